From an optimization exercise on the open Yosys and OpenROAD flow, aimed at small area and a short achievable clock period; shortcuts taken in it are not production practice. RTL that was checked went through simulation tests only; none was proved equivalent to the original. The runs stand in the order in which they began. Some may have run side by side, so a run need not build on the results above it, and the first need not be the original design. The series may have gaps, and a smaller design here may also do less where the tests do not look. Function not checked in runs 7, 10, 12, 16 and 19: the RTL went through the layout flow alone. The clock port is modelled as an ideal driver; clocking choices that lean on that would not hold on a real chip.

[design/flow/design.v]
package qft_pkg;
    localparam int AMP_W    = 8;
    localparam int FRAC_W   = 4;
    localparam int N_QUBITS = 3;
    localparam int N_STATES = 1 << N_QUBITS;
    localparam int VEC_W    = AMP_W * N_STATES;
    localparam int PROD_W = 18;
    localparam logic signed [AMP_W-1:0] H_SCALE = 8'sd11;
    localparam logic signed [AMP_W-1:0] COS_PI_2 = 8'sd0;
    localparam logic signed [AMP_W-1:0] SIN_PI_2 = 8'sd16;
    localparam logic signed [AMP_W-1:0] COS_PI_4 = 8'sd11;
    localparam logic signed [AMP_W-1:0] SIN_PI_4 = 8'sd11;
    localparam int STAGE_LAT = 2;
    localparam int QFT_LAT   = 6 * STAGE_LAT + 1;
    localparam logic signed [PROD_W-1:0] AMP_MAX = 18'sd127;
    localparam logic signed [PROD_W-1:0] AMP_MIN = -18'sd128;
endpackage
`timescale 1ns/1ps
module hadamard_stage
#(
    parameter int QUBIT = 0
) (
    input  logic                       clk,
    input  logic                       rst_n,
    input  logic                       in_valid,
    input  logic [qft_pkg::VEC_W-1:0]  in_re,
    input  logic [qft_pkg::VEC_W-1:0]  in_im,
    output logic                       out_valid,
    output logic [qft_pkg::VEC_W-1:0]  out_re,
    output logic [qft_pkg::VEC_W-1:0]  out_im
);
    localparam int MASK = 1 << QUBIT;
    function automatic logic [qft_pkg::AMP_W-1:0] sat_amp(input logic signed [qft_pkg::PROD_W-1:0] x);
        if (x > qft_pkg::AMP_MAX) begin
            sat_amp = 8'h7f;
        end else if (x < qft_pkg::AMP_MIN) begin
            sat_amp = 8'h80;
        end else begin
            sat_amp = x[qft_pkg::AMP_W-1:0];
        end
    endfunction
    logic [qft_pkg::STAGE_LAT-1:0] valid_q;
    always_ff @(posedge clk or negedge rst_n) begin
        if (!rst_n) begin
            valid_q <= '0;
        end else begin
            valid_q <= {valid_q[qft_pkg::STAGE_LAT-2:0], in_valid};
        end
    end
    assign out_valid = valid_q[qft_pkg::STAGE_LAT-1];
    for (genvar i = 0; i < qft_pkg::N_STATES; i++) begin : g_amp
        localparam int LO = i & ~MASK;
        localparam int HI = i | MASK;
        logic signed [qft_pkg::PROD_W-1:0] lo_re, hi_re, lo_im, hi_im;
        logic signed [qft_pkg::PROD_W-1:0] re_s_q;
        logic signed [qft_pkg::PROD_W-1:0] im_s_q;
        logic signed [qft_pkg::PROD_W-1:0] re_scaled;
        logic signed [qft_pkg::PROD_W-1:0] im_scaled;
        logic [qft_pkg::AMP_W-1:0]         re_q;
        logic [qft_pkg::AMP_W-1:0]         im_q;
        assign lo_re = qft_pkg::PROD_W'($signed(in_re[qft_pkg::AMP_W*LO +: qft_pkg::AMP_W]));
        assign hi_re = qft_pkg::PROD_W'($signed(in_re[qft_pkg::AMP_W*HI +: qft_pkg::AMP_W]));
        assign lo_im = qft_pkg::PROD_W'($signed(in_im[qft_pkg::AMP_W*LO +: qft_pkg::AMP_W]));
        assign hi_im = qft_pkg::PROD_W'($signed(in_im[qft_pkg::AMP_W*HI +: qft_pkg::AMP_W]));
        always_ff @(posedge clk or negedge rst_n) begin
            if (!rst_n) begin
                re_s_q <= '0;
                im_s_q <= '0;
            end else if (i == LO) begin
                re_s_q <= lo_re + hi_re;
                im_s_q <= lo_im + hi_im;
            end else begin
                re_s_q <= lo_re - hi_re;
                im_s_q <= lo_im - hi_im;
            end
        end
        assign re_scaled = (re_s_q * qft_pkg::PROD_W'(qft_pkg::H_SCALE)) >>> qft_pkg::FRAC_W;
        assign im_scaled = (im_s_q * qft_pkg::PROD_W'(qft_pkg::H_SCALE)) >>> qft_pkg::FRAC_W;
        always_ff @(posedge clk or negedge rst_n) begin
            if (!rst_n) begin
                re_q <= '0;
                im_q <= '0;
            end else begin
                re_q <= sat_amp(re_scaled);
                im_q <= sat_amp(im_scaled);
            end
        end
        assign out_re[qft_pkg::AMP_W*i +: qft_pkg::AMP_W] = re_q;
        assign out_im[qft_pkg::AMP_W*i +: qft_pkg::AMP_W] = im_q;
    end
endmodule
`timescale 1ns/1ps
module cphase_stage
#(
    parameter int                       CTRL   = 0,
    parameter int                       TARGET = 1,
    parameter logic signed [7:0]        COS_K  = qft_pkg::COS_PI_2,
    parameter logic signed [7:0]        SIN_K  = qft_pkg::SIN_PI_2
) (
    input  logic                       clk,
    input  logic                       rst_n,
    input  logic                       in_valid,
    input  logic [qft_pkg::VEC_W-1:0]  in_re,
    input  logic [qft_pkg::VEC_W-1:0]  in_im,
    output logic                       out_valid,
    output logic [qft_pkg::VEC_W-1:0]  out_re,
    output logic [qft_pkg::VEC_W-1:0]  out_im
);
    localparam int CT_MASK = (1 << CTRL) | (1 << TARGET);
    function automatic logic [qft_pkg::AMP_W-1:0] sat_amp(input logic signed [qft_pkg::PROD_W-1:0] x);
        if (x > qft_pkg::AMP_MAX) begin
            sat_amp = 8'h7f;
        end else if (x < qft_pkg::AMP_MIN) begin
            sat_amp = 8'h80;
        end else begin
            sat_amp = x[qft_pkg::AMP_W-1:0];
        end
    endfunction
    logic [qft_pkg::STAGE_LAT-1:0] valid_q;
    always_ff @(posedge clk or negedge rst_n) begin
        if (!rst_n) begin
            valid_q <= '0;
        end else begin
            valid_q <= {valid_q[qft_pkg::STAGE_LAT-2:0], in_valid};
        end
    end
    assign out_valid = valid_q[qft_pkg::STAGE_LAT-1];
    for (genvar i = 0; i < qft_pkg::N_STATES; i++) begin : g_amp
        logic [qft_pkg::AMP_W-1:0] re_q;
        logic [qft_pkg::AMP_W-1:0] im_q;
        if ((i & CT_MASK) == CT_MASK) begin : g_rot
            logic signed [qft_pkg::PROD_W-1:0] in_re_w;
            logic signed [qft_pkg::PROD_W-1:0] in_im_w;
            logic signed [qft_pkg::PROD_W-1:0] re_cos_q;
            logic signed [qft_pkg::PROD_W-1:0] im_sin_q;
            logic signed [qft_pkg::PROD_W-1:0] re_sin_q;
            logic signed [qft_pkg::PROD_W-1:0] im_cos_q;
            logic signed [qft_pkg::PROD_W-1:0] re_rot;
            logic signed [qft_pkg::PROD_W-1:0] im_rot;
            assign in_re_w = qft_pkg::PROD_W'($signed(in_re[qft_pkg::AMP_W*i +: qft_pkg::AMP_W]));
            assign in_im_w = qft_pkg::PROD_W'($signed(in_im[qft_pkg::AMP_W*i +: qft_pkg::AMP_W]));
            always_ff @(posedge clk or negedge rst_n) begin
                if (!rst_n) begin
                    re_cos_q <= '0;
                    im_sin_q <= '0;
                    re_sin_q <= '0;
                    im_cos_q <= '0;
                end else begin
                    re_cos_q <= in_re_w * qft_pkg::PROD_W'(COS_K);
                    im_sin_q <= in_im_w * qft_pkg::PROD_W'(SIN_K);
                    re_sin_q <= in_re_w * qft_pkg::PROD_W'(SIN_K);
                    im_cos_q <= in_im_w * qft_pkg::PROD_W'(COS_K);
                end
            end
            assign re_rot = (re_cos_q - im_sin_q) >>> qft_pkg::FRAC_W;
            assign im_rot = (re_sin_q + im_cos_q) >>> qft_pkg::FRAC_W;
            always_ff @(posedge clk or negedge rst_n) begin
                if (!rst_n) begin
                    re_q <= '0;
                    im_q <= '0;
                end else begin
                    re_q <= sat_amp(re_rot);
                    im_q <= sat_amp(im_rot);
                end
            end
        end else begin : g_pass
            logic [qft_pkg::AMP_W-1:0] re_d_q;
            logic [qft_pkg::AMP_W-1:0] im_d_q;
            always_ff @(posedge clk or negedge rst_n) begin
                if (!rst_n) begin
                    re_d_q <= '0;
                    im_d_q <= '0;
                    re_q   <= '0;
                    im_q   <= '0;
                end else begin
                    re_d_q <= in_re[qft_pkg::AMP_W*i +: qft_pkg::AMP_W];
                    im_d_q <= in_im[qft_pkg::AMP_W*i +: qft_pkg::AMP_W];
                    re_q   <= re_d_q;
                    im_q   <= im_d_q;
                end
            end
        end
        assign out_re[qft_pkg::AMP_W*i +: qft_pkg::AMP_W] = re_q;
        assign out_im[qft_pkg::AMP_W*i +: qft_pkg::AMP_W] = im_q;
    end
endmodule
`timescale 1ns/1ps
module qft3_top
(
    input  logic        clk,
    input  logic        rst_n,
    input  logic        valid_i,
    input  logic [63:0] re_i,
    input  logic [63:0] im_i,
    output logic        valid_o,
    output logic [63:0] re_o,
    output logic [63:0] im_o
);
    logic         st0_valid, st1_valid, st2_valid, st3_valid, st4_valid, st5_valid, st6_valid;
    logic [63:0]  st0_re, st1_re, st2_re, st3_re, st4_re, st5_re, st6_re;
    logic [63:0]  st0_im, st1_im, st2_im, st3_im, st4_im, st5_im, st6_im;
    assign st0_valid = valid_i;
    assign st0_re    = re_i;
    assign st0_im    = im_i;
    hadamard_stage #(
        .QUBIT (2)
    ) u_h2 (
        .clk       (clk),
        .rst_n     (rst_n),
        .in_valid  (st0_valid),
        .in_re     (st0_re),
        .in_im     (st0_im),
        .out_valid (st1_valid),
        .out_re    (st1_re),
        .out_im    (st1_im)
    );
    cphase_stage #(
        .CTRL   (1),
        .TARGET (2),
        .COS_K  (qft_pkg::COS_PI_2),
        .SIN_K  (qft_pkg::SIN_PI_2)
    ) u_cp12 (
        .clk       (clk),
        .rst_n     (rst_n),
        .in_valid  (st1_valid),
        .in_re     (st1_re),
        .in_im     (st1_im),
        .out_valid (st2_valid),
        .out_re    (st2_re),
        .out_im    (st2_im)
    );
    cphase_stage #(
        .CTRL   (0),
        .TARGET (2),
        .COS_K  (qft_pkg::COS_PI_4),
        .SIN_K  (qft_pkg::SIN_PI_4)
    ) u_cp02 (
        .clk       (clk),
        .rst_n     (rst_n),
        .in_valid  (st2_valid),
        .in_re     (st2_re),
        .in_im     (st2_im),
        .out_valid (st3_valid),
        .out_re    (st3_re),
        .out_im    (st3_im)
    );
    hadamard_stage #(
        .QUBIT (1)
    ) u_h1 (
        .clk       (clk),
        .rst_n     (rst_n),
        .in_valid  (st3_valid),
        .in_re     (st3_re),
        .in_im     (st3_im),
        .out_valid (st4_valid),
        .out_re    (st4_re),
        .out_im    (st4_im)
    );
    cphase_stage #(
        .CTRL   (0),
        .TARGET (1),
        .COS_K  (qft_pkg::COS_PI_2),
        .SIN_K  (qft_pkg::SIN_PI_2)
    ) u_cp01 (
        .clk       (clk),
        .rst_n     (rst_n),
        .in_valid  (st4_valid),
        .in_re     (st4_re),
        .in_im     (st4_im),
        .out_valid (st5_valid),
        .out_re    (st5_re),
        .out_im    (st5_im)
    );
    hadamard_stage #(
        .QUBIT (0)
    ) u_h0 (
        .clk       (clk),
        .rst_n     (rst_n),
        .in_valid  (st5_valid),
        .in_re     (st5_re),
        .in_im     (st5_im),
        .out_valid (st6_valid),
        .out_re    (st6_re),
        .out_im    (st6_im)
    );
    always_ff @(posedge clk or negedge rst_n) begin
        if (!rst_n) begin
            valid_o <= 1'b0;
            re_o    <= '0;
            im_o    <= '0;
        end else begin
            valid_o <= st6_valid;
            for (int i = 0; i < qft_pkg::N_STATES; i++) begin
                re_o[qft_pkg::AMP_W*i +: qft_pkg::AMP_W] <= st6_re[qft_pkg::AMP_W*(((i & 1) << 2) | (i & 2) | ((i >> 2) & 1)) +: qft_pkg::AMP_W];
                im_o[qft_pkg::AMP_W*i +: qft_pkg::AMP_W] <= st6_im[qft_pkg::AMP_W*(((i & 1) << 2) | (i & 2) | ((i >> 2) & 1)) +: qft_pkg::AMP_W];
            end
        end
    end
endmodule
[design/flow/run.sh]
#!/bin/bash
# synth_recipe.tcl (not shown) runs the flow's synth.tcl, then flattens the netlist and writes it again
# the make line also repeats each setting of config.mk as NAME=value (left out here)
make -C /OpenROAD-flow-scripts/flow DESIGN_CONFIG=/design/flow/config.mk WORK_HOME=/design/flow/orfs CLKGATE_MAP_FILE= SYNTH_SCRIPT=/design/flow/synth_recipe.tcl finish
[design/flow/config.mk]
export PLATFORM = sky130hd
export DESIGN_NAME = qft3_top
export DESIGN_NICKNAME = qft3_top
export VERILOG_FILES = /design/flow/design.v
export SDC_FILE = /design/flow/constraint.sdc
export NUM_CORES = 4
export LEC_CHECK = 0
export CAP_MARGIN = 20
export CORE_MARGIN = 2
export CORE_UTILIZATION = 40
export SLEW_MARGIN = 20
[design/flow/constraint.sdc]
create_clock -name core_clock -period 4.0 [get_ports {clk}]
set_input_delay 0.8000 -clock core_clock [delete_from_list [all_inputs] [get_ports {clk}]]
set_output_delay 0.8000 -clock core_clock [all_outputs]
set_load 0.01 [all_outputs]
==> results of run 1 <==
==> cells by family after synthesis <==
group / after synthesis / synth area share
flip-flops: 1721 / 0.4230
AO/OA/AOI/OAI: 1748 / 0.1109
AND/OR/NAND/NOR: 1463 / 0.06696
multiplexers: 84 / 0.008468
adder cells (fa/ha/maj): 1837 / 0.2485
XOR/XNOR: 909 / 0.07820
buffers and inverters: 1734 / 0.06395
==> what timing repair did <==
action                                  CTS  global route
hold buffers                              1             0
endpoints found under the hold margin    28             0
setup buffers                             0             1
endpoints found under the setup margin    0           132
gates resized for setup                   0            46
==> per-stage QoR <==
step	instance area (sq um)	setup slack (ns)	utilization	hold slack (ns)	std cells
floorplan	101800	0.3053	-	0.3312	9496
global placement	109300	0.1905	0.4307	0.3311	13150
finish	116100	0.1964	0.4577	0.3227	13500
CTS	115900	0.02811	0.4567	0.3081	13500
global route	116100	0.0002705	0.4577	0.3380	13500
detailed placement	109300	0.05356	0.4307	0.3347	13150
==> state kept, by name, indices dropped and copies added, names as in the netlist, 68 cells and up <==
| signal | count |
|---|---|
| u_h1.g_amp.re_s_q | 68 |
| u_h0.g_amp.re_s_q | 68 |
| u_h1.g_amp.im_s_q | 68 |
| u_h2.g_amp.re_s_q | 68 |
| u_h0.g_amp.im_s_q | 68 |
| u_h2.g_amp.im_s_q | 68 |
==> area by class of cell <==
| cell class | instances | area (sq um) | area share |
|---|---|---|---|
| antenna | 2 | 5.005 | 0.00004310 |
| clock buffer | 232 | 5132 | 0.04420 |
| clock inverter | 115 | 1460 | 0.01257 |
| inverter | 1681 | 6310 | 0.05434 |
| multi-input combinational | 6041 | 52470 | 0.4519 |
| sequential | 1721 | 43070 | 0.3709 |
| tap | 3366 | 4212 | 0.03627 |
| timing repair buffer | 340 | 3458 | 0.02978 |
==> cells in the mapped netlist, types with 9 or more instances <==
master / number
a211o_1: 21
a211oi_1: 33
a21o_1: 291
a21oi_1: 441
a221oi_1: 10
a31o_2: 25
a31oi_1: 53
a41o_1: 30
a41oi_1: 18
and2_1: 23
and3_1: 69
clkbuf_1: 50
dfrtp_1: 1721
fa_1: 308
ha_1: 1528
inv_1: 1681
mux2_2: 14
mux2i_1: 67
nand2_1: 407
nand2b_1: 82
nand3_1: 64
nand4_1: 16
nor2_1: 482
nor2b_1: 127
nor3_1: 86
nor3b_1: 15
nor4_1: 12
o2111ai_1: 12
o211ai_1: 27
o21a_1: 55
o21ai_0: 380
o21ai_1: 69
o21ba_2: 10
o21bai_1: 121
o22ai_1: 19
o31a_1: 9
o31ai_1: 20
or2_1: 12
or2_2: 32
or3_1: 11
xnor2_1: 642
xor2_1: 267
==> worst register-to-register path, delay by kind of cell, from the launching register on <==
family / cells / cell delay [ns]
fa+ha+maj: 3 / 1.12
compound gates: 5 / 0.98
simple gates: 3 / 0.97
flops: 1 / 0.42
xor+xnor: 1 / 0.16
buf+inv: 2 / 0.09
==> layer usage <==
layer | vias up | part of all wire
li1 | 32000 | -
met1 | 29970 | 0.48
met2 | 659 | 0.47
met3 | 239 | 0.028
met4 | 0 | 0.020
met5 | - | 0
==> worst paths after layout <==
path | cells past startpoint | slack (ns) | endpoint
hold reg to reg | 0 | 0.32 | u_cp02.g_amp[4].g_pass.re_d_q[3]
setup reg to reg | 14 | 0.20 | u_h1.g_amp[7].re_q[1]
setup / recovery | 14 | 0.20 | u_h1.g_amp[7].re_q[1]
max in group asynchronous | 3 | 2.15 | u_cp02.g_amp[0].g_pass.im_d_q[3]
hold / removal | 0 | 0.32 | u_cp02.g_amp[4].g_pass.re_d_q[3]
min in group asynchronous | 2 | 0.63 | re_o[22]
==> impl_metrics.csv, run 1 <==
group,metric,value,unit
logic_synthesis,ys_ff_latch,1721,
cells_and_area,drive_above_1_share,0.05410,
cells_and_area,final_common_cell,"dfrtp_1",
cells_and_area,fill_cells,23310,
placement,place_congestion,0.8535,
clock_network,cts_tree,"done",
logic_synthesis,avgSynthCellArea,10.72,sq um
timing,slew_headroom,0.3922,
floorplanning,start_util,0.4013,
setup_path,cp_cell_sequence,"ha_1 > inv_1 > fa_1 > inv_1 > ha_1 > a21o_1 > a31o_1 > a41oi_2 > a21oi_1 > or2_1 > xor2_1 > or4b_1 > nand4_2 > a21o_1",
setup_path,required,4.75,ns
logic_synthesis,syn-num-nets,11460,
grt,grt_pass1_vias,65900,
run_status,status,"finished clean",
timing,max_freq,262.9,MHz
routing,wire_per_inst,13.74,um
routing,vias_per_cell,4.658,
grt,overflow,0,
routing,drc_errors,0,
cells_and_area,nets,11940,
setup_path,critPathMaxStageDelay,0.50,ns
logic_synthesis,ys.flop_type,"dfrtp_1",
floorplanning,rows,185,
timing,fin_crit_sh,0.9509,
floorplanning,dieArea,258600,sq um
timing,fin_setup_tns,0,ns
setup_path,cp-start-kind,"flop",
logic_synthesis,synth.area.top_cells,"dfrtp_1 (42%), ha_1 (19%), inv_1 (6.2%)",
grt,grt_use_met2,0.2492,
logic_synthesis,netlist.area_leader.share,0.4230,
floorplanning,die_w,508.5,um
logic_synthesis,async_reset_ff_frac,1.000,
routing,first_iter_violations,2590,
logic_synthesis,ys_seq_area_frac,0.4230,
setup_path,crit_start,"u_h1.g_amp[7].re_s_q[4]",
timing,finalSetupViolations,0,
setup_path,critPathSlowestCell,"fa_1",
clock_network,clock_latency,0.83,ns
placement,dpl.hpwl,148700,um
cells_and_area,area_growth_syn_to_layout,14.06,%
timing,slew_viol_final,0,
grt,grt_util_met1,0.1972,
cells_and_area,final_cell_mix,"dfrtp_1 (1721), inv_1 (1681), ha_1 (1528)",
grt,grt_antenna_before_repair,6,
floorplanning,pin_count,260,
logic_synthesis,synth_area_leader_cell,"dfrtp_1",
placement,portBuffers,259,
min_path,holdCritStartpoint,"u_cp12.g_amp[4].re_q[3]",
min_path,worstHoldPathType,"reg2reg",
setup_path,worstPathArrival,4.55,ns
logic_synthesis,syn-instance-count,9496,
setup_path,crit_path_end_kind,"flop",
clock_network,cts_buffers,187,
routing,dr.pass1.iters,7,
grt,grtUsageMet3,0.01986,
floorplanning,die_h,508.5,um
timing,rsz0062_at_grt,"false",
routing,vias,62870,
job,maxCapViolations,0,
timing,finalHoldViolCount,0,
setup_path,worst-setup-path-type,"reg2reg",
clock_network,htreeDepth,4,
grt,grt_pass1_wl,319000,um
clock_network,clk_pin_slew_worst_paths,0.06,ns
logic_synthesis,syn_area,101800,sq um
routing,ant_nets,0,
grt,grt_use_total,0.1468,
grt,grt_max_degree,112,
setup_path,cp_max_fo,7,
logic_synthesis,ys.warnings.count,7,
logic_synthesis,ys_types,94,
clock_network,cts.sinks,1721,
grt,top_usage_layer,"met2",
timing,tightest_slew,0.9117,ns
clock_network,cts_buffer_depth,3,
setup_path,worstReg2RegStart,"u_h1.g_amp[7].re_s_q[4]",
setup_path,path_buf_inv,2,
logic_synthesis,synth_edf_count,0,
clock_network,cts_root_buf,"clkbuf_16",
setup_path,path_delay_family,"adder cells",
floorplanning,fp.coreArea,253700,sq um
timing,period_needed,3.804,ns
timing,clock_skew,0.02789,ns
routing,wirelength,185400,um
Power of run 1 is not shown: default switching activity piles up to over one toggle a cycle in this logic, so the estimate is an artifact.
==> run 2, diff against run 1 <==
==> design/flow/design.v (replaced) <==
package qft_pkg;
    localparam int AMP_W = 8;
endpackage
`timescale 1ns/1ps
module qft_add9
(
    input  logic [8:0] a,
    input  logic [8:0] b,
    input  logic       k,
    output logic [8:0] t
);
    assign t = a + b + 9'(k);
endmodule
module qft_scale
#(
    parameter bit NEG = 1'b0
) (
    input  logic [8:0] t,
    output logic [7:0] y,
    output logic       m80
);
    logic [11:0] u, x2, x3, s1, c1, p;
    logic        ge187, le_m187, hi, lo;
    assign u  = NEG ? ~{{3{t[8]}}, t} : {{3{t[8]}}, t};
    assign x2 = {u[10:0], 1'b0};
    assign x3 = {u[8:0], 3'b000};
    assign s1 = u ^ x2 ^ x3;
    assign c1 = {((u[10:0] & x2[10:0]) | (x3[10:0] & (u[10:0] ^ x2[10:0]))), 1'b0};
    assign p  = s1 + c1 + (NEG ? 12'd11 : 12'd0);
    assign ge187   = ~t[8] & t[7] & (t[6] | (t[5] & t[4] & t[3] & (t[2] | (t[1] & t[0]))));
    assign le_m187 =  t[8] & ~t[7] & (~t[6] | (~t[5] & ~t[4] & ~t[3] & (~t[2] | ~t[1])));
    assign hi = NEG ? le_m187 : ge187;
    assign lo = NEG ? ge187 : le_m187;
    assign y  = hi ? 8'h7f : (lo ? 8'h80 : p[11:4]);
    assign m80 = lo | (t[8:1] == 8'hA3);
endmodule
module qft_bfly
#(
    parameter bit NEG = 1'b0
) (
    input  logic [8:0] a,
    input  logic [8:0] b,
    input  logic       k,
    output logic [7:0] y,
    output logic       m80
);
    logic [8:0] t;
    qft_add9 u_add (.a(a), .b(b), .k(k), .t(t));
    qft_scale #(.NEG(NEG)) u_scale (.t(t), .y(y), .m80(m80));
endmodule
`timescale 1ns/1ps
module qft3_top
(
    input  logic        clk,
    input  logic        rst_n,
    input  logic        valid_i,
    input  logic [63:0] re_i,
    input  logic [63:0] im_i,
    output logic        valid_o,
    output logic [63:0] re_o,
    output logic [63:0] im_o
);
    logic [7:0] v_q;
    always_ff @(posedge clk or negedge rst_n) begin
        if (!rst_n) v_q <= '0;
        else        v_q <= {v_q[6:0], valid_i};
    end
    assign valid_o = v_q[7];
    logic [7:0] x_re0, x_im0;
    logic [7:0] x_re1, x_im1;
    logic [7:0] x_re2, x_im2;
    logic [7:0] x_re3, x_im3;
    logic [7:0] x_re4, x_im4;
    logic [7:0] x_re5, x_im5;
    logic [7:0] x_re6, x_im6;
    logic [7:0] x_re7, x_im7;
    logic [7:0] u1_h2_re0;
    logic       u1_h2_re0_m80;
    logic [8:0] u1_h2_re0_t;
    logic [7:0] u2_h2_im0;
    logic       u2_h2_im0_m80;
    logic [8:0] u2_h2_im0_t;
    logic [7:0] u3_h2_re4;
    logic       u3_h2_re4_m80;
    logic [8:0] u3_h2_re4_t;
    logic [7:0] u4_h2_im4;
    logic       u4_h2_im4_m80;
    logic [8:0] u4_h2_im4_t;
    logic [7:0] u5_h2_re1;
    logic       u5_h2_re1_m80;
    logic [8:0] u5_h2_re1_t;
    logic [7:0] u6_h2_im1;
    logic       u6_h2_im1_m80;
    logic [8:0] u6_h2_im1_t;
    logic [7:0] u7_h2_re5;
    logic       u7_h2_re5_m80;
    logic [8:0] u7_h2_re5_t;
    logic [7:0] u8_h2_im5;
    logic       u8_h2_im5_m80;
    logic [8:0] u8_h2_im5_t;
    logic [7:0] u9_h2_re2;
    logic       u9_h2_re2_m80;
    logic [8:0] u9_h2_re2_t;
    logic [7:0] u10_h2_im2;
    logic       u10_h2_im2_m80;
    logic [8:0] u10_h2_im2_t;
    logic [7:0] u11_h2_re6;
    logic       u11_h2_re6_m80;
    logic [8:0] u11_h2_re6_t;
    logic [7:0] u12_h2_im6;
    logic       u12_h2_im6_m80;
    logic [8:0] u12_h2_im6_t;
    logic [7:0] u13_h2_re3;
    logic       u13_h2_re3_m80;
    logic [8:0] u13_h2_re3_t;
    logic [7:0] u14_h2_im3;
    logic       u14_h2_im3_m80;
    logic [8:0] u14_h2_im3_t;
    logic [7:0] u15_h2_re7;
    logic       u15_h2_re7_m80;
    logic [8:0] u15_h2_re7_t;
    logic [7:0] u16_h2_im7;
    logic       u16_h2_im7_m80;
    logic [8:0] u16_h2_im7_t;
    logic [7:0] u17_cp_re5;
    logic       u17_cp_re5_m80;
    logic [8:0] u17_cp_re5_t;
    logic [7:0] u18_cp_im5;
    logic       u18_cp_im5_m80;
    logic [8:0] u18_cp_im5_t;
    logic [7:0] u19_cp_re7;
    logic       u19_cp_re7_m80;
    logic [8:0] u19_cp_re7_t;
    logic [7:0] u20_cp_im7;
    logic       u20_cp_im7_m80;
    logic [8:0] u20_cp_im7_t;
    logic [7:0] u21_h1_re0;
    logic       u21_h1_re0_m80;
    logic [8:0] u21_h1_re0_t;
    logic [7:0] u22_h1_im0;
    logic       u22_h1_im0_m80;
    logic [8:0] u22_h1_im0_t;
    logic [7:0] u23_h1_re2;
    logic       u23_h1_re2_m80;
    logic [8:0] u23_h1_re2_t;
    logic [7:0] u24_h1_im2;
    logic       u24_h1_im2_m80;
    logic [8:0] u24_h1_im2_t;
    logic [7:0] u25_h1_re1;
    logic       u25_h1_re1_m80;
    logic [8:0] u25_h1_re1_t;
    logic [7:0] u26_h1_im1;
    logic       u26_h1_im1_m80;
    logic [8:0] u26_h1_im1_t;
    logic [7:0] u27_h1_re3;
    logic       u27_h1_re3_m80;
    logic [8:0] u27_h1_re3_t;
    logic [7:0] u28_h1_im3;
    logic       u28_h1_im3_m80;
    logic [8:0] u28_h1_im3_t;
    logic [7:0] u29_h1_re4;
    logic       u29_h1_re4_m80;
    logic [8:0] u29_h1_re4_t;
    logic [7:0] u30_h1_im4;
    logic       u30_h1_im4_m80;
    logic [8:0] u30_h1_im4_t;
    logic [7:0] u31_h1_re6;
    logic       u31_h1_re6_m80;
    logic [8:0] u31_h1_re6_t;
    logic [7:0] u32_h1_im6;
    logic       u32_h1_im6_m80;
    logic [8:0] u32_h1_im6_t;
    logic [7:0] u33_h1_re5;
    logic       u33_h1_re5_m80;
    logic [8:0] u33_h1_re5_t;
    logic [7:0] u34_h1_im5;
    logic       u34_h1_im5_m80;
    logic [8:0] u34_h1_im5_t;
    logic [7:0] u35_h1_re7;
    logic       u35_h1_re7_m80;
    logic [8:0] u35_h1_re7_t;
    logic [7:0] u36_h1_im7;
    logic       u36_h1_im7_m80;
    logic [8:0] u36_h1_im7_t;
    logic [7:0] u37_h0_re0;
    logic       u37_h0_re0_m80;
    logic [8:0] u37_h0_re0_t;
    logic [7:0] u38_h0_im0;
    logic       u38_h0_im0_m80;
    logic [8:0] u38_h0_im0_t;
    logic [7:0] u39_h0_re1;
    logic       u39_h0_re1_m80;
    logic [8:0] u39_h0_re1_t;
    logic [7:0] u40_h0_im1;
    logic       u40_h0_im1_m80;
    logic [8:0] u40_h0_im1_t;
    logic [7:0] u41_h0_re2;
    logic       u41_h0_re2_m80;
    logic [8:0] u41_h0_re2_t;
    logic [7:0] u42_h0_im2;
    logic       u42_h0_im2_m80;
    logic [8:0] u42_h0_im2_t;
    logic [7:0] u43_h0_re3;
    logic       u43_h0_re3_m80;
    logic [8:0] u43_h0_re3_t;
    logic [7:0] u44_h0_im3;
    logic       u44_h0_im3_m80;
    logic [8:0] u44_h0_im3_t;
    logic [7:0] u45_h0_re4;
    logic       u45_h0_re4_m80;
    logic [8:0] u45_h0_re4_t;
    logic [7:0] u46_h0_im4;
    logic       u46_h0_im4_m80;
    logic [8:0] u46_h0_im4_t;
    logic [7:0] u47_h0_re5;
    logic       u47_h0_re5_m80;
    logic [8:0] u47_h0_re5_t;
    logic [7:0] u48_h0_im5;
    logic       u48_h0_im5_m80;
    logic [8:0] u48_h0_im5_t;
    logic [7:0] u49_h0_re6;
    logic       u49_h0_re6_m80;
    logic [8:0] u49_h0_re6_t;
    logic [7:0] u50_h0_im6;
    logic       u50_h0_im6_m80;
    logic [8:0] u50_h0_im6_t;
    logic [7:0] u51_h0_re7;
    logic       u51_h0_re7_m80;
    logic [8:0] u51_h0_re7_t;
    logic [7:0] u52_h0_im7;
    logic       u52_h0_im7_m80;
    logic [8:0] u52_h0_im7_t;
    logic [8:0] u1_h2_re0_t_d1;
    logic [8:0] u2_h2_im0_t_d1;
    logic [8:0] u3_h2_re4_t_d1;
    logic [8:0] u4_h2_im4_t_d1;
    logic [8:0] u5_h2_re1_t_d1;
    logic [8:0] u6_h2_im1_t_d1;
    logic [8:0] u7_h2_re5_t_d1;
    logic [8:0] u8_h2_im5_t_d1;
    logic [8:0] u9_h2_re2_t_d1;
    logic [8:0] u10_h2_im2_t_d1;
    logic [8:0] u11_h2_re6_t_d1;
    logic [8:0] u12_h2_im6_t_d1;
    logic [8:0] u13_h2_re3_t_d1;
    logic [8:0] u14_h2_im3_t_d1;
    logic [8:0] u15_h2_re7_t_d1;
    logic [8:0] u16_h2_im7_t_d1;
    logic [7:0] u7_h2_re5_d2;
    logic [7:0] u8_h2_im5_d2;
    logic [8:0] u17_cp_re5_t_d3;
    logic [8:0] u18_cp_im5_t_d3;
    logic [7:0] u16_h2_im7_d2;
    logic       u16_h2_im7_m80_d2;
    logic [7:0] u15_h2_re7_d2;
    logic [8:0] u19_cp_re7_t_d3;
    logic [8:0] u20_cp_im7_t_d3;
    logic [7:0] u1_h2_re0_d2;
    logic [7:0] u1_h2_re0_d3;
    logic [7:0] u1_h2_re0_d4;
    logic [7:0] u9_h2_re2_d2;
    logic [7:0] u9_h2_re2_d3;
    logic [7:0] u9_h2_re2_d4;
    logic [8:0] u21_h1_re0_t_d5;
    logic [7:0] u2_h2_im0_d2;
    logic [7:0] u2_h2_im0_d3;
    logic [7:0] u2_h2_im0_d4;
    logic [7:0] u10_h2_im2_d2;
    logic [7:0] u10_h2_im2_d3;
    logic [7:0] u10_h2_im2_d4;
    logic [8:0] u22_h1_im0_t_d5;
    logic [8:0] u23_h1_re2_t_d5;
    logic [8:0] u24_h1_im2_t_d5;
    logic [7:0] u5_h2_re1_d2;
    logic [7:0] u5_h2_re1_d3;
    logic [7:0] u5_h2_re1_d4;
    logic [7:0] u13_h2_re3_d2;
    logic [7:0] u13_h2_re3_d3;
    logic [7:0] u13_h2_re3_d4;
    logic [8:0] u25_h1_re1_t_d5;
    logic [7:0] u6_h2_im1_d2;
    logic [7:0] u6_h2_im1_d3;
    logic [7:0] u6_h2_im1_d4;
    logic [7:0] u14_h2_im3_d2;
    logic [7:0] u14_h2_im3_d3;
    logic [7:0] u14_h2_im3_d4;
    logic [8:0] u26_h1_im1_t_d5;
    logic [8:0] u27_h1_re3_t_d5;
    logic [8:0] u28_h1_im3_t_d5;
    logic [7:0] u3_h2_re4_d2;
    logic [7:0] u3_h2_re4_d3;
    logic [7:0] u3_h2_re4_d4;
    logic [7:0] u12_h2_im6_d2;
    logic [7:0] u12_h2_im6_d3;
    logic [7:0] u12_h2_im6_d4;
    logic       u12_h2_im6_m80_d2;
    logic       u12_h2_im6_m80_d3;
    logic       u12_h2_im6_m80_d4;
    logic [8:0] u29_h1_re4_t_d5;
    logic [7:0] u4_h2_im4_d2;
    logic [7:0] u4_h2_im4_d3;
    logic [7:0] u4_h2_im4_d4;
    logic [7:0] u11_h2_re6_d2;
    logic [7:0] u11_h2_re6_d3;
    logic [7:0] u11_h2_re6_d4;
    logic [8:0] u30_h1_im4_t_d5;
    logic [8:0] u31_h1_re6_t_d5;
    logic [8:0] u32_h1_im6_t_d5;
    logic [7:0] u17_cp_re5_d4;
    logic [7:0] u19_cp_re7_d4;
    logic [8:0] u33_h1_re5_t_d5;
    logic [7:0] u18_cp_im5_d4;
    logic [7:0] u20_cp_im7_d4;
    logic [8:0] u34_h1_im5_t_d5;
    logic [8:0] u35_h1_re7_t_d5;
    logic [8:0] u36_h1_im7_t_d5;
    logic [7:0] u21_h1_re0_d6;
    logic [7:0] u25_h1_re1_d6;
    logic [8:0] u37_h0_re0_t_d7;
    logic [7:0] u22_h1_im0_d6;
    logic [7:0] u26_h1_im1_d6;
    logic [8:0] u38_h0_im0_t_d7;
    logic [8:0] u39_h0_re1_t_d7;
    logic [8:0] u40_h0_im1_t_d7;
    logic [7:0] u23_h1_re2_d6;
    logic [7:0] u28_h1_im3_d6;
    logic       u28_h1_im3_m80_d6;
    logic [8:0] u41_h0_re2_t_d7;
    logic [7:0] u24_h1_im2_d6;
    logic [7:0] u27_h1_re3_d6;
    logic [8:0] u42_h0_im2_t_d7;
    logic [8:0] u43_h0_re3_t_d7;
    logic [8:0] u44_h0_im3_t_d7;
    logic [7:0] u29_h1_re4_d6;
    logic [7:0] u33_h1_re5_d6;
    logic [8:0] u45_h0_re4_t_d7;
    logic [7:0] u30_h1_im4_d6;
    logic [7:0] u34_h1_im5_d6;
    logic [8:0] u46_h0_im4_t_d7;
    logic [8:0] u47_h0_re5_t_d7;
    logic [8:0] u48_h0_im5_t_d7;
    logic [7:0] u31_h1_re6_d6;
    logic [7:0] u36_h1_im7_d6;
    logic       u36_h1_im7_m80_d6;
    logic [8:0] u49_h0_re6_t_d7;
    logic [7:0] u32_h1_im6_d6;
    logic [7:0] u35_h1_re7_d6;
    logic [8:0] u50_h0_im6_t_d7;
    logic [8:0] u51_h0_re7_t_d7;
    logic [8:0] u52_h0_im7_t_d7;
    logic [7:0] u37_h0_re0_d8;
    logic [7:0] u38_h0_im0_d8;
    logic [7:0] u45_h0_re4_d8;
    logic [7:0] u46_h0_im4_d8;
    logic [7:0] u41_h0_re2_d8;
    logic [7:0] u42_h0_im2_d8;
    logic [7:0] u49_h0_re6_d8;
    logic [7:0] u50_h0_im6_d8;
    logic [7:0] u39_h0_re1_d8;
    logic [7:0] u40_h0_im1_d8;
    logic [7:0] u47_h0_re5_d8;
    logic [7:0] u48_h0_im5_d8;
    logic [7:0] u43_h0_re3_d8;
    logic [7:0] u44_h0_im3_d8;
    logic [7:0] u51_h0_re7_d8;
    logic [7:0] u52_h0_im7_d8;
    assign x_re0 = re_i[7:0];
    assign x_im0 = im_i[7:0];
    assign x_re1 = re_i[15:8];
    assign x_im1 = im_i[15:8];
    assign x_re2 = re_i[23:16];
    assign x_im2 = im_i[23:16];
    assign x_re3 = re_i[31:24];
    assign x_im3 = im_i[31:24];
    assign x_re4 = re_i[39:32];
    assign x_im4 = im_i[39:32];
    assign x_re5 = re_i[47:40];
    assign x_im5 = im_i[47:40];
    assign x_re6 = re_i[55:48];
    assign x_im6 = im_i[55:48];
    assign x_re7 = re_i[63:56];
    assign x_im7 = im_i[63:56];
    qft_add9 u_u1_h2_re0_a (.a({x_re0[7], x_re0}), .b({x_re4[7], x_re4}), .k(1'b0), .t(u1_h2_re0_t));
    qft_scale #(.NEG(0)) u_u1_h2_re0_s (.t(u1_h2_re0_t_d1), .y(u1_h2_re0), .m80(u1_h2_re0_m80));
    qft_add9 u_u2_h2_im0_a (.a({x_im0[7], x_im0}), .b({x_im4[7], x_im4}), .k(1'b0), .t(u2_h2_im0_t));
    qft_scale #(.NEG(0)) u_u2_h2_im0_s (.t(u2_h2_im0_t_d1), .y(u2_h2_im0), .m80(u2_h2_im0_m80));
    qft_add9 u_u3_h2_re4_a (.a({x_re0[7], x_re0}), .b(~{x_re4[7], x_re4}), .k(1'b1), .t(u3_h2_re4_t));
    qft_scale #(.NEG(0)) u_u3_h2_re4_s (.t(u3_h2_re4_t_d1), .y(u3_h2_re4), .m80(u3_h2_re4_m80));
    qft_add9 u_u4_h2_im4_a (.a({x_im0[7], x_im0}), .b(~{x_im4[7], x_im4}), .k(1'b1), .t(u4_h2_im4_t));
    qft_scale #(.NEG(0)) u_u4_h2_im4_s (.t(u4_h2_im4_t_d1), .y(u4_h2_im4), .m80(u4_h2_im4_m80));
    qft_add9 u_u5_h2_re1_a (.a({x_re1[7], x_re1}), .b({x_re5[7], x_re5}), .k(1'b0), .t(u5_h2_re1_t));
    qft_scale #(.NEG(0)) u_u5_h2_re1_s (.t(u5_h2_re1_t_d1), .y(u5_h2_re1), .m80(u5_h2_re1_m80));
    qft_add9 u_u6_h2_im1_a (.a({x_im1[7], x_im1}), .b({x_im5[7], x_im5}), .k(1'b0), .t(u6_h2_im1_t));
    qft_scale #(.NEG(0)) u_u6_h2_im1_s (.t(u6_h2_im1_t_d1), .y(u6_h2_im1), .m80(u6_h2_im1_m80));
    qft_add9 u_u7_h2_re5_a (.a({x_re1[7], x_re1}), .b(~{x_re5[7], x_re5}), .k(1'b1), .t(u7_h2_re5_t));
    qft_scale #(.NEG(0)) u_u7_h2_re5_s (.t(u7_h2_re5_t_d1), .y(u7_h2_re5), .m80(u7_h2_re5_m80));
    qft_add9 u_u8_h2_im5_a (.a({x_im1[7], x_im1}), .b(~{x_im5[7], x_im5}), .k(1'b1), .t(u8_h2_im5_t));
    qft_scale #(.NEG(0)) u_u8_h2_im5_s (.t(u8_h2_im5_t_d1), .y(u8_h2_im5), .m80(u8_h2_im5_m80));
    qft_add9 u_u9_h2_re2_a (.a({x_re2[7], x_re2}), .b({x_re6[7], x_re6}), .k(1'b0), .t(u9_h2_re2_t));
    qft_scale #(.NEG(0)) u_u9_h2_re2_s (.t(u9_h2_re2_t_d1), .y(u9_h2_re2), .m80(u9_h2_re2_m80));
    qft_add9 u_u10_h2_im2_a (.a({x_im2[7], x_im2}), .b({x_im6[7], x_im6}), .k(1'b0), .t(u10_h2_im2_t));
    qft_scale #(.NEG(0)) u_u10_h2_im2_s (.t(u10_h2_im2_t_d1), .y(u10_h2_im2), .m80(u10_h2_im2_m80));
    qft_add9 u_u11_h2_re6_a (.a({x_re2[7], x_re2}), .b(~{x_re6[7], x_re6}), .k(1'b1), .t(u11_h2_re6_t));
    qft_scale #(.NEG(0)) u_u11_h2_re6_s (.t(u11_h2_re6_t_d1), .y(u11_h2_re6), .m80(u11_h2_re6_m80));
    qft_add9 u_u12_h2_im6_a (.a({x_im2[7], x_im2}), .b(~{x_im6[7], x_im6}), .k(1'b1), .t(u12_h2_im6_t));
    qft_scale #(.NEG(0)) u_u12_h2_im6_s (.t(u12_h2_im6_t_d1), .y(u12_h2_im6), .m80(u12_h2_im6_m80));
    qft_add9 u_u13_h2_re3_a (.a({x_re3[7], x_re3}), .b({x_re7[7], x_re7}), .k(1'b0), .t(u13_h2_re3_t));
    qft_scale #(.NEG(0)) u_u13_h2_re3_s (.t(u13_h2_re3_t_d1), .y(u13_h2_re3), .m80(u13_h2_re3_m80));
    qft_add9 u_u14_h2_im3_a (.a({x_im3[7], x_im3}), .b({x_im7[7], x_im7}), .k(1'b0), .t(u14_h2_im3_t));
    qft_scale #(.NEG(0)) u_u14_h2_im3_s (.t(u14_h2_im3_t_d1), .y(u14_h2_im3), .m80(u14_h2_im3_m80));
    qft_add9 u_u15_h2_re7_a (.a({x_re3[7], x_re3}), .b(~{x_re7[7], x_re7}), .k(1'b1), .t(u15_h2_re7_t));
    qft_scale #(.NEG(0)) u_u15_h2_re7_s (.t(u15_h2_re7_t_d1), .y(u15_h2_re7), .m80(u15_h2_re7_m80));
    qft_add9 u_u16_h2_im7_a (.a({x_im3[7], x_im3}), .b(~{x_im7[7], x_im7}), .k(1'b1), .t(u16_h2_im7_t));
    qft_scale #(.NEG(0)) u_u16_h2_im7_s (.t(u16_h2_im7_t_d1), .y(u16_h2_im7), .m80(u16_h2_im7_m80));
    qft_add9 u_u17_cp_re5_a (.a({u7_h2_re5_d2[7], u7_h2_re5_d2}), .b(~{u8_h2_im5_d2[7], u8_h2_im5_d2}), .k(1'b1), .t(u17_cp_re5_t));
    qft_scale #(.NEG(0)) u_u17_cp_re5_s (.t(u17_cp_re5_t_d3), .y(u17_cp_re5), .m80(u17_cp_re5_m80));
    qft_add9 u_u18_cp_im5_a (.a({u7_h2_re5_d2[7], u7_h2_re5_d2}), .b({u8_h2_im5_d2[7], u8_h2_im5_d2}), .k(1'b0), .t(u18_cp_im5_t));
    qft_scale #(.NEG(0)) u_u18_cp_im5_s (.t(u18_cp_im5_t_d3), .y(u18_cp_im5), .m80(u18_cp_im5_m80));
    qft_add9 u_u19_cp_re7_a (.a({u16_h2_im7_d2[7], u16_h2_im7_d2}), .b({u15_h2_re7_d2[7], u15_h2_re7_d2}), .k(u16_h2_im7_m80_d2), .t(u19_cp_re7_t));
    qft_scale #(.NEG(1)) u_u19_cp_re7_s (.t(u19_cp_re7_t_d3), .y(u19_cp_re7), .m80(u19_cp_re7_m80));
    qft_add9 u_u20_cp_im7_a (.a(~{u16_h2_im7_d2[7], u16_h2_im7_d2}), .b({u15_h2_re7_d2[7], u15_h2_re7_d2}), .k(~u16_h2_im7_m80_d2), .t(u20_cp_im7_t));
    qft_scale #(.NEG(0)) u_u20_cp_im7_s (.t(u20_cp_im7_t_d3), .y(u20_cp_im7), .m80(u20_cp_im7_m80));
    qft_add9 u_u21_h1_re0_a (.a({u1_h2_re0_d4[7], u1_h2_re0_d4}), .b({u9_h2_re2_d4[7], u9_h2_re2_d4}), .k(1'b0), .t(u21_h1_re0_t));
    qft_scale #(.NEG(0)) u_u21_h1_re0_s (.t(u21_h1_re0_t_d5), .y(u21_h1_re0), .m80(u21_h1_re0_m80));
    qft_add9 u_u22_h1_im0_a (.a({u2_h2_im0_d4[7], u2_h2_im0_d4}), .b({u10_h2_im2_d4[7], u10_h2_im2_d4}), .k(1'b0), .t(u22_h1_im0_t));
    qft_scale #(.NEG(0)) u_u22_h1_im0_s (.t(u22_h1_im0_t_d5), .y(u22_h1_im0), .m80(u22_h1_im0_m80));
    qft_add9 u_u23_h1_re2_a (.a({u1_h2_re0_d4[7], u1_h2_re0_d4}), .b(~{u9_h2_re2_d4[7], u9_h2_re2_d4}), .k(1'b1), .t(u23_h1_re2_t));
    qft_scale #(.NEG(0)) u_u23_h1_re2_s (.t(u23_h1_re2_t_d5), .y(u23_h1_re2), .m80(u23_h1_re2_m80));
    qft_add9 u_u24_h1_im2_a (.a({u2_h2_im0_d4[7], u2_h2_im0_d4}), .b(~{u10_h2_im2_d4[7], u10_h2_im2_d4}), .k(1'b1), .t(u24_h1_im2_t));
    qft_scale #(.NEG(0)) u_u24_h1_im2_s (.t(u24_h1_im2_t_d5), .y(u24_h1_im2), .m80(u24_h1_im2_m80));
    qft_add9 u_u25_h1_re1_a (.a({u5_h2_re1_d4[7], u5_h2_re1_d4}), .b({u13_h2_re3_d4[7], u13_h2_re3_d4}), .k(1'b0), .t(u25_h1_re1_t));
    qft_scale #(.NEG(0)) u_u25_h1_re1_s (.t(u25_h1_re1_t_d5), .y(u25_h1_re1), .m80(u25_h1_re1_m80));
    qft_add9 u_u26_h1_im1_a (.a({u6_h2_im1_d4[7], u6_h2_im1_d4}), .b({u14_h2_im3_d4[7], u14_h2_im3_d4}), .k(1'b0), .t(u26_h1_im1_t));
    qft_scale #(.NEG(0)) u_u26_h1_im1_s (.t(u26_h1_im1_t_d5), .y(u26_h1_im1), .m80(u26_h1_im1_m80));
    qft_add9 u_u27_h1_re3_a (.a({u5_h2_re1_d4[7], u5_h2_re1_d4}), .b(~{u13_h2_re3_d4[7], u13_h2_re3_d4}), .k(1'b1), .t(u27_h1_re3_t));
    qft_scale #(.NEG(0)) u_u27_h1_re3_s (.t(u27_h1_re3_t_d5), .y(u27_h1_re3), .m80(u27_h1_re3_m80));
    qft_add9 u_u28_h1_im3_a (.a({u6_h2_im1_d4[7], u6_h2_im1_d4}), .b(~{u14_h2_im3_d4[7], u14_h2_im3_d4}), .k(1'b1), .t(u28_h1_im3_t));
    qft_scale #(.NEG(0)) u_u28_h1_im3_s (.t(u28_h1_im3_t_d5), .y(u28_h1_im3), .m80(u28_h1_im3_m80));
    qft_add9 u_u29_h1_re4_a (.a({u3_h2_re4_d4[7], u3_h2_re4_d4}), .b(~{u12_h2_im6_d4[7], u12_h2_im6_d4}), .k(~u12_h2_im6_m80_d4), .t(u29_h1_re4_t));
    qft_scale #(.NEG(0)) u_u29_h1_re4_s (.t(u29_h1_re4_t_d5), .y(u29_h1_re4), .m80(u29_h1_re4_m80));
    qft_add9 u_u30_h1_im4_a (.a({u4_h2_im4_d4[7], u4_h2_im4_d4}), .b({u11_h2_re6_d4[7], u11_h2_re6_d4}), .k(1'b0), .t(u30_h1_im4_t));
    qft_scale #(.NEG(0)) u_u30_h1_im4_s (.t(u30_h1_im4_t_d5), .y(u30_h1_im4), .m80(u30_h1_im4_m80));
    qft_add9 u_u31_h1_re6_a (.a({u3_h2_re4_d4[7], u3_h2_re4_d4}), .b({u12_h2_im6_d4[7], u12_h2_im6_d4}), .k(u12_h2_im6_m80_d4), .t(u31_h1_re6_t));
    qft_scale #(.NEG(0)) u_u31_h1_re6_s (.t(u31_h1_re6_t_d5), .y(u31_h1_re6), .m80(u31_h1_re6_m80));
    qft_add9 u_u32_h1_im6_a (.a({u4_h2_im4_d4[7], u4_h2_im4_d4}), .b(~{u11_h2_re6_d4[7], u11_h2_re6_d4}), .k(1'b1), .t(u32_h1_im6_t));
    qft_scale #(.NEG(0)) u_u32_h1_im6_s (.t(u32_h1_im6_t_d5), .y(u32_h1_im6), .m80(u32_h1_im6_m80));
    qft_add9 u_u33_h1_re5_a (.a({u17_cp_re5_d4[7], u17_cp_re5_d4}), .b({u19_cp_re7_d4[7], u19_cp_re7_d4}), .k(1'b0), .t(u33_h1_re5_t));
    qft_scale #(.NEG(0)) u_u33_h1_re5_s (.t(u33_h1_re5_t_d5), .y(u33_h1_re5), .m80(u33_h1_re5_m80));
    qft_add9 u_u34_h1_im5_a (.a({u18_cp_im5_d4[7], u18_cp_im5_d4}), .b({u20_cp_im7_d4[7], u20_cp_im7_d4}), .k(1'b0), .t(u34_h1_im5_t));
    qft_scale #(.NEG(0)) u_u34_h1_im5_s (.t(u34_h1_im5_t_d5), .y(u34_h1_im5), .m80(u34_h1_im5_m80));
    qft_add9 u_u35_h1_re7_a (.a({u17_cp_re5_d4[7], u17_cp_re5_d4}), .b(~{u19_cp_re7_d4[7], u19_cp_re7_d4}), .k(1'b1), .t(u35_h1_re7_t));
    qft_scale #(.NEG(0)) u_u35_h1_re7_s (.t(u35_h1_re7_t_d5), .y(u35_h1_re7), .m80(u35_h1_re7_m80));
    qft_add9 u_u36_h1_im7_a (.a({u18_cp_im5_d4[7], u18_cp_im5_d4}), .b(~{u20_cp_im7_d4[7], u20_cp_im7_d4}), .k(1'b1), .t(u36_h1_im7_t));
    qft_scale #(.NEG(0)) u_u36_h1_im7_s (.t(u36_h1_im7_t_d5), .y(u36_h1_im7), .m80(u36_h1_im7_m80));
    qft_add9 u_u37_h0_re0_a (.a({u21_h1_re0_d6[7], u21_h1_re0_d6}), .b({u25_h1_re1_d6[7], u25_h1_re1_d6}), .k(1'b0), .t(u37_h0_re0_t));
    qft_scale #(.NEG(0)) u_u37_h0_re0_s (.t(u37_h0_re0_t_d7), .y(u37_h0_re0), .m80(u37_h0_re0_m80));
    qft_add9 u_u38_h0_im0_a (.a({u22_h1_im0_d6[7], u22_h1_im0_d6}), .b({u26_h1_im1_d6[7], u26_h1_im1_d6}), .k(1'b0), .t(u38_h0_im0_t));
    qft_scale #(.NEG(0)) u_u38_h0_im0_s (.t(u38_h0_im0_t_d7), .y(u38_h0_im0), .m80(u38_h0_im0_m80));
    qft_add9 u_u39_h0_re1_a (.a({u21_h1_re0_d6[7], u21_h1_re0_d6}), .b(~{u25_h1_re1_d6[7], u25_h1_re1_d6}), .k(1'b1), .t(u39_h0_re1_t));
    qft_scale #(.NEG(0)) u_u39_h0_re1_s (.t(u39_h0_re1_t_d7), .y(u39_h0_re1), .m80(u39_h0_re1_m80));
    qft_add9 u_u40_h0_im1_a (.a({u22_h1_im0_d6[7], u22_h1_im0_d6}), .b(~{u26_h1_im1_d6[7], u26_h1_im1_d6}), .k(1'b1), .t(u40_h0_im1_t));
    qft_scale #(.NEG(0)) u_u40_h0_im1_s (.t(u40_h0_im1_t_d7), .y(u40_h0_im1), .m80(u40_h0_im1_m80));
    qft_add9 u_u41_h0_re2_a (.a({u23_h1_re2_d6[7], u23_h1_re2_d6}), .b(~{u28_h1_im3_d6[7], u28_h1_im3_d6}), .k(~u28_h1_im3_m80_d6), .t(u41_h0_re2_t));
    qft_scale #(.NEG(0)) u_u41_h0_re2_s (.t(u41_h0_re2_t_d7), .y(u41_h0_re2), .m80(u41_h0_re2_m80));
    qft_add9 u_u42_h0_im2_a (.a({u24_h1_im2_d6[7], u24_h1_im2_d6}), .b({u27_h1_re3_d6[7], u27_h1_re3_d6}), .k(1'b0), .t(u42_h0_im2_t));
    qft_scale #(.NEG(0)) u_u42_h0_im2_s (.t(u42_h0_im2_t_d7), .y(u42_h0_im2), .m80(u42_h0_im2_m80));
    qft_add9 u_u43_h0_re3_a (.a({u23_h1_re2_d6[7], u23_h1_re2_d6}), .b({u28_h1_im3_d6[7], u28_h1_im3_d6}), .k(u28_h1_im3_m80_d6), .t(u43_h0_re3_t));
    qft_scale #(.NEG(0)) u_u43_h0_re3_s (.t(u43_h0_re3_t_d7), .y(u43_h0_re3), .m80(u43_h0_re3_m80));
    qft_add9 u_u44_h0_im3_a (.a({u24_h1_im2_d6[7], u24_h1_im2_d6}), .b(~{u27_h1_re3_d6[7], u27_h1_re3_d6}), .k(1'b1), .t(u44_h0_im3_t));
    qft_scale #(.NEG(0)) u_u44_h0_im3_s (.t(u44_h0_im3_t_d7), .y(u44_h0_im3), .m80(u44_h0_im3_m80));
    qft_add9 u_u45_h0_re4_a (.a({u29_h1_re4_d6[7], u29_h1_re4_d6}), .b({u33_h1_re5_d6[7], u33_h1_re5_d6}), .k(1'b0), .t(u45_h0_re4_t));
    qft_scale #(.NEG(0)) u_u45_h0_re4_s (.t(u45_h0_re4_t_d7), .y(u45_h0_re4), .m80(u45_h0_re4_m80));
    qft_add9 u_u46_h0_im4_a (.a({u30_h1_im4_d6[7], u30_h1_im4_d6}), .b({u34_h1_im5_d6[7], u34_h1_im5_d6}), .k(1'b0), .t(u46_h0_im4_t));
    qft_scale #(.NEG(0)) u_u46_h0_im4_s (.t(u46_h0_im4_t_d7), .y(u46_h0_im4), .m80(u46_h0_im4_m80));
    qft_add9 u_u47_h0_re5_a (.a({u29_h1_re4_d6[7], u29_h1_re4_d6}), .b(~{u33_h1_re5_d6[7], u33_h1_re5_d6}), .k(1'b1), .t(u47_h0_re5_t));
    qft_scale #(.NEG(0)) u_u47_h0_re5_s (.t(u47_h0_re5_t_d7), .y(u47_h0_re5), .m80(u47_h0_re5_m80));
    qft_add9 u_u48_h0_im5_a (.a({u30_h1_im4_d6[7], u30_h1_im4_d6}), .b(~{u34_h1_im5_d6[7], u34_h1_im5_d6}), .k(1'b1), .t(u48_h0_im5_t));
    qft_scale #(.NEG(0)) u_u48_h0_im5_s (.t(u48_h0_im5_t_d7), .y(u48_h0_im5), .m80(u48_h0_im5_m80));
    qft_add9 u_u49_h0_re6_a (.a({u31_h1_re6_d6[7], u31_h1_re6_d6}), .b(~{u36_h1_im7_d6[7], u36_h1_im7_d6}), .k(~u36_h1_im7_m80_d6), .t(u49_h0_re6_t));
    qft_scale #(.NEG(0)) u_u49_h0_re6_s (.t(u49_h0_re6_t_d7), .y(u49_h0_re6), .m80(u49_h0_re6_m80));
    qft_add9 u_u50_h0_im6_a (.a({u32_h1_im6_d6[7], u32_h1_im6_d6}), .b({u35_h1_re7_d6[7], u35_h1_re7_d6}), .k(1'b0), .t(u50_h0_im6_t));
    qft_scale #(.NEG(0)) u_u50_h0_im6_s (.t(u50_h0_im6_t_d7), .y(u50_h0_im6), .m80(u50_h0_im6_m80));
    qft_add9 u_u51_h0_re7_a (.a({u31_h1_re6_d6[7], u31_h1_re6_d6}), .b({u36_h1_im7_d6[7], u36_h1_im7_d6}), .k(u36_h1_im7_m80_d6), .t(u51_h0_re7_t));
    qft_scale #(.NEG(0)) u_u51_h0_re7_s (.t(u51_h0_re7_t_d7), .y(u51_h0_re7), .m80(u51_h0_re7_m80));
    qft_add9 u_u52_h0_im7_a (.a({u32_h1_im6_d6[7], u32_h1_im6_d6}), .b(~{u35_h1_re7_d6[7], u35_h1_re7_d6}), .k(1'b1), .t(u52_h0_im7_t));
    qft_scale #(.NEG(0)) u_u52_h0_im7_s (.t(u52_h0_im7_t_d7), .y(u52_h0_im7), .m80(u52_h0_im7_m80));
    assign re_o[7:0] = u37_h0_re0_d8;
    assign im_o[7:0] = u38_h0_im0_d8;
    assign re_o[15:8] = u45_h0_re4_d8;
    assign im_o[15:8] = u46_h0_im4_d8;
    assign re_o[23:16] = u41_h0_re2_d8;
    assign im_o[23:16] = u42_h0_im2_d8;
    assign re_o[31:24] = u49_h0_re6_d8;
    assign im_o[31:24] = u50_h0_im6_d8;
    assign re_o[39:32] = u39_h0_re1_d8;
    assign im_o[39:32] = u40_h0_im1_d8;
    assign re_o[47:40] = u47_h0_re5_d8;
    assign im_o[47:40] = u48_h0_im5_d8;
    assign re_o[55:48] = u43_h0_re3_d8;
    assign im_o[55:48] = u44_h0_im3_d8;
    assign re_o[63:56] = u51_h0_re7_d8;
    assign im_o[63:56] = u52_h0_im7_d8;
    always_ff @(posedge clk) begin
        u1_h2_re0_t_d1 <= u1_h2_re0_t;
        u2_h2_im0_t_d1 <= u2_h2_im0_t;
        u3_h2_re4_t_d1 <= u3_h2_re4_t;
        u4_h2_im4_t_d1 <= u4_h2_im4_t;
        u5_h2_re1_t_d1 <= u5_h2_re1_t;
        u6_h2_im1_t_d1 <= u6_h2_im1_t;
        u7_h2_re5_t_d1 <= u7_h2_re5_t;
        u8_h2_im5_t_d1 <= u8_h2_im5_t;
        u9_h2_re2_t_d1 <= u9_h2_re2_t;
        u10_h2_im2_t_d1 <= u10_h2_im2_t;
        u11_h2_re6_t_d1 <= u11_h2_re6_t;
        u12_h2_im6_t_d1 <= u12_h2_im6_t;
        u13_h2_re3_t_d1 <= u13_h2_re3_t;
        u14_h2_im3_t_d1 <= u14_h2_im3_t;
        u15_h2_re7_t_d1 <= u15_h2_re7_t;
        u16_h2_im7_t_d1 <= u16_h2_im7_t;
        u7_h2_re5_d2 <= u7_h2_re5;
        u8_h2_im5_d2 <= u8_h2_im5;
        u17_cp_re5_t_d3 <= u17_cp_re5_t;
        u18_cp_im5_t_d3 <= u18_cp_im5_t;
        u16_h2_im7_d2 <= u16_h2_im7;
        u16_h2_im7_m80_d2 <= u16_h2_im7_m80;
        u15_h2_re7_d2 <= u15_h2_re7;
        u19_cp_re7_t_d3 <= u19_cp_re7_t;
        u20_cp_im7_t_d3 <= u20_cp_im7_t;
        u1_h2_re0_d2 <= u1_h2_re0;
        u1_h2_re0_d3 <= u1_h2_re0_d2;
        u1_h2_re0_d4 <= u1_h2_re0_d3;
        u9_h2_re2_d2 <= u9_h2_re2;
        u9_h2_re2_d3 <= u9_h2_re2_d2;
        u9_h2_re2_d4 <= u9_h2_re2_d3;
        u21_h1_re0_t_d5 <= u21_h1_re0_t;
        u2_h2_im0_d2 <= u2_h2_im0;
        u2_h2_im0_d3 <= u2_h2_im0_d2;
        u2_h2_im0_d4 <= u2_h2_im0_d3;
        u10_h2_im2_d2 <= u10_h2_im2;
        u10_h2_im2_d3 <= u10_h2_im2_d2;
        u10_h2_im2_d4 <= u10_h2_im2_d3;
        u22_h1_im0_t_d5 <= u22_h1_im0_t;
        u23_h1_re2_t_d5 <= u23_h1_re2_t;
        u24_h1_im2_t_d5 <= u24_h1_im2_t;
        u5_h2_re1_d2 <= u5_h2_re1;
        u5_h2_re1_d3 <= u5_h2_re1_d2;
        u5_h2_re1_d4 <= u5_h2_re1_d3;
        u13_h2_re3_d2 <= u13_h2_re3;
        u13_h2_re3_d3 <= u13_h2_re3_d2;
        u13_h2_re3_d4 <= u13_h2_re3_d3;
        u25_h1_re1_t_d5 <= u25_h1_re1_t;
        u6_h2_im1_d2 <= u6_h2_im1;
        u6_h2_im1_d3 <= u6_h2_im1_d2;
        u6_h2_im1_d4 <= u6_h2_im1_d3;
        u14_h2_im3_d2 <= u14_h2_im3;
        u14_h2_im3_d3 <= u14_h2_im3_d2;
        u14_h2_im3_d4 <= u14_h2_im3_d3;
        u26_h1_im1_t_d5 <= u26_h1_im1_t;
        u27_h1_re3_t_d5 <= u27_h1_re3_t;
        u28_h1_im3_t_d5 <= u28_h1_im3_t;
        u3_h2_re4_d2 <= u3_h2_re4;
        u3_h2_re4_d3 <= u3_h2_re4_d2;
        u3_h2_re4_d4 <= u3_h2_re4_d3;
        u12_h2_im6_d2 <= u12_h2_im6;
        u12_h2_im6_d3 <= u12_h2_im6_d2;
        u12_h2_im6_d4 <= u12_h2_im6_d3;
        u12_h2_im6_m80_d2 <= u12_h2_im6_m80;
        u12_h2_im6_m80_d3 <= u12_h2_im6_m80_d2;
        u12_h2_im6_m80_d4 <= u12_h2_im6_m80_d3;
        u29_h1_re4_t_d5 <= u29_h1_re4_t;
        u4_h2_im4_d2 <= u4_h2_im4;
        u4_h2_im4_d3 <= u4_h2_im4_d2;
        u4_h2_im4_d4 <= u4_h2_im4_d3;
        u11_h2_re6_d2 <= u11_h2_re6;
        u11_h2_re6_d3 <= u11_h2_re6_d2;
        u11_h2_re6_d4 <= u11_h2_re6_d3;
        u30_h1_im4_t_d5 <= u30_h1_im4_t;
        u31_h1_re6_t_d5 <= u31_h1_re6_t;
        u32_h1_im6_t_d5 <= u32_h1_im6_t;
        u17_cp_re5_d4 <= u17_cp_re5;
        u19_cp_re7_d4 <= u19_cp_re7;
        u33_h1_re5_t_d5 <= u33_h1_re5_t;
        u18_cp_im5_d4 <= u18_cp_im5;
        u20_cp_im7_d4 <= u20_cp_im7;
        u34_h1_im5_t_d5 <= u34_h1_im5_t;
        u35_h1_re7_t_d5 <= u35_h1_re7_t;
        u36_h1_im7_t_d5 <= u36_h1_im7_t;
        u21_h1_re0_d6 <= u21_h1_re0;
        u25_h1_re1_d6 <= u25_h1_re1;
        u37_h0_re0_t_d7 <= u37_h0_re0_t;
        u22_h1_im0_d6 <= u22_h1_im0;
        u26_h1_im1_d6 <= u26_h1_im1;
        u38_h0_im0_t_d7 <= u38_h0_im0_t;
        u39_h0_re1_t_d7 <= u39_h0_re1_t;
        u40_h0_im1_t_d7 <= u40_h0_im1_t;
        u23_h1_re2_d6 <= u23_h1_re2;
        u28_h1_im3_d6 <= u28_h1_im3;
        u28_h1_im3_m80_d6 <= u28_h1_im3_m80;
        u41_h0_re2_t_d7 <= u41_h0_re2_t;
        u24_h1_im2_d6 <= u24_h1_im2;
        u27_h1_re3_d6 <= u27_h1_re3;
        u42_h0_im2_t_d7 <= u42_h0_im2_t;
        u43_h0_re3_t_d7 <= u43_h0_re3_t;
        u44_h0_im3_t_d7 <= u44_h0_im3_t;
        u29_h1_re4_d6 <= u29_h1_re4;
        u33_h1_re5_d6 <= u33_h1_re5;
        u45_h0_re4_t_d7 <= u45_h0_re4_t;
        u30_h1_im4_d6 <= u30_h1_im4;
        u34_h1_im5_d6 <= u34_h1_im5;
        u46_h0_im4_t_d7 <= u46_h0_im4_t;
        u47_h0_re5_t_d7 <= u47_h0_re5_t;
        u48_h0_im5_t_d7 <= u48_h0_im5_t;
        u31_h1_re6_d6 <= u31_h1_re6;
        u36_h1_im7_d6 <= u36_h1_im7;
        u36_h1_im7_m80_d6 <= u36_h1_im7_m80;
        u49_h0_re6_t_d7 <= u49_h0_re6_t;
        u32_h1_im6_d6 <= u32_h1_im6;
        u35_h1_re7_d6 <= u35_h1_re7;
        u50_h0_im6_t_d7 <= u50_h0_im6_t;
        u51_h0_re7_t_d7 <= u51_h0_re7_t;
        u52_h0_im7_t_d7 <= u52_h0_im7_t;
        u37_h0_re0_d8 <= u37_h0_re0;
        u38_h0_im0_d8 <= u38_h0_im0;
        u45_h0_re4_d8 <= u45_h0_re4;
        u46_h0_im4_d8 <= u46_h0_im4;
        u41_h0_re2_d8 <= u41_h0_re2;
        u42_h0_im2_d8 <= u42_h0_im2;
        u49_h0_re6_d8 <= u49_h0_re6;
        u50_h0_im6_d8 <= u50_h0_im6;
        u39_h0_re1_d8 <= u39_h0_re1;
        u40_h0_im1_d8 <= u40_h0_im1;
        u47_h0_re5_d8 <= u47_h0_re5;
        u48_h0_im5_d8 <= u48_h0_im5;
        u43_h0_re3_d8 <= u43_h0_re3;
        u44_h0_im3_d8 <= u44_h0_im3;
        u51_h0_re7_d8 <= u51_h0_re7;
        u52_h0_im7_d8 <= u52_h0_im7;
    end
endmodule
==> impl_metrics.csv, run 2 <==
group,metric,value,unit
cells_and_area,final_common_cell,"ha_1",
cells_and_area,stdcell_count,9198,
setup_path,worstReg2RegStart,"u34_h1_im5_t_d5[0]",
grt,grt_use_total,0.1528,
logic_synthesis,ys_ff_latch,1068,
clock_network,clock_latency,0.75,ns
job,maxCapViolations,0,
clock_network,cts_buffer_depth,3,
logic_synthesis,ys.warnings.count,1,
placement,portBuffers,259,
setup_path,reg2regPathDepth,8,
routing,dr.pass1.iters,5,
routing,wirelength,128700,um
timing,finalHoldViolCount,0,
placement,dpl.hpwl,106700,um
grt,overflow,0,
setup_path,cp_max_fo,6,
timing,slew_headroom,0.3196,
timing,slew_viol_final,0,
clock_network,cts_tree,"done",
clock_network,cts.sinks,1068,
floorplanning,die_h,409.4,um
logic_synthesis,ys_types,60,
logic_synthesis,ys_seq_area_frac,0.3259,
logic_synthesis,synth.area.top_cells,"dfxtp_1 (32%), ha_1 (21%), fa_1 (11%)",
grt,grt_pass1_vias,43580,
clock_network,clk_pin_slew_worst_paths,0.06,ns
setup_path,required,4.61,ns
clock_network,cts_buffers,117,
grt,grt_max_degree,18,
timing,finalSetupViolations,0,
routing,vias_per_cell,4.749,
floorplanning,fp.coreArea,163000,sq um
cells_and_area,final_area,75200,sq um
timing,fin_setup_tns,0,ns
setup_path,cp-start-kind,"flop",
floorplanning,rows,148,
logic_synthesis,avgSynthCellArea,9.998,sq um
cells_and_area,drive_above_1_share,0.03874,
floorplanning,dieArea,167600,sq um
placement,dp_cells,8978,
logic_synthesis,synthMostInstantiatedCell,"ha_1",
timing,tightest_slew,1.010,ns
floorplanning,start_util,0.4034,
routing,first_iter_violations,1611,
logic_synthesis,syn-num-nets,8184,
routing,wire_per_inst,13.99,um
logic_synthesis,synth_commonest_cells,"ha_1 (1106), dfxtp_1 (1060), inv_1 (780), o21ai_0 (493), fa_1 (372)",
clock_network,cts_resized,0,
run_status,status,"finished clean",
placement,post_dp_cell_area,70940,sq um
cells_and_area,final_cell_mix,"ha_1 (1106), dfxtp_1 (1060), inv_1 (780)",
logic_synthesis,ys.flop_type,"dfxtp_1",
min_path,holdPathStages,0,
timing,period_needed,2.844,ns
setup_path,crit_start,"u34_h1_im5_t_d5[0]",
timing,fin_crit_sh,0.7111,
min_path,worstHoldPathType,"reg2reg",
placement,place_congestion,0.8302,
cells_and_area,area_growth_syn_to_layout,14.39,%
setup_path,rrSetupSlack,1.16,ns
timing,max_freq,351.6,MHz
setup_path,worstSetupEndpoint,"u36_h1_im7_d6[6]",
logic_synthesis,netlist.area_leader.share,0.3228,
routing,ant_nets,0,
logic_synthesis,async_reset_ff_frac,0.007491,
routing,vias,43680,
setup_path,r2r-end,"u36_h1_im7_d6[6]",
logic_synthesis,synth_area_leader_cell,"dfxtp_1",
clock_network,postCtsSetupBuffers,0,
timing,clock_skew,0.03383,ns
grt,grt_antenna_before_repair,3,
logic_synthesis,synth_edf_count,0,
clock_network,holdBufCountCts,0,
logic_synthesis,syn_area,65740,sq um
logic_synthesis,syn-instance-count,6575,
cells_and_area,nets,8531,
floorplanning,die_w,409.4,um
clock_network,htreeDepth,3,
grt,grt_pass1_wl,214600,um
setup_path,worst-setup-path-type,"reg2reg",
timing,rsz0062_at_grt,"false",
setup_path,worstPathArrival,3.46,ns
clock_network,cts_root_buf,"clkbuf_16",
floorplanning,pin_count,260,
setup_path,crit_path_end_kind,"flop",
routing,drc_errors,0,
==> run 2: changes by cell type after synthesis, sizes merged, moves of 73 or more <==
cell   before   now
nand2     407   223
nor2b     127   200
nor3       86   173
a21oi     443   296
a21o      291    40
xnor2     642   306
ha       1528  1106
dfxtp       0  1060
inv      1681   780
dfrtp    1721     8
o21ai     452   552
nor2      482   362
==> run 2: worst min-delay path by stage <==
stage	end	slack, ns	start
3_5_place_dp	u10_h2_im2_d3[4]	0.31	u10_h2_im2_d2[4]
3_3_place_gp	u6_h2_im1_d3[4]	0.31	u6_h2_im1_d2[4]
6_report	u10_h2_im2_d4[5]	0.32	u10_h2_im2_d3[5]
4_1_cts	v_q[7]	0.27	rst_n
2_1_floorplan	u10_h2_im2_d3[0]	0.31	u10_h2_im2_d2[0]
5_1_grt	v_q[4]	0.32	rst_n
==> run 2: area by class of cell <==
type                    instances  area, sq um
repair buffers                262         2615
clock buffers                 156         3254
fillers                     15330        87760
inverters                     780         2928
well taps                    2175         2721
multi-input cells            4693        41260
flip-flops and latches       1068        21420
diodes                          2        5.005
clock inverters                62        992.2
==> run 2: per-stage QoR <==
step / hold WS (ns) / setup slack, ns / utilization
after floorplan: 0.3096 / 1.410 / -
after global placement: 0.3105 / 0.9157 / 0.4354
after detailed placement: 0.3121 / 0.9453 / 0.4354
after CTS: 0.2655 / 1.143 / 0.4614
after global routing: 0.3207 / 0.9330 / 0.4614
final: 0.3163 / 1.156 / 0.4614
==> run 2: metal layers <==
layer	global-route usage	vias to the layer above	share of wire
met5	0	-	0.00010
met4	0.04659	2	0.025
met3	0.02158	171	0.033
met2	0.2545	482	0.46
met1	0.2045	20180	0.49
li1	-	22840	-
==> run 2: critical path, cell delays in order, from the launching register on <==
cell and delay (ns):
dfxtp_1 0.53, fa_1 0.46, ha_1 0.29, nand4_1 0.15
a2111oi_1 0.65, a311o_1 0.31, a21oi_1 0.11, xnor2_1 0.15
o21ai_1 0.07
==> run 2: logic make-up after synthesis <==
group,after synthesis,synth area share
adder cells (fa/ha/maj),1478,0.3238
AO/OA/AOI/OAI,1413,0.1356
AND/OR/NAND/NOR,1217,0.09026
flip-flops,1068,0.3259
buffers and inverters,814,0.04650
XOR/XNOR,583,0.07768
multiplexers,2,0.0003045
Power of run 2 is left out for the same reason.
==> run 3, diff against run 2 <==
--- a/design/flow/design.v
+++ b/design/flow/design.v
@@ -11,29 +11,62 @@
 );
     assign t = a + b + 9'(k);
 endmodule
-module qft_scale
+module qft_pre
 #(
     parameter bit NEG = 1'b0
 ) (
-    input  logic [8:0] t,
-    output logic [7:0] y,
-    output logic       m80
+    input  logic [8:0]  t,
+    output logic [11:0] s2,
+    output logic [11:0] c2,
+    output logic        hi,
+    output logic        lo,
+    output logic        m80
 );
-    logic [11:0] u, x2, x3, s1, c1, p;
-    logic        ge187, le_m187, hi, lo;
-    assign u  = NEG ? ~{{3{t[8]}}, t} : {{3{t[8]}}, t};
-    assign x2 = {u[10:0], 1'b0};
-    assign x3 = {u[8:0], 3'b000};
+    logic [11:0] u, x2, x3, s1, c1;
+    logic        ge187, le_m187;
+    assign u  = {{3{t[8]}}, t};
+    if (NEG) begin : g_neg
+        assign x2 = {u[9:0], 2'b00};
+        assign x3 = {~u[7:0], 4'b1111};
+    end else begin : g_pos
+        assign x2 = {u[10:0], 1'b0};
+        assign x3 = {u[8:0], 3'b000};
+    end
     assign s1 = u ^ x2 ^ x3;
-    assign c1 = {((u[10:0] & x2[10:0]) | (x3[10:0] & (u[10:0] ^ x2[10:0]))), 1'b0};
-    assign p  = s1 + c1 + (NEG ? 12'd11 : 12'd0);
+    assign c1 = {((u[10:0] & x2[10:0]) | (x3[10:0] & (u[10:0] ^ x2[10:0]))), NEG};
+    assign s2 = s1;
+    assign c2 = c1;
     assign ge187   = ~t[8] & t[7] & (t[6] | (t[5] & t[4] & t[3] & (t[2] | (t[1] & t[0]))));
     assign le_m187 =  t[8] & ~t[7] & (~t[6] | (~t[5] & ~t[4] & ~t[3] & (~t[2] | ~t[1])));
     assign hi = NEG ? le_m187 : ge187;
     assign lo = NEG ? ge187 : le_m187;
-    assign y  = hi ? 8'h7f : (lo ? 8'h80 : p[11:4]);
     assign m80 = lo | (t[8:1] == 8'hA3);
 endmodule
+module qft_post
+(
+    input  logic [11:0] s2,
+    input  logic [11:0] c2,
+    input  logic        hi,
+    input  logic        lo,
+    output logic [7:0]  y
+);
+    logic [11:0] p;
+    assign p = s2 + c2;
+    assign y = hi ? 8'h7f : (lo ? 8'h80 : p[11:4]);
+endmodule
+module qft_scale
+#(
+    parameter bit NEG = 1'b0
+) (
+    input  logic [8:0] t,
+    output logic [7:0] y,
+    output logic       m80
+);
+    logic [11:0] s2, c2;
+    logic        hi, lo;
+    qft_pre #(.NEG(NEG)) u_pre (.t(t), .s2(s2), .c2(c2), .hi(hi), .lo(lo), .m80(m80));
+    qft_post u_post (.s2(s2), .c2(c2), .hi(hi), .lo(lo), .y(y));
+endmodule
 module qft_bfly
 #(
     parameter bit NEG = 1'b0
==> impl_metrics.csv, run 3 <==
group,metric,value,unit
timing,rsz0062_at_grt,"false",
routing,wire_per_inst,14.27,um
setup_path,cp-start-kind,"flop",
clock_network,clk_pin_slew_worst_paths,0.06,ns
logic_synthesis,synth_commonest_cells,"ha_1 (1095), dfxtp_1 (1060), inv_1 (726), o21ai_0 (512), a21oi_1 (425)",
setup_path,cp_max_fo,5,
clock_network,htreeDepth,3,
setup_path,rrSetupSlack,1.24,ns
setup_path,reg2regPathDepth,8,
setup_path,crit_path_end_kind,"flop",
routing,dr.pass1.iters,5,
logic_synthesis,synth_edf_count,0,
logic_synthesis,ys_types,62,
timing,slew_viol_final,0,
grt,grt_pass1_wl,221200,um
grt,overflow,0,
grt,grt_use_total,0.1555,
cells_and_area,nets,8590,
timing,max_freq,362.1,MHz
setup_path,crit_start,"u17_cp_re5_t_d3[3]",
clock_network,cts_resized,0,
setup_path,worstPathArrival,3.37,ns
clock_network,cts.sinks,1068,
logic_synthesis,netlist.area_leader.share,0.3186,
timing,slew_headroom,0.5347,
placement,portBuffers,259,
floorplanning,fp.coreArea,165200,sq um
setup_path,required,4.61,ns
clock_network,cts_buffers,118,
logic_synthesis,ys.warnings.count,1,
timing,period_needed,2.762,ns
grt,grt_antenna_before_repair,5,
cells_and_area,drive_above_1_share,0.03975,
logic_synthesis,syn-instance-count,6653,
setup_path,critPathMaxStageDelay,0.49,ns
floorplanning,pin_count,260,
placement,dpl.hpwl,108500,um
clock_network,holdBufCountCts,0,
routing,drc_errors,0,
clock_network,cts_buffer_depth,3,
clock_network,postCtsSetupBuffers,0,
job,maxCapViolations,0,
timing,tightest_slew,0.6964,ns
routing,ant_nets,0,
floorplanning,die_w,412.1,um
setup_path,worst-setup-path-type,"reg2reg",
routing,vias_per_cell,4.855,
logic_synthesis,synth_area_leader_cell,"dfxtp_1",
clock_network,cts_tree,"done",
cells_and_area,area_growth_syn_to_layout,14.23,%
logic_synthesis,ys_ff_latch,1068,
timing,finalHoldViolCount,0,
floorplanning,rows,149,
timing,fin_setup_tns,0,ns
cells_and_area,final_common_cell,"ha_1",
logic_synthesis,ys.flop_type,"dfxtp_1",
setup_path,r2r-end,"u17_cp_re5_d4[6]",
floorplanning,dieArea,169800,sq um
grt,grt_max_degree,18,
timing,clock_skew,0.03403,ns
routing,wirelength,132500,um
setup_path,critPathSlowestCell,"dfxtp_1",
logic_synthesis,synthMostInstantiatedCell,"ha_1",
floorplanning,die_h,412.1,um
logic_synthesis,ys_seq_area_frac,0.3216,
run_status,status,"finished clean",
clock_network,cts_root_buf,"clkbuf_16",
setup_path,worstReg2RegStart,"u17_cp_re5_t_d3[3]",
grt,grt_pass1_vias,44670,
logic_synthesis,avgSynthCellArea,10.01,sq um
logic_synthesis,synth.area.top_cells,"dfxtp_1 (32%), ha_1 (21%), fa_1 (11%)",
setup_path,cp_cell_sequence,"fa_1 > ha_1 > a41o_1 > and2_1 > a31o_2 > o22ai_2 > xnor2_1 > o21ai_0",
cells_and_area,num_antenna_cells,0,
floorplanning,start_util,0.4033,
min_path,worstHoldPathType,"in2async",
routing,first_iter_violations,1850,
timing,finalSetupViolations,0,
logic_synthesis,async_reset_ff_frac,0.007491,
logic_synthesis,syn-num-nets,8251,
cells_and_area,final_cell_mix,"ha_1 (1095), dfxtp_1 (1060), inv_1 (726)",
routing,vias,45070,
placement,place_congestion,0.8594,
logic_synthesis,syn_area,66620,sq um
clock_network,clock_latency,0.76,ns
timing,fin_crit_sh,0.6904,
-- run 3: changes by cell type after synthesis, moves of 42 or more --
cell / previous run / this run
nor3_1: 173 / 46
nor2b_1: 200 / 129
and3_1: 46 / 1
a41o_1: 4 / 50
xnor2_1: 306 / 354
nor4_1: 1 / 43
inv_1: 780 / 726
a21oi_1: 290 / 425
-- run 3: final cells by class --
cell class	instances	area, sq um
Clock buffer	153	3284
Timing Repair Buffer	263	2623
Clock inverter	70	1003
Tap cell	2189	2739
Multi-Input combinational cell	4815	42300
Inverter	726	2725
Fill cell	15640	89080
Sequential cell	1068	21420
-- run 3: cells by family (layout without fill, tap and decap cells) --
group,count (synthesis),in the layout,synth area share
flip-flops,1068,1068,0.3216
AND/OR/NAND/NOR,1035,1035,0.07440
XOR/XNOR,612,612,0.08046
AO/OA/AOI/OAI,1701,1701,0.1627
adder cells (fa/ha/maj),1467,1467,0.3175
buffers and inverters,770,1212,0.04344
-- run 3: critical path: cells and delay by family (launching register included) --
family                     cells  cell delay, ns
AOI/OAI and AO/OA              4            1.10
xor gates and xnor gates       1            0.09
adders and majority gates      2            0.76
DFF                            1            0.49
and+or+nand+nor                1            0.19
-- run 3: worst max-delay path by stage --
stage | endpoint | depth (start not counted) | slack (ns)
floorplan | u38_h0_im0_d8[7] | 8 | 1.57
global placement | u8_h2_im5_t_d1[8] | 10 | 1.06
detailed placement | u8_h2_im5_t_d1[8] | 10 | 1.06
CTS | u39_h0_re1_d8[7] | 7 | 1.27
global route | u39_h0_re1_d8[5] | 7 | 1.08
finish | u17_cp_re5_d4[6] | 8 | 1.24
-- run 3: per-stage QoR --
step	util	area (sq um)	hold WS (ns)	std cells	setup slack, ns
finish	0.4607	76100	0.3152	9284	1.238
global route	0.4607	76100	0.2976	9284	1.082
CTS	0.4607	76100	0.2390	9284	1.265
detailed placement	0.4347	71810	0.3121	9061	1.065
global placement	0.4347	71810	0.3110	9061	1.062
floorplan	-	66620	0.3096	6653	1.572
-- run 3: layer usage --
metal	up-vias	wire, um	track usage
li1	23420	-	-
met1	20950	65560	0.2137
met2	537	59510	0.2535
met3	164	4407	0.02125
met4	0	3012	0.04606
met5	-	0	0
Power of run 3 is left out for the same reason.
==> run 4, diff against run 3 <==
--- a/design/flow/config.mk
+++ b/design/flow/config.mk
@@ -8,4 +8,5 @@
 export CAP_MARGIN = 20
 export CORE_MARGIN = 2
 export CORE_UTILIZATION = 40
+export SETUP_SLACK_MARGIN = 1.6
 export SLEW_MARGIN = 20
==> impl_metrics.csv, run 4 <==
group,metric,value,unit
cells_and_area,nets,8704,
grt,grt_use_total,0.1585,
timing,rsz0062_at_grt,"true",
setup_path,crit_path_end_kind,"flop",
timing,fin_setup_tns,0,ns
placement,dpl.hpwl,109000,um
floorplanning,die_w,412.1,um
timing,layout_setup_ws,1.574,ns
logic_synthesis,syn_area,66620,sq um
routing,vias,45990,
logic_synthesis,synth_area_leader_cell,"dfxtp_1",
routing,wirelength,137200,um
logic_synthesis,ys_types,62,
timing,clock_skew,0.05796,ns
cells_and_area,fill_cells,15510,
routing,vias_per_cell,4.894,
setup_path,cp-start-kind,"flop",
cells_and_area,drive_above_1_share,0.1235,
timing,period_needed,2.426,ns
timing,finalSetupViolations,0,
timing,slew_headroom,0.1825,
placement,place_congestion,0.8633,
cells_and_area,num_antenna_cells,0,
floorplanning,fp.coreArea,165200,sq um
floorplanning,die_h,412.1,um
setup_path,worstPathArrival,3.02,ns
cells_and_area,final_cell_mix,"ha_1 (1064), dfxtp_1 (768), inv_1 (724)",
clock_network,htreeDepth,3,
floorplanning,pin_count,260,
logic_synthesis,syn-instance-count,6653,
grt,grt_pass1_wl,224700,um
setup_path,reg2regPathDepth,7,
setup_path,required,4.59,ns
setup_path,worstReg2RegStart,"u27_h1_re3_t_d5[3]",
clock_network,cts_buffer_depth,3,
logic_synthesis,async_reset_ff_frac,0.007491,
setup_path,worst-setup-path-type,"reg2reg",
grt,grt_pass1_vias,45660,
grt,overflow,0,
setup_path,r2r-end,"u27_h1_re3_d6[7]",
run_status,status,"finished clean",
timing,fin_crit_sh,0.6064,
routing,drc_errors,0,
cells_and_area,final_common_cell,"ha_1",
cells_and_area,seq_area,22030,sq um
clock_network,holdBufCountCts,0,
clock_network,cts_buffers,117,
job,maxCapViolations,0,
grt,grt_antenna_before_repair,3,
clock_network,clk_pin_slew_worst_paths,0.06,ns
setup_path,crit_start,"u27_h1_re3_t_d5[3]",
floorplanning,start_util,0.4033,
min_path,worstHoldPathType,"reg2reg",
placement,portBuffers,259,
logic_synthesis,synth_edf_count,0,
timing,finalHoldViolCount,0,
logic_synthesis,ys.warnings.count,1,
logic_synthesis,synthMostInstantiatedCell,"ha_1",
logic_synthesis,avgSynthCellArea,10.01,sq um
floorplanning,rows,149,
timing,max_freq,412.3,MHz
floorplanning,dieArea,169800,sq um
routing,wire_per_inst,14.60,um
setup_path,worstSetupEndpoint,"u27_h1_re3_d6[7]",
logic_synthesis,ys_ff_latch,1068,
cells_and_area,multi_input_area,43750,sq um
routing,ant_nets,0,
routing,dr.pass1.iters,5,
timing,slew_viol_final,0,
logic_synthesis,ys_seq_area_frac,0.3216,
setup_path,rrSetupSlack,1.57,ns
logic_synthesis,synth.area.top_cells,"dfxtp_1 (32%), ha_1 (21%), fa_1 (11%)",
routing,first_iter_violations,2006,
logic_synthesis,ys.flop_type,"dfxtp_1",
clock_network,cts_tree,"done",
clock_network,clock_latency,0.76,ns
placement,post-place-ws,1.084,ns
logic_synthesis,synth_commonest_cells,"ha_1 (1095), dfxtp_1 (1060), inv_1 (726), o21ai_0 (512), a21oi_1 (425)",
logic_synthesis,netlist.area_leader.share,0.3186,
cells_and_area,area_growth_syn_to_layout,18.43,%
clock_network,cts_root_buf,"clkbuf_16",
setup_path,cp_max_fo,5,
clock_network,cts.sinks,1068,
timing,tightest_slew,1.215,ns
logic_synthesis,syn-num-nets,8251,
grt,grt_max_degree,18,
run 4: cell count changes in the layout (fill, tap and decap cells not counted), moves of 48 or more:
cell / delta
a21oi_2: +60
dfxtp_2: +193
clkdlybuf4s50_1: -129
o21ai_0: -48
a21oi_1: -65
dlygate4sd2_1: +129
buf_4: +109
dfxtp_4: +99
dfxtp_1: -292
run 4: cell families (layout without fill, tap and decap cells):
group / count (synthesis) / count (layout) / synth area share
flip-flops: 1068 / 1068 / 0.3216
adder cells (fa/ha/maj): 1467 / 1467 / 0.3175
AND/OR/NAND/NOR: 1035 / 1035 / 0.07440
AO/OA/AOI/OAI: 1701 / 1701 / 0.1627
XOR/XNOR: 612 / 612 / 0.08046
buffers and inverters: 770 / 1326 / 0.04344
run 4: routing by layer:
metal | vias to the layer above | wire length, um | GRT usage
li1 | 23660 | - | -
met1 | 21550 | 66540 | 0.2132
met2 | 593 | 62300 | 0.2611
met3 | 189 | 4692 | 0.02231
met4 | 0 | 3660 | 0.05216
met5 | - | 0 | 0
run 4: how the worst min path moves through the flow:
stage / from / to / slack (ns) / depth (start not counted)
6_report: u12_h2_im6_d3[3] / u12_h2_im6_d4[3] / 0.31 / 0
2_1_floorplan: u10_h2_im2_d2[0] / u10_h2_im2_d3[0] / 0.31 / 0
5_1_grt: u11_h2_re6_d3[3] / u11_h2_re6_d4[3] / 0.30 / 0
4_1_cts: rst_n / v_q[7] / 0.26 / 1
3_5_place_dp: u10_h2_im2_d2[0] / u10_h2_im2_d3[0] / 0.31 / 0
3_3_place_gp: u10_h2_im2_d2[1] / u10_h2_im2_d3[1] / 0.31 / 0
run 4: final cells by class:
type,instances,share of cell area
clock inverter,83,0.01470
multi-input combinational,4815,0.5546
sequential,1068,0.2793
timing repair buffer,378,0.04242
clock buffer,139,0.03968
tap,2189,0.03472
inverter,726,0.03457
run 4: critical path: stages, from the launching register on:
cell and delay [ns]:
dfxtp_4 0.37, fa_1 0.47, ha_1 0.38, a21oi_1 0.21, nand3_2 0.14, o31ai_4 0.22, nor3b_2 0.07, o41a_1 0.42
run 4: metrics by stage:
stage | hold slack (ns) | instance area [sq um] | cells | utilization
finish | 0.3118 | 78890 | 9398 | 0.4776
global route | 0.2990 | 78890 | 9398 | 0.4776
CTS | 0.2574 | 77160 | 9326 | 0.4671
detailed placement | 0.3121 | 71840 | 9062 | 0.4349
global placement | 0.3104 | 71840 | 9062 | 0.4349
floorplan | 0.3096 | 66640 | 6653 | -
run 4: timing repair:
action,CTS,global route
pin swaps,65,159
resized for setup,473,339
endpoints found under the hold margin,0,0
setup endpoints to repair,302,197
setup buffers,42,72
Power of run 4 is left out for the same reason.
==> run 5, diff against run 4 <==
--- a/design/flow/config.mk
+++ b/design/flow/config.mk
@@ -8,5 +8,7 @@
 export CAP_MARGIN = 20
 export CORE_MARGIN = 2
 export CORE_UTILIZATION = 40
+export CTS_BUF_LIST = sky130_fd_sc_hd__clkbuf_8
+export CTS_CLUSTER_SIZE = 30
 export SETUP_SLACK_MARGIN = 1.6
 export SLEW_MARGIN = 20
==> impl_metrics.csv, run 5 <==
group,metric,value,unit
routing,dr.pass1.iters,5,
grt,grt_pass1_wl,226100,um
clock_network,cts_buffers,185,
logic_synthesis,synth_commonest_cells,"ha_1 (1095), dfxtp_1 (1060), inv_1 (726), o21ai_0 (512), a21oi_1 (425)",
routing,first_iter_violations,1919,
routing,vias_per_cell,4.886,
logic_synthesis,synthMostInstantiatedCell,"ha_1",
logic_synthesis,ys_ff_latch,1068,
floorplanning,die_w,412.1,um
floorplanning,fp.coreArea,165200,sq um
logic_synthesis,ys.warnings.count,1,
logic_synthesis,netlist.area_leader.share,0.3186,
grt,grt_antenna_before_repair,3,
timing,rsz0062_at_grt,"true",
cells_and_area,area_growth_syn_to_layout,18.13,%
clock_network,cts.sinks,1068,
logic_synthesis,syn-instance-count,6653,
logic_synthesis,avgSynthCellArea,10.01,sq um
logic_synthesis,syn-num-nets,8251,
setup_path,path_buf_inv,0,
setup_path,worst-setup-path-type,"reg2reg",
setup_path,cp-start-kind,"flop",
setup_path,r2r-end,"u27_h1_re3_d6[7]",
job,maxCapViolations,0,
timing,max_freq,410.7,MHz
logic_synthesis,ys_seq_area_frac,0.3216,
grt,grt_use_total,0.1598,
cells_and_area,fill_cells,15620,
timing,clock_skew,0.04294,ns
routing,drc_errors,0,
setup_path,critPathMaxStageDelay,0.54,ns
routing,wire_per_inst,14.49,um
timing,fin_crit_sh,0.6087,
timing,finalHoldViolCount,0,
timing,period_needed,2.435,ns
placement,place_congestion,0.8633,
timing,tightest_slew,1.174,ns
setup_path,critPathSlowestCell,"fa_1",
cells_and_area,final_cell_mix,"ha_1 (1064), inv_1 (759), dfxtp_1 (748)",
routing,wirelength,138000,um
setup_path,crit_path_end_kind,"flop",
floorplanning,die_h,412.1,um
floorplanning,pin_count,260,
setup_path,reg2regPathDepth,7,
logic_synthesis,syn_area,66620,sq um
clock_network,cts_root_buf,"clkbuf_8",
logic_synthesis,synth.area.top_cells,"dfxtp_1 (32%), ha_1 (21%), fa_1 (11%)",
run_status,status,"finished clean",
clock_network,clk_pin_slew_worst_paths,0.06,ns
timing,slew_headroom,0.2102,
min_path,worstHoldPathType,"in2async",
logic_synthesis,ys.flop_type,"dfxtp_1",
clock_network,holdBufCountCts,0,
timing,finalSetupViolations,0,
setup_path,cp_max_fo,5,
cells_and_area,multi_input_area,43700,sq um
logic_synthesis,synth_area_leader_cell,"dfxtp_1",
logic_synthesis,synth_edf_count,0,
clock_network,cts_buffer_depth,3,
logic_synthesis,ys_types,62,
floorplanning,start_util,0.4033,
grt,grt_max_degree,17,
timing,fin_setup_tns,0,ns
setup_path,required,4.76,ns
placement,dpl.hpwl,109000,um
setup_path,rrSetupSlack,1.57,ns
floorplanning,dieArea,169800,sq um
clock_network,htreeDepth,4,
setup_path,worstReg2RegStart,"u27_h1_re3_t_d5[3]",
floorplanning,rows,149,
cells_and_area,seq_area,22080,sq um
cells_and_area,drive_above_1_share,0.1487,
setup_path,cp_cell_sequence,"fa_1 > ha_2 > a21oi_1 > nand3_2 > o31ai_4 > nor3b_2 > o41a_1",
clock_network,clock_latency,0.95,ns
placement,portBuffers,259,
clock_network,cts_tree,"done",
logic_synthesis,async_reset_ff_frac,0.007491,
setup_path,path_delay_family,"compound AO/OA/AOI/OAI gates",
cells_and_area,nets,8775,
routing,ant_nets,0,
grt,overflow,0,
setup_path,worstPathArrival,3.19,ns
routing,vias,46530,
grt,grt_pass1_vias,46360,
timing,slew_viol_final,0,
cells_and_area,final_common_cell,"ha_1",
run 5: cell counts after synthesis:
No cell type changed its count.
run 5: cell families (layout without fill, tap and decap cells):
family,after synthesis,in the layout,synth area share
AND/OR/NAND/NOR,1035,1035,0.07440
XOR/XNOR,612,612,0.08046
adder cells (fa/ha/maj),1467,1467,0.3175
buffers and inverters,770,1448,0.04344
other,0,3,0
flip-flops,1068,1068,0.3216
AO/OA/AOI/OAI,1701,1701,0.1627
run 5: repair_timing:
item / in CTS / in global routing
pin swaps: 67 / 170
gates resized for setup: 765 / 357
setup buffers: 42 / 75
endpoints found under the hold margin: 0 / 0
setup endpoints to repair: 301 / 198
run 5: worst reg2reg max path, delay by kind of cell (launching register included):
| kind | cells | cell delay, ns |
|---|---|---|
| compound gates | 3 | 0.86 |
| fa+ha+maj | 2 | 0.85 |
| flops | 1 | 0.37 |
| simple gates | 2 | 0.22 |
run 5: how the worst max path moves through the flow:
stage	cells past startpoint	startpoint	slack, ns	to
2_1_floorplan	8	u20_cp_im7_t_d3[3]	1.60	u20_cp_im7_d4[7]
3_3_place_gp	9	re_i[16]	1.11	u9_h2_re2_t_d1[8]
3_5_place_dp	10	re_i[8]	1.08	u7_h2_re5_t_d1[8]
4_1_cts	1	u46_h0_im4_d8[6]	1.48	im_o[14]
5_1_grt	8	u34_h1_im5_t_d5[0]	1.48	u36_h1_im7_d6[7]
6_report	7	u27_h1_re3_t_d5[3]	1.57	u27_h1_re3_d6[7]
run 5: stage by stage:
step	cell area, sq um	utilization	hold slack, ns	setup WS (ns)	std cells
3_5_place_dp	71840	0.4349	0.3121	1.084	9062
4_1_cts	76940	0.4658	0.02617	1.475	9445
5_1_grt	78690	0.4764	0.1038	1.478	9523
2_1_floorplan	66640	-	0.3096	1.602	6653
6_report	78690	0.4764	0.1495	1.565	9523
3_3_place_gp	71840	0.4349	0.3104	1.111	9062
run 5: final cells by class:
cell class | count | area share
Multi-Input combinational cell | 4815 | 0.5553
Sequential cell | 1068 | 0.2806
Timing Repair Buffer | 381 | 0.04089
Clock buffer | 223 | 0.03900
Tap cell | 2189 | 0.03480
Inverter | 726 | 0.03466
Clock inverter | 118 | 0.01463
Antenna cell | 3 | 0.00009540
run 5: layer usage:
layer	GRT usage	part of all wire	vias up
met3	0.02674	0.033	229
met1	0.2125	0.48	21830
met2	0.2655	0.46	634
li1	-	-	23830
met5	0	0	-
met4	0.04713	0.022	0
Power of run 5 is left out for the same reason.
==> run 6, diff against run 5 <==
--- a/design/flow/config.mk
+++ b/design/flow/config.mk
@@ -8,7 +8,5 @@
 export CAP_MARGIN = 20
 export CORE_MARGIN = 2
 export CORE_UTILIZATION = 40
-export CTS_BUF_LIST = sky130_fd_sc_hd__clkbuf_8
-export CTS_CLUSTER_SIZE = 30
-export SETUP_SLACK_MARGIN = 1.6
+export SETUP_SLACK_MARGIN = 2.0
 export SLEW_MARGIN = 20
==> impl_metrics.csv, run 6 <==
group,metric,value,unit
run_status,status,"finished clean",
cells_and_area,multi_input_area,48170,sq um
setup_path,worst-setup-path-type,"reg2reg",
timing,tightest_slew,1.057,ns
grt,grt_max_degree,17,
setup_path,cp-start-kind,"flop",
floorplanning,fp.coreArea,165200,sq um
cells_and_area,seq_area,22420,sq um
grt,overflow,0,
logic_synthesis,synthMostInstantiatedCell,"ha_1",
job,maxCapViolations,0,
floorplanning,rows,149,
routing,ant_nets,0,
logic_synthesis,avgSynthCellArea,10.01,sq um
grt,grt_pass1_wl,235500,um
logic_synthesis,ys_ff_latch,1068,
routing,drc_errors,0,
logic_synthesis,synth_commonest_cells,"ha_1 (1095), dfxtp_1 (1060), inv_1 (726), o21ai_0 (512), a21oi_1 (425)",
clock_network,cts_root_buf,"clkbuf_16",
grt,grt_pass1_vias,47270,
clock_network,htreeDepth,3,
timing,fin_setup_tns,0,ns
clock_network,cts_buffers,117,
setup_path,r2r-end,"u29_h1_re4_d6[7]",
placement,place_congestion,0.8360,
cells_and_area,final_common_cell,"ha_1",
setup_path,required,4.58,ns
logic_synthesis,ys.warnings.count,1,
min_path,holdPathEnd,"u4_h2_im4_d4[3]",
routing,vias,47390,
cells_and_area,area_growth_syn_to_layout,29.31,%
timing,slew_viol_final,0,
routing,first_iter_violations,1663,
routing,wirelength,144000,um
logic_synthesis,ys_types,62,
timing,rsz0062_at_grt,"true",
logic_synthesis,synth.area.top_cells,"dfxtp_1 (32%), ha_1 (21%), fa_1 (11%)",
clock_network,cts_buffer_depth,3,
floorplanning,start_util,0.4033,
logic_synthesis,async_reset_ff_frac,0.007491,
setup_path,crit_path_end_kind,"flop",
cells_and_area,final_cell_mix,"ha_1 (971), inv_1 (694), dfxtp_1 (612)",
floorplanning,dieArea,169800,sq um
floorplanning,pin_count,260,
logic_synthesis,netlist.area_leader.share,0.3186,
min_path,worstHoldPathType,"reg2reg",
min_path,holdCritStartpoint,"u4_h2_im4_d3[3]",
cells_and_area,fill_cells,14700,
logic_synthesis,synth_area_leader_cell,"dfxtp_1",
min_path,holdPathStages,0,
setup_path,worstReg2RegStart,"u29_h1_re4_t_d5[4]",
setup_path,rrSetupSlack,1.61,ns
timing,fin_crit_sh,0.5977,
timing,finalHoldViolCount,0,
logic_synthesis,ys_seq_area_frac,0.3216,
logic_synthesis,syn-instance-count,6653,
cells_and_area,nets,8964,
setup_path,cp_max_fo,5,
routing,vias_per_cell,4.906,
logic_synthesis,ys.flop_type,"dfxtp_1",
timing,slew_headroom,0.2941,
routing,dr.pass1.iters,5,
floorplanning,die_h,412.1,um
setup_path,reg2regPathDepth,7,
timing,max_freq,418.3,MHz
clock_network,clock_latency,0.75,ns
grt,grt_use_total,0.1644,
setup_path,worstPathArrival,2.97,ns
logic_synthesis,synth_edf_count,0,
grt,grt_antenna_before_repair,5,
logic_synthesis,syn-num-nets,8251,
floorplanning,die_w,412.1,um
clock_network,cts_tree,"done",
timing,period_needed,2.391,ns
cells_and_area,drive_above_1_share,0.2757,
placement,dpl.hpwl,108700,um
logic_synthesis,syn_area,66620,sq um
routing,wire_per_inst,14.91,um
timing,clock_skew,0.02491,ns
timing,finalSetupViolations,0,
clock_network,cts.sinks,1068,
clock_network,clk_pin_slew_worst_paths,0.07,ns
placement,portBuffers,259,
==> run 6: cell types whose count changed in the layout (fill, tap and decap cells not counted), moves of 83 or more <==
cell	previous run	this run
o21ai_0	459	165
o21ai_1	100	327
clkbuf_8	223	15
buf_6	5	199
dfxtp_1	748	612
clkbuf_16	0	125
buf_4	117	240
a21oi_1	364	246
ha_1	1064	971
xnor2_1	353	260
xnor2_2	1	92
ha_4	23	106
==> run 6: per-stage QoR <==
| step | util | cells | setup WS [ns] | cell area (sq um) | hold WS [ns] |
|---|---|---|---|---|---|
| floorplan | - | 6653 | 1.720 | 68670 | 0.3096 |
| global placement | 0.4470 | 9058 | 1.048 | 73840 | 0.3103 |
| detailed placement | 0.4470 | 9058 | 1.070 | 73840 | 0.3121 |
| CTS | 0.4976 | 9554 | 1.591 | 82200 | 0.2565 |
| global route | 0.5215 | 9659 | 1.522 | 86140 | 0.3202 |
| finish | 0.5215 | 9659 | 1.609 | 86140 | 0.3212 |
==> run 6: final cells by class <==
cell class	instances	share of cell area
clock buffer	154	0.03932
inverter	726	0.03236
clock inverter	68	0.01015
antenna	1	0.00002905
tap	2189	0.03180
multi-input combinational	4815	0.5592
sequential	1068	0.2603
timing repair buffer	638	0.06684
==> run 6: cell families (layout without fill, tap and decap cells) <==
logic type               count (synthesis)  in the layout  synth area share
AO/OA/AOI/OAI                         1701           1701            0.1627
XOR/XNOR                               612            612           0.08046
adder cells (fa/ha/maj)               1467           1467            0.3175
buffers and inverters                  770           1586           0.04344
flip-flops                            1068           1068            0.3216
other                                    0              1                 0
AND/OR/NAND/NOR                       1035           1035           0.07440
==> run 6: how the worst max path moves through the flow <==
stage,from,endpoint,slack [ns]
floorplan,u42_h0_im2_t_d7[2],u42_h0_im2_d8[7],1.72
detailed placement,re_i[16],u9_h2_re2_t_d1[8],1.07
CTS,u29_h1_re4_t_d5[2],u29_h1_re4_d6[7],1.59
global placement,im_i[8],u8_h2_im5_t_d1[8],1.05
global route,u23_h1_re2_t_d5[2],u23_h1_re2_d6[7],1.52
finish,u29_h1_re4_t_d5[4],u29_h1_re4_d6[7],1.61
==> run 6: critical path, cell delays in order, from the launching register on <==
cell and delay, ns:
dfxtp_2 0.37, fa_1 0.48, ha_1 0.43, o21ai_0 0.26, nand2b_1 0.13, o31ai_4 0.08, nor3b_1 0.09, o41a_1 0.38
==> run 6: per-layer routing <==
layer  track usage  part of all wire  vias to the layer above
li1              -                 -                    24200
met1        0.2249              0.48                    22480
met2        0.2721              0.47                      553
met3       0.02182             0.030                      163
met4       0.04348             0.020                        0
met5             0                 0                        -
==> run 6: what timing repair did <==
item / CTS / global route
endpoints found under the setup margin: 516 / 632
resized for setup: 1296 / 801
setup buffers: 274 / 104
hold buffers: 0 / 0
pin swaps: 389 / 370
Power of run 6 is left out for the same reason.
==> run 7, diff against run 6 <==
--- a/design/flow/design.v
+++ b/design/flow/design.v
@@ -9,7 +9,111 @@
     input  logic       k,
     output logic [8:0] t
 );
-    assign t = a + b + 9'(k);
+    logic [9:0] c_g, c_p;
+    assign c_g[0] = k;
+    assign c_p[0] = 1'b0;
+    assign c_g[1] = a[0] & b[0];
+    assign c_p[1] = a[0] ^ b[0];
+    assign c_g[2] = a[1] & b[1];
+    assign c_p[2] = a[1] ^ b[1];
+    assign c_g[3] = a[2] & b[2];
+    assign c_p[3] = a[2] ^ b[2];
+    assign c_g[4] = a[3] & b[3];
+    assign c_p[4] = a[3] ^ b[3];
+    assign c_g[5] = a[4] & b[4];
+    assign c_p[5] = a[4] ^ b[4];
+    assign c_g[6] = a[5] & b[5];
+    assign c_p[6] = a[5] ^ b[5];
+    assign c_g[7] = a[6] & b[6];
+    assign c_p[7] = a[6] ^ b[6];
+    assign c_g[8] = a[7] & b[7];
+    assign c_p[8] = a[7] ^ b[7];
+    assign c_g[9] = a[8] & b[8];
+    assign c_p[9] = a[8] ^ b[8];
+    logic c_G1, c_P1;
+    assign c_G1 = c_g[1] | (c_p[1] & c_g[0]);
+    assign c_P1 = c_p[1] & c_p[0];
+    logic c_G2, c_P2;
+    assign c_G2 = c_g[2] | (c_p[2] & c_g[1]);
+    assign c_P2 = c_p[2] & c_p[1];
+    logic c_G3, c_P3;
+    assign c_G3 = c_g[3] | (c_p[3] & c_g[2]);
+    assign c_P3 = c_p[3] & c_p[2];
+    logic c_G4, c_P4;
+    assign c_G4 = c_g[4] | (c_p[4] & c_g[3]);
+    assign c_P4 = c_p[4] & c_p[3];
+    logic c_G5, c_P5;
+    assign c_G5 = c_g[5] | (c_p[5] & c_g[4]);
+    assign c_P5 = c_p[5] & c_p[4];
+    logic c_G6, c_P6;
+    assign c_G6 = c_g[6] | (c_p[6] & c_g[5]);
+    assign c_P6 = c_p[6] & c_p[5];
+    logic c_G7, c_P7;
+    assign c_G7 = c_g[7] | (c_p[7] & c_g[6]);
+    assign c_P7 = c_p[7] & c_p[6];
+    logic c_G8, c_P8;
+    assign c_G8 = c_g[8] | (c_p[8] & c_g[7]);
+    assign c_P8 = c_p[8] & c_p[7];
+    logic c_G9, c_P9;
+    assign c_G9 = c_g[9] | (c_p[9] & c_g[8]);
+    assign c_P9 = c_p[9] & c_p[8];
+    logic c_G10, c_P10;
+    assign c_G10 = c_G2 | (c_P2 & c_g[0]);
+    assign c_P10 = c_P2 & c_p[0];
+    logic c_G11, c_P11;
+    assign c_G11 = c_G3 | (c_P3 & c_G1);
+    assign c_P11 = c_P3 & c_P1;
+    logic c_G12, c_P12;
+    assign c_G12 = c_G4 | (c_P4 & c_G2);
+    assign c_P12 = c_P4 & c_P2;
+    logic c_G13, c_P13;
+    assign c_G13 = c_G5 | (c_P5 & c_G3);
+    assign c_P13 = c_P5 & c_P3;
+    logic c_G14, c_P14;
+    assign c_G14 = c_G6 | (c_P6 & c_G4);
+    assign c_P14 = c_P6 & c_P4;
+    logic c_G15, c_P15;
+    assign c_G15 = c_G7 | (c_P7 & c_G5);
+    assign c_P15 = c_P7 & c_P5;
+    logic c_G16, c_P16;
+    assign c_G16 = c_G8 | (c_P8 & c_G6);
+    assign c_P16 = c_P8 & c_P6;
+    logic c_G17, c_P17;
+    assign c_G17 = c_G9 | (c_P9 & c_G7);
+    assign c_P17 = c_P9 & c_P7;
+    logic c_G18, c_P18;
+    assign c_G18 = c_G12 | (c_P12 & c_g[0]);
+    assign c_P18 = c_P12 & c_p[0];
+    logic c_G19, c_P19;
+    assign c_G19 = c_G13 | (c_P13 & c_G1);
+    assign c_P19 = c_P13 & c_P1;
+    logic c_G20, c_P20;
+    assign c_G20 = c_G14 | (c_P14 & c_G10);
+    assign c_P20 = c_P14 & c_P10;
+    logic c_G21, c_P21;
+    assign c_G21 = c_G15 | (c_P15 & c_G11);
+    assign c_P21 = c_P15 & c_P11;
+    logic c_G22, c_P22;
+    assign c_G22 = c_G16 | (c_P16 & c_G12);
+    assign c_P22 = c_P16 & c_P12;
+    logic c_G23, c_P23;
+    assign c_G23 = c_G17 | (c_P17 & c_G13);
+    assign c_P23 = c_P17 & c_P13;
+    logic c_G24, c_P24;
+    assign c_G24 = c_G22 | (c_P22 & c_g[0]);
+    assign c_P24 = c_P22 & c_p[0];
+    logic c_G25, c_P25;
+    assign c_G25 = c_G23 | (c_P23 & c_G1);
+    assign c_P25 = c_P23 & c_P1;
+    assign t[0] = c_p[1] ^ c_g[0];
+    assign t[1] = c_p[2] ^ c_G1;
+    assign t[2] = c_p[3] ^ c_G10;
+    assign t[3] = c_p[4] ^ c_G11;
+    assign t[4] = c_p[5] ^ c_G18;
+    assign t[5] = c_p[6] ^ c_G19;
+    assign t[6] = c_p[7] ^ c_G20;
+    assign t[7] = c_p[8] ^ c_G21;
+    assign t[8] = c_p[9] ^ c_G24;
 endmodule
 module qft_pre
 #(
@@ -51,7 +155,156 @@
     output logic [7:0]  y
 );
     logic [11:0] p;
-    assign p = s2 + c2;
+    logic [12:0] d_g, d_p;
+    assign d_g[0] = 1'b0;
+    assign d_p[0] = 1'b0;
+    assign d_g[1] = s2[0] & c2[0];
+    assign d_p[1] = s2[0] ^ c2[0];
+    assign d_g[2] = s2[1] & c2[1];
+    assign d_p[2] = s2[1] ^ c2[1];
+    assign d_g[3] = s2[2] & c2[2];
+    assign d_p[3] = s2[2] ^ c2[2];
+    assign d_g[4] = s2[3] & c2[3];
+    assign d_p[4] = s2[3] ^ c2[3];
+    assign d_g[5] = s2[4] & c2[4];
+    assign d_p[5] = s2[4] ^ c2[4];
+    assign d_g[6] = s2[5] & c2[5];
+    assign d_p[6] = s2[5] ^ c2[5];
+    assign d_g[7] = s2[6] & c2[6];
+    assign d_p[7] = s2[6] ^ c2[6];
+    assign d_g[8] = s2[7] & c2[7];
+    assign d_p[8] = s2[7] ^ c2[7];
+    assign d_g[9] = s2[8] & c2[8];
+    assign d_p[9] = s2[8] ^ c2[8];
+    assign d_g[10] = s2[9] & c2[9];
+    assign d_p[10] = s2[9] ^ c2[9];
+    assign d_g[11] = s2[10] & c2[10];
+    assign d_p[11] = s2[10] ^ c2[10];
+    assign d_g[12] = s2[11] & c2[11];
+    assign d_p[12] = s2[11] ^ c2[11];
+    logic d_G1, d_P1;
+    assign d_G1 = d_g[1] | (d_p[1] & d_g[0]);
+    assign d_P1 = d_p[1] & d_p[0];
+    logic d_G2, d_P2;
+    assign d_G2 = d_g[2] | (d_p[2] & d_g[1]);
+    assign d_P2 = d_p[2] & d_p[1];
+    logic d_G3, d_P3;
+    assign d_G3 = d_g[3] | (d_p[3] & d_g[2]);
+    assign d_P3 = d_p[3] & d_p[2];
+    logic d_G4, d_P4;
+    assign d_G4 = d_g[4] | (d_p[4] & d_g[3]);
+    assign d_P4 = d_p[4] & d_p[3];
+    logic d_G5, d_P5;
+    assign d_G5 = d_g[5] | (d_p[5] & d_g[4]);
+    assign d_P5 = d_p[5] & d_p[4];
+    logic d_G6, d_P6;
+    assign d_G6 = d_g[6] | (d_p[6] & d_g[5]);
+    assign d_P6 = d_p[6] & d_p[5];
+    logic d_G7, d_P7;
+    assign d_G7 = d_g[7] | (d_p[7] & d_g[6]);
+    assign d_P7 = d_p[7] & d_p[6];
+    logic d_G8, d_P8;
+    assign d_G8 = d_g[8] | (d_p[8] & d_g[7]);
+    assign d_P8 = d_p[8] & d_p[7];
+    logic d_G9, d_P9;
+    assign d_G9 = d_g[9] | (d_p[9] & d_g[8]);
+    assign d_P9 = d_p[9] & d_p[8];
+    logic d_G10, d_P10;
+    assign d_G10 = d_g[10] | (d_p[10] & d_g[9]);
+    assign d_P10 = d_p[10] & d_p[9];
+    logic d_G11, d_P11;
+    assign d_G11 = d_g[11] | (d_p[11] & d_g[10]);
+    assign d_P11 = d_p[11] & d_p[10];
+    logic d_G12, d_P12;
+    assign d_G12 = d_g[12] | (d_p[12] & d_g[11]);
+    assign d_P12 = d_p[12] & d_p[11];
+    logic d_G13, d_P13;
+    assign d_G13 = d_G2 | (d_P2 & d_g[0]);
+    assign d_P13 = d_P2 & d_p[0];
+    logic d_G14, d_P14;
+    assign d_G14 = d_G3 | (d_P3 & d_G1);
+    assign d_P14 = d_P3 & d_P1;
+    logic d_G15, d_P15;
+    assign d_G15 = d_G4 | (d_P4 & d_G2);
+    assign d_P15 = d_P4 & d_P2;
+    logic d_G16, d_P16;
+    assign d_G16 = d_G5 | (d_P5 & d_G3);
+    assign d_P16 = d_P5 & d_P3;
+    logic d_G17, d_P17;
+    assign d_G17 = d_G6 | (d_P6 & d_G4);
+    assign d_P17 = d_P6 & d_P4;
+    logic d_G18, d_P18;
+    assign d_G18 = d_G7 | (d_P7 & d_G5);
+    assign d_P18 = d_P7 & d_P5;
+    logic d_G19, d_P19;
+    assign d_G19 = d_G8 | (d_P8 & d_G6);
+    assign d_P19 = d_P8 & d_P6;
+    logic d_G20, d_P20;
+    assign d_G20 = d_G9 | (d_P9 & d_G7);
+    assign d_P20 = d_P9 & d_P7;
+    logic d_G21, d_P21;
+    assign d_G21 = d_G10 | (d_P10 & d_G8);
+    assign d_P21 = d_P10 & d_P8;
+    logic d_G22, d_P22;
+    assign d_G22 = d_G11 | (d_P11 & d_G9);
+    assign d_P22 = d_P11 & d_P9;
+    logic d_G23, d_P23;
+    assign d_G23 = d_G12 | (d_P12 & d_G10);
+    assign d_P23 = d_P12 & d_P10;
+    logic d_G24, d_P24;
+    assign d_G24 = d_G15 | (d_P15 & d_g[0]);
+    assign d_P24 = d_P15 & d_p[0];
+    logic d_G25, d_P25;
+    assign d_G25 = d_G16 | (d_P16 & d_G1);
+    assign d_P25 = d_P16 & d_P1;
+    logic d_G26, d_P26;
+    assign d_G26 = d_G17 | (d_P17 & d_G13);
+    assign d_P26 = d_P17 & d_P13;
+    logic d_G27, d_P27;
+    assign d_G27 = d_G18 | (d_P18 & d_G14);
+    assign d_P27 = d_P18 & d_P14;
+    logic d_G28, d_P28;
+    assign d_G28 = d_G19 | (d_P19 & d_G15);
+    assign d_P28 = d_P19 & d_P15;
+    logic d_G29, d_P29;
+    assign d_G29 = d_G20 | (d_P20 & d_G16);
+    assign d_P29 = d_P20 & d_P16;
+    logic d_G30, d_P30;
+    assign d_G30 = d_G21 | (d_P21 & d_G17);
+    assign d_P30 = d_P21 & d_P17;
+    logic d_G31, d_P31;
+    assign d_G31 = d_G22 | (d_P22 & d_G18);
+    assign d_P31 = d_P22 & d_P18;
+    logic d_G32, d_P32;
+    assign d_G32 = d_G23 | (d_P23 & d_G19);
+    assign d_P32 = d_P23 & d_P19;
+    logic d_G33, d_P33;
+    assign d_G33 = d_G28 | (d_P28 & d_g[0]);
+    assign d_P33 = d_P28 & d_p[0];
+    logic d_G34, d_P34;
+    assign d_G34 = d_G29 | (d_P29 & d_G1);
+    assign d_P34 = d_P29 & d_P1;
+    logic d_G35, d_P35;
+    assign d_G35 = d_G30 | (d_P30 & d_G13);
+    assign d_P35 = d_P30 & d_P13;
+    logic d_G36, d_P36;
+    assign d_G36 = d_G31 | (d_P31 & d_G14);
+    assign d_P36 = d_P31 & d_P14;
+    logic d_G37, d_P37;
+    assign d_G37 = d_G32 | (d_P32 & d_G24);
+    assign d_P37 = d_P32 & d_P24;
+    assign p[0] = d_p[1] ^ d_g[0];
+    assign p[1] = d_p[2] ^ d_G1;
+    assign p[2] = d_p[3] ^ d_G13;
+    assign p[3] = d_p[4] ^ d_G14;
+    assign p[4] = d_p[5] ^ d_G24;
+    assign p[5] = d_p[6] ^ d_G25;
+    assign p[6] = d_p[7] ^ d_G26;
+    assign p[7] = d_p[8] ^ d_G27;
+    assign p[8] = d_p[9] ^ d_G33;
+    assign p[9] = d_p[10] ^ d_G34;
+    assign p[10] = d_p[11] ^ d_G35;
+    assign p[11] = d_p[12] ^ d_G36;
     assign y = hi ? 8'h7f : (lo ? 8'h80 : p[11:4]);
 endmodule
 module qft_scale
--- a/design/flow/config.mk
+++ b/design/flow/config.mk
@@ -8,5 +8,5 @@
 export CAP_MARGIN = 20
 export CORE_MARGIN = 2
 export CORE_UTILIZATION = 40
-export SETUP_SLACK_MARGIN = 2.0
+export SETUP_SLACK_MARGIN = 1.6
 export SLEW_MARGIN = 20
==> impl_metrics.csv, run 7 <==
group,metric,value,unit
cells_and_area,final_cell_mix,"ha_1 (1067), inv_1 (738), dfxtp_1 (730)",
setup_path,worst-setup-path-type,"reg2reg",
logic_synthesis,syn-instance-count,6729,
setup_path,path_buf_inv,0,
timing,tightest_slew,0.9653,ns
timing,period_needed,2.524,ns
logic_synthesis,synth_commonest_cells,"ha_1 (1133), dfxtp_1 (1059), inv_1 (744), o21ai_0 (457), a21oi_1 (415)",
grt,grt_antenna_before_repair,2,
setup_path,crit_path_end_kind,"flop",
routing,vias,46750,
floorplanning,rows,150,
logic_synthesis,async_reset_ff_frac,0.007498,
grt,grt_pass1_vias,46630,
timing,slew_headroom,0.3551,
clock_network,cts_buffers,114,
timing,fin_crit_sh,0.6311,
floorplanning,die_h,413.7,um
logic_synthesis,avgSynthCellArea,9.976,sq um
placement,dpl.hpwl,111100,um
setup_path,cp_max_fo,4,
cells_and_area,area_growth_syn_to_layout,20.62,%
clock_network,clk_pin_slew_worst_paths,0.06,ns
timing,rsz0062_at_grt,"true",
clock_network,cts.sinks,1067,
routing,first_iter_violations,1755,
setup_path,cp-start-kind,"flop",
min_path,holdCritStartpoint,"u10_h2_im2_d2[4]",
floorplanning,dieArea,171100,sq um
setup_path,cp_cell_sequence,"fa_1 > ha_4 > o21a_1 > o22ai_2 > nor2b_2 > a311o_1 > a2111oi_4 > nor2_1",
routing,wirelength,141500,um
logic_synthesis,ys_types,68,
timing,finalHoldViolCount,0,
setup_path,required,4.61,ns
clock_network,cts_tree,"done",
routing,ant_nets,0,
setup_path,path_delay_family,"compound AO/OA/AOI/OAI gates",
floorplanning,start_util,0.4023,
logic_synthesis,synth_area_leader_cell,"dfxtp_1",
clock_network,clock_latency,0.73,ns
floorplanning,fp.coreArea,166800,sq um
logic_synthesis,synth.area.top_cells,"dfxtp_1 (32%), ha_1 (21%), fa_1 (10%)",
floorplanning,die_w,413.7,um
grt,grt_pass1_wl,230300,um
routing,dr.pass1.iters,5,
cells_and_area,drive_above_1_share,0.1627,
timing,finalSetupViolations,0,
logic_synthesis,ys_seq_area_frac,0.3188,
timing,slew_viol_final,0,
setup_path,r2r-end,"u21_h1_re0_d6[7]",
logic_synthesis,synthMostInstantiatedCell,"ha_1",
logic_synthesis,ys.flop_type,"dfxtp_1",
logic_synthesis,ys.warnings.count,1,
clock_network,cts_root_buf,"clkbuf_16",
timing,clock_skew,0.02957,ns
timing,max_freq,396.2,MHz
placement,place_congestion,0.8568,
logic_synthesis,ys_ff_latch,1067,
setup_path,worstReg2RegStart,"u21_h1_re0_t_d5[1]",
cells_and_area,final_common_cell,"ha_1",
routing,vias_per_cell,4.884,
setup_path,critPathMaxStageDelay,0.59,ns
cells_and_area,nets,8878,
grt,grt_use_total,0.1614,
logic_synthesis,syn-num-nets,8338,
setup_path,rrSetupSlack,1.48,ns
clock_network,htreeDepth,3,
routing,wire_per_inst,14.79,um
clock_network,cts_buffer_depth,3,
grt,grt_max_degree,16,
timing,fin_setup_tns,0,ns
job,maxCapViolations,0,
logic_synthesis,syn_area,67130,sq um
logic_synthesis,synth_edf_count,0,
run_status,status,"finished clean",
floorplanning,pin_count,260,
min_path,holdPathStages,0,
min_path,worstHoldPathType,"reg2reg",
routing,drc_errors,0,
setup_path,worstPathArrival,3.14,ns
grt,overflow,0,
logic_synthesis,netlist.area_leader.share,0.3158,
placement,portBuffers,259,
min_path,holdPathEnd,"u10_h2_im2_d3[4]",
setup_path,critPathSlowestCell,"fa_1",
setup_path,reg2regPathDepth,8,
-- run 7: cell count changes after synthesis, sizes merged, moves of 34 or more --
cell    delta
nor3     +117
or2       +72
o21ai     -57
a211oi    -54
nand3     -48
o31a      +44
ha        +38
o21bai    -37
o41a      -37
nand4     -34
-- run 7: metrics by stage --
| step | setup slack, ns | area, sq um | std cells | hold WS, ns | utilization |
|---|---|---|---|---|---|
| floorplan | 1.534 | 67600 | 6729 | 0.3096 | - |
| global placement | 0.9344 | 72730 | 9131 | 0.3121 | 0.4359 |
| detailed placement | 0.9058 | 72730 | 9131 | 0.3121 | 0.4359 |
| CTS | 1.366 | 78780 | 9502 | 0.2873 | 0.4722 |
| global route | 1.366 | 80970 | 9569 | 0.3144 | 0.4853 |
| finish | 1.476 | 80970 | 9571 | 0.2988 | 0.4853 |
-- run 7: how the worst max path moves through the flow --
stage                                  start  cells after the start           endpoint
after detailed placement             re_i[0]                      9  u3_h2_re4_t_d1[8]
after global routing      u28_h1_im3_t_d5[2]                      9   u28_h1_im3_d6[5]
final                     u21_h1_re0_t_d5[1]                      8   u21_h1_re0_d6[7]
after global placement               re_i[0]                      9  u3_h2_re4_t_d1[8]
after CTS                 u29_h1_re4_t_d5[3]                      8   u29_h1_re4_d6[7]
after floorplan           u16_h2_im7_t_d1[0]                      8   u16_h2_im7_d2[4]
-- run 7: logic make-up (layout without fill, tap and decap cells) --
| group | after synthesis | count (layout) | share of synthesized area |
|---|---|---|---|
| buffers and inverters | 808 | 1444 | 0.04529 |
| flip-flops | 1067 | 1067 | 0.3188 |
| other | 0 | 2 | 0 |
| XOR/XNOR | 600 | 600 | 0.07828 |
| adder cells (fa/ha/maj) | 1478 | 1478 | 0.3141 |
| multiplexers | 6 | 6 | 0.0008947 |
| AND/OR/NAND/NOR | 1090 | 1090 | 0.07783 |
| AO/OA/AOI/OAI | 1680 | 1680 | 0.1649 |
-- run 7: final cells by class --
cell class                 instances  area (sq um)
timing repair buffer             488          4274
fill                           15340         85870
sequential                      1067         22130
antenna                            2         5.005
inverter                         744          2795
tap                             2204          2758
clock buffer                     146          3196
multi-input combinational       4854         44930
clock inverter                    66         885.9
-- run 7: layer usage --
layer	up-vias	share of wire	global-route usage
li1	24060	-	-
met1	22020	0.48	0.2151
met2	502	0.47	0.2752
met3	169	0.029	0.02036
met4	0	0.019	0.04132
met5	-	0	0
-- run 7: repair_timing --
item | CTS | global route
pin swaps | 164 | 222
setup buffers | 159 | 67
hold buffers | 0 | 0
setup endpoints to repair | 342 | 215
resized for setup | 498 | 431
Power of run 7 is left out for the same reason.
==> run 8, diff against run 7 <==
==> design/flow/design.v: back to that of run 3 <==
--- a/design/flow/config.mk
+++ b/design/flow/config.mk
@@ -8,5 +8,7 @@
 export CAP_MARGIN = 20
 export CORE_MARGIN = 2
 export CORE_UTILIZATION = 40
+export CTS_CLUSTER_DIAMETER = 150
+export CTS_CLUSTER_SIZE = 24
 export SETUP_SLACK_MARGIN = 1.6
 export SLEW_MARGIN = 20
==> impl_metrics.csv, run 8 <==
group,metric,value,unit
timing,rsz0062_at_grt,"true",
clock_network,cts.sinks,1068,
setup_path,cp.depth,8,
routing,drc_errors,0,
run_status,status,"finished clean",
timing,max_freq,409.1,MHz
logic_synthesis,synth.area.top_cells,"dfxtp_1 (32%), ha_1 (21%), fa_1 (11%)",
setup_path,cp_max_fo,5,
clock_network,holdBufCountCts,0,
routing,first_iter_violations,2070,
logic_synthesis,syn_area,66620,sq um
logic_synthesis,syn-instance-count,6653,
clock_network,clk_pin_slew_worst_paths,0.11,ns
setup_path,reg2regPathDepth,8,
timing,fin_setup_tns,0,ns
routing,wire_per_inst,14.70,um
cells_and_area,drive_above_1_share,0.1068,
timing,fin_crit_sh,0.6111,
logic_synthesis,synth_area_leader_cell,"dfxtp_1",
grt,grt_pass1_wl,221900,um
floorplanning,pin_count,260,
grt,overflow,0,
setup_path,crit_path_end_kind,"flop",
cells_and_area,nets,8644,
grt,grt_antenna_before_repair,5,
routing,wirelength,135800,um
min_path,worstHoldPathType,"reg2reg",
clock_network,cts_buffer_depth,3,
setup_path,worstReg2RegStart,"u32_h1_im6_t_d5[0]",
job,maxCapViolations,0,
setup_path,critPathSlowestCell,"fa_1",
logic_synthesis,ys.warnings.count,1,
grt,grt_pass1_vias,45010,
cells_and_area,stdcell_count,9237,
timing,finalHoldViolCount,0,
setup_path,cp-start-kind,"flop",
routing,ant_nets,0,
setup_path,required,4.54,ns
routing,dr.pass1.iters,7,
timing,tightest_slew,1.221,ns
timing,slew_viol_final,0,
timing,slew_headroom,0.1787,
setup_path,cp_cell_sequence,"fa_1 > ha_1 > a41o_1 > o21ba_4 > a41o_1 > a21oi_2 > nor2_1 > o31a_1",
logic_synthesis,synthMostInstantiatedCell,"ha_1",
floorplanning,dieArea,169800,sq um
grt,grt_use_total,0.1557,
placement,dp_cells,9062,
clock_network,htreeDepth,2,
setup_path,crit_start,"u32_h1_im6_t_d5[0]",
logic_synthesis,avgSynthCellArea,10.01,sq um
setup_path,worstPathArrival,2.98,ns
timing,finalSetupViolations,0,
setup_path,path_buf_inv,0,
routing,vias,45500,
min_path,holdPathStages,0,
placement,dpl.hpwl,109000,um
placement,portBuffers,259,
clock_network,cts_buffers,50,
min_path,holdCritStartpoint,"u14_h2_im3_d3[0]",
floorplanning,start_util,0.4033,
clock_network,cts_root_buf,"clkbuf_16",
setup_path,path_delay_family,"compound AO/OA/AOI/OAI gates",
logic_synthesis,ys_seq_area_frac,0.3216,
cells_and_area,final_core_util,0.4609,
logic_synthesis,synth_commonest_cells,"ha_1 (1095), dfxtp_1 (1060), inv_1 (726), o21ai_0 (512), a21oi_1 (425)",
floorplanning,die_h,412.1,um
placement,place_congestion,0.8633,
clock_network,clock_latency,0.70,ns
logic_synthesis,ys_types,62,
setup_path,crit_top_cell,"a41o_1",
logic_synthesis,synth_edf_count,0,
logic_synthesis,syn-num-nets,8251,
logic_synthesis,async_reset_ff_frac,0.007491,
cells_and_area,num_antenna_cells,0,
grt,grt_max_degree,26,
floorplanning,rows,149,
timing,period_needed,2.444,ns
logic_synthesis,netlist.area_leader.share,0.3186,
logic_synthesis,ys.flop_type,"dfxtp_1",
cells_and_area,final_common_cell,"ha_1",
floorplanning,die_w,412.1,um
cells_and_area,area_growth_syn_to_layout,14.27,%
routing,vias_per_cell,4.926,
timing,hold_slack,0.3035,ns
clock_network,cts_tree,"done",
setup_path,critPathMaxStageDelay,0.47,ns
cells_and_area,final_cell_mix,"ha_1 (1068), dfxtp_1 (756), inv_1 (725)",
setup_path,worst-setup-path-type,"reg2reg",
logic_synthesis,ys_ff_latch,1068,
floorplanning,fp.coreArea,165200,sq um
timing,clock_skew,0.05485,ns
## run 8: kinds of logic (layout without fill, tap and decap cells)
logic type	count (synthesis)	count (layout)	synth area share
AOI/OAI and AO/OA	1701	1701	0.1627
adders and majority gates	1467	1467	0.3175
xor gates and xnor gates	612	612	0.08046
DFF	1068	1068	0.3216
buffers and inverters	770	1165	0.04344
and+or+nand+nor	1035	1035	0.07440
## run 8: routing by layer
layer,vias up,track usage,wire (um)
met2,501,0.2610,62160
li1,23420,-,-
met4,0,0.03864,3188
met1,21450,0.2132,66550
met3,132,0.01747,3907
met5,-,0,0
## run 8: through the flow
step | area [sq um] | worst slack, ns
2_1_floorplan | 66640 | 1.602
3_3_place_gp | 71840 | 1.111
3_5_place_dp | 71840 | 1.084
4_1_cts | 74350 | 1.504
5_1_grt | 76120 | 1.489
6_report | 76120 | 1.556
## run 8: final timing paths
| check | endpoint | slack, ns |
|---|---|---|
| max in group asynchronous | v_q[4] | 3.37 |
| worst min-delay path | u14_h2_im3_d4[0] | 0.30 |
| worst min register to register | u14_h2_im3_d4[0] | 0.30 |
| min in group asynchronous | v_q[7] | 0.38 |
| worst max-delay path | u32_h1_im6_d6[7] | 1.56 |
| worst max register to register | u32_h1_im6_d6[7] | 1.56 |
## run 8: layout make-up
cell class              count  area [sq um]
inverters                 726          2728
clock inverters             2         27.53
well taps                2189          2739
flip-flops and latches   1068         22090
multi-input cells        4815         43770
fillers                 15710         89050
repair buffers            385          3498
clock buffers              52          1269
## run 8: timing repair
action                     CTS  global route
setup endpoints to repair  248           206
gates resized for setup    435           368
gates cloned                 0             0
pin swaps                   66           183
setup buffers               54            67
## run 8: worst register-to-register path, cell delays in order, from the launching register on
cell and delay (ns):
dfxtp_4 0.37, fa_1 0.47, ha_1 0.30, a41o_1 0.20
o21ba_4 0.22, a41o_1 0.20, a21oi_2 0.17, nor2_1 0.06
o31a_1 0.29
Power of run 8 is left out for the same reason.
==> run 9, diff against run 8 <==
--- a/design/flow/config.mk
+++ b/design/flow/config.mk
@@ -7,8 +7,8 @@
 export LEC_CHECK = 0
 export CAP_MARGIN = 20
 export CORE_MARGIN = 2
-export CORE_UTILIZATION = 40
-export CTS_CLUSTER_DIAMETER = 150
-export CTS_CLUSTER_SIZE = 24
+export CORE_UTILIZATION = 55
+export CTS_CLUSTER_DIAMETER = 200
+export CTS_CLUSTER_SIZE = 30
 export SETUP_SLACK_MARGIN = 1.6
 export SLEW_MARGIN = 20
==> impl_metrics.csv, run 9 <==
group,metric,value,unit
run_status,status,"finished clean",
routing,first_iter_violations,1886,
routing,wire_per_inst,15.20,um
logic_synthesis,synth-compound-area-share,0.1627,
cells_and_area,final_area,75460,sq um
job,maxCapViolations,0,
floorplanning,pin_count,260,
floorplanning,die_w,352.0,um
logic_synthesis,netlist.area_leader.share,0.3186,
setup_path,reg2regPathDepth,8,
placement,post-place-ws,1.070,ns
logic_synthesis,synthSimpleGateAreaFrac,0.07440,
routing,ant_nets,0,
setup_path,worstPathArrival,2.96,ns
logic_synthesis,syn-instance-count,6653,
placement,place_congestion,0.8464,
logic_synthesis,ys_ff_latch,1068,
clock_network,clock_latency,0.67,ns
timing,finalSetupViolations,0,
timing,max_freq,411.2,MHz
floorplanning,rows,127,
routing,met1_length,66000,um
clock_network,clk_pin_slew_worst_paths,0.12,ns
setup_path,crit_path_end_kind,"flop",
logic_synthesis,synth_edf_count,0,
min_path,worstHoldPathType,"reg2reg",
timing,clock_skew,0.02494,ns
setup_path,required,4.53,ns
grt,grt_pass1_vias,43600,
logic_synthesis,synth.area.mux_share,0,
grt,grt_use_total,0.2073,
logic_synthesis,synth_area_leader_cell,"dfxtp_1",
logic_synthesis,ys.warnings.count,1,
routing,wl_met2,60220,um
logic_synthesis,avgSynthCellArea,10.01,sq um
clock_network,holdBufCountCts,0,
routing,wirelength,131700,um
logic_synthesis,synth_commonest_cells,"ha_1 (1095), dfxtp_1 (1060), inv_1 (726), o21ai_0 (512), a21oi_1 (425)",
floorplanning,fp.coreArea,120000,sq um
clock_network,cts_buffer_depth,3,
placement,portBuffers,259,
timing,layout_setup_ws,1.568,ns
timing,fin_setup_tns,0,ns
logic_synthesis,syn-num-nets,8251,
timing,finalHoldViolCount,0,
logic_synthesis,yosys.area_share.xor_xnor,0.08046,
logic_synthesis,ys_types,62,
logic_synthesis,synth.area.top_cells,"dfxtp_1 (32%), ha_1 (21%), fa_1 (11%)",
cells_and_area,final_common_cell,"ha_1",
placement,dpl.hpwl,104800,um
routing,vias_per_cell,5.219,
timing,period_needed,2.432,ns
grt,grt_antenna_before_repair,1,
setup_path,cp-start-kind,"flop",
grt,grt_max_degree,32,
logic_synthesis,async_reset_ff_frac,0.007491,
setup_path,cp_cell_sequence,"fa_1 > ha_1 > a41o_1 > nand4_1 > nand3_2 > o31ai_4 > nor3b_1 > o41a_1",
logic_synthesis,ys.flop_type,"dfxtp_1",
clock_network,cts_tree,"done",
setup_path,worst-setup-path-type,"reg2reg",
timing,tightest_slew,0.7556,ns
floorplanning,start_util,0.5553,
timing,hold_slack,0.3184,ns
grt,grt_pass1_wl,217500,um
logic_synthesis,synth_adder_area_share,0.3175,
clock_network,cts_root_buf,"clkbuf_16",
grt,overflow,0,
floorplanning,dieArea,123900,sq um
routing,drc_errors,0,
setup_path,critPathMaxStageDelay,0.49,ns
timing,slew_headroom,0.4952,
clock_network,htreeDepth,2,
min_path,holdPathStages,0,
routing,dr.pass1.iters,5,
logic_synthesis,syn_area,66620,sq um
routing,wl_met3,3457,um
routing,vias,45190,
clock_network,cts.sinks,1068,
cells_and_area,drive_above_1_share,0.1066,
cells_and_area,area_growth_syn_to_layout,13.28,%
cells_and_area,nets,8640,
setup_path,critPathSlowestCell,"fa_1",
setup_path,cp_max_fo,4,
floorplanning,die_h,352.0,um
logic_synthesis,ys_seq_area_frac,0.3216,
clock_network,cts_buffers,41,
timing,fin_crit_sh,0.6080,
cells_and_area,fill_cells,10190,
cells_and_area,final_cell_mix,"ha_1 (1059), dfxtp_1 (768), inv_1 (724)",
logic_synthesis,synth_comb_area_leader,"adder cells",
placement,post_dp_cell_area,71110,sq um
timing,rsz0062_at_grt,"true",
logic_synthesis,synthMostInstantiatedCell,"ha_1",
timing,slew_viol_final,0,
routing,highest_layer,"met4",
[run 9: cell count changes in the layout (fill, tap and decap cells not counted), sizes merged]
cell	previous run	this run
diode	0	1
dlygate4sd2	69	13
buf	126	131
dlymetal6s2s	8	4
clkbuf	52	45
clkdlybuf4s50	182	242
[run 9: layout make-up]
| class | count | area [sq um] | area share |
|---|---|---|---|
| multi-input combinational | 4815 | 43890 | 0.5816 |
| sequential | 1068 | 22120 | 0.2931 |
| timing repair buffer | 390 | 3601 | 0.04772 |
| inverter | 726 | 2725 | 0.03611 |
| tap | 1612 | 2017 | 0.02673 |
| clock buffer | 45 | 1084 | 0.01436 |
| clock inverter | 2 | 25.02 | 0.0003316 |
| antenna | 1 | 2.502 | 0.00003316 |
[run 9: per-stage QoR]
step,instances,utilization
after floorplan,6653,-
after global placement,8484,0.5927
after detailed placement,8484,0.5927
after CTS,8599,0.6134
after global routing,8658,0.6290
final,8659,0.6290
[run 9: what timing repair did]
action	in CTS	in global routing
cloned	0	0
pin swaps	75	165
gates resized for setup	372	394
setup buffers	68	59
setup endpoints to repair	193	211
[run 9: cells by family (layout without fill, tap and decap cells)]
logic type | count (synthesis) | in the layout
AOI/OAI and AO/OA | 1701 | 1701
adders and majority gates | 1467 | 1467
DFF | 1068 | 1068
and+or+nand+nor | 1035 | 1035
buffers and inverters | 770 | 1163
xor gates and xnor gates | 612 | 612
other | 0 | 1
[run 9: routing by layer]
metal / global-route usage / vias to the layer above
met2: 0.3423 / 518
met3: 0.02052 / 108
li1: - / 23440
met4: 0.03408 / 0
met1: 0.2982 / 21120
met5: 0 / -
[run 9: path summary, 6_finish.rpt]
kind | from | to | slack [ns]
worst max-delay path | u27_h1_re3_t_d5[0] | u27_h1_re3_d6[7] | 1.57
worst min-delay path | u12_h2_im6_d3[0] | u12_h2_im6_d4[0] | 0.32
worst max register to register | u27_h1_re3_t_d5[0] | u27_h1_re3_d6[7] | 1.57
worst min register to register | u12_h2_im6_d3[0] | u12_h2_im6_d4[0] | 0.32
max in group asynchronous | rst_n | v_q[3] | 3.36
min in group asynchronous | rst_n | v_q[5] | 0.39
[run 9: critical path, delay by kind of cell, from the launching register on]
kind,cells,cell delay (ns)
AOI/OAI and AO/OA,3,0.83
adders and majority gates,2,0.79
DFF,1,0.39
and+or+nand+nor,3,0.28
Power of run 9 is left out for the same reason.
==> run 10, diff against run 9 <==
==> design/flow/design.v (replaced) <==
package qft_pkg;
    localparam int AMP_W = 8;
endpackage
`timescale 1ns/1ps
module qft_add9
(
    input  logic [8:0] a,
    input  logic [8:0] b,
    input  logic       k,
    output logic [8:0] t
);
    logic [9:0] c_g, c_p;
    assign c_g[0] = k;
    assign c_p[0] = 1'b0;
    assign c_g[1] = a[0] & b[0];
    assign c_p[1] = a[0] ^ b[0];
    assign c_g[2] = a[1] & b[1];
    assign c_p[2] = a[1] ^ b[1];
    assign c_g[3] = a[2] & b[2];
    assign c_p[3] = a[2] ^ b[2];
    assign c_g[4] = a[3] & b[3];
    assign c_p[4] = a[3] ^ b[3];
    assign c_g[5] = a[4] & b[4];
    assign c_p[5] = a[4] ^ b[4];
    assign c_g[6] = a[5] & b[5];
    assign c_p[6] = a[5] ^ b[5];
    assign c_g[7] = a[6] & b[6];
    assign c_p[7] = a[6] ^ b[6];
    assign c_g[8] = a[7] & b[7];
    assign c_p[8] = a[7] ^ b[7];
    assign c_g[9] = a[8] & b[8];
    assign c_p[9] = a[8] ^ b[8];
    logic c_G1, c_P1;
    assign c_G1 = c_g[1] | (c_p[1] & c_g[0]);
    assign c_P1 = c_p[1] & c_p[0];
    logic c_G2, c_P2;
    assign c_G2 = c_g[2] | (c_p[2] & c_g[1]);
    assign c_P2 = c_p[2] & c_p[1];
    logic c_G3, c_P3;
    assign c_G3 = c_g[3] | (c_p[3] & c_g[2]);
    assign c_P3 = c_p[3] & c_p[2];
    logic c_G4, c_P4;
    assign c_G4 = c_g[4] | (c_p[4] & c_g[3]);
    assign c_P4 = c_p[4] & c_p[3];
    logic c_G5, c_P5;
    assign c_G5 = c_g[5] | (c_p[5] & c_g[4]);
    assign c_P5 = c_p[5] & c_p[4];
    logic c_G6, c_P6;
    assign c_G6 = c_g[6] | (c_p[6] & c_g[5]);
    assign c_P6 = c_p[6] & c_p[5];
    logic c_G7, c_P7;
    assign c_G7 = c_g[7] | (c_p[7] & c_g[6]);
    assign c_P7 = c_p[7] & c_p[6];
    logic c_G8, c_P8;
    assign c_G8 = c_g[8] | (c_p[8] & c_g[7]);
    assign c_P8 = c_p[8] & c_p[7];
    logic c_G9, c_P9;
    assign c_G9 = c_g[9] | (c_p[9] & c_g[8]);
    assign c_P9 = c_p[9] & c_p[8];
    logic c_G10, c_P10;
    assign c_G10 = c_G2 | (c_P2 & c_g[0]);
    assign c_P10 = c_P2 & c_p[0];
    logic c_G11, c_P11;
    assign c_G11 = c_G3 | (c_P3 & c_G1);
    assign c_P11 = c_P3 & c_P1;
    logic c_G12, c_P12;
    assign c_G12 = c_G4 | (c_P4 & c_G2);
    assign c_P12 = c_P4 & c_P2;
    logic c_G13, c_P13;
    assign c_G13 = c_G5 | (c_P5 & c_G3);
    assign c_P13 = c_P5 & c_P3;
    logic c_G14, c_P14;
    assign c_G14 = c_G6 | (c_P6 & c_G4);
    assign c_P14 = c_P6 & c_P4;
    logic c_G15, c_P15;
    assign c_G15 = c_G7 | (c_P7 & c_G5);
    assign c_P15 = c_P7 & c_P5;
    logic c_G16, c_P16;
    assign c_G16 = c_G8 | (c_P8 & c_G6);
    assign c_P16 = c_P8 & c_P6;
    logic c_G17, c_P17;
    assign c_G17 = c_G9 | (c_P9 & c_G7);
    assign c_P17 = c_P9 & c_P7;
    logic c_G18, c_P18;
    assign c_G18 = c_G12 | (c_P12 & c_g[0]);
    assign c_P18 = c_P12 & c_p[0];
    logic c_G19, c_P19;
    assign c_G19 = c_G13 | (c_P13 & c_G1);
    assign c_P19 = c_P13 & c_P1;
    logic c_G20, c_P20;
    assign c_G20 = c_G14 | (c_P14 & c_G10);
    assign c_P20 = c_P14 & c_P10;
    logic c_G21, c_P21;
    assign c_G21 = c_G15 | (c_P15 & c_G11);
    assign c_P21 = c_P15 & c_P11;
    logic c_G22, c_P22;
    assign c_G22 = c_G16 | (c_P16 & c_G12);
    assign c_P22 = c_P16 & c_P12;
    logic c_G23, c_P23;
    assign c_G23 = c_G17 | (c_P17 & c_G13);
    assign c_P23 = c_P17 & c_P13;
    logic c_G24, c_P24;
    assign c_G24 = c_G22 | (c_P22 & c_g[0]);
    assign c_P24 = c_P22 & c_p[0];
    logic c_G25, c_P25;
    assign c_G25 = c_G23 | (c_P23 & c_G1);
    assign c_P25 = c_P23 & c_P1;
    assign t[0] = c_p[1] ^ c_g[0];
    assign t[1] = c_p[2] ^ c_G1;
    assign t[2] = c_p[3] ^ c_G10;
    assign t[3] = c_p[4] ^ c_G11;
    assign t[4] = c_p[5] ^ c_G18;
    assign t[5] = c_p[6] ^ c_G19;
    assign t[6] = c_p[7] ^ c_G20;
    assign t[7] = c_p[8] ^ c_G21;
    assign t[8] = c_p[9] ^ c_G24;
endmodule
module qft_pre
#(
    parameter bit NEG = 1'b0
) (
    input  logic [8:0]  t,
    output logic [11:0] s2,
    output logic [11:0] c2,
    output logic        hi,
    output logic        lo,
    output logic        m80
);
    logic [11:0] u, x2, x3, s1, c1;
    logic        ge187, le_m187;
    assign u  = {{3{t[8]}}, t};
    if (NEG) begin : g_neg
        assign x2 = {u[9:0], 2'b00};
        assign x3 = {~u[7:0], 4'b1111};
    end else begin : g_pos
        assign x2 = {u[10:0], 1'b0};
        assign x3 = {u[8:0], 3'b000};
    end
    assign s1 = u ^ x2 ^ x3;
    assign c1 = {((u[10:0] & x2[10:0]) | (x3[10:0] & (u[10:0] ^ x2[10:0]))), NEG};
    assign s2 = s1;
    assign c2 = c1;
    assign ge187   = ~t[8] & t[7] & (t[6] | (t[5] & t[4] & t[3] & (t[2] | (t[1] & t[0]))));
    assign le_m187 =  t[8] & ~t[7] & (~t[6] | (~t[5] & ~t[4] & ~t[3] & (~t[2] | ~t[1])));
    assign hi = NEG ? le_m187 : ge187;
    assign lo = NEG ? ge187 : le_m187;
    assign m80 = lo | (t[8:1] == 8'hA3);
endmodule
module qft_post
(
    input  logic [11:0] s2,
    input  logic [11:0] c2,
    input  logic        hi,
    input  logic        lo,
    output logic [7:0]  y
);
    logic [11:0] p;
    assign p = s2 + c2;
    assign y = hi ? 8'h7f : (lo ? 8'h80 : p[11:4]);
endmodule
module qft_scale
#(
    parameter bit NEG = 1'b0
) (
    input  logic [8:0] t,
    output logic [7:0] y,
    output logic       m80
);
    logic [11:0] s2, c2;
    logic        hi, lo;
    qft_pre #(.NEG(NEG)) u_pre (.t(t), .s2(s2), .c2(c2), .hi(hi), .lo(lo), .m80(m80));
    qft_post u_post (.s2(s2), .c2(c2), .hi(hi), .lo(lo), .y(y));
endmodule
module qft_scale_raw
#(
    parameter bit NEG = 1'b0
) (
    input  logic [8:0] t,
    output logic [7:0] yr,
    output logic       hi,
    output logic       lo,
    output logic       m80
);
    logic [11:0] s2, c2, p;
    qft_pre #(.NEG(NEG)) u_pre (.t(t), .s2(s2), .c2(c2), .hi(hi), .lo(lo), .m80(m80));
    assign p = s2 + c2;
    assign yr = p[11:4];
endmodule
module qft_sat
(
    input  logic [7:0] yr,
    input  logic       hi,
    input  logic       lo,
    output logic [7:0] y
);
    assign y = hi ? 8'h7f : (lo ? 8'h80 : yr);
endmodule
module qft_bfly
#(
    parameter bit NEG = 1'b0
) (
    input  logic [8:0] a,
    input  logic [8:0] b,
    input  logic       k,
    output logic [7:0] y,
    output logic       m80
);
    logic [8:0] t;
    qft_add9 u_add (.a(a), .b(b), .k(k), .t(t));
    qft_scale #(.NEG(NEG)) u_scale (.t(t), .y(y), .m80(m80));
endmodule
`timescale 1ns/1ps
module qft3_top
(
    input  logic        clk,
    input  logic        rst_n,
    input  logic        valid_i,
    input  logic [63:0] re_i,
    input  logic [63:0] im_i,
    output logic        valid_o,
    output logic [63:0] re_o,
    output logic [63:0] im_o
);
    logic [7:0] v_q;
    always_ff @(posedge clk or negedge rst_n) begin
        if (!rst_n) v_q <= '0;
        else        v_q <= {v_q[6:0], valid_i};
    end
    assign valid_o = v_q[7];
    logic [7:0] x_re0, x_im0;
    logic [7:0] x_re1, x_im1;
    logic [7:0] x_re2, x_im2;
    logic [7:0] x_re3, x_im3;
    logic [7:0] x_re4, x_im4;
    logic [7:0] x_re5, x_im5;
    logic [7:0] x_re6, x_im6;
    logic [7:0] x_re7, x_im7;
    logic [7:0] u1_h2_re0;
    logic       u1_h2_re0_m80;
    logic [8:0] u1_h2_re0_t;
    logic [10:0] u1_h2_re0_r;
    logic [7:0] u2_h2_im0;
    logic       u2_h2_im0_m80;
    logic [8:0] u2_h2_im0_t;
    logic [10:0] u2_h2_im0_r;
    logic [7:0] u3_h2_re4;
    logic       u3_h2_re4_m80;
    logic [8:0] u3_h2_re4_t;
    logic [10:0] u3_h2_re4_r;
    logic [7:0] u4_h2_im4;
    logic       u4_h2_im4_m80;
    logic [8:0] u4_h2_im4_t;
    logic [10:0] u4_h2_im4_r;
    logic [7:0] u5_h2_re1;
    logic       u5_h2_re1_m80;
    logic [8:0] u5_h2_re1_t;
    logic [10:0] u5_h2_re1_r;
    logic [7:0] u6_h2_im1;
    logic       u6_h2_im1_m80;
    logic [8:0] u6_h2_im1_t;
    logic [10:0] u6_h2_im1_r;
    logic [7:0] u7_h2_re5;
    logic       u7_h2_re5_m80;
    logic [8:0] u7_h2_re5_t;
    logic [10:0] u7_h2_re5_r;
    logic [7:0] u8_h2_im5;
    logic       u8_h2_im5_m80;
    logic [8:0] u8_h2_im5_t;
    logic [10:0] u8_h2_im5_r;
    logic [7:0] u9_h2_re2;
    logic       u9_h2_re2_m80;
    logic [8:0] u9_h2_re2_t;
    logic [10:0] u9_h2_re2_r;
    logic [7:0] u10_h2_im2;
    logic       u10_h2_im2_m80;
    logic [8:0] u10_h2_im2_t;
    logic [10:0] u10_h2_im2_r;
    logic [7:0] u11_h2_re6;
    logic       u11_h2_re6_m80;
    logic [8:0] u11_h2_re6_t;
    logic [10:0] u11_h2_re6_r;
    logic [7:0] u12_h2_im6;
    logic       u12_h2_im6_m80;
    logic [8:0] u12_h2_im6_t;
    logic [10:0] u12_h2_im6_r;
    logic [7:0] u13_h2_re3;
    logic       u13_h2_re3_m80;
    logic [8:0] u13_h2_re3_t;
    logic [10:0] u13_h2_re3_r;
    logic [7:0] u14_h2_im3;
    logic       u14_h2_im3_m80;
    logic [8:0] u14_h2_im3_t;
    logic [10:0] u14_h2_im3_r;
    logic [7:0] u15_h2_re7;
    logic       u15_h2_re7_m80;
    logic [8:0] u15_h2_re7_t;
    logic [10:0] u15_h2_re7_r;
    logic [7:0] u16_h2_im7;
    logic       u16_h2_im7_m80;
    logic [8:0] u16_h2_im7_t;
    logic [10:0] u16_h2_im7_r;
    logic [7:0] u17_cp_re5;
    logic       u17_cp_re5_m80;
    logic [8:0] u17_cp_re5_t;
    logic [10:0] u17_cp_re5_r;
    logic [7:0] u18_cp_im5;
    logic       u18_cp_im5_m80;
    logic [8:0] u18_cp_im5_t;
    logic [10:0] u18_cp_im5_r;
    logic [7:0] u19_cp_re7;
    logic       u19_cp_re7_m80;
    logic [8:0] u19_cp_re7_t;
    logic [10:0] u19_cp_re7_r;
    logic [7:0] u20_cp_im7;
    logic       u20_cp_im7_m80;
    logic [8:0] u20_cp_im7_t;
    logic [10:0] u20_cp_im7_r;
    logic [7:0] u21_h1_re0;
    logic       u21_h1_re0_m80;
    logic [8:0] u21_h1_re0_t;
    logic [10:0] u21_h1_re0_r;
    logic [7:0] u22_h1_im0;
    logic       u22_h1_im0_m80;
    logic [8:0] u22_h1_im0_t;
    logic [10:0] u22_h1_im0_r;
    logic [7:0] u23_h1_re2;
    logic       u23_h1_re2_m80;
    logic [8:0] u23_h1_re2_t;
    logic [10:0] u23_h1_re2_r;
    logic [7:0] u24_h1_im2;
    logic       u24_h1_im2_m80;
    logic [8:0] u24_h1_im2_t;
    logic [10:0] u24_h1_im2_r;
    logic [7:0] u25_h1_re1;
    logic       u25_h1_re1_m80;
    logic [8:0] u25_h1_re1_t;
    logic [10:0] u25_h1_re1_r;
    logic [7:0] u26_h1_im1;
    logic       u26_h1_im1_m80;
    logic [8:0] u26_h1_im1_t;
    logic [10:0] u26_h1_im1_r;
    logic [7:0] u27_h1_re3;
    logic       u27_h1_re3_m80;
    logic [8:0] u27_h1_re3_t;
    logic [10:0] u27_h1_re3_r;
    logic [7:0] u28_h1_im3;
    logic       u28_h1_im3_m80;
    logic [8:0] u28_h1_im3_t;
    logic [10:0] u28_h1_im3_r;
    logic [7:0] u29_h1_re4;
    logic       u29_h1_re4_m80;
    logic [8:0] u29_h1_re4_t;
    logic [10:0] u29_h1_re4_r;
    logic [7:0] u30_h1_im4;
    logic       u30_h1_im4_m80;
    logic [8:0] u30_h1_im4_t;
    logic [10:0] u30_h1_im4_r;
    logic [7:0] u31_h1_re6;
    logic       u31_h1_re6_m80;
    logic [8:0] u31_h1_re6_t;
    logic [10:0] u31_h1_re6_r;
    logic [7:0] u32_h1_im6;
    logic       u32_h1_im6_m80;
    logic [8:0] u32_h1_im6_t;
    logic [10:0] u32_h1_im6_r;
    logic [7:0] u33_h1_re5;
    logic       u33_h1_re5_m80;
    logic [8:0] u33_h1_re5_t;
    logic [10:0] u33_h1_re5_r;
    logic [7:0] u34_h1_im5;
    logic       u34_h1_im5_m80;
    logic [8:0] u34_h1_im5_t;
    logic [10:0] u34_h1_im5_r;
    logic [7:0] u35_h1_re7;
    logic       u35_h1_re7_m80;
    logic [8:0] u35_h1_re7_t;
    logic [10:0] u35_h1_re7_r;
    logic [7:0] u36_h1_im7;
    logic       u36_h1_im7_m80;
    logic [8:0] u36_h1_im7_t;
    logic [10:0] u36_h1_im7_r;
    logic [7:0] u37_h0_re0;
    logic       u37_h0_re0_m80;
    logic [8:0] u37_h0_re0_t;
    logic [10:0] u37_h0_re0_r;
    logic [7:0] u38_h0_im0;
    logic       u38_h0_im0_m80;
    logic [8:0] u38_h0_im0_t;
    logic [10:0] u38_h0_im0_r;
    logic [7:0] u39_h0_re1;
    logic       u39_h0_re1_m80;
    logic [8:0] u39_h0_re1_t;
    logic [10:0] u39_h0_re1_r;
    logic [7:0] u40_h0_im1;
    logic       u40_h0_im1_m80;
    logic [8:0] u40_h0_im1_t;
    logic [10:0] u40_h0_im1_r;
    logic [7:0] u41_h0_re2;
    logic       u41_h0_re2_m80;
    logic [8:0] u41_h0_re2_t;
    logic [10:0] u41_h0_re2_r;
    logic [7:0] u42_h0_im2;
    logic       u42_h0_im2_m80;
    logic [8:0] u42_h0_im2_t;
    logic [10:0] u42_h0_im2_r;
    logic [7:0] u43_h0_re3;
    logic       u43_h0_re3_m80;
    logic [8:0] u43_h0_re3_t;
    logic [10:0] u43_h0_re3_r;
    logic [7:0] u44_h0_im3;
    logic       u44_h0_im3_m80;
    logic [8:0] u44_h0_im3_t;
    logic [10:0] u44_h0_im3_r;
    logic [7:0] u45_h0_re4;
    logic       u45_h0_re4_m80;
    logic [8:0] u45_h0_re4_t;
    logic [10:0] u45_h0_re4_r;
    logic [7:0] u46_h0_im4;
    logic       u46_h0_im4_m80;
    logic [8:0] u46_h0_im4_t;
    logic [10:0] u46_h0_im4_r;
    logic [7:0] u47_h0_re5;
    logic       u47_h0_re5_m80;
    logic [8:0] u47_h0_re5_t;
    logic [10:0] u47_h0_re5_r;
    logic [7:0] u48_h0_im5;
    logic       u48_h0_im5_m80;
    logic [8:0] u48_h0_im5_t;
    logic [10:0] u48_h0_im5_r;
    logic [7:0] u49_h0_re6;
    logic       u49_h0_re6_m80;
    logic [8:0] u49_h0_re6_t;
    logic [10:0] u49_h0_re6_r;
    logic [7:0] u50_h0_im6;
    logic       u50_h0_im6_m80;
    logic [8:0] u50_h0_im6_t;
    logic [10:0] u50_h0_im6_r;
    logic [7:0] u51_h0_re7;
    logic       u51_h0_re7_m80;
    logic [8:0] u51_h0_re7_t;
    logic [10:0] u51_h0_re7_r;
    logic [7:0] u52_h0_im7;
    logic       u52_h0_im7_m80;
    logic [8:0] u52_h0_im7_t;
    logic [10:0] u52_h0_im7_r;
    logic [8:0] u1_h2_re0_t_d1;
    logic [10:0] u1_h2_re0_r_d2;
    logic [8:0] u2_h2_im0_t_d1;
    logic [10:0] u2_h2_im0_r_d2;
    logic [8:0] u3_h2_re4_t_d1;
    logic [10:0] u3_h2_re4_r_d2;
    logic [8:0] u4_h2_im4_t_d1;
    logic [10:0] u4_h2_im4_r_d2;
    logic [8:0] u5_h2_re1_t_d1;
    logic [10:0] u5_h2_re1_r_d2;
    logic [8:0] u6_h2_im1_t_d1;
    logic [10:0] u6_h2_im1_r_d2;
    logic [8:0] u7_h2_re5_t_d1;
    logic [10:0] u7_h2_re5_r_d2;
    logic [8:0] u8_h2_im5_t_d1;
    logic [10:0] u8_h2_im5_r_d2;
    logic [8:0] u9_h2_re2_t_d1;
    logic [10:0] u9_h2_re2_r_d2;
    logic [8:0] u10_h2_im2_t_d1;
    logic [10:0] u10_h2_im2_r_d2;
    logic [8:0] u11_h2_re6_t_d1;
    logic [10:0] u11_h2_re6_r_d2;
    logic [8:0] u12_h2_im6_t_d1;
    logic [10:0] u12_h2_im6_r_d2;
    logic [8:0] u13_h2_re3_t_d1;
    logic [10:0] u13_h2_re3_r_d2;
    logic [8:0] u14_h2_im3_t_d1;
    logic [10:0] u14_h2_im3_r_d2;
    logic [8:0] u15_h2_re7_t_d1;
    logic [10:0] u15_h2_re7_r_d2;
    logic [8:0] u16_h2_im7_t_d1;
    logic [10:0] u16_h2_im7_r_d2;
    logic [8:0] u17_cp_re5_t_d3;
    logic [10:0] u17_cp_re5_r_d4;
    logic [8:0] u18_cp_im5_t_d3;
    logic [10:0] u18_cp_im5_r_d4;
    logic [8:0] u19_cp_re7_t_d3;
    logic [10:0] u19_cp_re7_r_d4;
    logic [8:0] u20_cp_im7_t_d3;
    logic [10:0] u20_cp_im7_r_d4;
    logic [7:0] u1_h2_re0_d3;
    logic [7:0] u1_h2_re0_d4;
    logic [7:0] u9_h2_re2_d3;
    logic [7:0] u9_h2_re2_d4;
    logic [8:0] u21_h1_re0_t_d5;
    logic [10:0] u21_h1_re0_r_d6;
    logic [7:0] u2_h2_im0_d3;
    logic [7:0] u2_h2_im0_d4;
    logic [7:0] u10_h2_im2_d3;
    logic [7:0] u10_h2_im2_d4;
    logic [8:0] u22_h1_im0_t_d5;
    logic [10:0] u22_h1_im0_r_d6;
    logic [8:0] u23_h1_re2_t_d5;
    logic [10:0] u23_h1_re2_r_d6;
    logic [8:0] u24_h1_im2_t_d5;
    logic [10:0] u24_h1_im2_r_d6;
    logic [7:0] u5_h2_re1_d3;
    logic [7:0] u5_h2_re1_d4;
    logic [7:0] u13_h2_re3_d3;
    logic [7:0] u13_h2_re3_d4;
    logic [8:0] u25_h1_re1_t_d5;
    logic [10:0] u25_h1_re1_r_d6;
    logic [7:0] u6_h2_im1_d3;
    logic [7:0] u6_h2_im1_d4;
    logic [7:0] u14_h2_im3_d3;
    logic [7:0] u14_h2_im3_d4;
    logic [8:0] u26_h1_im1_t_d5;
    logic [10:0] u26_h1_im1_r_d6;
    logic [8:0] u27_h1_re3_t_d5;
    logic [10:0] u27_h1_re3_r_d6;
    logic [8:0] u28_h1_im3_t_d5;
    logic [10:0] u28_h1_im3_r_d6;
    logic [7:0] u3_h2_re4_d3;
    logic [7:0] u3_h2_re4_d4;
    logic [7:0] u12_h2_im6_d3;
    logic [7:0] u12_h2_im6_d4;
    logic       u12_h2_im6_m80_d3;
    logic       u12_h2_im6_m80_d4;
    logic [8:0] u29_h1_re4_t_d5;
    logic [10:0] u29_h1_re4_r_d6;
    logic [7:0] u4_h2_im4_d3;
    logic [7:0] u4_h2_im4_d4;
    logic [7:0] u11_h2_re6_d3;
    logic [7:0] u11_h2_re6_d4;
    logic [8:0] u30_h1_im4_t_d5;
    logic [10:0] u30_h1_im4_r_d6;
    logic [8:0] u31_h1_re6_t_d5;
    logic [10:0] u31_h1_re6_r_d6;
    logic [8:0] u32_h1_im6_t_d5;
    logic [10:0] u32_h1_im6_r_d6;
    logic [8:0] u33_h1_re5_t_d5;
    logic [10:0] u33_h1_re5_r_d6;
    logic [8:0] u34_h1_im5_t_d5;
    logic [10:0] u34_h1_im5_r_d6;
    logic [8:0] u35_h1_re7_t_d5;
    logic [10:0] u35_h1_re7_r_d6;
    logic [8:0] u36_h1_im7_t_d5;
    logic [10:0] u36_h1_im7_r_d6;
    logic [8:0] u37_h0_re0_t_d7;
    logic [10:0] u37_h0_re0_r_d8;
    logic [8:0] u38_h0_im0_t_d7;
    logic [10:0] u38_h0_im0_r_d8;
    logic [8:0] u39_h0_re1_t_d7;
    logic [10:0] u39_h0_re1_r_d8;
    logic [8:0] u40_h0_im1_t_d7;
    logic [10:0] u40_h0_im1_r_d8;
    logic [8:0] u41_h0_re2_t_d7;
    logic [10:0] u41_h0_re2_r_d8;
    logic [8:0] u42_h0_im2_t_d7;
    logic [10:0] u42_h0_im2_r_d8;
    logic [8:0] u43_h0_re3_t_d7;
    logic [10:0] u43_h0_re3_r_d8;
    logic [8:0] u44_h0_im3_t_d7;
    logic [10:0] u44_h0_im3_r_d8;
    logic [8:0] u45_h0_re4_t_d7;
    logic [10:0] u45_h0_re4_r_d8;
    logic [8:0] u46_h0_im4_t_d7;
    logic [10:0] u46_h0_im4_r_d8;
    logic [8:0] u47_h0_re5_t_d7;
    logic [10:0] u47_h0_re5_r_d8;
    logic [8:0] u48_h0_im5_t_d7;
    logic [10:0] u48_h0_im5_r_d8;
    logic [8:0] u49_h0_re6_t_d7;
    logic [10:0] u49_h0_re6_r_d8;
    logic [8:0] u50_h0_im6_t_d7;
    logic [10:0] u50_h0_im6_r_d8;
    logic [8:0] u51_h0_re7_t_d7;
    logic [10:0] u51_h0_re7_r_d8;
    logic [8:0] u52_h0_im7_t_d7;
    logic [10:0] u52_h0_im7_r_d8;
    assign x_re0 = re_i[7:0];
    assign x_im0 = im_i[7:0];
    assign x_re1 = re_i[15:8];
    assign x_im1 = im_i[15:8];
    assign x_re2 = re_i[23:16];
    assign x_im2 = im_i[23:16];
    assign x_re3 = re_i[31:24];
    assign x_im3 = im_i[31:24];
    assign x_re4 = re_i[39:32];
    assign x_im4 = im_i[39:32];
    assign x_re5 = re_i[47:40];
    assign x_im5 = im_i[47:40];
    assign x_re6 = re_i[55:48];
    assign x_im6 = im_i[55:48];
    assign x_re7 = re_i[63:56];
    assign x_im7 = im_i[63:56];
    qft_add9 u_u1_h2_re0_a (.a({x_re0[7], x_re0}), .b({x_re4[7], x_re4}), .k(1'b0), .t(u1_h2_re0_t));
    qft_scale_raw #(.NEG(0)) u_u1_h2_re0_s (.t(u1_h2_re0_t_d1), .yr(u1_h2_re0_r[7:0]), .hi(u1_h2_re0_r[8]), .lo(u1_h2_re0_r[9]), .m80(u1_h2_re0_r[10]));
    qft_sat u_u1_h2_re0_q (.yr(u1_h2_re0_r_d2[7:0]), .hi(u1_h2_re0_r_d2[8]), .lo(u1_h2_re0_r_d2[9]), .y(u1_h2_re0));
    assign u1_h2_re0_m80 = u1_h2_re0_r_d2[10];
    qft_add9 u_u2_h2_im0_a (.a({x_im0[7], x_im0}), .b({x_im4[7], x_im4}), .k(1'b0), .t(u2_h2_im0_t));
    qft_scale_raw #(.NEG(0)) u_u2_h2_im0_s (.t(u2_h2_im0_t_d1), .yr(u2_h2_im0_r[7:0]), .hi(u2_h2_im0_r[8]), .lo(u2_h2_im0_r[9]), .m80(u2_h2_im0_r[10]));
    qft_sat u_u2_h2_im0_q (.yr(u2_h2_im0_r_d2[7:0]), .hi(u2_h2_im0_r_d2[8]), .lo(u2_h2_im0_r_d2[9]), .y(u2_h2_im0));
    assign u2_h2_im0_m80 = u2_h2_im0_r_d2[10];
    qft_add9 u_u3_h2_re4_a (.a({x_re0[7], x_re0}), .b(~{x_re4[7], x_re4}), .k(1'b1), .t(u3_h2_re4_t));
    qft_scale_raw #(.NEG(0)) u_u3_h2_re4_s (.t(u3_h2_re4_t_d1), .yr(u3_h2_re4_r[7:0]), .hi(u3_h2_re4_r[8]), .lo(u3_h2_re4_r[9]), .m80(u3_h2_re4_r[10]));
    qft_sat u_u3_h2_re4_q (.yr(u3_h2_re4_r_d2[7:0]), .hi(u3_h2_re4_r_d2[8]), .lo(u3_h2_re4_r_d2[9]), .y(u3_h2_re4));
    assign u3_h2_re4_m80 = u3_h2_re4_r_d2[10];
    qft_add9 u_u4_h2_im4_a (.a({x_im0[7], x_im0}), .b(~{x_im4[7], x_im4}), .k(1'b1), .t(u4_h2_im4_t));
    qft_scale_raw #(.NEG(0)) u_u4_h2_im4_s (.t(u4_h2_im4_t_d1), .yr(u4_h2_im4_r[7:0]), .hi(u4_h2_im4_r[8]), .lo(u4_h2_im4_r[9]), .m80(u4_h2_im4_r[10]));
    qft_sat u_u4_h2_im4_q (.yr(u4_h2_im4_r_d2[7:0]), .hi(u4_h2_im4_r_d2[8]), .lo(u4_h2_im4_r_d2[9]), .y(u4_h2_im4));
    assign u4_h2_im4_m80 = u4_h2_im4_r_d2[10];
    qft_add9 u_u5_h2_re1_a (.a({x_re1[7], x_re1}), .b({x_re5[7], x_re5}), .k(1'b0), .t(u5_h2_re1_t));
    qft_scale_raw #(.NEG(0)) u_u5_h2_re1_s (.t(u5_h2_re1_t_d1), .yr(u5_h2_re1_r[7:0]), .hi(u5_h2_re1_r[8]), .lo(u5_h2_re1_r[9]), .m80(u5_h2_re1_r[10]));
    qft_sat u_u5_h2_re1_q (.yr(u5_h2_re1_r_d2[7:0]), .hi(u5_h2_re1_r_d2[8]), .lo(u5_h2_re1_r_d2[9]), .y(u5_h2_re1));
    assign u5_h2_re1_m80 = u5_h2_re1_r_d2[10];
    qft_add9 u_u6_h2_im1_a (.a({x_im1[7], x_im1}), .b({x_im5[7], x_im5}), .k(1'b0), .t(u6_h2_im1_t));
    qft_scale_raw #(.NEG(0)) u_u6_h2_im1_s (.t(u6_h2_im1_t_d1), .yr(u6_h2_im1_r[7:0]), .hi(u6_h2_im1_r[8]), .lo(u6_h2_im1_r[9]), .m80(u6_h2_im1_r[10]));
    qft_sat u_u6_h2_im1_q (.yr(u6_h2_im1_r_d2[7:0]), .hi(u6_h2_im1_r_d2[8]), .lo(u6_h2_im1_r_d2[9]), .y(u6_h2_im1));
    assign u6_h2_im1_m80 = u6_h2_im1_r_d2[10];
    qft_add9 u_u7_h2_re5_a (.a({x_re1[7], x_re1}), .b(~{x_re5[7], x_re5}), .k(1'b1), .t(u7_h2_re5_t));
    qft_scale_raw #(.NEG(0)) u_u7_h2_re5_s (.t(u7_h2_re5_t_d1), .yr(u7_h2_re5_r[7:0]), .hi(u7_h2_re5_r[8]), .lo(u7_h2_re5_r[9]), .m80(u7_h2_re5_r[10]));
    qft_sat u_u7_h2_re5_q (.yr(u7_h2_re5_r_d2[7:0]), .hi(u7_h2_re5_r_d2[8]), .lo(u7_h2_re5_r_d2[9]), .y(u7_h2_re5));
    assign u7_h2_re5_m80 = u7_h2_re5_r_d2[10];
    qft_add9 u_u8_h2_im5_a (.a({x_im1[7], x_im1}), .b(~{x_im5[7], x_im5}), .k(1'b1), .t(u8_h2_im5_t));
    qft_scale_raw #(.NEG(0)) u_u8_h2_im5_s (.t(u8_h2_im5_t_d1), .yr(u8_h2_im5_r[7:0]), .hi(u8_h2_im5_r[8]), .lo(u8_h2_im5_r[9]), .m80(u8_h2_im5_r[10]));
    qft_sat u_u8_h2_im5_q (.yr(u8_h2_im5_r_d2[7:0]), .hi(u8_h2_im5_r_d2[8]), .lo(u8_h2_im5_r_d2[9]), .y(u8_h2_im5));
    assign u8_h2_im5_m80 = u8_h2_im5_r_d2[10];
    qft_add9 u_u9_h2_re2_a (.a({x_re2[7], x_re2}), .b({x_re6[7], x_re6}), .k(1'b0), .t(u9_h2_re2_t));
    qft_scale_raw #(.NEG(0)) u_u9_h2_re2_s (.t(u9_h2_re2_t_d1), .yr(u9_h2_re2_r[7:0]), .hi(u9_h2_re2_r[8]), .lo(u9_h2_re2_r[9]), .m80(u9_h2_re2_r[10]));
    qft_sat u_u9_h2_re2_q (.yr(u9_h2_re2_r_d2[7:0]), .hi(u9_h2_re2_r_d2[8]), .lo(u9_h2_re2_r_d2[9]), .y(u9_h2_re2));
    assign u9_h2_re2_m80 = u9_h2_re2_r_d2[10];
    qft_add9 u_u10_h2_im2_a (.a({x_im2[7], x_im2}), .b({x_im6[7], x_im6}), .k(1'b0), .t(u10_h2_im2_t));
    qft_scale_raw #(.NEG(0)) u_u10_h2_im2_s (.t(u10_h2_im2_t_d1), .yr(u10_h2_im2_r[7:0]), .hi(u10_h2_im2_r[8]), .lo(u10_h2_im2_r[9]), .m80(u10_h2_im2_r[10]));
    qft_sat u_u10_h2_im2_q (.yr(u10_h2_im2_r_d2[7:0]), .hi(u10_h2_im2_r_d2[8]), .lo(u10_h2_im2_r_d2[9]), .y(u10_h2_im2));
    assign u10_h2_im2_m80 = u10_h2_im2_r_d2[10];
    qft_add9 u_u11_h2_re6_a (.a({x_re2[7], x_re2}), .b(~{x_re6[7], x_re6}), .k(1'b1), .t(u11_h2_re6_t));
    qft_scale_raw #(.NEG(0)) u_u11_h2_re6_s (.t(u11_h2_re6_t_d1), .yr(u11_h2_re6_r[7:0]), .hi(u11_h2_re6_r[8]), .lo(u11_h2_re6_r[9]), .m80(u11_h2_re6_r[10]));
    qft_sat u_u11_h2_re6_q (.yr(u11_h2_re6_r_d2[7:0]), .hi(u11_h2_re6_r_d2[8]), .lo(u11_h2_re6_r_d2[9]), .y(u11_h2_re6));
    assign u11_h2_re6_m80 = u11_h2_re6_r_d2[10];
    qft_add9 u_u12_h2_im6_a (.a({x_im2[7], x_im2}), .b(~{x_im6[7], x_im6}), .k(1'b1), .t(u12_h2_im6_t));
    qft_scale_raw #(.NEG(0)) u_u12_h2_im6_s (.t(u12_h2_im6_t_d1), .yr(u12_h2_im6_r[7:0]), .hi(u12_h2_im6_r[8]), .lo(u12_h2_im6_r[9]), .m80(u12_h2_im6_r[10]));
    qft_sat u_u12_h2_im6_q (.yr(u12_h2_im6_r_d2[7:0]), .hi(u12_h2_im6_r_d2[8]), .lo(u12_h2_im6_r_d2[9]), .y(u12_h2_im6));
    assign u12_h2_im6_m80 = u12_h2_im6_r_d2[10];
    qft_add9 u_u13_h2_re3_a (.a({x_re3[7], x_re3}), .b({x_re7[7], x_re7}), .k(1'b0), .t(u13_h2_re3_t));
    qft_scale_raw #(.NEG(0)) u_u13_h2_re3_s (.t(u13_h2_re3_t_d1), .yr(u13_h2_re3_r[7:0]), .hi(u13_h2_re3_r[8]), .lo(u13_h2_re3_r[9]), .m80(u13_h2_re3_r[10]));
    qft_sat u_u13_h2_re3_q (.yr(u13_h2_re3_r_d2[7:0]), .hi(u13_h2_re3_r_d2[8]), .lo(u13_h2_re3_r_d2[9]), .y(u13_h2_re3));
    assign u13_h2_re3_m80 = u13_h2_re3_r_d2[10];
    qft_add9 u_u14_h2_im3_a (.a({x_im3[7], x_im3}), .b({x_im7[7], x_im7}), .k(1'b0), .t(u14_h2_im3_t));
    qft_scale_raw #(.NEG(0)) u_u14_h2_im3_s (.t(u14_h2_im3_t_d1), .yr(u14_h2_im3_r[7:0]), .hi(u14_h2_im3_r[8]), .lo(u14_h2_im3_r[9]), .m80(u14_h2_im3_r[10]));
    qft_sat u_u14_h2_im3_q (.yr(u14_h2_im3_r_d2[7:0]), .hi(u14_h2_im3_r_d2[8]), .lo(u14_h2_im3_r_d2[9]), .y(u14_h2_im3));
    assign u14_h2_im3_m80 = u14_h2_im3_r_d2[10];
    qft_add9 u_u15_h2_re7_a (.a({x_re3[7], x_re3}), .b(~{x_re7[7], x_re7}), .k(1'b1), .t(u15_h2_re7_t));
    qft_scale_raw #(.NEG(0)) u_u15_h2_re7_s (.t(u15_h2_re7_t_d1), .yr(u15_h2_re7_r[7:0]), .hi(u15_h2_re7_r[8]), .lo(u15_h2_re7_r[9]), .m80(u15_h2_re7_r[10]));
    qft_sat u_u15_h2_re7_q (.yr(u15_h2_re7_r_d2[7:0]), .hi(u15_h2_re7_r_d2[8]), .lo(u15_h2_re7_r_d2[9]), .y(u15_h2_re7));
    assign u15_h2_re7_m80 = u15_h2_re7_r_d2[10];
    qft_add9 u_u16_h2_im7_a (.a({x_im3[7], x_im3}), .b(~{x_im7[7], x_im7}), .k(1'b1), .t(u16_h2_im7_t));
    qft_scale_raw #(.NEG(0)) u_u16_h2_im7_s (.t(u16_h2_im7_t_d1), .yr(u16_h2_im7_r[7:0]), .hi(u16_h2_im7_r[8]), .lo(u16_h2_im7_r[9]), .m80(u16_h2_im7_r[10]));
    qft_sat u_u16_h2_im7_q (.yr(u16_h2_im7_r_d2[7:0]), .hi(u16_h2_im7_r_d2[8]), .lo(u16_h2_im7_r_d2[9]), .y(u16_h2_im7));
    assign u16_h2_im7_m80 = u16_h2_im7_r_d2[10];
    qft_add9 u_u17_cp_re5_a (.a({u7_h2_re5[7], u7_h2_re5}), .b(~{u8_h2_im5[7], u8_h2_im5}), .k(1'b1), .t(u17_cp_re5_t));
    qft_scale_raw #(.NEG(0)) u_u17_cp_re5_s (.t(u17_cp_re5_t_d3), .yr(u17_cp_re5_r[7:0]), .hi(u17_cp_re5_r[8]), .lo(u17_cp_re5_r[9]), .m80(u17_cp_re5_r[10]));
    qft_sat u_u17_cp_re5_q (.yr(u17_cp_re5_r_d4[7:0]), .hi(u17_cp_re5_r_d4[8]), .lo(u17_cp_re5_r_d4[9]), .y(u17_cp_re5));
    assign u17_cp_re5_m80 = u17_cp_re5_r_d4[10];
    qft_add9 u_u18_cp_im5_a (.a({u7_h2_re5[7], u7_h2_re5}), .b({u8_h2_im5[7], u8_h2_im5}), .k(1'b0), .t(u18_cp_im5_t));
    qft_scale_raw #(.NEG(0)) u_u18_cp_im5_s (.t(u18_cp_im5_t_d3), .yr(u18_cp_im5_r[7:0]), .hi(u18_cp_im5_r[8]), .lo(u18_cp_im5_r[9]), .m80(u18_cp_im5_r[10]));
    qft_sat u_u18_cp_im5_q (.yr(u18_cp_im5_r_d4[7:0]), .hi(u18_cp_im5_r_d4[8]), .lo(u18_cp_im5_r_d4[9]), .y(u18_cp_im5));
    assign u18_cp_im5_m80 = u18_cp_im5_r_d4[10];
    qft_add9 u_u19_cp_re7_a (.a({u16_h2_im7[7], u16_h2_im7}), .b({u15_h2_re7[7], u15_h2_re7}), .k(u16_h2_im7_m80), .t(u19_cp_re7_t));
    qft_scale_raw #(.NEG(1)) u_u19_cp_re7_s (.t(u19_cp_re7_t_d3), .yr(u19_cp_re7_r[7:0]), .hi(u19_cp_re7_r[8]), .lo(u19_cp_re7_r[9]), .m80(u19_cp_re7_r[10]));
    qft_sat u_u19_cp_re7_q (.yr(u19_cp_re7_r_d4[7:0]), .hi(u19_cp_re7_r_d4[8]), .lo(u19_cp_re7_r_d4[9]), .y(u19_cp_re7));
    assign u19_cp_re7_m80 = u19_cp_re7_r_d4[10];
    qft_add9 u_u20_cp_im7_a (.a(~{u16_h2_im7[7], u16_h2_im7}), .b({u15_h2_re7[7], u15_h2_re7}), .k(~u16_h2_im7_m80), .t(u20_cp_im7_t));
    qft_scale_raw #(.NEG(0)) u_u20_cp_im7_s (.t(u20_cp_im7_t_d3), .yr(u20_cp_im7_r[7:0]), .hi(u20_cp_im7_r[8]), .lo(u20_cp_im7_r[9]), .m80(u20_cp_im7_r[10]));
    qft_sat u_u20_cp_im7_q (.yr(u20_cp_im7_r_d4[7:0]), .hi(u20_cp_im7_r_d4[8]), .lo(u20_cp_im7_r_d4[9]), .y(u20_cp_im7));
    assign u20_cp_im7_m80 = u20_cp_im7_r_d4[10];
    qft_add9 u_u21_h1_re0_a (.a({u1_h2_re0_d4[7], u1_h2_re0_d4}), .b({u9_h2_re2_d4[7], u9_h2_re2_d4}), .k(1'b0), .t(u21_h1_re0_t));
    qft_scale_raw #(.NEG(0)) u_u21_h1_re0_s (.t(u21_h1_re0_t_d5), .yr(u21_h1_re0_r[7:0]), .hi(u21_h1_re0_r[8]), .lo(u21_h1_re0_r[9]), .m80(u21_h1_re0_r[10]));
    qft_sat u_u21_h1_re0_q (.yr(u21_h1_re0_r_d6[7:0]), .hi(u21_h1_re0_r_d6[8]), .lo(u21_h1_re0_r_d6[9]), .y(u21_h1_re0));
    assign u21_h1_re0_m80 = u21_h1_re0_r_d6[10];
    qft_add9 u_u22_h1_im0_a (.a({u2_h2_im0_d4[7], u2_h2_im0_d4}), .b({u10_h2_im2_d4[7], u10_h2_im2_d4}), .k(1'b0), .t(u22_h1_im0_t));
    qft_scale_raw #(.NEG(0)) u_u22_h1_im0_s (.t(u22_h1_im0_t_d5), .yr(u22_h1_im0_r[7:0]), .hi(u22_h1_im0_r[8]), .lo(u22_h1_im0_r[9]), .m80(u22_h1_im0_r[10]));
    qft_sat u_u22_h1_im0_q (.yr(u22_h1_im0_r_d6[7:0]), .hi(u22_h1_im0_r_d6[8]), .lo(u22_h1_im0_r_d6[9]), .y(u22_h1_im0));
    assign u22_h1_im0_m80 = u22_h1_im0_r_d6[10];
    qft_add9 u_u23_h1_re2_a (.a({u1_h2_re0_d4[7], u1_h2_re0_d4}), .b(~{u9_h2_re2_d4[7], u9_h2_re2_d4}), .k(1'b1), .t(u23_h1_re2_t));
    qft_scale_raw #(.NEG(0)) u_u23_h1_re2_s (.t(u23_h1_re2_t_d5), .yr(u23_h1_re2_r[7:0]), .hi(u23_h1_re2_r[8]), .lo(u23_h1_re2_r[9]), .m80(u23_h1_re2_r[10]));
    qft_sat u_u23_h1_re2_q (.yr(u23_h1_re2_r_d6[7:0]), .hi(u23_h1_re2_r_d6[8]), .lo(u23_h1_re2_r_d6[9]), .y(u23_h1_re2));
    assign u23_h1_re2_m80 = u23_h1_re2_r_d6[10];
    qft_add9 u_u24_h1_im2_a (.a({u2_h2_im0_d4[7], u2_h2_im0_d4}), .b(~{u10_h2_im2_d4[7], u10_h2_im2_d4}), .k(1'b1), .t(u24_h1_im2_t));
    qft_scale_raw #(.NEG(0)) u_u24_h1_im2_s (.t(u24_h1_im2_t_d5), .yr(u24_h1_im2_r[7:0]), .hi(u24_h1_im2_r[8]), .lo(u24_h1_im2_r[9]), .m80(u24_h1_im2_r[10]));
    qft_sat u_u24_h1_im2_q (.yr(u24_h1_im2_r_d6[7:0]), .hi(u24_h1_im2_r_d6[8]), .lo(u24_h1_im2_r_d6[9]), .y(u24_h1_im2));
    assign u24_h1_im2_m80 = u24_h1_im2_r_d6[10];
    qft_add9 u_u25_h1_re1_a (.a({u5_h2_re1_d4[7], u5_h2_re1_d4}), .b({u13_h2_re3_d4[7], u13_h2_re3_d4}), .k(1'b0), .t(u25_h1_re1_t));
    qft_scale_raw #(.NEG(0)) u_u25_h1_re1_s (.t(u25_h1_re1_t_d5), .yr(u25_h1_re1_r[7:0]), .hi(u25_h1_re1_r[8]), .lo(u25_h1_re1_r[9]), .m80(u25_h1_re1_r[10]));
    qft_sat u_u25_h1_re1_q (.yr(u25_h1_re1_r_d6[7:0]), .hi(u25_h1_re1_r_d6[8]), .lo(u25_h1_re1_r_d6[9]), .y(u25_h1_re1));
    assign u25_h1_re1_m80 = u25_h1_re1_r_d6[10];
    qft_add9 u_u26_h1_im1_a (.a({u6_h2_im1_d4[7], u6_h2_im1_d4}), .b({u14_h2_im3_d4[7], u14_h2_im3_d4}), .k(1'b0), .t(u26_h1_im1_t));
    qft_scale_raw #(.NEG(0)) u_u26_h1_im1_s (.t(u26_h1_im1_t_d5), .yr(u26_h1_im1_r[7:0]), .hi(u26_h1_im1_r[8]), .lo(u26_h1_im1_r[9]), .m80(u26_h1_im1_r[10]));
    qft_sat u_u26_h1_im1_q (.yr(u26_h1_im1_r_d6[7:0]), .hi(u26_h1_im1_r_d6[8]), .lo(u26_h1_im1_r_d6[9]), .y(u26_h1_im1));
    assign u26_h1_im1_m80 = u26_h1_im1_r_d6[10];
    qft_add9 u_u27_h1_re3_a (.a({u5_h2_re1_d4[7], u5_h2_re1_d4}), .b(~{u13_h2_re3_d4[7], u13_h2_re3_d4}), .k(1'b1), .t(u27_h1_re3_t));
    qft_scale_raw #(.NEG(0)) u_u27_h1_re3_s (.t(u27_h1_re3_t_d5), .yr(u27_h1_re3_r[7:0]), .hi(u27_h1_re3_r[8]), .lo(u27_h1_re3_r[9]), .m80(u27_h1_re3_r[10]));
    qft_sat u_u27_h1_re3_q (.yr(u27_h1_re3_r_d6[7:0]), .hi(u27_h1_re3_r_d6[8]), .lo(u27_h1_re3_r_d6[9]), .y(u27_h1_re3));
    assign u27_h1_re3_m80 = u27_h1_re3_r_d6[10];
    qft_add9 u_u28_h1_im3_a (.a({u6_h2_im1_d4[7], u6_h2_im1_d4}), .b(~{u14_h2_im3_d4[7], u14_h2_im3_d4}), .k(1'b1), .t(u28_h1_im3_t));
    qft_scale_raw #(.NEG(0)) u_u28_h1_im3_s (.t(u28_h1_im3_t_d5), .yr(u28_h1_im3_r[7:0]), .hi(u28_h1_im3_r[8]), .lo(u28_h1_im3_r[9]), .m80(u28_h1_im3_r[10]));
    qft_sat u_u28_h1_im3_q (.yr(u28_h1_im3_r_d6[7:0]), .hi(u28_h1_im3_r_d6[8]), .lo(u28_h1_im3_r_d6[9]), .y(u28_h1_im3));
    assign u28_h1_im3_m80 = u28_h1_im3_r_d6[10];
    qft_add9 u_u29_h1_re4_a (.a({u3_h2_re4_d4[7], u3_h2_re4_d4}), .b(~{u12_h2_im6_d4[7], u12_h2_im6_d4}), .k(~u12_h2_im6_m80_d4), .t(u29_h1_re4_t));
    qft_scale_raw #(.NEG(0)) u_u29_h1_re4_s (.t(u29_h1_re4_t_d5), .yr(u29_h1_re4_r[7:0]), .hi(u29_h1_re4_r[8]), .lo(u29_h1_re4_r[9]), .m80(u29_h1_re4_r[10]));
    qft_sat u_u29_h1_re4_q (.yr(u29_h1_re4_r_d6[7:0]), .hi(u29_h1_re4_r_d6[8]), .lo(u29_h1_re4_r_d6[9]), .y(u29_h1_re4));
    assign u29_h1_re4_m80 = u29_h1_re4_r_d6[10];
    qft_add9 u_u30_h1_im4_a (.a({u4_h2_im4_d4[7], u4_h2_im4_d4}), .b({u11_h2_re6_d4[7], u11_h2_re6_d4}), .k(1'b0), .t(u30_h1_im4_t));
    qft_scale_raw #(.NEG(0)) u_u30_h1_im4_s (.t(u30_h1_im4_t_d5), .yr(u30_h1_im4_r[7:0]), .hi(u30_h1_im4_r[8]), .lo(u30_h1_im4_r[9]), .m80(u30_h1_im4_r[10]));
    qft_sat u_u30_h1_im4_q (.yr(u30_h1_im4_r_d6[7:0]), .hi(u30_h1_im4_r_d6[8]), .lo(u30_h1_im4_r_d6[9]), .y(u30_h1_im4));
    assign u30_h1_im4_m80 = u30_h1_im4_r_d6[10];
    qft_add9 u_u31_h1_re6_a (.a({u3_h2_re4_d4[7], u3_h2_re4_d4}), .b({u12_h2_im6_d4[7], u12_h2_im6_d4}), .k(u12_h2_im6_m80_d4), .t(u31_h1_re6_t));
    qft_scale_raw #(.NEG(0)) u_u31_h1_re6_s (.t(u31_h1_re6_t_d5), .yr(u31_h1_re6_r[7:0]), .hi(u31_h1_re6_r[8]), .lo(u31_h1_re6_r[9]), .m80(u31_h1_re6_r[10]));
    qft_sat u_u31_h1_re6_q (.yr(u31_h1_re6_r_d6[7:0]), .hi(u31_h1_re6_r_d6[8]), .lo(u31_h1_re6_r_d6[9]), .y(u31_h1_re6));
    assign u31_h1_re6_m80 = u31_h1_re6_r_d6[10];
    qft_add9 u_u32_h1_im6_a (.a({u4_h2_im4_d4[7], u4_h2_im4_d4}), .b(~{u11_h2_re6_d4[7], u11_h2_re6_d4}), .k(1'b1), .t(u32_h1_im6_t));
    qft_scale_raw #(.NEG(0)) u_u32_h1_im6_s (.t(u32_h1_im6_t_d5), .yr(u32_h1_im6_r[7:0]), .hi(u32_h1_im6_r[8]), .lo(u32_h1_im6_r[9]), .m80(u32_h1_im6_r[10]));
    qft_sat u_u32_h1_im6_q (.yr(u32_h1_im6_r_d6[7:0]), .hi(u32_h1_im6_r_d6[8]), .lo(u32_h1_im6_r_d6[9]), .y(u32_h1_im6));
    assign u32_h1_im6_m80 = u32_h1_im6_r_d6[10];
    qft_add9 u_u33_h1_re5_a (.a({u17_cp_re5[7], u17_cp_re5}), .b({u19_cp_re7[7], u19_cp_re7}), .k(1'b0), .t(u33_h1_re5_t));
    qft_scale_raw #(.NEG(0)) u_u33_h1_re5_s (.t(u33_h1_re5_t_d5), .yr(u33_h1_re5_r[7:0]), .hi(u33_h1_re5_r[8]), .lo(u33_h1_re5_r[9]), .m80(u33_h1_re5_r[10]));
    qft_sat u_u33_h1_re5_q (.yr(u33_h1_re5_r_d6[7:0]), .hi(u33_h1_re5_r_d6[8]), .lo(u33_h1_re5_r_d6[9]), .y(u33_h1_re5));
    assign u33_h1_re5_m80 = u33_h1_re5_r_d6[10];
    qft_add9 u_u34_h1_im5_a (.a({u18_cp_im5[7], u18_cp_im5}), .b({u20_cp_im7[7], u20_cp_im7}), .k(1'b0), .t(u34_h1_im5_t));
    qft_scale_raw #(.NEG(0)) u_u34_h1_im5_s (.t(u34_h1_im5_t_d5), .yr(u34_h1_im5_r[7:0]), .hi(u34_h1_im5_r[8]), .lo(u34_h1_im5_r[9]), .m80(u34_h1_im5_r[10]));
    qft_sat u_u34_h1_im5_q (.yr(u34_h1_im5_r_d6[7:0]), .hi(u34_h1_im5_r_d6[8]), .lo(u34_h1_im5_r_d6[9]), .y(u34_h1_im5));
    assign u34_h1_im5_m80 = u34_h1_im5_r_d6[10];
    qft_add9 u_u35_h1_re7_a (.a({u17_cp_re5[7], u17_cp_re5}), .b(~{u19_cp_re7[7], u19_cp_re7}), .k(1'b1), .t(u35_h1_re7_t));
    qft_scale_raw #(.NEG(0)) u_u35_h1_re7_s (.t(u35_h1_re7_t_d5), .yr(u35_h1_re7_r[7:0]), .hi(u35_h1_re7_r[8]), .lo(u35_h1_re7_r[9]), .m80(u35_h1_re7_r[10]));
    qft_sat u_u35_h1_re7_q (.yr(u35_h1_re7_r_d6[7:0]), .hi(u35_h1_re7_r_d6[8]), .lo(u35_h1_re7_r_d6[9]), .y(u35_h1_re7));
    assign u35_h1_re7_m80 = u35_h1_re7_r_d6[10];
    qft_add9 u_u36_h1_im7_a (.a({u18_cp_im5[7], u18_cp_im5}), .b(~{u20_cp_im7[7], u20_cp_im7}), .k(1'b1), .t(u36_h1_im7_t));
    qft_scale_raw #(.NEG(0)) u_u36_h1_im7_s (.t(u36_h1_im7_t_d5), .yr(u36_h1_im7_r[7:0]), .hi(u36_h1_im7_r[8]), .lo(u36_h1_im7_r[9]), .m80(u36_h1_im7_r[10]));
    qft_sat u_u36_h1_im7_q (.yr(u36_h1_im7_r_d6[7:0]), .hi(u36_h1_im7_r_d6[8]), .lo(u36_h1_im7_r_d6[9]), .y(u36_h1_im7));
    assign u36_h1_im7_m80 = u36_h1_im7_r_d6[10];
    qft_add9 u_u37_h0_re0_a (.a({u21_h1_re0[7], u21_h1_re0}), .b({u25_h1_re1[7], u25_h1_re1}), .k(1'b0), .t(u37_h0_re0_t));
    qft_scale_raw #(.NEG(0)) u_u37_h0_re0_s (.t(u37_h0_re0_t_d7), .yr(u37_h0_re0_r[7:0]), .hi(u37_h0_re0_r[8]), .lo(u37_h0_re0_r[9]), .m80(u37_h0_re0_r[10]));
    qft_sat u_u37_h0_re0_q (.yr(u37_h0_re0_r_d8[7:0]), .hi(u37_h0_re0_r_d8[8]), .lo(u37_h0_re0_r_d8[9]), .y(u37_h0_re0));
    assign u37_h0_re0_m80 = u37_h0_re0_r_d8[10];
    qft_add9 u_u38_h0_im0_a (.a({u22_h1_im0[7], u22_h1_im0}), .b({u26_h1_im1[7], u26_h1_im1}), .k(1'b0), .t(u38_h0_im0_t));
    qft_scale_raw #(.NEG(0)) u_u38_h0_im0_s (.t(u38_h0_im0_t_d7), .yr(u38_h0_im0_r[7:0]), .hi(u38_h0_im0_r[8]), .lo(u38_h0_im0_r[9]), .m80(u38_h0_im0_r[10]));
    qft_sat u_u38_h0_im0_q (.yr(u38_h0_im0_r_d8[7:0]), .hi(u38_h0_im0_r_d8[8]), .lo(u38_h0_im0_r_d8[9]), .y(u38_h0_im0));
    assign u38_h0_im0_m80 = u38_h0_im0_r_d8[10];
    qft_add9 u_u39_h0_re1_a (.a({u21_h1_re0[7], u21_h1_re0}), .b(~{u25_h1_re1[7], u25_h1_re1}), .k(1'b1), .t(u39_h0_re1_t));
    qft_scale_raw #(.NEG(0)) u_u39_h0_re1_s (.t(u39_h0_re1_t_d7), .yr(u39_h0_re1_r[7:0]), .hi(u39_h0_re1_r[8]), .lo(u39_h0_re1_r[9]), .m80(u39_h0_re1_r[10]));
    qft_sat u_u39_h0_re1_q (.yr(u39_h0_re1_r_d8[7:0]), .hi(u39_h0_re1_r_d8[8]), .lo(u39_h0_re1_r_d8[9]), .y(u39_h0_re1));
    assign u39_h0_re1_m80 = u39_h0_re1_r_d8[10];
    qft_add9 u_u40_h0_im1_a (.a({u22_h1_im0[7], u22_h1_im0}), .b(~{u26_h1_im1[7], u26_h1_im1}), .k(1'b1), .t(u40_h0_im1_t));
    qft_scale_raw #(.NEG(0)) u_u40_h0_im1_s (.t(u40_h0_im1_t_d7), .yr(u40_h0_im1_r[7:0]), .hi(u40_h0_im1_r[8]), .lo(u40_h0_im1_r[9]), .m80(u40_h0_im1_r[10]));
    qft_sat u_u40_h0_im1_q (.yr(u40_h0_im1_r_d8[7:0]), .hi(u40_h0_im1_r_d8[8]), .lo(u40_h0_im1_r_d8[9]), .y(u40_h0_im1));
    assign u40_h0_im1_m80 = u40_h0_im1_r_d8[10];
    qft_add9 u_u41_h0_re2_a (.a({u23_h1_re2[7], u23_h1_re2}), .b(~{u28_h1_im3[7], u28_h1_im3}), .k(~u28_h1_im3_m80), .t(u41_h0_re2_t));
    qft_scale_raw #(.NEG(0)) u_u41_h0_re2_s (.t(u41_h0_re2_t_d7), .yr(u41_h0_re2_r[7:0]), .hi(u41_h0_re2_r[8]), .lo(u41_h0_re2_r[9]), .m80(u41_h0_re2_r[10]));
    qft_sat u_u41_h0_re2_q (.yr(u41_h0_re2_r_d8[7:0]), .hi(u41_h0_re2_r_d8[8]), .lo(u41_h0_re2_r_d8[9]), .y(u41_h0_re2));
    assign u41_h0_re2_m80 = u41_h0_re2_r_d8[10];
    qft_add9 u_u42_h0_im2_a (.a({u24_h1_im2[7], u24_h1_im2}), .b({u27_h1_re3[7], u27_h1_re3}), .k(1'b0), .t(u42_h0_im2_t));
    qft_scale_raw #(.NEG(0)) u_u42_h0_im2_s (.t(u42_h0_im2_t_d7), .yr(u42_h0_im2_r[7:0]), .hi(u42_h0_im2_r[8]), .lo(u42_h0_im2_r[9]), .m80(u42_h0_im2_r[10]));
    qft_sat u_u42_h0_im2_q (.yr(u42_h0_im2_r_d8[7:0]), .hi(u42_h0_im2_r_d8[8]), .lo(u42_h0_im2_r_d8[9]), .y(u42_h0_im2));
    assign u42_h0_im2_m80 = u42_h0_im2_r_d8[10];
    qft_add9 u_u43_h0_re3_a (.a({u23_h1_re2[7], u23_h1_re2}), .b({u28_h1_im3[7], u28_h1_im3}), .k(u28_h1_im3_m80), .t(u43_h0_re3_t));
    qft_scale_raw #(.NEG(0)) u_u43_h0_re3_s (.t(u43_h0_re3_t_d7), .yr(u43_h0_re3_r[7:0]), .hi(u43_h0_re3_r[8]), .lo(u43_h0_re3_r[9]), .m80(u43_h0_re3_r[10]));
    qft_sat u_u43_h0_re3_q (.yr(u43_h0_re3_r_d8[7:0]), .hi(u43_h0_re3_r_d8[8]), .lo(u43_h0_re3_r_d8[9]), .y(u43_h0_re3));
    assign u43_h0_re3_m80 = u43_h0_re3_r_d8[10];
    qft_add9 u_u44_h0_im3_a (.a({u24_h1_im2[7], u24_h1_im2}), .b(~{u27_h1_re3[7], u27_h1_re3}), .k(1'b1), .t(u44_h0_im3_t));
    qft_scale_raw #(.NEG(0)) u_u44_h0_im3_s (.t(u44_h0_im3_t_d7), .yr(u44_h0_im3_r[7:0]), .hi(u44_h0_im3_r[8]), .lo(u44_h0_im3_r[9]), .m80(u44_h0_im3_r[10]));
    qft_sat u_u44_h0_im3_q (.yr(u44_h0_im3_r_d8[7:0]), .hi(u44_h0_im3_r_d8[8]), .lo(u44_h0_im3_r_d8[9]), .y(u44_h0_im3));
    assign u44_h0_im3_m80 = u44_h0_im3_r_d8[10];
    qft_add9 u_u45_h0_re4_a (.a({u29_h1_re4[7], u29_h1_re4}), .b({u33_h1_re5[7], u33_h1_re5}), .k(1'b0), .t(u45_h0_re4_t));
    qft_scale_raw #(.NEG(0)) u_u45_h0_re4_s (.t(u45_h0_re4_t_d7), .yr(u45_h0_re4_r[7:0]), .hi(u45_h0_re4_r[8]), .lo(u45_h0_re4_r[9]), .m80(u45_h0_re4_r[10]));
    qft_sat u_u45_h0_re4_q (.yr(u45_h0_re4_r_d8[7:0]), .hi(u45_h0_re4_r_d8[8]), .lo(u45_h0_re4_r_d8[9]), .y(u45_h0_re4));
    assign u45_h0_re4_m80 = u45_h0_re4_r_d8[10];
    qft_add9 u_u46_h0_im4_a (.a({u30_h1_im4[7], u30_h1_im4}), .b({u34_h1_im5[7], u34_h1_im5}), .k(1'b0), .t(u46_h0_im4_t));
    qft_scale_raw #(.NEG(0)) u_u46_h0_im4_s (.t(u46_h0_im4_t_d7), .yr(u46_h0_im4_r[7:0]), .hi(u46_h0_im4_r[8]), .lo(u46_h0_im4_r[9]), .m80(u46_h0_im4_r[10]));
    qft_sat u_u46_h0_im4_q (.yr(u46_h0_im4_r_d8[7:0]), .hi(u46_h0_im4_r_d8[8]), .lo(u46_h0_im4_r_d8[9]), .y(u46_h0_im4));
    assign u46_h0_im4_m80 = u46_h0_im4_r_d8[10];
    qft_add9 u_u47_h0_re5_a (.a({u29_h1_re4[7], u29_h1_re4}), .b(~{u33_h1_re5[7], u33_h1_re5}), .k(1'b1), .t(u47_h0_re5_t));
    qft_scale_raw #(.NEG(0)) u_u47_h0_re5_s (.t(u47_h0_re5_t_d7), .yr(u47_h0_re5_r[7:0]), .hi(u47_h0_re5_r[8]), .lo(u47_h0_re5_r[9]), .m80(u47_h0_re5_r[10]));
    qft_sat u_u47_h0_re5_q (.yr(u47_h0_re5_r_d8[7:0]), .hi(u47_h0_re5_r_d8[8]), .lo(u47_h0_re5_r_d8[9]), .y(u47_h0_re5));
    assign u47_h0_re5_m80 = u47_h0_re5_r_d8[10];
    qft_add9 u_u48_h0_im5_a (.a({u30_h1_im4[7], u30_h1_im4}), .b(~{u34_h1_im5[7], u34_h1_im5}), .k(1'b1), .t(u48_h0_im5_t));
    qft_scale_raw #(.NEG(0)) u_u48_h0_im5_s (.t(u48_h0_im5_t_d7), .yr(u48_h0_im5_r[7:0]), .hi(u48_h0_im5_r[8]), .lo(u48_h0_im5_r[9]), .m80(u48_h0_im5_r[10]));
    qft_sat u_u48_h0_im5_q (.yr(u48_h0_im5_r_d8[7:0]), .hi(u48_h0_im5_r_d8[8]), .lo(u48_h0_im5_r_d8[9]), .y(u48_h0_im5));
    assign u48_h0_im5_m80 = u48_h0_im5_r_d8[10];
    qft_add9 u_u49_h0_re6_a (.a({u31_h1_re6[7], u31_h1_re6}), .b(~{u36_h1_im7[7], u36_h1_im7}), .k(~u36_h1_im7_m80), .t(u49_h0_re6_t));
    qft_scale_raw #(.NEG(0)) u_u49_h0_re6_s (.t(u49_h0_re6_t_d7), .yr(u49_h0_re6_r[7:0]), .hi(u49_h0_re6_r[8]), .lo(u49_h0_re6_r[9]), .m80(u49_h0_re6_r[10]));
    qft_sat u_u49_h0_re6_q (.yr(u49_h0_re6_r_d8[7:0]), .hi(u49_h0_re6_r_d8[8]), .lo(u49_h0_re6_r_d8[9]), .y(u49_h0_re6));
    assign u49_h0_re6_m80 = u49_h0_re6_r_d8[10];
    qft_add9 u_u50_h0_im6_a (.a({u32_h1_im6[7], u32_h1_im6}), .b({u35_h1_re7[7], u35_h1_re7}), .k(1'b0), .t(u50_h0_im6_t));
    qft_scale_raw #(.NEG(0)) u_u50_h0_im6_s (.t(u50_h0_im6_t_d7), .yr(u50_h0_im6_r[7:0]), .hi(u50_h0_im6_r[8]), .lo(u50_h0_im6_r[9]), .m80(u50_h0_im6_r[10]));
    qft_sat u_u50_h0_im6_q (.yr(u50_h0_im6_r_d8[7:0]), .hi(u50_h0_im6_r_d8[8]), .lo(u50_h0_im6_r_d8[9]), .y(u50_h0_im6));
    assign u50_h0_im6_m80 = u50_h0_im6_r_d8[10];
    qft_add9 u_u51_h0_re7_a (.a({u31_h1_re6[7], u31_h1_re6}), .b({u36_h1_im7[7], u36_h1_im7}), .k(u36_h1_im7_m80), .t(u51_h0_re7_t));
    qft_scale_raw #(.NEG(0)) u_u51_h0_re7_s (.t(u51_h0_re7_t_d7), .yr(u51_h0_re7_r[7:0]), .hi(u51_h0_re7_r[8]), .lo(u51_h0_re7_r[9]), .m80(u51_h0_re7_r[10]));
    qft_sat u_u51_h0_re7_q (.yr(u51_h0_re7_r_d8[7:0]), .hi(u51_h0_re7_r_d8[8]), .lo(u51_h0_re7_r_d8[9]), .y(u51_h0_re7));
    assign u51_h0_re7_m80 = u51_h0_re7_r_d8[10];
    qft_add9 u_u52_h0_im7_a (.a({u32_h1_im6[7], u32_h1_im6}), .b(~{u35_h1_re7[7], u35_h1_re7}), .k(1'b1), .t(u52_h0_im7_t));
    qft_scale_raw #(.NEG(0)) u_u52_h0_im7_s (.t(u52_h0_im7_t_d7), .yr(u52_h0_im7_r[7:0]), .hi(u52_h0_im7_r[8]), .lo(u52_h0_im7_r[9]), .m80(u52_h0_im7_r[10]));
    qft_sat u_u52_h0_im7_q (.yr(u52_h0_im7_r_d8[7:0]), .hi(u52_h0_im7_r_d8[8]), .lo(u52_h0_im7_r_d8[9]), .y(u52_h0_im7));
    assign u52_h0_im7_m80 = u52_h0_im7_r_d8[10];
    assign re_o[7:0] = u37_h0_re0;
    assign im_o[7:0] = u38_h0_im0;
    assign re_o[15:8] = u45_h0_re4;
    assign im_o[15:8] = u46_h0_im4;
    assign re_o[23:16] = u41_h0_re2;
    assign im_o[23:16] = u42_h0_im2;
    assign re_o[31:24] = u49_h0_re6;
    assign im_o[31:24] = u50_h0_im6;
    assign re_o[39:32] = u39_h0_re1;
    assign im_o[39:32] = u40_h0_im1;
    assign re_o[47:40] = u47_h0_re5;
    assign im_o[47:40] = u48_h0_im5;
    assign re_o[55:48] = u43_h0_re3;
    assign im_o[55:48] = u44_h0_im3;
    assign re_o[63:56] = u51_h0_re7;
    assign im_o[63:56] = u52_h0_im7;
    always_ff @(posedge clk) begin
        u1_h2_re0_t_d1 <= u1_h2_re0_t;
        u1_h2_re0_r_d2 <= u1_h2_re0_r;
        u2_h2_im0_t_d1 <= u2_h2_im0_t;
        u2_h2_im0_r_d2 <= u2_h2_im0_r;
        u3_h2_re4_t_d1 <= u3_h2_re4_t;
        u3_h2_re4_r_d2 <= u3_h2_re4_r;
        u4_h2_im4_t_d1 <= u4_h2_im4_t;
        u4_h2_im4_r_d2 <= u4_h2_im4_r;
        u5_h2_re1_t_d1 <= u5_h2_re1_t;
        u5_h2_re1_r_d2 <= u5_h2_re1_r;
        u6_h2_im1_t_d1 <= u6_h2_im1_t;
        u6_h2_im1_r_d2 <= u6_h2_im1_r;
        u7_h2_re5_t_d1 <= u7_h2_re5_t;
        u7_h2_re5_r_d2 <= u7_h2_re5_r;
        u8_h2_im5_t_d1 <= u8_h2_im5_t;
        u8_h2_im5_r_d2 <= u8_h2_im5_r;
        u9_h2_re2_t_d1 <= u9_h2_re2_t;
        u9_h2_re2_r_d2 <= u9_h2_re2_r;
        u10_h2_im2_t_d1 <= u10_h2_im2_t;
        u10_h2_im2_r_d2 <= u10_h2_im2_r;
        u11_h2_re6_t_d1 <= u11_h2_re6_t;
        u11_h2_re6_r_d2 <= u11_h2_re6_r;
        u12_h2_im6_t_d1 <= u12_h2_im6_t;
        u12_h2_im6_r_d2 <= u12_h2_im6_r;
        u13_h2_re3_t_d1 <= u13_h2_re3_t;
        u13_h2_re3_r_d2 <= u13_h2_re3_r;
        u14_h2_im3_t_d1 <= u14_h2_im3_t;
        u14_h2_im3_r_d2 <= u14_h2_im3_r;
        u15_h2_re7_t_d1 <= u15_h2_re7_t;
        u15_h2_re7_r_d2 <= u15_h2_re7_r;
        u16_h2_im7_t_d1 <= u16_h2_im7_t;
        u16_h2_im7_r_d2 <= u16_h2_im7_r;
        u17_cp_re5_t_d3 <= u17_cp_re5_t;
        u17_cp_re5_r_d4 <= u17_cp_re5_r;
        u18_cp_im5_t_d3 <= u18_cp_im5_t;
        u18_cp_im5_r_d4 <= u18_cp_im5_r;
        u19_cp_re7_t_d3 <= u19_cp_re7_t;
        u19_cp_re7_r_d4 <= u19_cp_re7_r;
        u20_cp_im7_t_d3 <= u20_cp_im7_t;
        u20_cp_im7_r_d4 <= u20_cp_im7_r;
        u1_h2_re0_d3 <= u1_h2_re0;
        u1_h2_re0_d4 <= u1_h2_re0_d3;
        u9_h2_re2_d3 <= u9_h2_re2;
        u9_h2_re2_d4 <= u9_h2_re2_d3;
        u21_h1_re0_t_d5 <= u21_h1_re0_t;
        u21_h1_re0_r_d6 <= u21_h1_re0_r;
        u2_h2_im0_d3 <= u2_h2_im0;
        u2_h2_im0_d4 <= u2_h2_im0_d3;
        u10_h2_im2_d3 <= u10_h2_im2;
        u10_h2_im2_d4 <= u10_h2_im2_d3;
        u22_h1_im0_t_d5 <= u22_h1_im0_t;
        u22_h1_im0_r_d6 <= u22_h1_im0_r;
        u23_h1_re2_t_d5 <= u23_h1_re2_t;
        u23_h1_re2_r_d6 <= u23_h1_re2_r;
        u24_h1_im2_t_d5 <= u24_h1_im2_t;
        u24_h1_im2_r_d6 <= u24_h1_im2_r;
        u5_h2_re1_d3 <= u5_h2_re1;
        u5_h2_re1_d4 <= u5_h2_re1_d3;
        u13_h2_re3_d3 <= u13_h2_re3;
        u13_h2_re3_d4 <= u13_h2_re3_d3;
        u25_h1_re1_t_d5 <= u25_h1_re1_t;
        u25_h1_re1_r_d6 <= u25_h1_re1_r;
        u6_h2_im1_d3 <= u6_h2_im1;
        u6_h2_im1_d4 <= u6_h2_im1_d3;
        u14_h2_im3_d3 <= u14_h2_im3;
        u14_h2_im3_d4 <= u14_h2_im3_d3;
        u26_h1_im1_t_d5 <= u26_h1_im1_t;
        u26_h1_im1_r_d6 <= u26_h1_im1_r;
        u27_h1_re3_t_d5 <= u27_h1_re3_t;
        u27_h1_re3_r_d6 <= u27_h1_re3_r;
        u28_h1_im3_t_d5 <= u28_h1_im3_t;
        u28_h1_im3_r_d6 <= u28_h1_im3_r;
        u3_h2_re4_d3 <= u3_h2_re4;
        u3_h2_re4_d4 <= u3_h2_re4_d3;
        u12_h2_im6_d3 <= u12_h2_im6;
        u12_h2_im6_d4 <= u12_h2_im6_d3;
        u12_h2_im6_m80_d3 <= u12_h2_im6_m80;
        u12_h2_im6_m80_d4 <= u12_h2_im6_m80_d3;
        u29_h1_re4_t_d5 <= u29_h1_re4_t;
        u29_h1_re4_r_d6 <= u29_h1_re4_r;
        u4_h2_im4_d3 <= u4_h2_im4;
        u4_h2_im4_d4 <= u4_h2_im4_d3;
        u11_h2_re6_d3 <= u11_h2_re6;
        u11_h2_re6_d4 <= u11_h2_re6_d3;
        u30_h1_im4_t_d5 <= u30_h1_im4_t;
        u30_h1_im4_r_d6 <= u30_h1_im4_r;
        u31_h1_re6_t_d5 <= u31_h1_re6_t;
        u31_h1_re6_r_d6 <= u31_h1_re6_r;
        u32_h1_im6_t_d5 <= u32_h1_im6_t;
        u32_h1_im6_r_d6 <= u32_h1_im6_r;
        u33_h1_re5_t_d5 <= u33_h1_re5_t;
        u33_h1_re5_r_d6 <= u33_h1_re5_r;
        u34_h1_im5_t_d5 <= u34_h1_im5_t;
        u34_h1_im5_r_d6 <= u34_h1_im5_r;
        u35_h1_re7_t_d5 <= u35_h1_re7_t;
        u35_h1_re7_r_d6 <= u35_h1_re7_r;
        u36_h1_im7_t_d5 <= u36_h1_im7_t;
        u36_h1_im7_r_d6 <= u36_h1_im7_r;
        u37_h0_re0_t_d7 <= u37_h0_re0_t;
        u37_h0_re0_r_d8 <= u37_h0_re0_r;
        u38_h0_im0_t_d7 <= u38_h0_im0_t;
        u38_h0_im0_r_d8 <= u38_h0_im0_r;
        u39_h0_re1_t_d7 <= u39_h0_re1_t;
        u39_h0_re1_r_d8 <= u39_h0_re1_r;
        u40_h0_im1_t_d7 <= u40_h0_im1_t;
        u40_h0_im1_r_d8 <= u40_h0_im1_r;
        u41_h0_re2_t_d7 <= u41_h0_re2_t;
        u41_h0_re2_r_d8 <= u41_h0_re2_r;
        u42_h0_im2_t_d7 <= u42_h0_im2_t;
        u42_h0_im2_r_d8 <= u42_h0_im2_r;
        u43_h0_re3_t_d7 <= u43_h0_re3_t;
        u43_h0_re3_r_d8 <= u43_h0_re3_r;
        u44_h0_im3_t_d7 <= u44_h0_im3_t;
        u44_h0_im3_r_d8 <= u44_h0_im3_r;
        u45_h0_re4_t_d7 <= u45_h0_re4_t;
        u45_h0_re4_r_d8 <= u45_h0_re4_r;
        u46_h0_im4_t_d7 <= u46_h0_im4_t;
        u46_h0_im4_r_d8 <= u46_h0_im4_r;
        u47_h0_re5_t_d7 <= u47_h0_re5_t;
        u47_h0_re5_r_d8 <= u47_h0_re5_r;
        u48_h0_im5_t_d7 <= u48_h0_im5_t;
        u48_h0_im5_r_d8 <= u48_h0_im5_r;
        u49_h0_re6_t_d7 <= u49_h0_re6_t;
        u49_h0_re6_r_d8 <= u49_h0_re6_r;
        u50_h0_im6_t_d7 <= u50_h0_im6_t;
        u50_h0_im6_r_d8 <= u50_h0_im6_r;
        u51_h0_re7_t_d7 <= u51_h0_re7_t;
        u51_h0_re7_r_d8 <= u51_h0_re7_r;
        u52_h0_im7_t_d7 <= u52_h0_im7_t;
        u52_h0_im7_r_d8 <= u52_h0_im7_r;
    end
endmodule
==> design/flow/config.mk (replaced) <==
export PLATFORM = sky130hd
export DESIGN_NAME = qft3_top
export DESIGN_NICKNAME = qft3_top
export VERILOG_FILES = /design/flow/design.v
export SDC_FILE = /design/flow/constraint.sdc
export NUM_CORES = 4
export LEC_CHECK = 0
export CAP_MARGIN = 20
export CORE_MARGIN = 2
export CORE_UTILIZATION = 40
export CTS_CLUSTER_DIAMETER = 150
export CTS_CLUSTER_SIZE = 24
export SETUP_SLACK_MARGIN = 1.8
export SLEW_MARGIN = 20
==> impl_metrics.csv, run 10 <==
group,metric,value,unit
run_status,status,"finished clean",
routing,vias,47250,
clock_network,cts_tree,"done",
setup_path,worstPathArrival,3.01,ns
timing,max_freq,421.5,MHz
timing,slew_headroom,0.6806,
cells_and_area,fill_cells,16020,
logic_synthesis,ys.warnings.count,1,
job,maxCapViolations,0,
cells_and_area,num_antenna_cells,0,
clock_network,holdBufCountCts,0,
floorplanning,die_h,423.5,um
routing,dr.pass1.iters,5,
logic_synthesis,ys_ff_latch,1177,
setup_path,critPathMaxStageDelay,0.54,ns
placement,dpl.hpwl,111600,um
placement,portBuffers,259,
cells_and_area,area_growth_syn_to_layout,18.85,%
grt,grt_pass1_wl,236900,um
cells_and_area,final_common_cell,"ha_1",
setup_path,worst-setup-path-type,"reg2reg",
logic_synthesis,synth_area_leader_cell,"dfxtp_1",
routing,wirelength,143800,um
min_path,worstHoldPathType,"reg2reg",
timing,slew_viol_final,0,
routing,wire_per_inst,14.54,um
logic_synthesis,syn-num-nets,8556,
timing,finalHoldViolCount,0,
floorplanning,die_w,423.5,um
timing,rsz0062_at_grt,"true",
setup_path,critPathSlowestCell,"fa_1",
floorplanning,fp.coreArea,174400,sq um
logic_synthesis,ys_seq_area_frac,0.3352,
logic_synthesis,netlist.area_leader.share,0.3324,
setup_path,crit_path_end_kind,"flop",
logic_synthesis,synth.area.mux_share,0.0001422,
grt,grt_pass1_vias,48310,
routing,first_iter_violations,1604,
logic_synthesis,synth_comb_area_leader,"adder cells",
floorplanning,rows,153,
logic_synthesis,async_reset_ff_frac,0.006797,
logic_synthesis,ys_types,67,
clock_network,cts_buffer_depth,3,
setup_path,cp-start-kind,"flop",
grt,grt_antenna_before_repair,1,
logic_synthesis,synth_edf_count,0,
routing,ant_nets,0,
setup_path,cp_max_fo,4,
logic_synthesis,synth.area.top_cells,"dfxtp_1 (33%), ha_1 (21%), fa_1 (9.8%)",
clock_network,htreeDepth,2,
logic_synthesis,yosys.area_share.xor_xnor,0.07775,
logic_synthesis,synth_commonest_cells,"dfxtp_1 (1169), ha_1 (1165), inv_1 (761), nor2_1 (593), xnor2_1 (401)",
clock_network,cts_root_buf,"clkbuf_16",
cells_and_area,nets,9195,
logic_synthesis,synthMostInstantiatedCell,"dfxtp_1",
timing,finalSetupViolations,0,
timing,fin_crit_sh,0.5931,
floorplanning,dieArea,179400,sq um
logic_synthesis,synth-compound-area-share,0.1578,
timing,clock_skew,0.02978,ns
grt,grt_max_degree,26,
grt,overflow,0,
logic_synthesis,synth_adder_area_share,0.3046,
setup_path,required,4.64,ns
logic_synthesis,avgSynthCellArea,10.18,sq um
clock_network,cts.sinks,1177,
cells_and_area,drive_above_1_share,0.2178,
timing,fin_setup_tns,0,ns
routing,drc_errors,0,
cells_and_area,final_cell_mix,"ha_1 (1060), dfxtp_1 (752), inv_1 (701)",
clock_network,clock_latency,0.72,ns
clock_network,cts_buffers,56,
timing,period_needed,2.372,ns
setup_path,path_delay_family,"compound AO/OA/AOI/OAI gates",
clock_network,clk_pin_slew_worst_paths,0.10,ns
timing,tightest_slew,0.4792,ns
routing,vias_per_cell,4.776,
floorplanning,pin_count,260,
placement,place_congestion,0.8486,
setup_path,cp_cell_sequence,"fa_1 > ha_1 > a41o_1 > o22ai_2 > nor2b_2 > a311o_1 > a21oi_2 > xor2_1",
logic_synthesis,ys.flop_type,"dfxtp_1",
floorplanning,start_util,0.4037,
logic_synthesis,syn_area,70410,sq um
grt,grt_use_total,0.1562,
setup_path,path_buf_inv,0,
logic_synthesis,synthSimpleGateAreaFrac,0.07862,
logic_synthesis,syn-instance-count,6917,
==> run 10: changes by cell type after synthesis, moves of 48 or more <==
cell / delta
dfxtp_1: +109
o21a_1: +134
nand2_1: -131
ha_1: +70
a21o_1: +306
o21ai_0: -374
a21boi_1: -51
clkbuf_1: +49
nor2_1: +258
a21boi_0: +50
o21ai_1: -58
nor3_1: +48
==> run 10: final cells by class <==
type / instances / area, sq um / area share
Sequential cell: 1177 / 24630 / 0.2943
Multi-Input combinational cell: 4881 / 46260 / 0.5528
Tap cell: 2325 / 2909 / 0.03477
Clock inverter: 6 / 92.59 / 0.001107
Inverter: 761 / 2924 / 0.03494
Clock buffer: 64 / 1453 / 0.01736
Timing Repair Buffer: 679 / 5414 / 0.06470
==> run 10: worst register-to-register path, stage by stage (launching register included) <==
cell and delay [ns]:
dfxtp_4 0.38, fa_1 0.54, ha_1 0.22, a41o_1 0.26, o22ai_2 0.17, nor2b_2 0.07
a311o_1 0.34, a21oi_2 0.16, xor2_1 0.15
==> run 10: final timing paths <==
kind | startpoint | end | slack, ns | cells after the start
worst max-delay path | u6_h2_im1_t_d1[2] | u6_h2_im1_r_d2[6] | 1.63 | 8
worst min-delay path | u12_h2_im6_m80_d3 | u12_h2_im6_m80_d4 | 0.32 | 0
worst max register to register | u6_h2_im1_t_d1[2] | u6_h2_im1_r_d2[6] | 1.63 | 8
worst min register to register | u12_h2_im6_m80_d3 | u12_h2_im6_m80_d4 | 0.32 | 0
max in group asynchronous | rst_n | v_q[0] | 3.40 | 1
min in group asynchronous | rst_n | v_q[7] | 0.34 | 1
==> run 10: logic make-up after synthesis <==
family          count (synthesis)
xor+xnor                      625
compound gates               1572
fa+ha+maj                    1508
flops                        1177
mux                             1
simple gates                 1175
buf+inv                       859
==> run 10: timing repair <==
item,CTS,global route
pin swaps,274,291
setup buffers,297,123
setup endpoints to repair,375,435
gates resized for setup,1079,505
==> run 10: metrics by stage <==
step / hold WS [ns] / cell area [sq um] / util / worst slack (ns) / cells
after floorplan: 0.3096 / 70930 / - / 1.787 / 6917
after global placement: 0.3110 / 76060 / 0.4361 / 1.154 / 9403
after detailed placement: 0.3121 / 76060 / 0.4361 / 1.100 / 9403
after CTS: 0.2831 / 80870 / 0.4637 / 1.575 / 9770
after global routing: 0.3283 / 83680 / 0.4798 / 1.493 / 9893
final: 0.3226 / 83680 / 0.4798 / 1.628 / 9893
==> run 10: layer usage <==
layer  wire (um)  GRT usage
met1       70970     0.2152
met2       67430     0.2673
met3        3400    0.01570
met4        2018    0.02669
met5           0          0
Power of run 10 is left out for the same reason.
==> run 11, diff against run 10 <==
==> design/flow/design.v: back to that of run 3 <==
--- a/design/flow/config.mk
+++ b/design/flow/config.mk
@@ -10,5 +10,5 @@
 export CORE_UTILIZATION = 40
 export CTS_CLUSTER_DIAMETER = 150
 export CTS_CLUSTER_SIZE = 24
-export SETUP_SLACK_MARGIN = 1.8
+export SETUP_SLACK_MARGIN = 1.4
 export SLEW_MARGIN = 20
==> impl_metrics.csv, run 11 <==
group,metric,value,unit
min_path,worstHoldPathType,"reg2reg",
job,maxCapViolations,0,
clock_network,cts_tree,"done",
grt,grt_use_total,0.1526,
timing,finalHoldViolCount,0,
placement,portBuffers,259,
setup_path,critPathSlowestCell,"fa_1",
setup_path,cp-start-kind,"flop",
logic_synthesis,netlist.area_leader.share,0.3186,
setup_path,required,4.56,ns
cells_and_area,drive_above_1_share,0.04572,
floorplanning,die_h,412.1,um
setup_path,worst-setup-path-type,"reg2reg",
clock_network,cts_root_buf,"clkbuf_16",
grt,overflow,0,
cells_and_area,final_area,73590,sq um
min_path,holdPathStages,0,
timing,fin_setup_tns,0,ns
routing,ant_nets,0,
logic_synthesis,synth_commonest_cells,"ha_1 (1095), dfxtp_1 (1060), inv_1 (726), o21ai_0 (512), a21oi_1 (425)",
timing,finalSetupViolations,0,
cells_and_area,area_growth_syn_to_layout,10.47,%
logic_synthesis,ys_seq_area_frac,0.3216,
floorplanning,die_w,412.1,um
logic_synthesis,syn-instance-count,6653,
routing,wire_per_inst,14.39,um
min_path,holdCritStartpoint,"u1_h2_re0_d3[6]",
logic_synthesis,synthMostInstantiatedCell,"ha_1",
setup_path,cp_max_fo,5,
setup_path,crit_path_end_kind,"flop",
setup_path,rrSetupSlack,1.44,ns
cells_and_area,final_cell_mix,"ha_1 (1095), dfxtp_1 (906), inv_1 (726)",
routing,wirelength,131200,um
min_path,holdPathEnd,"u1_h2_re0_d4[6]",
timing,period_needed,2.557,ns
floorplanning,rows,149,
routing,first_iter_violations,1815,
setup_path,cp_cell_sequence,"fa_1 > ha_1 > a41o_1 > o21ba_1 > a41o_1 > a21oi_2 > nor2_1 > o31a_1",
run_status,status,"finished clean",
grt,grt_max_degree,26,
cells_and_area,num_antenna_cells,0,
routing,vias,44580,
placement,post_dp_cell_area,71810,sq um
setup_path,worstPathArrival,3.11,ns
cells_and_area,nets,8525,
setup_path,r2r-end,"u31_h1_re6_d6[7]",
cells_and_area,multi_input_area,42470,sq um
timing,slew_headroom,0.5158,
clock_network,cts_buffer_depth,3,
logic_synthesis,avgSynthCellArea,10.01,sq um
clock_network,clk_pin_slew_worst_paths,0.10,ns
logic_synthesis,syn-num-nets,8251,
routing,vias_per_cell,4.887,
clock_network,htreeDepth,2,
floorplanning,start_util,0.4033,
logic_synthesis,syn_area,66620,sq um
timing,max_freq,391.1,MHz
placement,dpl.hpwl,108500,um
logic_synthesis,synth_area_leader_cell,"dfxtp_1",
timing,rsz0062_at_grt,"true",
grt,grt_pass1_vias,43960,
timing,clock_skew,0.01984,ns
logic_synthesis,synth_edf_count,0,
setup_path,critPathMaxStageDelay,0.43,ns
timing,slew_viol_final,0,
logic_synthesis,ys.flop_type,"dfxtp_1",
cells_and_area,seq_area,21650,sq um
clock_network,clock_latency,0.69,ns
cells_and_area,fill_cells,15830,
clock_network,cts.sinks,1068,
clock_network,cts_buffers,51,
setup_path,reg2regPathDepth,8,
placement,place_congestion,0.8594,
floorplanning,fp.coreArea,165200,sq um
logic_synthesis,ys.warnings.count,1,
routing,drc_errors,0,
floorplanning,dieArea,169800,sq um
logic_synthesis,ys_types,62,
cells_and_area,final_common_cell,"ha_1",
clock_network,holdBufCountCts,0,
grt,grt_pass1_wl,218400,um
logic_synthesis,ys_ff_latch,1068,
routing,dr.pass1.iters,5,
grt,grt_antenna_before_repair,6,
floorplanning,pin_count,260,
logic_synthesis,synth.area.top_cells,"dfxtp_1 (32%), ha_1 (21%), fa_1 (11%)",
timing,fin_crit_sh,0.6393,
logic_synthesis,async_reset_ff_frac,0.007491,
setup_path,worstReg2RegStart,"u31_h1_re6_t_d5[3]",
setup_path,crit_top_cell,"a41o_1",
timing,tightest_slew,0.7247,ns
==> run 11: cells by family after synthesis <==
kind of cell / after synthesis / share of synthesized area
compound gates: 1701 / 0.1627
fa+ha+maj: 1467 / 0.3175
flops: 1068 / 0.3216
simple gates: 1035 / 0.07440
buf+inv: 770 / 0.04344
xor+xnor: 612 / 0.08046
==> run 11: metal layers <==
metal,track usage,vias to the layer above,part of all wire
li1,-,23180,-
met1,0.2139,20860,0.50
met2,0.2531,433,0.45
met3,0.01671,111,0.028
met4,0.03146,0,0.018
met5,0,-,0
==> run 11: cell type report <==
type / count / area share
Inverter: 726 / 0.03703
Multi-Input combinational cell: 4815 / 0.5771
Timing Repair Buffer: 265 / 0.03584
Sequential cell: 1068 / 0.2941
Clock buffer: 52 / 0.01739
Tap cell: 2189 / 0.03722
Clock inverter: 7 / 0.001275
==> run 11: critical path, delay by kind of cell, from the launching register on <==
family | cells | cell delay [ns]
fa+ha+maj | 2 | 0.73
compound gates | 5 | 1.24
simple gates | 1 | 0.06
flops | 1 | 0.41
==> run 11: worst max-delay path by stage <==
stage | end | depth (start not counted) | startpoint
finish | u31_h1_re6_d6[7] | 8 | u31_h1_re6_t_d5[3]
global placement | u8_h2_im5_t_d1[8] | 10 | im_i[8]
floorplan | u38_h0_im0_d8[7] | 8 | u38_h0_im0_t_d7[4]
global route | u19_cp_re7_d4[7] | 8 | u19_cp_re7_t_d3[4]
detailed placement | u8_h2_im5_t_d1[8] | 10 | im_i[8]
CTS | u40_h0_im1_d8[7] | 7 | u40_h0_im1_t_d7[3]
==> run 11: per-stage QoR <==
| step | utilization | setup WS [ns] | cells | hold slack (ns) |
|---|---|---|---|---|
| after floorplan | - | 1.572 | 6653 | 0.3096 |
| after detailed placement | 0.4347 | 1.065 | 9061 | 0.3121 |
| after CTS | 0.4435 | 1.402 | 9120 | 0.3051 |
| after global placement | 0.4347 | 1.062 | 9061 | 0.3110 |
| final | 0.4455 | 1.443 | 9122 | 0.3214 |
| after global routing | 0.4455 | 1.291 | 9122 | 0.3275 |
==> run 11: timing repair <==
action / in CTS / in global routing
resized for setup: 36 / 174
pin swaps: 0 / 12
hold endpoints to repair: 0 / 0
setup buffers: 0 / 2
setup endpoints to repair: 40 / 125
Power of run 11 is left out for the same reason.
==> run 12, diff against run 11 <==
--- a/design/flow/design.v
+++ b/design/flow/design.v
@@ -11,6 +11,86 @@
 );
     assign t = a + b + 9'(k);
 endmodule
+module qft_add9b
+(
+    input  logic [8:0] a,
+    input  logic [8:0] b,
+    input  logic       k,
+    output logic [8:0] t
+);
+    logic [9:0] c_g, c_p;
+    assign c_g[0] = k;
+    assign c_p[0] = 1'b0;
+    assign c_g[1] = a[0] & b[0];
+    assign c_p[1] = a[0] ^ b[0];
+    assign c_g[2] = a[1] & b[1];
+    assign c_p[2] = a[1] ^ b[1];
+    assign c_g[3] = a[2] & b[2];
+    assign c_p[3] = a[2] ^ b[2];
+    assign c_g[4] = a[3] & b[3];
+    assign c_p[4] = a[3] ^ b[3];
+    assign c_g[5] = a[4] & b[4];
+    assign c_p[5] = a[4] ^ b[4];
+    assign c_g[6] = a[5] & b[5];
+    assign c_p[6] = a[5] ^ b[5];
+    assign c_g[7] = a[6] & b[6];
+    assign c_p[7] = a[6] ^ b[6];
+    assign c_g[8] = a[7] & b[7];
+    assign c_p[8] = a[7] ^ b[7];
+    assign c_g[9] = a[8] & b[8];
+    assign c_p[9] = a[8] ^ b[8];
+    logic c_G1, c_P1;
+    assign c_G1 = c_g[1] | (c_p[1] & c_g[0]);
+    assign c_P1 = c_p[1] & c_p[0];
+    logic c_G2, c_P2;
+    assign c_G2 = c_g[3] | (c_p[3] & c_g[2]);
+    assign c_P2 = c_p[3] & c_p[2];
+    logic c_G3, c_P3;
+    assign c_G3 = c_g[5] | (c_p[5] & c_g[4]);
+    assign c_P3 = c_p[5] & c_p[4];
+    logic c_G4, c_P4;
+    assign c_G4 = c_g[7] | (c_p[7] & c_g[6]);
+    assign c_P4 = c_p[7] & c_p[6];
+    logic c_G5, c_P5;
+    assign c_G5 = c_g[9] | (c_p[9] & c_g[8]);
+    assign c_P5 = c_p[9] & c_p[8];
+    logic c_G6, c_P6;
+    assign c_G6 = c_G2 | (c_P2 & c_G1);
+    assign c_P6 = c_P2 & c_P1;
+    logic c_G7, c_P7;
+    assign c_G7 = c_G4 | (c_P4 & c_G3);
+    assign c_P7 = c_P4 & c_P3;
+    logic c_G8, c_P8;
+    assign c_G8 = c_G7 | (c_P7 & c_G6);
+    assign c_P8 = c_P7 & c_P6;
+    logic c_G9, c_P9;
+    assign c_G9 = c_G3 | (c_P3 & c_G6);
+    assign c_P9 = c_P3 & c_P6;
+    logic c_G10, c_P10;
+    assign c_G10 = c_G5 | (c_P5 & c_G8);
+    assign c_P10 = c_P5 & c_P8;
+    logic c_G11, c_P11;
+    assign c_G11 = c_g[2] | (c_p[2] & c_G1);
+    assign c_P11 = c_p[2] & c_P1;
+    logic c_G12, c_P12;
+    assign c_G12 = c_g[4] | (c_p[4] & c_G6);
+    assign c_P12 = c_p[4] & c_P6;
+    logic c_G13, c_P13;
+    assign c_G13 = c_g[6] | (c_p[6] & c_G9);
+    assign c_P13 = c_p[6] & c_P9;
+    logic c_G14, c_P14;
+    assign c_G14 = c_g[8] | (c_p[8] & c_G8);
+    assign c_P14 = c_p[8] & c_P8;
+    assign t[0] = c_p[1] ^ c_g[0];
+    assign t[1] = c_p[2] ^ c_G1;
+    assign t[2] = c_p[3] ^ c_G11;
+    assign t[3] = c_p[4] ^ c_G6;
+    assign t[4] = c_p[5] ^ c_G12;
+    assign t[5] = c_p[6] ^ c_G9;
+    assign t[6] = c_p[7] ^ c_G13;
+    assign t[7] = c_p[8] ^ c_G8;
+    assign t[8] = c_p[9] ^ c_G14;
+endmodule
 module qft_pre
 #(
     parameter bit NEG = 1'b0
@@ -67,6 +147,30 @@
     qft_pre #(.NEG(NEG)) u_pre (.t(t), .s2(s2), .c2(c2), .hi(hi), .lo(lo), .m80(m80));
     qft_post u_post (.s2(s2), .c2(c2), .hi(hi), .lo(lo), .y(y));
 endmodule
+module qft_scale_raw
+#(
+    parameter bit NEG = 1'b0
+) (
+    input  logic [8:0] t,
+    output logic [7:0] yr,
+    output logic       hi,
+    output logic       lo,
+    output logic       m80
+);
+    logic [11:0] s2, c2, p;
+    qft_pre #(.NEG(NEG)) u_pre (.t(t), .s2(s2), .c2(c2), .hi(hi), .lo(lo), .m80(m80));
+    assign p = s2 + c2;
+    assign yr = p[11:4];
+endmodule
+module qft_sat
+(
+    input  logic [7:0] yr,
+    input  logic       hi,
+    input  logic       lo,
+    output logic [7:0] y
+);
+    assign y = hi ? 8'h7f : (lo ? 8'h80 : yr);
+endmodule
 module qft_bfly
 #(
     parameter bit NEG = 1'b0
@@ -445,77 +549,77 @@
     qft_scale #(.NEG(0)) u_u15_h2_re7_s (.t(u15_h2_re7_t_d1), .y(u15_h2_re7), .m80(u15_h2_re7_m80));
     qft_add9 u_u16_h2_im7_a (.a({x_im3[7], x_im3}), .b(~{x_im7[7], x_im7}), .k(1'b1), .t(u16_h2_im7_t));
     qft_scale #(.NEG(0)) u_u16_h2_im7_s (.t(u16_h2_im7_t_d1), .y(u16_h2_im7), .m80(u16_h2_im7_m80));
-    qft_add9 u_u17_cp_re5_a (.a({u7_h2_re5_d2[7], u7_h2_re5_d2}), .b(~{u8_h2_im5_d2[7], u8_h2_im5_d2}), .k(1'b1), .t(u17_cp_re5_t));
+    qft_add9b u_u17_cp_re5_a (.a({u7_h2_re5_d2[7], u7_h2_re5_d2}), .b(~{u8_h2_im5_d2[7], u8_h2_im5_d2}), .k(1'b1), .t(u17_cp_re5_t));
     qft_scale #(.NEG(0)) u_u17_cp_re5_s (.t(u17_cp_re5_t_d3), .y(u17_cp_re5), .m80(u17_cp_re5_m80));
-    qft_add9 u_u18_cp_im5_a (.a({u7_h2_re5_d2[7], u7_h2_re5_d2}), .b({u8_h2_im5_d2[7], u8_h2_im5_d2}), .k(1'b0), .t(u18_cp_im5_t));
+    qft_add9b u_u18_cp_im5_a (.a({u7_h2_re5_d2[7], u7_h2_re5_d2}), .b({u8_h2_im5_d2[7], u8_h2_im5_d2}), .k(1'b0), .t(u18_cp_im5_t));
     qft_scale #(.NEG(0)) u_u18_cp_im5_s (.t(u18_cp_im5_t_d3), .y(u18_cp_im5), .m80(u18_cp_im5_m80));
-    qft_add9 u_u19_cp_re7_a (.a({u16_h2_im7_d2[7], u16_h2_im7_d2}), .b({u15_h2_re7_d2[7], u15_h2_re7_d2}), .k(u16_h2_im7_m80_d2), .t(u19_cp_re7_t));
+    qft_add9b u_u19_cp_re7_a (.a({u16_h2_im7_d2[7], u16_h2_im7_d2}), .b({u15_h2_re7_d2[7], u15_h2_re7_d2}), .k(u16_h2_im7_m80_d2), .t(u19_cp_re7_t));
     qft_scale #(.NEG(1)) u_u19_cp_re7_s (.t(u19_cp_re7_t_d3), .y(u19_cp_re7), .m80(u19_cp_re7_m80));
-    qft_add9 u_u20_cp_im7_a (.a(~{u16_h2_im7_d2[7], u16_h2_im7_d2}), .b({u15_h2_re7_d2[7], u15_h2_re7_d2}), .k(~u16_h2_im7_m80_d2), .t(u20_cp_im7_t));
+    qft_add9b u_u20_cp_im7_a (.a(~{u16_h2_im7_d2[7], u16_h2_im7_d2}), .b({u15_h2_re7_d2[7], u15_h2_re7_d2}), .k(~u16_h2_im7_m80_d2), .t(u20_cp_im7_t));
     qft_scale #(.NEG(0)) u_u20_cp_im7_s (.t(u20_cp_im7_t_d3), .y(u20_cp_im7), .m80(u20_cp_im7_m80));
-    qft_add9 u_u21_h1_re0_a (.a({u1_h2_re0_d4[7], u1_h2_re0_d4}), .b({u9_h2_re2_d4[7], u9_h2_re2_d4}), .k(1'b0), .t(u21_h1_re0_t));
+    qft_add9b u_u21_h1_re0_a (.a({u1_h2_re0_d4[7], u1_h2_re0_d4}), .b({u9_h2_re2_d4[7], u9_h2_re2_d4}), .k(1'b0), .t(u21_h1_re0_t));
     qft_scale #(.NEG(0)) u_u21_h1_re0_s (.t(u21_h1_re0_t_d5), .y(u21_h1_re0), .m80(u21_h1_re0_m80));
-    qft_add9 u_u22_h1_im0_a (.a({u2_h2_im0_d4[7], u2_h2_im0_d4}), .b({u10_h2_im2_d4[7], u10_h2_im2_d4}), .k(1'b0), .t(u22_h1_im0_t));
+    qft_add9b u_u22_h1_im0_a (.a({u2_h2_im0_d4[7], u2_h2_im0_d4}), .b({u10_h2_im2_d4[7], u10_h2_im2_d4}), .k(1'b0), .t(u22_h1_im0_t));
     qft_scale #(.NEG(0)) u_u22_h1_im0_s (.t(u22_h1_im0_t_d5), .y(u22_h1_im0), .m80(u22_h1_im0_m80));
-    qft_add9 u_u23_h1_re2_a (.a({u1_h2_re0_d4[7], u1_h2_re0_d4}), .b(~{u9_h2_re2_d4[7], u9_h2_re2_d4}), .k(1'b1), .t(u23_h1_re2_t));
+    qft_add9b u_u23_h1_re2_a (.a({u1_h2_re0_d4[7], u1_h2_re0_d4}), .b(~{u9_h2_re2_d4[7], u9_h2_re2_d4}), .k(1'b1), .t(u23_h1_re2_t));
     qft_scale #(.NEG(0)) u_u23_h1_re2_s (.t(u23_h1_re2_t_d5), .y(u23_h1_re2), .m80(u23_h1_re2_m80));
-    qft_add9 u_u24_h1_im2_a (.a({u2_h2_im0_d4[7], u2_h2_im0_d4}), .b(~{u10_h2_im2_d4[7], u10_h2_im2_d4}), .k(1'b1), .t(u24_h1_im2_t));
+    qft_add9b u_u24_h1_im2_a (.a({u2_h2_im0_d4[7], u2_h2_im0_d4}), .b(~{u10_h2_im2_d4[7], u10_h2_im2_d4}), .k(1'b1), .t(u24_h1_im2_t));
     qft_scale #(.NEG(0)) u_u24_h1_im2_s (.t(u24_h1_im2_t_d5), .y(u24_h1_im2), .m80(u24_h1_im2_m80));
-    qft_add9 u_u25_h1_re1_a (.a({u5_h2_re1_d4[7], u5_h2_re1_d4}), .b({u13_h2_re3_d4[7], u13_h2_re3_d4}), .k(1'b0), .t(u25_h1_re1_t));
+    qft_add9b u_u25_h1_re1_a (.a({u5_h2_re1_d4[7], u5_h2_re1_d4}), .b({u13_h2_re3_d4[7], u13_h2_re3_d4}), .k(1'b0), .t(u25_h1_re1_t));
     qft_scale #(.NEG(0)) u_u25_h1_re1_s (.t(u25_h1_re1_t_d5), .y(u25_h1_re1), .m80(u25_h1_re1_m80));
-    qft_add9 u_u26_h1_im1_a (.a({u6_h2_im1_d4[7], u6_h2_im1_d4}), .b({u14_h2_im3_d4[7], u14_h2_im3_d4}), .k(1'b0), .t(u26_h1_im1_t));
+    qft_add9b u_u26_h1_im1_a (.a({u6_h2_im1_d4[7], u6_h2_im1_d4}), .b({u14_h2_im3_d4[7], u14_h2_im3_d4}), .k(1'b0), .t(u26_h1_im1_t));
     qft_scale #(.NEG(0)) u_u26_h1_im1_s (.t(u26_h1_im1_t_d5), .y(u26_h1_im1), .m80(u26_h1_im1_m80));
-    qft_add9 u_u27_h1_re3_a (.a({u5_h2_re1_d4[7], u5_h2_re1_d4}), .b(~{u13_h2_re3_d4[7], u13_h2_re3_d4}), .k(1'b1), .t(u27_h1_re3_t));
+    qft_add9b u_u27_h1_re3_a (.a({u5_h2_re1_d4[7], u5_h2_re1_d4}), .b(~{u13_h2_re3_d4[7], u13_h2_re3_d4}), .k(1'b1), .t(u27_h1_re3_t));
     qft_scale #(.NEG(0)) u_u27_h1_re3_s (.t(u27_h1_re3_t_d5), .y(u27_h1_re3), .m80(u27_h1_re3_m80));
-    qft_add9 u_u28_h1_im3_a (.a({u6_h2_im1_d4[7], u6_h2_im1_d4}), .b(~{u14_h2_im3_d4[7], u14_h2_im3_d4}), .k(1'b1), .t(u28_h1_im3_t));
+    qft_add9b u_u28_h1_im3_a (.a({u6_h2_im1_d4[7], u6_h2_im1_d4}), .b(~{u14_h2_im3_d4[7], u14_h2_im3_d4}), .k(1'b1), .t(u28_h1_im3_t));
     qft_scale #(.NEG(0)) u_u28_h1_im3_s (.t(u28_h1_im3_t_d5), .y(u28_h1_im3), .m80(u28_h1_im3_m80));
-    qft_add9 u_u29_h1_re4_a (.a({u3_h2_re4_d4[7], u3_h2_re4_d4}), .b(~{u12_h2_im6_d4[7], u12_h2_im6_d4}), .k(~u12_h2_im6_m80_d4), .t(u29_h1_re4_t));
+    qft_add9b u_u29_h1_re4_a (.a({u3_h2_re4_d4[7], u3_h2_re4_d4}), .b(~{u12_h2_im6_d4[7], u12_h2_im6_d4}), .k(~u12_h2_im6_m80_d4), .t(u29_h1_re4_t));
     qft_scale #(.NEG(0)) u_u29_h1_re4_s (.t(u29_h1_re4_t_d5), .y(u29_h1_re4), .m80(u29_h1_re4_m80));
-    qft_add9 u_u30_h1_im4_a (.a({u4_h2_im4_d4[7], u4_h2_im4_d4}), .b({u11_h2_re6_d4[7], u11_h2_re6_d4}), .k(1'b0), .t(u30_h1_im4_t));
+    qft_add9b u_u30_h1_im4_a (.a({u4_h2_im4_d4[7], u4_h2_im4_d4}), .b({u11_h2_re6_d4[7], u11_h2_re6_d4}), .k(1'b0), .t(u30_h1_im4_t));
     qft_scale #(.NEG(0)) u_u30_h1_im4_s (.t(u30_h1_im4_t_d5), .y(u30_h1_im4), .m80(u30_h1_im4_m80));
-    qft_add9 u_u31_h1_re6_a (.a({u3_h2_re4_d4[7], u3_h2_re4_d4}), .b({u12_h2_im6_d4[7], u12_h2_im6_d4}), .k(u12_h2_im6_m80_d4), .t(u31_h1_re6_t));
+    qft_add9b u_u31_h1_re6_a (.a({u3_h2_re4_d4[7], u3_h2_re4_d4}), .b({u12_h2_im6_d4[7], u12_h2_im6_d4}), .k(u12_h2_im6_m80_d4), .t(u31_h1_re6_t));
     qft_scale #(.NEG(0)) u_u31_h1_re6_s (.t(u31_h1_re6_t_d5), .y(u31_h1_re6), .m80(u31_h1_re6_m80));
-    qft_add9 u_u32_h1_im6_a (.a({u4_h2_im4_d4[7], u4_h2_im4_d4}), .b(~{u11_h2_re6_d4[7], u11_h2_re6_d4}), .k(1'b1), .t(u32_h1_im6_t));
+    qft_add9b u_u32_h1_im6_a (.a({u4_h2_im4_d4[7], u4_h2_im4_d4}), .b(~{u11_h2_re6_d4[7], u11_h2_re6_d4}), .k(1'b1), .t(u32_h1_im6_t));
     qft_scale #(.NEG(0)) u_u32_h1_im6_s (.t(u32_h1_im6_t_d5), .y(u32_h1_im6), .m80(u32_h1_im6_m80));
-    qft_add9 u_u33_h1_re5_a (.a({u17_cp_re5_d4[7], u17_cp_re5_d4}), .b({u19_cp_re7_d4[7], u19_cp_re7_d4}), .k(1'b0), .t(u33_h1_re5_t));
+    qft_add9b u_u33_h1_re5_a (.a({u17_cp_re5_d4[7], u17_cp_re5_d4}), .b({u19_cp_re7_d4[7], u19_cp_re7_d4}), .k(1'b0), .t(u33_h1_re5_t));
     qft_scale #(.NEG(0)) u_u33_h1_re5_s (.t(u33_h1_re5_t_d5), .y(u33_h1_re5), .m80(u33_h1_re5_m80));
-    qft_add9 u_u34_h1_im5_a (.a({u18_cp_im5_d4[7], u18_cp_im5_d4}), .b({u20_cp_im7_d4[7], u20_cp_im7_d4}), .k(1'b0), .t(u34_h1_im5_t));
+    qft_add9b u_u34_h1_im5_a (.a({u18_cp_im5_d4[7], u18_cp_im5_d4}), .b({u20_cp_im7_d4[7], u20_cp_im7_d4}), .k(1'b0), .t(u34_h1_im5_t));
     qft_scale #(.NEG(0)) u_u34_h1_im5_s (.t(u34_h1_im5_t_d5), .y(u34_h1_im5), .m80(u34_h1_im5_m80));
-    qft_add9 u_u35_h1_re7_a (.a({u17_cp_re5_d4[7], u17_cp_re5_d4}), .b(~{u19_cp_re7_d4[7], u19_cp_re7_d4}), .k(1'b1), .t(u35_h1_re7_t));
+    qft_add9b u_u35_h1_re7_a (.a({u17_cp_re5_d4[7], u17_cp_re5_d4}), .b(~{u19_cp_re7_d4[7], u19_cp_re7_d4}), .k(1'b1), .t(u35_h1_re7_t));
     qft_scale #(.NEG(0)) u_u35_h1_re7_s (.t(u35_h1_re7_t_d5), .y(u35_h1_re7), .m80(u35_h1_re7_m80));
-    qft_add9 u_u36_h1_im7_a (.a({u18_cp_im5_d4[7], u18_cp_im5_d4}), .b(~{u20_cp_im7_d4[7], u20_cp_im7_d4}), .k(1'b1), .t(u36_h1_im7_t));
+    qft_add9b u_u36_h1_im7_a (.a({u18_cp_im5_d4[7], u18_cp_im5_d4}), .b(~{u20_cp_im7_d4[7], u20_cp_im7_d4}), .k(1'b1), .t(u36_h1_im7_t));
     qft_scale #(.NEG(0)) u_u36_h1_im7_s (.t(u36_h1_im7_t_d5), .y(u36_h1_im7), .m80(u36_h1_im7_m80));
-    qft_add9 u_u37_h0_re0_a (.a({u21_h1_re0_d6[7], u21_h1_re0_d6}), .b({u25_h1_re1_d6[7], u25_h1_re1_d6}), .k(1'b0), .t(u37_h0_re0_t));
+    qft_add9b u_u37_h0_re0_a (.a({u21_h1_re0_d6[7], u21_h1_re0_d6}), .b({u25_h1_re1_d6[7], u25_h1_re1_d6}), .k(1'b0), .t(u37_h0_re0_t));
     qft_scale #(.NEG(0)) u_u37_h0_re0_s (.t(u37_h0_re0_t_d7), .y(u37_h0_re0), .m80(u37_h0_re0_m80));
-    qft_add9 u_u38_h0_im0_a (.a({u22_h1_im0_d6[7], u22_h1_im0_d6}), .b({u26_h1_im1_d6[7], u26_h1_im1_d6}), .k(1'b0), .t(u38_h0_im0_t));
+    qft_add9b u_u38_h0_im0_a (.a({u22_h1_im0_d6[7], u22_h1_im0_d6}), .b({u26_h1_im1_d6[7], u26_h1_im1_d6}), .k(1'b0), .t(u38_h0_im0_t));
     qft_scale #(.NEG(0)) u_u38_h0_im0_s (.t(u38_h0_im0_t_d7), .y(u38_h0_im0), .m80(u38_h0_im0_m80));
-    qft_add9 u_u39_h0_re1_a (.a({u21_h1_re0_d6[7], u21_h1_re0_d6}), .b(~{u25_h1_re1_d6[7], u25_h1_re1_d6}), .k(1'b1), .t(u39_h0_re1_t));
+    qft_add9b u_u39_h0_re1_a (.a({u21_h1_re0_d6[7], u21_h1_re0_d6}), .b(~{u25_h1_re1_d6[7], u25_h1_re1_d6}), .k(1'b1), .t(u39_h0_re1_t));
     qft_scale #(.NEG(0)) u_u39_h0_re1_s (.t(u39_h0_re1_t_d7), .y(u39_h0_re1), .m80(u39_h0_re1_m80));
-    qft_add9 u_u40_h0_im1_a (.a({u22_h1_im0_d6[7], u22_h1_im0_d6}), .b(~{u26_h1_im1_d6[7], u26_h1_im1_d6}), .k(1'b1), .t(u40_h0_im1_t));
+    qft_add9b u_u40_h0_im1_a (.a({u22_h1_im0_d6[7], u22_h1_im0_d6}), .b(~{u26_h1_im1_d6[7], u26_h1_im1_d6}), .k(1'b1), .t(u40_h0_im1_t));
     qft_scale #(.NEG(0)) u_u40_h0_im1_s (.t(u40_h0_im1_t_d7), .y(u40_h0_im1), .m80(u40_h0_im1_m80));
-    qft_add9 u_u41_h0_re2_a (.a({u23_h1_re2_d6[7], u23_h1_re2_d6}), .b(~{u28_h1_im3_d6[7], u28_h1_im3_d6}), .k(~u28_h1_im3_m80_d6), .t(u41_h0_re2_t));
+    qft_add9b u_u41_h0_re2_a (.a({u23_h1_re2_d6[7], u23_h1_re2_d6}), .b(~{u28_h1_im3_d6[7], u28_h1_im3_d6}), .k(~u28_h1_im3_m80_d6), .t(u41_h0_re2_t));
     qft_scale #(.NEG(0)) u_u41_h0_re2_s (.t(u41_h0_re2_t_d7), .y(u41_h0_re2), .m80(u41_h0_re2_m80));
-    qft_add9 u_u42_h0_im2_a (.a({u24_h1_im2_d6[7], u24_h1_im2_d6}), .b({u27_h1_re3_d6[7], u27_h1_re3_d6}), .k(1'b0), .t(u42_h0_im2_t));
+    qft_add9b u_u42_h0_im2_a (.a({u24_h1_im2_d6[7], u24_h1_im2_d6}), .b({u27_h1_re3_d6[7], u27_h1_re3_d6}), .k(1'b0), .t(u42_h0_im2_t));
     qft_scale #(.NEG(0)) u_u42_h0_im2_s (.t(u42_h0_im2_t_d7), .y(u42_h0_im2), .m80(u42_h0_im2_m80));
-    qft_add9 u_u43_h0_re3_a (.a({u23_h1_re2_d6[7], u23_h1_re2_d6}), .b({u28_h1_im3_d6[7], u28_h1_im3_d6}), .k(u28_h1_im3_m80_d6), .t(u43_h0_re3_t));
+    qft_add9b u_u43_h0_re3_a (.a({u23_h1_re2_d6[7], u23_h1_re2_d6}), .b({u28_h1_im3_d6[7], u28_h1_im3_d6}), .k(u28_h1_im3_m80_d6), .t(u43_h0_re3_t));
     qft_scale #(.NEG(0)) u_u43_h0_re3_s (.t(u43_h0_re3_t_d7), .y(u43_h0_re3), .m80(u43_h0_re3_m80));
-    qft_add9 u_u44_h0_im3_a (.a({u24_h1_im2_d6[7], u24_h1_im2_d6}), .b(~{u27_h1_re3_d6[7], u27_h1_re3_d6}), .k(1'b1), .t(u44_h0_im3_t));
+    qft_add9b u_u44_h0_im3_a (.a({u24_h1_im2_d6[7], u24_h1_im2_d6}), .b(~{u27_h1_re3_d6[7], u27_h1_re3_d6}), .k(1'b1), .t(u44_h0_im3_t));
     qft_scale #(.NEG(0)) u_u44_h0_im3_s (.t(u44_h0_im3_t_d7), .y(u44_h0_im3), .m80(u44_h0_im3_m80));
-    qft_add9 u_u45_h0_re4_a (.a({u29_h1_re4_d6[7], u29_h1_re4_d6}), .b({u33_h1_re5_d6[7], u33_h1_re5_d6}), .k(1'b0), .t(u45_h0_re4_t));
+    qft_add9b u_u45_h0_re4_a (.a({u29_h1_re4_d6[7], u29_h1_re4_d6}), .b({u33_h1_re5_d6[7], u33_h1_re5_d6}), .k(1'b0), .t(u45_h0_re4_t));
     qft_scale #(.NEG(0)) u_u45_h0_re4_s (.t(u45_h0_re4_t_d7), .y(u45_h0_re4), .m80(u45_h0_re4_m80));
-    qft_add9 u_u46_h0_im4_a (.a({u30_h1_im4_d6[7], u30_h1_im4_d6}), .b({u34_h1_im5_d6[7], u34_h1_im5_d6}), .k(1'b0), .t(u46_h0_im4_t));
+    qft_add9b u_u46_h0_im4_a (.a({u30_h1_im4_d6[7], u30_h1_im4_d6}), .b({u34_h1_im5_d6[7], u34_h1_im5_d6}), .k(1'b0), .t(u46_h0_im4_t));
     qft_scale #(.NEG(0)) u_u46_h0_im4_s (.t(u46_h0_im4_t_d7), .y(u46_h0_im4), .m80(u46_h0_im4_m80));
-    qft_add9 u_u47_h0_re5_a (.a({u29_h1_re4_d6[7], u29_h1_re4_d6}), .b(~{u33_h1_re5_d6[7], u33_h1_re5_d6}), .k(1'b1), .t(u47_h0_re5_t));
+    qft_add9b u_u47_h0_re5_a (.a({u29_h1_re4_d6[7], u29_h1_re4_d6}), .b(~{u33_h1_re5_d6[7], u33_h1_re5_d6}), .k(1'b1), .t(u47_h0_re5_t));
     qft_scale #(.NEG(0)) u_u47_h0_re5_s (.t(u47_h0_re5_t_d7), .y(u47_h0_re5), .m80(u47_h0_re5_m80));
-    qft_add9 u_u48_h0_im5_a (.a({u30_h1_im4_d6[7], u30_h1_im4_d6}), .b(~{u34_h1_im5_d6[7], u34_h1_im5_d6}), .k(1'b1), .t(u48_h0_im5_t));
+    qft_add9b u_u48_h0_im5_a (.a({u30_h1_im4_d6[7], u30_h1_im4_d6}), .b(~{u34_h1_im5_d6[7], u34_h1_im5_d6}), .k(1'b1), .t(u48_h0_im5_t));
     qft_scale #(.NEG(0)) u_u48_h0_im5_s (.t(u48_h0_im5_t_d7), .y(u48_h0_im5), .m80(u48_h0_im5_m80));
-    qft_add9 u_u49_h0_re6_a (.a({u31_h1_re6_d6[7], u31_h1_re6_d6}), .b(~{u36_h1_im7_d6[7], u36_h1_im7_d6}), .k(~u36_h1_im7_m80_d6), .t(u49_h0_re6_t));
+    qft_add9b u_u49_h0_re6_a (.a({u31_h1_re6_d6[7], u31_h1_re6_d6}), .b(~{u36_h1_im7_d6[7], u36_h1_im7_d6}), .k(~u36_h1_im7_m80_d6), .t(u49_h0_re6_t));
     qft_scale #(.NEG(0)) u_u49_h0_re6_s (.t(u49_h0_re6_t_d7), .y(u49_h0_re6), .m80(u49_h0_re6_m80));
-    qft_add9 u_u50_h0_im6_a (.a({u32_h1_im6_d6[7], u32_h1_im6_d6}), .b({u35_h1_re7_d6[7], u35_h1_re7_d6}), .k(1'b0), .t(u50_h0_im6_t));
+    qft_add9b u_u50_h0_im6_a (.a({u32_h1_im6_d6[7], u32_h1_im6_d6}), .b({u35_h1_re7_d6[7], u35_h1_re7_d6}), .k(1'b0), .t(u50_h0_im6_t));
     qft_scale #(.NEG(0)) u_u50_h0_im6_s (.t(u50_h0_im6_t_d7), .y(u50_h0_im6), .m80(u50_h0_im6_m80));
-    qft_add9 u_u51_h0_re7_a (.a({u31_h1_re6_d6[7], u31_h1_re6_d6}), .b({u36_h1_im7_d6[7], u36_h1_im7_d6}), .k(u36_h1_im7_m80_d6), .t(u51_h0_re7_t));
+    qft_add9b u_u51_h0_re7_a (.a({u31_h1_re6_d6[7], u31_h1_re6_d6}), .b({u36_h1_im7_d6[7], u36_h1_im7_d6}), .k(u36_h1_im7_m80_d6), .t(u51_h0_re7_t));
     qft_scale #(.NEG(0)) u_u51_h0_re7_s (.t(u51_h0_re7_t_d7), .y(u51_h0_re7), .m80(u51_h0_re7_m80));
-    qft_add9 u_u52_h0_im7_a (.a({u32_h1_im6_d6[7], u32_h1_im6_d6}), .b(~{u35_h1_re7_d6[7], u35_h1_re7_d6}), .k(1'b1), .t(u52_h0_im7_t));
+    qft_add9b u_u52_h0_im7_a (.a({u32_h1_im6_d6[7], u32_h1_im6_d6}), .b(~{u35_h1_re7_d6[7], u35_h1_re7_d6}), .k(1'b1), .t(u52_h0_im7_t));
     qft_scale #(.NEG(0)) u_u52_h0_im7_s (.t(u52_h0_im7_t_d7), .y(u52_h0_im7), .m80(u52_h0_im7_m80));
     assign re_o[7:0] = u37_h0_re0_d8;
     assign im_o[7:0] = u38_h0_im0_d8;
--- a/design/flow/config.mk
+++ b/design/flow/config.mk
@@ -10,5 +10,5 @@
 export CORE_UTILIZATION = 40
 export CTS_CLUSTER_DIAMETER = 150
 export CTS_CLUSTER_SIZE = 24
-export SETUP_SLACK_MARGIN = 1.4
+export SETUP_SLACK_MARGIN = 1.6
 export SLEW_MARGIN = 20
==> impl_metrics.csv, run 12 <==
group,metric,value,unit
floorplanning,fp.coreArea,165000,sq um
timing,max_freq,414.3,MHz
timing,rsz0062_at_grt,"true",
timing,slew_headroom,0.3661,
logic_synthesis,syn-instance-count,6334,
placement,place_congestion,0.8423,
job,maxCapViolations,0,
floorplanning,die_h,411.8,um
routing,wirelength,133400,um
logic_synthesis,async_reset_ff_frac,0.007491,
routing,vias,43000,
clock_network,cts_buffers,50,
setup_path,cp_max_fo,3,
grt,grt_max_degree,26,
setup_path,crit_top_cell,"inv_1",
logic_synthesis,ys_types,63,
logic_synthesis,ys_ff_latch,1068,
clock_network,clock_latency,0.69,ns
floorplanning,start_util,0.4032,
timing,fin_setup_tns,0,ns
placement,post-place-ws,1.089,ns
setup_path,worstReg2RegStart,"u12_h2_im6_d4[1]",
cells_and_area,fill_cells,15240,
logic_synthesis,netlist.area_leader.share,0.3190,
setup_path,r2r-end,"u29_h1_re4_t_d5[7]",
setup_path,worst-setup-path-type,"reg2reg",
logic_synthesis,synth.area.mux_share,0,
min_path,holdCritStartpoint,"u4_h2_im4_d2[4]",
logic_synthesis,synthMostInstantiatedCell,"dfxtp_1",
setup_path,cp_cell_sequence,"inv_1 > ha_1 > a21o_1 > a21oi_1 > nor2b_1 > o21a_1 > o41ai_4 > fa_1 > inv_1",
cells_and_area,area_growth_syn_to_layout,15.60,%
logic_synthesis,syn_area,66530,sq um
floorplanning,die_w,411.8,um
clock_network,cts_buffer_depth,3,
logic_synthesis,synthSimpleGateAreaFrac,0.06284,
logic_synthesis,ys_seq_area_frac,0.3220,
min_path,worstHoldPathType,"reg2reg",
clock_network,holdBufCountCts,0,
cells_and_area,nets,8482,
routing,wl_met2,61560,um
routing,wire_per_inst,14.87,um
routing,first_iter_violations,1710,
setup_path,worstSetupEndpoint,"u29_h1_re4_t_d5[7]",
timing,slew_viol_final,0,
logic_synthesis,avgSynthCellArea,10.50,sq um
logic_synthesis,ys.flop_type,"dfxtp_1",
clock_network,cts.sinks,1068,
setup_path,rrSetupSlack,1.59,ns
cells_and_area,drive_above_1_share,0.1310,
timing,clock_skew,0.03303,ns
cells_and_area,final_common_cell,"ha_1",
logic_synthesis,yosys.area_share.xor_xnor,0.07228,
grt,grt_pass1_vias,42880,
setup_path,critPathSlowestCell,"fa_1",
timing,layout_setup_ws,1.587,ns
routing,drc_errors,0,
logic_synthesis,synth_area_leader_cell,"dfxtp_1",
floorplanning,pin_count,260,
clock_network,htreeDepth,2,
min_path,holdPathStages,0,
timing,tightest_slew,0.9410,ns
setup_path,critPathMaxStageDelay,0.53,ns
timing,finalSetupViolations,0,
run_status,status,"finished clean",
routing,ant_nets,0,
timing,finalHoldViolCount,0,
logic_synthesis,synth_adder_area_share,0.3554,
clock_network,clk_pin_slew_worst_paths,0.09,ns
logic_synthesis,syn-num-nets,8043,
floorplanning,dieArea,169600,sq um
logic_synthesis,synth_comb_area_leader,"adder cells",
floorplanning,rows,149,
routing,vias_per_cell,4.795,
setup_path,crit_start,"u12_h2_im6_d4[1]",
setup_path,crit_path_end_kind,"flop",
logic_synthesis,synth-compound-area-share,0.1386,
setup_path,required,4.61,ns
routing,dr.pass1.iters,5,
grt,overflow,0,
routing,met1_length,64710,um
placement,portBuffers,259,
timing,fin_crit_sh,0.6034,
clock_network,cts_root_buf,"clkbuf_16",
routing,highest_layer,"met5",
logic_synthesis,synth_commonest_cells,"dfxtp_1 (1060), ha_1 (1059), inv_1 (855), fa_1 (519), o21ai_0 (448)",
logic_synthesis,ys.warnings.count,1,
clock_network,cts_tree,"done",
cells_and_area,final_cell_mix,"ha_1 (999), inv_1 (851), dfxtp_1 (697)",
placement,dpl.hpwl,107300,um
routing,wl_met3,3940,um
setup_path,worstPathArrival,3.02,ns
grt,grt_pass1_wl,216100,um
timing,period_needed,2.413,ns
setup_path,reg2regPathDepth,9,
grt,grt_use_total,0.1539,
setup_path,cp-start-kind,"flop",
logic_synthesis,synth.area.top_cells,"dfxtp_1 (32%), ha_1 (20%), fa_1 (16%)",
grt,grt_antenna_before_repair,5,
logic_synthesis,synth_edf_count,0,
[run 12: cell types whose count changed after synthesis, moves of 31 or more]
cell      before   now
a211oi_1      58    18
fa_1         372   519
a21oi_1      425   370
o21bai_1     116    84
xnor2_1      354   273
nor4_1        43    12
nand2_1      248   160
nor2_1       335   288
nor2b_1      129    92
nand3_1       59    21
inv_1        726   855
o21ai_0      512   448
ha_1        1095  1059
[run 12: logic make-up after synthesis]
family,after synthesis
flops,1068
buf+inv,867
simple gates,838
compound gates,1434
fa+ha+maj,1578
xor+xnor,549
[run 12: repair_timing]
item                                    in CTS  in global routing
resized for setup                          475                444
setup buffers                               73                 67
endpoints found under the hold margin        0                  0
pin swaps                                   92                258
gates cloned                                 0                  0
endpoints found under the setup margin     266                257
[run 12: worst min path at each step]
| stage | endpoint |
|---|---|
| floorplan | u10_h2_im2_d3[0] |
| global placement | u5_h2_re1_d3[4] |
| detailed placement | u10_h2_im2_d4[2] |
| CTS | u4_h2_im4_d3[4] |
| global route | u4_h2_im4_d3[4] |
| finish | u4_h2_im4_d3[4] |
[run 12: metrics by stage]
| step | hold WS (ns) | area [sq um] | cells | utilization |
|---|---|---|---|---|
| after floorplan | 0.3096 | 66590 | 6334 | - |
| after global placement | 0.3104 | 71880 | 8770 | 0.4357 |
| after detailed placement | 0.3121 | 71880 | 8770 | 0.4357 |
| after CTS | 0.3124 | 74650 | 8899 | 0.4525 |
| after global routing | 0.3107 | 76900 | 8968 | 0.4661 |
| final | 0.3083 | 76900 | 8969 | 0.4661 |
[run 12: cell type report]
type,count,area (sq um),area share
clock inverter,3,47.55,0.0006183
antenna,3,7.507,0.00009762
multi-input combinational,4399,43740,0.5687
inverter,855,3209,0.04173
tap,2189,2739,0.03562
timing repair buffer,399,3647,0.04743
sequential,1068,22230,0.2891
clock buffer,53,1284,0.01669
[run 12: worst max-delay path, delay by kind of cell (launching register included)]
kind / cells / cell delay [ns]
adder cells (fa/ha/maj): 2 / 0.83
flip-flops: 1 / 0.34
AO/OA/AOI/OAI: 4 / 0.95
AND/OR/NAND/NOR: 1 / 0.08
buffers and inverters: 2 / 0.16
[run 12: metal layers]
layer,up-vias,track usage
met5,-,0
met2,403,0.2546
li1,21840,-
met3,130,0.02005
met4,2,0.03859
met1,20630,0.2118
Power of run 12 is left out for the same reason.
==> run 13, diff against run 12 <==
==> design/flow/design.v: back to that of run 3 <==
==> design/flow/flow/run.sh (new file) <==
#!/bin/bash
# Standard layout, but with the smallest buffer on the ports. Each tool's output goes to its own log here.
set -euo pipefail
export BUFFER_PORTS_ARGS="-buffer_cell sky130_fd_sc_hd__buf_1"
bash standard.sh synth > synth.log 2>&1
bash standard.sh finish > layout.log 2>&1
==> design/flow/standard.sh (new file) <==
#!/bin/bash
# synth_recipe.tcl (not shown) runs the flow's synth.tcl, then flattens the netlist and writes it again
# the make line also repeats each setting of config.mk as NAME=value (left out here)
make -C /OpenROAD-flow-scripts/flow DESIGN_CONFIG=/design/flow/config.mk WORK_HOME=/design/flow/orfs CLKGATE_MAP_FILE= SYNTH_SCRIPT=/design/flow/synth_recipe.tcl "${@:-finish}"
removed: design/flow/run.sh
==> impl_metrics.csv, run 13 <==
group,metric,value,unit
clock_network,cts_buffer_depth,3,
routing,wire_per_inst,14.63,um
setup_path,required,4.56,ns
clock_network,clock_latency,0.70,ns
logic_synthesis,ys_types,62,
timing,fin_crit_sh,0.5979,
cells_and_area,area_growth_syn_to_layout,11.58,%
grt,overflow,0,
cells_and_area,final_common_cell,"ha_1",
setup_path,worst-setup-path-type,"reg2reg",
timing,slew_headroom,0.4454,
timing,fin_setup_tns,0,ns
timing,clock_skew,0.02304,ns
logic_synthesis,syn_area,66620,sq um
clock_network,cts_tree,"done",
grt,grt_antenna_before_repair,7,
cells_and_area,final_cell_mix,"ha_1 (1061), dfxtp_1 (765), inv_1 (725)",
placement,dpl.hpwl,108300,um
grt,grt_max_degree,26,
logic_synthesis,synth.area.top_cells,"dfxtp_1 (32%), ha_1 (21%), fa_1 (11%)",
min_path,worstHoldPathType,"in2reg",
cells_and_area,nets,8625,
timing,slew_viol_final,0,
routing,vias,45250,
logic_synthesis,synth_edf_count,0,
placement,post_dp_cell_area,70220,sq um
placement,place_congestion,0.8598,
logic_synthesis,synthMostInstantiatedCell,"ha_1",
logic_synthesis,ys.flop_type,"dfxtp_1",
floorplanning,die_h,412.1,um
floorplanning,die_w,412.1,um
grt,grt_use_total,0.1541,
cells_and_area,fill_cells,15740,
cells_and_area,final_area,74330,sq um
logic_synthesis,syn-instance-count,6653,
clock_network,htreeDepth,2,
routing,wirelength,134900,um
setup_path,cp_max_fo,3,
placement,portBuffers,259,
job,maxCapViolations,0,
grt,grt_pass1_vias,44140,
placement,dp_cells,9062,
routing,dr.pass1.iters,5,
logic_synthesis,ys.warnings.count,1,
timing,rsz0062_at_grt,"true",
floorplanning,dieArea,169800,sq um
timing,finalSetupViolations,0,
timing,finalHoldViolCount,0,
logic_synthesis,synth_commonest_cells,"ha_1 (1095), dfxtp_1 (1060), inv_1 (726), o21ai_0 (512), a21oi_1 (425)",
run_status,status,"finished clean",
clock_network,cts_buffers,50,
clock_network,cts_root_buf,"clkbuf_16",
floorplanning,rows,149,
floorplanning,fp.coreArea,165200,sq um
timing,period_needed,2.392,ns
setup_path,cp-start-kind,"flop",
routing,ant_nets,0,
logic_synthesis,async_reset_ff_frac,0.007491,
timing,tightest_slew,0.8301,ns
logic_synthesis,avgSynthCellArea,10.01,sq um
cells_and_area,stdcell_count,9221,
logic_synthesis,ys_seq_area_frac,0.3216,
grt,grt_pass1_wl,219200,um
floorplanning,pin_count,260,
routing,vias_per_cell,4.907,
routing,drc_errors,0,
logic_synthesis,netlist.area_leader.share,0.3186,
clock_network,cts.sinks,1068,
timing,max_freq,418.1,MHz
setup_path,worstPathArrival,2.96,ns
logic_synthesis,synth_area_leader_cell,"dfxtp_1",
logic_synthesis,ys_ff_latch,1068,
floorplanning,start_util,0.4033,
cells_and_area,drive_above_1_share,0.1001,
routing,first_iter_violations,1877,
setup_path,crit_path_end_kind,"flop",
clock_network,clk_pin_slew_worst_paths,0.10,ns
logic_synthesis,syn-num-nets,8251,
-- run 13: changes by cell type after synthesis, moves of 40 or more --
cell,before,now
a211oi_1,18,58
fa_1,519,372
xnor2_1,273,354
o21ai_0,448,512
nand2_1,160,248
nor2_1,288,335
a21oi_1,370,425
inv_1,855,726
-- run 13: what timing repair did --
action | CTS | global route
resized for setup | 315 | 363
pin swaps | 56 | 143
hold buffers | 1 | 0
hold endpoints to repair | 8 | 0
setup endpoints to repair | 165 | 191
setup buffers | 37 | 64
-- run 13: kinds of logic (layout without fill, tap and decap cells) --
family                   Yosys count  after routing  share of synthesized area
AO/OA/AOI/OAI                   1701           1701                     0.1627
adder cells (fa/ha/maj)         1467           1467                     0.3175
flip-flops                      1068           1068                     0.3216
AND/OR/NAND/NOR                 1035           1035                    0.07440
buffers and inverters            770           1147                    0.04344
XOR/XNOR                         612            612                    0.08046
other                              0              2                          0
-- run 13: worst max-delay path: stages, from the launching register on --
cell     delay, ns
dfxtp_4       0.36
buf_4         0.15
fa_1          0.54
ha_1          0.23
a41o_1        0.20
nand4_1       0.15
buf_4         0.14
nand2_2       0.06
a21oi_2       0.17
xor2_1        0.15
o21ai_0       0.09
-- run 13: final timing paths --
kind,from,end,slack (ns),depth (start not counted)
min in group asynchronous,rst_n,v_q[3],0.56,2
worst min register to register,u1_h2_re0_d3[2],u1_h2_re0_d4[2],0.32,0
worst max register to register,u24_h1_im2_t_d5[0],u22_h1_im0_d6[4],1.61,10
max in group asynchronous,rst_n,v_q[5],3.16,2
worst max-delay path,u24_h1_im2_t_d5[0],u22_h1_im0_d6[4],1.61,10
worst min-delay path,valid_i,v_q[0],0.21,1
-- run 13: through the flow --
| step | hold slack (ns) | worst slack, ns | util |
|---|---|---|---|
| 5_1_grt | 0.1718 | 1.478 | 0.4500 |
| 3_5_place_dp | 0.3121 | 1.294 | 0.4251 |
| 6_report | 0.2130 | 1.608 | 0.4500 |
| 3_3_place_gp | 0.3111 | 1.373 | 0.4251 |
| 4_1_cts | 0.1534 | 1.543 | 0.4392 |
| 2_1_floorplan | 0.3096 | 1.602 | - |
-- run 13: final cells by class --
class	count	area, sq um	area share
Clock inverter	4	50.05	0.0006733
Antenna cell	2	5.005	0.00006733
Sequential cell	1068	22090	0.2972
Tap cell	2189	2739	0.03685
Multi-Input combinational cell	4815	43670	0.5876
Timing Repair Buffer	366	1793	0.02412
Inverter	726	2725	0.03666
Clock buffer	51	1255	0.01688
-- run 13: per-layer routing --
layer	vias up	share of wire	GRT usage
met5	-	0.00048	0
met4	10	0.023	0.03631
met3	128	0.032	0.02056
met2	483	0.45	0.2533
met1	21280	0.49	0.2137
li1	23350	-	-
Power of run 13 is left out for the same reason.
==> run 14, diff against run 13 <==
==> design/flow/flow/run.sh (replaced) <==
#!/bin/bash
# The standard layout with two changes:
#  - the ports get the smallest buffer (buf_1) instead of the default one;
#  - after clock tree synthesis, flops inside the pipeline whose incoming paths are
#    tighter than their outgoing ones get one clock buffer of delay (useful skew between
#    internal registers only; flops fed by the inputs and the valid chain are left alone).
# Each tool's output goes to a log of its own in this folder.
set -euo pipefail
export BUFFER_PORTS_ARGS="-buffer_cell sky130_fd_sc_hd__buf_1"
bash standard.sh synth > synth.log 2>&1
bash standard.sh cts > place_cts.log 2>&1
R=orfs/results/sky130hd/qft3_top/base
PLATFORM_DIR="$FLOW_HOME/platforms/sky130hd" IN_ODB=$R/4_cts.odb IN_SDC=$R/4_cts.sdc OUT_ODB=$R/4_cts.odb \
  SKEW_DELTA=0.08 SKEW_BUF=sky130_fd_sc_hd__clkbuf_1 SKEW_BELOW=1.8 \
  SKEW_IO_PATTERNS='*_h2_*_t_d1* v_q*' \
  openroad -no_init -exit flow/skew.tcl > skew.log 2>&1
bash standard.sh finish > route_finish.log 2>&1
==> design/flow/flow/skew.tcl (new file) <==
# Useful skew for the internal register-to-register paths: give a flop whose incoming
# paths are tighter than its outgoing ones a small clock delay (one buffer on its clock
# pin). Flops that capture from input ports or launch to output ports are left alone.
set plat $::env(PLATFORM_DIR)
read_lef $plat/lef/sky130_fd_sc_hd.tlef
read_lef $plat/lef/sky130_fd_sc_hd_merged.lef
read_liberty $plat/lib/sky130_fd_sc_hd__tt_025C_1v80.lib
read_db $::env(IN_ODB)
read_sdc $::env(IN_SDC)
source $plat/setRC.tcl
set_propagated_clock [all_clocks]
estimate_parasitics -placement
puts "before: worst slack [format %.3f [sta::worst_slack -max]] hold [format %.3f [sta::worst_slack -min]]"
set delta $::env(SKEW_DELTA)
set bufm $::env(SKEW_BUF)
set block [ord::get_db_block]
set master [[ord::get_db] findMaster $bufm]
# flops next to the ports
# (by name: the first stage's sums, the output stage and the valid chain)
set io_pat $::env(SKEW_IO_PATTERNS)
set chosen {}
foreach reg [all_registers -edge_triggered -cells] {
  set n [get_full_name $reg]
  set skip 0
  foreach p $io_pat { if {[string match $p $n]} { set skip 1 } }
  if {$skip} continue
  set d [get_pins -of_objects $reg -filter "name==D"]
  set q [get_pins -of_objects $reg -filter "name==Q"]
  if {$d eq "" || $q eq ""} continue
  set sin [get_property $d slack_max]
  set sout [get_property $q slack_max]
  if {$sin + $delta < $sout - $delta && $sin < $::env(SKEW_BELOW)} { lappend chosen [sta::sta_to_db_inst $reg] }
}
puts "flops to delay: [llength $chosen]"
set k 0
foreach inst $chosen {
  set ck [$inst findITerm CLK]
  set cnet [$ck getNet]
  set b [odb::dbInst_create $block $master "skewbuf_$k"]
  set net [odb::dbNet_create $block "skewclk_$k"]
  $net setSigType CLOCK
  $ck disconnect
  $ck connect $net
  [$b findITerm A] connect $cnet
  [$b findITerm X] connect $net
  set loc [$inst getLocation]
  $b setLocation [lindex $loc 0] [lindex $loc 1]
  $b setPlacementStatus PLACED
  incr k
}
global_connect
detailed_placement
check_placement
estimate_parasitics -placement
puts "after: worst slack [format %.3f [sta::worst_slack -max]] hold [format %.3f [sta::worst_slack -min]]"
if {[info exists ::env(OUT_ODB)]} { write_db $::env(OUT_ODB) }
==> impl_metrics.csv, run 14 <==
group,metric,value,unit
cells_and_area,area_growth_syn_to_layout,11.06,%
cells_and_area,drive_above_1_share,0.07228,
setup_path,worstPathArrival,2.99,ns
clock_network,cts.sinks,1068,
setup_path,cp-start-kind,"flop",
grt,grt_pass1_vias,44680,
timing,max_freq,431.0,MHz
placement,dpl.hpwl,108300,um
logic_synthesis,ys_types,62,
setup_path,critPathMaxStageDelay,0.46,ns
min_path,worstHoldPathType,"in2reg",
timing,slew_viol_final,0,
routing,vias,45830,
placement,post-place-ws,1.294,ns
routing,wirelength,134000,um
cells_and_area,stdcell_count,9400,
logic_synthesis,synthMostInstantiatedCell,"ha_1",
clock_network,cts_buffers,50,
clock_network,cts_tree,"done",
timing,layout_setup_ws,1.680,ns
timing,fin_crit_sh,0.5800,
logic_synthesis,avgSynthCellArea,10.01,sq um
logic_synthesis,synth_area_leader_cell,"dfxtp_1",
placement,dp_cells,9062,
grt,grt_antenna_before_repair,6,
placement,place_congestion,0.8598,
logic_synthesis,syn-num-nets,8251,
routing,wire_per_inst,14.25,um
logic_synthesis,syn_area,66620,sq um
job,maxCapViolations,0,
cells_and_area,final_cell_mix,"ha_1 (1081), dfxtp_1 (819), inv_1 (726)",
floorplanning,die_w,412.1,um
floorplanning,start_util,0.4033,
floorplanning,pin_count,260,
logic_synthesis,ys_seq_area_frac,0.3216,
logic_synthesis,synth_commonest_cells,"ha_1 (1095), dfxtp_1 (1060), inv_1 (726), o21ai_0 (512), a21oi_1 (425)",
setup_path,worst-setup-path-type,"reg2reg",
logic_synthesis,netlist.area_leader.share,0.3186,
clock_network,cts_buffer_depth,3,
clock_network,clock_latency,0.79,ns
timing,rsz0062_at_grt,"true",
routing,ant_nets,0,
routing,drc_errors,0,
clock_network,clk_pin_slew_worst_paths,0.10,ns
grt,grt_max_degree,26,
setup_path,crit_path_end_kind,"flop",
floorplanning,rows,149,
routing,dr.pass1.iters,5,
logic_synthesis,async_reset_ff_frac,0.007491,
grt,overflow,0,
timing,clock_skew,0.1136,ns
logic_synthesis,synth_edf_count,0,
setup_path,cp_cell_sequence,"inv_1 > fa_1 > ha_1 > a21oi_2 > nor2_1 > a211oi_1 > o31ai_1 > xnor2_1 > o21ai_1",
cells_and_area,fill_cells,15920,
floorplanning,die_h,412.1,um
timing,finalHoldViolCount,0,
timing,tightest_slew,0.7983,ns
routing,first_iter_violations,1816,
cells_and_area,nets,8803,
timing,finalSetupViolations,0,
logic_synthesis,ys_ff_latch,1068,
floorplanning,fp.coreArea,165200,sq um
clock_network,cts_root_buf,"clkbuf_16",
logic_synthesis,ys.warnings.count,1,
timing,slew_headroom,0.4667,
setup_path,cp_max_fo,5,
logic_synthesis,syn-instance-count,6653,
setup_path,critPathSlowestCell,"fa_1",
timing,fin_setup_tns,0,ns
placement,portBuffers,259,
cells_and_area,seq_area,21890,sq um
floorplanning,dieArea,169800,sq um
cells_and_area,multi_input_area,43050,sq um
grt,grt_pass1_wl,220600,um
setup_path,required,4.67,ns
grt,grt_use_total,0.1550,
logic_synthesis,synth.area.top_cells,"dfxtp_1 (32%), ha_1 (21%), fa_1 (11%)",
logic_synthesis,ys.flop_type,"dfxtp_1",
routing,vias_per_cell,4.875,
run_status,status,"finished clean",
timing,period_needed,2.320,ns
cells_and_area,final_common_cell,"ha_1",
clock_network,htreeDepth,2,
==> run 14: per-stage QoR <==
stage,hold slack [ns],utilization,area (sq um)
floorplan,0.3096,-,66640
global route,0.1672,0.4479,73980
finish,0.2151,0.4479,73980
detailed placement,0.3121,0.4251,70220
global placement,0.3111,0.4251,70220
CTS,0.1534,0.4392,72550
==> run 14: final timing paths <==
| kind | start | cells past startpoint | slack (ns) | endpoint |
|---|---|---|---|---|
| worst max-delay path | u19_cp_re7_t_d3[3] | 9 | 1.68 | u19_cp_re7_d4[6] |
| worst min-delay path | valid_i | 1 | 0.22 | v_q[0] |
| worst max register to register | u19_cp_re7_t_d3[3] | 9 | 1.68 | u19_cp_re7_d4[6] |
| worst min register to register | u6_h2_im1_d3[1] | 0 | 0.32 | u6_h2_im1_d4[1] |
| max in group asynchronous | rst_n | 2 | 3.15 | v_q[4] |
| min in group asynchronous | rst_n | 2 | 0.56 | v_q[3] |
==> run 14: critical path: cells and delay by family (launching register included) <==
kind	cells	cell delay [ns]
flops	1	0.42
compound gates	4	0.73
fa+ha+maj	2	0.85
xor+xnor	1	0.14
simple gates	1	0.06
buf+inv	1	0.12
==> run 14: area by class of cell <==
| class | count | area share |
|---|---|---|
| buffer | 225 | 0.01142 |
| clock buffer | 51 | 0.01696 |
| tap | 2189 | 0.03702 |
| clock inverter | 4 | 0.0006765 |
| multi-input combinational | 4815 | 0.5819 |
| sequential | 1068 | 0.2959 |
| antenna | 3 | 0.0001015 |
| timing repair buffer | 319 | 0.01926 |
| inverter | 726 | 0.03683 |
==> run 14: repair_timing <==
item                                    CTS  global route
endpoints found under the setup margin  165           107
hold endpoints to repair                  8             0
pin swaps                                56            38
gates resized for setup                 315           126
cloned                                    0             0
hold buffers                              1             0
setup buffers                            37            17
==> run 14: layer usage <==
metal / share of wire / routed length [um] / global-route usage / vias to the layer above
li1: - / - / - / 23690
met1: 0.50 / 66600 / 0.2141 / 21530
met2: 0.45 / 60160 / 0.2562 / 470
met3: 0.030 / 4044 / 0.02056 / 124
met4: 0.023 / 3144 / 0.03631 / 8
met5: 0.00038 / 51 / 0 / -
==> run 14: cell families after synthesis <==
| family | Yosys count | share of synthesized area |
|---|---|---|
| AOI/OAI and AO/OA | 1701 | 0.1627 |
| adders and majority gates | 1467 | 0.3175 |
| DFF | 1068 | 0.3216 |
| and+or+nand+nor | 1035 | 0.07440 |
| buffers and inverters | 770 | 0.04344 |
| xor gates and xnor gates | 612 | 0.08046 |
Power of run 14 is left out for the same reason.
==> run 15, diff against run 14 <==
--- a/design/flow/flow/run.sh
+++ b/design/flow/flow/run.sh
@@ -11,7 +11,7 @@
 bash standard.sh cts > place_cts.log 2>&1
 R=orfs/results/sky130hd/qft3_top/base
 PLATFORM_DIR="$FLOW_HOME/platforms/sky130hd" IN_ODB=$R/4_cts.odb IN_SDC=$R/4_cts.sdc OUT_ODB=$R/4_cts.odb \
-  SKEW_DELTA=0.08 SKEW_BUF=sky130_fd_sc_hd__clkbuf_1 SKEW_BELOW=1.8 \
+  SKEW_DELTA=0.08 SKEW_BUF=sky130_fd_sc_hd__clkbuf_1 SKEW_BELOW=2.0 \
   SKEW_IO_PATTERNS='*_h2_*_t_d1* v_q*' \
   openroad -no_init -exit flow/skew.tcl > skew.log 2>&1
 bash standard.sh finish > route_finish.log 2>&1
--- a/design/flow/config.mk
+++ b/design/flow/config.mk
@@ -10,5 +10,5 @@
 export CORE_UTILIZATION = 40
 export CTS_CLUSTER_DIAMETER = 150
 export CTS_CLUSTER_SIZE = 24
-export SETUP_SLACK_MARGIN = 1.6
+export SETUP_SLACK_MARGIN = 1.8
 export SLEW_MARGIN = 20
==> impl_metrics.csv, run 15 <==
group,metric,value,unit
run_status,status,"finished clean",
placement,post-place-ws,1.429,ns
setup_path,cp-start-kind,"flop",
placement,place_congestion,0.8462,
routing,drc_errors,0,
logic_synthesis,synth_edf_count,0,
setup_path,crit_path_end_kind,"flop",
logic_synthesis,syn-num-nets,8251,
timing,max_freq,435.5,MHz
logic_synthesis,ys_ff_latch,1068,
cells_and_area,drive_above_1_share,0.1474,
routing,wirelength,139400,um
cells_and_area,seq_area,22220,sq um
floorplanning,start_util,0.4033,
clock_network,clk_pin_slew_worst_paths,0.10,ns
cells_and_area,final_common_cell,"ha_1",
setup_path,required,4.64,ns
timing,clock_skew,0.1239,ns
placement,portBuffers,259,
grt,grt_max_degree,26,
floorplanning,rows,149,
timing,tightest_slew,0.7508,ns
timing,fin_setup_tns,0,ns
logic_synthesis,ys_types,62,
placement,dpl.hpwl,109300,um
setup_path,worstPathArrival,2.94,ns
timing,rsz0062_at_grt,"true",
grt,grt_antenna_before_repair,3,
timing,finalHoldViolCount,0,
routing,ant_nets,0,
cells_and_area,nets,9070,
floorplanning,dieArea,169800,sq um
setup_path,cp_max_fo,4,
floorplanning,die_h,412.1,um
clock_network,cts_buffer_depth,3,
clock_network,htreeDepth,2,
logic_synthesis,synthMostInstantiatedCell,"ha_1",
timing,layout_setup_ws,1.704,ns
routing,wire_per_inst,14.41,um
routing,vias,47030,
clock_network,cts_buffers,50,
cells_and_area,area_growth_syn_to_layout,17.52,%
logic_synthesis,async_reset_ff_frac,0.007491,
min_path,worstHoldPathType,"in2reg",
routing,first_iter_violations,1929,
logic_synthesis,synth_commonest_cells,"ha_1 (1095), dfxtp_1 (1060), inv_1 (726), o21ai_0 (512), a21oi_1 (425)",
setup_path,worst-setup-path-type,"reg2reg",
logic_synthesis,ys.flop_type,"dfxtp_1",
cells_and_area,fill_cells,15550,
floorplanning,die_w,412.1,um
logic_synthesis,syn-instance-count,6653,
timing,fin_crit_sh,0.5740,
routing,vias_per_cell,4.859,
routing,dr.pass1.iters,5,
clock_network,cts_root_buf,"clkbuf_16",
logic_synthesis,avgSynthCellArea,10.01,sq um
cells_and_area,final_cell_mix,"ha_1 (1037), inv_1 (720), dfxtp_1 (720)",
logic_synthesis,synth.area.top_cells,"dfxtp_1 (32%), ha_1 (21%), fa_1 (11%)",
timing,slew_viol_final,0,
logic_synthesis,syn_area,66620,sq um
clock_network,cts.sinks,1068,
timing,slew_headroom,0.4984,
clock_network,cts_tree,"done",
logic_synthesis,ys_seq_area_frac,0.3216,
grt,overflow,0,
grt,grt_pass1_vias,46260,
cells_and_area,multi_input_area,45070,sq um
logic_synthesis,ys.warnings.count,1,
grt,grt_pass1_wl,228500,um
floorplanning,fp.coreArea,165200,sq um
floorplanning,pin_count,260,
timing,finalSetupViolations,0,
logic_synthesis,netlist.area_leader.share,0.3186,
timing,period_needed,2.296,ns
clock_network,clock_latency,0.80,ns
logic_synthesis,synth_area_leader_cell,"dfxtp_1",
job,maxCapViolations,0,
grt,grt_use_total,0.1597,
==> run 15: cell count changes in the layout (fill, tap and decap cells not counted), moves of 81 or more <==
| cell | before | now |
|---|---|---|
| o21ai_0 | 495 | 342 |
| clkbuf_1 | 226 | 307 |
| dfxtp_4 | 67 | 149 |
| o21ai_1 | 70 | 208 |
| a21oi_1 | 393 | 303 |
| buf_4 | 59 | 220 |
| dfxtp_1 | 819 | 720 |
==> run 15: metal layers <==
layer | vias up | track usage | share of wire
met5 | - | 0 | 0.000093
met2 | 472 | 0.2704 | 0.47
met4 | 2 | 0.02932 | 0.016
li1 | 24300 | - | -
met3 | 115 | 0.01671 | 0.027
met1 | 22140 | 0.2211 | 0.49
==> run 15: final timing paths <==
kind,start,endpoint,slack (ns),cells past startpoint
worst max register to register,u18_cp_im5_t_d3[0],u18_cp_im5_d4[7],1.70,8
max in group asynchronous,rst_n,v_q[0],3.17,2
min in group asynchronous,rst_n,v_q[7],0.55,2
worst min-delay path,valid_i,v_q[0],0.21,1
worst min register to register,u10_h2_im2_d3[1],u10_h2_im2_d4[1],0.31,0
worst max-delay path,u18_cp_im5_t_d3[0],u18_cp_im5_d4[7],1.70,8
==> run 15: worst max-delay path, stage by stage, from the launching register on <==
cell	delay, ns
dfxtp_4	0.38
fa_1	0.54
ha_1	0.23
a41o_1	0.23
nand4_1	0.12
nand3_2	0.15
o31ai_4	0.24
nor3b_1	0.08
o41a_1	0.31
==> run 15: logic make-up after synthesis <==
logic type	after synthesis	synth area share
fa+ha+maj	1467	0.3175
simple gates	1035	0.07440
compound gates	1701	0.1627
flops	1068	0.3216
buf+inv	770	0.04344
xor+xnor	612	0.08046
==> run 15: timing repair <==
action	CTS	global route
setup buffers	196	61
hold buffers	1	0
hold endpoints to repair	8	0
gates resized for setup	515	352
endpoints found under the setup margin	248	283
pin swaps	309	242
==> run 15: area by class of cell <==
class,count,share of cell area
multi-input combinational,4815,0.5757
sequential,1068,0.2838
timing repair buffer,517,0.03932
tap,2189,0.03499
inverter,726,0.03481
clock buffer,63,0.01661
buffer,294,0.01410
clock inverter,5,0.0006233
antenna,2,0.00006393
==> run 15: stage by stage <==
step           hold WS [ns]  area, sq um    util  instances
6_report             0.2110        78290  0.4740       9679
5_1_grt              0.1666        78280  0.4739       9677
4_1_cts              0.1496        75450  0.4568       9322
3_5_place_dp         0.3121        71050  0.4301       9057
3_3_place_gp         0.3105        71050  0.4301       9057
2_1_floorplan        0.3096        67500       -       6653
Power of run 15 is left out for the same reason.
==> run 16, diff against run 15 <==
==> design/flow/design.v: back to that of run 7 <==
--- a/design/flow/flow/run.sh
+++ b/design/flow/flow/run.sh
@@ -11,7 +11,7 @@
 bash standard.sh cts > place_cts.log 2>&1
 R=orfs/results/sky130hd/qft3_top/base
 PLATFORM_DIR="$FLOW_HOME/platforms/sky130hd" IN_ODB=$R/4_cts.odb IN_SDC=$R/4_cts.sdc OUT_ODB=$R/4_cts.odb \
-  SKEW_DELTA=0.08 SKEW_BUF=sky130_fd_sc_hd__clkbuf_1 SKEW_BELOW=2.0 \
+  SKEW_DELTA=0.08 SKEW_BUF=sky130_fd_sc_hd__clkbuf_1 SKEW_BELOW=1.8 \
   SKEW_IO_PATTERNS='*_h2_*_t_d1* v_q*' \
   openroad -no_init -exit flow/skew.tcl > skew.log 2>&1
 bash standard.sh finish > route_finish.log 2>&1
--- a/design/flow/config.mk
+++ b/design/flow/config.mk
@@ -10,5 +10,5 @@
 export CORE_UTILIZATION = 40
 export CTS_CLUSTER_DIAMETER = 150
 export CTS_CLUSTER_SIZE = 24
-export SETUP_SLACK_MARGIN = 1.8
+export SETUP_SLACK_MARGIN = 1.6
 export SLEW_MARGIN = 20
==> impl_metrics.csv, run 16 <==
group,metric,value,unit
run_status,status,"finished clean",
min_path,worstHoldPathType,"in2reg",
timing,rsz0062_at_grt,"true",
clock_network,htreeDepth,2,
clock_network,cts_buffers,50,
logic_synthesis,synth_commonest_cells,"ha_1 (1133), dfxtp_1 (1059), inv_1 (744), o21ai_0 (457), a21oi_1 (415)",
logic_synthesis,async_reset_ff_frac,0.007498,
routing,ant_nets,0,
cells_and_area,drive_above_1_share,0.1176,
logic_synthesis,synthSimpleGateAreaFrac,0.07783,
setup_path,cp-start-kind,"flop",
floorplanning,rows,150,
setup_path,rrSetupSlack,1.56,ns
logic_synthesis,yosys.area_share.xor_xnor,0.07828,
floorplanning,fp.coreArea,166800,sq um
cells_and_area,nets,9042,
clock_network,cts_root_buf,"clkbuf_16",
setup_path,critPathSlowestCell,"fa_1",
floorplanning,start_util,0.4023,
logic_synthesis,synth_area_leader_cell,"dfxtp_1",
cells_and_area,final_common_cell,"ha_1",
placement,place_congestion,0.8503,
logic_synthesis,syn-instance-count,6729,
cells_and_area,final_cell_mix,"ha_1 (1094), dfxtp_1 (777), inv_1 (738)",
clock_network,clk_pin_slew_worst_paths,0.11,ns
placement,portBuffers,259,
clock_network,cts_tree,"done",
setup_path,worst-setup-path-type,"reg2reg",
routing,dr.pass1.iters,5,
grt,grt_use_total,0.1583,
logic_synthesis,syn_area,67130,sq um
logic_synthesis,synth_adder_area_share,0.3141,
cells_and_area,seq_area,22010,sq um
setup_path,cp_cell_sequence,"fa_1 > ha_4 > o21a_1 > o22ai_2 > nor2b_2 > a311o_2 > buf_4 > xnor2_2 > o21ai_1",
routing,wire_per_inst,14.22,um
logic_synthesis,ys.flop_type,"dfxtp_1",
setup_path,r2r-end,"u28_h1_im3_d6[5]",
logic_synthesis,avgSynthCellArea,9.976,sq um
setup_path,worstPathArrival,3.13,ns
floorplanning,pin_count,260,
logic_synthesis,synth-compound-area-share,0.1649,
setup_path,critPathMaxStageDelay,0.57,ns
timing,max_freq,409.6,MHz
logic_synthesis,ys_ff_latch,1067,
setup_path,cp_max_fo,4,
logic_synthesis,synthMostInstantiatedCell,"ha_1",
logic_synthesis,ys_seq_area_frac,0.3188,
timing,slew_viol_final,0,
timing,hold_slack,0.2109,ns
floorplanning,dieArea,171100,sq um
routing,wirelength,137200,um
timing,finalHoldViolCount,0,
timing,finalSetupViolations,0,
routing,first_iter_violations,1607,
timing,clock_skew,0.1141,ns
timing,fin_setup_tns,0,ns
timing,fin_crit_sh,0.6103,
clock_network,cts_buffer_depth,3,
logic_synthesis,synth.area.mux_share,0.0008946,
grt,overflow,0,
logic_synthesis,ys_types,68,
setup_path,crit_path_end_kind,"flop",
routing,vias,46890,
logic_synthesis,netlist.area_leader.share,0.3158,
timing,slew_headroom,0.2962,
routing,drc_errors,0,
logic_synthesis,synth.area.top_cells,"dfxtp_1 (32%), ha_1 (21%), fa_1 (10%)",
grt,grt_pass1_vias,46280,
cells_and_area,multi_input_area,44070,sq um
logic_synthesis,syn-num-nets,8338,
placement,dp_cells,9130,
floorplanning,die_w,413.7,um
grt,grt_pass1_wl,227200,um
min_path,holdCritStartpoint,"valid_i",
timing,period_needed,2.441,ns
logic_synthesis,ys.warnings.count,1,
setup_path,reg2regPathDepth,9,
job,maxCapViolations,0,
placement,dpl.hpwl,109900,um
floorplanning,die_h,413.7,um
cells_and_area,area_growth_syn_to_layout,13.89,%
logic_synthesis,synth_edf_count,0,
logic_synthesis,synth_comb_area_leader,"adder cells",
timing,tightest_slew,1.046,ns
cells_and_area,stdcell_count,9647,
min_path,holdPathStages,1,
grt,grt_max_degree,26,
routing,vias_per_cell,4.860,
min_path,holdPathEnd,"v_q[0]",
clock_network,clock_latency,0.78,ns
cells_and_area,final_core_util,0.4582,
setup_path,required,4.69,ns
grt,grt_antenna_before_repair,5,
setup_path,worstReg2RegStart,"u28_h1_im3_t_d5[3]",
clock_network,cts.sinks,1067,
cells_and_area,fill_cells,15820,
==> run 16: cell families (layout without fill, tap and decap cells) <==
kind of cell,Yosys count,count (layout)
AOI/OAI and AO/OA,1680,1680
xor gates and xnor gates,600,600
adders and majority gates,1478,1478
buffers and inverters,808,1521
DFF,1067,1067
muxes,6,6
other,0,1
and+or+nand+nor,1090,1090
==> run 16: repair_timing <==
action                     in CTS  in global routing
gates cloned                    0                  0
hold endpoints to repair        8                  0
gates resized for setup       360                173
pin swaps                     142                 92
hold buffers                    1                  0
setup buffers                 155                 39
setup endpoints to repair     214                128
==> run 16: cell type report <==
class / instances / area share
diodes: 1 / 0.00003273
plain buffers: 260 / 0.01276
clock buffers: 56 / 0.01707
clock inverters: 5 / 0.0006055
inverters: 744 / 0.03653
multi-input cells: 4854 / 0.5764
flip-flops and latches: 1067 / 0.2879
well taps: 2204 / 0.03607
repair buffers: 456 / 0.03265
==> run 16: worst max path at each step <==
stage                       start                to  slack [ns]
3_5_place_dp    u7_h2_re5_t_d1[0]   u5_h2_re1_d2[7]        1.28
2_1_floorplan  u16_h2_im7_t_d1[0]  u16_h2_im7_d2[4]        1.53
4_1_cts        u23_h1_re2_t_d5[3]  u23_h1_re2_d6[7]        1.45
3_3_place_gp    u7_h2_re5_t_d1[0]   u5_h2_re1_d2[7]        1.38
5_1_grt        u28_h1_im3_t_d5[3]  u28_h1_im3_d6[7]        1.47
6_report       u28_h1_im3_t_d5[3]  u28_h1_im3_d6[5]        1.56
==> run 16: critical path: cells and delay by family (launching register included) <==
| kind | cells | cell delay (ns) |
|---|---|---|
| xor+xnor | 1 | 0.12 |
| fa+ha+maj | 2 | 0.78 |
| flops | 1 | 0.38 |
| buf+inv | 1 | 0.16 |
| simple gates | 1 | 0.07 |
| compound gates | 4 | 0.94 |
==> run 16: per-stage QoR <==
step           cell area [sq um]  setup slack, ns
4_1_cts                    74510            1.453
3_5_place_dp               71100            1.282
3_3_place_gp               71100            1.377
2_1_floorplan              67600            1.534
5_1_grt                    76460            1.472
6_report                   76460            1.559
==> run 16: routing by layer <==
metal,track usage,vias up,share of wire
met3,0.01390,125,0.023
li1,-,24270,-
met2,0.2694,459,0.46
met1,0.2177,22040,0.49
met5,0,-,0
met4,0.03392,0,0.020
Power of run 16 is left out for the same reason.
==> run 17, diff against run 16 <==
==> design/flow/design.v: back to that of run 3 <==
--- a/design/flow/config.mk
+++ b/design/flow/config.mk
@@ -8,7 +8,7 @@
 export CAP_MARGIN = 20
 export CORE_MARGIN = 2
 export CORE_UTILIZATION = 40
-export CTS_CLUSTER_DIAMETER = 150
-export CTS_CLUSTER_SIZE = 24
+export CTS_CLUSTER_DIAMETER = 180
+export CTS_CLUSTER_SIZE = 30
 export SETUP_SLACK_MARGIN = 1.6
 export SLEW_MARGIN = 20
==> impl_metrics.csv, run 17 <==
group,metric,value,unit
grt,grt_pass1_vias,44660,
setup_path,cp-start-kind,"flop",
logic_synthesis,synthMostInstantiatedCell,"ha_1",
logic_synthesis,syn-num-nets,8251,
timing,finalSetupViolations,0,
logic_synthesis,synth_commonest_cells,"ha_1 (1095), dfxtp_1 (1060), inv_1 (726), o21ai_0 (512), a21oi_1 (425)",
clock_network,cts_root_buf,"clkbuf_16",
routing,vias_per_cell,4.865,
cells_and_area,area_growth_syn_to_layout,11.00,%
cells_and_area,drive_above_1_share,0.07400,
clock_network,cts_buffer_depth,3,
grt,grt_pass1_wl,219700,um
clock_network,cts_tree,"done",
job,maxCapViolations,0,
clock_network,cts_buffers,41,
setup_path,crit_path_end_kind,"flop",
clock_network,clk_pin_slew_worst_paths,0.12,ns
floorplanning,dieArea,169800,sq um
clock_network,clock_latency,0.77,ns
setup_path,path_delay_family,"compound AO/OA/AOI/OAI gates",
logic_synthesis,syn-instance-count,6653,
setup_path,cp_cell_sequence,"fa_1 > ha_1 > a41o_1 > nand4_1 > nand3_2 > o31ai_4 > nor3b_1 > o41a_1",
setup_path,critPathSlowestCell,"fa_1",
clock_network,htreeDepth,2,
timing,finalHoldViolCount,0,
routing,wire_per_inst,14.19,um
routing,wirelength,133500,um
timing,slew_viol_final,0,
setup_path,crit_start,"u27_h1_re3_t_d5[0]",
logic_synthesis,ys_seq_area_frac,0.3216,
setup_path,reg2regPathDepth,8,
logic_synthesis,ys.flop_type,"dfxtp_1",
logic_synthesis,syn_area,66620,sq um
setup_path,r2r-end,"u27_h1_re3_d6[7]",
logic_synthesis,synth_comb_area_leader,"adder cells",
grt,overflow,0,
run_status,status,"finished clean",
logic_synthesis,synth_adder_area_share,0.3175,
logic_synthesis,ys_types,62,
timing,clock_skew,0.1239,ns
placement,place_congestion,0.8598,
grt,grt_use_total,0.1542,
logic_synthesis,synth_edf_count,0,
routing,vias,45770,
logic_synthesis,ys.warnings.count,1,
timing,fin_setup_tns,0,ns
routing,met1_length,66360,um
floorplanning,die_w,412.1,um
cells_and_area,final_common_cell,"ha_1",
setup_path,cp.depth,8,
routing,dr.pass1.iters,7,
floorplanning,fp.coreArea,165200,sq um
timing,fin_crit_sh,0.5923,
setup_path,rrSetupSlack,1.63,ns
timing,slew_headroom,0.4737,
timing,max_freq,422.1,MHz
cells_and_area,final_cell_mix,"ha_1 (1081), dfxtp_1 (818), inv_1 (726)",
routing,wl_met2,60170,um
logic_synthesis,synth_area_leader_cell,"dfxtp_1",
min_path,worstHoldPathType,"in2reg",
placement,dpl.hpwl,108300,um
cells_and_area,fill_cells,15890,
routing,first_iter_violations,1806,
timing,rsz0062_at_grt,"true",
cells_and_area,nets,8811,
setup_path,critPathMaxStageDelay,0.54,ns
clock_network,cts.sinks,1068,
setup_path,worstSetupEndpoint,"u27_h1_re3_d6[7]",
setup_path,cp_max_fo,3,
setup_path,worstPathArrival,3.00,ns
floorplanning,die_h,412.1,um
logic_synthesis,async_reset_ff_frac,0.007491,
routing,wl_met3,3992,um
setup_path,worst-setup-path-type,"reg2reg",
floorplanning,pin_count,260,
timing,period_needed,2.369,ns
logic_synthesis,synth.area.mux_share,0,
logic_synthesis,synth-compound-area-share,0.1627,
logic_synthesis,synthSimpleGateAreaFrac,0.07440,
logic_synthesis,ys_ff_latch,1068,
floorplanning,rows,149,
routing,drc_errors,0,
grt,grt_max_degree,32,
timing,tightest_slew,0.7877,ns
setup_path,required,4.63,ns
setup_path,path_buf_inv,0,
logic_synthesis,synth.area.top_cells,"dfxtp_1 (32%), ha_1 (21%), fa_1 (11%)",
routing,highest_layer,"met5",
routing,ant_nets,0,
logic_synthesis,netlist.area_leader.share,0.3186,
logic_synthesis,avgSynthCellArea,10.01,sq um
placement,portBuffers,259,
logic_synthesis,yosys.area_share.xor_xnor,0.08046,
grt,grt_antenna_before_repair,8,
setup_path,worstReg2RegStart,"u27_h1_re3_t_d5[0]",
floorplanning,start_util,0.4033,
run 17: how the worst min path moves through the flow:
| stage | endpoint | slack, ns | from | cells past startpoint |
|---|---|---|---|---|
| after global placement | u10_h2_im2_d3[2] | 0.31 | u10_h2_im2_d2[2] | 0 |
| after floorplan | u10_h2_im2_d3[0] | 0.31 | u10_h2_im2_d2[0] | 0 |
| after CTS | v_q[0] | 0.16 | valid_i | 1 |
| after global routing | v_q[0] | 0.18 | valid_i | 1 |
| after detailed placement | u10_h2_im2_d3[0] | 0.31 | u10_h2_im2_d2[0] | 0 |
| final | v_q[0] | 0.22 | valid_i | 1 |
run 17: cell type report:
cell class                      count  area [sq um]  share of cell area
Tap cell                         2189          2739             0.03704
Clock inverter                      2         25.02           0.0003384
Multi-Input combinational cell   4815         43070              0.5825
Clock buffer                       44          1080             0.01460
Sequential cell                  1068         21900              0.2961
Inverter                          726          2725             0.03685
Antenna cell                        2         5.005          0.00006768
Timing Repair Buffer              336          1556             0.02105
Buffer                            225         844.6             0.01142
run 17: cell families after synthesis:
group	after synthesis
adder cells (fa/ha/maj)	1467
XOR/XNOR	612
flip-flops	1068
AND/OR/NAND/NOR	1035
AO/OA/AOI/OAI	1701
buffers and inverters	770
run 17: worst reg2reg max path, cell delays in order (launching register included):
cell and delay, ns:
dfxtp_4 0.38, fa_1 0.54, ha_1 0.23, a41o_1 0.23, nand4_1 0.09, nand3_2 0.13, o31ai_4 0.29, nor3b_1 0.08
o41a_1 0.39
run 17: routing by layer:
metal / GRT usage / up-vias
li1: - / 23710
met1: 0.2134 / 21480
met2: 0.2564 / 450
met3: 0.01881 / 113
met4: 0.03480 / 8
met5: 0 / -
run 17: through the flow:
stage | cells | cell area (sq um) | worst slack [ns] | hold slack (ns) | utilization
floorplan | 6653 | 66640 | 1.602 | 0.3096 | -
global placement | 9062 | 70220 | 1.373 | 0.3111 | 0.4251
detailed placement | 9062 | 70220 | 1.294 | 0.3121 | 0.4251
CTS | 9158 | 72450 | 1.488 | 0.1626 | 0.4386
global route | 9406 | 73940 | 1.544 | 0.1778 | 0.4476
finish | 9407 | 73940 | 1.631 | 0.2239 | 0.4477
run 17: repair_timing:
item                                   in CTS  in global routing
gates resized for setup                   316                138
setup endpoints to repair                 165                106
pin swaps                                  61                 40
setup buffers                              49                 22
hold buffers                                1                  0
endpoints found under the hold margin       8                  0
Power of run 17 is left out for the same reason.
==> run 18, diff against run 17 <==
--- a/design/flow/config.mk
+++ b/design/flow/config.mk
@@ -8,7 +8,7 @@
 export CAP_MARGIN = 20
 export CORE_MARGIN = 2
 export CORE_UTILIZATION = 40
-export CTS_CLUSTER_DIAMETER = 180
-export CTS_CLUSTER_SIZE = 30
-export SETUP_SLACK_MARGIN = 1.6
+export CTS_CLUSTER_DIAMETER = 150
+export CTS_CLUSTER_SIZE = 24
+export SETUP_SLACK_MARGIN = 1.5
 export SLEW_MARGIN = 20
==> impl_metrics.csv, run 18 <==
group,metric,value,unit
logic_synthesis,synthSimpleGateAreaFrac,0.07440,
logic_synthesis,synth.area.mux_share,0,
setup_path,required,4.66,ns
cells_and_area,final_common_cell,"ha_1",
cells_and_area,nets,8795,
timing,clock_skew,0.1381,ns
logic_synthesis,synth_area_leader_cell,"dfxtp_1",
grt,grtUsageMet3,0.01755,
routing,wirelength,131500,um
clock_network,cts.sinks,1068,
setup_path,cp_max_fo,6,
setup_path,crit_path_end_kind,"flop",
grt,grt_pass1_vias,44500,
grt,overflow,0,
cells_and_area,seq_area,21660,sq um
grt,grt_antenna_before_repair,3,
logic_synthesis,synthMostInstantiatedCell,"ha_1",
logic_synthesis,synth-compound-area-share,0.1627,
logic_synthesis,ys_types,62,
logic_synthesis,netlist.area_leader.share,0.3186,
clock_network,cts_root_buf,"clkbuf_16",
routing,drc_errors,0,
placement,dpl.hpwl,107600,um
routing,first_iter_violations,1833,
timing,slew_viol_final,0,
timing,fin_setup_tns,0,ns
setup_path,critPathMaxStageDelay,0.55,ns
logic_synthesis,synth_comb_area_leader,"adder cells",
floorplanning,rows,149,
logic_synthesis,synth.area.top_cells,"dfxtp_1 (32%), ha_1 (21%), fa_1 (11%)",
timing,hold_slack,0.2212,ns
run_status,status,"finished clean",
setup_path,worst-setup-path-type,"reg2reg",
placement,portBuffers,259,
logic_synthesis,avgSynthCellArea,10.01,sq um
setup_path,cp_cell_sequence,"fa_1 > ha_1 > a41o_1 > and2_1 > a31o_2 > o22ai_2 > nor2_1 > o31a_1",
logic_synthesis,synth_commonest_cells,"ha_1 (1095), dfxtp_1 (1060), inv_1 (726), o21ai_0 (512), a21oi_1 (425)",
timing,rsz0062_at_grt,"true",
logic_synthesis,async_reset_ff_frac,0.007491,
placement,place_congestion,0.8517,
grt,grt_use_met2,0.2551,
timing,slew_headroom,0.2696,
floorplanning,pin_count,260,
floorplanning,start_util,0.4033,
setup_path,cp-start-kind,"flop",
cells_and_area,multi_input_area,42470,sq um
setup_path,critPathSlowestCell,"fa_1",
floorplanning,dieArea,169800,sq um
setup_path,worstPathArrival,3.07,ns
cells_and_area,fill_cells,15950,
clock_network,clk_pin_slew_worst_paths,0.09,ns
logic_synthesis,syn-instance-count,6653,
routing,wire_per_inst,14.00,um
setup_path,rrSetupSlack,1.59,ns
logic_synthesis,syn-num-nets,8251,
logic_synthesis,ys_seq_area_frac,0.3216,
logic_synthesis,ys.flop_type,"dfxtp_1",
logic_synthesis,ys.warnings.count,1,
job,maxCapViolations,0,
min_path,worstHoldPathType,"in2reg",
logic_synthesis,yosys.area_share.xor_xnor,0.08046,
floorplanning,fp.coreArea,165200,sq um
logic_synthesis,synth_adder_area_share,0.3175,
grt,grt_util_met1,0.2162,
logic_synthesis,synth_edf_count,0,
timing,max_freq,414.3,MHz
cells_and_area,num_antenna_cells,0,
grt,grt_use_total,0.1535,
routing,dr.pass1.iters,5,
routing,vias,45430,
clock_network,cts_buffers,50,
floorplanning,die_w,412.1,um
routing,vias_per_cell,4.837,
placement,dp_cells,9059,
timing,fin_crit_sh,0.6034,
timing,finalHoldViolCount,0,
grt,grt_max_degree,26,
logic_synthesis,ys_ff_latch,1068,
clock_network,clock_latency,0.79,ns
timing,tightest_slew,1.086,ns
grt,grt_pass1_wl,220000,um
clock_network,cts_buffer_depth,3,
cells_and_area,final_cell_mix,"ha_1 (1094), dfxtp_1 (887), inv_1 (726)",
clock_network,htreeDepth,2,
timing,period_needed,2.413,ns
cells_and_area,area_growth_syn_to_layout,9.570,%
floorplanning,die_h,412.1,um
logic_synthesis,syn_area,66620,sq um
clock_network,cts_tree,"done",
timing,finalSetupViolations,0,
cells_and_area,drive_above_1_share,0.04484,
routing,ant_nets,0,
grt,top_usage_layer,"met2",
cells_and_area,stdcell_count,9392,
[run 18: per-layer routing]
metal	share of wire	routed length (um)
met5	0	0
met4	0.015	1995
met3	0.030	3898
met2	0.45	59450
met1	0.50	66110
[run 18: final cells by class]
| class | instances | area share |
|---|---|---|
| Multi-Input combinational cell | 4815 | 0.5819 |
| Sequential cell | 1068 | 0.2967 |
| Tap cell | 2189 | 0.03752 |
| Inverter | 726 | 0.03734 |
| Clock buffer | 57 | 0.01865 |
| Buffer | 274 | 0.01409 |
| Timing Repair Buffer | 262 | 0.01366 |
| Clock inverter | 1 | 0.0001200 |
[run 18: cells by family (layout without fill, tap and decap cells)]
logic type               after synthesis  in the layout
AND/OR/NAND/NOR                     1035           1035
adder cells (fa/ha/maj)             1467           1467
buffers and inverters                770           1320
XOR/XNOR                             612            612
flip-flops                          1068           1068
AO/OA/AOI/OAI                       1701           1701
[run 18: path summary, 6_finish.rpt]
kind / start / endpoint / cells after the start
worst max-delay path: u18_cp_im5_t_d3[0] / u17_cp_re5_d4[7] / 8
worst min-delay path: valid_i / v_q[0] / 1
worst max register to register: u18_cp_im5_t_d3[0] / u17_cp_re5_d4[7] / 8
worst min register to register: u12_h2_im6_d3[0] / u12_h2_im6_d4[0] / 0
max in group asynchronous: rst_n / v_q[3] / 2
min in group asynchronous: rst_n / v_q[6] / 2
[run 18: critical path, delay by kind of cell, from the launching register on]
| kind | cells | cell delay, ns |
|---|---|---|
| compound gates | 4 | 0.99 |
| fa+ha+maj | 2 | 0.77 |
| flops | 1 | 0.39 |
| simple gates | 2 | 0.26 |
[run 18: through the flow]
| step | area [sq um] | setup WS (ns) | utilization |
|---|---|---|---|
| 6_report | 72990 | 1.587 | 0.4419 |
| 5_1_grt | 72990 | 1.483 | 0.4419 |
| 4_1_cts | 71740 | 1.501 | 0.4343 |
| 3_5_place_dp | 70170 | 1.330 | 0.4248 |
| 3_3_place_gp | 70170 | 1.381 | 0.4248 |
| 2_1_floorplan | 66620 | 1.572 | - |
[run 18: repair_timing]
action	4_1_cts	5_1_grt
setup endpoints to repair	81	75
gates resized for setup	107	108
hold buffers	1	0
pin swaps	1	5
hold endpoints to repair	8	0
setup buffers	0	0
Power of run 18 is left out for the same reason.
==> run 19, diff against run 18 <==
==> design/flow/design.v (replaced) <==
package qft_pkg;
    localparam int AMP_W = 8;
endpackage
`timescale 1ns/1ps
module qft_add9
(
    input  logic [8:0] a,
    input  logic [8:0] b,
    input  logic       k,
    output logic [8:0] t
);
    assign t = a + b + 9'(k);
endmodule
module qft_add9b
(
    input  logic [8:0] a,
    input  logic [8:0] b,
    input  logic       k,
    output logic [8:0] t
);
    logic [9:0] c_g, c_p;
    assign c_g[0] = k;
    assign c_p[0] = 1'b0;
    assign c_g[1] = a[0] & b[0];
    assign c_p[1] = a[0] ^ b[0];
    assign c_g[2] = a[1] & b[1];
    assign c_p[2] = a[1] ^ b[1];
    assign c_g[3] = a[2] & b[2];
    assign c_p[3] = a[2] ^ b[2];
    assign c_g[4] = a[3] & b[3];
    assign c_p[4] = a[3] ^ b[3];
    assign c_g[5] = a[4] & b[4];
    assign c_p[5] = a[4] ^ b[4];
    assign c_g[6] = a[5] & b[5];
    assign c_p[6] = a[5] ^ b[5];
    assign c_g[7] = a[6] & b[6];
    assign c_p[7] = a[6] ^ b[6];
    assign c_g[8] = a[7] & b[7];
    assign c_p[8] = a[7] ^ b[7];
    assign c_g[9] = a[8] & b[8];
    assign c_p[9] = a[8] ^ b[8];
    logic c_G1, c_P1;
    assign c_G1 = c_g[1] | (c_p[1] & c_g[0]);
    assign c_P1 = c_p[1] & c_p[0];
    logic c_G2, c_P2;
    assign c_G2 = c_g[3] | (c_p[3] & c_g[2]);
    assign c_P2 = c_p[3] & c_p[2];
    logic c_G3, c_P3;
    assign c_G3 = c_g[5] | (c_p[5] & c_g[4]);
    assign c_P3 = c_p[5] & c_p[4];
    logic c_G4, c_P4;
    assign c_G4 = c_g[7] | (c_p[7] & c_g[6]);
    assign c_P4 = c_p[7] & c_p[6];
    logic c_G5, c_P5;
    assign c_G5 = c_g[9] | (c_p[9] & c_g[8]);
    assign c_P5 = c_p[9] & c_p[8];
    logic c_G6, c_P6;
    assign c_G6 = c_G2 | (c_P2 & c_G1);
    assign c_P6 = c_P2 & c_P1;
    logic c_G7, c_P7;
    assign c_G7 = c_G4 | (c_P4 & c_G3);
    assign c_P7 = c_P4 & c_P3;
    logic c_G8, c_P8;
    assign c_G8 = c_G7 | (c_P7 & c_G6);
    assign c_P8 = c_P7 & c_P6;
    logic c_G9, c_P9;
    assign c_G9 = c_G3 | (c_P3 & c_G6);
    assign c_P9 = c_P3 & c_P6;
    logic c_G10, c_P10;
    assign c_G10 = c_G5 | (c_P5 & c_G8);
    assign c_P10 = c_P5 & c_P8;
    logic c_G11, c_P11;
    assign c_G11 = c_g[2] | (c_p[2] & c_G1);
    assign c_P11 = c_p[2] & c_P1;
    logic c_G12, c_P12;
    assign c_G12 = c_g[4] | (c_p[4] & c_G6);
    assign c_P12 = c_p[4] & c_P6;
    logic c_G13, c_P13;
    assign c_G13 = c_g[6] | (c_p[6] & c_G9);
    assign c_P13 = c_p[6] & c_P9;
    logic c_G14, c_P14;
    assign c_G14 = c_g[8] | (c_p[8] & c_G8);
    assign c_P14 = c_p[8] & c_P8;
    assign t[0] = c_p[1] ^ c_g[0];
    assign t[1] = c_p[2] ^ c_G1;
    assign t[2] = c_p[3] ^ c_G11;
    assign t[3] = c_p[4] ^ c_G6;
    assign t[4] = c_p[5] ^ c_G12;
    assign t[5] = c_p[6] ^ c_G9;
    assign t[6] = c_p[7] ^ c_G13;
    assign t[7] = c_p[8] ^ c_G8;
    assign t[8] = c_p[9] ^ c_G14;
endmodule
module qft_add9x2
(
    input  logic [8:0] a,
    input  logic [8:0] b,
    input  logic       kp,
    input  logic       km,
    output logic [8:0] tp,
    output logic [8:0] tm
);
    logic [8:0] c_x;
    assign c_x[0] = a[0] ^ b[0];
    assign c_x[1] = a[1] ^ b[1];
    assign c_x[2] = a[2] ^ b[2];
    assign c_x[3] = a[3] ^ b[3];
    assign c_x[4] = a[4] ^ b[4];
    assign c_x[5] = a[5] ^ b[5];
    assign c_x[6] = a[6] ^ b[6];
    assign c_x[7] = a[7] ^ b[7];
    assign c_x[8] = a[8] ^ b[8];
    logic cp_G1, cp_P1;
    assign cp_G1 = (a[0] & b[0]) | (c_x[0] & (kp));
    assign cp_P1 = c_x[0] & 1'b0;
    logic cp_G2, cp_P2;
    assign cp_G2 = (a[1] & b[1]) | (c_x[1] & (a[0] & b[0]));
    assign cp_P2 = c_x[1] & c_x[0];
    logic cp_G3, cp_P3;
    assign cp_G3 = (a[2] & b[2]) | (c_x[2] & (a[1] & b[1]));
    assign cp_P3 = c_x[2] & c_x[1];
    logic cp_G4, cp_P4;
    assign cp_G4 = (a[3] & b[3]) | (c_x[3] & (a[2] & b[2]));
    assign cp_P4 = c_x[3] & c_x[2];
    logic cp_G5, cp_P5;
    assign cp_G5 = (a[4] & b[4]) | (c_x[4] & (a[3] & b[3]));
    assign cp_P5 = c_x[4] & c_x[3];
    logic cp_G6, cp_P6;
    assign cp_G6 = (a[5] & b[5]) | (c_x[5] & (a[4] & b[4]));
    assign cp_P6 = c_x[5] & c_x[4];
    logic cp_G7, cp_P7;
    assign cp_G7 = (a[6] & b[6]) | (c_x[6] & (a[5] & b[5]));
    assign cp_P7 = c_x[6] & c_x[5];
    logic cp_G8, cp_P8;
    assign cp_G8 = (a[7] & b[7]) | (c_x[7] & (a[6] & b[6]));
    assign cp_P8 = c_x[7] & c_x[6];
    logic cp_G9, cp_P9;
    assign cp_G9 = (a[8] & b[8]) | (c_x[8] & (a[7] & b[7]));
    assign cp_P9 = c_x[8] & c_x[7];
    logic cp_G10, cp_P10;
    assign cp_G10 = cp_G2 | (cp_P2 & (kp));
    assign cp_P10 = cp_P2 & 1'b0;
    logic cp_G11, cp_P11;
    assign cp_G11 = cp_G3 | (cp_P3 & cp_G1);
    assign cp_P11 = cp_P3 & cp_P1;
    logic cp_G12, cp_P12;
    assign cp_G12 = cp_G4 | (cp_P4 & cp_G2);
    assign cp_P12 = cp_P4 & cp_P2;
    logic cp_G13, cp_P13;
    assign cp_G13 = cp_G5 | (cp_P5 & cp_G3);
    assign cp_P13 = cp_P5 & cp_P3;
    logic cp_G14, cp_P14;
    assign cp_G14 = cp_G6 | (cp_P6 & cp_G4);
    assign cp_P14 = cp_P6 & cp_P4;
    logic cp_G15, cp_P15;
    assign cp_G15 = cp_G7 | (cp_P7 & cp_G5);
    assign cp_P15 = cp_P7 & cp_P5;
    logic cp_G16, cp_P16;
    assign cp_G16 = cp_G8 | (cp_P8 & cp_G6);
    assign cp_P16 = cp_P8 & cp_P6;
    logic cp_G17, cp_P17;
    assign cp_G17 = cp_G9 | (cp_P9 & cp_G7);
    assign cp_P17 = cp_P9 & cp_P7;
    logic cp_G18, cp_P18;
    assign cp_G18 = cp_G12 | (cp_P12 & (kp));
    assign cp_P18 = cp_P12 & 1'b0;
    logic cp_G19, cp_P19;
    assign cp_G19 = cp_G13 | (cp_P13 & cp_G1);
    assign cp_P19 = cp_P13 & cp_P1;
    logic cp_G20, cp_P20;
    assign cp_G20 = cp_G14 | (cp_P14 & cp_G10);
    assign cp_P20 = cp_P14 & cp_P10;
    logic cp_G21, cp_P21;
    assign cp_G21 = cp_G15 | (cp_P15 & cp_G11);
    assign cp_P21 = cp_P15 & cp_P11;
    logic cp_G22, cp_P22;
    assign cp_G22 = cp_G16 | (cp_P16 & cp_G12);
    assign cp_P22 = cp_P16 & cp_P12;
    logic cp_G23, cp_P23;
    assign cp_G23 = cp_G17 | (cp_P17 & cp_G13);
    assign cp_P23 = cp_P17 & cp_P13;
    logic cp_G24, cp_P24;
    assign cp_G24 = cp_G22 | (cp_P22 & (kp));
    assign cp_P24 = cp_P22 & 1'b0;
    logic cp_G25, cp_P25;
    assign cp_G25 = cp_G23 | (cp_P23 & cp_G1);
    assign cp_P25 = cp_P23 & cp_P1;
    logic cm_G1, cm_P1;
    assign cm_G1 = (a[0] & ~b[0]) | (~c_x[0] & (km));
    assign cm_P1 = ~c_x[0] & 1'b0;
    logic cm_G2, cm_P2;
    assign cm_G2 = (a[1] & ~b[1]) | (~c_x[1] & (a[0] & ~b[0]));
    assign cm_P2 = ~c_x[1] & ~c_x[0];
    logic cm_G3, cm_P3;
    assign cm_G3 = (a[2] & ~b[2]) | (~c_x[2] & (a[1] & ~b[1]));
    assign cm_P3 = ~c_x[2] & ~c_x[1];
    logic cm_G4, cm_P4;
    assign cm_G4 = (a[3] & ~b[3]) | (~c_x[3] & (a[2] & ~b[2]));
    assign cm_P4 = ~c_x[3] & ~c_x[2];
    logic cm_G5, cm_P5;
    assign cm_G5 = (a[4] & ~b[4]) | (~c_x[4] & (a[3] & ~b[3]));
    assign cm_P5 = ~c_x[4] & ~c_x[3];
    logic cm_G6, cm_P6;
    assign cm_G6 = (a[5] & ~b[5]) | (~c_x[5] & (a[4] & ~b[4]));
    assign cm_P6 = ~c_x[5] & ~c_x[4];
    logic cm_G7, cm_P7;
    assign cm_G7 = (a[6] & ~b[6]) | (~c_x[6] & (a[5] & ~b[5]));
    assign cm_P7 = ~c_x[6] & ~c_x[5];
    logic cm_G8, cm_P8;
    assign cm_G8 = (a[7] & ~b[7]) | (~c_x[7] & (a[6] & ~b[6]));
    assign cm_P8 = ~c_x[7] & ~c_x[6];
    logic cm_G9, cm_P9;
    assign cm_G9 = (a[8] & ~b[8]) | (~c_x[8] & (a[7] & ~b[7]));
    assign cm_P9 = ~c_x[8] & ~c_x[7];
    logic cm_G10, cm_P10;
    assign cm_G10 = cm_G2 | (cm_P2 & (km));
    assign cm_P10 = cm_P2 & 1'b0;
    logic cm_G11, cm_P11;
    assign cm_G11 = cm_G3 | (cm_P3 & cm_G1);
    assign cm_P11 = cm_P3 & cm_P1;
    logic cm_G12, cm_P12;
    assign cm_G12 = cm_G4 | (cm_P4 & cm_G2);
    assign cm_P12 = cm_P4 & cm_P2;
    logic cm_G13, cm_P13;
    assign cm_G13 = cm_G5 | (cm_P5 & cm_G3);
    assign cm_P13 = cm_P5 & cm_P3;
    logic cm_G14, cm_P14;
    assign cm_G14 = cm_G6 | (cm_P6 & cm_G4);
    assign cm_P14 = cm_P6 & cm_P4;
    logic cm_G15, cm_P15;
    assign cm_G15 = cm_G7 | (cm_P7 & cm_G5);
    assign cm_P15 = cm_P7 & cm_P5;
    logic cm_G16, cm_P16;
    assign cm_G16 = cm_G8 | (cm_P8 & cm_G6);
    assign cm_P16 = cm_P8 & cm_P6;
    logic cm_G17, cm_P17;
    assign cm_G17 = cm_G9 | (cm_P9 & cm_G7);
    assign cm_P17 = cm_P9 & cm_P7;
    logic cm_G18, cm_P18;
    assign cm_G18 = cm_G12 | (cm_P12 & (km));
    assign cm_P18 = cm_P12 & 1'b0;
    logic cm_G19, cm_P19;
    assign cm_G19 = cm_G13 | (cm_P13 & cm_G1);
    assign cm_P19 = cm_P13 & cm_P1;
    logic cm_G20, cm_P20;
    assign cm_G20 = cm_G14 | (cm_P14 & cm_G10);
    assign cm_P20 = cm_P14 & cm_P10;
    logic cm_G21, cm_P21;
    assign cm_G21 = cm_G15 | (cm_P15 & cm_G11);
    assign cm_P21 = cm_P15 & cm_P11;
    logic cm_G22, cm_P22;
    assign cm_G22 = cm_G16 | (cm_P16 & cm_G12);
    assign cm_P22 = cm_P16 & cm_P12;
    logic cm_G23, cm_P23;
    assign cm_G23 = cm_G17 | (cm_P17 & cm_G13);
    assign cm_P23 = cm_P17 & cm_P13;
    logic cm_G24, cm_P24;
    assign cm_G24 = cm_G22 | (cm_P22 & (km));
    assign cm_P24 = cm_P22 & 1'b0;
    logic cm_G25, cm_P25;
    assign cm_G25 = cm_G23 | (cm_P23 & cm_G1);
    assign cm_P25 = cm_P23 & cm_P1;
    assign tp[0] = c_x[0] ^ (kp);
    assign tm[0] = ~c_x[0] ^ (km);
    assign tp[1] = c_x[1] ^ cp_G1;
    assign tm[1] = ~c_x[1] ^ cm_G1;
    assign tp[2] = c_x[2] ^ cp_G10;
    assign tm[2] = ~c_x[2] ^ cm_G10;
    assign tp[3] = c_x[3] ^ cp_G11;
    assign tm[3] = ~c_x[3] ^ cm_G11;
    assign tp[4] = c_x[4] ^ cp_G18;
    assign tm[4] = ~c_x[4] ^ cm_G18;
    assign tp[5] = c_x[5] ^ cp_G19;
    assign tm[5] = ~c_x[5] ^ cm_G19;
    assign tp[6] = c_x[6] ^ cp_G20;
    assign tm[6] = ~c_x[6] ^ cm_G20;
    assign tp[7] = c_x[7] ^ cp_G21;
    assign tm[7] = ~c_x[7] ^ cm_G21;
    assign tp[8] = c_x[8] ^ cp_G24;
    assign tm[8] = ~c_x[8] ^ cm_G24;
endmodule
module qft_pre
#(
    parameter bit NEG = 1'b0
) (
    input  logic [8:0]  t,
    output logic [11:0] s2,
    output logic [11:0] c2,
    output logic        hi,
    output logic        lo,
    output logic        m80
);
    logic [11:0] u, x2, x3, s1, c1;
    logic        ge187, le_m187;
    assign u  = {{3{t[8]}}, t};
    if (NEG) begin : g_neg
        assign x2 = {u[9:0], 2'b00};
        assign x3 = {~u[7:0], 4'b1111};
    end else begin : g_pos
        assign x2 = {u[10:0], 1'b0};
        assign x3 = {u[8:0], 3'b000};
    end
    assign s1 = u ^ x2 ^ x3;
    assign c1 = {((u[10:0] & x2[10:0]) | (x3[10:0] & (u[10:0] ^ x2[10:0]))), NEG};
    assign s2 = s1;
    assign c2 = c1;
    assign ge187   = ~t[8] & t[7] & (t[6] | (t[5] & t[4] & t[3] & (t[2] | (t[1] & t[0]))));
    assign le_m187 =  t[8] & ~t[7] & (~t[6] | (~t[5] & ~t[4] & ~t[3] & (~t[2] | ~t[1])));
    assign hi = NEG ? le_m187 : ge187;
    assign lo = NEG ? ge187 : le_m187;
    assign m80 = lo | (t[8:1] == 8'hA3);
endmodule
module qft_post
(
    input  logic [11:0] s2,
    input  logic [11:0] c2,
    input  logic        hi,
    input  logic        lo,
    output logic [7:0]  y
);
    logic [11:0] p;
    assign p = s2 + c2;
    assign y = hi ? 8'h7f : (lo ? 8'h80 : p[11:4]);
endmodule
module qft_scale
#(
    parameter bit NEG = 1'b0
) (
    input  logic [8:0] t,
    output logic [7:0] y,
    output logic       m80
);
    logic [11:0] s2, c2;
    logic        hi, lo;
    qft_pre #(.NEG(NEG)) u_pre (.t(t), .s2(s2), .c2(c2), .hi(hi), .lo(lo), .m80(m80));
    qft_post u_post (.s2(s2), .c2(c2), .hi(hi), .lo(lo), .y(y));
endmodule
module qft_scale_raw
#(
    parameter bit NEG = 1'b0
) (
    input  logic [8:0] t,
    output logic [7:0] yr,
    output logic       hi,
    output logic       lo,
    output logic       m80
);
    logic [11:0] s2, c2, p;
    qft_pre #(.NEG(NEG)) u_pre (.t(t), .s2(s2), .c2(c2), .hi(hi), .lo(lo), .m80(m80));
    assign p = s2 + c2;
    assign yr = p[11:4];
endmodule
module qft_sat
(
    input  logic [7:0] yr,
    input  logic       hi,
    input  logic       lo,
    output logic [7:0] y
);
    assign y = hi ? 8'h7f : (lo ? 8'h80 : yr);
endmodule
module qft_bfly
#(
    parameter bit NEG = 1'b0
) (
    input  logic [8:0] a,
    input  logic [8:0] b,
    input  logic       k,
    output logic [7:0] y,
    output logic       m80
);
    logic [8:0] t;
    qft_add9 u_add (.a(a), .b(b), .k(k), .t(t));
    qft_scale #(.NEG(NEG)) u_scale (.t(t), .y(y), .m80(m80));
endmodule
`timescale 1ns/1ps
module qft3_top
(
    input  logic        clk,
    input  logic        rst_n,
    input  logic        valid_i,
    input  logic [63:0] re_i,
    input  logic [63:0] im_i,
    output logic        valid_o,
    output logic [63:0] re_o,
    output logic [63:0] im_o
);
    logic [7:0] v_q;
    always_ff @(posedge clk or negedge rst_n) begin
        if (!rst_n) v_q <= '0;
        else        v_q <= {v_q[6:0], valid_i};
    end
    assign valid_o = v_q[7];
    logic [7:0] x_re0, x_im0;
    logic [7:0] x_re1, x_im1;
    logic [7:0] x_re2, x_im2;
    logic [7:0] x_re3, x_im3;
    logic [7:0] x_re4, x_im4;
    logic [7:0] x_re5, x_im5;
    logic [7:0] x_re6, x_im6;
    logic [7:0] x_re7, x_im7;
    logic [7:0] u1_h2_re0;
    logic       u1_h2_re0_m80;
    logic [8:0] u1_h2_re0_t;
    logic [7:0] u2_h2_re4;
    logic       u2_h2_re4_m80;
    logic [8:0] u2_h2_re4_t;
    logic [7:0] u3_h2_im0;
    logic       u3_h2_im0_m80;
    logic [8:0] u3_h2_im0_t;
    logic [7:0] u4_h2_im4;
    logic       u4_h2_im4_m80;
    logic [8:0] u4_h2_im4_t;
    logic [7:0] u5_h2_re1;
    logic       u5_h2_re1_m80;
    logic [8:0] u5_h2_re1_t;
    logic [7:0] u6_h2_re5;
    logic       u6_h2_re5_m80;
    logic [8:0] u6_h2_re5_t;
    logic [7:0] u7_h2_im1;
    logic       u7_h2_im1_m80;
    logic [8:0] u7_h2_im1_t;
    logic [7:0] u8_h2_im5;
    logic       u8_h2_im5_m80;
    logic [8:0] u8_h2_im5_t;
    logic [7:0] u9_h2_re2;
    logic       u9_h2_re2_m80;
    logic [8:0] u9_h2_re2_t;
    logic [7:0] u10_h2_re6;
    logic       u10_h2_re6_m80;
    logic [8:0] u10_h2_re6_t;
    logic [7:0] u11_h2_im2;
    logic       u11_h2_im2_m80;
    logic [8:0] u11_h2_im2_t;
    logic [7:0] u12_h2_im6;
    logic       u12_h2_im6_m80;
    logic [8:0] u12_h2_im6_t;
    logic [7:0] u13_h2_re3;
    logic       u13_h2_re3_m80;
    logic [8:0] u13_h2_re3_t;
    logic [7:0] u14_h2_re7;
    logic       u14_h2_re7_m80;
    logic [8:0] u14_h2_re7_t;
    logic [7:0] u15_h2_im3;
    logic       u15_h2_im3_m80;
    logic [8:0] u15_h2_im3_t;
    logic [7:0] u16_h2_im7;
    logic       u16_h2_im7_m80;
    logic [8:0] u16_h2_im7_t;
    logic [7:0] u17_cp_im5;
    logic       u17_cp_im5_m80;
    logic [8:0] u17_cp_im5_t;
    logic [7:0] u18_cp_re5;
    logic       u18_cp_re5_m80;
    logic [8:0] u18_cp_re5_t;
    logic [7:0] u19_cp_im7;
    logic       u19_cp_im7_m80;
    logic [8:0] u19_cp_im7_t;
    logic [7:0] u20_cp_re7;
    logic       u20_cp_re7_m80;
    logic [8:0] u20_cp_re7_t;
    logic [7:0] u21_h1_re0;
    logic       u21_h1_re0_m80;
    logic [8:0] u21_h1_re0_t;
    logic [7:0] u22_h1_re2;
    logic       u22_h1_re2_m80;
    logic [8:0] u22_h1_re2_t;
    logic [7:0] u23_h1_im0;
    logic       u23_h1_im0_m80;
    logic [8:0] u23_h1_im0_t;
    logic [7:0] u24_h1_im2;
    logic       u24_h1_im2_m80;
    logic [8:0] u24_h1_im2_t;
    logic [7:0] u25_h1_re1;
    logic       u25_h1_re1_m80;
    logic [8:0] u25_h1_re1_t;
    logic [7:0] u26_h1_re3;
    logic       u26_h1_re3_m80;
    logic [8:0] u26_h1_re3_t;
    logic [7:0] u27_h1_im1;
    logic       u27_h1_im1_m80;
    logic [8:0] u27_h1_im1_t;
    logic [7:0] u28_h1_im3;
    logic       u28_h1_im3_m80;
    logic [8:0] u28_h1_im3_t;
    logic [7:0] u29_h1_re4;
    logic       u29_h1_re4_m80;
    logic [8:0] u29_h1_re4_t;
    logic [7:0] u30_h1_re6;
    logic       u30_h1_re6_m80;
    logic [8:0] u30_h1_re6_t;
    logic [7:0] u31_h1_im4;
    logic       u31_h1_im4_m80;
    logic [8:0] u31_h1_im4_t;
    logic [7:0] u32_h1_im6;
    logic       u32_h1_im6_m80;
    logic [8:0] u32_h1_im6_t;
    logic [7:0] u33_h1_re5;
    logic       u33_h1_re5_m80;
    logic [8:0] u33_h1_re5_t;
    logic [7:0] u34_h1_re7;
    logic       u34_h1_re7_m80;
    logic [8:0] u34_h1_re7_t;
    logic [7:0] u35_h1_im5;
    logic       u35_h1_im5_m80;
    logic [8:0] u35_h1_im5_t;
    logic [7:0] u36_h1_im7;
    logic       u36_h1_im7_m80;
    logic [8:0] u36_h1_im7_t;
    logic [7:0] u37_h0_re0;
    logic       u37_h0_re0_m80;
    logic [8:0] u37_h0_re0_t;
    logic [7:0] u38_h0_re1;
    logic       u38_h0_re1_m80;
    logic [8:0] u38_h0_re1_t;
    logic [7:0] u39_h0_im0;
    logic       u39_h0_im0_m80;
    logic [8:0] u39_h0_im0_t;
    logic [7:0] u40_h0_im1;
    logic       u40_h0_im1_m80;
    logic [8:0] u40_h0_im1_t;
    logic [7:0] u41_h0_re2;
    logic       u41_h0_re2_m80;
    logic [8:0] u41_h0_re2_t;
    logic [7:0] u42_h0_re3;
    logic       u42_h0_re3_m80;
    logic [8:0] u42_h0_re3_t;
    logic [7:0] u43_h0_im2;
    logic       u43_h0_im2_m80;
    logic [8:0] u43_h0_im2_t;
    logic [7:0] u44_h0_im3;
    logic       u44_h0_im3_m80;
    logic [8:0] u44_h0_im3_t;
    logic [7:0] u45_h0_re4;
    logic       u45_h0_re4_m80;
    logic [8:0] u45_h0_re4_t;
    logic [7:0] u46_h0_re5;
    logic       u46_h0_re5_m80;
    logic [8:0] u46_h0_re5_t;
    logic [7:0] u47_h0_im4;
    logic       u47_h0_im4_m80;
    logic [8:0] u47_h0_im4_t;
    logic [7:0] u48_h0_im5;
    logic       u48_h0_im5_m80;
    logic [8:0] u48_h0_im5_t;
    logic [7:0] u49_h0_re6;
    logic       u49_h0_re6_m80;
    logic [8:0] u49_h0_re6_t;
    logic [7:0] u50_h0_re7;
    logic       u50_h0_re7_m80;
    logic [8:0] u50_h0_re7_t;
    logic [7:0] u51_h0_im6;
    logic       u51_h0_im6_m80;
    logic [8:0] u51_h0_im6_t;
    logic [7:0] u52_h0_im7;
    logic       u52_h0_im7_m80;
    logic [8:0] u52_h0_im7_t;
    logic [8:0] u1_h2_re0_t_d1;
    logic [8:0] u2_h2_re4_t_d1;
    logic [8:0] u3_h2_im0_t_d1;
    logic [8:0] u4_h2_im4_t_d1;
    logic [8:0] u5_h2_re1_t_d1;
    logic [8:0] u6_h2_re5_t_d1;
    logic [8:0] u7_h2_im1_t_d1;
    logic [8:0] u8_h2_im5_t_d1;
    logic [8:0] u9_h2_re2_t_d1;
    logic [8:0] u10_h2_re6_t_d1;
    logic [8:0] u11_h2_im2_t_d1;
    logic [8:0] u12_h2_im6_t_d1;
    logic [8:0] u13_h2_re3_t_d1;
    logic [8:0] u14_h2_re7_t_d1;
    logic [8:0] u15_h2_im3_t_d1;
    logic [8:0] u16_h2_im7_t_d1;
    logic [7:0] u6_h2_re5_d2;
    logic [7:0] u8_h2_im5_d2;
    logic [8:0] u17_cp_im5_t_d3;
    logic [8:0] u18_cp_re5_t_d3;
    logic [7:0] u16_h2_im7_d2;
    logic       u16_h2_im7_m80_d2;
    logic [7:0] u14_h2_re7_d2;
    logic [8:0] u19_cp_im7_t_d3;
    logic [8:0] u20_cp_re7_t_d3;
    logic [7:0] u1_h2_re0_d2;
    logic [7:0] u1_h2_re0_d3;
    logic [7:0] u1_h2_re0_d4;
    logic [7:0] u9_h2_re2_d2;
    logic [7:0] u9_h2_re2_d3;
    logic [7:0] u9_h2_re2_d4;
    logic [8:0] u21_h1_re0_t_d5;
    logic [8:0] u22_h1_re2_t_d5;
    logic [7:0] u3_h2_im0_d2;
    logic [7:0] u3_h2_im0_d3;
    logic [7:0] u3_h2_im0_d4;
    logic [7:0] u11_h2_im2_d2;
    logic [7:0] u11_h2_im2_d3;
    logic [7:0] u11_h2_im2_d4;
    logic [8:0] u23_h1_im0_t_d5;
    logic [8:0] u24_h1_im2_t_d5;
    logic [7:0] u5_h2_re1_d2;
    logic [7:0] u5_h2_re1_d3;
    logic [7:0] u5_h2_re1_d4;
    logic [7:0] u13_h2_re3_d2;
    logic [7:0] u13_h2_re3_d3;
    logic [7:0] u13_h2_re3_d4;
    logic [8:0] u25_h1_re1_t_d5;
    logic [8:0] u26_h1_re3_t_d5;
    logic [7:0] u7_h2_im1_d2;
    logic [7:0] u7_h2_im1_d3;
    logic [7:0] u7_h2_im1_d4;
    logic [7:0] u15_h2_im3_d2;
    logic [7:0] u15_h2_im3_d3;
    logic [7:0] u15_h2_im3_d4;
    logic [8:0] u27_h1_im1_t_d5;
    logic [8:0] u28_h1_im3_t_d5;
    logic [7:0] u2_h2_re4_d2;
    logic [7:0] u2_h2_re4_d3;
    logic [7:0] u2_h2_re4_d4;
    logic [7:0] u12_h2_im6_d2;
    logic [7:0] u12_h2_im6_d3;
    logic [7:0] u12_h2_im6_d4;
    logic       u12_h2_im6_m80_d2;
    logic       u12_h2_im6_m80_d3;
    logic       u12_h2_im6_m80_d4;
    logic [8:0] u29_h1_re4_t_d5;
    logic [8:0] u30_h1_re6_t_d5;
    logic [7:0] u4_h2_im4_d2;
    logic [7:0] u4_h2_im4_d3;
    logic [7:0] u4_h2_im4_d4;
    logic [7:0] u10_h2_re6_d2;
    logic [7:0] u10_h2_re6_d3;
    logic [7:0] u10_h2_re6_d4;
    logic [8:0] u31_h1_im4_t_d5;
    logic [8:0] u32_h1_im6_t_d5;
    logic [7:0] u18_cp_re5_d4;
    logic [7:0] u20_cp_re7_d4;
    logic [8:0] u33_h1_re5_t_d5;
    logic [8:0] u34_h1_re7_t_d5;
    logic [7:0] u17_cp_im5_d4;
    logic [7:0] u19_cp_im7_d4;
    logic [8:0] u35_h1_im5_t_d5;
    logic [8:0] u36_h1_im7_t_d5;
    logic [7:0] u21_h1_re0_d6;
    logic [7:0] u25_h1_re1_d6;
    logic [8:0] u37_h0_re0_t_d7;
    logic [8:0] u38_h0_re1_t_d7;
    logic [7:0] u23_h1_im0_d6;
    logic [7:0] u27_h1_im1_d6;
    logic [8:0] u39_h0_im0_t_d7;
    logic [8:0] u40_h0_im1_t_d7;
    logic [7:0] u22_h1_re2_d6;
    logic [7:0] u28_h1_im3_d6;
    logic       u28_h1_im3_m80_d6;
    logic [8:0] u41_h0_re2_t_d7;
    logic [8:0] u42_h0_re3_t_d7;
    logic [7:0] u24_h1_im2_d6;
    logic [7:0] u26_h1_re3_d6;
    logic [8:0] u43_h0_im2_t_d7;
    logic [8:0] u44_h0_im3_t_d7;
    logic [7:0] u29_h1_re4_d6;
    logic [7:0] u33_h1_re5_d6;
    logic [8:0] u45_h0_re4_t_d7;
    logic [8:0] u46_h0_re5_t_d7;
    logic [7:0] u31_h1_im4_d6;
    logic [7:0] u35_h1_im5_d6;
    logic [8:0] u47_h0_im4_t_d7;
    logic [8:0] u48_h0_im5_t_d7;
    logic [7:0] u30_h1_re6_d6;
    logic [7:0] u36_h1_im7_d6;
    logic       u36_h1_im7_m80_d6;
    logic [8:0] u49_h0_re6_t_d7;
    logic [8:0] u50_h0_re7_t_d7;
    logic [7:0] u32_h1_im6_d6;
    logic [7:0] u34_h1_re7_d6;
    logic [8:0] u51_h0_im6_t_d7;
    logic [8:0] u52_h0_im7_t_d7;
    logic [7:0] u37_h0_re0_d8;
    logic [7:0] u39_h0_im0_d8;
    logic [7:0] u45_h0_re4_d8;
    logic [7:0] u47_h0_im4_d8;
    logic [7:0] u41_h0_re2_d8;
    logic [7:0] u43_h0_im2_d8;
    logic [7:0] u49_h0_re6_d8;
    logic [7:0] u51_h0_im6_d8;
    logic [7:0] u38_h0_re1_d8;
    logic [7:0] u40_h0_im1_d8;
    logic [7:0] u46_h0_re5_d8;
    logic [7:0] u48_h0_im5_d8;
    logic [7:0] u42_h0_re3_d8;
    logic [7:0] u44_h0_im3_d8;
    logic [7:0] u50_h0_re7_d8;
    logic [7:0] u52_h0_im7_d8;
    assign x_re0 = re_i[7:0];
    assign x_im0 = im_i[7:0];
    assign x_re1 = re_i[15:8];
    assign x_im1 = im_i[15:8];
    assign x_re2 = re_i[23:16];
    assign x_im2 = im_i[23:16];
    assign x_re3 = re_i[31:24];
    assign x_im3 = im_i[31:24];
    assign x_re4 = re_i[39:32];
    assign x_im4 = im_i[39:32];
    assign x_re5 = re_i[47:40];
    assign x_im5 = im_i[47:40];
    assign x_re6 = re_i[55:48];
    assign x_im6 = im_i[55:48];
    assign x_re7 = re_i[63:56];
    assign x_im7 = im_i[63:56];
    qft_add9b u_u1_h2_re0_a (.a({x_re0[7], x_re0}), .b({x_re4[7], x_re4}), .k(1'b0), .t(u1_h2_re0_t));
    qft_scale #(.NEG(0)) u_u1_h2_re0_s (.t(u1_h2_re0_t_d1), .y(u1_h2_re0), .m80(u1_h2_re0_m80));
    qft_add9b u_u2_h2_re4_a (.a({x_re0[7], x_re0}), .b(~{x_re4[7], x_re4}), .k(1'b1), .t(u2_h2_re4_t));
    qft_scale #(.NEG(0)) u_u2_h2_re4_s (.t(u2_h2_re4_t_d1), .y(u2_h2_re4), .m80(u2_h2_re4_m80));
    qft_add9b u_u3_h2_im0_a (.a({x_im0[7], x_im0}), .b({x_im4[7], x_im4}), .k(1'b0), .t(u3_h2_im0_t));
    qft_scale #(.NEG(0)) u_u3_h2_im0_s (.t(u3_h2_im0_t_d1), .y(u3_h2_im0), .m80(u3_h2_im0_m80));
    qft_add9b u_u4_h2_im4_a (.a({x_im0[7], x_im0}), .b(~{x_im4[7], x_im4}), .k(1'b1), .t(u4_h2_im4_t));
    qft_scale #(.NEG(0)) u_u4_h2_im4_s (.t(u4_h2_im4_t_d1), .y(u4_h2_im4), .m80(u4_h2_im4_m80));
    qft_add9b u_u5_h2_re1_a (.a({x_re1[7], x_re1}), .b({x_re5[7], x_re5}), .k(1'b0), .t(u5_h2_re1_t));
    qft_scale #(.NEG(0)) u_u5_h2_re1_s (.t(u5_h2_re1_t_d1), .y(u5_h2_re1), .m80(u5_h2_re1_m80));
    qft_add9b u_u6_h2_re5_a (.a({x_re1[7], x_re1}), .b(~{x_re5[7], x_re5}), .k(1'b1), .t(u6_h2_re5_t));
    qft_scale #(.NEG(0)) u_u6_h2_re5_s (.t(u6_h2_re5_t_d1), .y(u6_h2_re5), .m80(u6_h2_re5_m80));
    qft_add9b u_u7_h2_im1_a (.a({x_im1[7], x_im1}), .b({x_im5[7], x_im5}), .k(1'b0), .t(u7_h2_im1_t));
    qft_scale #(.NEG(0)) u_u7_h2_im1_s (.t(u7_h2_im1_t_d1), .y(u7_h2_im1), .m80(u7_h2_im1_m80));
    qft_add9b u_u8_h2_im5_a (.a({x_im1[7], x_im1}), .b(~{x_im5[7], x_im5}), .k(1'b1), .t(u8_h2_im5_t));
    qft_scale #(.NEG(0)) u_u8_h2_im5_s (.t(u8_h2_im5_t_d1), .y(u8_h2_im5), .m80(u8_h2_im5_m80));
    qft_add9b u_u9_h2_re2_a (.a({x_re2[7], x_re2}), .b({x_re6[7], x_re6}), .k(1'b0), .t(u9_h2_re2_t));
    qft_scale #(.NEG(0)) u_u9_h2_re2_s (.t(u9_h2_re2_t_d1), .y(u9_h2_re2), .m80(u9_h2_re2_m80));
    qft_add9b u_u10_h2_re6_a (.a({x_re2[7], x_re2}), .b(~{x_re6[7], x_re6}), .k(1'b1), .t(u10_h2_re6_t));
    qft_scale #(.NEG(0)) u_u10_h2_re6_s (.t(u10_h2_re6_t_d1), .y(u10_h2_re6), .m80(u10_h2_re6_m80));
    qft_add9b u_u11_h2_im2_a (.a({x_im2[7], x_im2}), .b({x_im6[7], x_im6}), .k(1'b0), .t(u11_h2_im2_t));
    qft_scale #(.NEG(0)) u_u11_h2_im2_s (.t(u11_h2_im2_t_d1), .y(u11_h2_im2), .m80(u11_h2_im2_m80));
    qft_add9b u_u12_h2_im6_a (.a({x_im2[7], x_im2}), .b(~{x_im6[7], x_im6}), .k(1'b1), .t(u12_h2_im6_t));
    qft_scale #(.NEG(0)) u_u12_h2_im6_s (.t(u12_h2_im6_t_d1), .y(u12_h2_im6), .m80(u12_h2_im6_m80));
    qft_add9b u_u13_h2_re3_a (.a({x_re3[7], x_re3}), .b({x_re7[7], x_re7}), .k(1'b0), .t(u13_h2_re3_t));
    qft_scale #(.NEG(0)) u_u13_h2_re3_s (.t(u13_h2_re3_t_d1), .y(u13_h2_re3), .m80(u13_h2_re3_m80));
    qft_add9b u_u14_h2_re7_a (.a({x_re3[7], x_re3}), .b(~{x_re7[7], x_re7}), .k(1'b1), .t(u14_h2_re7_t));
    qft_scale #(.NEG(0)) u_u14_h2_re7_s (.t(u14_h2_re7_t_d1), .y(u14_h2_re7), .m80(u14_h2_re7_m80));
    qft_add9b u_u15_h2_im3_a (.a({x_im3[7], x_im3}), .b({x_im7[7], x_im7}), .k(1'b0), .t(u15_h2_im3_t));
    qft_scale #(.NEG(0)) u_u15_h2_im3_s (.t(u15_h2_im3_t_d1), .y(u15_h2_im3), .m80(u15_h2_im3_m80));
    qft_add9b u_u16_h2_im7_a (.a({x_im3[7], x_im3}), .b(~{x_im7[7], x_im7}), .k(1'b1), .t(u16_h2_im7_t));
    qft_scale #(.NEG(0)) u_u16_h2_im7_s (.t(u16_h2_im7_t_d1), .y(u16_h2_im7), .m80(u16_h2_im7_m80));
    qft_add9 u_u17_cp_im5_a (.a({u6_h2_re5_d2[7], u6_h2_re5_d2}), .b({u8_h2_im5_d2[7], u8_h2_im5_d2}), .k(1'b0), .t(u17_cp_im5_t));
    qft_scale #(.NEG(0)) u_u17_cp_im5_s (.t(u17_cp_im5_t_d3), .y(u17_cp_im5), .m80(u17_cp_im5_m80));
    qft_add9 u_u18_cp_re5_a (.a({u6_h2_re5_d2[7], u6_h2_re5_d2}), .b(~{u8_h2_im5_d2[7], u8_h2_im5_d2}), .k(1'b1), .t(u18_cp_re5_t));
    qft_scale #(.NEG(0)) u_u18_cp_re5_s (.t(u18_cp_re5_t_d3), .y(u18_cp_re5), .m80(u18_cp_re5_m80));
    qft_add9 u_u19_cp_im7_a (.a(~{u16_h2_im7_d2[7], u16_h2_im7_d2}), .b({u14_h2_re7_d2[7], u14_h2_re7_d2}), .k(~u16_h2_im7_m80_d2), .t(u19_cp_im7_t));
    qft_scale #(.NEG(0)) u_u19_cp_im7_s (.t(u19_cp_im7_t_d3), .y(u19_cp_im7), .m80(u19_cp_im7_m80));
    qft_add9 u_u20_cp_re7_a (.a({u16_h2_im7_d2[7], u16_h2_im7_d2}), .b({u14_h2_re7_d2[7], u14_h2_re7_d2}), .k(u16_h2_im7_m80_d2), .t(u20_cp_re7_t));
    qft_scale #(.NEG(1)) u_u20_cp_re7_s (.t(u20_cp_re7_t_d3), .y(u20_cp_re7), .m80(u20_cp_re7_m80));
    qft_add9 u_u21_h1_re0_a (.a({u1_h2_re0_d4[7], u1_h2_re0_d4}), .b({u9_h2_re2_d4[7], u9_h2_re2_d4}), .k(1'b0), .t(u21_h1_re0_t));
    qft_scale #(.NEG(0)) u_u21_h1_re0_s (.t(u21_h1_re0_t_d5), .y(u21_h1_re0), .m80(u21_h1_re0_m80));
    qft_add9 u_u22_h1_re2_a (.a({u1_h2_re0_d4[7], u1_h2_re0_d4}), .b(~{u9_h2_re2_d4[7], u9_h2_re2_d4}), .k(1'b1), .t(u22_h1_re2_t));
    qft_scale #(.NEG(0)) u_u22_h1_re2_s (.t(u22_h1_re2_t_d5), .y(u22_h1_re2), .m80(u22_h1_re2_m80));
    qft_add9 u_u23_h1_im0_a (.a({u3_h2_im0_d4[7], u3_h2_im0_d4}), .b({u11_h2_im2_d4[7], u11_h2_im2_d4}), .k(1'b0), .t(u23_h1_im0_t));
    qft_scale #(.NEG(0)) u_u23_h1_im0_s (.t(u23_h1_im0_t_d5), .y(u23_h1_im0), .m80(u23_h1_im0_m80));
    qft_add9 u_u24_h1_im2_a (.a({u3_h2_im0_d4[7], u3_h2_im0_d4}), .b(~{u11_h2_im2_d4[7], u11_h2_im2_d4}), .k(1'b1), .t(u24_h1_im2_t));
    qft_scale #(.NEG(0)) u_u24_h1_im2_s (.t(u24_h1_im2_t_d5), .y(u24_h1_im2), .m80(u24_h1_im2_m80));
    qft_add9 u_u25_h1_re1_a (.a({u5_h2_re1_d4[7], u5_h2_re1_d4}), .b({u13_h2_re3_d4[7], u13_h2_re3_d4}), .k(1'b0), .t(u25_h1_re1_t));
    qft_scale #(.NEG(0)) u_u25_h1_re1_s (.t(u25_h1_re1_t_d5), .y(u25_h1_re1), .m80(u25_h1_re1_m80));
    qft_add9 u_u26_h1_re3_a (.a({u5_h2_re1_d4[7], u5_h2_re1_d4}), .b(~{u13_h2_re3_d4[7], u13_h2_re3_d4}), .k(1'b1), .t(u26_h1_re3_t));
    qft_scale #(.NEG(0)) u_u26_h1_re3_s (.t(u26_h1_re3_t_d5), .y(u26_h1_re3), .m80(u26_h1_re3_m80));
    qft_add9 u_u27_h1_im1_a (.a({u7_h2_im1_d4[7], u7_h2_im1_d4}), .b({u15_h2_im3_d4[7], u15_h2_im3_d4}), .k(1'b0), .t(u27_h1_im1_t));
    qft_scale #(.NEG(0)) u_u27_h1_im1_s (.t(u27_h1_im1_t_d5), .y(u27_h1_im1), .m80(u27_h1_im1_m80));
    qft_add9 u_u28_h1_im3_a (.a({u7_h2_im1_d4[7], u7_h2_im1_d4}), .b(~{u15_h2_im3_d4[7], u15_h2_im3_d4}), .k(1'b1), .t(u28_h1_im3_t));
    qft_scale #(.NEG(0)) u_u28_h1_im3_s (.t(u28_h1_im3_t_d5), .y(u28_h1_im3), .m80(u28_h1_im3_m80));
    qft_add9 u_u29_h1_re4_a (.a({u2_h2_re4_d4[7], u2_h2_re4_d4}), .b(~{u12_h2_im6_d4[7], u12_h2_im6_d4}), .k(~u12_h2_im6_m80_d4), .t(u29_h1_re4_t));
    qft_scale #(.NEG(0)) u_u29_h1_re4_s (.t(u29_h1_re4_t_d5), .y(u29_h1_re4), .m80(u29_h1_re4_m80));
    qft_add9 u_u30_h1_re6_a (.a({u2_h2_re4_d4[7], u2_h2_re4_d4}), .b({u12_h2_im6_d4[7], u12_h2_im6_d4}), .k(u12_h2_im6_m80_d4), .t(u30_h1_re6_t));
    qft_scale #(.NEG(0)) u_u30_h1_re6_s (.t(u30_h1_re6_t_d5), .y(u30_h1_re6), .m80(u30_h1_re6_m80));
    qft_add9 u_u31_h1_im4_a (.a({u4_h2_im4_d4[7], u4_h2_im4_d4}), .b({u10_h2_re6_d4[7], u10_h2_re6_d4}), .k(1'b0), .t(u31_h1_im4_t));
    qft_scale #(.NEG(0)) u_u31_h1_im4_s (.t(u31_h1_im4_t_d5), .y(u31_h1_im4), .m80(u31_h1_im4_m80));
    qft_add9 u_u32_h1_im6_a (.a({u4_h2_im4_d4[7], u4_h2_im4_d4}), .b(~{u10_h2_re6_d4[7], u10_h2_re6_d4}), .k(1'b1), .t(u32_h1_im6_t));
    qft_scale #(.NEG(0)) u_u32_h1_im6_s (.t(u32_h1_im6_t_d5), .y(u32_h1_im6), .m80(u32_h1_im6_m80));
    qft_add9 u_u33_h1_re5_a (.a({u18_cp_re5_d4[7], u18_cp_re5_d4}), .b({u20_cp_re7_d4[7], u20_cp_re7_d4}), .k(1'b0), .t(u33_h1_re5_t));
    qft_scale #(.NEG(0)) u_u33_h1_re5_s (.t(u33_h1_re5_t_d5), .y(u33_h1_re5), .m80(u33_h1_re5_m80));
    qft_add9 u_u34_h1_re7_a (.a({u18_cp_re5_d4[7], u18_cp_re5_d4}), .b(~{u20_cp_re7_d4[7], u20_cp_re7_d4}), .k(1'b1), .t(u34_h1_re7_t));
    qft_scale #(.NEG(0)) u_u34_h1_re7_s (.t(u34_h1_re7_t_d5), .y(u34_h1_re7), .m80(u34_h1_re7_m80));
    qft_add9 u_u35_h1_im5_a (.a({u17_cp_im5_d4[7], u17_cp_im5_d4}), .b({u19_cp_im7_d4[7], u19_cp_im7_d4}), .k(1'b0), .t(u35_h1_im5_t));
    qft_scale #(.NEG(0)) u_u35_h1_im5_s (.t(u35_h1_im5_t_d5), .y(u35_h1_im5), .m80(u35_h1_im5_m80));
    qft_add9 u_u36_h1_im7_a (.a({u17_cp_im5_d4[7], u17_cp_im5_d4}), .b(~{u19_cp_im7_d4[7], u19_cp_im7_d4}), .k(1'b1), .t(u36_h1_im7_t));
    qft_scale #(.NEG(0)) u_u36_h1_im7_s (.t(u36_h1_im7_t_d5), .y(u36_h1_im7), .m80(u36_h1_im7_m80));
    qft_add9 u_u37_h0_re0_a (.a({u21_h1_re0_d6[7], u21_h1_re0_d6}), .b({u25_h1_re1_d6[7], u25_h1_re1_d6}), .k(1'b0), .t(u37_h0_re0_t));
    qft_scale #(.NEG(0)) u_u37_h0_re0_s (.t(u37_h0_re0_t_d7), .y(u37_h0_re0), .m80(u37_h0_re0_m80));
    qft_add9 u_u38_h0_re1_a (.a({u21_h1_re0_d6[7], u21_h1_re0_d6}), .b(~{u25_h1_re1_d6[7], u25_h1_re1_d6}), .k(1'b1), .t(u38_h0_re1_t));
    qft_scale #(.NEG(0)) u_u38_h0_re1_s (.t(u38_h0_re1_t_d7), .y(u38_h0_re1), .m80(u38_h0_re1_m80));
    qft_add9 u_u39_h0_im0_a (.a({u23_h1_im0_d6[7], u23_h1_im0_d6}), .b({u27_h1_im1_d6[7], u27_h1_im1_d6}), .k(1'b0), .t(u39_h0_im0_t));
    qft_scale #(.NEG(0)) u_u39_h0_im0_s (.t(u39_h0_im0_t_d7), .y(u39_h0_im0), .m80(u39_h0_im0_m80));
    qft_add9 u_u40_h0_im1_a (.a({u23_h1_im0_d6[7], u23_h1_im0_d6}), .b(~{u27_h1_im1_d6[7], u27_h1_im1_d6}), .k(1'b1), .t(u40_h0_im1_t));
    qft_scale #(.NEG(0)) u_u40_h0_im1_s (.t(u40_h0_im1_t_d7), .y(u40_h0_im1), .m80(u40_h0_im1_m80));
    qft_add9 u_u41_h0_re2_a (.a({u22_h1_re2_d6[7], u22_h1_re2_d6}), .b(~{u28_h1_im3_d6[7], u28_h1_im3_d6}), .k(~u28_h1_im3_m80_d6), .t(u41_h0_re2_t));
    qft_scale #(.NEG(0)) u_u41_h0_re2_s (.t(u41_h0_re2_t_d7), .y(u41_h0_re2), .m80(u41_h0_re2_m80));
    qft_add9 u_u42_h0_re3_a (.a({u22_h1_re2_d6[7], u22_h1_re2_d6}), .b({u28_h1_im3_d6[7], u28_h1_im3_d6}), .k(u28_h1_im3_m80_d6), .t(u42_h0_re3_t));
    qft_scale #(.NEG(0)) u_u42_h0_re3_s (.t(u42_h0_re3_t_d7), .y(u42_h0_re3), .m80(u42_h0_re3_m80));
    qft_add9 u_u43_h0_im2_a (.a({u24_h1_im2_d6[7], u24_h1_im2_d6}), .b({u26_h1_re3_d6[7], u26_h1_re3_d6}), .k(1'b0), .t(u43_h0_im2_t));
    qft_scale #(.NEG(0)) u_u43_h0_im2_s (.t(u43_h0_im2_t_d7), .y(u43_h0_im2), .m80(u43_h0_im2_m80));
    qft_add9 u_u44_h0_im3_a (.a({u24_h1_im2_d6[7], u24_h1_im2_d6}), .b(~{u26_h1_re3_d6[7], u26_h1_re3_d6}), .k(1'b1), .t(u44_h0_im3_t));
    qft_scale #(.NEG(0)) u_u44_h0_im3_s (.t(u44_h0_im3_t_d7), .y(u44_h0_im3), .m80(u44_h0_im3_m80));
    qft_add9 u_u45_h0_re4_a (.a({u29_h1_re4_d6[7], u29_h1_re4_d6}), .b({u33_h1_re5_d6[7], u33_h1_re5_d6}), .k(1'b0), .t(u45_h0_re4_t));
    qft_scale #(.NEG(0)) u_u45_h0_re4_s (.t(u45_h0_re4_t_d7), .y(u45_h0_re4), .m80(u45_h0_re4_m80));
    qft_add9 u_u46_h0_re5_a (.a({u29_h1_re4_d6[7], u29_h1_re4_d6}), .b(~{u33_h1_re5_d6[7], u33_h1_re5_d6}), .k(1'b1), .t(u46_h0_re5_t));
    qft_scale #(.NEG(0)) u_u46_h0_re5_s (.t(u46_h0_re5_t_d7), .y(u46_h0_re5), .m80(u46_h0_re5_m80));
    qft_add9 u_u47_h0_im4_a (.a({u31_h1_im4_d6[7], u31_h1_im4_d6}), .b({u35_h1_im5_d6[7], u35_h1_im5_d6}), .k(1'b0), .t(u47_h0_im4_t));
    qft_scale #(.NEG(0)) u_u47_h0_im4_s (.t(u47_h0_im4_t_d7), .y(u47_h0_im4), .m80(u47_h0_im4_m80));
    qft_add9 u_u48_h0_im5_a (.a({u31_h1_im4_d6[7], u31_h1_im4_d6}), .b(~{u35_h1_im5_d6[7], u35_h1_im5_d6}), .k(1'b1), .t(u48_h0_im5_t));
    qft_scale #(.NEG(0)) u_u48_h0_im5_s (.t(u48_h0_im5_t_d7), .y(u48_h0_im5), .m80(u48_h0_im5_m80));
    qft_add9 u_u49_h0_re6_a (.a({u30_h1_re6_d6[7], u30_h1_re6_d6}), .b(~{u36_h1_im7_d6[7], u36_h1_im7_d6}), .k(~u36_h1_im7_m80_d6), .t(u49_h0_re6_t));
    qft_scale #(.NEG(0)) u_u49_h0_re6_s (.t(u49_h0_re6_t_d7), .y(u49_h0_re6), .m80(u49_h0_re6_m80));
    qft_add9 u_u50_h0_re7_a (.a({u30_h1_re6_d6[7], u30_h1_re6_d6}), .b({u36_h1_im7_d6[7], u36_h1_im7_d6}), .k(u36_h1_im7_m80_d6), .t(u50_h0_re7_t));
    qft_scale #(.NEG(0)) u_u50_h0_re7_s (.t(u50_h0_re7_t_d7), .y(u50_h0_re7), .m80(u50_h0_re7_m80));
    qft_add9 u_u51_h0_im6_a (.a({u32_h1_im6_d6[7], u32_h1_im6_d6}), .b({u34_h1_re7_d6[7], u34_h1_re7_d6}), .k(1'b0), .t(u51_h0_im6_t));
    qft_scale #(.NEG(0)) u_u51_h0_im6_s (.t(u51_h0_im6_t_d7), .y(u51_h0_im6), .m80(u51_h0_im6_m80));
    qft_add9 u_u52_h0_im7_a (.a({u32_h1_im6_d6[7], u32_h1_im6_d6}), .b(~{u34_h1_re7_d6[7], u34_h1_re7_d6}), .k(1'b1), .t(u52_h0_im7_t));
    qft_scale #(.NEG(0)) u_u52_h0_im7_s (.t(u52_h0_im7_t_d7), .y(u52_h0_im7), .m80(u52_h0_im7_m80));
    assign re_o[7:0] = u37_h0_re0_d8;
    assign im_o[7:0] = u39_h0_im0_d8;
    assign re_o[15:8] = u45_h0_re4_d8;
    assign im_o[15:8] = u47_h0_im4_d8;
    assign re_o[23:16] = u41_h0_re2_d8;
    assign im_o[23:16] = u43_h0_im2_d8;
    assign re_o[31:24] = u49_h0_re6_d8;
    assign im_o[31:24] = u51_h0_im6_d8;
    assign re_o[39:32] = u38_h0_re1_d8;
    assign im_o[39:32] = u40_h0_im1_d8;
    assign re_o[47:40] = u46_h0_re5_d8;
    assign im_o[47:40] = u48_h0_im5_d8;
    assign re_o[55:48] = u42_h0_re3_d8;
    assign im_o[55:48] = u44_h0_im3_d8;
    assign re_o[63:56] = u50_h0_re7_d8;
    assign im_o[63:56] = u52_h0_im7_d8;
    always_ff @(posedge clk) begin
        u1_h2_re0_t_d1 <= u1_h2_re0_t;
        u2_h2_re4_t_d1 <= u2_h2_re4_t;
        u3_h2_im0_t_d1 <= u3_h2_im0_t;
        u4_h2_im4_t_d1 <= u4_h2_im4_t;
        u5_h2_re1_t_d1 <= u5_h2_re1_t;
        u6_h2_re5_t_d1 <= u6_h2_re5_t;
        u7_h2_im1_t_d1 <= u7_h2_im1_t;
        u8_h2_im5_t_d1 <= u8_h2_im5_t;
        u9_h2_re2_t_d1 <= u9_h2_re2_t;
        u10_h2_re6_t_d1 <= u10_h2_re6_t;
        u11_h2_im2_t_d1 <= u11_h2_im2_t;
        u12_h2_im6_t_d1 <= u12_h2_im6_t;
        u13_h2_re3_t_d1 <= u13_h2_re3_t;
        u14_h2_re7_t_d1 <= u14_h2_re7_t;
        u15_h2_im3_t_d1 <= u15_h2_im3_t;
        u16_h2_im7_t_d1 <= u16_h2_im7_t;
        u6_h2_re5_d2 <= u6_h2_re5;
        u8_h2_im5_d2 <= u8_h2_im5;
        u17_cp_im5_t_d3 <= u17_cp_im5_t;
        u18_cp_re5_t_d3 <= u18_cp_re5_t;
        u16_h2_im7_d2 <= u16_h2_im7;
        u16_h2_im7_m80_d2 <= u16_h2_im7_m80;
        u14_h2_re7_d2 <= u14_h2_re7;
        u19_cp_im7_t_d3 <= u19_cp_im7_t;
        u20_cp_re7_t_d3 <= u20_cp_re7_t;
        u1_h2_re0_d2 <= u1_h2_re0;
        u1_h2_re0_d3 <= u1_h2_re0_d2;
        u1_h2_re0_d4 <= u1_h2_re0_d3;
        u9_h2_re2_d2 <= u9_h2_re2;
        u9_h2_re2_d3 <= u9_h2_re2_d2;
        u9_h2_re2_d4 <= u9_h2_re2_d3;
        u21_h1_re0_t_d5 <= u21_h1_re0_t;
        u22_h1_re2_t_d5 <= u22_h1_re2_t;
        u3_h2_im0_d2 <= u3_h2_im0;
        u3_h2_im0_d3 <= u3_h2_im0_d2;
        u3_h2_im0_d4 <= u3_h2_im0_d3;
        u11_h2_im2_d2 <= u11_h2_im2;
        u11_h2_im2_d3 <= u11_h2_im2_d2;
        u11_h2_im2_d4 <= u11_h2_im2_d3;
        u23_h1_im0_t_d5 <= u23_h1_im0_t;
        u24_h1_im2_t_d5 <= u24_h1_im2_t;
        u5_h2_re1_d2 <= u5_h2_re1;
        u5_h2_re1_d3 <= u5_h2_re1_d2;
        u5_h2_re1_d4 <= u5_h2_re1_d3;
        u13_h2_re3_d2 <= u13_h2_re3;
        u13_h2_re3_d3 <= u13_h2_re3_d2;
        u13_h2_re3_d4 <= u13_h2_re3_d3;
        u25_h1_re1_t_d5 <= u25_h1_re1_t;
        u26_h1_re3_t_d5 <= u26_h1_re3_t;
        u7_h2_im1_d2 <= u7_h2_im1;
        u7_h2_im1_d3 <= u7_h2_im1_d2;
        u7_h2_im1_d4 <= u7_h2_im1_d3;
        u15_h2_im3_d2 <= u15_h2_im3;
        u15_h2_im3_d3 <= u15_h2_im3_d2;
        u15_h2_im3_d4 <= u15_h2_im3_d3;
        u27_h1_im1_t_d5 <= u27_h1_im1_t;
        u28_h1_im3_t_d5 <= u28_h1_im3_t;
        u2_h2_re4_d2 <= u2_h2_re4;
        u2_h2_re4_d3 <= u2_h2_re4_d2;
        u2_h2_re4_d4 <= u2_h2_re4_d3;
        u12_h2_im6_d2 <= u12_h2_im6;
        u12_h2_im6_d3 <= u12_h2_im6_d2;
        u12_h2_im6_d4 <= u12_h2_im6_d3;
        u12_h2_im6_m80_d2 <= u12_h2_im6_m80;
        u12_h2_im6_m80_d3 <= u12_h2_im6_m80_d2;
        u12_h2_im6_m80_d4 <= u12_h2_im6_m80_d3;
        u29_h1_re4_t_d5 <= u29_h1_re4_t;
        u30_h1_re6_t_d5 <= u30_h1_re6_t;
        u4_h2_im4_d2 <= u4_h2_im4;
        u4_h2_im4_d3 <= u4_h2_im4_d2;
        u4_h2_im4_d4 <= u4_h2_im4_d3;
        u10_h2_re6_d2 <= u10_h2_re6;
        u10_h2_re6_d3 <= u10_h2_re6_d2;
        u10_h2_re6_d4 <= u10_h2_re6_d3;
        u31_h1_im4_t_d5 <= u31_h1_im4_t;
        u32_h1_im6_t_d5 <= u32_h1_im6_t;
        u18_cp_re5_d4 <= u18_cp_re5;
        u20_cp_re7_d4 <= u20_cp_re7;
        u33_h1_re5_t_d5 <= u33_h1_re5_t;
        u34_h1_re7_t_d5 <= u34_h1_re7_t;
        u17_cp_im5_d4 <= u17_cp_im5;
        u19_cp_im7_d4 <= u19_cp_im7;
        u35_h1_im5_t_d5 <= u35_h1_im5_t;
        u36_h1_im7_t_d5 <= u36_h1_im7_t;
        u21_h1_re0_d6 <= u21_h1_re0;
        u25_h1_re1_d6 <= u25_h1_re1;
        u37_h0_re0_t_d7 <= u37_h0_re0_t;
        u38_h0_re1_t_d7 <= u38_h0_re1_t;
        u23_h1_im0_d6 <= u23_h1_im0;
        u27_h1_im1_d6 <= u27_h1_im1;
        u39_h0_im0_t_d7 <= u39_h0_im0_t;
        u40_h0_im1_t_d7 <= u40_h0_im1_t;
        u22_h1_re2_d6 <= u22_h1_re2;
        u28_h1_im3_d6 <= u28_h1_im3;
        u28_h1_im3_m80_d6 <= u28_h1_im3_m80;
        u41_h0_re2_t_d7 <= u41_h0_re2_t;
        u42_h0_re3_t_d7 <= u42_h0_re3_t;
        u24_h1_im2_d6 <= u24_h1_im2;
        u26_h1_re3_d6 <= u26_h1_re3;
        u43_h0_im2_t_d7 <= u43_h0_im2_t;
        u44_h0_im3_t_d7 <= u44_h0_im3_t;
        u29_h1_re4_d6 <= u29_h1_re4;
        u33_h1_re5_d6 <= u33_h1_re5;
        u45_h0_re4_t_d7 <= u45_h0_re4_t;
        u46_h0_re5_t_d7 <= u46_h0_re5_t;
        u31_h1_im4_d6 <= u31_h1_im4;
        u35_h1_im5_d6 <= u35_h1_im5;
        u47_h0_im4_t_d7 <= u47_h0_im4_t;
        u48_h0_im5_t_d7 <= u48_h0_im5_t;
        u30_h1_re6_d6 <= u30_h1_re6;
        u36_h1_im7_d6 <= u36_h1_im7;
        u36_h1_im7_m80_d6 <= u36_h1_im7_m80;
        u49_h0_re6_t_d7 <= u49_h0_re6_t;
        u50_h0_re7_t_d7 <= u50_h0_re7_t;
        u32_h1_im6_d6 <= u32_h1_im6;
        u34_h1_re7_d6 <= u34_h1_re7;
        u51_h0_im6_t_d7 <= u51_h0_im6_t;
        u52_h0_im7_t_d7 <= u52_h0_im7_t;
        u37_h0_re0_d8 <= u37_h0_re0;
        u39_h0_im0_d8 <= u39_h0_im0;
        u45_h0_re4_d8 <= u45_h0_re4;
        u47_h0_im4_d8 <= u47_h0_im4;
        u41_h0_re2_d8 <= u41_h0_re2;
        u43_h0_im2_d8 <= u43_h0_im2;
        u49_h0_re6_d8 <= u49_h0_re6;
        u51_h0_im6_d8 <= u51_h0_im6;
        u38_h0_re1_d8 <= u38_h0_re1;
        u40_h0_im1_d8 <= u40_h0_im1;
        u46_h0_re5_d8 <= u46_h0_re5;
        u48_h0_im5_d8 <= u48_h0_im5;
        u42_h0_re3_d8 <= u42_h0_re3;
        u44_h0_im3_d8 <= u44_h0_im3;
        u50_h0_re7_d8 <= u50_h0_re7;
        u52_h0_im7_d8 <= u52_h0_im7;
    end
endmodule
--- a/design/flow/config.mk
+++ b/design/flow/config.mk
@@ -10,5 +10,5 @@
 export CORE_UTILIZATION = 40
 export CTS_CLUSTER_DIAMETER = 150
 export CTS_CLUSTER_SIZE = 24
-export SETUP_SLACK_MARGIN = 1.5
+export SETUP_SLACK_MARGIN = 1.6
 export SLEW_MARGIN = 20
==> impl_metrics.csv, run 19 <==
group,metric,value,unit
floorplanning,pin_count,260,
logic_synthesis,ys_types,76,
logic_synthesis,synth_edf_count,0,
logic_synthesis,async_reset_ff_frac,0.007512,
setup_path,path_buf_inv,0,
cells_and_area,stdcell_count,9664,
routing,ant_nets,0,
logic_synthesis,netlist.area_leader.share,0.3083,
run_status,status,"finished clean",
setup_path,worstPathArrival,2.99,ns
timing,slew_headroom,0.4546,
min_path,holdCritStartpoint,"valid_i",
timing,clock_skew,0.1162,ns
setup_path,cp_cell_sequence,"fa_1 > ha_1 > o21a_1 > o22ai_4 > o21bai_1 > nor4bb_1 > or3_1",
clock_network,clock_latency,0.77,ns
timing,rsz0062_at_grt,"true",
placement,post-place-ws,0.8055,ns
clock_network,cts.sinks,1065,
job,maxCapViolations,0,
min_path,holdPathStages,1,
min_path,holdPathEnd,"v_q[0]",
setup_path,r2r-end,"u47_h0_im4_d8[4]",
cells_and_area,final_cell_mix,"ha_1 (1023), inv_1 (807), dfxtp_1 (731)",
grt,grt_pass1_wl,235300,um
routing,first_iter_violations,1999,
timing,slew_viol_final,0,
timing,fin_crit_sh,0.5891,
logic_synthesis,ys.flop_type,"dfxtp_1",
logic_synthesis,synth_comb_area_leader,"adder cells",
placement,dp_cells,9246,
clock_network,htreeDepth,2,
setup_path,rrSetupSlack,1.64,ns
clock_network,cts_buffers,50,
timing,max_freq,424.4,MHz
logic_synthesis,syn-instance-count,6815,
cells_and_area,nets,9071,
logic_synthesis,ys_ff_latch,1065,
routing,dr.pass1.iters,7,
grt,grt_use_total,0.1598,
setup_path,worstReg2RegStart,"u47_h0_im4_t_d7[3]",
logic_synthesis,syn_area,68620,sq um
setup_path,worst-setup-path-type,"reg2reg",
setup_path,critPathMaxStageDelay,0.46,ns
floorplanning,dieArea,174900,sq um
floorplanning,die_w,418.2,um
clock_network,cts_root_buf,"clkbuf_16",
routing,wirelength,141400,um
logic_synthesis,synth.area.mux_share,0.0001641,
logic_synthesis,synth_commonest_cells,"ha_1 (1080), dfxtp_1 (1057), inv_1 (815), o21ai_0 (442), fa_1 (436)",
clock_network,cts_buffer_depth,3,
clock_network,clk_pin_slew_worst_paths,0.09,ns
routing,wire_per_inst,14.64,um
logic_synthesis,yosys.area_share.xor_xnor,0.05501,
placement,place_congestion,0.8433,
placement,dpl.hpwl,113100,um
timing,finalHoldViolCount,0,
logic_synthesis,synth_adder_area_share,0.3241,
logic_synthesis,syn-num-nets,8462,
logic_synthesis,synth.area.top_cells,"dfxtp_1 (31%), ha_1 (20%), fa_1 (13%)",
timing,finalSetupViolations,0,
min_path,worstHoldPathType,"in2reg",
logic_synthesis,synth-compound-area-share,0.1741,
setup_path,required,4.63,ns
logic_synthesis,avgSynthCellArea,10.07,sq um
cells_and_area,final_area,77660,sq um
logic_synthesis,synthSimpleGateAreaFrac,0.08701,
cells_and_area,fill_cells,16150,
routing,drc_errors,0,
floorplanning,fp.coreArea,171000,sq um
setup_path,cp-start-kind,"flop",
cells_and_area,area_growth_syn_to_layout,13.17,%
grt,grt_pass1_vias,47920,
floorplanning,rows,152,
setup_path,crit_path_end_kind,"flop",
cells_and_area,drive_above_1_share,0.1092,
grt,overflow,0,
setup_path,reg2regPathDepth,7,
floorplanning,start_util,0.4014,
grt,grt_max_degree,26,
grt,grt_antenna_before_repair,16,
timing,tightest_slew,0.8163,ns
cells_and_area,final_common_cell,"ha_1",
routing,vias_per_cell,5.020,
timing,layout_setup_ws,1.644,ns
placement,portBuffers,259,
logic_synthesis,synthMostInstantiatedCell,"ha_1",
floorplanning,die_h,418.2,um
routing,vias,48510,
setup_path,critPathSlowestCell,"fa_1",
logic_synthesis,ys.warnings.count,1,
setup_path,path_delay_family,"adder cells",
clock_network,cts_tree,"done",
logic_synthesis,synth_area_leader_cell,"dfxtp_1",
timing,period_needed,2.356,ns
setup_path,cp_max_fo,5,
timing,fin_setup_tns,0,ns
logic_synthesis,ys_seq_area_frac,0.3113,
placement,post_dp_cell_area,72570,sq um
run 19: changes by cell type after synthesis, moves of 70 or more:
cell | before | now
o21bai_1 | 116 | 46
xnor2_1 | 354 | 270
o21a_1 | 43 | 142
xor2_1 | 258 | 161
o31ai_1 | 25 | 128
inv_1 | 726 | 815
nor3_1 | 46 | 177
o21ai_0 | 512 | 442
run 19: worst max-delay path by stage:
stage | slack [ns] | start | cells after the start | endpoint
2_1_floorplan | 1.52 | im_i[49] | 9 | u12_h2_im6_t_d1[7]
3_3_place_gp | 0.86 | re_i[57] | 10 | u14_h2_re7_t_d1[7]
3_5_place_dp | 0.81 | re_i[57] | 10 | u14_h2_re7_t_d1[7]
4_1_cts | 1.55 | u9_h2_re2_t_d1[2] | 7 | u9_h2_re2_d2[4]
5_1_grt | 1.51 | u48_h0_im5_t_d7[0] | 7 | u47_h0_im4_d8[4]
6_report | 1.64 | u47_h0_im4_t_d7[3] | 7 | u47_h0_im4_d8[4]
run 19: layout make-up:
class | instances | area, sq um | area share
Antenna cell | 2 | 5.005 | 0.00006444
Buffer | 267 | 1002 | 0.01290
Clock buffer | 53 | 1284 | 0.01653
Clock inverter | 4 | 30.03 | 0.0003867
Inverter | 815 | 3163 | 0.04073
Multi-Input combinational cell | 4873 | 45730 | 0.5889
Sequential cell | 1065 | 21970 | 0.2829
Tap cell | 2233 | 2794 | 0.03597
Timing Repair Buffer | 352 | 1679 | 0.02162
run 19: kinds of logic after synthesis:
family	after synthesis
AO/OA/AOI/OAI	1765
adder cells (fa/ha/maj)	1516
AND/OR/NAND/NOR	1160
flip-flops	1065
buffers and inverters	877
XOR/XNOR	431
multiplexers	1
run 19: per-layer routing:
| metal | track usage | up-vias | wire length [um] |
|---|---|---|---|
| met5 | 0 | - | 93 |
| met4 | 0.04032 | 14 | 3187 |
| met3 | 0.01675 | 150 | 3920 |
| met2 | 0.2783 | 510 | 67400 |
| met1 | 0.2108 | 23140 | 66840 |
| li1 | - | 24700 | - |
run 19: what timing repair did:
item	in CTS	in global routing
hold buffers	1	0
pin swaps	101	35
hold endpoints to repair	8	0
setup endpoints to repair	215	105
gates resized for setup	531	142
setup buffers	77	14
run 19: stage by stage:
stage / hold WS [ns] / utilization
finish: 0.2312 / 0.4542
detailed placement: 0.3121 / 0.4244
global placement: 0.3114 / 0.4244
CTS: 0.1643 / 0.4451
floorplan: 0.3096 / -
global route: 0.1866 / 0.4542
Power of run 19 is left out for the same reason.
==> run 20, diff against run 19 <==
==> design/flow/design.v: back to that of run 3 <==
==> design/flow/flow/run.sh (replaced) <==
#!/bin/bash
# The standard layout with two changes:
#  - the ports get the smallest buffer (buf_1) instead of the default one;
#  - right after clock tree synthesis (before the CTS step's timing repair), flops inside the
#    pipeline whose incoming paths are tighter than their outgoing ones get one clock buffer
#    of delay (useful skew between internal registers only; the flops fed by the inputs and
#    the valid chain are left alone). See skew_hook.tcl.
# Each tool's output goes to a log of its own in this folder.
set -euo pipefail
export BUFFER_PORTS_ARGS="-buffer_cell sky130_fd_sc_hd__buf_1"
bash standard.sh synth > synth.log 2>&1
bash standard.sh place > place.log 2>&1
SKIP_CTS_REPAIR_TIMING=1 POST_CTS_TCL="$PWD/flow/skew_hook.tcl" \
  SKEW_DELTA=0.08 SKEW_BUF=sky130_fd_sc_hd__clkbuf_1 SKEW_IO_PATTERNS='*_h2_*_t_d1* v_q*' \
  bash standard.sh cts > cts.log 2>&1
bash standard.sh finish > route_finish.log 2>&1
==> design/flow/flow/skew_hook.tcl (new file) <==
# Runs inside ORFS's CTS step (POST_CTS_TCL), after clock tree synthesis and before timing
# repair (SKIP_CTS_REPAIR_TIMING=1 skips the step's own repair, which this file then runs).
# Useful skew for the internal register-to-register paths: a flop whose incoming paths are
# tighter than its outgoing ones gets one buffer of delay on its clock pin. Flops that capture
# from the input ports (first stage sums) and the valid chain are left alone.
estimate_parasitics -placement
puts "skew: before: worst slack [format %.3f [sta::worst_slack -max]] hold [format %.3f [sta::worst_slack -min]]"
set delta $::env(SKEW_DELTA)
set block [ord::get_db_block]
set master [[ord::get_db] findMaster $::env(SKEW_BUF)]
set io_pat $::env(SKEW_IO_PATTERNS)
set chosen {}
foreach reg [all_registers -edge_triggered -cells] {
  set n [get_full_name $reg]
  set skip 0
  foreach p $io_pat { if {[string match $p $n]} { set skip 1 } }
  if {$skip} continue
  set d [get_pins -of_objects $reg -filter "name==D"]
  set q [get_pins -of_objects $reg -filter "name==Q"]
  if {$d eq "" || $q eq ""} continue
  set sin [get_property $d slack_max]
  set sout [get_property $q slack_max]
  if {$sin + $delta < $sout - $delta} { lappend chosen [sta::sta_to_db_inst $reg] }
}
puts "skew: flops to delay: [llength $chosen]"
set k 0
foreach inst $chosen {
  set ck [$inst findITerm CLK]
  set cnet [$ck getNet]
  set b [odb::dbInst_create $block $master "skewbuf_$k"]
  set net [odb::dbNet_create $block "skewclk_$k"]
  $net setSigType CLOCK
  $ck disconnect
  $ck connect $net
  [$b findITerm A] connect $cnet
  [$b findITerm X] connect $net
  set loc [$inst getLocation]
  $b setLocation [lindex $loc 0] [lindex $loc 1]
  $b setPlacementStatus PLACED
  incr k
}
global_connect
detailed_placement
estimate_parasitics -placement
puts "skew: after: worst slack [format %.3f [sta::worst_slack -max]] hold [format %.3f [sta::worst_slack -min]]"
# the CTS step's own repair, as cts.tcl runs it
repair_timing_helper
detailed_placement
check_placement -verbose
estimate_parasitics -placement
puts "skew: after repair: worst slack [format %.3f [sta::worst_slack -max]] hold [format %.3f [sta::worst_slack -min]]"
removed: design/flow/flow/skew.tcl
==> impl_metrics.csv, run 20 <==
group,metric,value,unit
placement,portBuffers,259,
logic_synthesis,netlist.area_leader.share,0.3186,
floorplanning,start_util,0.4033,
logic_synthesis,avgSynthCellArea,10.01,sq um
setup_path,required,4.67,ns
grt,grt_pass1_vias,44580,
setup_path,worstReg2RegStart,"u24_h1_im2_t_d5[0]",
timing,finalHoldViolCount,0,
setup_path,worst-setup-path-type,"reg2reg",
logic_synthesis,async_reset_ff_frac,0.007491,
min_path,holdPathEnd,"v_q[0]",
logic_synthesis,synth_area_leader_cell,"dfxtp_1",
routing,vias,46220,
setup_path,critPathSlowestCell,"fa_1",
logic_synthesis,synth.area.top_cells,"dfxtp_1 (32%), ha_1 (21%), fa_1 (11%)",
setup_path,r2r-end,"u24_h1_im2_d6[7]",
logic_synthesis,syn-num-nets,8251,
cells_and_area,area_growth_syn_to_layout,11.36,%
cells_and_area,drive_above_1_share,0.06570,
grt,grt_pass1_wl,219400,um
setup_path,cp_max_fo,4,
logic_synthesis,ys_types,62,
logic_synthesis,ys.flop_type,"dfxtp_1",
job,maxCapViolations,0,
cells_and_area,final_common_cell,"ha_1",
setup_path,worstPathArrival,3.03,ns
clock_network,cts.sinks,1068,
floorplanning,dieArea,169800,sq um
logic_synthesis,synth-compound-area-share,0.1627,
routing,ant_nets,0,
logic_synthesis,syn_area,66620,sq um
grt,grt_max_degree,26,
timing,clock_skew,0.1144,ns
timing,rsz0062_at_grt,"true",
logic_synthesis,synth.area.mux_share,0,
routing,wire_per_inst,14.12,um
clock_network,clock_latency,0.79,ns
floorplanning,die_w,412.1,um
routing,vias_per_cell,4.867,
grt,overflow,0,
setup_path,reg2regPathDepth,8,
floorplanning,rows,149,
cells_and_area,nets,8901,
clock_network,clk_pin_slew_worst_paths,0.10,ns
timing,period_needed,2.359,ns
setup_path,path_delay_family,"compound AO/OA/AOI/OAI gates",
setup_path,cp_cell_sequence,"fa_1 > ha_1 > a41o_1 > and2_1 > a31o_4 > o22ai_2 > nor2_1 > o31a_1",
floorplanning,fp.coreArea,165200,sq um
run_status,status,"finished clean",
min_path,holdPathStages,1,
setup_path,path_buf_inv,0,
logic_synthesis,ys.warnings.count,1,
placement,dpl.hpwl,108300,um
routing,drc_errors,0,
logic_synthesis,synth_comb_area_leader,"adder cells",
min_path,worstHoldPathType,"in2reg",
timing,slew_headroom,0.4923,
logic_synthesis,ys_seq_area_frac,0.3216,
logic_synthesis,synthMostInstantiatedCell,"ha_1",
routing,dr.pass1.iters,5,
logic_synthesis,ys_ff_latch,1068,
routing,wirelength,134100,um
grt,grt_antenna_before_repair,6,
logic_synthesis,syn-instance-count,6653,
logic_synthesis,yosys.area_share.xor_xnor,0.08046,
logic_synthesis,synth_edf_count,0,
cells_and_area,final_cell_mix,"ha_1 (1087), dfxtp_1 (825), inv_1 (726)",
timing,max_freq,423.9,MHz
placement,place_congestion,0.8598,
timing,fin_setup_tns,0,ns
clock_network,cts_tree,"done",
logic_synthesis,synth_commonest_cells,"ha_1 (1095), dfxtp_1 (1060), inv_1 (726), o21ai_0 (512), a21oi_1 (425)",
timing,finalSetupViolations,0,
timing,fin_crit_sh,0.5898,
floorplanning,pin_count,260,
min_path,holdCritStartpoint,"valid_i",
timing,tightest_slew,0.7600,ns
floorplanning,die_h,412.1,um
timing,slew_viol_final,0,
logic_synthesis,synth_adder_area_share,0.3175,
setup_path,cp-start-kind,"flop",
setup_path,critPathMaxStageDelay,0.47,ns
routing,first_iter_violations,1846,
grt,grt_use_total,0.1541,
setup_path,crit_path_end_kind,"flop",
logic_synthesis,synthSimpleGateAreaFrac,0.07440,
setup_path,rrSetupSlack,1.64,ns
-- run 20: cell types whose count changed after synthesis, moves of 38 or more --
cell,previous run,this run
xnor2_1,270,354
o21ai_0,442,512
a21o_1,36,74
inv_1,815,726
o21bai_1,46,116
a21oi_1,378,425
nor3_1,177,46
xor2_1,161,258
o31ai_1,128,25
fa_1,436,372
o21a_1,142,43
-- run 20: cell type report, clock buffers not listed --
type / instances / area (sq um)
diodes: 1 / 2.502
plain buffers: 349 / 1310
clock inverters: 4 / 50.05
fillers: 15970 / 91000
inverters: 726 / 2725
multi-input cells: 4815 / 43010
flip-flops and latches: 1068 / 21860
well taps: 2189 / 2739
repair buffers: 293 / 1230
-- run 20: how the worst max path moves through the flow --
stage	startpoint	end	cells past startpoint
after floorplan	u20_cp_im7_t_d3[3]	u20_cp_im7_d4[7]	8
after global placement	u34_h1_im5_t_d5[0]	u34_h1_im5_d6[7]	8
after detailed placement	u39_h0_re1_t_d7[3]	u39_h0_re1_d8[7]	7
after global routing	u12_h2_im6_t_d1[0]	u10_h2_im2_d2[6]	9
final	u24_h1_im2_t_d5[0]	u24_h1_im2_d6[7]	8
-- run 20: worst register-to-register path: cells and delay by family, from the launching register on --
family          cells  cell delay (ns)
flops               1             0.36
compound gates      4             0.94
simple gates        2             0.26
fa+ha+maj           2             0.77
-- run 20: metrics by stage --
step | utilization | instance area [sq um] | worst slack [ns] | hold slack, ns | std cells
after global placement | 0.4251 | 70220 | 1.373 | 0.3111 | 9062
final | 0.4491 | 74180 | 1.641 | 0.2156 | 9496
after detailed placement | 0.4251 | 70220 | 1.294 | 0.3121 | 9062
after floorplan | - | 66640 | 1.602 | 0.3096 | 6653
after global routing | 0.4491 | 74180 | 1.496 | 0.1672 | 9495
-- run 20: cells by family after synthesis --
kind of cell | count (synthesis)
adder cells (fa/ha/maj) | 1467
AO/OA/AOI/OAI | 1701
flip-flops | 1068
buffers and inverters | 770
XOR/XNOR | 612
AND/OR/NAND/NOR | 1035
-- run 20: per-layer routing --
layer,track usage,wire (um),share of wire,vias to the layer above
met1,0.2134,66520,0.50,21740
met5,0,51,0.00038,-
li1,-,-,-,23900
met3,0.02037,4105,0.031,125
met2,0.2541,60400,0.45,444
met4,0.03587,3010,0.022,8
Power of run 20 is left out for the same reason.
==> run 21, diff against run 20 <==
==> design/flow/flow/run.sh (replaced) <==
#!/bin/bash
# The standard layout with two changes:
#  - the ports get the smallest buffer (buf_1) instead of the default one;
#  - after clock tree synthesis, flops inside the pipeline whose incoming paths are
#    tighter than their outgoing ones get one or two clock buffers of delay (useful skew between
#    internal registers only; flops fed by the inputs and the valid chain are left alone).
# Each tool's output goes to a log of its own in this folder.
set -euo pipefail
export BUFFER_PORTS_ARGS="-buffer_cell sky130_fd_sc_hd__buf_1"
bash standard.sh synth > synth.log 2>&1
bash standard.sh cts > place_cts.log 2>&1
R=orfs/results/sky130hd/qft3_top/base
PLATFORM_DIR="$FLOW_HOME/platforms/sky130hd" IN_ODB=$R/4_cts.odb IN_SDC=$R/4_cts.sdc OUT_ODB=$R/4_cts.odb \
  SKEW_DELTA=0.08 SKEW_BUF=sky130_fd_sc_hd__clkbuf_1 SKEW_BELOW=1.8 SKEW_PASSES=2 \
  SKEW_IO_PATTERNS='*_h2_*_t_d1* v_q*' \
  openroad -no_init -exit flow/skew.tcl > skew.log 2>&1
bash standard.sh finish > route_finish.log 2>&1
==> design/flow/flow/skew.tcl (new file) <==
# Useful skew for the internal register-to-register paths: give a flop whose incoming
# paths are tighter than its outgoing ones a small clock delay (one buffer on its clock
# pin). Flops that capture from input ports or launch to output ports are left alone.
set plat $::env(PLATFORM_DIR)
read_lef $plat/lef/sky130_fd_sc_hd.tlef
read_lef $plat/lef/sky130_fd_sc_hd_merged.lef
read_liberty $plat/lib/sky130_fd_sc_hd__tt_025C_1v80.lib
read_db $::env(IN_ODB)
read_sdc $::env(IN_SDC)
source $plat/setRC.tcl
set_propagated_clock [all_clocks]
estimate_parasitics -placement
puts "before: worst slack [format %.3f [sta::worst_slack -max]] hold [format %.3f [sta::worst_slack -min]]"
set delta $::env(SKEW_DELTA)
set bufm $::env(SKEW_BUF)
set block [ord::get_db_block]
set master [[ord::get_db] findMaster $bufm]
# flops next to the ports
# (by name: the first stage's sums, the output stage and the valid chain)
set io_pat $::env(SKEW_IO_PATTERNS)
set k 0
for {set pass 0} {$pass < $::env(SKEW_PASSES)} {incr pass} {
set chosen {}
foreach reg [all_registers -edge_triggered -cells] {
  set n [get_full_name $reg]
  set skip 0
  foreach p $io_pat { if {[string match $p $n]} { set skip 1 } }
  if {$skip} continue
  set d [get_pins -of_objects $reg -filter "name==D"]
  set q [get_pins -of_objects $reg -filter "name==Q"]
  if {$d eq "" || $q eq ""} continue
  set sin [get_property $d slack_max]
  set sout [get_property $q slack_max]
  if {$sin + $delta < $sout - $delta && $sin < $::env(SKEW_BELOW)} { lappend chosen [sta::sta_to_db_inst $reg] }
}
puts "flops to delay: [llength $chosen]"
foreach inst $chosen {
  set ck [$inst findITerm CLK]
  set cnet [$ck getNet]
  set b [odb::dbInst_create $block $master "skewbuf_$k"]
  set net [odb::dbNet_create $block "skewclk_$k"]
  $net setSigType CLOCK
  $ck disconnect
  $ck connect $net
  [$b findITerm A] connect $cnet
  [$b findITerm X] connect $net
  set loc [$inst getLocation]
  $b setLocation [lindex $loc 0] [lindex $loc 1]
  $b setPlacementStatus PLACED
  incr k
}
estimate_parasitics -placement
puts "pass $pass: worst slack [format %.3f [sta::worst_slack -max]]"
}
global_connect
detailed_placement
check_placement
estimate_parasitics -placement
puts "after: worst slack [format %.3f [sta::worst_slack -max]] hold [format %.3f [sta::worst_slack -min]]"
if {[info exists ::env(OUT_ODB)]} { write_db $::env(OUT_ODB) }
removed: design/flow/flow/skew_hook.tcl
==> impl_metrics.csv, run 21 <==
group,metric,value,unit
run_status,status,"finished clean",
grt,grt_antenna_before_repair,6,
grt,grt_pass1_wl,222700,um
routing,drc_errors,0,
placement,dpl.hpwl,108300,um
timing,slew_viol_final,0,
clock_network,cts_tree,"done",
setup_path,worstPathArrival,3.04,ns
floorplanning,die_w,412.1,um
timing,fin_crit_sh,0.5749,
logic_synthesis,syn-num-nets,8251,
clock_network,clock_latency,0.88,ns
logic_synthesis,ys.flop_type,"dfxtp_1",
cells_and_area,nets,8945,
logic_synthesis,synth_edf_count,0,
floorplanning,dieArea,169800,sq um
cells_and_area,area_growth_syn_to_layout,11.20,%
clock_network,cts_buffers,50,
grt,grt_pass1_vias,46080,
clock_network,cts_root_buf,"clkbuf_16",
timing,finalHoldViolCount,0,
placement,place_congestion,0.8598,
routing,first_iter_violations,1784,
placement,portBuffers,259,
floorplanning,fp.coreArea,165200,sq um
setup_path,crit_path_end_kind,"flop",
setup_path,cp_max_fo,4,
logic_synthesis,synthMostInstantiatedCell,"ha_1",
timing,period_needed,2.300,ns
logic_synthesis,syn_area,66620,sq um
floorplanning,rows,149,
timing,rsz0062_at_grt,"true",
routing,wirelength,134200,um
cells_and_area,final_common_cell,"ha_1",
timing,tightest_slew,0.7756,ns
grt,grt_use_total,0.1563,
logic_synthesis,synth_commonest_cells,"ha_1 (1095), dfxtp_1 (1060), inv_1 (726), o21ai_0 (512), a21oi_1 (425)",
floorplanning,start_util,0.4033,
floorplanning,pin_count,260,
logic_synthesis,synth.area.top_cells,"dfxtp_1 (32%), ha_1 (21%), fa_1 (11%)",
routing,dr.pass1.iters,5,
clock_network,cts_buffer_depth,3,
timing,finalSetupViolations,0,
timing,fin_setup_tns,0,ns
cells_and_area,final_cell_mix,"ha_1 (1086), dfxtp_1 (848), inv_1 (726)",
grt,overflow,0,
logic_synthesis,syn-instance-count,6653,
logic_synthesis,ys_seq_area_frac,0.3216,
logic_synthesis,ys.warnings.count,1,
cells_and_area,drive_above_1_share,0.05973,
routing,wire_per_inst,14.07,um
timing,slew_headroom,0.4818,
routing,ant_nets,0,
logic_synthesis,async_reset_ff_frac,0.007491,
logic_synthesis,netlist.area_leader.share,0.3186,
cells_and_area,final_core_util,0.4485,
logic_synthesis,avgSynthCellArea,10.01,sq um
logic_synthesis,synth_area_leader_cell,"dfxtp_1",
setup_path,required,4.74,ns
floorplanning,die_h,412.1,um
clock_network,clk_pin_slew_worst_paths,0.10,ns
routing,vias,46190,
logic_synthesis,ys_types,62,
logic_synthesis,ys_ff_latch,1068,
job,maxCapViolations,0,
timing,clock_skew,0.2113,ns
grt,grt_max_degree,26,
timing,max_freq,434.8,MHz
min_path,worstHoldPathType,"in2reg",
clock_network,htreeDepth,2,
setup_path,worst-setup-path-type,"reg2reg",
routing,vias_per_cell,4.842,
setup_path,cp-start-kind,"flop",
clock_network,cts.sinks,1068,
==> run 21: changes by cell type in the layout (fill, tap and decap cells not counted), sizes merged <==
cell / delta
buf: +10
clkbuf: +34
diode: +1
==> run 21: cell families after synthesis <==
| group | share of synthesized area |
|---|---|
| compound gates | 0.1627 |
| fa+ha+maj | 0.3175 |
| flops | 0.3216 |
| simple gates | 0.07440 |
| buf+inv | 0.04344 |
| xor+xnor | 0.08046 |
==> run 21: what timing repair did <==
action	CTS	global route
endpoints found under the setup margin	165	17
setup buffers	37	1
pin swaps	56	3
gates cloned	0	0
gates resized for setup	315	22
hold buffers	1	0
endpoints found under the hold margin	8	0
==> run 21: final cells by class <==
| class | instances | area (sq um) |
|---|---|---|
| fillers | 15940 | 91100 |
| multi-input cells | 4815 | 42760 |
| flip-flops and latches | 1068 | 21800 |
| well taps | 2189 | 2739 |
| inverters | 726 | 2725 |
| plain buffers | 383 | 1438 |
| repair buffers | 303 | 1305 |
| clock buffers | 51 | 1255 |
| clock inverters | 4 | 50.05 |
| diodes | 2 | 5.005 |
==> run 21: through the flow <==
| step | area [sq um] | setup WS [ns] | hold slack, ns | instances |
|---|---|---|---|---|
| after detailed placement | 70220 | 1.294 | 0.3121 | 9062 |
| after global placement | 70220 | 1.373 | 0.3111 | 9062 |
| after CTS | 72550 | 1.543 | 0.1534 | 9155 |
| final | 74070 | 1.700 | 0.2136 | 9541 |
| after floorplan | 66640 | 1.602 | 0.3096 | 6653 |
| after global routing | 74070 | 1.590 | 0.1673 | 9539 |
==> run 21: critical path, stage by stage (launching register included) <==
cell and delay [ns]:
dfxtp_4 0.37, fa_1 0.54, ha_1 0.23, a41o_1 0.23
nand4_1 0.09, nand3_2 0.14, o31ai_4 0.30, nor3b_2 0.07
o41a_1 0.39
==> run 21: path summary, 6_finish.rpt <==
path,from,endpoint,slack [ns],cells after the start
setup / recovery,u27_h1_re3_t_d5[2],u27_h1_re3_d6[7],1.70,8
hold / removal,valid_i,v_q[0],0.21,1
setup reg to reg,u27_h1_re3_t_d5[2],u27_h1_re3_d6[7],1.70,8
hold reg to reg,u6_h2_im1_d3[1],u6_h2_im1_d4[1],0.32,0
max in group asynchronous,rst_n,v_q[4],3.16,2
min in group asynchronous,rst_n,v_q[3],0.56,2
==> run 21: routing by layer <==
metal	global-route usage	vias to the layer above	wire (um)
li1	-	23980	-
met5	0	-	52
met1	0.2143	21640	66610
met4	0.04279	8	3036
met2	0.2573	448	60430
met3	0.02102	116	4098
Power of run 21 is left out for the same reason.
==> run 22, diff against run 21 <==
--- a/design/flow/flow/skew.tcl
+++ b/design/flow/flow/skew.tcl
@@ -1,6 +1,9 @@
 # Useful skew for the internal register-to-register paths: give a flop whose incoming
-# paths are tighter than its outgoing ones a small clock delay (one buffer on its clock
-# pin). Flops that capture from input ports or launch to output ports are left alone.
+# paths are tighter than its outgoing ones a small clock delay (a buffer on its clock pin;
+# SKEW_PASSES rounds, so at most that many buffers in a row). Flops whose names match
+# SKEW_IO_PATTERNS (those that capture from the input ports, and the valid chain) are left
+# alone, so no path from an input gains time; delaying a flop that drives an output only
+# takes time away from the output path.
 set plat $::env(PLATFORM_DIR)
 read_lef $plat/lef/sky130_fd_sc_hd.tlef
 read_lef $plat/lef/sky130_fd_sc_hd_merged.lef
@@ -15,8 +18,7 @@
 set bufm $::env(SKEW_BUF)
 set block [ord::get_db_block]
 set master [[ord::get_db] findMaster $bufm]
-# flops next to the ports
-# (by name: the first stage's sums, the output stage and the valid chain)
+# flops left alone, by name
 set io_pat $::env(SKEW_IO_PATTERNS)
 set k 0
 for {set pass 0} {$pass < $::env(SKEW_PASSES)} {incr pass} {
==> impl_metrics.csv, run 22 <==
group,metric,value,unit
setup_path,worstReg2RegStart,"u27_h1_re3_t_d5[2]",
timing,slew_viol_final,0,
timing,fin_setup_tns,0,ns
grt,grt_pass1_wl,222700,um
timing,tightest_slew,0.7756,ns
grt,grt_util_met1,0.2143,
clock_network,cts_tree,"done",
clock_network,clock_latency,0.88,ns
floorplanning,die_w,412.1,um
logic_synthesis,synth_edf_count,0,
setup_path,critPathSlowestCell,"fa_1",
placement,dp_cells,9062,
logic_synthesis,async_reset_ff_frac,0.007491,
placement,place_congestion,0.8598,
routing,vias,46190,
grt,overflow,0,
timing,finalSetupViolations,0,
cells_and_area,stdcell_count,9541,
routing,drc_errors,0,
setup_path,worst-setup-path-type,"reg2reg",
setup_path,path_delay_family,"compound AO/OA/AOI/OAI gates",
grt,grt_use_total,0.1563,
job,maxCapViolations,0,
grt,grt_pass1_vias,46080,
floorplanning,die_h,412.1,um
cells_and_area,final_core_util,0.4485,
timing,max_freq,434.8,MHz
logic_synthesis,ys_ff_latch,1068,
logic_synthesis,synthMostInstantiatedCell,"ha_1",
logic_synthesis,ys_types,62,
cells_and_area,drive_above_1_share,0.05973,
timing,clock_skew,0.2113,ns
logic_synthesis,avgSynthCellArea,10.01,sq um
routing,ant_nets,0,
logic_synthesis,synth_area_leader_cell,"dfxtp_1",
logic_synthesis,synth_commonest_cells,"ha_1 (1095), dfxtp_1 (1060), inv_1 (726), o21ai_0 (512), a21oi_1 (425)",
logic_synthesis,syn-instance-count,6653,
logic_synthesis,ys.flop_type,"dfxtp_1",
run_status,status,"finished clean",
grt,top_usage_layer,"met2",
clock_network,cts_buffers,50,
grt,grt_use_met2,0.2573,
cells_and_area,area_growth_syn_to_layout,11.20,%
routing,dr.pass1.iters,5,
timing,period_needed,2.300,ns
cells_and_area,fill_cells,15940,
timing,slew_headroom,0.4818,
min_path,holdPathStages,1,
cells_and_area,final_cell_mix,"ha_1 (1086), dfxtp_1 (848), inv_1 (726)",
timing,fin_crit_sh,0.5749,
grt,grtUsageMet3,0.02102,
routing,first_iter_violations,1784,
setup_path,path_buf_inv,0,
cells_and_area,nets,8945,
min_path,worstHoldPathType,"in2reg",
floorplanning,pin_count,260,
logic_synthesis,ys.warnings.count,1,
setup_path,critPathMaxStageDelay,0.54,ns
timing,finalHoldViolCount,0,
floorplanning,fp.coreArea,165200,sq um
placement,dpl.hpwl,108300,um
logic_synthesis,syn_area,66620,sq um
placement,portBuffers,259,
min_path,holdCritStartpoint,"valid_i",
setup_path,r2r-end,"u27_h1_re3_d6[7]",
routing,wire_per_inst,14.07,um
logic_synthesis,netlist.area_leader.share,0.3186,
setup_path,reg2regPathDepth,8,
cells_and_area,final_common_cell,"ha_1",
setup_path,required,4.74,ns
setup_path,worstPathArrival,3.04,ns
min_path,holdPathEnd,"v_q[0]",
setup_path,cp_cell_sequence,"fa_1 > ha_1 > a41o_1 > nand4_1 > nand3_2 > o31ai_4 > nor3b_2 > o41a_1",
setup_path,crit_start,"u27_h1_re3_t_d5[2]",
setup_path,rrSetupSlack,1.70,ns
clock_network,cts_root_buf,"clkbuf_16",
setup_path,cp_max_fo,4,
clock_network,cts.sinks,1068,
setup_path,crit_path_end_kind,"flop",
logic_synthesis,synth.area.top_cells,"dfxtp_1 (32%), ha_1 (21%), fa_1 (11%)",
floorplanning,start_util,0.4033,
setup_path,cp-start-kind,"flop",
clock_network,htreeDepth,2,
logic_synthesis,ys_seq_area_frac,0.3216,
clock_network,clk_pin_slew_worst_paths,0.10,ns
routing,wirelength,134200,um
logic_synthesis,syn-num-nets,8251,
floorplanning,dieArea,169800,sq um
grt,grt_antenna_before_repair,6,
timing,rsz0062_at_grt,"true",
floorplanning,rows,149,
grt,grt_max_degree,26,
routing,vias_per_cell,4.842,
clock_network,cts_buffer_depth,3,
==> run 22: cell counts in the layout (fill, tap and decap cells not counted) <==
Identical to the previous run, type by type.
==> run 22: per-layer routing <==
metal | vias to the layer above | share of wire
li1 | 23980 | -
met1 | 21640 | 0.50
met2 | 448 | 0.45
met3 | 116 | 0.031
met4 | 8 | 0.023
met5 | - | 0.00039
==> run 22: metrics by stage <==
step	hold WS, ns	area, sq um	setup slack (ns)
after global routing	0.1673	74070	1.590
after detailed placement	0.3121	70220	1.294
after global placement	0.3111	70220	1.373
final	0.2136	74070	1.700
after CTS	0.1534	72550	1.543
after floorplan	0.3096	66640	1.602
==> run 22: what timing repair did <==
item                                    in CTS  in global routing
endpoints found under the setup margin     165                 17
hold buffers                                 1                  0
pin swaps                                   56                  3
gates cloned                                 0                  0
endpoints found under the hold margin        8                  0
resized for setup                          315                 22
setup buffers                               37                  1
==> run 22: layout make-up <==
| type | count | area, sq um | share of cell area |
|---|---|---|---|
| sequential | 1068 | 21800 | 0.2942 |
| timing repair buffer | 303 | 1305 | 0.01762 |
| buffer | 383 | 1438 | 0.01941 |
| antenna | 2 | 5.005 | 0.00006756 |
| clock inverter | 4 | 50.05 | 0.0006756 |
| tap | 2189 | 2739 | 0.03697 |
| multi-input combinational | 4815 | 42760 | 0.5773 |
| clock buffer | 51 | 1255 | 0.01694 |
| inverter | 726 | 2725 | 0.03679 |
==> run 22: how the worst max path moves through the flow <==
| stage | cells past startpoint | endpoint | slack, ns |
|---|---|---|---|
| after floorplan | 8 | u20_cp_im7_d4[7] | 1.60 |
| after global placement | 8 | u34_h1_im5_d6[7] | 1.37 |
| after detailed placement | 7 | u39_h0_re1_d8[7] | 1.29 |
| after CTS | 8 | u27_h1_re3_d6[7] | 1.54 |
| after global routing | 8 | u39_h0_re1_d8[5] | 1.59 |
| final | 8 | u27_h1_re3_d6[7] | 1.70 |
==> run 22: cell families after synthesis <==
family          synth area share
compound gates            0.1627
fa+ha+maj                 0.3175
flops                     0.3216
simple gates             0.07440
buf+inv                  0.04344
xor+xnor                 0.08046
Power of run 22 is left out for the same reason.
==> run 23, diff against run 22 <==
--- a/design/flow/flow/run.sh
+++ b/design/flow/flow/run.sh
@@ -11,7 +11,7 @@
 bash standard.sh cts > place_cts.log 2>&1
 R=orfs/results/sky130hd/qft3_top/base
 PLATFORM_DIR="$FLOW_HOME/platforms/sky130hd" IN_ODB=$R/4_cts.odb IN_SDC=$R/4_cts.sdc OUT_ODB=$R/4_cts.odb \
-  SKEW_DELTA=0.08 SKEW_BUF=sky130_fd_sc_hd__clkbuf_1 SKEW_BELOW=1.8 SKEW_PASSES=2 \
+  SKEW_DELTA=0.05 SKEW_BUF=sky130_fd_sc_hd__clkbuf_1 SKEW_BELOW=1.8 SKEW_PASSES=2 \
   SKEW_IO_PATTERNS='*_h2_*_t_d1* v_q*' \
   openroad -no_init -exit flow/skew.tcl > skew.log 2>&1
 bash standard.sh finish > route_finish.log 2>&1
==> impl_metrics.csv, run 23 <==
group,metric,value,unit
setup_path,required,4.73,ns
grt,grt_max_degree,26,
clock_network,clk_pin_slew_worst_paths,0.10,ns
min_path,holdPathEnd,"v_q[0]",
logic_synthesis,syn_area,66620,sq um
clock_network,cts_tree,"done",
timing,slew_headroom,0.4784,
routing,dr.pass1.iters,5,
placement,portBuffers,259,
placement,post-place-ws,1.294,ns
floorplanning,pin_count,260,
min_path,holdCritStartpoint,"valid_i",
timing,finalSetupViolations,0,
floorplanning,die_h,412.1,um
clock_network,cts_buffer_depth,3,
logic_synthesis,avgSynthCellArea,10.01,sq um
routing,wire_per_inst,14.04,um
routing,vias_per_cell,4.843,
logic_synthesis,ys.flop_type,"dfxtp_1",
setup_path,worst-setup-path-type,"reg2reg",
routing,first_iter_violations,1820,
grt,grt_pass1_wl,222900,um
timing,clock_skew,0.2111,ns
setup_path,r2r-end,"u27_h1_re3_d6[7]",
logic_synthesis,ys_types,62,
cells_and_area,drive_above_1_share,0.05903,
logic_synthesis,netlist.area_leader.share,0.3186,
timing,period_needed,2.303,ns
clock_network,clock_latency,0.88,ns
grt,overflow,0,
setup_path,cp_max_fo,4,
logic_synthesis,synth_area_leader_cell,"dfxtp_1",
floorplanning,fp.coreArea,165200,sq um
logic_synthesis,syn-num-nets,8251,
cells_and_area,final_common_cell,"ha_1",
job,maxCapViolations,0,
grt,grt_antenna_before_repair,6,
timing,finalHoldViolCount,0,
setup_path,worstReg2RegStart,"u27_h1_re3_t_d5[2]",
setup_path,critPathMaxStageDelay,0.54,ns
setup_path,crit_path_end_kind,"flop",
routing,wirelength,134300,um
routing,drc_errors,0,
placement,dpl.hpwl,108300,um
cells_and_area,stdcell_count,9560,
cells_and_area,final_core_util,0.4488,
timing,fin_setup_tns,0,ns
grt,grt_use_total,0.1564,
timing,max_freq,434.3,MHz
clock_network,cts.sinks,1068,
routing,ant_nets,0,
floorplanning,rows,149,
floorplanning,die_w,412.1,um
setup_path,worstPathArrival,3.04,ns
setup_path,cp_cell_sequence,"fa_1 > ha_1 > a41o_1 > nand4_1 > nand3_2 > o31ai_4 > nor3b_2 > o41a_1",
logic_synthesis,ys.warnings.count,1,
timing,rsz0062_at_grt,"false",
floorplanning,start_util,0.4033,
run_status,status,"finished clean",
routing,vias,46300,
logic_synthesis,ys_ff_latch,1068,
cells_and_area,area_growth_syn_to_layout,11.28,%
timing,layout_setup_ws,1.697,ns
timing,fin_crit_sh,0.5756,
logic_synthesis,syn-instance-count,6653,
timing,tightest_slew,0.7808,ns
logic_synthesis,synth.area.top_cells,"dfxtp_1 (32%), ha_1 (21%), fa_1 (11%)",
setup_path,critPathSlowestCell,"fa_1",
placement,place_congestion,0.8598,
floorplanning,dieArea,169800,sq um
logic_synthesis,synth_edf_count,0,
clock_network,cts_buffers,50,
logic_synthesis,synth_commonest_cells,"ha_1 (1095), dfxtp_1 (1060), inv_1 (726), o21ai_0 (512), a21oi_1 (425)",
cells_and_area,final_cell_mix,"ha_1 (1086), dfxtp_1 (850), inv_1 (726)",
cells_and_area,nets,8964,
setup_path,cp-start-kind,"flop",
min_path,worstHoldPathType,"in2reg",
logic_synthesis,synthMostInstantiatedCell,"ha_1",
clock_network,cts_root_buf,"clkbuf_16",
min_path,holdPathStages,1,
placement,dp_cells,9062,
setup_path,reg2regPathDepth,8,
timing,slew_viol_final,0,
setup_path,rrSetupSlack,1.70,ns
clock_network,htreeDepth,2,
logic_synthesis,async_reset_ff_frac,0.007491,
grt,grt_pass1_vias,46230,
logic_synthesis,ys_seq_area_frac,0.3216,
-- run 23: cell counts after synthesis --
No cell type changed its count.
-- run 23: logic make-up (layout without fill, tap and decap cells) --
family                   after synthesis  in the layout  synth area share
AO/OA/AOI/OAI                       1701           1701            0.1627
adder cells (fa/ha/maj)             1467           1467            0.3175
flip-flops                          1068           1068            0.3216
AND/OR/NAND/NOR                     1035           1035           0.07440
buffers and inverters                770           1486           0.04344
XOR/XNOR                             612            612           0.08046
other                                  0              2                 0
-- run 23: per-layer routing --
metal | vias up | routed length (um) | part of all wire | global-route usage
met4 | 8 | 2984 | 0.022 | 0.04336
met3 | 116 | 4000 | 0.030 | 0.02102
met5 | - | 51 | 0.00038 | 0
met1 | 21710 | 66710 | 0.50 | 0.2142
li1 | 24020 | - | - | -
met2 | 449 | 60510 | 0.45 | 0.2576
-- run 23: area by class of cell --
cell class | count | area [sq um]
Antenna cell | 2 | 5.005
Buffer | 402 | 1509
Clock buffer | 51 | 1255
Clock inverter | 4 | 50.05
Fill cell | 15950 | 91040
Inverter | 726 | 2725
Multi-Input combinational cell | 4815 | 42750
Sequential cell | 1068 | 21790
Tap cell | 2189 | 2739
Timing Repair Buffer | 303 | 1305
-- run 23: worst max path at each step --
stage | start | end | cells after the start
global route | u28_h1_im3_d6[0] | u43_h0_re3_t_d7[8] | 10
floorplan | u20_cp_im7_t_d3[3] | u20_cp_im7_d4[7] | 8
global placement | u34_h1_im5_t_d5[0] | u34_h1_im5_d6[7] | 8
CTS | u27_h1_re3_t_d5[2] | u27_h1_re3_d6[7] | 8
finish | u27_h1_re3_t_d5[2] | u27_h1_re3_d6[7] | 8
detailed placement | u39_h0_re1_t_d7[3] | u39_h0_re1_d8[7] | 7
-- run 23: timing repair --
| item | CTS | global route |
|---|---|---|
| setup endpoints to repair | 165 | 10 |
| gates cloned | 0 | 0 |
| endpoints found under the hold margin | 8 | 0 |
| resized for setup | 315 | 17 |
| hold buffers | 1 | 0 |
| setup buffers | 37 | 1 |
| pin swaps | 56 | 3 |
-- run 23: stage by stage --
stage	area, sq um	hold slack [ns]
finish	74130	0.2133
global route	74130	0.1673
CTS	72550	0.1534
detailed placement	70220	0.3121
global placement	70220	0.3111
floorplan	66640	0.3096
-- run 23: critical path, delay by kind of cell, from the launching register on --
kind	cells	cell delay, ns
flops	1	0.37
fa+ha+maj	2	0.77
simple gates	3	0.30
compound gates	3	0.92
Power of run 23 is left out for the same reason.
==> run 24, diff against run 23 <==
--- a/design/flow/flow/run.sh
+++ b/design/flow/flow/run.sh
@@ -11,7 +11,7 @@
 bash standard.sh cts > place_cts.log 2>&1
 R=orfs/results/sky130hd/qft3_top/base
 PLATFORM_DIR="$FLOW_HOME/platforms/sky130hd" IN_ODB=$R/4_cts.odb IN_SDC=$R/4_cts.sdc OUT_ODB=$R/4_cts.odb \
-  SKEW_DELTA=0.05 SKEW_BUF=sky130_fd_sc_hd__clkbuf_1 SKEW_BELOW=1.8 SKEW_PASSES=2 \
+  SKEW_DELTA=0.08 SKEW_BUF=sky130_fd_sc_hd__clkbuf_1 SKEW_BELOW=1.8 SKEW_PASSES=2 \
   SKEW_IO_PATTERNS='*_h2_*_t_d1* v_q*' \
   openroad -no_init -exit flow/skew.tcl > skew.log 2>&1
 bash standard.sh finish > route_finish.log 2>&1
--- a/design/flow/config.mk
+++ b/design/flow/config.mk
@@ -7,7 +7,7 @@
 export LEC_CHECK = 0
 export CAP_MARGIN = 20
 export CORE_MARGIN = 2
-export CORE_UTILIZATION = 40
+export CORE_UTILIZATION = 30
 export CTS_CLUSTER_DIAMETER = 150
 export CTS_CLUSTER_SIZE = 24
 export SETUP_SLACK_MARGIN = 1.6
==> impl_metrics.csv, run 24 <==
group,metric,value,unit
run_status,status,"finished clean",
cells_and_area,area_growth_syn_to_layout,12.94,%
min_path,worstHoldPathType,"in2reg",
routing,vias_per_cell,4.534,
timing,rsz0062_at_grt,"true",
setup_path,required,4.70,ns
logic_synthesis,synthMostInstantiatedCell,"ha_1",
logic_synthesis,syn_area,66620,sq um
timing,finalSetupViolations,0,
logic_synthesis,synth.area.top_cells,"dfxtp_1 (32%), ha_1 (21%), fa_1 (11%)",
floorplanning,die_h,475.2,um
logic_synthesis,synth_area_leader_cell,"dfxtp_1",
routing,first_iter_violations,1938,
logic_synthesis,syn-instance-count,6653,
logic_synthesis,syn-num-nets,8251,
logic_synthesis,ys.warnings.count,1,
timing,slew_viol_final,0,
clock_network,cts_buffer_depth,3,
placement,dpl.hpwl,115500,um
placement,portBuffers,259,
timing,slew_headroom,0.5146,
clock_network,cts.sinks,1068,
timing,fin_crit_sh,0.5788,
clock_network,clk_pin_slew_worst_paths,0.10,ns
logic_synthesis,ys_ff_latch,1068,
routing,ant_nets,0,
timing,tightest_slew,0.7266,ns
setup_path,worstReg2RegStart,"u48_h0_im5_t_d7[2]",
cells_and_area,final_cell_mix,"ha_1 (1086), dfxtp_1 (848), inv_1 (726)",
cells_and_area,final_common_cell,"ha_1",
timing,finalHoldViolCount,0,
floorplanning,start_util,0.3026,
cells_and_area,drive_above_1_share,0.06269,
placement,place_congestion,0.8679,
routing,vias,46770,
grt,grt_max_degree,26,
setup_path,crit_start,"u48_h0_im5_t_d7[2]",
logic_synthesis,ys_seq_area_frac,0.3216,
setup_path,worst-setup-path-type,"reg2reg",
timing,period_needed,2.315,ns
logic_synthesis,avgSynthCellArea,10.01,sq um
setup_path,cp_max_fo,4,
logic_synthesis,synth_edf_count,0,
clock_network,htreeDepth,2,
setup_path,reg2regPathDepth,8,
floorplanning,rows,172,
logic_synthesis,netlist.area_leader.share,0.3186,
setup_path,worstSetupEndpoint,"u48_h0_im5_d8[4]",
logic_synthesis,ys.flop_type,"dfxtp_1",
setup_path,worstPathArrival,3.02,ns
routing,drc_errors,0,
floorplanning,dieArea,225800,sq um
grt,grt_pass1_wl,234500,um
setup_path,rrSetupSlack,1.68,ns
floorplanning,fp.coreArea,220200,sq um
routing,wirelength,142400,um
clock_network,cts_tree,"done",
timing,clock_skew,0.2254,ns
routing,dr.pass1.iters,6,
logic_synthesis,ys_types,62,
setup_path,cp-start-kind,"flop",
routing,wire_per_inst,13.81,um
cells_and_area,nets,8945,
clock_network,cts_root_buf,"clkbuf_16",
grt,overflow,0,
floorplanning,pin_count,260,
setup_path,r2r-end,"u48_h0_im5_d8[4]",
logic_synthesis,async_reset_ff_frac,0.007491,
grt,grt_antenna_before_repair,16,
cells_and_area,fill_cells,22320,
floorplanning,die_w,475.2,um
grt,grt_use_total,0.1242,
timing,max_freq,431.9,MHz
setup_path,crit_path_end_kind,"flop",
clock_network,cts_buffers,51,
job,maxCapViolations,0,
logic_synthesis,synth_commonest_cells,"ha_1 (1095), dfxtp_1 (1060), inv_1 (726), o21ai_0 (512), a21oi_1 (425)",
grt,grt_pass1_vias,47150,
clock_network,clock_latency,0.90,ns
timing,fin_setup_tns,0,ns
run 24: cell type report:
cell class | instances | area, sq um | area share
Antenna cell | 3 | 7.507 | 0.00009978
Buffer | 376 | 1411 | 0.01876
Clock buffer | 53 | 1294 | 0.01720
Clock inverter | 7 | 77.57 | 0.001031
Inverter | 726 | 2725 | 0.03622
Multi-Input combinational cell | 4815 | 42850 | 0.5696
Sequential cell | 1068 | 21800 | 0.2898
Tap cell | 2958 | 3701 | 0.04919
Timing Repair Buffer | 309 | 1363 | 0.01811
run 24: how the worst min path moves through the flow:
stage,from,to,slack [ns],cells past startpoint
floorplan,u10_h2_im2_d2[0],u10_h2_im2_d3[0],0.31,0
global placement,u10_h2_im2_d2[4],u10_h2_im2_d3[4],0.31,0
detailed placement,u10_h2_im2_d2[5],u10_h2_im2_d3[5],0.31,0
CTS,valid_i,v_q[0],0.1,1
global route,valid_i,v_q[0],0.14,1
finish,valid_i,v_q[0],0.18,1
run 24: worst max-delay path: stages (launching register included):
cell	delay [ns]
dfxtp_1	0.45
fa_1	0.43
ha_1	0.36
a21o_1	0.19
a21oi_1	0.30
nand2_1	0.15
a21oi_1	0.19
xor2_1	0.18
o21ai_0	0.09
run 24: kinds of logic (layout without fill, tap and decap cells):
kind of cell / count (synthesis) / in the layout / synth area share
DFF: 1068 / 1068 / 0.3216
adders and majority gates: 1467 / 1467 / 0.3175
AOI/OAI and AO/OA: 1701 / 1701 / 0.1627
buffers and inverters: 770 / 1471 / 0.04344
other: 0 / 3 / 0
xor gates and xnor gates: 612 / 612 / 0.08046
and+or+nand+nor: 1035 / 1035 / 0.07440
run 24: metrics by stage:
step / instances / worst slack [ns] / hold slack, ns / area (sq um) / utilization
global placement: 9830 / 1.381 / 0.3099 / 71170 / 0.3233
detailed placement: 9830 / 1.322 / 0.3121 / 71170 / 0.3233
floorplan: 6653 / 1.602 / 0.3096 / 66640 / -
CTS: 9936 / 1.546 / 0.09895 / 73680 / 0.3347
global route: 10310 / 1.563 / 0.1389 / 75230 / 0.3417
finish: 10320 / 1.685 / 0.1829 / 75240 / 0.3417
run 24: routing by layer:
metal,GRT usage,part of all wire
met1,0.1682,0.49
met2,0.2058,0.45
met3,0.01588,0.033
met4,0.03636,0.023
met5,0,0.00070
run 24: what timing repair did:
action | CTS | global route
gates resized for setup | 315 | 40
cloned | 0 | 0
pin swaps | 56 | 4
endpoints found under the setup margin | 174 | 42
endpoints found under the hold margin | 8 | 0
setup buffers | 45 | 0
hold buffers | 1 | 0
Power of run 24 is left out for the same reason.
==> run 25, diff against run 24 <==
--- a/design/flow/config.mk
+++ b/design/flow/config.mk
@@ -7,7 +7,7 @@
 export LEC_CHECK = 0
 export CAP_MARGIN = 20
 export CORE_MARGIN = 2
-export CORE_UTILIZATION = 30
+export CORE_UTILIZATION = 50
 export CTS_CLUSTER_DIAMETER = 150
 export CTS_CLUSTER_SIZE = 24
 export SETUP_SLACK_MARGIN = 1.6
==> impl_metrics.csv, run 25 <==
group,metric,value,unit
setup_path,cp-start-kind,"flop",
floorplanning,start_util,0.5054,
clock_network,clk_pin_slew_worst_paths,0.10,ns
logic_synthesis,ys_ff_latch,1068,
floorplanning,rows,133,
logic_synthesis,syn_area,66620,sq um
logic_synthesis,syn-num-nets,8251,
grt,overflow,0,
setup_path,cp_cell_sequence,"fa_1 > ha_1 > a21o_1 > a21oi_1 > o21ai_1 > o22ai_1 > nor2_1 > o31a_1",
floorplanning,fp.coreArea,131800,sq um
clock_network,cts_buffer_depth,3,
timing,clock_skew,0.1986,ns
logic_synthesis,ys_seq_area_frac,0.3216,
timing,finalSetupViolations,0,
routing,dr.pass1.iters,5,
clock_network,cts.sinks,1068,
setup_path,critPathMaxStageDelay,0.44,ns
routing,vias,46000,
clock_network,clock_latency,0.87,ns
logic_synthesis,synth_commonest_cells,"ha_1 (1095), dfxtp_1 (1060), inv_1 (726), o21ai_0 (512), a21oi_1 (425)",
logic_synthesis,syn-instance-count,6653,
floorplanning,die_w,369.0,um
grt,grt_antenna_before_repair,0,
cells_and_area,final_common_cell,"ha_1",
grt,grt_pass1_vias,45780,
setup_path,path_delay_family,"compound AO/OA/AOI/OAI gates",
logic_synthesis,synth.area.top_cells,"dfxtp_1 (32%), ha_1 (21%), fa_1 (11%)",
logic_synthesis,avgSynthCellArea,10.01,sq um
setup_path,path_buf_inv,0,
logic_synthesis,netlist.area_leader.share,0.3186,
setup_path,required,4.68,ns
cells_and_area,area_growth_syn_to_layout,10.32,%
clock_network,htreeDepth,2,
placement,dpl.hpwl,104500,um
routing,wirelength,129200,um
floorplanning,die_h,369.0,um
timing,slew_viol_final,0,
timing,period_needed,2.307,ns
timing,finalHoldViolCount,0,
cells_and_area,drive_above_1_share,0.05970,
logic_synthesis,synthMostInstantiatedCell,"ha_1",
logic_synthesis,ys.warnings.count,1,
timing,max_freq,433.4,MHz
timing,slew_headroom,0.4779,
routing,ant_nets,0,
setup_path,worstPathArrival,2.98,ns
timing,tightest_slew,0.7815,ns
routing,drc_errors,0,
setup_path,worst-setup-path-type,"reg2reg",
routing,first_iter_violations,1917,
clock_network,cts_root_buf,"clkbuf_16",
cells_and_area,fill_cells,11940,
setup_path,crit_path_end_kind,"flop",
logic_synthesis,ys_types,62,
placement,place_congestion,0.8605,
timing,fin_setup_tns,0,ns
job,maxCapViolations,0,
placement,portBuffers,259,
grt,grt_use_total,0.1901,
timing,fin_crit_sh,0.5769,
logic_synthesis,ys.flop_type,"dfxtp_1",
logic_synthesis,synth_area_leader_cell,"dfxtp_1",
routing,vias_per_cell,5.051,
logic_synthesis,synth_edf_count,0,
cells_and_area,final_cell_mix,"ha_1 (1087), dfxtp_1 (850), inv_1 (726)",
clock_network,cts_buffers,50,
setup_path,critPathSlowestCell,"fa_1",
cells_and_area,nets,8947,
cells_and_area,num_antenna_cells,0,
grt,grt_pass1_wl,219100,um
floorplanning,pin_count,260,
logic_synthesis,async_reset_ff_frac,0.007491,
min_path,worstHoldPathType,"in2reg",
timing,rsz0062_at_grt,"true",
floorplanning,dieArea,136200,sq um
grt,grt_max_degree,26,
setup_path,cp_max_fo,5,
run_status,status,"finished clean",
clock_network,cts_tree,"done",
routing,wire_per_inst,14.18,um
## run 25: metal layers
| layer | up-vias | wire [um] | global-route usage |
|---|---|---|---|
| met4 | 0 | 2003 | 0.04246 |
| li1 | 24020 | - | - |
| met3 | 103 | 3348 | 0.01864 |
| met5 | - | 0 | 0 |
| met2 | 493 | 58480 | 0.3130 |
| met1 | 21390 | 65360 | 0.2692 |
## run 25: layout make-up
type                       count  area (sq um)  share of cell area
multi-input combinational   4815         42730              0.5814
buffer                       386          1449             0.01972
tap                         1755          2196             0.02988
sequential                  1068         21790              0.2965
clock inverter                 4         50.05           0.0006810
timing repair buffer         302          1297             0.01765
inverter                     726          2725             0.03708
clock buffer                  52          1259             0.01713
## run 25: repair_timing
item / in CTS / in global routing
resized for setup: 312 / 18
hold buffers: 1 / 0
pin swaps: 49 / 3
endpoints found under the hold margin: 8 / 0
setup buffers: 37 / 0
setup endpoints to repair: 157 / 15
## run 25: per-stage QoR
| stage | cells | setup slack, ns | utilization | hold slack [ns] | cell area, sq um |
|---|---|---|---|---|---|
| after floorplan | 6653 | 1.602 | - | 0.3096 | 66640 |
| after global placement | 8628 | 1.397 | 0.5286 | 0.3102 | 69670 |
| after detailed placement | 8628 | 1.337 | 0.5286 | 0.3121 | 69670 |
| after CTS | 8722 | 1.600 | 0.5462 | 0.1685 | 71990 |
| after global routing | 9108 | 1.573 | 0.5576 | 0.1940 | 73490 |
| final | 9108 | 1.693 | 0.5576 | 0.2225 | 73490 |
## run 25: path summary, 6_finish.rpt
kind,from,to,slack (ns),depth (start not counted)
max,u39_h0_re1_t_d7[4],u39_h0_re1_d8[7],1.69,8
min,valid_i,v_q[0],0.22,1
max reg2reg,u39_h0_re1_t_d7[4],u39_h0_re1_d8[7],1.69,8
min reg2reg,u10_h2_im2_d3[6],u10_h2_im2_d4[6],0.32,0
max in group asynchronous,rst_n,v_q[0],3.16,2
min in group asynchronous,rst_n,v_q[7],0.54,2
## run 25: cell families after synthesis
group           Yosys count  synth area share
compound gates         1701            0.1627
simple gates           1035           0.07440
xor+xnor                612           0.08046
flops                  1068            0.3216
buf+inv                 770           0.04344
fa+ha+maj              1467            0.3175
Power of run 25 is left out for the same reason.

-- afterwards: timing with drivers on the ports --
Ports are ideal in the flow. The routed layouts listed here were re-timed in OpenROAD.
Step 1 sets driving cells, clkbuf_16 on the clock port and buf_2 on the other inputs (assumed; they add their load-dependent delay and slew).
Step 2 also shifts input and output timing later by t, the mid clock arrival at the registers, as if the neighbouring blocks saw the same clock.
Slacks: ideal ports / drivers / drivers and shift; pairs: ideal ports / drivers.
run | t, ns | setup WS [ns] | hold WS [ns] | worst register clock-pin slew, ns | cell pins on the clock port's net
run 1 | 0.917 | 0.196 / 0.196 / 0.196 | 0.323 / 0.323 / 0.323 | 0.07 / 0.07 | 1
run 2 | 0.806 | 1.156 / 1.156 / 0.937 | 0.316 / 0.282 / 0.316 | 0.07 / 0.07 | 1
run 3 | 0.816 | 1.238 / 1.238 / 1.023 | 0.315 / 0.271 / 0.315 | 0.07 / 0.07 | 1
run 4 | 0.808 | 1.574 / 1.574 / 1.038 | 0.312 / 0.278 / 0.312 | 0.07 / 0.07 | 1
run 5 | 0.995 | 1.565 / 1.565 / 1.043 | 0.149 / 0.099 / 0.308 | 0.07 / 0.07 | 1
run 6 | 0.811 | 1.609 / 1.609 / 1.276 | 0.321 / 0.293 / 0.321 | 0.07 / 0.07 | 1
run 7 | 0.786 | 1.476 / 1.476 / 0.923 | 0.299 / 0.296 / 0.299 | 0.07 / 0.07 | 1
run 8 | 0.748 | 1.556 / 1.556 / 1.037 | 0.303 / 0.303 / 0.303 | 0.11 / 0.11 | 1
run 9 | 0.733 | 1.568 / 1.568 / 1.066 | 0.318 / 0.318 / 0.318 | 0.12 / 0.12 | 1
run 10 | 0.774 | 1.628 / 1.602 / 1.155 | 0.323 / 0.302 / 0.323 | 0.10 / 0.10 | 1
run 11 | 0.756 | 1.443 / 1.443 / 1.028 | 0.321 / 0.315 / 0.321 | 0.10 / 0.10 | 1
run 12 | 0.750 | 1.587 / 1.587 / 1.064 | 0.308 / 0.308 / 0.308 | 0.11 / 0.11 | 1
run 13 | 0.756 | 1.608 / 1.608 / 1.371 | 0.213 / 0.165 / 0.319 | 0.10 / 0.10 | 1
run 14 | 0.805 | 1.680 / 1.680 / 1.323 | 0.215 / 0.166 / 0.320 | 0.11 / 0.11 | 1
run 15 | 0.804 | 1.704 / 1.704 / 1.335 | 0.211 / 0.159 / 0.313 | 0.12 / 0.12 | 1
run 16 | 0.802 | 1.559 / 1.559 / 1.279 | 0.211 / 0.155 / 0.317 | 0.11 / 0.11 | 1
run 17 | 0.788 | 1.631 / 1.631 / 1.318 | 0.224 / 0.168 / 0.320 | 0.12 / 0.12 | 1
run 18 | 0.789 | 1.587 / 1.587 / 1.275 | 0.221 / 0.174 / 0.304 | 0.10 / 0.10 | 1
run 19 | 0.799 | 1.644 / 1.644 / 0.954 | 0.231 / 0.170 / 0.318 | 0.11 / 0.11 | 1
run 20 | 0.802 | 1.641 / 1.641 / 1.325 | 0.216 / 0.168 / 0.319 | 0.10 / 0.10 | 1
run 21 | 0.848 | 1.700 / 1.700 / 1.280 | 0.214 / 0.165 / 0.318 | 0.11 / 0.11 | 1
run 22 | 0.848 | 1.700 / 1.700 / 1.280 | 0.214 / 0.165 / 0.318 | 0.11 / 0.11 | 1
run 23 | 0.850 | 1.697 / 1.697 / 1.279 | 0.213 / 0.163 / 0.319 | 0.11 / 0.11 | 1
run 24 | 0.861 | 1.685 / 1.685 / 1.204 | 0.183 / 0.132 / 0.328 | 0.10 / 0.10 | 1
run 25 | 0.849 | 1.693 / 1.693 / 1.314 | 0.223 / 0.171 / 0.323 | 0.11 / 0.11 | 1
After both steps setup and hold are still met in every run listed. The setup slack of run 19, which loses most, moves by 0.000 ns with the drivers and by -0.690 ns with both steps.
